Source: an optimization exercise on an open RTL-to-GDS flow (aim: small area, a short achievable clock period and few clock cycles). Production flows keep margins and buffers that such runs may drop. RTL that was checked went through simulation tests only; none was proved equivalent to the original. Order is by start time. A run may have started before the one above it ended, and the first run may already hold edits. Some runs may be left out. An edit can pass the tests and still lose a function that they never use. Only the layout flow was run in runs 3 to 7, 11 to 26, 30, 32 to 34, 43, 55, 56, 58 to 60 and 62 to 64; the RTL was not checked for function there. The clock port is modelled as an ideal driver; clocking choices that lean on that would not hold on a real chip. No activity file was given, so power comes from the tool's default toggle rates.

==> design/flow/design.v <==
`timescale 1ns/1ps
`default_nettype none
package mem_pkg;
  localparam int ADDR_MSB = 17;  
  typedef logic [31:0] addr_t;
  typedef logic [31:0] word_t;
  typedef logic [7:0]  byte_t;
  typedef logic [1:0]  size_t;
  localparam size_t SIZE_BYTE = 2'd0;
  localparam size_t SIZE_HALF = 2'd1;
  localparam size_t SIZE_WORD = 2'd2;
  localparam logic [1:0] IO_SELECT = 2'b11;  
  localparam int ICACHE_LINES   = 16;
  localparam int ICACHE_INDEX_W = 4;
  typedef logic [ICACHE_INDEX_W-1:0] icache_index_t;
  typedef logic [ADDR_MSB-ICACHE_INDEX_W-2:0] icache_tag_t;  
  typedef enum logic [1:0] {
    CLIENT_NONE,
    CLIENT_FETCH,
    CLIENT_LOAD,
    CLIENT_STORE
  } client_t;
  typedef enum logic [1:0] {
    SEQ_IDLE,
    SEQ_READ,
    SEQ_WRITE,
    SEQ_FINISH
  } seq_state_t;
endpackage
`default_nettype wire
`timescale 1ns/1ps
`default_nettype none
module icache (
  input  logic                   clk_in,
  input  logic                   rst_in,
  input  logic                   rdy_in,
  input  logic                   fetch_en,
  input  mem_pkg::addr_t         fetch_addr,
  input  logic                   flush_in,
  output logic                   fetch_done,
  output mem_pkg::word_t         fetch_data,
  output logic                   refill_req,
  output mem_pkg::addr_t         refill_addr,
  input  logic                   refill_done,
  input  mem_pkg::word_t         refill_data
);
  logic [mem_pkg::ICACHE_LINES-1:0] line_valid;
  mem_pkg::icache_tag_t             tag_mem [mem_pkg::ICACHE_LINES];
  mem_pkg::word_t                   data_mem [mem_pkg::ICACHE_LINES];
  mem_pkg::icache_index_t fetch_idx;
  mem_pkg::icache_tag_t   fetch_tag;
  mem_pkg::icache_index_t refill_idx;
  logic                   hit;
  logic                   miss_pending;  
  logic                   refill_busy;   
  logic                   defer;         
  logic                   issue_now;
  mem_pkg::addr_t         want_addr;
  assign fetch_idx  = fetch_addr[mem_pkg::ICACHE_INDEX_W+1:2];
  assign fetch_tag  = fetch_addr[mem_pkg::ADDR_MSB:mem_pkg::ICACHE_INDEX_W+2];
  assign refill_idx = refill_addr[mem_pkg::ICACHE_INDEX_W+1:2];
  assign hit        = line_valid[fetch_idx] && (tag_mem[fetch_idx] == fetch_tag);
  assign issue_now  = !refill_busy || refill_done;
  always_ff @(posedge clk_in)
  begin
    if (rst_in)
    begin
      line_valid   <= '0;
      miss_pending <= 1'b0;
      refill_busy  <= 1'b0;
      defer        <= 1'b0;
      fetch_done   <= 1'b0;
      refill_req   <= 1'b0;
    end
    else if (rdy_in)
    begin
      fetch_done <= 1'b0;
      refill_req <= 1'b0;
      if (refill_done)
      begin
        line_valid[refill_idx] <= 1'b1;  
        refill_busy            <= 1'b0;
        if (defer)
        begin
          defer       <= 1'b0;  
          refill_req  <= 1'b1;
          refill_busy <= 1'b1;
        end
        else
        begin
          miss_pending <= 1'b0;
          fetch_done   <= miss_pending && !flush_in;
        end
      end
      if (fetch_en)
      begin
        if (hit)
          fetch_done <= 1'b1;
        else if (issue_now)
        begin
          refill_req   <= 1'b1;
          refill_busy  <= 1'b1;
          miss_pending <= 1'b1;
        end
        else
        begin
          defer        <= 1'b1;
          miss_pending <= 1'b1;
        end
      end
      if (flush_in)
      begin
        miss_pending <= 1'b0;  
        defer        <= 1'b0;
      end
    end
  end
  always_ff @(posedge clk_in)
  begin
    if (rdy_in)
    begin
      if (refill_done)
      begin
        tag_mem[refill_idx]  <= refill_addr[mem_pkg::ADDR_MSB:mem_pkg::ICACHE_INDEX_W+2];
        data_mem[refill_idx] <= refill_data;
        fetch_data           <= refill_data;
      end
      if (fetch_en && hit)
        fetch_data <= data_mem[fetch_idx];
      if (refill_done && defer)
        refill_addr <= want_addr;
      if (fetch_en && !hit && issue_now)
        refill_addr <= fetch_addr;
      if (fetch_en && !hit && !issue_now)
        want_addr <= fetch_addr;
    end
  end
endmodule
`default_nettype wire
`timescale 1ns/1ps
`default_nettype none
module mem_arbiter (
  input  logic                   clk_in,
  input  logic                   rst_in,
  input  logic                   rdy_in,
  input  logic                   refill_req,
  input  mem_pkg::addr_t         refill_addr,
  output logic                   refill_done,
  output mem_pkg::word_t         refill_data,
  input  logic                   load_en,
  input  mem_pkg::addr_t         load_addr,
  input  mem_pkg::size_t         load_size,
  output logic                   load_done,
  output mem_pkg::word_t         load_data,
  input  logic                   store_en,
  input  mem_pkg::addr_t         store_addr,
  input  mem_pkg::size_t         store_size,
  input  mem_pkg::word_t         store_data,
  output logic                   store_done,
  output logic                   seq_start,
  output mem_pkg::addr_t         seq_addr,
  output mem_pkg::size_t         seq_size,
  output logic                   seq_write,
  output mem_pkg::word_t         seq_wdata,
  input  logic                   seq_done,
  input  mem_pkg::word_t         seq_rdata
);
  logic refill_pend, load_pend, store_pend;
  mem_pkg::addr_t  refill_addr_q, load_addr_q, store_addr_q;
  mem_pkg::size_t  load_size_q, store_size_q;
  mem_pkg::word_t  store_data_q;
  mem_pkg::word_t  rdata_q;
  mem_pkg::client_t grant;
  mem_pkg::client_t pick;
  always_comb
  begin
    pick = mem_pkg::CLIENT_NONE;
    if (grant == mem_pkg::CLIENT_NONE)
    begin
      if (store_pend)
        pick = mem_pkg::CLIENT_STORE;
      else if (load_pend)
        pick = mem_pkg::CLIENT_LOAD;
      else if (refill_pend)
        pick = mem_pkg::CLIENT_FETCH;
    end
  end
  always_ff @(posedge clk_in)
  begin
    if (rst_in)
    begin
      refill_pend <= 1'b0;
      load_pend   <= 1'b0;
      store_pend  <= 1'b0;
      grant       <= mem_pkg::CLIENT_NONE;
      seq_start   <= 1'b0;
      refill_done <= 1'b0;
      load_done   <= 1'b0;
      store_done  <= 1'b0;
    end
    else if (rdy_in)
    begin
      refill_done <= 1'b0;
      load_done   <= 1'b0;
      store_done  <= 1'b0;
      seq_start   <= (pick != mem_pkg::CLIENT_NONE);
      if (pick != mem_pkg::CLIENT_NONE)
        grant <= pick;
      case (pick)
        mem_pkg::CLIENT_STORE: store_pend  <= 1'b0;
        mem_pkg::CLIENT_LOAD:  load_pend   <= 1'b0;
        mem_pkg::CLIENT_FETCH: refill_pend <= 1'b0;
        default: ;
      endcase
      if (seq_done)
      begin
        grant       <= mem_pkg::CLIENT_NONE;
        refill_done <= (grant == mem_pkg::CLIENT_FETCH);
        load_done   <= (grant == mem_pkg::CLIENT_LOAD);
        store_done  <= (grant == mem_pkg::CLIENT_STORE);
      end
      if (refill_req)
        refill_pend <= 1'b1;
      if (load_en)
        load_pend <= 1'b1;
      if (store_en)
        store_pend <= 1'b1;
    end
  end
  always_ff @(posedge clk_in)
  begin
    if (rdy_in)
    begin
      if (refill_req)
        refill_addr_q <= refill_addr;
      if (load_en)
      begin
        load_addr_q <= load_addr;
        load_size_q <= load_size;
      end
      if (store_en)
      begin
        store_addr_q <= store_addr;
        store_size_q <= store_size;
        store_data_q <= store_data;
      end
      case (pick)
        mem_pkg::CLIENT_STORE:
        begin
          seq_addr  <= store_addr_q;
          seq_size  <= store_size_q;
          seq_write <= 1'b1;
          seq_wdata <= store_data_q;
        end
        mem_pkg::CLIENT_LOAD:
        begin
          seq_addr  <= load_addr_q;
          seq_size  <= load_size_q;
          seq_write <= 1'b0;
        end
        mem_pkg::CLIENT_FETCH:
        begin
          seq_addr  <= refill_addr_q;
          seq_size  <= mem_pkg::SIZE_WORD;  
          seq_write <= 1'b0;
        end
        default: ;
      endcase
      if (seq_done)
        rdata_q <= seq_rdata;
    end
  end
  assign refill_data = rdata_q;
  assign load_data   = rdata_q;
endmodule
`default_nettype wire
`timescale 1ns/1ps
`default_nettype none
module byte_sequencer (
  input  logic                   clk_in,
  input  logic                   rst_in,
  input  logic                   rdy_in,
  input  logic                   seq_start,
  input  mem_pkg::addr_t         seq_addr,
  input  mem_pkg::size_t         seq_size,
  input  logic                   seq_write,
  input  mem_pkg::word_t         seq_wdata,
  output logic                   seq_done,
  output mem_pkg::word_t         seq_rdata,
  input  logic                   io_buffer_full,
  input  mem_pkg::byte_t         mem_din,
  output mem_pkg::byte_t         mem_dout,
  output mem_pkg::addr_t         mem_a,
  output logic                   mem_wr
);
  mem_pkg::seq_state_t state;
  logic [1:0]      byte_cnt;    
  logic [1:0]      last_cnt;
  logic [1:0]      last_sel;
  logic [1:0]      cap_idx;     
  logic            cap_en;
  logic            rdy_q;
  logic            io_stall;
  mem_pkg::word_t  wdata_q;     
  mem_pkg::byte_t  din_hold;
  mem_pkg::byte_t  cap_byte;
  always_comb
  begin
    case (seq_size)
      mem_pkg::SIZE_BYTE: last_sel = 2'd0;
      mem_pkg::SIZE_HALF: last_sel = 2'd1;
      default:            last_sel = 2'd3;
    endcase
  end
  assign io_stall = (mem_a[mem_pkg::ADDR_MSB -: 2] == mem_pkg::IO_SELECT) && io_buffer_full;
  assign mem_wr   = (state == mem_pkg::SEQ_WRITE) && rdy_in && !io_stall;
  always_ff @(posedge clk_in)
  begin
    if (rst_in)
      rdy_q <= 1'b0;
    else
      rdy_q <= rdy_in;
    if (rdy_q)
      din_hold <= mem_din;
  end
  assign cap_byte = rdy_q ? mem_din : din_hold;
  always_ff @(posedge clk_in)
  begin
    if (rst_in)
    begin
      state    <= mem_pkg::SEQ_IDLE;
      byte_cnt <= 2'd0;
      cap_en   <= 1'b0;
      seq_done <= 1'b0;
      mem_a    <= '0;
    end
    else if (rdy_in)
    begin
      seq_done <= 1'b0;
      cap_en   <= 1'b0;
      case (state)
        mem_pkg::SEQ_IDLE:
          if (seq_start)
          begin
            mem_a    <= seq_addr;
            byte_cnt <= 2'd0;
            state    <= seq_write ? mem_pkg::SEQ_WRITE : mem_pkg::SEQ_READ;
          end
        mem_pkg::SEQ_READ:
        begin
          cap_en <= 1'b1;  
          if (byte_cnt == last_cnt)
            state <= mem_pkg::SEQ_FINISH;
          else
          begin
            byte_cnt <= byte_cnt + 2'd1;
            mem_a    <= mem_a + 32'd1;
          end
        end
        mem_pkg::SEQ_WRITE:
          if (!io_stall)
          begin
            if (byte_cnt == last_cnt)
            begin
              seq_done <= 1'b1;
              state    <= mem_pkg::SEQ_IDLE;
            end
            else
            begin
              byte_cnt <= byte_cnt + 2'd1;
              mem_a    <= mem_a + 32'd1;
            end
          end
        default:
        begin
          seq_done <= 1'b1;  
          state    <= mem_pkg::SEQ_IDLE;
        end
      endcase
    end
  end
  always_ff @(posedge clk_in)
  begin
    if (rdy_in)
    begin
      if (state == mem_pkg::SEQ_IDLE && seq_start)
      begin
        last_cnt  <= last_sel;
        mem_dout  <= seq_wdata[7:0];
        wdata_q   <= seq_wdata >> 8;
        seq_rdata <= '0;  
      end
      if (state == mem_pkg::SEQ_WRITE && !io_stall && byte_cnt != last_cnt)
      begin
        mem_dout <= wdata_q[7:0];
        wdata_q  <= wdata_q >> 8;
      end
      if (state == mem_pkg::SEQ_READ)
        cap_idx <= byte_cnt;
      if (cap_en)
        seq_rdata[{cap_idx, 3'b000} +: 8] <= cap_byte;  
    end
  end
endmodule
`default_nettype wire
`timescale 1ns/1ps
`default_nettype none
module mem_unit (
  input  logic                   clk_in,
  input  logic                   rst_in,
  input  logic                   rdy_in,
  input  logic                   fetch_en,
  input  mem_pkg::addr_t         fetch_addr,
  output logic                   fetch_done,
  output mem_pkg::word_t         fetch_data,
  input  logic                   load_en,
  input  mem_pkg::addr_t         load_addr,
  input  mem_pkg::size_t         load_size,
  output logic                   load_done,
  output mem_pkg::word_t         load_data,
  input  logic                   store_en,
  input  mem_pkg::addr_t         store_addr,
  input  mem_pkg::size_t         store_size,
  input  mem_pkg::word_t         store_data,
  output logic                   store_done,
  input  logic                   flush_in,
  input  logic                   io_buffer_full,
  input  mem_pkg::byte_t         mem_din,
  output mem_pkg::byte_t         mem_dout,
  output mem_pkg::addr_t         mem_a,
  output logic                   mem_wr
);
  logic            refill_req;
  mem_pkg::addr_t  refill_addr;
  logic            refill_done;
  mem_pkg::word_t  refill_data;
  logic            seq_start;
  mem_pkg::addr_t  seq_addr;
  mem_pkg::size_t  seq_size;
  logic            seq_write;
  mem_pkg::word_t  seq_wdata;
  logic            seq_done;
  mem_pkg::word_t  seq_rdata;
  icache icache0 (
    .clk_in         (clk_in),
    .rst_in         (rst_in),
    .rdy_in         (rdy_in),
    .fetch_en       (fetch_en),
    .fetch_addr     (fetch_addr),
    .flush_in       (flush_in),
    .fetch_done     (fetch_done),
    .fetch_data     (fetch_data),
    .refill_req     (refill_req),
    .refill_addr    (refill_addr),
    .refill_done    (refill_done),
    .refill_data    (refill_data)
  );
  mem_arbiter arbiter0 (
    .clk_in         (clk_in),
    .rst_in         (rst_in),
    .rdy_in         (rdy_in),
    .refill_req     (refill_req),
    .refill_addr    (refill_addr),
    .refill_done    (refill_done),
    .refill_data    (refill_data),
    .load_en        (load_en),
    .load_addr      (load_addr),
    .load_size      (load_size),
    .load_done      (load_done),
    .load_data      (load_data),
    .store_en       (store_en),
    .store_addr     (store_addr),
    .store_size     (store_size),
    .store_data     (store_data),
    .store_done     (store_done),
    .seq_start      (seq_start),
    .seq_addr       (seq_addr),
    .seq_size       (seq_size),
    .seq_write      (seq_write),
    .seq_wdata      (seq_wdata),
    .seq_done       (seq_done),
    .seq_rdata      (seq_rdata)
  );
  byte_sequencer seq0 (
    .clk_in         (clk_in),
    .rst_in         (rst_in),
    .rdy_in         (rdy_in),
    .seq_start      (seq_start),
    .seq_addr       (seq_addr),
    .seq_size       (seq_size),
    .seq_write      (seq_write),
    .seq_wdata      (seq_wdata),
    .seq_done       (seq_done),
    .seq_rdata      (seq_rdata),
    .io_buffer_full (io_buffer_full),
    .mem_din        (mem_din),
    .mem_dout       (mem_dout),
    .mem_a          (mem_a),
    .mem_wr         (mem_wr)
  );
endmodule
`default_nettype wire
==> design/flow/run.sh <==
#!/bin/bash
# synth_recipe.tcl (not shown) runs the flow's synth.tcl, then flattens the netlist and writes it again
# the make line also repeats each setting of config.mk as NAME=value (left out here)
make -C /OpenROAD-flow-scripts/flow DESIGN_CONFIG=/design/flow/config.mk WORK_HOME=/design/flow/orfs CLKGATE_MAP_FILE= SYNTH_SCRIPT=/design/flow/synth_recipe.tcl finish
==> design/flow/config.mk <==
export PLATFORM = sky130hd
export DESIGN_NAME = mem_unit
export DESIGN_NICKNAME = mem_unit
export VERILOG_FILES = /design/flow/design.v
export SDC_FILE = /design/flow/constraint.sdc
export NUM_CORES = 4
export LEC_CHECK = 0
export CAP_MARGIN = 20
export CORE_MARGIN = 2
export CORE_UTILIZATION = 40
export SLEW_MARGIN = 20
==> design/flow/constraint.sdc <==
create_clock -name core_clock -period 5.0 [get_ports {clk_in}]
set_input_delay 1.0000 -clock core_clock [delete_from_list [all_inputs] [get_ports {clk_in}]]
set_output_delay 1.0000 -clock core_clock [all_outputs]
set_load 0.01 [all_outputs]
==> results of run 1 <==
-- layer usage --
metal,wire (µm),track usage
met1,46000,0.256
met2,54100,0.306
met3,6410,0.0322
met4,2310,0.0559
met5,18,0
-- kinds of logic after synthesis --
family          count (synthesis)  share of synthesized area
buf+inv                       148                     0.0139
fa+ha+maj                      20                    0.00555
mux                           341                      0.137
flops                        1176                      0.766
xor+xnor                       19                    0.00369
simple gates                  360                     0.0372
compound gates                279                     0.0373
-- final cells by class --
class | count | area [µm²] | share of cell area
sequential | 1176 | 34500 | 0.644
tap | 1500 | 1880 | 0.0350
multi-input combinational | 1019 | 10200 | 0.189
antenna | 8 | 20.0 | 0.000373
inverter | 35 | 131 | 0.00245
clock inverter | 71 | 737 | 0.0137
timing repair buffer | 309 | 3190 | 0.0594
clock buffer | 144 | 3020 | 0.0563
-- worst paths after layout --
kind,start,cells past startpoint,end
max,fetch_addr[4],9,icache0.fetch_data[21]$_DFFE_PP_
min,arbiter0.store_data_q[30]$_DFFE_PP_,0,arbiter0.seq_wdata[30]$_DFFE_PP_
max reg2reg,icache0.tag_mem[11][8]$_DFFE_PP_,8,icache0.fetch_data[21]$_DFFE_PP_
min reg2reg,arbiter0.store_data_q[30]$_DFFE_PP_,0,arbiter0.seq_wdata[30]$_DFFE_PP_
-- synthesized netlist by cell type (all sizes together), types with 2 or more instances --
cell and number:
nand3 22, dfxtp 77, nor2 91, or4b 2, nand4 9, nand2 136, xnor2 13, ha 20
and2 17, a22oi 36, a211o 2, o22ai 8, edfxtp 1099, a31oi 13, a21o 6, o21ai 100
buf 40, nor2b 13, xor2 6, o31ai 4, a21oi 73, o2bb2ai 2, clkbuf 73, o21a 3
a41oi 2, a211oi 12, or3 4, nand3b 6, nor3b 2, inv 35, nor3 33, nand2b 4
or2 2, and3 6, mux2i 46, o211ai 2, a311oi 3, mux2 93, mux4 202, nor4 9
-- cell usage in the layout (no fill, tap or decap), types with 13 or more instances in the layout --
master              n
nor3_1             28
ha_1               18
dfxtp_1            77
buf_4              38
mux2i_1            46
nor2b_1            13
mux2_4             28
a22oi_1            36
buf_12             16
clkinv_1           26
clkbuf_1           23
clkbuf_16         115
nand2_1           136
and2_1             15
clkdlybuf4s50_1   249
edfxtp_1         1099
a31oi_1            13
inv_1              34
clkinv_2           18
nor2_4             13
mux4_2            202
nand3_1            22
mux2_2             55
xnor2_1            13
o21ai_0           100
a21oi_1            70
nor2_1             78
-- per-stage QoR --
stage,std cells,utilization,setup WS [ps],total power [mW],instance area [µm²]
2_1_floorplan,2343,-,125,12.4,45100
3_3_place_gp,4037,0.444,346,13.0,49800
3_5_place_dp,4037,0.444,258,13.0,49800
4_1_cts,4252,0.478,986,21.6,53600
5_1_grt,4260,0.478,1140,22.1,53700
6_report,4262,0.478,1300,21.4,53700
-- worst max-delay path, delay by kind of cell --
family                    cells  cell delay [ps]
muxes                         3             1390
and+or+nand+nor               3              920
xor gates and xnor gates      1              180
buffers and inverters         2              620
-- power groups by stage --
stage | sequential (mW) | combinational, mW | clock (mW)
finish | 11.3 | 1.54 | 8.59
global route | 11.3 | 1.67 | 9.15
CTS | 11.3 | 1.54 | 8.77
detailed placement | 11.5 | 1.53 | 0
global placement | 11.5 | 1.50 | 0
floorplan | 11.4 | 0.935 | 0
==> qor.yml, run 1 <==
status:
  status: "complete, no violations"
setup_path:
  crit_arrival_ps: 4140
  end_kind: "flop"
  worstSetupPathType: "in -> reg"
  r2r_slack_ps: 1680
  start_kind: "input port"
  cp_common_cell: "mux4_2"
  path_cells: "buf_4 -> mux4_2 -> mux4_2 -> xor2_1 -> or4b_4 -> nor4_4 -> nand4_4 -> buf_12 -> mux2_4"
  path_max_fanout: 33
  crit_required_ps: 5440
  max_stage_delay_ps: 540
  cp_slowest_cell: "mux4_2"
layout:
  fillers: 9187
  syn_to_final_growth_pct: 19.0
  largest_reg_flops: 512
  drive_above_1_share: 0.199
  regMostFlops: "icache0.data_mem"
  nets: 2824
timing:
  fmax_mhz: 271
  fin_crit_ps: 3700
  setup_viol: 0
  finClkSkew_ps: 56.5
  slew_viol_final: 0
  hold_viol: 0
  hold_ws_ps: 418
  slew_headroom: 0.332
  worstMarginPinSlew_ps: 1000
  rsz0062_at_grt: "no"
  setup_tns_ps: 0
  fin_crit_sh: 0.739
detailed_routing:
  vias: 23032
  first_pass_iters: 5
  drt-wirelength-per-cell_um: 25.5
  drt_iter0_drc: 2220
  viasPerCell: 5.40
  wl_um: 109000
  drc: 0
  detail-route-antenna-nets: 0
clock_network:
  htreeDepth: 3
  cts-root-buf: "clkbuf_16"
  cts_tree: "done"
  cts_resized: 0
  post-cts-setup-buffers: 0
  insertion_delay_ps: 730
  clk_path_buf_depth: 3
  postCtsHoldBufs: 0
  cts.sinks: 1176
  cts_inserted_buffers: 115
  clk_pin_slew_ps: 60
floorplan:
  std_cell_rows: 123
  coreArea_um2: 112000
  start_util: 0.402
  die_w_um: 340
  die_y_um: 340
  io_pins: 256
  die_area_um2: 115000
pwr:
  p_leak_nw: 17.2
  clock_power_share: 0.401
  p_sw_frac: 0.224
  power.switching_mw: 4.79
  pwr_density_cell_nw_per_um2: 399
  vdd.ir_drop.worst_v: 0.000299
  seqPwrFrac: 0.527
  p_comb_frac: 0.072
  intPower_mw: 16.6
global_route:
  grt_pass1_vias: 23483
  grt_util_all_layers: 0.186
  grt_pass1_wl_um: 159000
  antenna_found_initial: 11
  grt_max_degree: 129
  grt-ovfl-total: 0
synth:
  avgSynthCellArea_um2: 19.3
  synth_seq_area_share: 0.766
  synthArstFlopShare: 0
  synth_top_area_frac: 0.732
  syn_area_um2: 45100
  yosysTopAreaCell: "edfxtp_1"
  synth_edf_count: 1099
  synthTopCellsByArea: "edfxtp_1, mux4_2, dfxtp_1"
  synth_seq_cells: 1176
  synth_ff_type: "edfxtp_1"
  yosys_warnings: 3
  syn-instance-count: 2343
  ys_types: 66
place:
  dp_hpwl_um: 64000
  gp_congestion: 0.823
  port_buffers: 255
job:
  maxCapViolCount: 0
min_path:
  hold_path.class: "reg -> reg"
Testbench counts, summed over its fixed seeds: cycles 136,172.
==> inputs of run 2 (changes only) <==
==> design/flow/design.v (replaced) <==
`timescale 1ns/1ps
`default_nettype none
package mem_pkg;
  typedef logic [31:0] addr_t;
  typedef logic [31:0] word_t;
  typedef logic [7:0]  byte_t;
  typedef logic [1:0]  size_t;
  localparam logic [1:0] IO_SELECT = 2'b11;  
endpackage
`default_nettype wire
`timescale 1ns/1ps
`default_nettype none
module mem_unit (
  input  logic                   clk_in,
  input  logic                   rst_in,
  input  logic                   rdy_in,
  input  logic                   fetch_en,
  input  mem_pkg::addr_t         fetch_addr,
  output logic                   fetch_done,
  output mem_pkg::word_t         fetch_data,
  input  logic                   load_en,
  input  mem_pkg::addr_t         load_addr,
  input  mem_pkg::size_t         load_size,
  output logic                   load_done,
  output mem_pkg::word_t         load_data,
  input  logic                   store_en,
  input  mem_pkg::addr_t         store_addr,
  input  mem_pkg::size_t         store_size,
  input  mem_pkg::word_t         store_data,
  output logic                   store_done,
  input  logic                   flush_in,
  input  logic                   io_buffer_full,
  input  mem_pkg::byte_t         mem_din,
  output mem_pkg::byte_t         mem_dout,
  output mem_pkg::addr_t         mem_a,
  output logic                   mem_wr
);
  logic        f_out;       
  logic        s_val;       
  logic [15:0] sw;
  logic [2:0]  fc;
  logic [1:0]  fl;
  logic [31:0] fa;          
  logic        fdin;        
  logic [1:0]  fdl;
  logic        f_sub;       
  logic        d_busy;      
  logic        d_st;        
  logic [17:0] d_q;         
  logic [1:0]  d_idx;       
  logic [1:0]  d_last;      
  logic [31:0] sd;          
  logic [31:0] la;          
  logic        ldin;        
  logic [1:0]  ldl;
  logic        d_req;
  logic        d_own;       
  logic [17:0] c_da;
  logic [1:0]  c_idx, c_last, req_last;
  logic        c_st;
  logic        c_io;
  logic        stall;
  logic        d_go;        
  logic        f_match;
  logic [15:0] c_sw;
  logic [2:0]  c_fc;
  logic        c_out;
  logic        f_go;        
  assign d_req    = load_en | store_en;
  assign d_own    = d_busy | load_en;    
  assign req_last = load_en ? (load_size == 2'd0 ? 2'd0 : load_size == 2'd1 ? 2'd1 : 2'd3)
                            : (store_size == 2'd0 ? 2'd0 : store_size == 2'd1 ? 2'd1 : 2'd3);
  assign c_da     = d_busy ? d_q    : load_addr[17:0];
  assign c_idx    = d_busy ? d_idx  : 2'd0;
  assign c_last   = d_busy ? d_last : req_last;
  assign c_st     = d_busy && d_st;
  assign c_io     = (c_da[17:16] == mem_pkg::IO_SELECT);
  assign stall    = c_st && c_io && io_buffer_full;
  assign d_go     = d_own && !stall;
  assign f_match  = s_val && (fetch_addr[17:2] == sw);
  assign c_sw     = (fetch_en && !f_match) ? fetch_addr[17:2] : sw;
  assign c_fc     = (fetch_en && !f_match) ? 3'd0 : fc;
  assign c_out    = fetch_en || (f_out && !flush_in);
  assign f_go     = !d_own && !c_fc[2] && (c_out || s_val);
  assign mem_a    = {14'd0, d_own ? c_da : {c_sw, fl}};
  assign mem_dout = sd[7:0];
  assign mem_wr   = rdy_in && d_own && c_st && !stall;
  always_comb
  begin
    for (int j = 0; j < 4; j++)
    begin
      fetch_data[8*j +: 8] = (f_sub && fdl == j) ? mem_din : fa[8*j +: 8];
      load_data[8*j +: 8]  = (ldin && ldl == j) ? mem_din : la[8*j +: 8];
      if (j > d_last)
        load_data[8*j +: 8] = 8'd0;
    end
  end
  always_ff @(posedge clk_in)
  begin
    if (fdin)
      fa[8*fdl +: 8] <= mem_din;
    if (ldin)
      la[8*ldl +: 8] <= mem_din;
  end
  always_ff @(posedge clk_in)
  begin
    if (rst_in)
    begin
      f_out      <= 1'b0;
      s_val      <= 1'b0;
      fc         <= 3'd0;
      fdin       <= 1'b0;
      f_sub      <= 1'b0;
      ldin       <= 1'b0;
      d_busy     <= 1'b0;
      fetch_done <= 1'b0;
      load_done  <= 1'b0;
      store_done <= 1'b0;
    end
    else if (!rdy_in)
    begin
      fdin  <= 1'b0;
      f_sub <= 1'b0;
      ldin  <= 1'b0;
    end
    else
    begin
      fetch_done <= 1'b0;
      load_done  <= 1'b0;
      store_done <= 1'b0;
      ldin       <= 1'b0;
      if (d_req)
      begin
        d_st   <= store_en;
        d_last <= req_last;
      end
      if (store_en)
      begin
        d_q        <= store_addr[17:0];
        d_idx      <= 2'd0;
        sd         <= store_data;
        d_busy     <= 1'b1;
        store_done <= (req_last == 2'd0) && (store_addr[17:16] != mem_pkg::IO_SELECT);
      end
      if (d_own)
      begin
        d_q   <= c_da;
        d_idx <= c_idx;
        d_busy <= 1'b1;
        if (d_go)
        begin
          d_q   <= c_da + 18'd1;
          d_idx <= c_idx + 2'd1;
          if (c_st)
            sd  <= sd >> 8;
          ldin  <= !c_st;
          ldl   <= c_idx;
          if (c_idx == c_last)
          begin
            d_busy     <= 1'b0;
            load_done  <= !c_st;
            store_done <= c_st && c_io;
          end
          else if (c_st && !c_io && c_idx + 2'd1 == c_last)
            store_done <= 1'b1;
        end
      end
      fdin  <= f_go;
      f_sub <= f_go && c_out && c_fc == 3'd2 + 3'd1;
      fdl   <= fl;
      if (f_go)
        fl <= fl + 2'd1;
      if (fetch_en)
        s_val <= 1'b1;
      if (c_out && (c_fc[2] || (f_go && c_fc == 3'd3)))
      begin
        fetch_done <= 1'b1;
        f_out      <= 1'b0;
        sw         <= c_sw + 16'd1;
        fc         <= 3'd0;
      end
      else
      begin
        f_out <= c_out;
        sw    <= c_sw;
        fc    <= c_fc + {2'd0, f_go};
      end
    end
  end
endmodule
`default_nettype wire
==> qor.yml, run 2 <==
status:
  status: "complete, no violations"
clock_network:
  cts.sinks: 153  # -87%
  cts_resized: 0  # unchanged
  htreeDepth: 4  # +1
  postCtsHoldBufs: 0  # unchanged
  cts_inserted_buffers: 17  # -85%
  clk_pin_slew_ps: 70  # about the same
  cts_tree: "done"
  clk_path_buf_depth: 2  # -1
  insertion_delay_ps: 430  # -300 ps
synth:
  ys_types: 49  # -26%
  synth_seq_area_share: 0.472  # -0.294
  synthTopCellsByCount: "edfxtp_1, nand2_1, o21ai_0"
  synthArstFlopShare: 0  # unchanged
  avgSynthCellArea_um2: 9.48  # -51%
  yosys_warnings: 1  # -2
  yosysTopAreaCell: "edfxtp_1"
  synth_seq_cells: 153  # -87%
  synthTopCellsByArea: "edfxtp_1, mux2i_1, mux2_2"
  synth_edf_count: 141  # -87%
  synth_ff_type: "edfxtp_1"
  syn_area_um2: 9480  # -79%
timing:
  finClkSkew_ps: 12.8  # -43.7 ps
  setup_viol: 0  # unchanged
  setup_tns_ps: 0  # unchanged
  fin_crit_ps: 4650  # +952 ps
  slew_viol_final: 0  # unchanged
  fmax_mhz: 215  # -20%
setup_path:
  worstSetupPathType: "in -> out"
  start_kind: "input port"
  cp_slowest_cell: "clkdlybuf4s50_1"
  cp_common_cell: "clkdlybuf4s50_1"
floorplan:
  io_pins: 256  # unchanged
  die_w_um: 158  # -54%
  start_util: 0.405  # +0.00320
  die_y_um: 158  # -54%
global_route:
  grt_max_degree: 57  # -56%
  antenna_found_initial: 0  # -11
  grt_util_all_layers: 0.198  # +0.0117
  busiest_layer: "met2"
  grt-ovfl-total: 0  # unchanged
  grt.met2_usage: 0.298  # -0.00749
  grt_pass1_vias: 7045  # -70%
  grt_use_met1: 0.288  # +0.0320
place:
  gp_congestion: 0.850  # +3.3%
  port_buffers: 197  # -23%
  pre_cts_slack_ps: 367  # +109 ps
pwr:
  p_sw_frac: 0.278  # +0.0541
  pwr_density_cell_nw_per_um2: 271  # -32%
  intPower_mw: 2.40  # -86%
  seqPwrFrac: 0.455  # -0.072
  p_comb_frac: 0.171  # +0.099
detailed_routing:
  wl_met1_um: 11900  # -74%
  detail-route-antenna-nets: 0  # unchanged
  first_pass_iters: 5  # unchanged
  drc: 0  # unchanged
  drt-wirelength-per-cell_um: 16.7  # -35%
  route.met2.wl_um: 11400  # -79%
  wl_um: 25100  # -77%
  dr_wl_met3_um: 1320  # -79%
job:
  maxCapViolCount: 0  # unchanged
layout:
  seq_area_um2: 4480  # -87%
  nFlopsAndLatches: 153  # -87%
  signal_buffers: 213  # -31%
  top_area_cell_class: "sequential cells"
  final_cell_mix: "clkdlybuf4s50_1, nand2_1, edfxtp_1"
  n_antenna_cell: 2  # -6
  nMultiInputCombCells: 708  # -31%
  multi_input_area_um2: 4420  # -57%
  nets: 1337  # -53%
min_path:
  hold_path.class: "reg -> reg"
run 2: cell types whose count changed after synthesis, sizes merged, moves of 27 or more:
cell    previous run  this run
a22oi             36         1
clkbuf            73        38
dfxtp             77        12
edfxtp          1099       141
inv               35        78
mux2              93        50
mux4             202         0
nand3             22        59
nor2              91        64
run 2: cell families after synthesis:
logic type | after synthesis | share of synthesized area
buffers and inverters | 152 | 0.0699
DFF | 153 | 0.472
xor gates and xnor gates | 47 | 0.0434
other | 1 | 0.000395
muxes | 110 | 0.123
adders and majority gates | 18 | 0.0237
AOI/OAI and AO/OA | 189 | 0.108
and+or+nand+nor | 330 | 0.160
run 2: critical path, delay by kind of cell:
| kind | cells | cell delay, ps |
|---|---|---|
| and+or+nand+nor | 2 | 550 |
| muxes | 1 | 340 |
| buffers and inverters | 3 | 1180 |
| AOI/OAI and AO/OA | 2 | 380 |
| xor gates and xnor gates | 1 | 190 |
run 2: power groups by stage:
stage          sequential (mW)  clock (mW)  combinational (mW)
2_1_floorplan             1.53           0               0.314
3_3_place_gp              1.54           0               0.563
4_1_cts                   1.51        1.27               0.571
6_report                  1.51        1.25               0.568
5_1_grt                   1.52        1.32               0.622
3_5_place_dp              1.54           0               0.568
run 2: metrics by stage:
stage                     utilization  instance area (µm²)  hold WS [ps]  instances
after floorplan                     -                 9530           436       1013
after global placement          0.500                11700           445       1471
after detailed placement        0.500                11700           455       1471
after CTS                       0.523                12300           465       1503
after global routing            0.524                12300           495       1503
final                           0.524                12300           460       1505
run 2: path summary, 6_finish.rpt:
kind                 startpoint                 end  slack (ps)  cells after the start
max               fetch_addr[9]            mem_a[4]         350                      9
min          f_out$_SDFFE_PP0P_  f_out$_SDFFE_PP0P_         460                      2
max reg2reg     sw[5]$_DFFE_PP_     sw[6]$_DFFE_PP_        1810                     13
min reg2reg  f_out$_SDFFE_PP0P_  f_out$_SDFFE_PP0P_         460                      2
Testbench counts for the RTL of run 2, summed over its fixed seeds: cycles 64,403.
==> inputs of run 3 (changes only) <==
--- a/design/flow/design.v
+++ b/design/flow/design.v
@@ -39,10 +39,8 @@
   logic        s_val;       
   logic [15:0] sw;
   logic [2:0]  fc;
-  logic [1:0]  fl;
   logic [31:0] fa;          
   logic        fdin;        
-  logic [1:0]  fdl;
   logic        f_sub;       
   logic        d_busy;      
   logic        d_st;        
@@ -50,23 +48,20 @@
   logic [1:0]  d_idx;       
   logic [1:0]  d_last;      
   logic [31:0] sd;          
-  logic [31:0] la;          
   logic        ldin;        
-  logic [1:0]  ldl;
-  logic        d_req;
   logic        d_own;       
   logic [17:0] c_da;
   logic [1:0]  c_idx, c_last, req_last;
   logic        c_st;
-  logic        c_io;
   logic        stall;
   logic        d_go;        
-  logic        f_match;
+  logic        f_new;       
   logic [15:0] c_sw;
   logic [2:0]  c_fc;
   logic        c_out;
   logic        f_go;        
-  assign d_req    = load_en | store_en;
+  logic        f_lost;      
+  logic [31:0] lv;
   assign d_own    = d_busy | load_en;    
   assign req_last = load_en ? (load_size == 2'd0 ? 2'd0 : load_size == 2'd1 ? 2'd1 : 2'd3)
                             : (store_size == 2'd0 ? 2'd0 : store_size == 2'd1 ? 2'd1 : 2'd3);
@@ -74,33 +69,29 @@
   assign c_idx    = d_busy ? d_idx  : 2'd0;
   assign c_last   = d_busy ? d_last : req_last;
   assign c_st     = d_busy && d_st;
-  assign c_io     = (c_da[17:16] == mem_pkg::IO_SELECT);
-  assign stall    = c_st && c_io && io_buffer_full;
+  assign stall    = c_st && (c_da[17:16] == mem_pkg::IO_SELECT) && io_buffer_full;
   assign d_go     = d_own && !stall;
-  assign f_match  = s_val && (fetch_addr[17:2] == sw);
-  assign c_sw     = (fetch_en && !f_match) ? fetch_addr[17:2] : sw;
-  assign c_fc     = (fetch_en && !f_match) ? 3'd0 : fc;
+  assign f_new    = fetch_en && !(s_val && fetch_addr[17:2] == sw);
+  assign c_sw     = fetch_en ? fetch_addr[17:2] : sw;
+  assign c_fc     = f_new ? 3'd0 : fc;
   assign c_out    = fetch_en || (f_out && !flush_in);
   assign f_go     = !d_own && !c_fc[2] && (c_out || s_val);
-  assign mem_a    = {14'd0, d_own ? c_da : {c_sw, fl}};
+  assign f_lost   = f_new && fc[1:0] != 2'd0;
+  assign mem_a    = {14'd0, d_own ? c_da : {c_sw, fc[1:0]}};
   assign mem_dout = sd[7:0];
-  assign mem_wr   = rdy_in && d_own && c_st && !stall;
-  always_comb
-  begin
-    for (int j = 0; j < 4; j++)
-    begin
-      fetch_data[8*j +: 8] = (f_sub && fdl == j) ? mem_din : fa[8*j +: 8];
-      load_data[8*j +: 8]  = (ldin && ldl == j) ? mem_din : la[8*j +: 8];
-      if (j > d_last)
-        load_data[8*j +: 8] = 8'd0;
-    end
-  end
+  assign mem_wr   = rdy_in && c_st && !stall;
+  assign fetch_data = f_sub ? {mem_din, fa[31:8]} : fa;
+  assign lv         = ldin ? {mem_din, sd[31:8]} : sd;
+  assign load_data  = (d_last == 2'd0) ? {24'd0, lv[31:24]} :
+                      (d_last == 2'd1) ? {16'd0, lv[31:16]} : lv;
   always_ff @(posedge clk_in)
   begin
     if (fdin)
-      fa[8*fdl +: 8] <= mem_din;
-    if (ldin)
-      la[8*ldl +: 8] <= mem_din;
+      fa <= {mem_din, fa[31:8]};
+    if (rdy_in && store_en)
+      sd <= store_data;
+    else if (ldin || (rdy_in && c_st && !stall))
+      sd <= {mem_din, sd[31:8]};
   end
   always_ff @(posedge clk_in)
   begin
@@ -128,8 +119,8 @@
       fetch_done <= 1'b0;
       load_done  <= 1'b0;
       store_done <= 1'b0;
-      ldin       <= 1'b0;
-      if (d_req)
+      ldin       <= d_go && !c_st;
+      if (load_en || store_en)
       begin
         d_st   <= store_en;
         d_last <= req_last;
@@ -138,41 +129,33 @@
       begin
         d_q        <= store_addr[17:0];
         d_idx      <= 2'd0;
-        sd         <= store_data;
         d_busy     <= 1'b1;
         store_done <= (req_last == 2'd0) && (store_addr[17:16] != mem_pkg::IO_SELECT);
       end
       if (d_own)
       begin
-        d_q   <= c_da;
-        d_idx <= c_idx;
+        d_q    <= c_da;
+        d_idx  <= c_idx;
         d_busy <= 1'b1;
         if (d_go)
         begin
           d_q   <= c_da + 18'd1;
           d_idx <= c_idx + 2'd1;
-          if (c_st)
-            sd  <= sd >> 8;
-          ldin  <= !c_st;
-          ldl   <= c_idx;
           if (c_idx == c_last)
           begin
             d_busy     <= 1'b0;
             load_done  <= !c_st;
-            store_done <= c_st && c_io;
+            store_done <= c_st && c_da[17:16] == mem_pkg::IO_SELECT;
           end
-          else if (c_st && !c_io && c_idx + 2'd1 == c_last)
+          else if (c_st && c_da[17:16] != mem_pkg::IO_SELECT && c_idx + 2'd1 == c_last)
             store_done <= 1'b1;
         end
       end
       fdin  <= f_go;
-      f_sub <= f_go && c_out && c_fc == 3'd2 + 3'd1;
-      fdl   <= fl;
-      if (f_go)
-        fl <= fl + 2'd1;
+      f_sub <= f_go && !f_lost && c_out && c_fc == 3'd3;
       if (fetch_en)
         s_val <= 1'b1;
-      if (c_out && (c_fc[2] || (f_go && c_fc == 3'd3)))
+      if (c_out && (c_fc[2] || (f_go && !f_lost && c_fc == 3'd3)))
       begin
         fetch_done <= 1'b1;
         f_out      <= 1'b0;
@@ -183,7 +166,7 @@
       begin
         f_out <= c_out;
         sw    <= c_sw;
-        fc    <= c_fc + {2'd0, f_go};
+        fc    <= c_fc + {2'd0, f_go && !f_lost};
       end
     end
   end
--- a/design/flow/config.mk
+++ b/design/flow/config.mk
@@ -8,4 +8,5 @@
 export CAP_MARGIN = 20
 export CORE_MARGIN = 2
 export CORE_UTILIZATION = 40
+export SETUP_SLACK_MARGIN = 2.5
 export SLEW_MARGIN = 20
==> qor.yml, run 3 <==
status:
  status: "complete, no violations"
timing:
  fmax_mhz: 337  # +56%
  rsz0062_at_grt: "yes"
  setup_tns_ps: 0  # unchanged
  slew_viol_final: 0  # unchanged
  finClkSkew_ps: 14.2  # +1.43 ps
  setup_viol: 0  # unchanged
synth:
  synth_comb_area_leader: "multiplexers"
  synthXorXnorAreaFrac: 0.0579  # +0.0145
  synthTopCellsByCount: "edfxtp_1, mux2_2, nor2_1"
  yosys.area_share.simple: 0.139  # -0.0216
  muxShareOfSynthArea: 0.200  # +0.0771
  yosysTopAreaCell: "edfxtp_1"
  yosys_warnings: 1  # unchanged
  synthArstFlopShare: 0  # unchanged
  synth_seq_cells: 115  # -25%
  synthTopCellsByArea: "edfxtp_1, mux2_2, mux2i_1"
  synth_edf_count: 103  # -27%
  synth_ff_type: "edfxtp_1"
  avgSynthCellArea_um2: 10.9  # +15%
  ys_types: 71  # +45%
  synth_fa_ha_area_frac: 0.00675  # -0.0170
  synth_compound_area_frac: 0.0963  # -0.0116
  synth_seq_area_share: 0.449  # -0.0223
  syn_area_um2: 7420  # -22%
setup_path:
  start_kind: "input port"
  end_kind: "output pin"
  r2r_end: "sw[12]$_DFFE_PP_"
  r2r-start: "sw[6]$_DFFE_PP_"
  worstSetupPathType: "in -> out"
  r2r_slack_ps: 2450  # +640 ps
min_path:
  holdPathEnd: "f_out$_SDFFE_PP0P_"
  min_path_cells: 1  # -1
pwr:
  vdd.ir_drop.worst_v: 0.000245
  p_comb_frac: 0.334  # +0.163
  p_sw_frac: 0.307  # +0.0288
  intPower_mw: 2.53  # +5.4%
  seqPwrFrac: 0.334  # -0.121
  pwr_density_cell_nw_per_um2: 285  # +5.0%
  clock_power_share: 0.332
global_route:
  grt_max_degree: 33  # -42%
  antenna_found_initial: 1  # +1
  grt-ovfl-total: 0  # unchanged
  grt_util_all_layers: 0.255  # +0.0564
floorplan:
  start_util: 0.410  # +0.00477
  die_y_um: 140  # -11%
  coreArea_um2: 18100
  die_w_um: 140  # -11%
  io_pins: 256  # unchanged
place:
  pre_cts_slack_ps: 783  # +416 ps
  gp_congestion: 0.904  # +6.3%
  port_buffers: 197  # unchanged
  place_area_um2: 9640  # -18%
detailed_routing:
  first_pass_iters: 27  # +22
  wl_um: 26200  # +4.4%
  drc: 0  # unchanged
  detail-route-antenna-nets: 0  # unchanged
  drt-wirelength-per-cell_um: 20.8  # +25%
clock_network:
  cts.sinks: 115  # -25%
  htreeDepth: 4  # unchanged
  insertion_delay_ps: 420  # about the same
  clk_path_buf_depth: 2  # unchanged
  clk_pin_slew_ps: 50  # -20 ps
  postCtsHoldBufs: 0  # unchanged
  cts_tree: "done"
job:
  maxCapViolCount: 0  # unchanged
layout:
  fin_area_um2: 12800  # +4.5%
  final_cell_mix: "edfxtp_1, buf_6, buf_4"
  final_util: 0.708  # +0.185
  seq_area_um2: 3340  # -25%
  multi_input_area_um2: 4920  # +11%
run 3: per-stage QoR:
stage	total power, mW	cells	hold WS, ps
floorplan	1.72	691	434
global placement	2.06	1072	448
detailed placement	2.07	1072	460
CTS	3.51	1221	476
global route	3.79	1259	496
finish	3.65	1259	477
run 3: critical path, cell delays in order:
cell and delay, ps:
buf_16 120, buf_12 130, buf_6 100, buf_6 110, mux2i_4 180, mux2i_1 160
buf_2 160
run 3: worst max-delay path by stage:
stage / startpoint / endpoint / slack [ps] / cells past startpoint
2_1_floorplan: fetch_en / sw[10]$_DFFE_PP_ / 1840 / 11
3_5_place_dp: fetch_en / mem_a[11] / 780 / 5
4_1_cts: fetch_en / mem_a[6] / 2050 / 6
3_3_place_gp: fetch_en / mem_a[11] / 810 / 5
5_1_grt: fetch_en / mem_a[6] / 1990 / 6
6_report: fetch_en / mem_a[14] / 2030 / 7
run 3: power groups by stage:
stage | clock (mW) | sequential, mW | combinational, mW
2_1_floorplan | 0 | 1.21 | 0.517
3_3_place_gp | 0 | 1.22 | 0.837
3_5_place_dp | 0 | 1.22 | 0.842
4_1_cts | 1.22 | 1.21 | 1.07
5_1_grt | 1.27 | 1.23 | 1.29
6_report | 1.21 | 1.22 | 1.22
run 3: layer usage:
layer	wire, µm	track usage	share of wire
met3	1580	0.0588	0.060
met1	10700	0.316	0.41
met2	13200	0.434	0.51
met5	15	0	0.00057
met4	672	0.0930	0.026
run 3: area by class of cell:
type,count,share of cell area
multi-input cells,513,0.384
inverters,10,0.00352
clock buffers,17,0.0332
flip-flops and latches,115,0.261
clock inverters,14,0.0121
repair buffers,361,0.284
well taps,229,0.0224
run 3: timing repair:
item,CTS,global route
setup buffers,105,34
endpoints found under the setup margin,176,112
resized for setup,726,162
cloned,13,4
pin swaps,61,60
==> inputs of run 4 (changes only) <==
--- a/design/flow/config.mk
+++ b/design/flow/config.mk
@@ -5,8 +5,9 @@
 export SDC_FILE = /design/flow/constraint.sdc
 export NUM_CORES = 4
 export LEC_CHECK = 0
+export ABC_CLOCK_PERIOD_IN_PS = 2500
 export CAP_MARGIN = 20
 export CORE_MARGIN = 2
 export CORE_UTILIZATION = 40
-export SETUP_SLACK_MARGIN = 2.5
+export SETUP_SLACK_MARGIN = 2.2
 export SLEW_MARGIN = 20
==> qor.yml, run 4 <==
status:
  status: "complete, no violations"
min_path:
  min_path_cells: 1  # unchanged
  hold_path.class: "reg -> reg"
  holdPathEnd: "f_out$_SDFFE_PP0P_"
  hold_path.startpoint: "f_out$_SDFFE_PP0P_"
setup_path:
  worstSetupStartpoint: "fetch_en"
  r2r_end: "sw[6]$_DFFE_PP_"
  start_kind: "input port"
  path_cells: "buf_16 -> buf_8 -> buf_6 -> mux2_4 -> nor2_4 -> a21oi_2 -> buf_2"
  end_kind: "output pin"
  worstSetupPathType: "in -> out"
  cp.depth: 7  # unchanged
  cp_top_family: "buffers and inverters"
  r2r_slack_ps: 2430  # -20 ps
  path_buf_inv: 4  # -1
  r2r-start: "sw[7]$_DFFE_PP_"
  cp_slowest_cell: "mux2_4"
  max_stage_delay_ps: 320  # +140 ps
  crit_end: "mem_a[3]"
floorplan:
  io_pins: 256  # unchanged
  coreArea_um2: 18100  # unchanged
  start_util: 0.410  # unchanged
  die_y_um: 140  # unchanged
  die_w_um: 140  # unchanged
synth:
  avgSynthCellArea_um2: 10.9  # unchanged
  synth_seq_area_share: 0.449  # unchanged
  yosys_warnings: 1  # unchanged
  synth_edf_count: 103  # unchanged
  synth_top_area_frac: 0.417
  syn_area_um2: 7420  # unchanged
  synth_seq_cells: 115  # unchanged
  synthTopCellsByCount: "edfxtp_1, mux2_2, nor2_1"
  yosysTopAreaCell: "edfxtp_1"
  synth_ff_type: "edfxtp_1"
  synthTopCellsByArea: "edfxtp_1, mux2_2, mux2i_1"
  synthArstFlopShare: 0  # unchanged
clock_network:
  postCtsHoldBufs: 0  # unchanged
  clk_path_buf_depth: 2  # unchanged
  htreeDepth: 4  # unchanged
  cts.sinks: 115  # unchanged
  clk_pin_slew_ps: 50  # about the same
  cts_tree: "done"
  insertion_delay_ps: 410  # about the same
detailed_routing:
  dr_wl_met3_um: 1310  # -17%
  detail-route-antenna-nets: 0  # unchanged
  wl_um: 23900  # -8.9%
  wl_met1_um: 10400  # -2.7%
  drc: 0  # unchanged
  route.met2.wl_um: 11700  # -12%
  top_layer: "met4"
  first_pass_iters: 25  # -7.4%
  drt-wirelength-per-cell_um: 19.6  # -5.8%
global_route:
  grt_max_degree: 41  # +24%
  grt_util_all_layers: 0.234  # -0.0206
  antenna_found_initial: 1  # unchanged
  grt-ovfl-total: 0  # unchanged
layout:
  final_cell_mix: "edfxtp_1, buf_4, mux2_2"
  fillers: 1399
timing:
  setup_viol: 0  # unchanged
  fmax_mhz: 331  # -1.6%
  setup_tns_ps: 0  # unchanged
  finClkSkew_ps: 5.88  # -8.30 ps
  rsz0062_at_grt: "yes"
  slew_viol_final: 0  # unchanged
pwr:
  pwr_density_cell_nw_per_um2: 287  # +0.66%
  vdd.ir_drop.worst_v: 0.000252  # +2.7%
job:
  maxCapViolCount: 0  # unchanged
place:
  port_buffers: 197  # unchanged
  gp_congestion: 0.825  # -8.7%
  dp_hpwl_um: 15100
  pre_cts_slack_ps: 721  # -61.7 ps
-- run 4: cell count changes in the layout (fill, tap and decap cells not counted), moves of 9 or more --
cell,change
buf_6,-80
dlygate4sd2_1,+43
mux2_2,+36
mux2_4,-36
buf_2,-19
nor2_1,+16
dlymetal6s2s_1,+15
nand2_1,+13
nand2_2,-11
buf_4,+9
-- run 4: what timing repair did --
action                     CTS  global route
pin swaps                   27            28
gates cloned                 9             1
setup buffers               68            37
gates resized for setup    392            55
setup endpoints to repair  128            71
-- run 4: per-layer routing --
layer	global-route usage	vias to the layer above
met1	0.308	3225
met4	0.0824	0
met2	0.388	240
li1	-	3057
met3	0.0444	37
met5	0	-
-- run 4: through the flow --
stage	util	hold slack [ps]	power [mW]	area, µm²	instances
2_1_floorplan	-	434	1.70	7590	691
3_3_place_gp	0.528	444	2.02	9550	1072
3_5_place_dp	0.528	453	2.04	9550	1072
4_1_cts	0.616	464	3.28	11100	1178
5_1_grt	0.640	481	3.46	11600	1216
6_report	0.640	466	3.32	11600	1217
-- run 4: kinds of logic after synthesis --
group | share of synthesized area
DFF | 0.449
other | 0.000506
muxes | 0.200
AOI/OAI and AO/OA | 0.0963
adders and majority gates | 0.00675
buffers and inverters | 0.0508
xor gates and xnor gates | 0.0579
and+or+nand+nor | 0.139
-- run 4: final cells by class --
cell class / count / area, µm² / area share
Multi-Input combinational cell: 511 / 4330 / 0.374
Antenna cell: 1 / 2.50 / 0.000216
Timing Repair Buffer: 322 / 3060 / 0.265
Tap cell: 229 / 287 / 0.0248
Sequential cell: 115 / 3340 / 0.289
Clock buffer: 19 / 433 / 0.0374
Inverter: 10 / 50.0 / 0.00433
Clock inverter: 10 / 70.1 / 0.00606
-- run 4: power by group --
part | switching (mW) | internal [mW] | total [mW]
sequential | 0.0637 | 1.15 | 1.21
clock | 0.407 | 0.660 | 1.07
combinational | 0.496 | 0.541 | 1.04
==> inputs of run 5 (changes only) <==
==> design/flow/design.v (replaced) <==
`timescale 1ns/1ps
`default_nettype none
package mem_pkg;
  typedef logic [31:0] addr_t;
  typedef logic [31:0] word_t;
  typedef logic [7:0]  byte_t;
  typedef logic [1:0]  size_t;
  localparam logic [1:0] IO_SELECT = 2'b11;  
endpackage
`default_nettype wire
`timescale 1ns/1ps
`default_nettype none
module mem_unit (
  input  logic                   clk_in,
  input  logic                   rst_in,
  input  logic                   rdy_in,
  input  logic                   fetch_en,
  input  mem_pkg::addr_t         fetch_addr,
  output logic                   fetch_done,
  output mem_pkg::word_t         fetch_data,
  input  logic                   load_en,
  input  mem_pkg::addr_t         load_addr,
  input  mem_pkg::size_t         load_size,
  output logic                   load_done,
  output mem_pkg::word_t         load_data,
  input  logic                   store_en,
  input  mem_pkg::addr_t         store_addr,
  input  mem_pkg::size_t         store_size,
  input  mem_pkg::word_t         store_data,
  output logic                   store_done,
  input  logic                   flush_in,
  input  logic                   io_buffer_full,
  input  mem_pkg::byte_t         mem_din,
  output mem_pkg::byte_t         mem_dout,
  output mem_pkg::addr_t         mem_a,
  output logic                   mem_wr
);
  logic        f_out;       
  logic        s_val;       
  logic [15:0] sw;
  logic [2:0]  fc;
  logic [1:0]  fl;
  logic [31:0] fa;          
  logic        fdin;        
  logic [1:0]  fdl;
  logic        f_sub;       
  logic        d_busy;
  logic        d_st;        
  logic        d_io;        
  logic [17:0] d_q;         
  logic [1:0]  d_idx;       
  logic [1:0]  d_last;      
  logic [31:0] sd;          
  logic        ldin;        
  logic [1:0]  req_size, req_last;
  logic [17:0] req_addr;
  logic        stall;
  logic        d_go;        
  logic        f_new;       
  logic [15:0] c_sw;
  logic [2:0]  c_fc;
  logic        c_out;
  logic        f_go;        
  logic [31:0] lv;
  assign req_size = load_en ? load_size : store_size;
  assign req_last = req_size[1] ? 2'd3 : {1'b0, req_size[0]};
  assign req_addr = load_en ? load_addr[17:0] : store_addr[17:0];
  assign stall    = d_st && d_io && io_buffer_full;
  assign d_go     = d_busy && !stall;
  assign f_new    = fetch_en && !(s_val && fetch_addr[17:2] == sw);
  assign c_sw     = fetch_en ? fetch_addr[17:2] : sw;
  assign c_fc     = f_new ? 3'd0 : fc;
  assign c_out    = fetch_en || (f_out && !flush_in);
  assign f_go     = !d_busy && !c_fc[2] && (c_out || s_val) && !f_new;
  assign mem_a    = {14'd0, d_busy ? d_q : {sw, fl}};    
  assign mem_dout = sd[7:0];
  assign mem_wr   = rdy_in && d_busy && d_st && !stall;
  always_comb
    for (int j = 0; j < 4; j++)
      fetch_data[8*j +: 8] = (f_sub && fdl == j) ? mem_din : fa[8*j +: 8];
  always_comb
  begin
    case (d_last)
      2'd0:    lv = ldin ? 32'd0 : {24'd0, sd[31:24]};
      2'd1:    lv = ldin ? {24'd0, sd[31:24]} : {16'd0, sd[31:16]};
      default: lv = ldin ? {8'd0, sd[31:8]} : sd;
    endcase
    load_data = lv;
    if (ldin)
      load_data[8*d_last +: 8] = mem_din;
  end
  always_ff @(posedge clk_in)
  begin
    if (fdin)
      fa[8*fdl +: 8] <= mem_din;
    if (rdy_in && store_en)
      sd <= store_data;
    else if (ldin || (rdy_in && d_go && d_st))
      sd <= {mem_din, sd[31:8]};
  end
  always_ff @(posedge clk_in)
  begin
    if (rst_in)
    begin
      f_out      <= 1'b0;
      s_val      <= 1'b0;
      fc         <= 3'd0;
      fdin       <= 1'b0;
      f_sub      <= 1'b0;
      ldin       <= 1'b0;
      d_busy     <= 1'b0;
      fetch_done <= 1'b0;
      load_done  <= 1'b0;
      store_done <= 1'b0;
    end
    else if (!rdy_in)
    begin
      fdin  <= 1'b0;
      f_sub <= 1'b0;
      ldin  <= 1'b0;
    end
    else
    begin
      fetch_done <= 1'b0;
      load_done  <= 1'b0;
      store_done <= 1'b0;
      ldin       <= d_go && !d_st;
      if (load_en || store_en)
      begin
        d_busy <= 1'b1;
        d_st   <= store_en;
        d_io   <= (req_addr[17:16] == mem_pkg::IO_SELECT);
        d_q    <= req_addr;
        d_idx  <= 2'd0;
        d_last <= req_last;
        store_done <= store_en && req_last == 2'd0 &&
                      (req_addr[17:16] != mem_pkg::IO_SELECT);
      end
      else if (d_go)
      begin
        d_q   <= d_q + 18'd1;
        d_idx <= d_idx + 2'd1;
        if (d_idx == d_last)
        begin
          d_busy     <= 1'b0;
          load_done  <= !d_st;
          store_done <= d_st && d_io;
        end
        else if (d_st && !d_io && d_idx + 2'd1 == d_last)
          store_done <= 1'b1;  
      end
      fdin  <= f_go;
      fdl   <= fl;
      f_sub <= f_go && c_out && c_fc == 3'd3;
      if (f_go)
        fl <= fl + 2'd1;
      if (fetch_en)
        s_val <= 1'b1;
      if (c_out && (c_fc[2] || (f_go && c_fc == 3'd3)))
      begin
        fetch_done <= 1'b1;
        f_out      <= 1'b0;
        sw         <= c_sw + 16'd1;
        fc         <= 3'd0;
      end
      else
      begin
        f_out <= c_out;
        sw    <= c_sw;
        fc    <= c_fc + {2'd0, f_go};
      end
    end
  end
endmodule
`default_nettype wire
==> design/flow/config.mk (replaced) <==
export PLATFORM = sky130hd
export DESIGN_NAME = mem_unit
export DESIGN_NICKNAME = mem_unit
export VERILOG_FILES = /design/flow/design.v
export SDC_FILE = /design/flow/constraint.sdc
export NUM_CORES = 4
export LEC_CHECK = 0
export CAP_MARGIN = 20
export CORE_MARGIN = 2
export CORE_UTILIZATION = 40
export SETUP_SLACK_MARGIN = 2.6
export SLEW_MARGIN = 20
==> qor.yml, run 5 <==
layout:
  drive_above_1_share: 0.431
  fillers: 1636  # +17%
  final_cell_mix: "edfxtp_1, buf_6, clkdlybuf4s50_1"
place:
  dp_hpwl_um: 17100  # +13%
  port_buffers: 197  # unchanged
  gp_congestion: 0.825  # about the same
pwr:
  seq_power_mw: 1.22  # about the same
  intPower_mw: 2.44  # +3.7%
  seqPwrFrac: 0.367  # about the same
  p_sw_frac: 0.264  # -0.0269
  clock_power_share: 0.407  # +0.085
  vdd.ir_drop.worst_v: 0.000255  # +1.2%
  pg_comb_mw: 0.749  # -28%
  p_comb_frac: 0.226  # -0.086
  p_clk_mw: 1.35  # +26%
global_route:
  grt_max_degree: 47  # +15%
  grt_util_all_layers: 0.245  # +0.0115
  grt-ovfl-total: 0  # unchanged
  antenna_found_initial: 1  # unchanged
timing:
  rsz0062_at_grt: "yes"
  fmax_mhz: 305  # -7.8%
  hold_ws_ps: 466  # +0.160 ps
  fin_crit_ps: 3280
  setup_viol: 0  # unchanged
  finClkSkew_ps: 9.45  # +3.58 ps
  setup_tns_ps: 0  # unchanged
  slew_viol_final: 0  # unchanged
setup_path:
  end_kind: "output pin"
  worstSetupPathType: "reg -> out"
  crit_arrival_ps: 2280
  start_kind: "flop"
floorplan:
  start_util: 0.404  # -0.00600
  io_pins: 256  # unchanged
  coreArea_um2: 20000  # +11%
  die_w_um: 146  # +4.4%
  die_y_um: 146  # +4.4%
synth:
  synth_seq_cells: 120  # +4.3%
  yosys.area_share.simple: 0.136  # -0.00237
  synthXorXnorAreaFrac: 0.0519  # -0.00595
  synth_compound_area_frac: 0.143  # +0.0471
  syn_area_um2: 8100  # +9.2%
  synth_ff_type: "edfxtp_1"
  yosys_warnings: 1  # unchanged
  muxShareOfSynthArea: 0.149  # -0.0513
  synth_comb_area_leader: "multiplexers"
  synth_edf_count: 108  # +4.9%
  synth_top_area_frac: 0.401  # -0.0165
  avgSynthCellArea_um2: 9.77  # -11%
  synthTopCellsByArea: "edfxtp_1, mux2_2, o21ai_0"
  synth_seq_area_share: 0.430  # -0.0192
  synthTopCellsByCount: "edfxtp_1, nand2_1, mux2_2"
  synthArstFlopShare: 0  # unchanged
  synth_fa_ha_area_frac: 0.0247  # +0.0180
  yosysTopAreaCell: "edfxtp_1"
job:
  maxCapViolCount: 0  # unchanged
detailed_routing:
  drc: 0  # unchanged
  route.met2.wl_um: 13200  # +14%
  dr_wl_met3_um: 1720  # +31%
  drt-wirelength-per-cell_um: 19.4  # -1.1%
  detail-route-antenna-nets: 0  # unchanged
  wl_um: 27300  # +15%
  wl_met1_um: 11700  # +12%
  first_pass_iters: 5  # -80%
  top_layer: "met4"
clock_network:
  clk_path_buf_depth: 2  # unchanged
  cts_resized: 558  # +42%
  post-cts-setup-buffers: 103  # +51%
  htreeDepth: 4  # unchanged
  cts_tree: "done"
  insertion_delay_ps: 430  # +20 ps
status:
  status: "complete, no violations"
[run 5: cell types whose count changed in the layout (fill, tap and decap cells not counted), moves of 15 or more]
cell,change
nor2_1,-31
buf_6,+85
nand2_1,+36
inv_1,+30
mux2_4,+40
dlygate4sd2_1,-47
a22o_1,+15
o21ai_0,+38
buf_4,-23
mux2_2,-33
[run 5: worst paths after layout]
path	from	end	slack (ps)	cells after the start
setup / recovery	d_last[0]$_DFFE_PP_	load_data[27]	1720	9
hold reg to reg	f_out$_SDFFE_PP0P_	f_out$_SDFFE_PP0P_	470	2
hold / removal	f_out$_SDFFE_PP0P_	f_out$_SDFFE_PP0P_	470	2
setup reg to reg	d_busy$_SDFFE_PP0P_	sw[12]$_DFFE_PP_	2640	8
[run 5: final cells by class]
type	instances	area (µm²)	area share
multi-input cells	610	5160	0.396
flip-flops and latches	120	3490	0.268
repair buffers	333	3250	0.249
clock buffers	19	433	0.0332
well taps	270	338	0.0259
clock inverters	13	201	0.0155
inverters	43	170	0.0131
diodes	1	2.50	0.000192
[run 5: layer usage]
metal / track usage / vias to the layer above
met2: 0.400 / 282
met1: 0.319 / 3638
met4: 0.0937 / 0
met5: 0 / -
li1: - / 3576
met3: 0.0575 / 35
[run 5: critical path: stages, from the launching register on]
cell      delay [ps]
edfxtp_1         490
buf_6            180
ha_4             180
buf_6            120
or2_4            260
nor2_4           150
buf_6            120
buf_6             80
a22o_1           140
buf_2            140
[run 5: metrics by stage]
step	cells	instance area, µm²	total power [mW]	utilization	setup WS (ps)
2_1_floorplan	842	8940	1.60	-	1820
3_3_place_gp	1247	10700	1.85	0.532	1210
3_5_place_dp	1247	10700	1.85	0.532	1190
4_1_cts	1385	12400	3.28	0.620	1710
5_1_grt	1409	13000	3.43	0.651	1640
6_report	1409	13000	3.32	0.651	1720
==> inputs of run 6 (changes only) <==
--- a/design/flow/design.v
+++ b/design/flow/design.v
@@ -39,7 +39,6 @@
   logic        s_val;       
   logic [15:0] sw;
   logic [2:0]  fc;
-  logic [1:0]  fl;
   logic [31:0] fa;          
   logic        fdin;        
   logic [1:0]  fdl;
@@ -52,50 +51,35 @@
   logic [1:0]  d_last;      
   logic [31:0] sd;          
   logic        ldin;        
+  logic        l_fin;       
   logic [1:0]  req_size, req_last;
   logic [17:0] req_addr;
   logic        stall;
   logic        d_go;        
   logic        f_new;       
-  logic [15:0] c_sw;
-  logic [2:0]  c_fc;
   logic        c_out;
   logic        f_go;        
-  logic [31:0] lv;
   assign req_size = load_en ? load_size : store_size;
   assign req_last = req_size[1] ? 2'd3 : {1'b0, req_size[0]};
   assign req_addr = load_en ? load_addr[17:0] : store_addr[17:0];
   assign stall    = d_st && d_io && io_buffer_full;
   assign d_go     = d_busy && !stall;
   assign f_new    = fetch_en && !(s_val && fetch_addr[17:2] == sw);
-  assign c_sw     = fetch_en ? fetch_addr[17:2] : sw;
-  assign c_fc     = f_new ? 3'd0 : fc;
   assign c_out    = fetch_en || (f_out && !flush_in);
-  assign f_go     = !d_busy && !c_fc[2] && (c_out || s_val) && !f_new;
-  assign mem_a    = {14'd0, d_busy ? d_q : {sw, fl}};    
+  assign f_go     = !d_busy && !fc[2] && (c_out || s_val) && !f_new;
+  assign mem_a    = {14'd0, d_busy ? d_q : {sw, fc[1:0]}};
   assign mem_dout = sd[7:0];
   assign mem_wr   = rdy_in && d_busy && d_st && !stall;
-  always_comb
-    for (int j = 0; j < 4; j++)
-      fetch_data[8*j +: 8] = (f_sub && fdl == j) ? mem_din : fa[8*j +: 8];
-  always_comb
-  begin
-    case (d_last)
-      2'd0:    lv = ldin ? 32'd0 : {24'd0, sd[31:24]};
-      2'd1:    lv = ldin ? {24'd0, sd[31:24]} : {16'd0, sd[31:16]};
-      default: lv = ldin ? {8'd0, sd[31:8]} : sd;
-    endcase
-    load_data = lv;
-    if (ldin)
-      load_data[8*d_last +: 8] = mem_din;
-  end
+  assign fetch_data = {f_sub ? mem_din : fa[31:24], fa[23:0]};
+  assign load_data  = d_last[1] ? {mem_din, sd[31:8]} :
+                      d_last[0] ? {16'd0, mem_din, sd[31:24]} : {24'd0, mem_din};
   always_ff @(posedge clk_in)
   begin
     if (fdin)
       fa[8*fdl +: 8] <= mem_din;
     if (rdy_in && store_en)
       sd <= store_data;
-    else if (ldin || (rdy_in && d_go && d_st))
+    else if ((ldin && !l_fin) || (rdy_in && d_go && d_st))
       sd <= {mem_din, sd[31:8]};
   end
   always_ff @(posedge clk_in)
@@ -108,6 +92,7 @@
       fdin       <= 1'b0;
       f_sub      <= 1'b0;
       ldin       <= 1'b0;
+      l_fin      <= 1'b0;
       d_busy     <= 1'b0;
       fetch_done <= 1'b0;
       load_done  <= 1'b0;
@@ -118,6 +103,12 @@
       fdin  <= 1'b0;
       f_sub <= 1'b0;
       ldin  <= 1'b0;
+      l_fin <= 1'b0;
+      if (l_fin)
+      begin
+        d_busy    <= 1'b1;
+        load_done <= 1'b0;
+      end
     end
     else
     begin
@@ -125,6 +116,7 @@
       load_done  <= 1'b0;
       store_done <= 1'b0;
       ldin       <= d_go && !d_st;
+      l_fin      <= 1'b0;
       if (load_en || store_en)
       begin
         d_busy <= 1'b1;
@@ -138,36 +130,43 @@
       end
       else if (d_go)
       begin
-        d_q   <= d_q + 18'd1;
-        d_idx <= d_idx + 2'd1;
         if (d_idx == d_last)
         begin
           d_busy     <= 1'b0;
           load_done  <= !d_st;
+          l_fin      <= !d_st;
           store_done <= d_st && d_io;
         end
-        else if (d_st && !d_io && d_idx + 2'd1 == d_last)
-          store_done <= 1'b1;  
+        else
+        begin
+          d_q   <= d_q + 18'd1;
+          d_idx <= d_idx + 2'd1;
+          if (d_st && !d_io && d_idx + 2'd1 == d_last)
+            store_done <= 1'b1;  
+        end
       end
       fdin  <= f_go;
-      fdl   <= fl;
-      f_sub <= f_go && c_out && c_fc == 3'd3;
-      if (f_go)
-        fl <= fl + 2'd1;
+      fdl   <= fc[1:0];
+      f_sub <= f_go && c_out && fc == 3'd3;
       if (fetch_en)
         s_val <= 1'b1;
-      if (c_out && (c_fc[2] || (f_go && c_fc == 3'd3)))
+      if (f_new)
+      begin
+        f_out <= 1'b1;
+        sw    <= fetch_addr[17:2];
+        fc    <= 3'd0;
+      end
+      else if (c_out && (fc[2] || (f_go && fc == 3'd3)))
       begin
         fetch_done <= 1'b1;
         f_out      <= 1'b0;
-        sw         <= c_sw + 16'd1;
+        sw         <= sw + 16'd1;
         fc         <= 3'd0;
       end
       else
       begin
         f_out <= c_out;
-        sw    <= c_sw;
-        fc    <= c_fc + {2'd0, f_go};
+        fc    <= fc + {2'd0, f_go};
       end
     end
   end
==> qor.yml, run 6 <==
status:
  status: "complete, no violations"
synth:
  yosys_warnings: 1  # unchanged
  synth_edf_count: 106  # -1.9%
  synthArstFlopShare: 0  # unchanged
  yosysTopAreaCell: "edfxtp_1"
  synth_top_area_frac: 0.446  # +0.0457
  syn_area_um2: 7130  # -12%
  synthTopCellsByArea: "edfxtp_1, mux2_2, o21ai_0"
  yosysMostFrequentCell: "edfxtp_1"
  synth_seq_area_share: 0.483  # +0.0525
  synth_seq_cells: 119  # -0.83%
  synth_ff_type: "edfxtp_1"
  avgSynthCellArea_um2: 10.2  # +4.9%
global_route:
  grt-ovfl-total: 0  # unchanged
  grt_util_all_layers: 0.221  # -0.0245
  grt_max_degree: 33  # -30%
  antenna_found_initial: 0  # -1
timing:
  fin_crit_sh: 0.567
  setup_viol: 0  # unchanged
  slew_viol_final: 0  # unchanged
  fin_crit_ps: 2830  # -442 ps
  fmax_mhz: 353  # +16%
  setup_tns_ps: 0  # unchanged
setup_path:
  cp_slowest_cell: "or2_4"
  path_buf_inv: 1  # -4
  cp.depth: 12  # +3
  r2r-start: "sw[2]$_DFFE_PP_"
  r2r_end: "sw[15]$_DFFE_PP_"
  worstSetupStartpoint: "fetch_addr[3]"
  cp_top_family: "simple AND/OR/NAND/NOR gates"
  path_cells: "clkdlybuf4s15_1 -> xor2_1 -> nor4_2 -> nand3_2 -> or2_4 -> a2111oi_4 -> ha_2 -> ha_4 -> o31ai_4 -> nand2_2 -> a21oi_2 -> a41o_1"
  crit_arrival_ps: 3140  # +860 ps
  r2r_cells: 9  # +1
  r2r_slack_ps: 2260  # -380 ps
  start_kind: "input port"
  max_stage_delay_ps: 280  # -210 ps
  crit_end: "fc[2]$_SDFFE_PP0P_"
  worstSetupPathType: "in -> reg"
  end_kind: "flop"
floorplan:
  coreArea_um2: 17400  # -13%
  die_w_um: 138  # -6.0%
  start_util: 0.411  # +0.00694
  io_pins: 256  # unchanged
  die_y_um: 138  # -6.0%
detailed_routing:
  viasPerCell: 5.17
  first_pass_iters: 5  # unchanged
  drt-wirelength-per-cell_um: 19.1  # -1.4%
  drt_iter0_drc: 325
  wl_um: 22000  # -20%
layout:
  fin_area_um2: 10900  # -16%
  fillers: 1354  # -17%
  final_cell_mix: "clkdlybuf4s50_1, edfxtp_1, buf_6"
  drive_above_1_share: 0.360  # -0.0702
pwr:
  p_clk_mw: 1.26  # -7%
  intPower_mw: 2.29  # -6.0%
  pg_comb_mw: 0.585  # -22%
  seq_power_mw: 1.18  # -3%
  clock_power_share: 0.417  # +0.010
  vdd.ir_drop.worst_v: 0.000234  # -8.2%
  seqPwrFrac: 0.390  # +0.023
  p_comb_frac: 0.193  # -0.033
  finalPower_mw: 3.02  # -8.8%
clock_network:
  insertion_delay_ps: 420  # about the same
  clk_path_buf_depth: 2  # unchanged
  cts_tree: "done"
  htreeDepth: 4  # unchanged
  postCtsHoldBufs: 0
place:
  gp_congestion: 0.841  # +1.9%
  place_area_um2: 9070  # -15%
  port_buffers: 197  # unchanged
job:
  maxCapViolCount: 0  # unchanged
-- run 6: cells by family after synthesis --
family,count (synthesis),share of synthesized area
multiplexers,80,0.123
other,1,0.000526
AO/OA/AOI/OAI,115,0.0945
buffers and inverters,124,0.0928
flip-flops,119,0.483
adder cells (fa/ha/maj),8,0.0140
AND/OR/NAND/NOR,199,0.131
XOR/XNOR,50,0.0614
-- run 6: worst min-delay path, cell delays in order (launching register included) --
cell     delay [ps]
dfxtp_1         330
a21oi_1          60
o21ai_0          60
-- run 6: layer usage --
metal,global-route usage,share of wire
met5,0,0
met4,0.0653,0.016
met2,0.383,0.50
met3,0.0574,0.082
met1,0.270,0.40
-- run 6: worst min path at each step --
stage | endpoint | slack (ps) | depth (start not counted)
after global placement | f_out$_SDFFE_PP0P_ | 460 | 2
after detailed placement | f_out$_SDFFE_PP0P_ | 460 | 2
after global routing | load_done$_SDFFE_PP0P_ | 510 | 1
after floorplan | f_out$_SDFFE_PP0P_ | 430 | 2
final | f_out$_SDFFE_PP0P_ | 480 | 2
after CTS | f_out$_SDFFE_PP0P_ | 480 | 2
-- run 6: repair_timing --
item                       4_1_cts  5_1_grt
cloned                           4        4
gates resized for setup        432      170
setup buffers                   40       12
pin swaps                       23       32
setup endpoints to repair      121      147
-- run 6: area by class of cell --
type / count / area (µm²) / area share
sequential: 119 / 3450 / 0.316
tap: 225 / 282 / 0.0258
multi-input combinational: 467 / 3610 / 0.330
timing repair buffer: 264 / 2830 / 0.259
inverter: 42 / 158 / 0.0144
clock buffer: 21 / 440 / 0.0403
clock inverter: 11 / 155 / 0.0142
-- run 6: per-stage QoR --
stage,cells,utilization,setup WS (ps)
after floorplan,709,-,2070
after global placement,1057,0.522,1270
after detailed placement,1057,0.522,1220
after CTS,1133,0.583,2100
after global routing,1149,0.630,2080
final,1149,0.630,2170
==> inputs of run 7 (changes only) <==
--- a/design/flow/config.mk
+++ b/design/flow/config.mk
@@ -8,5 +8,4 @@
 export CAP_MARGIN = 20
 export CORE_MARGIN = 2
 export CORE_UTILIZATION = 40
-export SETUP_SLACK_MARGIN = 2.6
 export SLEW_MARGIN = 20
==> qor.yml, run 7 <==
synth:
  yosys_warnings: 1  # unchanged
  synthTopCellsByArea: "edfxtp_1, mux2_2, o21ai_0"
  synth_seq_cells: 119  # unchanged
  syn-instance-count: 696
  synth_edf_count: 106  # unchanged
  yosysMostFrequentCell: "edfxtp_1"
  ys_types: 49
  syn_area_um2: 7130  # unchanged
  avgSynthCellArea_um2: 10.2  # unchanged
  yosysTopAreaCell: "edfxtp_1"
  synthArstFlopShare: 0  # unchanged
  synth_ff_type: "edfxtp_1"
  synth_top_area_frac: 0.446  # unchanged
  synth_seq_area_share: 0.483  # unchanged
setup_path:
  max_stage_delay_ps: 760  # +480 ps
  crit_arrival_ps: 2820  # -320 ps
  path_cells: "clkdlybuf4s50_1 -> nand2_1 -> o21ai_0 -> clkdlybuf4s50_1"
  path_buf_inv: 2  # +1
  worstSetupPathType: "in -> out"
  cp_common_cell: "clkdlybuf4s50_1"
  r2r-start: "sw[0]$_DFFE_PP_"
  r2r_cells: 11  # +2
  end_kind: "output pin"
  worstSetupStartpoint: "mem_din[3]"
  cp_slowest_cell: "clkdlybuf4s50_1"
  crit_required_ps: 4000
  r2r_end: "fc[2]$_SDFFE_PP0P_"
  cp_top_family: "buffers and inverters"
  start_kind: "input port"
  r2r_slack_ps: 2090  # -170 ps
  path_max_fanout: 9
timing:
  fin_crit_sh: 0.763  # +0.197
  slew_viol_final: 0  # unchanged
  worstMarginPinSlew_ps: 1030
  setup_ws_ps: 1180  # -983 ps
  rsz0062_at_grt: "no"
  hold_ws_ps: 462
  fmax_mhz: 262  # -26%
  fin_crit_ps: 3820  # +983 ps
  setup_tns_ps: 0  # unchanged
  setup_viol: 0  # unchanged
global_route:
  antenna_found_initial: 0  # unchanged
  grt_util_all_layers: 0.201  # -0.0200
  grt_use_met1: 0.248  # -0.0219
  grt.met2_usage: 0.344  # -0.0398
  grt-ovfl-total: 0  # unchanged
  grt_pass1_wl_um: 28800
  busiest_layer: "met2"
  grt_max_degree: 39  # +18%
  grt.met3_usage: 0.0530  # -0.00442
  grt_pass1_vias: 5307
detailed_routing:
  wl_um: 19000  # -14%
  drc: 0
  drt-wirelength-per-cell_um: 17.5  # -8.8%
  viasPerCell: 5.03  # -2.7%
  drt_iter0_drc: 288  # -11%
  detail-route-antenna-nets: 0
  first_pass_iters: 4  # -1
floorplan:
  coreArea_um2: 17400  # unchanged
  die_y_um: 138  # unchanged
  die_area_um2: 18900
  start_util: 0.411  # unchanged
  io_pins: 256  # unchanged
  std_cell_rows: 48
  die_w_um: 138  # unchanged
clock_network:
  clk_path_buf_depth: 2  # unchanged
  cts_tree: "done"
  htreeDepth: 4  # unchanged
  post-cts-setup-buffers: 0  # -100%
  cts_inserted_buffers: 17
  cts-root-buf: "clkbuf_16"
  postCtsHoldBufs: 0  # unchanged
  cts.sinks: 119
  cts_resized: 0  # -100%
  clk_pin_slew_ps: 50
  insertion_delay_ps: 420  # about the same
place:
  port_buffers: 197  # unchanged
  gp_congestion: 0.853  # +1.5%
  pre_cts_slack_ps: 1170  # -47.1 ps
  place_inst: 1058  # +0.095%
  place_area_um2: 9000  # -0.70%
  dp_hpwl_um: 14000
layout:
  fin_area_um2: 9520  # -13%
  drive_above_1_share: 0.128  # -0.232
  final_common_cell: "clkdlybuf4s50_1"
  fin_cells: 1090  # -5.1%
  multi_input_area_um2: 3090  # -14%
  final_util: 0.549  # -0.0810
  seq_area_um2: 3440  # -0.18%
  nets: 1009
  final_cell_mix: "clkdlybuf4s50_1, edfxtp_1, nand2_1"
  fillers: 1532  # +13%
status:
  status: "complete, no violations"
min_path:
  hold_path.startpoint: "f_out$_SDFFE_PP0P_"
  min_path_cells: 2  # unchanged
  hold_path.class: "reg -> reg"
  holdPathEnd: "f_out$_SDFFE_PP0P_"
job:
  maxCapViolCount: 0  # unchanged
pwr:
  finalPower_mw: 2.66  # -12%
  p_leak_nw: 3.49
  vdd.ir_drop.worst_v: 0.000242  # +3.5%
  pwr_density_cell_nw_per_um2: 279
run 7: cell counts after synthesis:
Identical to the previous run, type by type.
run 7: final cells by class:
| cell class | count | share of cell area |
|---|---|---|
| flip-flops and latches | 119 | 0.362 |
| multi-input cells | 466 | 0.324 |
| repair buffers | 207 | 0.216 |
| clock buffers | 19 | 0.0455 |
| well taps | 225 | 0.0296 |
| inverters | 42 | 0.0166 |
| clock inverters | 12 | 0.00670 |
run 7: worst max path at each step:
stage / end / slack [ps] / cells past startpoint
CTS: load_data[11] / 1180 / 4
global route: load_data[11] / 1100 / 4
global placement: load_data[11] / 1220 / 4
detailed placement: load_data[11] / 1170 / 4
finish: load_data[11] / 1180 / 4
floorplan: d_idx[0]$_SDFFCE_PN0P_ / 1990 / 4
run 7: power by group:
group          switching (mW)  internal (mW)  total (mW)
logic                   0.190          0.239       0.428
registers              0.0438           1.14        1.19
clock network           0.429          0.616        1.05
run 7: layer usage:
metal	vias up	routed length [µm]
li1	2706	-
met1	2550	8060
met2	210	9140
met3	19	1610
met4	0	218
met5	-	0
run 7: cells by family (layout without fill, tap and decap cells):
group                      Yosys count  count (layout)  synth area share
other                                1              14          0.000526
and+or+nand+nor                    199             199             0.131
DFF                                119             119             0.483
adders and majority gates            8               8            0.0140
buffers and inverters              124             280            0.0928
xor gates and xnor gates            50              50            0.0614
AOI/OAI and AO/OA                  115             115            0.0945
muxes                               80              80             0.123
run 7: worst min-delay path, stage by stage (launching register included):
cell	delay (ps)
dfxtp_1	320
a21oi_1	60
o21ai_0	60
==> inputs of run 8 (changes only) <==
--- a/design/flow/design.v
+++ b/design/flow/design.v
@@ -57,16 +57,22 @@
   logic        stall;
   logic        d_go;        
   logic        f_new;       
-  logic        c_out;
-  logic        f_go;        
+  logic        c_out;       
+  logic        f_go0;       
+  logic        f_done0;     
+  logic [2:0]  fc0;
+  logic [15:0] sw0;
   assign req_size = load_en ? load_size : store_size;
   assign req_last = req_size[1] ? 2'd3 : {1'b0, req_size[0]};
   assign req_addr = load_en ? load_addr[17:0] : store_addr[17:0];
   assign stall    = d_st && d_io && io_buffer_full;
   assign d_go     = d_busy && !stall;
+  assign c_out    = fetch_en || (f_out && !flush_in);
+  assign f_go0    = !d_busy && !fc[2] && (c_out || s_val);
+  assign f_done0  = c_out && (fc[2] || (f_go0 && fc == 3'd3));
+  assign fc0      = f_done0 ? 3'd0 : fc + {2'd0, f_go0};
+  assign sw0      = f_done0 ? sw + 16'd1 : sw;
   assign f_new    = fetch_en && !(s_val && fetch_addr[17:2] == sw);
-  assign c_out    = fetch_en || (f_out && !flush_in);
-  assign f_go     = !d_busy && !fc[2] && (c_out || s_val) && !f_new;
   assign mem_a    = {14'd0, d_busy ? d_q : {sw, fc[1:0]}};
   assign mem_dout = sd[7:0];
   assign mem_wr   = rdy_in && d_busy && d_st && !stall;
@@ -145,29 +151,15 @@
             store_done <= 1'b1;  
         end
       end
-      fdin  <= f_go;
-      fdl   <= fc[1:0];
-      f_sub <= f_go && c_out && fc == 3'd3;
+      fdin       <= f_go0 && !f_new;
+      fdl        <= fc[1:0];
+      f_sub      <= f_go0 && c_out && fc == 3'd3 && !f_new;
+      fetch_done <= f_done0 && !f_new;
+      f_out      <= f_new || (c_out && !f_done0);
+      fc         <= f_new ? 3'd0 : fc0;
+      sw         <= f_new ? fetch_addr[17:2] : sw0;
       if (fetch_en)
         s_val <= 1'b1;
-      if (f_new)
-      begin
-        f_out <= 1'b1;
-        sw    <= fetch_addr[17:2];
-        fc    <= 3'd0;
-      end
-      else if (c_out && (fc[2] || (f_go && fc == 3'd3)))
-      begin
-        fetch_done <= 1'b1;
-        f_out      <= 1'b0;
-        sw         <= sw + 16'd1;
-        fc         <= 3'd0;
-      end
-      else
-      begin
-        f_out <= c_out;
-        fc    <= fc + {2'd0, f_go};
-      end
     end
   end
 endmodule
--- a/design/flow/config.mk
+++ b/design/flow/config.mk
@@ -8,4 +8,5 @@
 export CAP_MARGIN = 20
 export CORE_MARGIN = 2
 export CORE_UTILIZATION = 40
+export SETUP_SLACK_MARGIN = 2.6
 export SLEW_MARGIN = 20
==> qor.yml, run 8 <==
setup_path:
  cp_top_family: "buffers and inverters"
  start_kind: "flop"
  max_stage_delay_ps: 430  # -330 ps
  worstSetupStartpoint: "d_last[1]$_DFFE_PP_"
  crit_end: "load_data[29]"
  path_buf_inv: 4  # +2
  path_cells: "buf_12 -> buf_12 -> buf_8 -> and2_4 -> buf_6"
  r2r_slack_ps: 2630  # +540 ps
  end_kind: "output pin"
  worstSetupPathType: "reg -> out"
  r2r-start: "d_busy$_SDFFE_PP0P_"
  crit_required_ps: 4000  # about the same
  cp_common_cell: "buf_12"
timing:
  hold_ws_ps: 496  # +33.5 ps
  setup_viol: 0  # unchanged
  slew_viol_final: 0  # unchanged
  fmax_mhz: 394  # +51%
  rsz0062_at_grt: "yes"
  worstMarginPinSlew_ps: 955  # -72.4 ps
floorplan:
  die_y_um: 138  # +0.36%
  io_pins: 256  # unchanged
  coreArea_um2: 17800  # +2.4%
  die_w_um: 138  # +0.36%
  std_cell_rows: 49  # +2.1%
  start_util: 0.404  # -0.00682
  die_area_um2: 19100  # +0.71%
place:
  gp_congestion: 0.838  # -1.7%
  place_area_um2: 9030  # +0.36%
  dp_hpwl_um: 13800  # -2.1%
  port_buffers: 197  # unchanged
clock_network:
  clk_path_buf_depth: 2  # unchanged
  clk_pin_slew_ps: 50  # about the same
  insertion_delay_ps: 420  # about the same
  cts.sinks: 119  # unchanged
  cts_tree: "done"
  htreeDepth: 4  # unchanged
  cts-root-buf: "clkbuf_16"
  postCtsHoldBufs: 0  # unchanged
  cts_inserted_buffers: 17  # unchanged
detailed_routing:
  viasPerCell: 5.16  # +2.6%
  wl_um: 21800  # +14%
  first_pass_iters: 5  # +1
  drt-wirelength-per-cell_um: 18.7  # +7.0%
  drt_iter0_drc: 318  # +10%
min_path:
  min_path_cells: 2  # unchanged
  hold_path.class: "reg -> reg"
  hold_path.startpoint: "store_done$_SDFFE_PP0P_"
synth:
  synth_edf_count: 106  # unchanged
  syn-instance-count: 699  # +0.43%
  yosys_warnings: 1  # unchanged
  avgSynthCellArea_um2: 10.3  # +0.30%
  synth_top_area_frac: 0.443  # -0.00326
  ys_types: 53  # +8.2%
  synthTopCellsByArea: "edfxtp_1, mux2_2, o21ai_0"
  synth_seq_area_share: 0.479  # -0.00353
  yosysMostFrequentCell: "edfxtp_1"
  yosysTopAreaCell: "edfxtp_1"
layout:
  fin_area_um2: 11000  # +15%
  final_cell_mix: "edfxtp_1, clkdlybuf4s50_1, nand2_1"
  drive_above_1_share: 0.384  # +0.255
  final_util: 0.616  # +0.0672
global_route:
  grt_pass1_wl_um: 33200  # +15%
  grt_util_all_layers: 0.221  # +0.0206
  grt_pass1_vias: 5922  # +12%
  antenna_found_initial: 0  # unchanged
  grt-ovfl-total: 0  # unchanged
pwr:
  pwr_density_cell_nw_per_um2: 270  # -3.2%
  p_leak_nw: 4.39  # +26%
  vdd.ir_drop.worst_v: 0.000253  # +4.4%
job:
  maxCapViolCount: 0  # unchanged
status:
  status: "complete, no violations"
[run 8: cell count changes after synthesis, sizes merged, moves of 5 or more]
cell	change
nor2	-6
nand3	+5
nor3	-6
buf	-8
xnor2	+8
xor2	-11
a21oi	-5
clkbuf	+12
[run 8: per-layer routing]
metal | vias to the layer above | routed length (µm) | GRT usage
met5 | - | 0 | 0
met1 | 2876 | 9540 | 0.293
met2 | 261 | 10300 | 0.364
met3 | 24 | 1610 | 0.0544
li1 | 2851 | - | -
met4 | 0 | 284 | 0.0628
[run 8: final cells by class]
| cell class | instances | area, µm² |
|---|---|---|
| Tap cell | 229 | 287 |
| Inverter | 44 | 173 |
| Clock inverter | 15 | 156 |
| Clock buffer | 17 | 425 |
| Sequential cell | 119 | 3450 |
| Fill cell | 1452 | 6830 |
| Multi-Input combinational cell | 464 | 3640 |
| Timing Repair Buffer | 277 | 2810 |
[run 8: through the flow]
stage                     worst slack, ps  instances
after floorplan                      2400        712
after global placement               1110       1056
after detailed placement             1080       1056
after CTS                            2420       1142
after global routing                 2410       1165
final                                2460       1165
[run 8: timing repair]
action / 4_1_cts / 5_1_grt
pin swaps: 34 / 20
gates cloned: 5 / 3
gates resized for setup: 427 / 163
endpoints found under the setup margin: 207 / 170
setup buffers: 49 / 20
[run 8: kinds of logic after synthesis]
| logic type | after synthesis | synth area share |
|---|---|---|
| AO/OA/AOI/OAI | 114 | 0.0900 |
| XOR/XNOR | 47 | 0.0573 |
| adder cells (fa/ha/maj) | 8 | 0.0139 |
| buffers and inverters | 130 | 0.0951 |
| flip-flops | 119 | 0.479 |
| multiplexers | 82 | 0.130 |
| other | 1 | 0.000522 |
| AND/OR/NAND/NOR | 198 | 0.134 |
[run 8: where the power goes]
part           switching, mW  internal (mW)
clock network          0.465          0.732
registers             0.0392           1.14
logic                  0.257          0.324
Testbench counts for the RTL of run 8, summed over its fixed seeds: cycles 66,661.
==> inputs of run 9 (changes only) <==
==> design/flow/flow/run.sh (new file) <==
#!/bin/bash
# Standard layout, with the port buffers made of plain buf_1 cells
# (the default pick is the slower and larger clkdlybuf4s50_1); the
# resizer still sizes them up where timing or slew needs it.
set -euo pipefail
export BUFFER_PORTS_ARGS="-buffer_cell sky130_fd_sc_hd__buf_1"
bash standard.sh > flow_make.log 2>&1
==> design/flow/standard.sh (new file) <==
#!/bin/bash
# synth_recipe.tcl (not shown) runs the flow's synth.tcl, then flattens the netlist and writes it again
# the make line also repeats each setting of config.mk as NAME=value (left out here)
make -C /OpenROAD-flow-scripts/flow DESIGN_CONFIG=/design/flow/config.mk WORK_HOME=/design/flow/orfs CLKGATE_MAP_FILE= SYNTH_SCRIPT=/design/flow/synth_recipe.tcl "${@:-finish}"
removed: design/flow/run.sh
==> qor.yml, run 9 <==
min_path:
  hold_path.class: "reg -> reg"
  hold_path.startpoint: "store_done$_SDFFE_PP0P_"
clock_network:
  insertion_delay_ps: 410  # about the same
  htreeDepth: 4  # unchanged
  cts_resized: 136  # -68%
  clk_pin_slew_ps: 50  # about the same
  clk_path_buf_depth: 2  # unchanged
  postCtsHoldBufs: 0  # unchanged
  cts-root-buf: "clkbuf_16"
  cts_inserted_buffers: 17  # unchanged
  post-cts-setup-buffers: 27  # -45%
synth:
  yosysMostFrequentCell: "edfxtp_1"
  yosys_warnings: 1  # unchanged
  synth_comb_area_leader: "simple AND/OR/NAND/NOR gates"
  yosys.area_share.simple: 0.134  # unchanged
  syn-instance-count: 699  # unchanged
  avgSynthCellArea_um2: 10.3  # unchanged
  muxShareOfSynthArea: 0.130  # unchanged
  synth_edf_count: 106  # unchanged
  synth_fa_ha_area_frac: 0.0139  # unchanged
  synthTopCellsByArea: "edfxtp_1, mux2_2, o21ai_0"
  yosysTopAreaCell: "edfxtp_1"
  synth_top_area_frac: 0.443  # unchanged
  synth_seq_area_share: 0.479  # unchanged
  synthXorXnorAreaFrac: 0.0573  # unchanged
setup_path:
  start_kind: "input port"
  r2r-start: "d_last[1]$_DFFE_PP_"
  crit_end: "load_data[2]"
  crit_required_ps: 4000  # about the same
  max_stage_delay_ps: 160  # -270 ps
  cp_top_family: "buffers and inverters"
  path_buf_inv: 2  # -2
  r2r_slack_ps: 2690  # +60 ps
  worstSetupStartpoint: "mem_din[2]"
  path_cells: "buf_12 -> mux2i_2 -> o21ai_1 -> buf_2"
  end_kind: "output pin"
floorplan:
  std_cell_rows: 49  # unchanged
  start_util: 0.404  # unchanged
  die_w_um: 138  # unchanged
  die_y_um: 138  # unchanged
  die_area_um2: 19100  # unchanged
  io_pins: 256  # unchanged
global_route:
  grt_pass1_wl_um: 29800  # -10%
  grt_pass1_vias: 5379  # -9.2%
  antenna_found_initial: 0  # unchanged
  grt-ovfl-total: 0  # unchanged
  grt_util_all_layers: 0.197  # -0.0244
layout:
  fillers: 1545  # +6.4%
  fin_area_um2: 9500  # -13%
  drive_above_1_share: 0.287  # -0.0964
  final_cell_mix: "buf_1, edfxtp_1, nand2_1"
place:
  dp_hpwl_um: 12700  # -7.5%
  place_area_um2: 7800  # -14%
  port_buffers: 197  # unchanged
  gp_congestion: 0.812  # -3.2%
pwr:
  pwr_density_cell_nw_per_um2: 303  # +12%
  vdd.ir_drop.worst_v: 0.000283  # +12%
  p_leak_nw: 3.66  # -17%
detailed_routing:
  viasPerCell: 5.11  # -1.0%
  first_pass_iters: 5  # unchanged
  wl_um: 20300  # -6.8%
  drt_iter0_drc: 404  # +27%
  drt-wirelength-per-cell_um: 17.9  # -3.9%
  drc: 0
timing:
  worstMarginPinSlew_ps: 912  # -42.1 ps
  rsz0062_at_grt: "yes"
  fmax_mhz: 398  # +0.86%
  slew_viol_final: 0  # unchanged
  setup_viol: 0  # unchanged
status:
  status: "complete, no violations"
job:
  maxCapViolCount: 0  # unchanged
## run 9: per-layer routing
layer	global-route usage	up-vias	part of all wire	routed length, µm
li1	-	2789	-	-
met1	0.268	2702	0.44	8920
met2	0.320	266	0.47	9610
met3	0.0475	19	0.075	1520
met4	0.0473	0	0.011	231
met5	0	-	0	0
## run 9: metrics by stage
step	setup slack (ps)	power [mW]	std cells	hold slack, ps	util
floorplan	2400	1.44	712	473	-
global placement	1730	1.53	1056	474	0.439
detailed placement	1690	1.54	1056	478	0.439
CTS	2470	2.84	1117	487	0.509
global route	2460	2.98	1131	530	0.534
finish	2490	2.88	1131	488	0.534
## run 9: worst min-delay path by stage
| stage | endpoint | slack, ps | cells after the start |
|---|---|---|---|
| after detailed placement | store_done$_SDFFE_PP0P_ | 480 | 2 |
| after global placement | store_done$_SDFFE_PP0P_ | 470 | 2 |
| after global routing | load_done$_SDFFE_PP0P_ | 530 | 1 |
| after CTS | store_done$_SDFFE_PP0P_ | 490 | 2 |
| after floorplan | f_sub$_SDFF_PN0_ | 470 | 2 |
| final | store_done$_SDFFE_PP0P_ | 490 | 2 |
## run 9: final cells by class
type / instances / area, µm² / area share
inverter: 44 / 166 / 0.0175
multi-input combinational: 464 / 3350 / 0.352
sequential: 119 / 3450 / 0.363
clock inverter: 15 / 165 / 0.0174
timing repair buffer: 243 / 1660 / 0.175
tap: 229 / 287 / 0.0302
clock buffer: 17 / 425 / 0.0448
## run 9: power breakdown
part,internal [mW],switching (mW)
Sequential,1.14,0.0368
Combinational,0.231,0.234
Clock,0.745,0.491
Total,2.12,0.762
## run 9: logic make-up after synthesis
kind of cell,after synthesis
buf+inv,130
mux,82
simple gates,198
flops,119
compound gates,114
fa+ha+maj,8
other cells,1
xor+xnor,47
## run 9: tightest hold or removal path, cell delays in order, from the launching register on
cell and delay (ps):
dfxtp_1 310, nor2_1 80, a211oi_1 50
==> inputs of run 10 (changes only) <==
--- a/design/flow/config.mk
+++ b/design/flow/config.mk
@@ -8,5 +8,8 @@
 export CAP_MARGIN = 20
 export CORE_MARGIN = 2
 export CORE_UTILIZATION = 40
+export CTS_BUF_LIST = sky130_fd_sc_hd__clkbuf_8
+export CTS_CLUSTER_DIAMETER = 100
+export CTS_CLUSTER_SIZE = 30
 export SETUP_SLACK_MARGIN = 2.6
 export SLEW_MARGIN = 20
==> qor.yml, run 10 <==
setup_path:
  crit_required_ps: 4000  # about the same
  cp_top_family: "simple AND/OR/NAND/NOR gates"
  end_kind: "output pin"
  cp_slowest_cell: "nor2_4"
  max_stage_delay_ps: 120  # -40 ps
  path_cells: "buf_1 -> nand2_2 -> nand3_2 -> nor2_4 -> buf_6"
  start_kind: "input port"
  r2r-start: "d_last[1]$_DFFE_PP_"
  worstSetupStartpoint: "io_buffer_full"
  path_buf_inv: 2  # unchanged
detailed_routing:
  drt-wirelength-per-cell_um: 18.1  # +0.92%
  top_layer: "met4"
  wl_um: 20500  # +1.0%
  dr_wl_met3_um: 1800  # +18%
  drc: 0  # unchanged
  first_pass_iters: 5  # unchanged
  viasPerCell: 5.12  # +0.29%
  route.met2.wl_um: 9680  # +0.69%
  drt_iter0_drc: 331  # -18%
global_route:
  grt_use_met1: 0.266  # -0.00161
  grt_pass1_wl_um: 29600  # -0.65%
  grt-ovfl-total: 0  # unchanged
  grt.met2_usage: 0.313  # -0.00756
  antenna_found_initial: 0  # unchanged
  grt_util_all_layers: 0.197  # about the same
place:
  port_buffers: 197  # unchanged
  dp_hpwl_um: 12700  # unchanged
  pre_cts_slack_ps: 1690  # unchanged
  place_area_um2: 7800  # unchanged
  gp_congestion: 0.812  # unchanged
floorplan:
  die_w_um: 138  # unchanged
  io_pins: 256  # unchanged
  std_cell_rows: 49  # unchanged
  die_y_um: 138  # unchanged
  start_util: 0.404  # unchanged
timing:
  worstMarginPinSlew_ps: 907  # -5.81 ps
  rsz0062_at_grt: "yes"
  setup_ws_ps: 2460  # -24.8 ps
  setup_viol: 0  # unchanged
  slew_viol_final: 0  # unchanged
status:
  status: "complete, no violations"
layout:
  fin_area_um2: 9440  # -0.65%
  fillers: 1552  # +0.45%
  final_cell_mix: "buf_1, edfxtp_1, nand2_1"
  drive_above_1_share: 0.312  # +0.0252
synth:
  synth_fa_ha_area_frac: 0.0139  # unchanged
  synth_edf_count: 106  # unchanged
  muxShareOfSynthArea: 0.130  # unchanged
  synth_top_area_frac: 0.443  # unchanged
  synthTopCellsByCount: "edfxtp_1, nand2_1, o21ai_0"
  yosys.area_share.simple: 0.134  # unchanged
  avgSynthCellArea_um2: 10.3  # unchanged
  synthTopCellsByArea: "edfxtp_1, mux2_2, o21ai_0"
  synth_comb_area_leader: "simple AND/OR/NAND/NOR gates"
  yosysTopAreaCell: "edfxtp_1"
  yosys_warnings: 1  # unchanged
  synthXorXnorAreaFrac: 0.0573  # unchanged
  synth_seq_area_share: 0.479  # unchanged
  syn-instance-count: 699  # unchanged
  yosysMostFrequentCell: "edfxtp_1"
clock_network:
  cts_resized: 146  # +7.4%
  clk_path_buf_depth: 2  # unchanged
  post-cts-setup-buffers: 28  # +3.7%
  insertion_delay_ps: 450  # +40 ps
  htreeDepth: 4  # unchanged
pwr:
  p_leak_nw: 3.66  # about the same
  pwr_density_cell_nw_per_um2: 272  # -10%
  finalPower_mw: 2.57  # -11%
  vdd.ir_drop.worst_v: 0.000165  # -42%
min_path:
  hold_path.startpoint: "store_done$_SDFFE_PP0P_"
  hold_path.class: "reg -> reg"
==> run 10: changes by cell type in the layout (fill, tap and decap cells not counted), moves of 5 or more <==
cell,previous run,this run
and2_4,7,15
clkbuf_8,0,17
buf_6,30,42
and2_1,13,5
clkbuf_16,21,4
o21ai_2,10,15
buf_1,136,128
==> run 10: kinds of logic after synthesis <==
logic type | count (synthesis)
flip-flops | 119
other | 1
multiplexers | 82
XOR/XNOR | 47
adder cells (fa/ha/maj) | 8
AND/OR/NAND/NOR | 198
buffers and inverters | 130
AO/OA/AOI/OAI | 114
==> run 10: report_power, final <==
| group | switching [mW] | leakage [nW] | internal, mW |
|---|---|---|---|
| sequential | 0.0375 | 1.09 | 1.14 |
| clock | 0.454 | 0.203 | 0.454 |
| combinational | 0.240 | 2.36 | 0.244 |
==> run 10: metrics by stage <==
stage / std cells / util / hold slack, ps
2_1_floorplan: 712 / - / 473
3_3_place_gp: 1056 / 0.439 / 474
3_5_place_dp: 1056 / 0.439 / 478
4_1_cts: 1117 / 0.500 / 489
5_1_grt: 1132 / 0.531 / 550
6_report: 1132 / 0.531 / 492
==> run 10: area by class of cell <==
class | instances | area (µm²) | area share
multi-input cells | 464 | 3390 | 0.359
inverters | 44 | 169 | 0.0179
clock buffers | 17 | 234 | 0.0248
clock inverters | 15 | 165 | 0.0175
repair buffers | 244 | 1740 | 0.185
well taps | 229 | 287 | 0.0303
flip-flops and latches | 119 | 3450 | 0.365
==> run 10: worst paths after layout <==
| check | end | slack [ps] | cells after the start |
|---|---|---|---|
| max | mem_wr | 2460 | 5 |
| min | store_done$_SDFFE_PP0P_ | 490 | 2 |
| max reg2reg | d_q[13]$_DFFE_PP_ | 2660 | 6 |
| min reg2reg | store_done$_SDFFE_PP0P_ | 490 | 2 |
==> inputs of run 11 (changes only) <==
--- a/design/flow/design.v
+++ b/design/flow/design.v
@@ -41,11 +41,9 @@
   logic [2:0]  fc;
   logic [31:0] fa;          
   logic        fdin;        
-  logic [1:0]  fdl;
   logic        f_sub;       
   logic        d_busy;
   logic        d_st;        
-  logic        d_io;        
   logic [17:0] d_q;         
   logic [1:0]  d_idx;       
   logic [1:0]  d_last;      
@@ -54,7 +52,9 @@
   logic        l_fin;       
   logic [1:0]  req_size, req_last;
   logic [17:0] req_addr;
+  logic        d_io;        
   logic        stall;
+  logic        n1, n2, n4;  
   logic        d_go;        
   logic        f_new;       
   logic        c_out;       
@@ -65,6 +65,7 @@
   assign req_size = load_en ? load_size : store_size;
   assign req_last = req_size[1] ? 2'd3 : {1'b0, req_size[0]};
   assign req_addr = load_en ? load_addr[17:0] : store_addr[17:0];
+  assign d_io     = (d_q[17:16] == mem_pkg::IO_SELECT);  
   assign stall    = d_st && d_io && io_buffer_full;
   assign d_go     = d_busy && !stall;
   assign c_out    = fetch_en || (f_out && !flush_in);
@@ -77,12 +78,17 @@
   assign mem_dout = sd[7:0];
   assign mem_wr   = rdy_in && d_busy && d_st && !stall;
   assign fetch_data = {f_sub ? mem_din : fa[31:24], fa[23:0]};
-  assign load_data  = d_last[1] ? {mem_din, sd[31:8]} :
-                      d_last[0] ? {16'd0, mem_din, sd[31:24]} : {24'd0, mem_din};
+  assign n1 = (d_last == 2'd0);
+  assign n2 = (d_last == 2'd1);
+  assign n4 = d_last[1];
+  assign load_data[7:0]   = ({8{n1}} & mem_din) | ({8{n2}} & sd[31:24]) | ({8{n4}} & sd[15:8]);
+  assign load_data[15:8]  = ({8{n2}} & mem_din) | ({8{n4}} & sd[23:16]);
+  assign load_data[23:16] = {8{n4}} & sd[31:24];
+  assign load_data[31:24] = {8{n4}} & mem_din;
   always_ff @(posedge clk_in)
   begin
     if (fdin)
-      fa[8*fdl +: 8] <= mem_din;
+      fa[8*(fc[1:0] - 2'd1) +: 8] <= mem_din;
     if (rdy_in && store_en)
       sd <= store_data;
     else if ((ldin && !l_fin) || (rdy_in && d_go && d_st))
@@ -127,7 +133,6 @@
       begin
         d_busy <= 1'b1;
         d_st   <= store_en;
-        d_io   <= (req_addr[17:16] == mem_pkg::IO_SELECT);
         d_q    <= req_addr;
         d_idx  <= 2'd0;
         d_last <= req_last;
@@ -152,7 +157,6 @@
         end
       end
       fdin       <= f_go0 && !f_new;
-      fdl        <= fc[1:0];
       f_sub      <= f_go0 && c_out && fc == 3'd3 && !f_new;
       fetch_done <= f_done0 && !f_new;
       f_out      <= f_new || (c_out && !f_done0);
--- a/design/flow/config.mk
+++ b/design/flow/config.mk
@@ -8,8 +8,5 @@
 export CAP_MARGIN = 20
 export CORE_MARGIN = 2
 export CORE_UTILIZATION = 40
-export CTS_BUF_LIST = sky130_fd_sc_hd__clkbuf_8
-export CTS_CLUSTER_DIAMETER = 100
-export CTS_CLUSTER_SIZE = 30
 export SETUP_SLACK_MARGIN = 2.6
 export SLEW_MARGIN = 20
==> qor.yml, run 11 <==
layout:
  final_common_cell: "buf_1"
  final_cell_mix: "buf_1, edfxtp_1, nand2_1"
  fin_area_um2: 9660  # +2.4%
  drive_above_1_share: 0.308  # -0.00426
  nets: 1040
  syn_to_final_growth_pct: 34.9
  final_util: 0.555  # +0.0239
timing:
  setup_viol: 0  # unchanged
  fmax_mhz: 381
  slew_headroom: 0.368
  slew_viol_final: 0  # unchanged
  hold_viol: 0
  fin_crit_ps: 2620
  setup_ws_ps: 2380  # -85.9 ps
  finClkSkew_ps: 7.46
  fin_crit_sh: 0.525
  setup_tns_ps: 0
  worstMarginPinSlew_ps: 944  # +37.2 ps
  rsz0062_at_grt: "yes"
place:
  place_area_um2: 7880  # +0.93%
  gp_congestion: 0.853  # +5.0%
  port_buffers: 197  # unchanged
  pre_cts_slack_ps: 1650  # -44.3 ps
  dp_hpwl_um: 12900  # +0.99%
pwr:
  p_comb_frac: 0.166  # -0.023
  p_clk_mw: 1.23  # +35%
  power.switching_mw: 0.721  # -1.5%
  seq_power_mw: 1.15  # about the same
  pwr_density_cell_nw_per_um2: 295  # +8.4%
  p_sw_frac: 0.253  # -0.0320
  pg_comb_mw: 0.472  # -3%
  p_leak_nw: 3.76  # +2.7%
  power_leader: "the clock network"
  finalPower_mw: 2.85  # +11%
  vdd.ir_drop.worst_v: 0.000234  # +42%
  intPower_mw: 2.13  # +16%
  seqPwrFrac: 0.404  # -0.054
  clock_power_share: 0.431  # +0.078
global_route:
  grt_pass1_vias: 5464
  grt_max_degree: 50
  grt-ovfl-total: 0  # unchanged
  antenna_found_initial: 1  # +1
  grt_pass1_wl_um: 28600  # -3.5%
  grt_util_all_layers: 0.200  # +0.00258
detailed_routing:
  viasPerCell: 5.13  # +0.14%
  drt_iter0_drc: 383  # +16%
  vias: 5755
  drc: 0  # unchanged
  first_pass_iters: 5  # unchanged
  detail-route-antenna-nets: 0
  drt-wirelength-per-cell_um: 18.4  # +1.8%
  wl_um: 20700  # +0.89%
min_path:
  hold_path.class: "reg -> reg"
  hold_path.startpoint: "load_done$_SDFFE_PP0P_"
setup_path:
  crit_end: "mem_wr"
  r2r_end: "sw[12]$_DFFE_PP_"
  start_kind: "input port"
  end_kind: "output pin"
  r2r-start: "sw[0]$_DFFE_PP_"
  worstSetupStartpoint: "io_buffer_full"
  r2r_slack_ps: 2660  # about the same
  crit_required_ps: 4000  # about the same
  crit_arrival_ps: 1620
  r2r_cells: 7  # +1
  path_max_fanout: 2
  worstSetupPathType: "in -> out"
synth:
  avgSynthCellArea_um2: 10.5  # +1.9%
  syn_area_um2: 7160
  yosysTopAreaCell: "edfxtp_1"
  syn-instance-count: 684  # -2.1%
  synthTopCellsByArea: "edfxtp_1, mux2_2, buf_4"
  synth_seq_cells: 116
  yosysMostFrequentCell: "edfxtp_1"
  synth_ff_type: "edfxtp_1"
  yosys_warnings: 1  # unchanged
  synth_seq_area_share: 0.468  # -0.0110
  synthArstFlopShare: 0
  synthTopCellsByCount: "edfxtp_1, nand2_1, mux2_2"
  synth_edf_count: 103  # -2.8%
  synth_top_area_frac: 0.432  # -0.0111
  ys_types: 48
floorplan:
  die_y_um: 138  # -0.16%
  std_cell_rows: 48  # -2.0%
  start_util: 0.411  # +0.00705
  die_area_um2: 19000
  coreArea_um2: 17400
  die_w_um: 138  # -0.16%
  io_pins: 256  # unchanged
clock_network:
  cts_tree: "done"
  clk_pin_slew_ps: 50
  clk_path_buf_depth: 2  # unchanged
  cts_inserted_buffers: 17
  insertion_delay_ps: 410  # -40 ps
  cts.sinks: 116
  cts-root-buf: "clkbuf_16"
  htreeDepth: 4  # unchanged
status:
  status: "complete, no violations"
job:
  maxCapViolCount: 0
[run 11: through the flow]
stage          hold slack (ps)  std cells
6_report                   460       1122
2_1_floorplan              445        697
4_1_cts                    460       1101
3_3_place_gp               445       1043
3_5_place_dp               452       1043
5_1_grt                    504       1121
[run 11: repair_timing]
| action | 4_1_cts | 5_1_grt |
|---|---|---|
| setup endpoints to repair | 92 | 108 |
| cloned | 1 | 10 |
| resized for setup | 105 | 134 |
| setup buffers | 25 | 10 |
| hold buffers | 0 | 0 |
| pin swaps | 12 | 15 |
[run 11: cells by family after synthesis]
kind of cell,after synthesis,share of synthesized area
xor gates and xnor gates,49,0.0610
DFF,116,0.468
muxes,93,0.147
and+or+nand+nor,191,0.132
AOI/OAI and AO/OA,104,0.0826
buffers and inverters,121,0.0935
other,1,0.000524
adders and majority gates,9,0.0157
[run 11: cell type report]
cell class	count	area [µm²]
Clock buffer	18	429
Tap cell	225	282
Sequential cell	116	3360
Antenna cell	1	2.50
Multi-Input combinational cell	462	3530
Clock inverter	14	163
Fill cell	1524	7750
Timing Repair Buffer	249	1750
Inverter	37	139
[run 11: per-layer routing]
metal | global-route usage | wire [µm]
met1 | 0.243 | 8640
met2 | 0.347 | 10100
met3 | 0.0574 | 1560
met4 | 0.0527 | 413
met5 | 0 | 0
[run 11: worst min-delay path by stage]
stage | endpoint | slack (ps) | cells past startpoint
finish | load_done$_SDFFE_PP0P_ | 460 | 2
floorplan | s_val$_SDFFE_PP0P_ | 450 | 2
global placement | load_done$_SDFFE_PP0P_ | 450 | 2
global route | load_done$_SDFFE_PP0P_ | 500 | 2
detailed placement | load_done$_SDFFE_PP0P_ | 450 | 2
CTS | load_done$_SDFFE_PP0P_ | 460 | 2
[run 11: critical path, cell delays in order]
cell	delay, ps
buf_1	70
nand2_1	60
o21a_1	190
and3_4	190
buf_6	120
==> inputs of run 12 (changes only) <==
--- a/design/flow/config.mk
+++ b/design/flow/config.mk
@@ -7,6 +7,6 @@
 export LEC_CHECK = 0
 export CAP_MARGIN = 20
 export CORE_MARGIN = 2
-export CORE_UTILIZATION = 40
+export CORE_UTILIZATION = 65
 export SETUP_SLACK_MARGIN = 2.6
 export SLEW_MARGIN = 20
==> qor.yml, run 12 <==
pwr:
  power.switching_mw: 0.744  # +3.2%
  p_sw_frac: 0.255  # +0.00224
  p_clk_mw: 1.25  # about the same
  finalPower_mw: 2.92  # +2.3%
  intPower_mw: 2.17  # +2.0%
  power_leader: "the clock network"
  pwr_density_cell_nw_per_um2: 301  # +2.0%
synth:
  synth_seq_area_share: 0.468  # unchanged
  synthArstFlopShare: 0  # unchanged
  ys_types: 48  # unchanged
  synthTopCellsByArea: "edfxtp_1, mux2_2, buf_4"
  syn-instance-count: 684  # unchanged
  yosysTopAreaCell: "edfxtp_1"
  synth_ff_type: "edfxtp_1"
  avgSynthCellArea_um2: 10.5  # unchanged
  synthTopCellsByCount: "edfxtp_1, nand2_1, mux2_2"
layout:
  multi_input_area_um2: 3570  # +1.1%
  fin_area_um2: 9690  # +0.30%
  final_common_cell: "buf_1"
  drive_above_1_share: 0.331  # +0.0234
  seq_area_um2: 3360  # about the same
  fillers: 446  # -71%
  final_util: 0.898  # +0.343
  nets: 1040  # unchanged
min_path:
  min_path_cells: 2  # unchanged
  hold_path.class: "reg -> reg"
place:
  port_buffers: 197  # unchanged
  pre_cts_slack_ps: 1640  # -0.360 ps
  gp_congestion: 0.906  # +6.3%
  dp_hpwl_um: 11800  # -8.0%
  place_inst: 955  # -8.4%
timing:
  fmax_mhz: 372  # -2.3%
  fin_crit_sh: 0.537  # +0.0122
  slew_headroom: 0.441  # +0.0726
  hold_viol: 0  # unchanged
  setup_tns_ps: 0  # unchanged
  fin_crit_ps: 2690  # +60.8 ps
  slew_viol_final: 0  # unchanged
  hold_ws_ps: 512  # +51.9 ps
  setup_viol: 0  # unchanged
setup_path:
  r2r_end: "fa[22]$_DFFE_PP_"
  r2r-start: "fc[1]$_SDFFE_PP0P_"
  end_kind: "output pin"
  worstSetupStartpoint: "d_last[1]$_DFFE_PP_"
  start_kind: "flop"
  crit_required_ps: 4000  # about the same
  worstSetupPathType: "reg -> out"
  path_max_fanout: 7  # +5
global_route:
  busiest_layer: "met2"
  grt.met3_usage: 0.0843  # +0.0269
  grt_max_degree: 38  # -24%
  grt_pass1_wl_um: 31100  # +9.0%
  grt.met2_usage: 0.652  # +0.305
  grt_use_met1: 0.382  # +0.139
  grt_util_all_layers: 0.354  # +0.154
job:
  maxCapViolCount: 0  # unchanged
floorplan:
  die_y_um: 109  # -21%
  start_util: 0.664  # +0.252
  io_pins: 256  # unchanged
  die_w_um: 109  # -21%
clock_network:
  clk_pin_slew_ps: 60  # about the same
  cts.sinks: 116  # unchanged
  cts-root-buf: "clkbuf_8"
  insertion_delay_ps: 520  # +110 ps
  cts_inserted_buffers: 17  # unchanged
  cts_tree: "done"
detailed_routing:
  drt-wirelength-per-cell_um: 22.8  # +24%
  drt_iter0_drc: 549  # +43%
  viasPerCell: 6.20  # +21%
  detail-route-antenna-nets: 0  # unchanged
status:
  status: "complete, no violations"
==> run 12: cells by family (layout without fill, tap and decap cells) <==
group / Yosys count / count (layout) / synth area share
fa+ha+maj: 9 / 9 / 0.0157
compound gates: 104 / 105 / 0.0826
xor+xnor: 49 / 49 / 0.0610
buf+inv: 121 / 319 / 0.0935
flops: 116 / 116 / 0.468
simple gates: 191 / 191 / 0.132
mux: 93 / 93 / 0.147
other cells: 1 / 15 / 0.000524
==> run 12: layout make-up <==
type,count,share of cell area
repair buffers,250,0.191
flip-flops and latches,116,0.347
multi-input cells,461,0.368
diodes,1,0.000258
clock inverters,11,0.0164
clock buffers,21,0.0443
well taps,140,0.0181
inverters,37,0.0143
==> run 12: metal layers <==
metal	routed length (µm)	up-vias
met5	0	-
met1	7790	3064
met4	1200	0
li1	-	2757
met3	2330	117
met2	12400	493
==> run 12: worst max-delay path: stages, from the launching register on <==
cell	delay, ps
edfxtp_1	410
buf_12	180
buf_12	130
buf_16	130
o21ai_2	140
buf_2	170
==> run 12: what timing repair did <==
item | in CTS | in global routing
endpoints found under the hold margin | 0 | 0
setup endpoints to repair | 128 | 90
pin swaps | 11 | 17
setup buffers | 24 | 16
gates cloned | 8 | 1
resized for setup | 170 | 88
==> run 12: how the worst min path moves through the flow <==
stage | from | to | slack (ps)
finish | s_val$_SDFFE_PP0P_ | s_val$_SDFFE_PP0P_ | 510
global placement | load_done$_SDFFE_PP0P_ | load_done$_SDFFE_PP0P_ | 460
floorplan | s_val$_SDFFE_PP0P_ | s_val$_SDFFE_PP0P_ | 450
CTS | d_st$_DFFE_PP_ | ldin$_SDFF_PN0_ | 500
detailed placement | load_done$_SDFFE_PP0P_ | load_done$_SDFFE_PP0P_ | 460
global route | d_st$_DFFE_PP_ | ldin$_SDFF_PN0_ | 560
==> inputs of run 13 (changes only) <==
--- a/design/flow/design.v
+++ b/design/flow/design.v
@@ -43,7 +43,8 @@
   logic        fdin;        
   logic        f_sub;       
   logic        d_busy;
-  logic        d_st;        
+  logic        d_wr;        
+  logic        d_io;        
   logic [17:0] d_q;         
   logic [1:0]  d_idx;       
   logic [1:0]  d_last;      
@@ -52,7 +53,6 @@
   logic        l_fin;       
   logic [1:0]  req_size, req_last;
   logic [17:0] req_addr;
-  logic        d_io;        
   logic        stall;
   logic        n1, n2, n4;  
   logic        d_go;        
@@ -65,8 +65,7 @@
   assign req_size = load_en ? load_size : store_size;
   assign req_last = req_size[1] ? 2'd3 : {1'b0, req_size[0]};
   assign req_addr = load_en ? load_addr[17:0] : store_addr[17:0];
-  assign d_io     = (d_q[17:16] == mem_pkg::IO_SELECT);  
-  assign stall    = d_st && d_io && io_buffer_full;
+  assign stall    = d_wr && d_io && io_buffer_full;
   assign d_go     = d_busy && !stall;
   assign c_out    = fetch_en || (f_out && !flush_in);
   assign f_go0    = !d_busy && !fc[2] && (c_out || s_val);
@@ -76,7 +75,7 @@
   assign f_new    = fetch_en && !(s_val && fetch_addr[17:2] == sw);
   assign mem_a    = {14'd0, d_busy ? d_q : {sw, fc[1:0]}};
   assign mem_dout = sd[7:0];
-  assign mem_wr   = rdy_in && d_busy && d_st && !stall;
+  assign mem_wr   = rdy_in && d_wr && !(d_io && io_buffer_full);
   assign fetch_data = {f_sub ? mem_din : fa[31:24], fa[23:0]};
   assign n1 = (d_last == 2'd0);
   assign n2 = (d_last == 2'd1);
@@ -91,7 +90,7 @@
       fa[8*(fc[1:0] - 2'd1) +: 8] <= mem_din;
     if (rdy_in && store_en)
       sd <= store_data;
-    else if ((ldin && !l_fin) || (rdy_in && d_go && d_st))
+    else if ((ldin && !l_fin) || (rdy_in && d_go && d_wr))
       sd <= {mem_din, sd[31:8]};
   end
   always_ff @(posedge clk_in)
@@ -106,6 +105,7 @@
       ldin       <= 1'b0;
       l_fin      <= 1'b0;
       d_busy     <= 1'b0;
+      d_wr       <= 1'b0;
       fetch_done <= 1'b0;
       load_done  <= 1'b0;
       store_done <= 1'b0;
@@ -127,12 +127,13 @@
       fetch_done <= 1'b0;
       load_done  <= 1'b0;
       store_done <= 1'b0;
-      ldin       <= d_go && !d_st;
+      ldin       <= d_go && !d_wr;
       l_fin      <= 1'b0;
       if (load_en || store_en)
       begin
         d_busy <= 1'b1;
-        d_st   <= store_en;
+        d_wr   <= store_en;
+        d_io   <= (req_addr[17:16] == mem_pkg::IO_SELECT);
         d_q    <= req_addr;
         d_idx  <= 2'd0;
         d_last <= req_last;
@@ -144,15 +145,16 @@
         if (d_idx == d_last)
         begin
           d_busy     <= 1'b0;
-          load_done  <= !d_st;
-          l_fin      <= !d_st;
-          store_done <= d_st && d_io;
+          d_wr       <= 1'b0;
+          load_done  <= !d_wr;
+          l_fin      <= !d_wr;
+          store_done <= d_wr && d_io;
         end
         else
         begin
           d_q   <= d_q + 18'd1;
           d_idx <= d_idx + 2'd1;
-          if (d_st && !d_io && d_idx + 2'd1 == d_last)
+          if (d_wr && !d_io && d_idx + 2'd1 == d_last)
             store_done <= 1'b1;  
         end
       end
--- a/design/flow/config.mk
+++ b/design/flow/config.mk
@@ -7,6 +7,6 @@
 export LEC_CHECK = 0
 export CAP_MARGIN = 20
 export CORE_MARGIN = 2
-export CORE_UTILIZATION = 65
+export CORE_UTILIZATION = 40
 export SETUP_SLACK_MARGIN = 2.6
 export SLEW_MARGIN = 20
==> qor.yml, run 13 <==
timing:
  slew_headroom: 0.539  # +0.0976
  rsz0062_at_grt: "yes"
  hold_viol: 0  # unchanged
  fin_crit_sh: 0.504  # -0.0336
  finClkSkew_ps: 6.99
  fin_crit_ps: 2520  # -168 ps
  setup_viol: 0  # unchanged
  worstMarginPinSlew_ps: 691
  slew_viol_final: 0  # unchanged
  setup_tns_ps: 0  # unchanged
  hold_ws_ps: 483  # -28.5 ps
  fmax_mhz: 397  # +6.7%
synth:
  avgSynthCellArea_um2: 10.4  # -0.80%
  synthTopCellsByArea: "edfxtp_1, mux2_2, buf_4"
  synth_seq_cells: 117
  synth_edf_count: 103
  synth_seq_area_share: 0.467  # -0.00161
  yosysTopAreaCell: "edfxtp_1"
  synth_ff_type: "edfxtp_1"
  synth_top_area_frac: 0.428
  syn-instance-count: 696  # +1.8%
  synthArstFlopShare: 0  # unchanged
  syn_area_um2: 7230
  ys_types: 52  # +8.3%
  yosysMostFrequentCell: "edfxtp_1"
  yosys_warnings: 1
  synthTopCellsByCount: "edfxtp_1, nand2_1, mux2_2"
layout:
  nets: 1059  # +1.8%
  drive_above_1_share: 0.297  # -0.0342
  fillers: 1623  # +260%
  multi_input_area_um2: 3590  # +0.63%
  final_common_cell: "buf_1"
  seq_area_um2: 3380  # +0.48%
  n_antenna_cell: 0  # -1
  syn_to_final_growth_pct: 34.5
  final_cell_mix: "buf_1, edfxtp_1, nand2_1"
detailed_routing:
  detail-route-antenna-nets: 0  # unchanged
  drt_iter0_drc: 365  # -34%
  drt-wirelength-per-cell_um: 17.3  # -24%
  viasPerCell: 5.14  # -17%
  wl_um: 19800
  first_pass_iters: 5
  drc: 0
  vias: 5880
job:
  maxCapViolCount: 0  # unchanged
floorplan:
  die_y_um: 138  # +27%
  coreArea_um2: 17800
  die_w_um: 138  # +27%
  die_area_um2: 19200
  io_pins: 256  # unchanged
  std_cell_rows: 49
  start_util: 0.405  # -0.258
setup_path:
  path_max_fanout: 6  # -1
  worstSetupPathType: "in -> reg"
  crit_arrival_ps: 2680
  end_kind: "flop"
  crit_required_ps: 5160  # +1160 ps
  start_kind: "input port"
pwr:
  p_leak_nw: 3.79
  vdd.ir_drop.worst_v: 0.000243
  pwr_density_cell_nw_per_um2: 288  # -4.4%
status:
  status: "complete, no violations"
global_route:
  grt_util_all_layers: 0.196  # -0.157
  grt_pass1_vias: 5603
  grt_max_degree: 51  # +34%
  antenna_found_initial: 0
  grt-ovfl-total: 0
  grt_pass1_wl_um: 30000  # -3.7%
clock_network:
  clk_pin_slew_ps: 50  # about the same
  cts_inserted_buffers: 17  # unchanged
  cts_tree: "done"
  post-cts-setup-buffers: 30  # +25%
  cts-root-buf: "clkbuf_16"
  postCtsHoldBufs: 0
  clk_path_buf_depth: 2
  cts_resized: 111  # -35%
  htreeDepth: 4
  cts.sinks: 117  # +0.86%
  insertion_delay_ps: 420  # -100 ps
place:
  gp_congestion: 0.817  # -9.8%
  port_buffers: 197  # unchanged
  dp_hpwl_um: 13100  # +11%
min_path:
  hold_path.class: "reg -> reg"
[run 13: power breakdown]
group	switching, mW	internal [mW]
Sequential	0.0383	1.12
Clock	0.454	0.727
Combinational	0.223	0.235
Total	0.715	2.08
[run 13: per-stage QoR]
step	instances	utilization	instance area (µm²)	worst slack, ps	power [mW]
finish	1144	0.545	9720	2480	2.80
global route	1144	0.545	9720	2430	2.90
CTS	1120	0.511	9120	2450	2.75
detailed placement	1057	0.447	7970	1450	1.52
global placement	1057	0.447	7970	1470	1.51
floorplan	709	-	7480	2200	1.42
[run 13: critical path, stage by stage]
cell and delay, ps:
buf_6 110, xnor2_4 140, nand4_1 150, or4_4 520, o21ai_4 250, clkbuf_16 210, mux2_4 290
[run 13: cell type report]
type / count / share of cell area
clock inverters: 14 / 0.0140
multi-input cells: 470 / 0.369
repair buffers: 260 / 0.181
clock buffers: 18 / 0.0441
well taps: 229 / 0.0295
flip-flops and latches: 117 / 0.348
inverters: 36 / 0.0139
[run 13: cells by family after synthesis]
kind of cell    after synthesis  synth area share
compound gates              108            0.0912
xor+xnor                     52            0.0640
fa+ha+maj                     9            0.0156
buf+inv                     123            0.0926
flops                       117             0.467
mux                          89             0.139
other cells                   1          0.000519
simple gates                197             0.130
[run 13: final timing paths]
path / from / endpoint / slack [ps] / cells past startpoint
worst min register to register: store_done$_SDFFE_PP0P_ / store_done$_SDFFE_PP0P_ / 480 / 2
worst max register to register: sw[0]$_DFFE_PP_ / sw[9]$_DFFE_PP_ / 2540 / 6
worst max-delay path: fetch_addr[4] / sw[9]$_DFFE_PP_ / 2480 / 7
worst min-delay path: store_done$_SDFFE_PP0P_ / store_done$_SDFFE_PP0P_ / 480 / 2
[run 13: per-layer routing]
layer  up-vias  wire length (µm)  track usage
li1       2837                 -            -
met1      2771              8440        0.262
met2       254              9620        0.323
met3        18              1460       0.0430
met4         0               249       0.0585
met5         -                 0            0
==> inputs of run 14 (changes only) <==
--- a/design/flow/config.mk
+++ b/design/flow/config.mk
@@ -8,5 +8,5 @@
 export CAP_MARGIN = 20
 export CORE_MARGIN = 2
 export CORE_UTILIZATION = 40
-export SETUP_SLACK_MARGIN = 2.6
+export SETUP_SLACK_MARGIN = 2.4
 export SLEW_MARGIN = 20
==> qor.yml, run 14 <==
status:
  status: "complete, no violations"
detailed_routing:
  viasPerCell: 5.16  # +0.32%
  first_pass_iters: 7  # +2
  detail-route-antenna-nets: 0  # unchanged
  wl_um: 18800  # -5.0%
  drc: 0  # unchanged
  drt_iter0_drc: 314  # -14%
  dr_wl_met3_um: 1360  # -6.7%
synth:
  synth_seq_cells: 117  # unchanged
  syn-instance-count: 696  # unchanged
  avgSynthCellArea_um2: 10.4  # unchanged
  ys_types: 52  # unchanged
  synth_compound_area_frac: 0.0912  # unchanged
  yosys.area_share.simple: 0.130  # unchanged
  syn_area_um2: 7230  # unchanged
  yosysTopAreaCell: "edfxtp_1"
  muxShareOfSynthArea: 0.139  # unchanged
  synth_seq_area_share: 0.467  # unchanged
  yosysMostFrequentCell: "edfxtp_1"
  synth_edf_count: 103  # unchanged
clock_network:
  cts_tree: "done"
  clk_path_buf_depth: 2  # unchanged
  cts_resized: 35  # -68%
  cts.sinks: 117  # unchanged
  postCtsHoldBufs: 0  # unchanged
  cts_inserted_buffers: 17  # unchanged
  htreeDepth: 4  # unchanged
  post-cts-setup-buffers: 6  # -80%
  insertion_delay_ps: 420  # about the same
floorplan:
  die_w_um: 138  # unchanged
  io_pins: 256  # unchanged
  coreArea_um2: 17800  # unchanged
  die_area_um2: 19200  # unchanged
setup_path:
  max_stage_delay_ps: 300  # -220 ps
  r2r_end: "sw[15]$_DFFE_PP_"
  end_kind: "output pin"
  path_max_fanout: 9  # +3
  r2r_cells: 6  # unchanged
  cp_slowest_cell: "mux2_2"
  r2r_slack_ps: 2500  # -40 ps
  path_buf_inv: 2  # unchanged
  start_kind: "input port"
  cp_top_family: "buffers and inverters"
timing:
  slew_viol_final: 0  # unchanged
  finClkSkew_ps: 9.23  # +2.25 ps
  worstMarginPinSlew_ps: 909  # +218 ps
  fmax_mhz: 385  # -3.0%
  hold_viol: 0  # unchanged
  fin_crit_sh: 0.519  # +0.0154
  setup_tns_ps: 0  # unchanged
pwr:
  intPower_mw: 2.04  # -1.8%
  finalPower_mw: 2.71  # -2.9%
  pwr_density_cell_nw_per_um2: 312  # +8.5%
  p_comb_frac: 0.131  # -0.033
  seqPwrFrac: 0.427  # +0.013
  p_sw_frac: 0.247  # -0.00908
  power.switching_mw: 0.670  # -6.4%
global_route:
  grt_max_degree: 51  # unchanged
  grt-ovfl-total: 0  # unchanged
  grt_pass1_wl_um: 29300  # -2.3%
  antenna_found_initial: 0  # unchanged
  grt_util_all_layers: 0.194  # -0.00224
place:
  port_buffers: 197  # unchanged
  gp_congestion: 0.862  # +5.5%
  place_inst: 1057  # unchanged
layout:
  fillers: 1692  # +4.3%
  final_cell_mix: "buf_1, edfxtp_1, nand2_1"
  nets: 1012  # -4.4%
  final_common_cell: "buf_1"
min_path:
  hold_path.startpoint: "f_out$_SDFFE_PP0P_"
  hold_path.class: "reg -> reg"
run 14: cell type report:
cell class,count,area [µm²],area share
Sequential cell,117,3380,0.388
Multi-Input combinational cell,469,3350,0.385
Inverter,36,135,0.0155
Timing Repair Buffer,214,981,0.113
Clock buffer,18,429,0.0493
Clock inverter,12,139,0.0160
Tap cell,229,287,0.0329
run 14: per-layer routing:
metal	up-vias	GRT usage
met5	-	0
met4	0	0.0424
met3	15	0.0506
met2	256	0.312
met1	2630	0.266
li1	2745	-
run 14: power by group through the flow:
stage	combinational (mW)	sequential [mW]	clock (mW)
2_1_floorplan	0.250	1.16	0
3_3_place_gp	0.329	1.18	0
3_5_place_dp	0.333	1.18	0
4_1_cts	0.353	1.16	1.22
5_1_grt	0.391	1.16	1.26
6_report	0.355	1.16	1.20
run 14: worst max-delay path by stage:
| stage | endpoint | cells after the start | slack [ps] | startpoint |
|---|---|---|---|---|
| 6_report | fetch_data[25] | 3 | 2410 | mem_din[1] |
| 3_3_place_gp | sw[15]$_DFFE_PP_ | 6 | 1580 | fetch_addr[12] |
| 5_1_grt | load_data[1] | 4 | 2370 | mem_din[1] |
| 2_1_floorplan | sw[10]$_DFFE_PP_ | 6 | 2200 | fetch_addr[12] |
| 4_1_cts | load_data[1] | 4 | 2350 | mem_din[1] |
| 3_5_place_dp | sw[6]$_DFFE_PP_ | 6 | 1560 | fetch_addr[12] |
run 14: stage by stage:
stage / hold WS (ps) / setup WS [ps] / util / instance area [µm²]
after CTS: 487 / 2350 / 0.485 / 8650
after detailed placement: 475 / 1560 / 0.445 / 7940
final: 485 / 2410 / 0.488 / 8700
after global placement: 470 / 1580 / 0.445 / 7930
after global routing: 503 / 2370 / 0.488 / 8700
after floorplan: 462 / 2200 / - / 7370
run 14: tightest hold or removal path: stages, from the launching register on:
cell      delay (ps)
dfxtp_1          310
nor2_1            80
a311oi_1          50
==> inputs of run 15 (changes only) <==
--- a/design/flow/design.v
+++ b/design/flow/design.v
@@ -162,8 +162,8 @@
       f_sub      <= f_go0 && c_out && fc == 3'd3 && !f_new;
       fetch_done <= f_done0 && !f_new;
       f_out      <= f_new || (c_out && !f_done0);
-      fc         <= f_new ? 3'd0 : fc0;
-      sw         <= f_new ? fetch_addr[17:2] : sw0;
+      fc         <= f_new ? 3'd0 : (fetch_en && f_done0) ? 3'd4 : fc0;
+      sw         <= fetch_en ? fetch_addr[17:2] : sw0;
       if (fetch_en)
         s_val <= 1'b1;
     end
--- a/design/flow/config.mk
+++ b/design/flow/config.mk
@@ -8,5 +8,5 @@
 export CAP_MARGIN = 20
 export CORE_MARGIN = 2
 export CORE_UTILIZATION = 40
-export SETUP_SLACK_MARGIN = 2.4
+export SETUP_SLACK_MARGIN = 2.6
 export SLEW_MARGIN = 20
==> qor.yml, run 15 <==
place:
  place_area_um2: 7830  # -1.4%
  place_inst: 1062  # +0.47%
  gp_congestion: 0.793  # -8.0%
  port_buffers: 197  # unchanged
timing:
  finClkSkew_ps: 13.1  # +3.90 ps
  hold_viol: 0  # unchanged
  worstMarginPinSlew_ps: 838  # -71.3 ps
  fin_crit_sh: 0.502  # -0.0173
  slew_viol_final: 0  # unchanged
  hold_ws_ps: 540  # +54.6 ps
  setup_tns_ps: 0  # unchanged
setup_path:
  worstSetupStartpoint: "d_last[0]$_DFFE_PP_"
  crit_required_ps: 4000
  r2r_slack_ps: 2700  # +200 ps
  r2r_cells: 15  # +9
  end_kind: "output pin"
  path_max_fanout: 11  # +2
  start_kind: "flop"
  r2r_end: "d_wr$_SDFFE_PP0P_"
global_route:
  grt_max_degree: 38  # -25%
  busiest_layer: "met2"
  grt-ovfl-total: 0  # unchanged
  grt_pass1_wl_um: 28800  # -1.8%
  grt_util_all_layers: 0.202  # +0.00770
  grt.met2_usage: 0.358  # +0.0458
  grt_use_met1: 0.243  # -0.0234
  antenna_found_initial: 0  # unchanged
  grt.met3_usage: 0.0500  # -0.000535
detailed_routing:
  detail-route-antenna-nets: 0  # unchanged
  first_pass_iters: 5  # -2
  viasPerCell: 5.18  # +0.51%
  wl_um: 20100  # +6.8%
synth:
  synth_seq_cells: 117  # unchanged
  avgSynthCellArea_um2: 10.1  # -2.4%
  synth_seq_area_share: 0.472  # +0.00556
  yosysMostFrequentCell: "edfxtp_1"
  yosysTopAreaCell: "edfxtp_1"
  syn_area_um2: 7140  # -1.2%
  ys_types: 53  # +1.9%
  synth_edf_count: 103  # unchanged
  syn-instance-count: 705  # +1.3%
layout:
  multi_input_area_share: 0.361  # -0.0236
  seq_share: 0.353  # -0.0353
  final-nonclk-buf-share: 0.182  # +0.0691
  final_common_cell: "buf_1"
  signal_buffers: 246  # +15%
  nets: 1054  # +4.2%
  top_area_cell_class: "multi-input gates"
  multi_input_area_um2: 3460  # +3.4%
  drive_above_1_share: 0.277
  inv_count: 32  # -11%
  area_share_clock_buf_inv: 0.0616  # -0.00367
  fillers: 1490  # -12%
  seq_area_um2: 3380  # +0.15%
floorplan:
  coreArea_um2: 17400  # -2.7%
  io_pins: 256  # unchanged
  num_tap_cells: 225  # -1.7%
  die_area_um2: 18900  # -1.1%
  start_util: 0.412
  die_w_um: 138  # -0.57%
clock_network:
  cts.sinks: 117  # unchanged
  htreeDepth: 4  # unchanged
  cts_inserted_buffers: 17  # unchanged
  postCtsHoldBufs: 0  # unchanged
  cts_tree: "done"
  insertion_delay_ps: 410  # about the same
  clk_path_buf_depth: 2  # unchanged
status:
  status: "complete, no violations"
pwr:
  pwr_density_cell_nw_per_um2: 297  # -4.9%
min_path:
  hold_path.startpoint: "s_val$_SDFFE_PP0P_"
  hold_path.class: "reg -> reg"
==> run 15: changes by cell type after synthesis, moves of 5 or more <==
| cell | previous run | this run |
|---|---|---|
| buf_2 | 1 | 6 |
| mux2_2 | 70 | 60 |
| mux2_4 | 6 | 0 |
| nand2_1 | 81 | 90 |
| o21ai_0 | 55 | 77 |
| xnor2_1 | 37 | 16 |
| xor2_1 | 14 | 33 |
==> run 15: kinds of logic after synthesis <==
group / synth area share
AOI/OAI and AO/OA: 0.104
xor gates and xnor gates: 0.0601
other: 0.000525
muxes: 0.110
adders and majority gates: 0.0158
buffers and inverters: 0.0897
and+or+nand+nor: 0.148
DFF: 0.472
==> run 15: per-stage QoR <==
stage               setup slack, ps  utilization  power, mW
floorplan                      2560            -       1.40
global placement               2000        0.451       1.49
detailed placement             2020        0.451       1.50
CTS                            2500        0.522       2.80
global route                   2430        0.552       2.95
finish                         2490        0.552       2.84
==> run 15: timing repair <==
item	4_1_cts	5_1_grt
cloned	3	2
endpoints found under the setup margin	95	78
setup buffers	29	7
pin swaps	7	17
resized for setup	110	147
hold endpoints to repair	0	0
==> run 15: power by group <==
part           leakage, nW  total (mW)  internal [mW]  switching (mW)
logic                 2.30       0.453          0.229           0.223
registers             1.07        1.16           1.12          0.0398
clock network        0.269        1.23          0.777           0.453
==> run 15: routing by layer <==
| layer | vias to the layer above | part of all wire |
|---|---|---|
| li1 | 2825 | - |
| met1 | 2810 | 0.41 |
| met2 | 231 | 0.51 |
| met3 | 16 | 0.072 |
| met4 | 0 | 0.0096 |
| met5 | - | 0 |
==> run 15: worst max-delay path, cell delays in order (launching register included) <==
cell	delay (ps)
edfxtp_1	440
buf_12	190
mux2i_1	120
o21ai_1	180
buf_2	170
==> inputs of run 16 (changes only) <==
--- a/design/flow/config.mk
+++ b/design/flow/config.mk
@@ -8,5 +8,5 @@
 export CAP_MARGIN = 20
 export CORE_MARGIN = 2
 export CORE_UTILIZATION = 40
-export SETUP_SLACK_MARGIN = 2.6
+export SETUP_SLACK_MARGIN = 2.0
 export SLEW_MARGIN = 20
==> qor.yml, run 16 <==
status:
  status: "complete, no violations"
synth:
  synth_edf_count: 103  # unchanged
  ys_types: 53  # unchanged
  syn_area_um2: 7140  # unchanged
  synth_top_area_frac: 0.433
  synthArstFlopShare: 0
  syn-instance-count: 705  # unchanged
  yosys_warnings: 1
  synthTopCellsByCount: "edfxtp_1, nand2_1, o21ai_0"
  avgSynthCellArea_um2: 10.1  # unchanged
  yosysMostFrequentCell: "edfxtp_1"
  synthTopCellsByArea: "edfxtp_1, mux2_2, o21ai_0"
  synth_seq_cells: 117  # unchanged
  synth_seq_area_share: 0.472  # unchanged
  synth_ff_type: "edfxtp_1"
  yosysTopAreaCell: "edfxtp_1"
clock_network:
  htreeDepth: 4  # unchanged
  clk_pin_slew_ps: 60
  insertion_delay_ps: 410  # about the same
  clk_path_buf_depth: 2  # unchanged
  cts_inserted_buffers: 17  # unchanged
  cts-root-buf: "clkbuf_16"
  cts.sinks: 117  # unchanged
  cts_tree: "done"
place:
  gp_congestion: 0.813  # +2.6%
  port_buffers: 197  # unchanged
  dp_hpwl_um: 13200
  place_area_um2: 7780  # -0.66%
timing:
  slew_headroom: 0.408
  setup_tns_ps: 0  # unchanged
  fin_crit_sh: 0.581  # +0.0792
  fmax_mhz: 344
  finClkSkew_ps: 10.2  # -2.97 ps
  setup_viol: 0
  worstMarginPinSlew_ps: 889  # +50.7 ps
  rsz0062_at_grt: "no"
  fin_crit_ps: 2900
  slew_viol_final: 0  # unchanged
  hold_viol: 0  # unchanged
pwr:
  finalPower_mw: 2.77  # -2.6%
  p_leak_nw: 2.97
  pwr_density_cell_nw_per_um2: 329  # +11%
  vdd.ir_drop.worst_v: 0.000260
setup_path:
  r2r_end: "fa[19]$_DFFE_PP_"
  crit_arrival_ps: 1900
  path_cells: "buf_1 -> mux2i_1 -> o21ai_0 -> buf_1"
  start_kind: "input port"
  end_kind: "output pin"
  cp_common_cell: "buf_1"
  r2r-start: "fc[0]$_SDFFE_PP0P_"
  crit_end: "load_data[7]"
  path_max_fanout: 9  # -2
  r2r_cells: 5  # -10
  worstSetupPathType: "in -> out"
  max_stage_delay_ps: 410  # -30 ps
  worstSetupStartpoint: "mem_din[7]"
  cp_slowest_cell: "buf_1"
  cp_top_family: "buffers and inverters"
  r2r_slack_ps: 2710  # about the same
  path_buf_inv: 2  # unchanged
  cp.depth: 4  # unchanged
  crit_required_ps: 4000  # about the same
floorplan:
  die_y_um: 138
  coreArea_um2: 17400  # unchanged
  die_w_um: 138  # unchanged
  die_area_um2: 18900  # unchanged
  io_pins: 256  # unchanged
  start_util: 0.412  # unchanged
  std_cell_rows: 48
detailed_routing:
  wl_um: 18500  # -7.6%
  drt_iter0_drc: 285
  first_pass_iters: 5  # unchanged
  viasPerCell: 5.06  # -2.3%
  detail-route-antenna-nets: 0  # unchanged
  drc: 0
  vias: 5557
  drt-wirelength-per-cell_um: 16.9
layout:
  n_antenna_cell: 0
  fin_area_um2: 8420
  fillers: 1660  # +11%
  drive_above_1_share: 0.137  # -0.139
  final_common_cell: "buf_1"
  nets: 1017  # -3.5%
  syn_to_final_growth_pct: 17.8
  final_cell_mix: "buf_1, edfxtp_1, nand2_1"
global_route:
  grt_max_degree: 50  # +32%
  grt_util_all_layers: 0.196  # -0.00606
  antenna_found_initial: 0  # unchanged
  grt-ovfl-total: 0  # unchanged
  grt_pass1_wl_um: 27900  # -2.9%
  grt_pass1_vias: 5231
min_path:
  holdPathEnd: "load_done$_SDFFE_PP0P_"
  min_path_cells: 1
  hold_path.startpoint: "load_done$_SDFFE_PP0P_"
  hold_path.class: "reg -> reg"
job:
  maxCapViolCount: 0
-- run 16: cell counts after synthesis --
Identical to the previous run, type by type.
-- run 16: metal layers --
metal	vias up	GRT usage	share of wire
met1	2569	0.263	0.44
met4	0	0.0504	0.0085
met3	9	0.0475	0.076
li1	2744	-	-
met5	-	0	0
met2	235	0.318	0.47
-- run 16: stage by stage --
stage          setup WS (ps)  hold WS [ps]  cells   util
4_1_cts                 1990           493   1098  0.485
6_report                2100           492   1098  0.485
3_5_place_dp            1810           480   1064  0.448
5_1_grt                 2000           510   1098  0.485
2_1_floorplan           2140           457    718      -
3_3_place_gp            1810           485   1064  0.448
-- run 16: cell families (layout without fill, tap and decap cells) --
family / Yosys count / after routing / synth area share
and+or+nand+nor: 210 / 210 / 0.148
AOI/OAI and AO/OA: 130 / 130 / 0.104
buffers and inverters: 118 / 273 / 0.0897
DFF: 117 / 117 / 0.472
muxes: 71 / 71 / 0.110
xor gates and xnor gates: 49 / 49 / 0.0601
adders and majority gates: 9 / 9 / 0.0158
other: 1 / 14 / 0.000525
-- run 16: area by class of cell --
cell class / count / area, µm² / area share
Inverter: 32 / 120 / 0.0143
Multi-Input combinational cell: 483 / 3190 / 0.379
Tap cell: 225 / 282 / 0.0334
Clock buffer: 17 / 425 / 0.0505
Clock inverter: 15 / 195 / 0.0232
Timing Repair Buffer: 209 / 835 / 0.0991
Sequential cell: 117 / 3370 / 0.401
-- run 16: timing repair --
| action | 4_1_cts | 5_1_grt |
|---|---|---|
| hold buffers | 0 | 0 |
| endpoints found under the setup margin | 11 | 4 |
| setup buffers | 2 | 0 |
| gates resized for setup | 1 | 3 |
-- run 16: power by group --
group	leakage, nW	internal, mW	total, mW	switching (mW)
clock	0.297	0.798	1.29	0.494
sequential	1.07	1.12	1.15	0.0360
combinational	1.60	0.129	0.321	0.192
==> inputs of run 17 (changes only) <==
--- a/design/flow/config.mk
+++ b/design/flow/config.mk
@@ -8,5 +8,5 @@
 export CAP_MARGIN = 20
 export CORE_MARGIN = 2
 export CORE_UTILIZATION = 40
-export SETUP_SLACK_MARGIN = 2.0
+export SETUP_SLACK_MARGIN = 2.3
 export SLEW_MARGIN = 20
==> qor.yml, run 17 <==
timing:
  hold_viol: 0  # unchanged
  hold_ws_ps: 499  # +6.61 ps
  finClkSkew_ps: 7.41  # -2.76 ps
  fin_crit_sh: 0.534  # -0.0471
  worstMarginPinSlew_ps: 798  # -90.0 ps
  rsz0062_at_grt: "yes"
  slew_headroom: 0.466  # +0.0586
  setup_viol: 0  # unchanged
  fin_crit_ps: 2670  # -236 ps
  fmax_mhz: 375  # +8.8%
layout:
  nets: 1019  # +0.20%
  top_area_cell_class: "sequential cells"
  final_cell_mix: "buf_1, edfxtp_1, nand2_1"
  multi_input_area_um2: 3200  # +0.24%
  n_antenna_cell: 0  # unchanged
  fin_cells: 1100  # +0.18%
  final_common_cell: "buf_1"
  nFlopsAndLatches: 117  # unchanged
  fillers: 1670  # +0.60%
  n_clock_buffer: 18  # +1
  drive_above_1_share: 0.151  # +0.0134
  inv_count: 32  # unchanged
  area_share_clock_buf_inv: 0.0748  # +0.00107
  final-nonclk-buf-share: 0.108  # +0.00894
  fin_area_um2: 8530  # +1.4%
  seq_share: 0.396  # -0.00520
job:
  maxCapViolCount: 0  # unchanged
synth:
  syn-instance-count: 705  # unchanged
  syn_area_um2: 7140  # unchanged
  avgSynthCellArea_um2: 10.1  # unchanged
  synth_seq_cells: 117  # unchanged
  yosysTopAreaCell: "edfxtp_1"
  synth_top_area_frac: 0.433  # unchanged
  synth_seq_area_share: 0.472  # unchanged
  synthArstFlopShare: 0  # unchanged
  synth_ff_type: "edfxtp_1"
  synthTopCellsByCount: "edfxtp_1, nand2_1, o21ai_0"
  ys_types: 53  # unchanged
  yosys_warnings: 1  # unchanged
global_route:
  grt_pass1_wl_um: 28100  # +0.52%
  grt-ovfl-total: 0  # unchanged
  grt_util_all_layers: 0.197  # +0.000676
  grt_pass1_vias: 5332  # +1.9%
clock_network:
  cts-root-buf: "clkbuf_16"
  cts_tree: "done"
  cts.sinks: 117  # unchanged
  insertion_delay_ps: 410  # about the same
  htreeDepth: 4  # unchanged
  clk_pin_slew_ps: 60  # about the same
  clk_path_buf_depth: 2  # unchanged
  cts_inserted_buffers: 17  # unchanged
min_path:
  hold_path.class: "reg -> reg"
detailed_routing:
  viasPerCell: 5.12  # +1.1%
  drc: 0  # unchanged
  detail-route-antenna-nets: 0  # unchanged
  wl_um: 18300  # -1.2%
floorplan:
  die_w_um: 138  # unchanged
  std_cell_rows: 48  # unchanged
  die_area_um2: 18900  # unchanged
  die_y_um: 138  # unchanged
  coreArea_um2: 17400  # unchanged
place:
  place_inst: 1064  # unchanged
  port_buffers: 197  # unchanged
  dp_hpwl_um: 13200  # -0.21%
setup_path:
  start_kind: "input port"
  crit_required_ps: 4000  # about the same
  path_max_fanout: 9  # unchanged
pwr:
  vdd.ir_drop.worst_v: 0.000229  # -12%
  p_leak_nw: 3.03  # +2.3%
  pwr_density_cell_nw_per_um2: 330  # +0.23%
status:
  status: "complete, no violations"
-- run 17: cell counts after synthesis --
No cell type changed its count.
-- run 17: cell families after synthesis --
group,count (synthesis),share of synthesized area
compound gates,130,0.104
xor+xnor,49,0.0601
fa+ha+maj,9,0.0158
buf+inv,118,0.0897
flops,117,0.472
mux,71,0.110
other cells,1,0.000525
simple gates,210,0.148
-- run 17: metal layers --
metal / wire length (µm) / part of all wire / GRT usage
met2: 8750 / 0.48 / 0.329
met4: 196 / 0.011 / 0.0578
met1: 8070 / 0.44 / 0.254
met5: 0 / 0 / 0
met3: 1290 / 0.071 / 0.0430
-- run 17: final timing paths --
kind,start,end,slack [ps],cells after the start
worst min register to register,load_done$_SDFFE_PP0P_,load_done$_SDFFE_PP0P_,500,1
worst max register to register,d_last[1]$_DFFE_PP_,d_idx[0]$_SDFFCE_PN0P_,2700,5
worst max-delay path,mem_din[7],load_data[7],2330,4
worst min-delay path,load_done$_SDFFE_PP0P_,load_done$_SDFFE_PP0P_,500,1
-- run 17: worst max-delay path: stages --
cell and delay [ps]:
clkbuf_4 200, mux2i_1 110, o21ai_0 180, clkbuf_2 180
-- run 17: stage by stage --
step / setup WS [ps] / power, mW
after floorplan: 2300 / 1.39
after global placement: 1820 / 1.49
after detailed placement: 1870 / 1.49
after CTS: 2230 / 2.83
after global routing: 2290 / 2.92
final: 2330 / 2.81
-- run 17: what timing repair did --
item / in CTS / in global routing
setup buffers: 4 / 0
setup endpoints to repair: 45 / 42
gates resized for setup: 12 / 13
hold endpoints to repair: 0 / 0
-- run 17: report_power, final --
part	total, mW	internal (mW)	switching, mW
Sequential	1.16	1.12	0.0367
Clock	1.33	0.880	0.446
Combinational	0.330	0.138	0.191
==> inputs of run 18 (changes only) <==
--- a/design/flow/config.mk
+++ b/design/flow/config.mk
@@ -8,5 +8,5 @@
 export CAP_MARGIN = 20
 export CORE_MARGIN = 2
 export CORE_UTILIZATION = 40
-export SETUP_SLACK_MARGIN = 2.3
+export SETUP_SLACK_MARGIN = 2.4
 export SLEW_MARGIN = 20
==> qor.yml, run 18 <==
status:
  status: "complete, no violations"
detailed_routing:
  drc: 0  # unchanged
  wl_um: 18300  # -0.17%
  detail-route-antenna-nets: 0  # unchanged
  viasPerCell: 5.08  # -0.64%
pwr:
  pg_comb_mw: 0.332  # about the same
  pwr_density_cell_nw_per_um2: 331  # +0.57%
  intPower_mw: 2.15  # +0.38%
  p_leak_nw: 3.07  # +1.3%
  seqPwrFrac: 0.407  # -0.004
  power_leader: "the clock network"
  clock_power_share: 0.476  # +0.004
  p_comb_frac: 0.117  # about the same
  power.switching_mw: 0.690  # +2.3%
  p_sw_frac: 0.243  # +0.00353
clock_network:
  cts_tree: "done"
  htreeDepth: 4  # unchanged
  cts_inserted_buffers: 17  # unchanged
  insertion_delay_ps: 410  # about the same
  cts-root-buf: "clkbuf_16"
  clk_pin_slew_ps: 50  # about the same
  clk_path_buf_depth: 2  # unchanged
  cts.sinks: 117  # unchanged
layout:
  fin_area_um2: 8560  # +0.28%
  n_antenna_cell: 0  # unchanged
  final_common_cell: "buf_1"
  drive_above_1_share: 0.163  # +0.0120
timing:
  slew_headroom: 0.486  # +0.0198
  setup_ws_ps: 2400  # +66.9 ps
  fmax_mhz: 384  # +2.6%
  hold_viol: 0  # unchanged
  setup_viol: 0  # unchanged
  rsz0062_at_grt: "yes"
  fin_crit_ps: 2600  # -66.9 ps
setup_path:
  r2r-start: "fc[1]$_SDFFE_PP0P_"
  crit_required_ps: 4000  # about the same
  max_stage_delay_ps: 180  # -20 ps
  r2r_cells: 4  # -1
  cp_slowest_cell: "buf_1"
  path_cells: "buf_4 -> mux2i_1 -> o21ai_1 -> buf_1"
  start_kind: "input port"
  path_max_fanout: 9  # unchanged
  path_buf_inv: 2  # unchanged
  cp_top_family: "buffers and inverters"
  r2r_end: "sw[0]$_DFFE_PP_"
  r2r_slack_ps: 2830  # +130 ps
min_path:
  hold_path.startpoint: "load_done$_SDFFE_PP0P_"
  holdPathEnd: "load_done$_SDFFE_PP0P_"
  min_path_cells: 1  # unchanged
global_route:
  grt_pass1_vias: 5295  # -0.69%
  grt-ovfl-total: 0  # unchanged
  grt_pass1_wl_um: 28100  # about the same
  grt_util_all_layers: 0.195  # -0.00154
synth:
  syn_area_um2: 7140  # unchanged
  syn-instance-count: 705  # unchanged
  synth_seq_area_share: 0.472  # unchanged
  yosysTopAreaCell: "edfxtp_1"
  ys_types: 53  # unchanged
  synthTopCellsByCount: "edfxtp_1, nand2_1, o21ai_0"
  synthArstFlopShare: 0  # unchanged
  yosys_warnings: 1  # unchanged
  synth_ff_type: "edfxtp_1"
  avgSynthCellArea_um2: 10.1  # unchanged
floorplan:
  die_w_um: 138  # unchanged
  die_area_um2: 18900  # unchanged
  coreArea_um2: 17400  # unchanged
  die_y_um: 138  # unchanged
place:
  dp_hpwl_um: 13100  # -0.23%
  place_inst: 1062  # -0.19%
  pre_cts_slack_ps: 2000  # +133 ps
job:
  maxCapViolCount: 0  # unchanged
run 18: cell counts after synthesis:
No cell type changed its count.
run 18: cell families after synthesis:
| kind of cell | synth area share |
|---|---|
| simple gates | 0.148 |
| compound gates | 0.104 |
| flops | 0.472 |
| xor+xnor | 0.0601 |
| other cells | 0.000525 |
| mux | 0.110 |
| buf+inv | 0.0897 |
| fa+ha+maj | 0.0158 |
run 18: what timing repair did:
| action | CTS | global route |
|---|---|---|
| cloned | 0 | 1 |
| gates resized for setup | 24 | 26 |
| setup buffers | 2 | 0 |
| pin swaps | 0 | 1 |
| endpoints found under the setup margin | 40 | 78 |
run 18: worst max-delay path by stage:
stage / startpoint / to / slack (ps) / cells after the start
global route: mem_din[0] / load_data[0] / 2340 / 4
finish: mem_din[4] / load_data[4] / 2400 / 4
floorplan: flush_in / fc[1]$_SDFFE_PP0P_ / 2430 / 9
detailed placement: mem_din[3] / load_data[3] / 2000 / 4
global placement: mem_din[3] / load_data[3] / 1980 / 4
CTS: mem_din[4] / load_data[4] / 2320 / 4
run 18: area by class of cell:
type | instances | area [µm²]
inverters | 32 | 120
clock inverters | 15 | 228
well taps | 225 | 282
clock buffers | 17 | 425
repair buffers | 207 | 902
multi-input cells | 484 | 3220
fillers | 1660 | 8800
flip-flops and latches | 117 | 3370
run 18: metal layers:
metal	up-vias	part of all wire	GRT usage
li1	2750	-	-
met1	2592	0.43	0.244
met2	215	0.48	0.334
met3	19	0.081	0.0482
met4	0	0.010	0.0550
met5	-	0	0
run 18: stage by stage:
stage               total power [mW]  hold slack (ps)
CTS                             2.86              515
floorplan                       1.39              457
global placement                1.49              480
finish                          2.84              507
detailed placement              1.49              496
global route                    2.95              519
==> inputs of run 19 (changes only) <==
--- a/design/flow/config.mk
+++ b/design/flow/config.mk
@@ -8,5 +8,6 @@
 export CAP_MARGIN = 20
 export CORE_MARGIN = 2
 export CORE_UTILIZATION = 40
-export SETUP_SLACK_MARGIN = 2.4
+export SETUP_SLACK_MARGIN = 2.6
 export SLEW_MARGIN = 20
+export TNS_END_PERCENT = 5
==> qor.yml, run 19 <==
layout:
  final_util: 0.504
  multi_input_area_um2: 3250  # +0.66%
  final_cell_mix: "buf_1, edfxtp_1, nand2_1"
  fin_cells: 1103
  syn_to_final_growth_pct: 22.4
  fin_area_um2: 8740  # +2.2%
  n_antenna_cell: 0  # unchanged
  final_common_cell: "buf_1"
  drive_above_1_share: 0.183  # +0.0205
  nets: 1022
  fillers: 1663  # +0.18%
  seq_area_um2: 3380  # +0.15%
clock_network:
  cts-root-buf: "clkbuf_16"
  clk_pin_slew_ps: 60  # about the same
  insertion_delay_ps: 410  # about the same
  postCtsHoldBufs: 0
  cts_inserted_buffers: 17  # unchanged
  cts_tree: "done"
  cts.sinks: 117  # unchanged
  htreeDepth: 4  # unchanged
  clk_path_buf_depth: 2  # unchanged
floorplan:
  die_y_um: 138  # unchanged
  die_w_um: 138  # unchanged
  die_area_um2: 18900  # unchanged
  std_cell_rows: 48
  start_util: 0.412
  coreArea_um2: 17400  # unchanged
  io_pins: 256
setup_path:
  crit_required_ps: 4000  # about the same
  max_stage_delay_ps: 280  # +100 ps
  cp_slowest_cell: "mux2_2"
  r2r_slack_ps: 2800  # -30 ps
  start_kind: "input port"
  crit_arrival_ps: 1530
  cp_common_cell: "buf_6"
  worstSetupPathType: "in -> out"
  path_max_fanout: 9  # unchanged
  path_cells: "buf_6 -> mux2_2 -> buf_6"
  end_kind: "output pin"
synth:
  synthTopCellsByArea: "edfxtp_1, mux2_2, o21ai_0"
  synth_comb_area_leader: "simple AND/OR/NAND/NOR gates"
  avgSynthCellArea_um2: 10.1  # unchanged
  yosys_warnings: 1  # unchanged
  synth_top_area_frac: 0.433
  synthArstFlopShare: 0  # unchanged
  synthTopCellsByCount: "edfxtp_1, nand2_1, o21ai_0"
  synth_seq_cells: 117
  syn_area_um2: 7140  # unchanged
  synth_seq_area_share: 0.472  # unchanged
  synth_fa_ha_area_frac: 0.0158  # unchanged
  synth_compound_area_frac: 0.104  # unchanged
  synth_ff_type: "edfxtp_1"
  yosysTopAreaCell: "edfxtp_1"
  synth_edf_count: 103
  synthXorXnorAreaFrac: 0.0601  # unchanged
  ys_types: 53  # unchanged
  muxShareOfSynthArea: 0.110  # unchanged
  syn-instance-count: 705  # unchanged
  yosys.area_share.simple: 0.148  # unchanged
  yosysMostFrequentCell: "edfxtp_1"
status:
  status: "complete, no violations"
detailed_routing:
  viasPerCell: 5.04  # -0.88%
  detail-route-antenna-nets: 0  # unchanged
  vias: 5557
  wl_um: 18700  # +2.3%
  drt-wirelength-per-cell_um: 16.9
  first_pass_iters: 4
  drt_iter0_drc: 250
  drc: 0  # unchanged
timing:
  slew_headroom: 0.484  # -0.00254
  finClkSkew_ps: 7.76
  worstMarginPinSlew_ps: 768
  fin_crit_sh: 0.506
  rsz0062_at_grt: "yes"
  hold_viol: 0  # unchanged
  fmax_mhz: 395  # +2.8%
  slew_viol_final: 0
  fin_crit_ps: 2530  # -69.7 ps
  setup_viol: 0  # unchanged
  setup_tns_ps: 0
  setup_ws_ps: 2470  # +69.7 ps
  hold_ws_ps: 498  # -8.22 ps
global_route:
  grt_max_degree: 49
  grt_util_all_layers: 0.193  # -0.00178
  grt-ovfl-total: 0  # unchanged
  grt_pass1_vias: 5168  # -2.4%
  grt_pass1_wl_um: 27600  # -1.6%
  antenna_found_initial: 0
place:
  port_buffers: 197
  place_area_um2: 7780
  place_inst: 1063  # +0.094%
  dp_hpwl_um: 13200  # +0.42%
  gp_congestion: 0.814
  pre_cts_slack_ps: 1960  # -37.7 ps
pwr:
  p_leak_nw: 3.15  # +2.5%
  pwr_density_cell_nw_per_um2: 310  # -6.3%
  finalPower_mw: 2.71  # -4.3%
  vdd.ir_drop.worst_v: 0.000260
job:
  maxCapViolCount: 0  # unchanged
min_path:
  hold_path.class: "reg -> reg"
## run 19: cell counts after synthesis
Identical to the previous run, type by type.
## run 19: where the power goes
part	total (mW)	switching, mW	internal, mW
registers	1.16	0.0391	1.12
logic	0.355	0.196	0.159
clock network	1.20	0.467	0.735
## run 19: layout make-up
class	count	area share
clock buffer	17	0.0487
clock inverter	15	0.0179
inverter	32	0.0137
multi-input combinational	483	0.371
sequential	117	0.387
tap	225	0.0322
timing repair buffer	214	0.130
## run 19: logic make-up after synthesis
kind of cell,count (synthesis)
adders and majority gates,9
muxes,71
other,1
xor gates and xnor gates,49
DFF,117
AOI/OAI and AO/OA,130
and+or+nand+nor,210
buffers and inverters,118
## run 19: critical path, delay by kind of cell
kind,cells,cell delay [ps]
mux,1,280
buf+inv,2,250
## run 19: final timing paths
check / startpoint / end / cells after the start
worst max-delay path: mem_din[2] / fetch_data[26] / 3
worst min-delay path: load_done$_SDFFE_PP0P_ / load_done$_SDFFE_PP0P_ / 1
worst max register to register: fc[1]$_SDFFE_PP0P_ / sw[1]$_DFFE_PP_ / 4
worst min register to register: load_done$_SDFFE_PP0P_ / load_done$_SDFFE_PP0P_ / 1
## run 19: repair_timing
action,4_1_cts,5_1_grt
resized for setup,35,87
pin swaps,1,4
gates cloned,0,2
setup endpoints to repair,75,120
setup buffers,5,1
## run 19: metal layers
metal	global-route usage	share of wire	vias to the layer above
met5	0	0	-
met4	0.0590	0.012	0
met3	0.0434	0.069	15
met2	0.323	0.48	205
met1	0.250	0.44	2573
li1	-	-	2764
==> inputs of run 20 (changes only) <==
==> design/flow/design.v (replaced) <==
`timescale 1ns/1ps
`default_nettype none
package mem_pkg;
  typedef logic [31:0] addr_t;
  typedef logic [31:0] word_t;
  typedef logic [7:0]  byte_t;
  typedef logic [1:0]  size_t;
  localparam logic [1:0] IO_SELECT = 2'b11;  
endpackage
`default_nettype wire
`timescale 1ns/1ps
`default_nettype none
module mem_unit (
  input  logic                   clk_in,
  input  logic                   rst_in,
  input  logic                   rdy_in,
  input  logic                   fetch_en,
  input  mem_pkg::addr_t         fetch_addr,
  output logic                   fetch_done,
  output mem_pkg::word_t         fetch_data,
  input  logic                   load_en,
  input  mem_pkg::addr_t         load_addr,
  input  mem_pkg::size_t         load_size,
  output logic                   load_done,
  output mem_pkg::word_t         load_data,
  input  logic                   store_en,
  input  mem_pkg::addr_t         store_addr,
  input  mem_pkg::size_t         store_size,
  input  mem_pkg::word_t         store_data,
  output logic                   store_done,
  input  logic                   flush_in,
  input  logic                   io_buffer_full,
  input  mem_pkg::byte_t         mem_din,
  output mem_pkg::byte_t         mem_dout,
  output mem_pkg::addr_t         mem_a,
  output logic                   mem_wr
);
  logic        f_out;       
  logic        s_val;       
  logic [15:0] sw;
  logic [2:0]  fc;
  logic        fdin;        
  logic        f_sub;       
  logic [31:0] ra;
  logic        d_busy;
  logic        d_run;       
  logic        own;         
  logic        own_w;       
  logic        d_wr;        
  logic        d_io;        
  logic [17:0] d_q;         
  logic [1:0]  d_idx;       
  logic [1:0]  d_last;      
  logic [31:0] sd;          
  logic        ldin;        
  logic        l_fin;       
  logic        d_req;
  logic [1:0]  req_size, req_last;
  logic [17:0] req_addr;
  logic        req_io;
  logic        d_go;        
  logic        d_end;       
  logic        l_start;     
  logic        f_new;       
  logic        c_out;       
  logic        f_go0;       
  logic        f_done0;     
  logic [2:0]  fc0;
  logic [15:0] sw0;
  logic        n_busy, n_run, n_wr, n_io, n_fout, n_own;
  logic [1:0]  n_idx, n_last;
  logic [2:0]  n_fc;
  assign d_req    = load_en || store_en;
  assign req_size = load_en ? load_size : store_size;
  assign req_last = req_size[1] ? 2'd3 : {1'b0, req_size[0]};
  assign req_addr = load_en ? load_addr[17:0] : store_addr[17:0];
  assign req_io   = (req_addr[17:16] == mem_pkg::IO_SELECT);
  assign d_go     = own && !(d_wr && d_io && io_buffer_full);
  assign d_end    = d_go && d_idx == d_last;
  assign c_out    = fetch_en || (f_out && !flush_in);
  assign f_go0    = !own && !fc[2] && (c_out || s_val);
  assign l_start  = own && !d_run && !d_wr;
  assign f_done0  = c_out && ((fc[2] && !l_start) || (f_go0 && fc == 3'd3));
  assign fc0      = f_done0 ? 3'd0 : fc + {2'd0, f_go0};
  assign sw0      = f_done0 ? sw + 16'd1 : sw;
  assign f_new    = fetch_en && !(s_val && fetch_addr[17:2] == sw);
  assign mem_a    = {14'd0, own ? d_q : {sw, fc[1:0]}};
  assign mem_dout = sd[8*d_idx +: 8];
  assign mem_wr   = rdy_in && own_w && !(d_io && io_buffer_full);
  assign fetch_data = {f_sub ? mem_din : ra[31:24], ra[23:0]};
  assign load_data[7:0]   = (d_last == 2'd0) ? mem_din : ra[7:0];
  assign load_data[15:8]  = (d_last == 2'd1) ? mem_din : {8{d_last[1]}} & ra[15:8];
  assign load_data[23:16] = {8{d_last[1]}} & ra[23:16];
  assign load_data[31:24] = {8{d_last[1]}} & mem_din;
  always_ff @(posedge clk_in)
  begin
    if (fdin)
      ra[8*(fc[1:0] - 2'd1) +: 8] <= mem_din;
    if (ldin && !l_fin)
      ra[8*(d_idx - 2'd1) +: 8] <= mem_din;
    if (rdy_in && store_en)
      sd <= store_data;
  end
  always_comb
  begin
    n_busy = d_busy;
    n_run  = d_run;
    n_wr   = d_wr;
    n_io   = d_io;
    n_idx  = d_idx;
    n_last = d_last;
    n_fout = f_out;
    n_fc   = fc;
    if (!rdy_in)
    begin
      if (l_fin)
      begin
        n_busy = 1'b1;
        n_run  = 1'b1;
      end
    end
    else
    begin
      if (d_req)
      begin
        n_busy = 1'b1;
        n_run  = 1'b0;
        n_wr   = store_en;
        n_io   = req_io;
        n_idx  = 2'd0;
        n_last = req_last;
      end
      else if (own)
      begin
        n_run = 1'b1;
        if (d_end)
        begin
          n_busy = 1'b0;
          n_wr   = 1'b0;
        end
        else if (d_go)
          n_idx = d_idx + 2'd1;
      end
      n_fout = f_new || (c_out && !f_done0);
      n_fc   = (f_new || l_start) ? 3'd0 :
               (fetch_en && f_done0) ? 3'd4 : fc0;
    end
    n_own = n_busy && (n_run || !(n_fout && n_fc != 3'd0 && !n_fc[2]));
  end
  always_ff @(posedge clk_in)
  begin
    if (rst_in)
    begin
      f_out      <= 1'b0;
      s_val      <= 1'b0;
      fc         <= 3'd0;
      fdin       <= 1'b0;
      f_sub      <= 1'b0;
      ldin       <= 1'b0;
      l_fin      <= 1'b0;
      d_busy     <= 1'b0;
      d_run      <= 1'b0;
      own        <= 1'b0;
      own_w      <= 1'b0;
      d_wr       <= 1'b0;
      fetch_done <= 1'b0;
      load_done  <= 1'b0;
      store_done <= 1'b0;
    end
    else
    begin
      d_busy <= n_busy;
      d_run  <= n_run;
      d_wr   <= n_wr;
      d_io   <= n_io;
      d_idx  <= n_idx;
      d_last <= n_last;
      f_out  <= n_fout;
      fc     <= n_fc;
      own    <= n_own;
      own_w  <= n_own && n_wr;
      if (!rdy_in)
      begin
        fdin  <= 1'b0;
        f_sub <= 1'b0;
        ldin  <= 1'b0;
        l_fin <= 1'b0;
        if (l_fin)
          load_done <= 1'b0;
      end
      else
      begin
        if (d_req)
          d_q <= req_addr;
        else if (d_go && !d_end)
          d_q <= d_q + 18'd1;
        ldin      <= d_go && !d_wr;
        l_fin     <= d_end && !d_wr;
        load_done <= d_end && !d_wr;
        store_done <= (n_own && n_wr && !n_io && n_idx == n_last) ||
                      (d_end && d_wr && d_io);
        fdin       <= f_go0 && !f_new;
        f_sub      <= f_go0 && c_out && fc == 3'd3 && !f_new;
        fetch_done <= f_done0 && !f_new;
        sw         <= fetch_en ? fetch_addr[17:2] : sw0;
        if (fetch_en)
          s_val <= 1'b1;
      end
    end
  end
endmodule
`default_nettype wire
--- a/design/flow/config.mk
+++ b/design/flow/config.mk
@@ -8,6 +8,5 @@
 export CAP_MARGIN = 20
 export CORE_MARGIN = 2
 export CORE_UTILIZATION = 40
-export SETUP_SLACK_MARGIN = 2.6
+export SETUP_SLACK_MARGIN = 2.4
 export SLEW_MARGIN = 20
-export TNS_END_PERCENT = 5
==> qor.yml, run 20 <==
layout:
  nets: 1025  # +0.29%
  final_util: 0.519  # +0.0151
  fillers: 1577  # -5.2%
  n_antenna_cell: 0  # unchanged
  final_common_cell: "buf_1"
  drive_above_1_share: 0.183  # -0.000514
  fin_area_um2: 8630  # -1.2%
  final_cell_mix: "buf_1, nand2_1, edfxtp_1"
  fin_cells: 1095  # -0.73%
job:
  maxCapViolCount: 0  # unchanged
clock_network:
  htreeDepth: 4  # unchanged
  postCtsHoldBufs: 0  # unchanged
  cts_tree: "done"
  cts.sinks: 120  # +2.6%
min_path:
  min_path_cells: 2  # +1
synth:
  synth_seq_area_share: 0.456  # -0.0166
  yosysTopAreaCell: "edfxtp_1"
  syn_area_um2: 6830  # -4.4%
  yosys_warnings: 1  # unchanged
  avgSynthCellArea_um2: 10.1  # -0.11%
  synth_edf_count: 71  # -31%
  synthTopCellsByCount: "nand2_1, edfxtp_1, dfxtp_1"
  synth_seq_cells: 120  # +2.6%
  synthTopCellsByArea: "edfxtp_1, dfxtp_1, mux2_2"
  synthXorXnorAreaFrac: 0.0703  # +0.0102
  synth_ff_type: "edfxtp_1"
  synth_top_area_frac: 0.312  # -0.121
  yosysMostFrequentCell: "nand2_1"
  yosys.area_share.simple: 0.154  # +0.00656
  syn-instance-count: 675  # -4.3%
  muxShareOfSynthArea: 0.0928  # -0.0171
  synth_compound_area_frac: 0.131  # +0.0267
  synth_fa_ha_area_frac: 0.0275  # +0.0117
timing:
  setup_viol: 0  # unchanged
  fmax_mhz: 379  # -4.1%
  hold_viol: 0  # unchanged
  fin_crit_sh: 0.528  # +0.0219
  hold_ws_ps: 478  # -20.1 ps
  rsz0062_at_grt: "yes"
  setup_tns_ps: 0  # unchanged
  setup_ws_ps: 2360  # -109 ps
  worstMarginPinSlew_ps: 739  # -29.5 ps
  slew_headroom: 0.507  # +0.0239
pwr:
  finalPower_mw: 3.05  # +12%
  p_leak_nw: 3.17  # +0.80%
place:
  dp_hpwl_um: 12600  # -4.2%
  port_buffers: 197  # unchanged
  place_area_um2: 7560  # -2.9%
detailed_routing:
  drc: 0  # unchanged
  viasPerCell: 5.08  # +0.86%
  drt_iter0_drc: 241  # -3.6%
  vias: 5564  # +0.13%
  detail-route-antenna-nets: 0  # unchanged
  first_pass_iters: 5  # +1
  drt-wirelength-per-cell_um: 16.3  # -4.0%
setup_path:
  path_max_fanout: 8  # -1
  r2r_cells: 7  # +3
  crit_required_ps: 4000  # about the same
global_route:
  grt_pass1_wl_um: 27500  # -0.25%
  grt_pass1_vias: 5288  # +2.3%
  grt_max_degree: 38  # -22%
  grt_util_all_layers: 0.197  # +0.00339
  antenna_found_initial: 0  # unchanged
  grt-ovfl-total: 0  # unchanged
floorplan:
  coreArea_um2: 16600  # -4.1%
  die_area_um2: 18100  # -4.2%
  die_y_um: 135  # -2.1%
  io_pins: 256  # unchanged
  std_cell_rows: 47  # -2.1%
  die_w_um: 135  # -2.1%
status:
  status: "complete, no violations"
==> run 20: cell types whose count changed after synthesis, sizes merged, moves of 9 or more <==
cell / before / now
edfxtp: 103 / 71
xor2: 33 / 20
nand2: 90 / 79
clkbuf: 29 / 20
dfxtp: 14 / 49
o21ai: 78 / 49
xnor2: 16 / 34
a22o: 8 / 32
nor2: 27 / 39
inv: 32 / 14
mux2: 60 / 35
==> run 20: layer usage <==
layer  part of all wire  vias up  track usage
met5                  0        -            0
met4              0.012        0       0.0614
met3              0.053       13       0.0357
met2               0.48      167        0.325
met1               0.46     2614        0.263
li1                   -     2770            -
==> run 20: worst max path at each step <==
stage | startpoint | end | slack, ps | cells past startpoint
after floorplan | fetch_en | store_done$_SDFFE_PP0P_ | 2400 | 10
after global placement | rdy_in | mem_wr | 1880 | 5
after detailed placement | rdy_in | mem_wr | 1870 | 5
after CTS | d_last[1]$_DFFE_PN_ | load_data[5] | 2300 | 4
after global routing | d_last[0]$_DFFE_PN_ | load_data[5] | 2300 | 4
final | d_last[1]$_DFFE_PN_ | load_data[5] | 2360 | 4
==> run 20: area by class of cell <==
cell class	instances	area, µm²	area share
Clock inverter	15	190	0.0220
Multi-Input combinational cell	484	3430	0.397
Inverter	14	52.6	0.00609
Clock buffer	17	425	0.0493
Timing Repair Buffer	225	1140	0.132
Tap cell	220	275	0.0319
Sequential cell	120	3120	0.361
==> run 20: worst max-delay path, cell delays in order, from the launching register on <==
cell,delay (ps)
edfxtp_1,500
nor2_4,150
buf_12,150
mux2_4,310
buf_6,120
==> run 20: power breakdown <==
group	switching [mW]	total, mW	internal (mW)
combinational	0.282	0.546	0.263
clock	0.480	1.27	0.795
sequential	0.0772	1.23	1.15
total	0.840	3.05	2.21
==> inputs of run 21 (changes only) <==
--- a/design/flow/config.mk
+++ b/design/flow/config.mk
@@ -8,5 +8,6 @@
 export CAP_MARGIN = 20
 export CORE_MARGIN = 2
 export CORE_UTILIZATION = 40
-export SETUP_SLACK_MARGIN = 2.4
+export SETUP_SLACK_MARGIN = 2.6
 export SLEW_MARGIN = 20
+export TNS_END_PERCENT = 5
==> qor.yml, run 21 <==
detailed_routing:
  vias: 5477  # -1.6%
  route.met2.wl_um: 8150  # -4.6%
  drt_iter0_drc: 331  # +37%
  top_layer: "met4"
  wl_met1_um: 7960  # -1.9%
  detail-route-antenna-nets: 0  # unchanged
  dr_wl_met3_um: 915  # -2.1%
  first_pass_iters: 5  # unchanged
  viasPerCell: 5.05  # -0.66%
global_route:
  antenna_found_initial: 0  # unchanged
  grt_pass1_wl_um: 27300  # -0.88%
  grt.met2_usage: 0.308  # -0.0175
  grt-ovfl-total: 0  # unchanged
  grt_use_met1: 0.264  # +0.00135
  grt_max_degree: 34  # -11%
  grt_pass1_vias: 5153  # -2.6%
  grt_util_all_layers: 0.195  # -0.00111
  grt.met3_usage: 0.0357  # unchanged
  busiest_layer: "met2"
place:
  dp_hpwl_um: 12700  # +0.37%
  port_buffers: 197  # unchanged
timing:
  hold_viol: 0  # unchanged
  hold_ws_ps: 470  # -7.85 ps
  setup_tns_ps: 0  # unchanged
  setup_viol: 0  # unchanged
  fmax_mhz: 376  # -0.67%
  rsz0062_at_grt: "yes"
  slew_headroom: 0.467  # -0.0400
pwr:
  p_sw_frac: 0.272  # -0.00385
  p_leak_nw: 3.04  # -4.2%
  p_comb_frac: 0.174  # -0.005
  intPower_mw: 2.19  # -1.1%
  power.switching_mw: 0.815  # -3.0%
  clock_power_share: 0.416  # -0.002
  seqPwrFrac: 0.410  # +0.007
job:
  maxCapViolCount: 0  # unchanged
clock_network:
  clk_pin_slew_ps: 60
  cts.sinks: 120  # unchanged
  htreeDepth: 4  # unchanged
  postCtsHoldBufs: 0  # unchanged
layout:
  fillers: 1570  # -0.44%
  multi_input_area_um2: 3400  # -0.69%
  final_common_cell: "buf_1"
  nets: 1015  # -0.98%
  seq_area_um2: 3120  # about the same
  final_cell_mix: "buf_1, nand2_1, edfxtp_1"
  drive_above_1_share: 0.154  # -0.0291
floorplan:
  die_area_um2: 18100  # unchanged
  std_cell_rows: 47  # unchanged
  die_w_um: 135  # unchanged
  io_pins: 256  # unchanged
  die_y_um: 135  # unchanged
synth:
  yosysTopAreaCell: "edfxtp_1"
  avgSynthCellArea_um2: 10.1  # unchanged
  yosysMostFrequentCell: "nand2_1"
  synthTopCellsByArea: "edfxtp_1, dfxtp_1, mux2_2"
  synth_edf_count: 71  # unchanged
  synth_ff_type: "edfxtp_1"
  yosys_warnings: 1  # unchanged
  syn-instance-count: 675  # unchanged
  syn_area_um2: 6830  # unchanged
  synth_seq_area_share: 0.456  # unchanged
  synth_seq_cells: 120  # unchanged
setup_path:
  cp_top_family: "flip-flops"
  path_buf_inv: 2  # unchanged
  cp_slowest_cell: "edfxtp_1"
  r2r_slack_ps: 2700
  crit_required_ps: 4000  # about the same
  max_stage_delay_ps: 500  # about the same
  path_cells: "nor2_4 -> buf_12 -> mux2_4 -> buf_6"
status:
  status: "complete, no violations"
run 21: final cells by class:
| cell class | count | share of cell area |
|---|---|---|
| clock inverters | 14 | 0.0206 |
| well taps | 220 | 0.0326 |
| clock buffers | 18 | 0.0508 |
| flip-flops and latches | 120 | 0.369 |
| repair buffers | 215 | 0.118 |
| multi-input cells | 484 | 0.403 |
| inverters | 14 | 0.00622 |
run 21: stage by stage:
stage	utilization	std cells	power (mW)	worst slack (ps)	cell area, µm²
floorplan	-	688	1.61	2410	6930
global placement	0.455	1040	1.73	1740	7570
global route	0.508	1085	3.15	2290	8450
finish	0.508	1085	3.00	2340	8450
CTS	0.505	1083	3.03	2320	8400
detailed placement	0.455	1040	1.74	1790	7570
run 21: power groups by stage:
stage               registers (mW)  clock network, mW  logic [mW]
floorplan                     1.22                  0       0.391
global placement              1.26                  0       0.471
detailed placement            1.26                  0       0.475
CTS                           1.23               1.27       0.524
global route                  1.24               1.32       0.578
finish                        1.23               1.25       0.523
run 21: cell families (layout without fill, tap and decap cells):
group,after synthesis,in the layout,synth area share
other cells,1,14,0.000549
buf+inv,84,261,0.0681
simple gates,216,216,0.154
fa+ha+maj,15,15,0.0275
compound gates,136,136,0.131
flops,120,120,0.456
xor+xnor,54,54,0.0703
mux,49,49,0.0928
run 21: final timing paths:
path | startpoint | end | depth (start not counted)
setup / recovery | d_last[0]$_DFFE_PN_ | load_data[3] | 4
hold / removal | fetch_done$_SDFFE_PP0P_ | fetch_done$_SDFFE_PP0P_ | 2
setup reg to reg | own$_SDFF_PP0_ | store_done$_SDFFE_PP0P_ | 10
hold reg to reg | fetch_done$_SDFFE_PP0P_ | fetch_done$_SDFFE_PP0P_ | 2
run 21: repair_timing:
action	CTS	global route
pin swaps	1	2
endpoints found under the setup margin	147	112
gates resized for setup	38	4
setup buffers	11	2
==> inputs of run 22 (changes only) <==
--- a/design/flow/design.v
+++ b/design/flow/design.v
@@ -51,6 +51,7 @@
   logic [17:0] d_q;         
   logic [1:0]  d_idx;       
   logic [1:0]  d_last;      
+  logic        sz1, sz2, sz4;  
   logic [31:0] sd;          
   logic        ldin;        
   logic        l_fin;       
@@ -88,10 +89,10 @@
   assign mem_dout = sd[8*d_idx +: 8];
   assign mem_wr   = rdy_in && own_w && !(d_io && io_buffer_full);
   assign fetch_data = {f_sub ? mem_din : ra[31:24], ra[23:0]};
-  assign load_data[7:0]   = (d_last == 2'd0) ? mem_din : ra[7:0];
-  assign load_data[15:8]  = (d_last == 2'd1) ? mem_din : {8{d_last[1]}} & ra[15:8];
-  assign load_data[23:16] = {8{d_last[1]}} & ra[23:16];
-  assign load_data[31:24] = {8{d_last[1]}} & mem_din;
+  assign load_data[7:0]   = ({8{sz1}} & mem_din) | ({8{!sz1}} & ra[7:0]);
+  assign load_data[15:8]  = ({8{sz2}} & mem_din) | ({8{sz4}} & ra[15:8]);
+  assign load_data[23:16] = {8{sz4}} & ra[23:16];
+  assign load_data[31:24] = {8{sz4}} & mem_din;
   always_ff @(posedge clk_in)
   begin
     if (fdin)
@@ -179,6 +180,9 @@
       fc     <= n_fc;
       own    <= n_own;
       own_w  <= n_own && n_wr;
+      sz1    <= (n_last == 2'd0);
+      sz2    <= (n_last == 2'd1);
+      sz4    <= n_last[1];
       if (!rdy_in)
       begin
         fdin  <= 1'b0;
--- a/design/flow/config.mk
+++ b/design/flow/config.mk
@@ -8,6 +8,5 @@
 export CAP_MARGIN = 20
 export CORE_MARGIN = 2
 export CORE_UTILIZATION = 40
-export SETUP_SLACK_MARGIN = 2.6
+export SETUP_SLACK_MARGIN = 2.4
 export SLEW_MARGIN = 20
-export TNS_END_PERCENT = 5
==> qor.yml, run 22 <==
setup_path:
  r2r_cells: 7  # -3
  r2r_end: "ra[9]$_DFF_P_"
  path_cells: "buf_6 -> mux4_2 -> clkbuf_2"
  path_buf_inv: 2  # unchanged
  cp_top_family: "multiplexers"
  r2r_slack_ps: 2550  # -150 ps
status:
  status: "complete, no violations"
floorplan:
  die_y_um: 135  # -0.14%
  io_pins: 256  # unchanged
  die_area_um2: 18100  # -0.29%
  std_cell_rows: 47  # unchanged
min_path:
  holdPathEnd: "ra[28]$_DFF_P_"
  min_path_cells: 1  # -1
  hold_path.startpoint: "ra[28]$_DFF_P_"
layout:
  drive_above_1_share: 0.151  # -0.00304
  nets: 986  # -2.9%
  final_common_cell: "buf_1"
  final_cell_mix: "buf_1, edfxtp_1, nand2_1"
  fin_area_um2: 8300  # -1.7%
  fin_cells: 1056  # -2.7%
  seq_area_um2: 3180  # +1.9%
  fillers: 1572  # +0.13%
synth:
  yosysMostFrequentCell: "edfxtp_1"
  synth_ff_type: "edfxtp_1"
  synth_seq_area_share: 0.466  # +0.0102
  synth_seq_cells: 122  # +1.7%
  syn-instance-count: 653  # -3.3%
  yosysTopAreaCell: "edfxtp_1"
  yosys_warnings: 1  # unchanged
  avgSynthCellArea_um2: 10.4  # +3.1%
  synthTopCellsByArea: "edfxtp_1, dfxtp_1, mux2_2"
  syn_area_um2: 6810  # -0.29%
  synth_edf_count: 73  # +2.8%
global_route:
  grt-ovfl-total: 0  # unchanged
  grt_max_degree: 40  # +18%
  grt_pass1_vias: 4913  # -4.7%
  grt_util_all_layers: 0.189  # -0.00695
  antenna_found_initial: 1  # +1
  grt_pass1_wl_um: 26200  # -4.0%
detailed_routing:
  wl_met1_um: 8150  # +2.3%
  first_pass_iters: 4  # -1
  viasPerCell: 5.04  # -0.14%
  detail-route-antenna-nets: 0  # unchanged
  drt_iter0_drc: 251  # -24%
  top_layer: "met5"
  route.met2.wl_um: 7630  # -6.3%
  dr_wl_met3_um: 869  # -5.0%
pwr:
  p_sw_frac: 0.272  # about the same
  p_comb_frac: 0.167  # -0.007
  seqPwrFrac: 0.421  # +0.011
  power.switching_mw: 0.803  # -1.4%
  seq_power_mw: 1.24  # about the same
  clock_power_share: 0.413  # -0.003
  intPower_mw: 2.15  # -1.5%
  finalPower_mw: 2.96  # -1.5%
  p_leak_nw: 2.99  # -1.6%
timing:
  rsz0062_at_grt: "yes"
  slew_headroom: 0.282  # -0.186
  setup_viol: 0  # unchanged
  hold_ws_ps: 476  # +5.45 ps
  setup_tns_ps: 0  # unchanged
  fmax_mhz: 377  # +0.23%
  setup_ws_ps: 2350  # +6.12 ps
place:
  port_buffers: 197  # unchanged
  place_area_um2: 7500  # -0.89%
  dp_hpwl_um: 12200  # -3.6%
  place_inst: 1015  # -2.4%
clock_network:
  postCtsHoldBufs: 0  # unchanged
  cts.sinks: 122  # +1.7%
  clk_pin_slew_ps: 50  # about the same
job:
  maxCapViolCount: 0  # unchanged
[run 22: changes by cell type in the layout (fill, tap and decap cells not counted), moves of 5 or more]
cell,change
nand2_1,-17
a22o_1,+10
mux2_2,+8
a21oi_1,-7
mux2_4,-7
nor2_1,+7
clkbuf_2,+6
o21ai_0,-6
nand3_1,-5
o22ai_1,-5
[run 22: layer usage]
layer | global-route usage | vias to the layer above
met2 | 0.283 | 148
met3 | 0.0526 | 21
li1 | - | 2667
met5 | 0 | -
met1 | 0.264 | 2485
met4 | 0.0620 | 2
[run 22: kinds of logic after synthesis]
| logic type | after synthesis | synth area share |
|---|---|---|
| adders and majority gates | 15 | 0.0275 |
| muxes | 50 | 0.0953 |
| DFF | 122 | 0.466 |
| AOI/OAI and AO/OA | 134 | 0.136 |
| other | 1 | 0.000550 |
| xor gates and xnor gates | 54 | 0.0694 |
| buffers and inverters | 86 | 0.0702 |
| and+or+nand+nor | 191 | 0.135 |
[run 22: what timing repair did]
item,CTS,global route
pin swaps,2,2
cloned,0,0
gates resized for setup,25,23
setup buffers,9,0
setup endpoints to repair,120,32
[run 22: how the worst max path moves through the flow]
stage                       start               end  cells after the start
2_1_floorplan              rdy_in            mem_wr                      5
3_3_place_gp             fetch_en  own_w$_SDFF_PP0_                     12
3_5_place_dp             fetch_en  own_w$_SDFF_PP0_                     12
4_1_cts        d_idx[0]$_DFFE_PN_       mem_dout[7]                      3
5_1_grt        d_idx[0]$_DFFE_PN_       mem_dout[7]                      3
6_report       d_idx[0]$_DFFE_PN_       mem_dout[7]                      3
[run 22: layout make-up]
type,instances,share of cell area
multi-input cells,458,0.396
flip-flops and latches,122,0.383
repair buffers,211,0.111
clock buffers,21,0.0582
well taps,220,0.0332
clock inverters,11,0.0127
inverters,13,0.00588
==> inputs of run 23 (changes only) <==
--- a/design/flow/config.mk
+++ b/design/flow/config.mk
@@ -8,5 +8,6 @@
 export CAP_MARGIN = 20
 export CORE_MARGIN = 2
 export CORE_UTILIZATION = 40
-export SETUP_SLACK_MARGIN = 2.4
+export SETUP_SLACK_MARGIN = 2.6
 export SLEW_MARGIN = 20
+export TNS_END_PERCENT = 5
==> qor.yml, run 23 <==
status:
  status: "complete, no violations"
timing:
  hold_ws_ps: 479  # +3.24 ps
  worstMarginPinSlew_ps: 830
  finClkSkew_ps: 6.05
  slew_headroom: 0.446  # +0.165
  fin_crit_sh: 0.524
  hold_viol: 0
  setup_viol: 0  # unchanged
  slew_viol_final: 0
  rsz0062_at_grt: "yes"
  fin_crit_ps: 2620
  setup_tns_ps: 0  # unchanged
  fmax_mhz: 381  # +1.2%
clock_network:
  clk_pin_slew_ps: 60  # about the same
  cts_resized: 11  # -56%
  cts.sinks: 122  # unchanged
  htreeDepth: 4
  cts-root-buf: "clkbuf_16"
  cts_inserted_buffers: 17
  clk_path_buf_depth: 2
  post-cts-setup-buffers: 8  # -1
  cts_tree: "done"
  postCtsHoldBufs: 0  # unchanged
  insertion_delay_ps: 410
pwr:
  vdd.ir_drop.worst_v: 0.000253
  p_leak_nw: 3.06  # +2.1%
  pwr_density_cell_nw_per_um2: 363
detailed_routing:
  viasPerCell: 5.00  # -0.88%
  drt-wirelength-per-cell_um: 16.0
  drt_iter0_drc: 374  # +49%
  drc: 0
  vias: 5296
  first_pass_iters: 7  # +3
  wl_um: 17000
  detail-route-antenna-nets: 0  # unchanged
synth:
  synth_ff_type: "edfxtp_1"
  synth_seq_area_share: 0.466  # unchanged
  synthTopCellsByArea: "edfxtp_1, dfxtp_1, mux2_2"
  synth_top_area_frac: 0.322
  synth_edf_count: 73  # unchanged
  synth_seq_cells: 122  # unchanged
  synthArstFlopShare: 0
  yosys_warnings: 1  # unchanged
  syn_area_um2: 6810  # unchanged
  yosysTopAreaCell: "edfxtp_1"
  ys_types: 58
  synthTopCellsByCount: "edfxtp_1, nand2_1, dfxtp_1"
  avgSynthCellArea_um2: 10.4  # unchanged
  syn-instance-count: 653  # unchanged
  yosysMostFrequentCell: "edfxtp_1"
min_path:
  hold_path.class: "reg -> reg"
place:
  gp_congestion: 0.812
  dp_hpwl_um: 12000  # -1.4%
  port_buffers: 197  # unchanged
floorplan:
  die_area_um2: 18100  # unchanged
  die_y_um: 135  # unchanged
  start_util: 0.409
  std_cell_rows: 47  # unchanged
  coreArea_um2: 16600
  io_pins: 256  # unchanged
  die_w_um: 135
global_route:
  grt_max_degree: 39  # -2.5%
  grt_util_all_layers: 0.185  # -0.00312
  grt_pass1_wl_um: 25900  # -1.1%
  grt_pass1_vias: 4847  # -1.3%
  antenna_found_initial: 0  # -1
  grt-ovfl-total: 0  # unchanged
setup_path:
  crit_arrival_ps: 1620
  start_kind: "flop"
  end_kind: "output pin"
  crit_required_ps: 4000
  worstSetupPathType: "reg -> out"
  path_max_fanout: 7
job:
  maxCapViolCount: 0  # unchanged
layout:
  nets: 990  # +0.41%
  drive_above_1_share: 0.161  # +0.0100
  final_cell_mix: "buf_1, edfxtp_1, nand2_1"
  syn_to_final_growth_pct: 24.2
  n_antenna_cell: 0
  final_common_cell: "buf_1"
  final_util: 0.509
run 23: metrics by stage:
stage | area, µm² | worst slack [ps] | power [mW] | cells
floorplan | 6920 | 2400 | 1.61 | 666
global placement | 7500 | 1800 | 1.73 | 1014
finish | 8460 | 2380 | 3.07 | 1060
detailed placement | 7500 | 1830 | 1.73 | 1014
global route | 8460 | 2300 | 3.20 | 1060
CTS | 8230 | 2280 | 3.07 | 1054
run 23: layout make-up:
class | count | area [µm²]
sequential | 122 | 3180
clock inverter | 15 | 204
tap | 220 | 275
multi-input combinational | 458 | 3330
fill | 1590 | 8180
timing repair buffer | 215 | 1010
inverter | 13 | 48.8
clock buffer | 17 | 425
run 23: power breakdown:
group          internal, mW  switching [mW]  total (mW)
clock network         0.806           0.510        1.32
logic                 0.252           0.262       0.514
registers              1.17          0.0731        1.24
total                  2.23           0.845        3.07
run 23: worst paths after layout:
| kind | from | to | slack (ps) | cells after the start |
|---|---|---|---|---|
| max | d_idx[0]$_DFFE_PN_ | mem_dout[1] | 2380 | 3 |
| min | ra[29]$_DFF_P_ | ra[29]$_DFF_P_ | 480 | 1 |
| max reg2reg | d_idx[0]$_DFFE_PN_ | ra[19]$_DFF_P_ | 2710 | 6 |
| min reg2reg | ra[29]$_DFF_P_ | ra[29]$_DFF_P_ | 480 | 1 |
run 23: critical path, stage by stage, from the launching register on:
cell and delay [ps]:
edfxtp_1 370, buf_6 170, mux4_2 520, buf_6 140
run 23: cells by family after synthesis:
group           after synthesis  synth area share
simple gates                191             0.135
flops                       122             0.466
other cells                   1          0.000550
mux                          50            0.0953
buf+inv                      86            0.0702
xor+xnor                     54            0.0694
compound gates              134             0.136
fa+ha+maj                    15            0.0275
run 23: metal layers:
metal	part of all wire	global-route usage	up-vias
li1	-	-	2664
met1	0.47	0.260	2485
met2	0.47	0.285	137
met3	0.046	0.0428	10
met4	0.011	0.0573	0
met5	0	0	-
==> inputs of run 24 (changes only) <==
--- a/design/flow/design.v
+++ b/design/flow/design.v
@@ -51,10 +51,10 @@
   logic [17:0] d_q;         
   logic [1:0]  d_idx;       
   logic [1:0]  d_last;      
-  logic        sz1, sz2, sz4;  
   logic [31:0] sd;          
   logic        ldin;        
   logic        l_fin;       
+  logic        ls1, ls2, ls4;  
   logic        d_req;
   logic [1:0]  req_size, req_last;
   logic [17:0] req_addr;
@@ -89,10 +89,10 @@
   assign mem_dout = sd[8*d_idx +: 8];
   assign mem_wr   = rdy_in && own_w && !(d_io && io_buffer_full);
   assign fetch_data = {f_sub ? mem_din : ra[31:24], ra[23:0]};
-  assign load_data[7:0]   = ({8{sz1}} & mem_din) | ({8{!sz1}} & ra[7:0]);
-  assign load_data[15:8]  = ({8{sz2}} & mem_din) | ({8{sz4}} & ra[15:8]);
-  assign load_data[23:16] = {8{sz4}} & ra[23:16];
-  assign load_data[31:24] = {8{sz4}} & mem_din;
+  assign load_data[7:0]   = ls1 ? mem_din : ra[7:0];
+  assign load_data[15:8]  = ls2 ? mem_din : {8{ls4}} & ra[15:8];
+  assign load_data[23:16] = {8{ls4}} & ra[23:16];
+  assign load_data[31:24] = {8{ls4}} & mem_din;
   always_ff @(posedge clk_in)
   begin
     if (fdin)
@@ -159,6 +159,9 @@
       f_sub      <= 1'b0;
       ldin       <= 1'b0;
       l_fin      <= 1'b0;
+      ls1        <= 1'b0;
+      ls2        <= 1'b0;
+      ls4        <= 1'b0;
       d_busy     <= 1'b0;
       d_run      <= 1'b0;
       own        <= 1'b0;
@@ -180,15 +183,15 @@
       fc     <= n_fc;
       own    <= n_own;
       own_w  <= n_own && n_wr;
-      sz1    <= (n_last == 2'd0);
-      sz2    <= (n_last == 2'd1);
-      sz4    <= n_last[1];
       if (!rdy_in)
       begin
         fdin  <= 1'b0;
         f_sub <= 1'b0;
         ldin  <= 1'b0;
         l_fin <= 1'b0;
+        ls1   <= 1'b0;
+        ls2   <= 1'b0;
+        ls4   <= 1'b0;
         if (l_fin)
           load_done <= 1'b0;
       end
@@ -200,6 +203,9 @@
           d_q <= d_q + 18'd1;
         ldin      <= d_go && !d_wr;
         l_fin     <= d_end && !d_wr;
+        ls1       <= d_end && !d_wr && d_last == 2'd0;
+        ls2       <= d_end && !d_wr && d_last == 2'd1;
+        ls4       <= d_end && !d_wr && d_last[1];
         load_done <= d_end && !d_wr;
         store_done <= (n_own && n_wr && !n_io && n_idx == n_last) ||
                       (d_end && d_wr && d_io);
--- a/design/flow/config.mk
+++ b/design/flow/config.mk
@@ -8,6 +8,5 @@
 export CAP_MARGIN = 20
 export CORE_MARGIN = 2
 export CORE_UTILIZATION = 40
-export SETUP_SLACK_MARGIN = 2.6
+export SETUP_SLACK_MARGIN = 2.4
 export SLEW_MARGIN = 20
-export TNS_END_PERCENT = 5
==> qor.yml, run 24 <==
place:
  dp_hpwl_um: 12100  # +0.31%
  pre_cts_slack_ps: 1620  # -207 ps
  port_buffers: 197  # unchanged
  gp_congestion: 0.862  # +6.2%
  place_inst: 1037  # +2.3%
synth:
  synth_edf_count: 71  # -2.7%
  synthTopCellsByArea: "edfxtp_1, dfxtp_1, mux2_2"
  synthTopCellsByCount: "nand2_1, edfxtp_1, dfxtp_1"
  synth_seq_area_share: 0.464  # -0.00153
  syn-instance-count: 670  # +2.6%
  yosysMostFrequentCell: "nand2_1"
  avgSynthCellArea_um2: 10.2  # -2.2%
  yosys_warnings: 1  # unchanged
  synth_seq_cells: 123  # +0.82%
timing:
  worstMarginPinSlew_ps: 803  # -27.9 ps
  hold_viol: 0  # unchanged
  slew_viol_final: 0  # unchanged
  rsz0062_at_grt: "yes"
  fin_crit_sh: 0.522  # -0.00179
  setup_tns_ps: 0  # unchanged
  finClkSkew_ps: 8.13  # +2.08 ps
  fin_crit_ps: 2610  # -8.94 ps
layout:
  fillers: 1575  # -0.94%
  final_cell_mix: "buf_1, nand2_1, edfxtp_1"
  drive_above_1_share: 0.172  # +0.0109
  multi_input_area_um2: 3390  # +2.0%
  n_antenna_cell: 0  # unchanged
  syn_to_final_growth_pct: 24.9
clock_network:
  postCtsHoldBufs: 0  # unchanged
  cts_tree: "done"
  htreeDepth: 4  # unchanged
  cts.sinks: 123  # +0.82%
  cts-root-buf: "clkbuf_16"
detailed_routing:
  route.met2.wl_um: 8000  # -0.24%
  drc: 0  # unchanged
  detail-route-antenna-nets: 0  # unchanged
  vias: 5568  # +5.1%
  top_layer: "met4"
  viasPerCell: 5.12  # +2.4%
  wl_um: 17400  # +2.2%
  wl_met1_um: 8310  # +3.9%
  drt-wirelength-per-cell_um: 16.0  # -0.45%
  drt_iter0_drc: 409  # +9.4%
global_route:
  grt-ovfl-total: 0  # unchanged
  grt_pass1_wl_um: 27300  # +5.2%
  grt_use_met1: 0.266  # +0.00537
  grt.met3_usage: 0.0443  # +0.00150
  antenna_found_initial: 0  # unchanged
  grt.met2_usage: 0.299  # +0.0132
  grt_max_degree: 34  # -13%
  grt_pass1_vias: 5321  # +9.8%
  busiest_layer: "met2"
setup_path:
  worstSetupPathType: "in -> reg"
  path_max_fanout: 5  # -2
  crit_required_ps: 5330  # +1330 ps
  start_kind: "input port"
  end_kind: "flop"
  crit_arrival_ps: 2950  # +1330 ps
  cp_top_family: "compound AO/OA/AOI/OAI gates"
floorplan:
  die_area_um2: 18100  # +0.32%
  std_cell_rows: 47  # unchanged
  coreArea_um2: 16600  # unchanged
  io_pins: 256  # unchanged
  die_w_um: 135  # +0.16%
  die_y_um: 135  # +0.16%
status:
  status: "complete, no violations"
pwr:
  vdd.ir_drop.worst_v: 0.000227  # -10%
  p_leak_nw: 3.11  # +1.6%
  pwr_density_cell_nw_per_um2: 342  # -5.9%
job:
  maxCapViolCount: 0  # unchanged
min_path:
  hold_path.class: "reg -> reg"
run 24: cell count changes in the layout (fill, tap and decap cells not counted), moves of 5 or more:
cell / previous run / this run
a22o_1: 42 / 36
buf_1: 181 / 176
buf_4: 12 / 20
clkbuf_2: 3 / 9
nand2_1: 62 / 75
o21ai_1: 1 / 10
xnor2_1: 36 / 31
run 24: cells by family (layout without fill, tap and decap cells):
logic type	after synthesis	after routing	synth area share
AOI/OAI and AO/OA	141	141	0.139
xor gates and xnor gates	51	51	0.0653
adders and majority gates	15	15	0.0275
buffers and inverters	84	269	0.0679
DFF	123	123	0.464
muxes	46	46	0.0882
other	1	14	0.000549
and+or+nand+nor	209	209	0.148
run 24: path summary, 6_finish.rpt:
| path | cells past startpoint | start | end | slack, ps |
|---|---|---|---|---|
| setup reg to reg | 9 | d_idx[0]$_DFFE_PN_ | store_done$_SDFFE_PP0P_ | 2540 |
| hold reg to reg | 2 | load_done$_SDFFE_PP0P_ | load_done$_SDFFE_PP0P_ | 460 |
| setup / recovery | 8 | load_en | store_done$_SDFFE_PP0P_ | 2390 |
| hold / removal | 2 | load_done$_SDFFE_PP0P_ | load_done$_SDFFE_PP0P_ | 460 |
run 24: repair_timing:
action,4_1_cts,5_1_grt
endpoints found under the setup margin,123,15
setup buffers,14,3
cloned,2,0
pin swaps,5,6
resized for setup,34,29
run 24: layout make-up:
cell class                      count  area share
Timing Repair Buffer              221       0.124
Inverter                           16     0.00704
Multi-Input combinational cell    476       0.397
Sequential cell                   123       0.372
Tap cell                          220      0.0322
Clock buffer                       20      0.0548
Clock inverter                     12      0.0128
run 24: power by group:
part           switching [mW]  internal (mW)  total [mW]
logic                   0.246          0.228       0.474
clock network           0.460          0.730        1.19
registers              0.0755           1.18        1.25
total                   0.782           2.13        2.92
==> inputs of run 25 (changes only) <==
--- a/design/flow/design.v
+++ b/design/flow/design.v
@@ -86,7 +86,7 @@
   assign sw0      = f_done0 ? sw + 16'd1 : sw;
   assign f_new    = fetch_en && !(s_val && fetch_addr[17:2] == sw);
   assign mem_a    = {14'd0, own ? d_q : {sw, fc[1:0]}};
-  assign mem_dout = sd[8*d_idx +: 8];
+  assign mem_dout = sd[7:0];
   assign mem_wr   = rdy_in && own_w && !(d_io && io_buffer_full);
   assign fetch_data = {f_sub ? mem_din : ra[31:24], ra[23:0]};
   assign load_data[7:0]   = ls1 ? mem_din : ra[7:0];
@@ -101,6 +101,8 @@
       ra[8*(d_idx - 2'd1) +: 8] <= mem_din;
     if (rdy_in && store_en)
       sd <= store_data;
+    else if (rdy_in && d_go && d_wr)
+      sd <= sd >> 8;
   end
   always_comb
   begin
==> qor.yml, run 25 <==
setup_path:
  cp_top_family: "buffers and inverters"
  crit_arrival_ps: 1590  # -1360 ps
  worstSetupPathType: "in -> out"
  start_kind: "input port"
  crit_required_ps: 4000  # -1330 ps
  path_max_fanout: 8  # +3
  end_kind: "output pin"
layout:
  final_cell_mix: "buf_1, nand2_1, edfxtp_1"
  syn_to_final_growth_pct: 18.9
  fillers: 1707  # +8.4%
  drive_above_1_share: 0.160  # -0.0116
  final_common_cell: "buf_1"
  n_antenna_cell: 0  # unchanged
detailed_routing:
  top_layer: "met4"
  wl_met1_um: 7750  # -6.7%
  route.met2.wl_um: 8290  # +3.5%
  detail-route-antenna-nets: 0  # unchanged
  vias: 5582  # +0.25%
  viasPerCell: 5.05  # -1.4%
  wl_um: 17300  # -0.56%
  drt_iter0_drc: 264  # -35%
clock_network:
  cts_tree: "done"
  cts.sinks: 123  # unchanged
  post-cts-setup-buffers: 0  # -14
  cts_resized: 20  # -41%
  postCtsHoldBufs: 0  # unchanged
  cts-root-buf: "clkbuf_16"
floorplan:
  die_y_um: 138  # +2.2%
  start_util: 0.411
  std_cell_rows: 48  # +2.1%
  io_pins: 256  # unchanged
  die_w_um: 138  # +2.2%
  die_area_um2: 19000  # +4.5%
  coreArea_um2: 17400  # +4.7%
place:
  gp_congestion: 0.824  # -4.4%
  pre_cts_slack_ps: 1690  # +66.4 ps
  port_buffers: 197  # unchanged
  dp_hpwl_um: 12300  # +2.0%
synth:
  yosys_warnings: 1  # unchanged
  yosysMostFrequentCell: "nand2_1"
  synthTopCellsByArea: "edfxtp_1, dfxtp_1, mux2_2"
  synth_top_area_frac: 0.298
  syn-instance-count: 712  # +6.3%
  synth_seq_area_share: 0.444  # -0.0205
  avgSynthCellArea_um2: 10.0  # -1.5%
  synth_seq_cells: 123  # unchanged
  synth_edf_count: 71  # unchanged
  synthTopCellsByCount: "nand2_1, edfxtp_1, mux2_2"
timing:
  slew_headroom: 0.406
  rsz0062_at_grt: "no"
  setup_ws_ps: 2410
  setup_tns_ps: 0  # unchanged
  slew_viol_final: 0  # unchanged
  setup_viol: 0
  hold_viol: 0  # unchanged
  finClkSkew_ps: 9.33  # +1.20 ps
  worstMarginPinSlew_ps: 889  # +86.1 ps
min_path:
  hold_path.class: "reg -> reg"
job:
  maxCapViolCount: 0  # unchanged
global_route:
  grt_use_met1: 0.235  # -0.0309
  grt_pass1_wl_um: 26600  # -2.6%
  antenna_found_initial: 0  # unchanged
  grt_pass1_vias: 5097  # -4.2%
  grt.met3_usage: 0.0427  # -0.00162
  busiest_layer: "met2"
  grt_max_degree: 46  # +35%
  grt-ovfl-total: 0  # unchanged
pwr:
  p_leak_nw: 3.07  # -1.1%
  pwr_density_cell_nw_per_um2: 352  # +3.1%
  vdd.ir_drop.worst_v: 0.000238  # +4.8%
status:
  status: "complete, no violations"
[run 25: changes by cell type in the layout (fill, tap and decap cells not counted), sizes merged, moves of 4 or more]
cell     change
a2111oi      +4
a21oi        +8
a22o         -4
and3         +8
buf         -14
clkbuf       -4
mux2        +27
mux4         -8
nand2b       -5
nor3         +4
xnor2        +4
[run 25: final cells by class]
| cell class | instances | area, µm² | area share |
|---|---|---|---|
| inverters | 16 | 60.1 | 0.00706 |
| clock buffers | 18 | 429 | 0.0505 |
| multi-input cells | 507 | 3540 | 0.416 |
| repair buffers | 203 | 841 | 0.0989 |
| well taps | 225 | 282 | 0.0331 |
| flip-flops and latches | 123 | 3170 | 0.373 |
| clock inverters | 14 | 183 | 0.0215 |
[run 25: report_power, final]
group / internal (mW) / switching (mW) / total [mW]
Sequential: 1.18 / 0.0709 / 1.25
Combinational: 0.214 / 0.246 / 0.460
Clock: 0.794 / 0.494 / 1.29
Total: 2.18 / 0.812 / 3.00
[run 25: kinds of logic (layout without fill, tap and decap cells)]
family          after synthesis  count (layout)  share of synthesized area
simple gates                212             212                      0.145
compound gates              149             149                      0.140
flops                       123             123                      0.444
buf+inv                      95             251                     0.0765
mux                          65              65                      0.102
xor+xnor                     52              52                     0.0668
fa+ha+maj                    15              15                     0.0262
other cells                   1              14                   0.000524
[run 25: tightest hold or removal path, cell delays in order (launching register included)]
cell	delay [ps]
dfxtp_1	310
nand2_1	60
a21oi_1	50
[run 25: path summary, 6_finish.rpt]
path                                              start                 endpoint  slack, ps  cells past startpoint
worst max register to register         fc[0]$_SDFF_PP0_           ra[20]$_DFF_P_       2630                      7
worst min register to register  fetch_done$_SDFFE_PP0P_  fetch_done$_SDFFE_PP0P_        470                      2
worst min-delay path            fetch_done$_SDFFE_PP0P_  fetch_done$_SDFFE_PP0P_        470                      2
worst max-delay path                         mem_din[1]             load_data[1]       2410                      3
==> inputs of run 26 (changes only) <==
--- a/design/flow/design.v
+++ b/design/flow/design.v
@@ -51,10 +51,10 @@
   logic [17:0] d_q;         
   logic [1:0]  d_idx;       
   logic [1:0]  d_last;      
+  logic        sz1, sz2, sz4;  
   logic [31:0] sd;          
   logic        ldin;        
   logic        l_fin;       
-  logic        ls1, ls2, ls4;  
   logic        d_req;
   logic [1:0]  req_size, req_last;
   logic [17:0] req_addr;
@@ -86,23 +86,24 @@
   assign sw0      = f_done0 ? sw + 16'd1 : sw;
   assign f_new    = fetch_en && !(s_val && fetch_addr[17:2] == sw);
   assign mem_a    = {14'd0, own ? d_q : {sw, fc[1:0]}};
-  assign mem_dout = sd[7:0];
+  assign mem_dout = sd[8*d_idx +: 8];
   assign mem_wr   = rdy_in && own_w && !(d_io && io_buffer_full);
   assign fetch_data = {f_sub ? mem_din : ra[31:24], ra[23:0]};
-  assign load_data[7:0]   = ls1 ? mem_din : ra[7:0];
-  assign load_data[15:8]  = ls2 ? mem_din : {8{ls4}} & ra[15:8];
-  assign load_data[23:16] = {8{ls4}} & ra[23:16];
-  assign load_data[31:24] = {8{ls4}} & mem_din;
+  assign load_data[7:0]   = ({8{sz1}} & mem_din) | ({8{!sz1}} & ra[7:0]);
+  assign load_data[15:8]  = ({8{sz2}} & mem_din) | ({8{sz4}} & ra[15:8]);
+  assign load_data[23:16] = {8{sz4}} & ra[23:16];
+  assign load_data[31:24] = {8{sz4}} & mem_din;
+  logic [1:0] f_lane, l_lane;
+  assign f_lane = fc[1:0] - 2'd1;
+  assign l_lane = d_idx - 2'd1;
   always_ff @(posedge clk_in)
   begin
     if (fdin)
-      ra[8*(fc[1:0] - 2'd1) +: 8] <= mem_din;
+      ra[8*f_lane +: 8] <= mem_din;
     if (ldin && !l_fin)
-      ra[8*(d_idx - 2'd1) +: 8] <= mem_din;
+      ra[8*l_lane +: 8] <= mem_din;
     if (rdy_in && store_en)
       sd <= store_data;
-    else if (rdy_in && d_go && d_wr)
-      sd <= sd >> 8;
   end
   always_comb
   begin
@@ -161,9 +162,6 @@
       f_sub      <= 1'b0;
       ldin       <= 1'b0;
       l_fin      <= 1'b0;
-      ls1        <= 1'b0;
-      ls2        <= 1'b0;
-      ls4        <= 1'b0;
       d_busy     <= 1'b0;
       d_run      <= 1'b0;
       own        <= 1'b0;
@@ -185,15 +183,15 @@
       fc     <= n_fc;
       own    <= n_own;
       own_w  <= n_own && n_wr;
+      sz1    <= (n_last == 2'd0);
+      sz2    <= (n_last == 2'd1);
+      sz4    <= n_last[1];
       if (!rdy_in)
       begin
         fdin  <= 1'b0;
         f_sub <= 1'b0;
         ldin  <= 1'b0;
         l_fin <= 1'b0;
-        ls1   <= 1'b0;
-        ls2   <= 1'b0;
-        ls4   <= 1'b0;
         if (l_fin)
           load_done <= 1'b0;
       end
@@ -205,9 +203,6 @@
           d_q <= d_q + 18'd1;
         ldin      <= d_go && !d_wr;
         l_fin     <= d_end && !d_wr;
-        ls1       <= d_end && !d_wr && d_last == 2'd0;
-        ls2       <= d_end && !d_wr && d_last == 2'd1;
-        ls4       <= d_end && !d_wr && d_last[1];
         load_done <= d_end && !d_wr;
         store_done <= (n_own && n_wr && !n_io && n_idx == n_last) ||
                       (d_end && d_wr && d_io);
==> qor.yml, run 26 <==
detailed_routing:
  wl_um: 17000  # -1.3%
  detail-route-antenna-nets: 0  # unchanged
  drt_iter0_drc: 309  # +17%
  vias: 5326  # -4.6%
  drc: 0
setup_path:
  worstSetupStartpoint: "fetch_en"
  crit_arrival_ps: 2920  # +1330 ps
  crit_required_ps: 5280  # +1280 ps
  r2r_slack_ps: 2600  # -30 ps
  r2r_cells: 9  # +2
  worstSetupPathType: "in -> reg"
  end_kind: "flop"
  crit_end: "store_done$_SDFFE_PP0P_"
  r2r-start: "d_idx[0]$_DFFE_PN_"
  r2r_end: "store_done$_SDFFE_PP0P_"
  start_kind: "input port"
  path_max_fanout: 7  # -1
clock_network:
  cts_resized: 24  # +20%
  htreeDepth: 4
  post-cts-setup-buffers: 7  # +7
  postCtsHoldBufs: 0  # unchanged
  cts.sinks: 122  # -0.81%
  cts_tree: "done"
  cts-root-buf: "clkbuf_16"
synth:
  yosys_warnings: 1  # unchanged
  synthTopCellsByArea: "edfxtp_1, dfxtp_1, mux2_2"
  avgSynthCellArea_um2: 10.5  # +4.9%
  synth_top_area_frac: 0.326  # +0.0274
  yosysMostFrequentCell: "edfxtp_1"
  synth_seq_cells: 122  # -0.81%
  synth_seq_area_share: 0.471  # +0.0275
  syn-instance-count: 639  # -10%
  synth_edf_count: 73  # +2.8%
layout:
  n_antenna_cell: 0  # unchanged
  final_common_cell: "buf_1"
  fillers: 1595  # -6.6%
  final_cell_mix: "buf_1, edfxtp_1, nand2_1"
  syn_to_final_growth_pct: 22.6
  drive_above_1_share: 0.153  # -0.00703
global_route:
  grt_pass1_wl_um: 26500  # -0.29%
  grt_pass1_vias: 5016  # -1.6%
  antenna_found_initial: 0  # unchanged
  grt-ovfl-total: 0  # unchanged
  grt_max_degree: 46  # unchanged
pwr:
  p_leak_nw: 2.99  # -2.7%
  vdd.ir_drop.worst_v: 0.000209  # -12%
  pwr_density_cell_nw_per_um2: 358  # +1.7%
min_path:
  min_path_cells: 2  # unchanged
  hold_path.startpoint: "fetch_done$_SDFFE_PP0P_"
  hold_path.class: "reg -> reg"
  holdPathEnd: "fetch_done$_SDFFE_PP0P_"
timing:
  slew_headroom: 0.446  # +0.0400
  rsz0062_at_grt: "yes"
  worstMarginPinSlew_ps: 831  # -57.9 ps
  finClkSkew_ps: 4.71  # -4.62 ps
  hold_viol: 0  # unchanged
  setup_viol: 0  # unchanged
  setup_ws_ps: 2360  # -53.2 ps
  setup_tns_ps: 0  # unchanged
floorplan:
  std_cell_rows: 47  # -2.1%
  die_area_um2: 17900  # -5.7%
  coreArea_um2: 16500  # -5.1%
  start_util: 0.408  # -0.00312
  io_pins: 256  # unchanged
  die_w_um: 134  # -2.9%
place:
  gp_congestion: 0.835  # +1.3%
  dp_hpwl_um: 12000  # -2.4%
  port_buffers: 197  # unchanged
  pre_cts_slack_ps: 1690  # +2.95 ps
job:
  maxCapViolCount: 0  # unchanged
status:
  status: "complete, no violations"
==> run 26: final cells by class <==
type / count / area, µm² / share of cell area
clock inverters: 12 / 85.1 / 0.0103
well taps: 220 / 275 / 0.0333
flip-flops and latches: 122 / 3180 / 0.385
multi-input cells: 450 / 3210 / 0.389
repair buffers: 214 / 980 / 0.119
clock buffers: 20 / 479 / 0.0580
inverters: 12 / 46.3 / 0.00561
==> run 26: per-stage QoR <==
step / utilization / instances / power (mW) / area, µm²
after floorplan: - / 652 / 1.67 / 6820
after global placement: 0.450 / 1002 / 1.79 / 7430
after detailed placement: 0.450 / 1002 / 1.79 / 7430
after CTS: 0.491 / 1041 / 2.98 / 8120
after global routing: 0.500 / 1050 / 3.10 / 8260
final: 0.500 / 1050 / 2.96 / 8260
==> run 26: cell families (layout without fill, tap and decap cells) <==
logic type                 Yosys count  after routing  synth area share
and+or+nand+nor                    178            178             0.125
AOI/OAI and AO/OA                  144            144             0.145
DFF                                122            122             0.471
buffers and inverters               80            258            0.0678
muxes                               52             52            0.0990
xor gates and xnor gates            49             49            0.0676
adders and majority gates           13             13            0.0242
other                                1             14          0.000557
==> run 26: report_power, final <==
group	internal, mW	total (mW)	switching, mW
clock network	0.697	1.16	0.468
registers	1.18	1.27	0.0857
logic	0.251	0.526	0.276
total	2.13	2.96	0.829
==> run 26: per-layer routing <==
metal / GRT usage / routed length (µm) / up-vias
li1: - / - / 2651
met1: 0.264 / 7860 / 2472
met2: 0.292 / 7880 / 188
met3: 0.0449 / 1080 / 15
met4: 0.0579 / 210 / 0
met5: 0 / 0 / -
==> run 26: critical path: cells and delay by family <==
kind	cells	cell delay, ps
AO/OA/AOI/OAI	5	970
AND/OR/NAND/NOR	3	430
buffers and inverters	2	220
adder cells (fa/ha/maj)	1	170
XOR/XNOR	1	130
==> inputs of run 27 (changes only) <==
--- a/design/flow/design.v
+++ b/design/flow/design.v
@@ -51,10 +51,11 @@
   logic [17:0] d_q;         
   logic [1:0]  d_idx;       
   logic [1:0]  d_last;      
-  logic        sz1, sz2, sz4;  
   logic [31:0] sd;          
+  logic [3:0]  wb;          
   logic        ldin;        
   logic        l_fin;       
+  logic        ls1, ls2, ls4;  
   logic        d_req;
   logic [1:0]  req_size, req_last;
   logic [17:0] req_addr;
@@ -86,13 +87,14 @@
   assign sw0      = f_done0 ? sw + 16'd1 : sw;
   assign f_new    = fetch_en && !(s_val && fetch_addr[17:2] == sw);
   assign mem_a    = {14'd0, own ? d_q : {sw, fc[1:0]}};
-  assign mem_dout = sd[8*d_idx +: 8];
+  assign mem_dout = ({8{wb[0]}} & sd[7:0])   | ({8{wb[1]}} & sd[15:8]) |
+                    ({8{wb[2]}} & sd[23:16]) | ({8{wb[3]}} & sd[31:24]);
   assign mem_wr   = rdy_in && own_w && !(d_io && io_buffer_full);
   assign fetch_data = {f_sub ? mem_din : ra[31:24], ra[23:0]};
-  assign load_data[7:0]   = ({8{sz1}} & mem_din) | ({8{!sz1}} & ra[7:0]);
-  assign load_data[15:8]  = ({8{sz2}} & mem_din) | ({8{sz4}} & ra[15:8]);
-  assign load_data[23:16] = {8{sz4}} & ra[23:16];
-  assign load_data[31:24] = {8{sz4}} & mem_din;
+  assign load_data[7:0]   = ls1 ? mem_din : ra[7:0];
+  assign load_data[15:8]  = ls2 ? mem_din : {8{ls4}} & ra[15:8];
+  assign load_data[23:16] = {8{ls4}} & ra[23:16];
+  assign load_data[31:24] = {8{ls4}} & mem_din;
   logic [1:0] f_lane, l_lane;
   assign f_lane = fc[1:0] - 2'd1;
   assign l_lane = d_idx - 2'd1;
@@ -162,6 +164,9 @@
       f_sub      <= 1'b0;
       ldin       <= 1'b0;
       l_fin      <= 1'b0;
+      ls1        <= 1'b0;
+      ls2        <= 1'b0;
+      ls4        <= 1'b0;
       d_busy     <= 1'b0;
       d_run      <= 1'b0;
       own        <= 1'b0;
@@ -183,15 +188,16 @@
       fc     <= n_fc;
       own    <= n_own;
       own_w  <= n_own && n_wr;
-      sz1    <= (n_last == 2'd0);
-      sz2    <= (n_last == 2'd1);
-      sz4    <= n_last[1];
+      wb     <= 4'b0001 << n_idx;
       if (!rdy_in)
       begin
         fdin  <= 1'b0;
         f_sub <= 1'b0;
         ldin  <= 1'b0;
         l_fin <= 1'b0;
+        ls1   <= 1'b0;
+        ls2   <= 1'b0;
+        ls4   <= 1'b0;
         if (l_fin)
           load_done <= 1'b0;
       end
@@ -203,6 +209,9 @@
           d_q <= d_q + 18'd1;
         ldin      <= d_go && !d_wr;
         l_fin     <= d_end && !d_wr;
+        ls1       <= d_end && !d_wr && d_last == 2'd0;
+        ls2       <= d_end && !d_wr && d_last == 2'd1;
+        ls4       <= d_end && !d_wr && d_last[1];
         load_done <= d_end && !d_wr;
         store_done <= (n_own && n_wr && !n_io && n_idx == n_last) ||
                       (d_end && d_wr && d_io);
==> qor.yml, run 27 <==
status:
  status: "complete, no violations"
timing:
  setup_ws_ps: 2420  # +59.1 ps
  finClkSkew_ps: 11.0  # +6.30 ps
  worstMarginPinSlew_ps: 812  # -18.4 ps
  setup_viol: 0  # unchanged
  rsz0062_at_grt: "yes"
  setup_tns_ps: 0  # unchanged
  slew_headroom: 0.458  # +0.0123
  hold_viol: 0  # unchanged
floorplan:
  std_cell_rows: 48  # +2.1%
  start_util: 0.404  # -0.00334
  coreArea_um2: 17100  # +3.6%
  io_pins: 256  # unchanged
  die_w_um: 136  # +1.3%
  die_area_um2: 18400  # +2.6%
setup_path:
  r2r-start: "sw[8]$_DFFE_PP_"
  crit_required_ps: 4000  # -1280 ps
  worstSetupPathType: "in -> out"
  crit_arrival_ps: 1580  # -1340 ps
  path_max_fanout: 8  # +1
  worstSetupStartpoint: "mem_din[2]"
  end_kind: "output pin"
detailed_routing:
  drt_iter0_drc: 296  # -4.2%
  drc: 0  # unchanged
  detail-route-antenna-nets: 0  # unchanged
  vias: 5567  # +4.5%
  wl_um: 17500  # +2.6%
clock_network:
  clk_pin_slew_ps: 60
  htreeDepth: 4  # unchanged
  cts_tree: "done"
  cts-root-buf: "clkbuf_16"
  cts.sinks: 127  # +4.1%
  postCtsHoldBufs: 0  # unchanged
layout:
  fillers: 1637  # +2.6%
  drive_above_1_share: 0.136  # -0.0168
  n_antenna_cell: 0  # unchanged
  syn_to_final_growth_pct: 20.7
  final_common_cell: "buf_1"
  final_util: 0.488  # -0.0117
  final_cell_mix: "buf_1, nand2_1, edfxtp_1"
  fin_area_um2: 8350  # +1.2%
  fin_cells: 1091  # +3.9%
global_route:
  grt_use_met1: 0.252  # -0.0120
  grt_pass1_vias: 5155  # +2.8%
  grt.met2_usage: 0.304  # +0.0120
  grt_util_all_layers: 0.190
  grt.met3_usage: 0.0486  # +0.00373
  antenna_found_initial: 0  # unchanged
  busiest_layer: "met2"
  grt_pass1_wl_um: 27000  # +2.0%
  grt-ovfl-total: 0  # unchanged
  grt_max_degree: 38  # -17%
min_path:
  hold_path.startpoint: "load_done$_SDFFE_PP0P_"
  hold_path.class: "reg -> reg"
synth:
  ys_types: 63
  yosysMostFrequentCell: "nand2_1"
  synth_top_area_frac: 0.326  # about the same
  synth_seq_area_share: 0.476  # +0.00484
  avgSynthCellArea_um2: 10.2  # -3.3%
  synth_seq_cells: 127  # +4.1%
  syn-instance-count: 679  # +6.3%
place:
  place_inst: 1052  # +5.0%
  gp_congestion: 0.860  # +2.9%
  port_buffers: 197  # unchanged
  place_area_um2: 7600  # +2.3%
  dp_hpwl_um: 12400  # +2.7%
pwr:
  pwr_density_cell_nw_per_um2: 357  # -0.48%
  finalPower_mw: 2.98  # +0.67%
  p_leak_nw: 3.03  # +1.2%
  vdd.ir_drop.worst_v: 0.000238  # +14%
job:
  maxCapViolCount: 0  # unchanged
run 27: cell types whose count changed after synthesis, sizes merged, moves of 7 or more:
cell | previous run | this run
xnor2 | 31 | 19
a22oi | 4 | 24
a22o | 43 | 33
xor2 | 18 | 30
nand2 | 64 | 87
and2 | 20 | 27
mux4 | 8 | 0
run 27: what timing repair did:
item                       4_1_cts  5_1_grt
pin swaps                        1        3
gates resized for setup         19       15
gates cloned                     0        1
setup endpoints to repair       88       38
setup buffers                    1        5
run 27: routing by layer:
| metal | vias to the layer above | part of all wire |
|---|---|---|
| met1 | 2614 | 0.46 |
| met3 | 17 | 0.054 |
| li1 | 2769 | - |
| met4 | 0 | 0.0098 |
| met5 | - | 0 |
| met2 | 167 | 0.48 |
run 27: power breakdown:
| group | internal, mW | total (mW) | switching (mW) |
|---|---|---|---|
| logic | 0.212 | 0.453 | 0.241 |
| registers | 1.23 | 1.32 | 0.0941 |
| clock network | 0.699 | 1.20 | 0.505 |
run 27: kinds of logic after synthesis:
kind of cell               synth area share
AOI/OAI and AO/OA                     0.159
xor gates and xnor gates             0.0631
adders and majority gates            0.0235
buffers and inverters                0.0671
DFF                                   0.476
muxes                                0.0646
other                              0.000542
and+or+nand+nor                       0.146
run 27: final cells by class:
class / count / area (µm²) / area share
well taps: 225 / 282 / 0.0337
clock inverters: 15 / 150 / 0.0180
repair buffers: 208 / 893 / 0.107
inverters: 12 / 45.0 / 0.00539
clock buffers: 17 / 425 / 0.0509
multi-input cells: 487 / 3260 / 0.390
flip-flops and latches: 127 / 3300 / 0.395
run 27: worst max-delay path: cells and delay by family:
kind,cells,cell delay (ps)
muxes,1,280
buffers and inverters,2,300
run 27: path summary, 6_finish.rpt:
check	depth (start not counted)	to
max	3	fetch_data[26]
min	2	load_done$_SDFFE_PP0P_
max reg2reg	7	store_done$_SDFFE_PP0P_
min reg2reg	2	load_done$_SDFFE_PP0P_
Testbench counts for the RTL of run 27, summed over its fixed seeds: cycles 65,234.
==> inputs of run 28 (changes only) <==
--- a/design/flow/config.mk
+++ b/design/flow/config.mk
@@ -8,5 +8,8 @@
 export CAP_MARGIN = 20
 export CORE_MARGIN = 2
 export CORE_UTILIZATION = 40
+export CTS_BUF_LIST = sky130_fd_sc_hd__clkbuf_4 sky130_fd_sc_hd__clkbuf_8
+export CTS_CLUSTER_DIAMETER = 150
+export CTS_CLUSTER_SIZE = 40
 export SETUP_SLACK_MARGIN = 2.4
 export SLEW_MARGIN = 20
==> qor.yml, run 28 <==
min_path:
  holdPathEnd: "load_done$_SDFFE_PP0P_"
  hold_path.startpoint: "load_done$_SDFFE_PP0P_"
  min_path_cells: 2  # unchanged
clock_network:
  htreeDepth: 4  # unchanged
  cts-root-buf: "clkbuf_8"
  clk_pin_slew_ps: 80  # +20 ps
  postCtsHoldBufs: 0  # unchanged
  cts_tree: "done"
  cts.sinks: 127  # unchanged
place:
  dp_hpwl_um: 12400  # unchanged
  place_inst: 1052  # unchanged
  pre_cts_slack_ps: 1770
  gp_congestion: 0.860  # unchanged
  place_area_um2: 7600  # unchanged
floorplan:
  coreArea_um2: 17100  # unchanged
  std_cell_rows: 48  # unchanged
  start_util: 0.404  # unchanged
  io_pins: 256  # unchanged
  die_area_um2: 18400  # unchanged
setup_path:
  crit_required_ps: 4000  # about the same
  r2r_cells: 7  # unchanged
  r2r_end: "store_done$_SDFFE_PP0P_"
  worstSetupPathType: "in -> out"
  end_kind: "output pin"
  path_max_fanout: 8  # unchanged
  crit_arrival_ps: 1570  # about the same
  r2r-start: "sw[8]$_DFFE_PP_"
layout:
  fin_cells: 1089  # -0.18%
  drive_above_1_share: 0.137  # +0.000315
  final_util: 0.475  # -0.0124
  final_cell_mix: "buf_1, nand2_1, edfxtp_1"
  fin_area_um2: 8140  # -2.5%
  syn_to_final_growth_pct: 17.6
  n_antenna_cell: 0  # unchanged
  final_common_cell: "buf_1"
synth:
  syn-instance-count: 679  # unchanged
  yosys.area_share.simple: 0.146  # unchanged
  synthXorXnorAreaFrac: 0.0631  # unchanged
  avgSynthCellArea_um2: 10.2  # unchanged
  synth_fa_ha_area_frac: 0.0235  # unchanged
  ys_types: 63  # unchanged
  synth_top_area_frac: 0.326  # unchanged
  yosysMostFrequentCell: "nand2_1"
  muxShareOfSynthArea: 0.0646  # unchanged
  synth_compound_area_frac: 0.159  # unchanged
  synth_seq_cells: 127  # unchanged
  synth_seq_area_share: 0.476  # unchanged
job:
  maxCapViolCount: 0  # unchanged
pwr:
  p_leak_nw: 2.93  # -3.1%
  pwr_density_cell_nw_per_um2: 325  # -8.9%
  finalPower_mw: 2.65  # -11%
  vdd.ir_drop.worst_v: 0.000156  # -34%
global_route:
  antenna_found_initial: 0  # unchanged
  grt-ovfl-total: 0  # unchanged
  grt_max_degree: 38  # unchanged
  grt_pass1_wl_um: 27000  # -0.20%
  grt_pass1_vias: 5159  # +0.078%
  grt_util_all_layers: 0.189  # -0.00112
timing:
  setup_tns_ps: 0  # unchanged
  finClkSkew_ps: 9.81  # -1.20 ps
  fin_crit_sh: 0.515
  setup_ws_ps: 2430  # +5.90 ps
  rsz0062_at_grt: "yes"
  worstMarginPinSlew_ps: 835  # +22.3 ps
  slew_headroom: 0.444  # -0.0149
detailed_routing:
  drt_iter0_drc: 266  # -10%
  vias: 5550  # -0.31%
  wl_um: 17400  # -0.51%
  drc: 0  # unchanged
  detail-route-antenna-nets: 0  # unchanged
status:
  status: "complete, no violations"
==> run 28: cell counts after synthesis <==
Identical to the previous run, type by type.
==> run 28: cell families after synthesis <==
group                      count (synthesis)
adders and majority gates                 13
and+or+nand+nor                          209
xor gates and xnor gates                  49
muxes                                     40
DFF                                      127
buffers and inverters                     78
other                                      1
AOI/OAI and AO/OA                        162
==> run 28: worst max-delay path: stages <==
cell,delay [ps]
buf_2,160
mux2_2,280
buf_1,130
==> run 28: cell type report <==
cell class,instances,area (µm²)
fill,1666,8980
sequential,127,3300
timing repair buffer,206,876
inverter,12,45.0
multi-input combinational,487,3250
clock buffer,17,234
tap,225,282
clock inverter,15,150
==> run 28: worst max-delay path by stage <==
stage / end / cells after the start / from / slack (ps)
after floorplan: store_done$_SDFFE_PP0P_ / 11 / fetch_en / 2240
after global placement: sw[0]$_DFFE_PP_ / 6 / fetch_en / 1780
after detailed placement: sw[6]$_DFFE_PP_ / 6 / fetch_en / 1770
after CTS: fetch_data[24] / 3 / mem_din[0] / 2410
after global routing: store_done$_SDFFE_PP0P_ / 9 / fetch_en / 2320
final: fetch_data[26] / 3 / mem_din[2] / 2430
==> run 28: power breakdown <==
part / switching, mW / internal (mW)
combinational: 0.239 / 0.210
clock: 0.468 / 0.407
sequential: 0.0935 / 1.23
==> run 28: routing by layer <==
layer  track usage  share of wire  vias to the layer above
li1              -              -                     2759
met1         0.251           0.45                     2585
met2         0.305           0.47                      189
met3        0.0486          0.064                       17
met4        0.0556          0.012                        0
met5             0              0                        -
==> run 28: repair_timing <==
action | 4_1_cts | 5_1_grt
cloned | 0 | 1
resized for setup | 19 | 16
pin swaps | 1 | 2
setup endpoints to repair | 90 | 15
setup buffers | 0 | 4
==> inputs of run 29 (changes only) <==
--- a/design/flow/config.mk
+++ b/design/flow/config.mk
@@ -8,8 +8,7 @@
 export CAP_MARGIN = 20
 export CORE_MARGIN = 2
 export CORE_UTILIZATION = 40
-export CTS_BUF_LIST = sky130_fd_sc_hd__clkbuf_4 sky130_fd_sc_hd__clkbuf_8
-export CTS_CLUSTER_DIAMETER = 150
-export CTS_CLUSTER_SIZE = 40
+export CTS_CLUSTER_DIAMETER = 300
+export CTS_CLUSTER_SIZE = 60
 export SETUP_SLACK_MARGIN = 2.4
 export SLEW_MARGIN = 20
==> qor.yml, run 29 <==
status:
  status: "complete, no violations"
layout:
  final_cell_mix: "buf_1, nand2_1, edfxtp_1"
  top_area_cell_class: "sequential cells"
  final-nonclk-buf-share: 0.107  # -0.000644
  syn_to_final_growth_pct: 20.7
  n_antenna_cell: 0  # unchanged
  fillers: 1637  # -1.7%
  final_common_cell: "buf_1"
  fin_cells: 1091  # +0.18%
  seq_share: 0.395  # -0.0108
  multi_input_area_share: 0.390  # -0.00927
  nMultiInputCombCells: 487  # unchanged
  multi_input_area_um2: 3260  # +0.23%
  seq_area_um2: 3300  # -0.11%
  n_clock_buffer: 17  # unchanged
  final_util: 0.488  # +0.0124
  inv_count: 12  # unchanged
  fin_area_um2: 8350  # +2.6%
  area_share_clock_buf_inv: 0.0689  # +0.0217
detailed_routing:
  detail-route-antenna-nets: 0  # unchanged
  top_layer: "met4"
  vias: 5567  # +0.31%
  wl_met1_um: 8050  # +2.3%
  drc: 0  # unchanged
  route.met2.wl_um: 8300  # +1.5%
clock_network:
  cts_tree: "done"
  htreeDepth: 4  # unchanged
  postCtsHoldBufs: 0  # unchanged
  cts.sinks: 127  # unchanged
  cts-root-buf: "clkbuf_16"
job:
  maxCapViolCount: 0  # unchanged
setup_path:
  crit_end: "fetch_data[26]"
  r2r-start: "sw[8]$_DFFE_PP_"
  path_buf_inv: 2  # unchanged
  cp.depth: 3  # unchanged
  worstSetupStartpoint: "mem_din[2]"
  path_max_fanout: 8  # unchanged
  path_cells: "buf_2 -> mux2_2 -> buf_1"
  r2r_cells: 7  # unchanged
  cp_slowest_cell: "mux2_2"
  crit_arrival_ps: 1580  # about the same
  crit_required_ps: 4000  # about the same
global_route:
  grt_pass1_vias: 5155  # -0.078%
  grt_max_degree: 38  # unchanged
  busiest_layer: "met2"
  grt_pass1_wl_um: 27000  # +0.20%
  grt.met3_usage: 0.0486  # unchanged
  grt.met2_usage: 0.304  # -0.00113
  antenna_found_initial: 0  # unchanged
  grt_util_all_layers: 0.190  # +0.00112
  grt_use_met1: 0.252  # +0.000952
pwr:
  finalPower_mw: 2.98  # +13%
  vdd.ir_drop.worst_v: 0.000238  # +52%
  pwr_density_cell_nw_per_um2: 357  # +9.8%
  p_leak_nw: 3.03  # +3.2%
floorplan:
  start_util: 0.404  # unchanged
synth:
  avgSynthCellArea_um2: 10.2  # unchanged
  synth_seq_cells: 127  # unchanged
  synth_top_area_frac: 0.326  # unchanged
  yosysMostFrequentCell: "nand2_1"
  synth_seq_area_share: 0.476  # unchanged
  syn-instance-count: 679  # unchanged
timing:
  worstMarginPinSlew_ps: 812  # -22.3 ps
  setup_tns_ps: 0  # unchanged
  slew_headroom: 0.458  # +0.0149
  finClkSkew_ps: 11.0  # +1.20 ps
  fin_crit_sh: 0.516  # +0.00118
  rsz0062_at_grt: "yes"
  setup_ws_ps: 2420  # -5.90 ps
place:
  place_area_um2: 7600  # unchanged
  dp_hpwl_um: 12400  # unchanged
-- run 29: repair_timing --
| item | 4_1_cts | 5_1_grt |
|---|---|---|
| resized for setup | 19 | 15 |
| endpoints found under the setup margin | 88 | 38 |
| pin swaps | 1 | 3 |
| setup buffers | 1 | 5 |
| hold endpoints to repair | 0 | 0 |
| cloned | 0 | 1 |
-- run 29: worst reg2reg max path, cell delays in order (launching register included) --
cell and delay (ps):
edfxtp_1 520, xor2_1 210, nor4_1 310, nand2_1 190
o31ai_4 380, a21oi_1 190, nor4b_4 320, nor4_2 70
-- run 29: worst min path at each step --
| stage | from | to | slack, ps | cells after the start |
|---|---|---|---|---|
| after floorplan | ra[24]$_DFF_P_ | ra[24]$_DFF_P_ | 450 | 1 |
| after global placement | load_done$_SDFFE_PP0P_ | load_done$_SDFFE_PP0P_ | 440 | 2 |
| after detailed placement | load_done$_SDFFE_PP0P_ | load_done$_SDFFE_PP0P_ | 450 | 2 |
| after CTS | load_done$_SDFFE_PP0P_ | load_done$_SDFFE_PP0P_ | 460 | 2 |
| after global routing | load_done$_SDFFE_PP0P_ | load_done$_SDFFE_PP0P_ | 480 | 2 |
| final | load_done$_SDFFE_PP0P_ | load_done$_SDFFE_PP0P_ | 450 | 2 |
-- run 29: report_power, final --
| group | leakage, nW | switching (mW) | internal, mW | total (mW) |
|---|---|---|---|---|
| registers | 1.14 | 0.0941 | 1.23 | 1.32 |
| clock network | 0.277 | 0.505 | 0.699 | 1.20 |
| logic | 1.61 | 0.241 | 0.212 | 0.453 |
| total | 3.03 | 0.840 | 2.14 | 2.98 |
-- run 29: cell families after synthesis --
logic type      Yosys count  synth area share
xor+xnor                 49            0.0631
compound gates          162             0.159
buf+inv                  78            0.0671
fa+ha+maj                13            0.0235
other cells               1          0.000542
simple gates            209             0.146
flops                   127             0.476
mux                      40            0.0646
==> inputs of run 30 (changes only) <==
--- a/design/flow/design.v
+++ b/design/flow/design.v
@@ -49,13 +49,12 @@
   logic        d_wr;        
   logic        d_io;        
   logic [17:0] d_q;         
-  logic [1:0]  d_idx;       
   logic [1:0]  d_last;      
   logic [31:0] sd;          
   logic [3:0]  wb;          
   logic        ldin;        
-  logic        l_fin;       
   logic        ls1, ls2, ls4;  
+  logic        l_fin;
   logic        d_req;
   logic [1:0]  req_size, req_last;
   logic [17:0] req_addr;
@@ -70,7 +69,8 @@
   logic [2:0]  fc0;
   logic [15:0] sw0;
   logic        n_busy, n_run, n_wr, n_io, n_fout, n_own;
-  logic [1:0]  n_idx, n_last;
+  logic [1:0]  n_last;
+  logic [3:0]  n_wb;
   logic [2:0]  n_fc;
   assign d_req    = load_en || store_en;
   assign req_size = load_en ? load_size : store_size;
@@ -78,7 +78,7 @@
   assign req_addr = load_en ? load_addr[17:0] : store_addr[17:0];
   assign req_io   = (req_addr[17:16] == mem_pkg::IO_SELECT);
   assign d_go     = own && !(d_wr && d_io && io_buffer_full);
-  assign d_end    = d_go && d_idx == d_last;
+  assign d_end    = d_go && (d_last[1] ? wb[3] : d_last[0] ? wb[1] : wb[0]);
   assign c_out    = fetch_en || (f_out && !flush_in);
   assign f_go0    = !own && !fc[2] && (c_out || s_val);
   assign l_start  = own && !d_run && !d_wr;
@@ -95,15 +95,16 @@
   assign load_data[15:8]  = ls2 ? mem_din : {8{ls4}} & ra[15:8];
   assign load_data[23:16] = {8{ls4}} & ra[23:16];
   assign load_data[31:24] = {8{ls4}} & mem_din;
-  logic [1:0] f_lane, l_lane;
+  logic [1:0] f_lane;
+  assign l_fin  = ls1 || ls2 || ls4;
   assign f_lane = fc[1:0] - 2'd1;
-  assign l_lane = d_idx - 2'd1;
   always_ff @(posedge clk_in)
   begin
     if (fdin)
       ra[8*f_lane +: 8] <= mem_din;
-    if (ldin && !l_fin)
-      ra[8*l_lane +: 8] <= mem_din;
+    for (int j = 0; j < 3; j++)
+      if (ldin && !l_fin && wb[j+1])
+        ra[8*j +: 8] <= mem_din;
     if (rdy_in && store_en)
       sd <= store_data;
   end
@@ -113,7 +114,7 @@
     n_run  = d_run;
     n_wr   = d_wr;
     n_io   = d_io;
-    n_idx  = d_idx;
+    n_wb   = wb;
     n_last = d_last;
     n_fout = f_out;
     n_fc   = fc;
@@ -133,7 +134,7 @@
         n_run  = 1'b0;
         n_wr   = store_en;
         n_io   = req_io;
-        n_idx  = 2'd0;
+        n_wb   = 4'b0001;
         n_last = req_last;
       end
       else if (own)
@@ -145,7 +146,7 @@
           n_wr   = 1'b0;
         end
         else if (d_go)
-          n_idx = d_idx + 2'd1;
+          n_wb  = {wb[2:0], 1'b0};
       end
       n_fout = f_new || (c_out && !f_done0);
       n_fc   = (f_new || l_start) ? 3'd0 :
@@ -163,7 +164,6 @@
       fdin       <= 1'b0;
       f_sub      <= 1'b0;
       ldin       <= 1'b0;
-      l_fin      <= 1'b0;
       ls1        <= 1'b0;
       ls2        <= 1'b0;
       ls4        <= 1'b0;
@@ -182,19 +182,17 @@
       d_run  <= n_run;
       d_wr   <= n_wr;
       d_io   <= n_io;
-      d_idx  <= n_idx;
+      wb     <= n_wb;
       d_last <= n_last;
       f_out  <= n_fout;
       fc     <= n_fc;
       own    <= n_own;
       own_w  <= n_own && n_wr;
-      wb     <= 4'b0001 << n_idx;
       if (!rdy_in)
       begin
         fdin  <= 1'b0;
         f_sub <= 1'b0;
         ldin  <= 1'b0;
-        l_fin <= 1'b0;
         ls1   <= 1'b0;
         ls2   <= 1'b0;
         ls4   <= 1'b0;
@@ -208,12 +206,11 @@
         else if (d_go && !d_end)
           d_q <= d_q + 18'd1;
         ldin      <= d_go && !d_wr;
-        l_fin     <= d_end && !d_wr;
         ls1       <= d_end && !d_wr && d_last == 2'd0;
         ls2       <= d_end && !d_wr && d_last == 2'd1;
         ls4       <= d_end && !d_wr && d_last[1];
         load_done <= d_end && !d_wr;
-        store_done <= (n_own && n_wr && !n_io && n_idx == n_last) ||
+        store_done <= (n_own && n_wr && !n_io && (n_last[1] ? n_wb[3] : n_last[0] ? n_wb[1] : n_wb[0])) ||
                       (d_end && d_wr && d_io);
         fdin       <= f_go0 && !f_new;
         f_sub      <= f_go0 && c_out && fc == 3'd3 && !f_new;
--- a/design/flow/config.mk
+++ b/design/flow/config.mk
@@ -8,7 +8,5 @@
 export CAP_MARGIN = 20
 export CORE_MARGIN = 2
 export CORE_UTILIZATION = 40
-export CTS_CLUSTER_DIAMETER = 300
-export CTS_CLUSTER_SIZE = 60
 export SETUP_SLACK_MARGIN = 2.4
 export SLEW_MARGIN = 20
==> qor.yml, run 30 <==
pwr:
  vdd.ir_drop.worst_v: 0.000256  # +7.5%
  finalPower_mw: 2.80  # -6.1%
  pwr_density_cell_nw_per_um2: 327  # -8.5%
  p_leak_nw: 3.08  # +1.6%
synth:
  avgSynthCellArea_um2: 10.3  # +1.1%
  synthTopCellsByArea: "edfxtp_1, dfxtp_1, nand2_1"
  syn-instance-count: 685  # +0.88%
  synthXorXnorAreaFrac: 0.0583  # -0.00481
  yosysTopAreaCell: "edfxtp_1"
  synth_top_area_frac: 0.447  # +0.121
  synth_compound_area_frac: 0.155  # -0.00425
  synth_seq_cells: 124  # -2.4%
  synthArstFlopShare: 0
  synth_comb_area_leader: "compound AO/OA/AOI/OAI gates"
  muxShareOfSynthArea: 0.0498  # -0.0148
  yosys.area_share.simple: 0.151  # +0.00559
  yosys_warnings: 1
  syn_area_um2: 7060
  synth_edf_count: 105
  yosysMostFrequentCell: "edfxtp_1"
  synthTopCellsByCount: "edfxtp_1, nand2_1, o21ai_0"
  synth_seq_area_share: 0.501  # +0.0245
  synth_ff_type: "edfxtp_1"
  synth_fa_ha_area_frac: 0.0142  # -0.00933
  ys_types: 62
setup_path:
  end_kind: "output pin"
  cp_slowest_cell: "mux2_2"
  cp_top_family: "buffers and inverters"
  path_cells: "buf_2 -> mux2_2 -> buf_1"
  worstSetupPathType: "in -> out"
  path_max_fanout: 8  # unchanged
  path_buf_inv: 2  # unchanged
  max_stage_delay_ps: 280
  crit_required_ps: 4000  # about the same
  crit_arrival_ps: 1580  # about the same
  start_kind: "input port"
detailed_routing:
  route.met2.wl_um: 8300  # about the same
  first_pass_iters: 4
  wl_um: 18100
  drt_iter0_drc: 322
  wl_met1_um: 8310  # +3.2%
  vias: 5645  # +1.4%
  dr_wl_met3_um: 1130
  detail-route-antenna-nets: 0  # unchanged
  top_layer: "met4"
  viasPerCell: 5.12
  drt-wirelength-per-cell_um: 16.4
  drc: 0  # unchanged
timing:
  fin_crit_sh: 0.517  # +0.000904
  setup_viol: 0
  fmax_mhz: 387
  slew_viol_final: 0
  rsz0062_at_grt: "yes"
  setup_tns_ps: 0  # unchanged
  worstMarginPinSlew_ps: 977  # +165 ps
  fin_crit_ps: 2580
  slew_headroom: 0.343  # -0.115
  hold_viol: 0
  finClkSkew_ps: 5.77  # -5.25 ps
floorplan:
  coreArea_um2: 17300
  die_area_um2: 18700
  start_util: 0.408  # +0.00396
  die_w_um: 137
  die_y_um: 137
  io_pins: 256
  std_cell_rows: 48
global_route:
  antenna_found_initial: 0  # unchanged
  grt.met2_usage: 0.312  # +0.00794
  grt.met3_usage: 0.0456  # -0.00308
  grt_pass1_vias: 5349  # +3.8%
  grt_pass1_wl_um: 27900  # +3.2%
  busiest_layer: "met2"
  grt_util_all_layers: 0.197  # +0.00691
  grt-ovfl-total: 0
  grt_use_met1: 0.262  # +0.0104
  grt_max_degree: 40  # +5.3%
clock_network:
  cts-root-buf: "clkbuf_16"
  cts_tree: "done"
  cts_inserted_buffers: 17
  insertion_delay_ps: 420
  cts.sinks: 124  # -2.4%
  clk_path_buf_depth: 2
  htreeDepth: 4  # unchanged
  clk_pin_slew_ps: 60
layout:
  drive_above_1_share: 0.130
  final_common_cell: "buf_1"
  final_cell_mix: "buf_1, edfxtp_1, nand2_1"
  nets: 1020
  syn_to_final_growth_pct: 21.4
  n_antenna_cell: 0  # unchanged
  final_util: 0.495  # +0.00750
place:
  dp_hpwl_um: 12600  # +1.8%
  port_buffers: 197
  gp_congestion: 0.820
min_path:
  hold_path.class: "reg -> reg"
job:
  maxCapViolCount: 0  # unchanged
status:
  status: "complete, no violations"
-- run 30: changes by cell type in the layout (fill, tap and decap cells not counted), moves of 6 or more --
cell      change
buf_4         +6
dfxtp_1      -34
inv_1         +9
o21ai_0       +9
ha_1          -6
edfxtp_1     +30
xnor2_1       +9
xor2_1       -10
mux2_2       -11
-- run 30: final cells by class --
class,instances,area (µm²)
fillers,1671,8730
flip-flops and latches,124,3540
multi-input cells,484,3130
repair buffers,215,961
clock buffers,17,425
well taps,225,282
clock inverters,15,140
inverters,22,86.3
-- run 30: tightest hold or removal path: stages, from the launching register on --
cell and delay, ps:
dfxtp_1 320, nand2_1 60, o21ai_0 60
-- run 30: repair_timing --
| item | 4_1_cts | 5_1_grt |
|---|---|---|
| hold buffers | 0 | 0 |
| pin swaps | 0 | 12 |
| setup buffers | 7 | 4 |
| endpoints found under the setup margin | 91 | 28 |
| gates resized for setup | 21 | 17 |
| cloned | 2 | 0 |
-- run 30: stage by stage --
step           cells  area [µm²]  hold slack, ps  setup slack [ps]
2_1_floorplan    698        7140             490              2320
3_3_place_gp    1057        7780             459              1600
3_5_place_dp    1057        7780             470              1580
4_1_cts         1098        8500             479              2400
5_1_grt         1102        8570             518              2350
6_report        1102        8570             485              2420
-- run 30: worst paths after layout --
check / start / endpoint / slack, ps / cells past startpoint
worst max register to register: wb[0]$_DFFE_PN_ / d_q[8]$_DFFE_PP_ / 2630 / 5
worst min-delay path: load_done$_SDFFE_PP0P_ / load_done$_SDFFE_PP0P_ / 480 / 2
worst min register to register: load_done$_SDFFE_PP0P_ / load_done$_SDFFE_PP0P_ / 480 / 2
worst max-delay path: mem_din[2] / load_data[2] / 2420 / 3
-- run 30: report_power, final --
group	switching (mW)	internal [mW]
combinational	0.211	0.157
clock	0.492	0.691
sequential	0.0549	1.19
==> inputs of run 31 (changes only) <==
==> design/flow/design.v: back to that of run 27 <==
==> design/flow/flow/run.sh (replaced) <==
#!/bin/bash
set -euo pipefail
export BUFFER_PORTS_ARGS="-buffer_cell sky130_fd_sc_hd__buf_1"
export RECOVER_POWER=100
bash standard.sh > flow_make.log 2>&1
==> qor.yml, run 31 <==
synth:
  synthTopCellsByCount: "nand2_1, edfxtp_1, dfxtp_1"
  synthXorXnorAreaFrac: 0.0631  # +0.00481
  yosysTopAreaCell: "edfxtp_1"
  syn_area_um2: 6920  # -2.0%
  synth_comb_area_leader: "compound AO/OA/AOI/OAI gates"
  yosysMostFrequentCell: "nand2_1"
  muxShareOfSynthArea: 0.0646  # +0.0148
  yosys_warnings: 1  # unchanged
  synthTopCellsByArea: "edfxtp_1, dfxtp_1, mux2_2"
  ys_types: 63  # +1.6%
  avgSynthCellArea_um2: 10.2  # -1.1%
  synthArstFlopShare: 0  # unchanged
detailed_routing:
  vias: 5535  # -1.9%
  drt_iter0_drc: 330  # +2.5%
  first_pass_iters: 5  # +1
  detail-route-antenna-nets: 0  # unchanged
  drt-wirelength-per-cell_um: 16.0  # -2.7%
  wl_um: 17400  # -3.7%
  viasPerCell: 5.07  # -0.96%
timing:
  fmax_mhz: 285  # -26%
  slew_headroom: 0.130  # -0.213
  rsz0062_at_grt: "yes"
  setup_viol: 0  # unchanged
  slew_viol_final: 0  # unchanged
  finClkSkew_ps: 9.35  # +3.58 ps
  hold_viol: 0  # unchanged
  fin_crit_sh: 0.701  # +0.184
  setup_tns_ps: 0  # unchanged
  hold_ws_ps: 448  # -36.5 ps
setup_path:
  path_max_fanout: 31  # +23
  path_buf_inv: 3  # +1
  max_stage_delay_ps: 950  # +670 ps
  path_cells: "buf_1 -> clkbuf_1 -> nor2_1 -> and3_2 -> a22oi_1 -> clkinv_1 -> xnor2_1 -> a21oi_1 -> nor4_2"
  worstSetupPathType: "in -> reg"
  crit_arrival_ps: 3780  # +2200 ps
  end_kind: "flop"
  cp_slowest_cell: "clkbuf_1"
  cp_top_family: "buffers and inverters"
  start_kind: "input port"
global_route:
  antenna_found_initial: 0  # unchanged
  grt_max_degree: 38  # -5.0%
  grt_pass1_wl_um: 27000  # -3.1%
  grt_pass1_vias: 5155  # -3.6%
pwr:
  vdd.ir_drop.worst_v: 0.000237  # -7.4%
floorplan:
  die_area_um2: 18400  # -1.9%
  coreArea_um2: 17100  # -1.0%
  die_w_um: 136  # -0.98%
layout:
  final_util: 0.482  # -0.0134
  seq_area_um2: 3290  # -7.0%
  fillers: 1668  # -0.18%
  drive_above_1_share: 0.100  # -0.0295
  n_antenna_cell: 0  # unchanged
  fin_area_um2: 8250  # -3.7%
  final_common_cell: "buf_1"
  nets: 1014  # -0.59%
  final_cell_mix: "buf_1, nand2_1, edfxtp_1"
clock_network:
  cts-root-buf: "clkbuf_16"
  cts.sinks: 127  # +2.4%
  cts_tree: "done"
  clk_pin_slew_ps: 60  # about the same
  cts_inserted_buffers: 17  # unchanged
  post-cts-setup-buffers: 1  # -6
  insertion_delay_ps: 420  # about the same
  htreeDepth: 4  # unchanged
  clk_path_buf_depth: 2  # unchanged
place:
  place_area_um2: 7600  # -2.3%
  gp_congestion: 0.860  # +4.9%
  dp_hpwl_um: 12400  # -1.8%
  pre_cts_slack_ps: 1770  # +189 ps
status:
  status: "complete, no violations"
job:
  maxCapViolCount: 0  # unchanged
==> run 31: worst register-to-register path, delay by kind of cell (launching register included) <==
family	cells	cell delay (ps)
DFF	1	980
AOI/OAI and AO/OA	1	290
buffers and inverters	2	1050
and+or+nand+nor	2	220
==> run 31: final cells by class <==
| type | count | share of cell area |
|---|---|---|
| Tap cell | 225 | 0.0341 |
| Multi-Input combinational cell | 487 | 0.390 |
| Sequential cell | 127 | 0.399 |
| Clock inverter | 15 | 0.0182 |
| Inverter | 12 | 0.00546 |
| Clock buffer | 17 | 0.0516 |
| Timing Repair Buffer | 208 | 0.101 |
==> run 31: power breakdown <==
part           internal [mW]  switching (mW)  total [mW]
clock                  0.699           0.504        1.20
combinational          0.205           0.239       0.444
sequential              1.23          0.0942        1.32
==> run 31: kinds of logic (layout without fill, tap and decap cells) <==
kind of cell / after synthesis / count (layout)
AND/OR/NAND/NOR: 209 / 209
AO/OA/AOI/OAI: 162 / 162
flip-flops: 127 / 127
buffers and inverters: 78 / 252
XOR/XNOR: 49 / 49
multiplexers: 40 / 40
adder cells (fa/ha/maj): 13 / 13
other: 1 / 14
==> run 31: per-layer routing <==
layer  share of wire  up-vias  wire length, µm  track usage
met5               0        -                0            0
met4           0.012        0              204       0.0637
met3           0.059       13             1040       0.0486
met1            0.45     2588             7880        0.252
li1                -     2766                -            -
met2            0.48      168             8300        0.304
==> run 31: path summary, 6_finish.rpt <==
path / start / end / slack (ps) / cells after the start
hold / removal: load_done$_SDFFE_PP0P_ / load_done$_SDFFE_PP0P_ / 450 / 2
hold reg to reg: load_done$_SDFFE_PP0P_ / load_done$_SDFFE_PP0P_ / 450 / 2
setup reg to reg: own$_SDFF_PP0_ / d_q[0]$_DFFE_PP_ / 2070 / 5
setup / recovery: store_en / store_done$_SDFFE_PP0P_ / 1490 / 9
Testbench counts for the RTL of run 31, summed over its fixed seeds: cycles 65,234.
==> inputs of run 32 (changes only) <==
--- a/design/flow/design.v
+++ b/design/flow/design.v
@@ -90,10 +90,10 @@
   assign mem_dout = ({8{wb[0]}} & sd[7:0])   | ({8{wb[1]}} & sd[15:8]) |
                     ({8{wb[2]}} & sd[23:16]) | ({8{wb[3]}} & sd[31:24]);
   assign mem_wr   = rdy_in && own_w && !(d_io && io_buffer_full);
-  assign fetch_data = {f_sub ? mem_din : ra[31:24], ra[23:0]};
-  assign load_data[7:0]   = ls1 ? mem_din : ra[7:0];
-  assign load_data[15:8]  = ls2 ? mem_din : {8{ls4}} & ra[15:8];
-  assign load_data[23:16] = {8{ls4}} & ra[23:16];
+  assign fetch_data = {({8{f_sub}} & mem_din) | ra[31:24], ra[23:0]};
+  assign load_data[7:0]   = ({8{ls1}} & mem_din) | ra[7:0];
+  assign load_data[15:8]  = ({8{ls2}} & mem_din) | ra[15:8];
+  assign load_data[23:16] = ra[23:16];
   assign load_data[31:24] = {8{ls4}} & mem_din;
   logic [1:0] f_lane, l_lane;
   assign f_lane = fc[1:0] - 2'd1;
@@ -104,6 +104,15 @@
       ra[8*f_lane +: 8] <= mem_din;
     if (ldin && !l_fin)
       ra[8*l_lane +: 8] <= mem_din;
+    if (rdy_in && l_start)
+    begin
+      if (d_last == 2'd0)
+        ra[7:0] <= 8'd0;
+      if (!d_last[1])
+        ra[23:8] <= 16'd0;
+    end
+    if (rdy_in && f_go0 && c_out && fc == 3'd3 && !f_new)
+      ra[31:24] <= 8'd0;
     if (rdy_in && store_en)
       sd <= store_data;
   end
==> design/flow/flow/run.sh (replaced) <==
#!/bin/bash
# Standard layout, with the port buffers made of plain buf_1 cells
# (the default pick is the slower and larger clkdlybuf4s50_1); the
# resizer still sizes them up where timing or slew needs it.
set -euo pipefail
export BUFFER_PORTS_ARGS="-buffer_cell sky130_fd_sc_hd__buf_1"
bash standard.sh > flow_make.log 2>&1
==> qor.yml, run 32 <==
timing:
  hold_ws_ps: 449  # +0.887 ps
  setup_viol: 0  # unchanged
  fmax_mhz: 374  # +31%
  setup_tns_ps: 0  # unchanged
  hold_viol: 0  # unchanged
  fin_crit_sh: 0.535  # -0.167
  rsz0062_at_grt: "yes"
  slew_viol_final: 0  # unchanged
min_path:
  hold_path.class: "reg -> reg"
  hold_path.startpoint: "load_done$_SDFFE_PP0P_"
setup_path:
  path_cells: "buf_6 -> nand2b_4 -> a211oi_4 -> and2_1 -> ha_2 -> mux2i_2 -> or4_1 -> a31oi_1 -> a311o_1 -> a31o_1"
  r2r-start: "own$_SDFF_PP0_"
  worstSetupPathType: "in -> reg"
  worstSetupStartpoint: "flush_in"
  end_kind: "flop"
  start_kind: "input port"
  max_stage_delay_ps: 370  # -580 ps
  path_max_fanout: 5  # -84%
  crit_arrival_ps: 2990  # -790 ps
detailed_routing:
  viasPerCell: 5.23  # +3.2%
  drt-wirelength-per-cell_um: 16.3  # +2.3%
  first_pass_iters: 5  # unchanged
  route.met2.wl_um: 8830  # +6.4%
  drt_iter0_drc: 398  # +21%
  top_layer: "met4"
  detail-route-antenna-nets: 0  # unchanged
  wl_met1_um: 7770  # -1.3%
  dr_wl_met3_um: 1300  # +25%
clock_network:
  cts-root-buf: "clkbuf_16"
  clk_path_buf_depth: 2  # unchanged
  cts_inserted_buffers: 17  # unchanged
  htreeDepth: 4  # unchanged
  cts_tree: "done"
  clk_pin_slew_ps: 60  # about the same
layout:
  nets: 1037  # +2.3%
  n_antenna_cell: 0  # unchanged
  final_cell_mix: "buf_1, nand2_1, edfxtp_1"
  fin_area_um2: 8440  # +2.3%
  final_common_cell: "buf_1"
  drive_above_1_share: 0.115  # +0.0141
  fillers: 1669  # +0.060%
  final_util: 0.490  # +0.00760
status:
  status: "complete, no violations"
place:
  dp_hpwl_um: 12800  # +3.4%
  gp_congestion: 0.862  # +0.28%
  place_area_um2: 7650  # +0.56%
  pre_cts_slack_ps: 1690  # -83.1 ps
synth:
  syn_area_um2: 7010  # +1.3%
  muxShareOfSynthArea: 0.0395  # -0.0251
  synth_comb_area_leader: "simple AND/OR/NAND/NOR gates"
  yosys_warnings: 1  # unchanged
  yosysMostFrequentCell: "nand2_1"
  synthArstFlopShare: 0  # unchanged
  yosysTopAreaCell: "edfxtp_1"
  synthXorXnorAreaFrac: 0.0623  # -0.000811
  synthTopCellsByArea: "edfxtp_1, dfxtp_1, a22oi_1"
  avgSynthCellArea_um2: 9.76  # -4.2%
global_route:
  grt_use_met1: 0.243  # -0.00903
  grt.met3_usage: 0.0593  # +0.0106
  grt-ovfl-total: 0
  grt_pass1_vias: 5539  # +7.4%
  grt_max_degree: 41  # +7.9%
  grt.met2_usage: 0.325  # +0.0210
  antenna_found_initial: 0  # unchanged
  busiest_layer: "met2"
  grt_pass1_wl_um: 28200  # +4.5%
pwr:
  vdd.ir_drop.worst_v: 0.000245  # +3.6%
  finalPower_mw: 2.98
job:
  maxCapViolCount: 0  # unchanged
floorplan:
  coreArea_um2: 17200  # +0.70%
  die_w_um: 136  # +0.63%
run 32: changes by cell type after synthesis, moves of 10 or more:
cell / before / now
nand2_1: 87 / 76
nor2_1: 39 / 68
clkbuf_1: 18 / 28
a22oi_1: 23 / 53
a22o_1: 33 / 1
a21o_1: 1 / 27
mux2_2: 37 / 21
and2_1: 26 / 15
run 32: area by class of cell:
type / count / area share
clock buffers: 17 / 0.0504
clock inverters: 15 / 0.0175
repair buffers: 211 / 0.115
inverters: 11 / 0.00489
well taps: 225 / 0.0334
flip-flops and latches: 127 / 0.391
multi-input cells: 509 / 0.388
run 32: logic make-up after synthesis:
group | Yosys count
buffers and inverters | 95
XOR/XNOR | 49
AND/OR/NAND/NOR | 239
adder cells (fa/ha/maj) | 12
other | 1
AO/OA/AOI/OAI | 170
multiplexers | 25
flip-flops | 127
run 32: critical path, delay by kind of cell:
family                   cells  cell delay, ps
AO/OA/AOI/OAI                4             980
AND/OR/NAND/NOR              3             470
multiplexers                 1             260
adder cells (fa/ha/maj)      1             180
buffers and inverters        1              90
run 32: where the power goes:
part | leakage [nW] | switching [mW] | internal, mW
Sequential | 1.13 | 0.0804 | 1.21
Clock | 0.276 | 0.517 | 0.700
Combinational | 1.82 | 0.271 | 0.207
Total | 3.23 | 0.868 | 2.12
run 32: worst paths after layout:
path,endpoint,slack (ps),depth (start not counted)
worst max-delay path,store_done$_SDFFE_PP0P_,2330,10
worst min-delay path,load_done$_SDFFE_PP0P_,450,2
worst max register to register,store_done$_SDFFE_PP0P_,2560,9
worst min register to register,load_done$_SDFFE_PP0P_,450,2
run 32: timing repair:
item / 4_1_cts / 5_1_grt
cloned: 2 / 0
setup endpoints to repair: 96 / 37
pin swaps: 5 / 4
setup buffers: 2 / 4
endpoints found under the hold margin: 0 / 0
hold buffers: 0 / 0
gates resized for setup: 24 / 5
==> inputs of run 33 (changes only) <==
--- a/design/flow/config.mk
+++ b/design/flow/config.mk
@@ -8,5 +8,5 @@
 export CAP_MARGIN = 20
 export CORE_MARGIN = 2
 export CORE_UTILIZATION = 40
-export SETUP_SLACK_MARGIN = 2.4
+export SETUP_SLACK_MARGIN = 2.5
 export SLEW_MARGIN = 20
==> qor.yml, run 33 <==
min_path:
  hold_path.class: "reg -> reg"
  min_path_cells: 2  # unchanged
  hold_path.startpoint: "load_done$_SDFFE_PP0P_"
  holdPathEnd: "load_done$_SDFFE_PP0P_"
synth:
  yosysTopAreaCell: "edfxtp_1"
  syn-instance-count: 718
  synthTopCellsByArea: "edfxtp_1, dfxtp_1, a22oi_1"
  avgSynthCellArea_um2: 9.76  # unchanged
  yosysMostFrequentCell: "nand2_1"
  synthArstFlopShare: 0  # unchanged
  syn_area_um2: 7010  # unchanged
  yosys_warnings: 1  # unchanged
global_route:
  grt-ovfl-total: 0  # unchanged
  grt_pass1_vias: 5442  # -1.8%
  antenna_found_initial: 0  # unchanged
  grt_max_degree: 41  # unchanged
  grt_pass1_wl_um: 28300  # +0.32%
clock_network:
  clk_path_buf_depth: 2  # unchanged
  htreeDepth: 4  # unchanged
  clk_pin_slew_ps: 60  # about the same
  cts_inserted_buffers: 17  # unchanged
  cts_tree: "done"
  cts-root-buf: "clkbuf_16"
  postCtsHoldBufs: 0  # unchanged
setup_path:
  worstSetupPathType: "in -> reg"
  start_kind: "input port"
  path_buf_inv: 1  # unchanged
  cp.depth: 10  # unchanged
  r2r-start: "f_out$_SDFF_PP0_"
  max_stage_delay_ps: 360  # about the same
  path_cells: "buf_6 -> nand2b_4 -> a211oi_4 -> and2_1 -> ha_2 -> mux2i_2 -> o31ai_1 -> nand2b_1 -> a311o_1 -> a31o_1"
  crit_arrival_ps: 2860  # -130 ps
  end_kind: "flop"
  r2r_slack_ps: 2740  # +180 ps
  r2r_end: "store_done$_SDFFE_PP0P_"
  path_max_fanout: 3  # -2
  r2r_cells: 9  # unchanged
  cp_top_family: "compound AO/OA/AOI/OAI gates"
timing:
  hold_ws_ps: 454  # +4.84 ps
  slew_headroom: 0.518
  rsz0062_at_grt: "yes"
  slew_viol_final: 0  # unchanged
  hold_viol: 0  # unchanged
  fmax_mhz: 391  # +4.5%
  fin_crit_sh: 0.511  # -0.0231
  setup_viol: 0  # unchanged
  setup_tns_ps: 0  # unchanged
place:
  gp_congestion: 0.809  # -6.1%
  place_area_um2: 7650  # about the same
  pre_cts_slack_ps: 1650  # -32.0 ps
  dp_hpwl_um: 12700  # -1.0%
floorplan:
  coreArea_um2: 17200  # unchanged
  start_util: 0.407
  die_w_um: 136  # unchanged
layout:
  final_common_cell: "buf_1"
  final_cell_mix: "buf_1, edfxtp_1, nand2_1"
  nets: 1048  # +1.1%
  drive_above_1_share: 0.131  # +0.0164
  fillers: 1613  # -3.4%
  fin_area_um2: 8650  # +2.5%
  n_antenna_cell: 0  # unchanged
  final_util: 0.502  # +0.0123
pwr:
  vdd.ir_drop.worst_v: 0.000251  # +2.4%
  finalPower_mw: 3.07  # +2.9%
detailed_routing:
  drt_iter0_drc: 266  # -33%
  viasPerCell: 5.12  # -2.2%
  drt-wirelength-per-cell_um: 16.0  # -1.9%
  first_pass_iters: 4  # -1
  detail-route-antenna-nets: 0  # unchanged
status:
  status: "complete, no violations"
job:
  maxCapViolCount: 0  # unchanged
-- run 33: metal layers --
| metal | global-route usage | routed length, µm | part of all wire |
|---|---|---|---|
| met1 | 0.246 | 7950 | 0.44 |
| met2 | 0.330 | 8700 | 0.48 |
| met3 | 0.0570 | 1070 | 0.059 |
| met4 | 0.0654 | 317 | 0.018 |
| met5 | 0 | 0 | 0 |
-- run 33: worst max path at each step --
stage / from / endpoint
3_5_place_dp: fetch_en / store_done$_SDFFE_PP0P_
5_1_grt: flush_in / store_done$_SDFFE_PP0P_
2_1_floorplan: flush_in / store_done$_SDFFE_PP0P_
3_3_place_gp: fetch_en / store_done$_SDFFE_PP0P_
4_1_cts: flush_in / store_done$_SDFFE_PP0P_
6_report: flush_in / store_done$_SDFFE_PP0P_
-- run 33: cells by family (layout without fill, tap and decap cells) --
kind of cell,Yosys count,in the layout,synth area share
other cells,1,14,0.000535
simple gates,239,239,0.166
mux,25,25,0.0395
flops,127,127,0.470
fa+ha+maj,12,12,0.0214
buf+inv,95,265,0.0775
compound gates,170,170,0.163
xor+xnor,49,49,0.0623
-- run 33: repair_timing --
action	4_1_cts	5_1_grt
pin swaps	4	8
endpoints found under the setup margin	89	73
setup buffers	9	7
gates resized for setup	33	15
cloned	3	0
-- run 33: final cells by class --
class                   count  area (µm²)  share of cell area
clock buffers              18         429              0.0496
clock inverters            14         181              0.0210
inverters                  11        45.0             0.00521
multi-input cells         509        3280               0.379
flip-flops and latches    127        3300               0.382
well taps                 225         282              0.0325
repair buffers            222        1130               0.131
-- run 33: report_power, final --
| group | switching (mW) | internal [mW] | leakage (nW) |
|---|---|---|---|
| logic | 0.278 | 0.225 | 1.91 |
| clock network | 0.492 | 0.794 | 0.291 |
| registers | 0.0751 | 1.21 | 1.13 |
-- run 33: tightest hold or removal path, stage by stage (launching register included) --
cell and delay (ps):
dfxtp_1 310, inv_1 50, o41ai_1 50
==> inputs of run 34 (changes only) <==
--- a/design/flow/design.v
+++ b/design/flow/design.v
@@ -70,6 +70,8 @@
   logic [2:0]  fc0;
   logic [15:0] sw0;
   logic        n_busy, n_run, n_wr, n_io, n_fout, n_own;
+  logic        f_hold;      
+  logic [2:0]  fc_h;
   logic [1:0]  n_idx, n_last;
   logic [2:0]  n_fc;
   assign d_req    = load_en || store_en;
@@ -90,10 +92,10 @@
   assign mem_dout = ({8{wb[0]}} & sd[7:0])   | ({8{wb[1]}} & sd[15:8]) |
                     ({8{wb[2]}} & sd[23:16]) | ({8{wb[3]}} & sd[31:24]);
   assign mem_wr   = rdy_in && own_w && !(d_io && io_buffer_full);
-  assign fetch_data = {({8{f_sub}} & mem_din) | ra[31:24], ra[23:0]};
-  assign load_data[7:0]   = ({8{ls1}} & mem_din) | ra[7:0];
-  assign load_data[15:8]  = ({8{ls2}} & mem_din) | ra[15:8];
-  assign load_data[23:16] = ra[23:16];
+  assign fetch_data = {f_sub ? mem_din : ra[31:24], ra[23:0]};
+  assign load_data[7:0]   = ls1 ? mem_din : ra[7:0];
+  assign load_data[15:8]  = ls2 ? mem_din : {8{ls4}} & ra[15:8];
+  assign load_data[23:16] = {8{ls4}} & ra[23:16];
   assign load_data[31:24] = {8{ls4}} & mem_din;
   logic [1:0] f_lane, l_lane;
   assign f_lane = fc[1:0] - 2'd1;
@@ -104,15 +106,6 @@
       ra[8*f_lane +: 8] <= mem_din;
     if (ldin && !l_fin)
       ra[8*l_lane +: 8] <= mem_din;
-    if (rdy_in && l_start)
-    begin
-      if (d_last == 2'd0)
-        ra[7:0] <= 8'd0;
-      if (!d_last[1])
-        ra[23:8] <= 16'd0;
-    end
-    if (rdy_in && f_go0 && c_out && fc == 3'd3 && !f_new)
-      ra[31:24] <= 8'd0;
     if (rdy_in && store_en)
       sd <= store_data;
   end
@@ -160,7 +153,12 @@
       n_fc   = (f_new || l_start) ? 3'd0 :
                (fetch_en && f_done0) ? 3'd4 : fc0;
     end
-    n_own = n_busy && (n_run || !(n_fout && n_fc != 3'd0 && !n_fc[2]));
+    fc_h   = fc + {2'd0, !own && !fc[2]};
+    f_hold = (fetch_en || f_out) && fc_h != 3'd0 && !fc_h[2];
+    if (!rdy_in)
+      n_own = own || l_fin;
+    else
+      n_own = n_busy && (n_run || !f_hold);
   end
   always_ff @(posedge clk_in)
   begin
--- a/design/flow/config.mk
+++ b/design/flow/config.mk
@@ -8,5 +8,5 @@
 export CAP_MARGIN = 20
 export CORE_MARGIN = 2
 export CORE_UTILIZATION = 40
-export SETUP_SLACK_MARGIN = 2.5
+export SETUP_SLACK_MARGIN = 2.4
 export SLEW_MARGIN = 20
==> qor.yml, run 34 <==
clock_network:
  cts-root-buf: "clkbuf_16"
  cts_tree: "done"
  cts_inserted_buffers: 17  # unchanged
  htreeDepth: 4  # unchanged
  cts_resized: 20  # -39%
  clk_pin_slew_ps: 60  # about the same
  clk_path_buf_depth: 2  # unchanged
  postCtsHoldBufs: 0  # unchanged
  post-cts-setup-buffers: 2  # -7
timing:
  finClkSkew_ps: 6.63
  slew_headroom: 0.424  # -0.0940
  rsz0062_at_grt: "yes"
  fin_crit_sh: 0.517  # +0.00596
  setup_tns_ps: 0  # unchanged
  slew_viol_final: 0  # unchanged
  fmax_mhz: 387  # -1.2%
  hold_viol: 0  # unchanged
  setup_viol: 0  # unchanged
layout:
  seq_area_um2: 3300  # unchanged
  final_cell_mix: "buf_1, nand2_1, edfxtp_1"
  nets: 1006  # -4.0%
  drive_above_1_share: 0.117  # -0.0140
  final_common_cell: "buf_1"
  n_antenna_cell: 0  # unchanged
  fillers: 1618  # +0.31%
  fin_area_um2: 8250  # -4.6%
  multi_input_area_um2: 3150  # -4.1%
synth:
  yosys_warnings: 1  # unchanged
  synth_compound_area_frac: 0.157  # -0.00569
  syn_area_um2: 6860  # -2.2%
  synthArstFlopShare: 0  # unchanged
  yosysMostFrequentCell: "nand2_1"
  synthXorXnorAreaFrac: 0.0600  # -0.00226
  ys_types: 53
  syn-instance-count: 674  # -6.1%
  avgSynthCellArea_um2: 10.2  # +4.2%
  synthTopCellsByArea: "edfxtp_1, dfxtp_1, mux2_2"
  yosysTopAreaCell: "edfxtp_1"
  muxShareOfSynthArea: 0.0642  # +0.0248
  synthTopCellsByCount: "nand2_1, edfxtp_1, dfxtp_1"
detailed_routing:
  drc: 0
  detail-route-antenna-nets: 0  # unchanged
  drt-wirelength-per-cell_um: 16.2  # +1.1%
  drt_iter0_drc: 237  # -11%
  viasPerCell: 5.10  # -0.38%
  first_pass_iters: 4  # unchanged
floorplan:
  start_util: 0.412  # +0.00535
  die_w_um: 135  # -1.1%
  coreArea_um2: 16600  # -3.4%
setup_path:
  max_stage_delay_ps: 300  # -60 ps
  start_kind: "input port"
  path_cells: "buf_2 -> mux2_2 -> buf_1"
  crit_required_ps: 4000
  worstSetupPathType: "in -> out"
  end_kind: "output pin"
  crit_arrival_ps: 1590  # -1270 ps
min_path:
  hold_path.class: "reg -> reg"
place:
  dp_hpwl_um: 12500  # -1.1%
  gp_congestion: 0.838  # +3.6%
  pre_cts_slack_ps: 1880  # +224 ps
  place_area_um2: 7540  # -1.4%
  port_buffers: 197
  place_inst: 1040
pwr:
  vdd.ir_drop.worst_v: 0.000204  # -19%
global_route:
  grt_pass1_wl_um: 27300  # -3.6%
  antenna_found_initial: 0  # unchanged
  grt_pass1_vias: 5286  # -2.9%
  grt-ovfl-total: 0  # unchanged
  grt_max_degree: 39  # -4.9%
status:
  status: "complete, no violations"
job:
  maxCapViolCount: 0  # unchanged
==> run 34: critical path: cells and delay by family <==
kind                   cells  cell delay, ps
multiplexers               1             300
buffers and inverters      2             290
==> run 34: layout make-up <==
type / count / area share
inverter: 18 / 0.00819
tap: 220 / 0.0334
multi-input combinational: 474 / 0.381
clock buffer: 18 / 0.0520
clock inverter: 14 / 0.0218
timing repair buffer: 204 / 0.103
sequential: 127 / 0.400
==> run 34: per-stage QoR <==
stage	total power [mW]	utilization	hold WS, ps
global placement	1.77	0.453	436
global route	3.18	0.496	482
detailed placement	1.78	0.453	451
CTS	3.08	0.495	460
finish	3.05	0.496	454
floorplan	1.67	-	445
==> run 34: final timing paths <==
check / startpoint / end / slack [ps] / cells past startpoint
worst max-delay path: mem_din[4] / fetch_data[28] / 2410 / 3
worst min-delay path: load_done$_SDFFE_PP0P_ / load_done$_SDFFE_PP0P_ / 450 / 2
worst max register to register: fc[0]$_SDFFE_PP0P_ / ra[26]$_DFF_P_ / 2650 / 5
worst min register to register: load_done$_SDFFE_PP0P_ / load_done$_SDFFE_PP0P_ / 450 / 2
==> run 34: metal layers <==
metal | vias to the layer above | track usage | share of wire
met5 | - | 0 | 0
met4 | 0 | 0.0614 | 0.014
met3 | 18 | 0.0563 | 0.068
met2 | 175 | 0.319 | 0.48
met1 | 2532 | 0.246 | 0.44
li1 | 2753 | - | -
==> run 34: report_power, final <==
part | total (mW) | switching (mW) | internal (mW) | leakage [nW]
combinational | 0.442 | 0.238 | 0.205 | 1.57
sequential | 1.32 | 0.0947 | 1.23 | 1.14
clock | 1.28 | 0.491 | 0.793 | 0.292
==> run 34: cells by family (layout without fill, tap and decap cells) <==
kind of cell,Yosys count,after routing
and+or+nand+nor,199,199
adders and majority gates,16,16
DFF,127,127
muxes,39,39
buffers and inverters,86,254
xor gates and xnor gates,47,47
AOI/OAI and AO/OA,159,159
other,1,14
==> inputs of run 35 (changes only) <==
--- a/design/flow/design.v
+++ b/design/flow/design.v
@@ -92,10 +92,10 @@
   assign mem_dout = ({8{wb[0]}} & sd[7:0])   | ({8{wb[1]}} & sd[15:8]) |
                     ({8{wb[2]}} & sd[23:16]) | ({8{wb[3]}} & sd[31:24]);
   assign mem_wr   = rdy_in && own_w && !(d_io && io_buffer_full);
-  assign fetch_data = {f_sub ? mem_din : ra[31:24], ra[23:0]};
-  assign load_data[7:0]   = ls1 ? mem_din : ra[7:0];
-  assign load_data[15:8]  = ls2 ? mem_din : {8{ls4}} & ra[15:8];
-  assign load_data[23:16] = {8{ls4}} & ra[23:16];
+  assign fetch_data = {({8{f_sub}} & mem_din) | ra[31:24], ra[23:0]};
+  assign load_data[7:0]   = ({8{ls1}} & mem_din) | ra[7:0];
+  assign load_data[15:8]  = ({8{ls2}} & mem_din) | ra[15:8];
+  assign load_data[23:16] = ra[23:16];
   assign load_data[31:24] = {8{ls4}} & mem_din;
   logic [1:0] f_lane, l_lane;
   assign f_lane = fc[1:0] - 2'd1;
@@ -106,6 +106,15 @@
       ra[8*f_lane +: 8] <= mem_din;
     if (ldin && !l_fin)
       ra[8*l_lane +: 8] <= mem_din;
+    if (rdy_in && l_start)
+    begin
+      if (d_last == 2'd0)
+        ra[7:0] <= 8'd0;
+      if (!d_last[1])
+        ra[23:8] <= 16'd0;
+    end
+    if (rdy_in && f_go0 && c_out && fc == 3'd3 && !f_new)
+      ra[31:24] <= 8'd0;
     if (rdy_in && store_en)
       sd <= store_data;
   end
==> qor.yml, run 35 <==
timing:
  setup_tns_ps: 0  # unchanged
  finClkSkew_ps: 13.3  # +6.64 ps
  slew_headroom: 0.485  # +0.0612
  fmax_mhz: 397  # +2.8%
  fin_crit_sh: 0.503  # -0.0140
  rsz0062_at_grt: "no"
  worstMarginPinSlew_ps: 772
  hold_viol: 0  # unchanged
  slew_viol_final: 0  # unchanged
detailed_routing:
  viasPerCell: 5.06  # -0.73%
  drt_iter0_drc: 234  # -1.3%
  drc: 0  # unchanged
  drt-wirelength-per-cell_um: 15.7  # -3.3%
  detail-route-antenna-nets: 0  # unchanged
  first_pass_iters: 4  # unchanged
  wl_um: 17100
synth:
  synth_compound_area_frac: 0.161  # +0.00391
  yosys_warnings: 1  # unchanged
  synthXorXnorAreaFrac: 0.0630  # +0.00300
  synthTopCellsByArea: "edfxtp_1, dfxtp_1, a22oi_1"
  syn-instance-count: 706  # +4.7%
  synthTopCellsByCount: "nand2_1, edfxtp_1, nor2_1"
  yosysMostFrequentCell: "nand2_1"
  avgSynthCellArea_um2: 9.78  # -3.8%
  muxShareOfSynthArea: 0.0433  # -0.0209
  yosysTopAreaCell: "edfxtp_1"
layout:
  final_cell_mix: "buf_1, nand2_1, edfxtp_1"
  fin_area_um2: 8150  # -1.2%
  final_common_cell: "buf_1"
  n_antenna_cell: 0  # unchanged
  drive_above_1_share: 0.100  # -0.0170
  seq_area_um2: 3300  # about the same
  final_util: 0.476  # -0.0196
  multi_input_area_um2: 3140  # -0.32%
  fillers: 1708  # +5.6%
global_route:
  grt_pass1_wl_um: 26800  # -1.7%
  grt_use_met1: 0.242  # -0.00419
  busiest_layer: "met2"
  grt_max_degree: 38  # -2.6%
  grt-ovfl-total: 0  # unchanged
  grt.met3_usage: 0.0419  # -0.0144
  antenna_found_initial: 0  # unchanged
  grt.met2_usage: 0.311  # -0.00733
setup_path:
  r2r_cells: 6  # +1
  crit_arrival_ps: 1520  # -70 ps
  start_kind: "flop"
  r2r-start: "sw[6]$_DFFE_PP_"
  crit_end: "mem_a[14]"
  worstSetupPathType: "reg -> out"
  r2r_slack_ps: 2710  # +60 ps
  r2r_end: "ra[27]$_SDFF_PP0_"
  worstSetupStartpoint: "own$_SDFF_PP0_"
  end_kind: "output pin"
place:
  dp_hpwl_um: 12300  # -1.4%
  port_buffers: 197  # unchanged
  place_area_um2: 7540  # -0.12%
min_path:
  holdPathEnd: "fetch_done$_SDFFE_PP0P_"
  hold_path.startpoint: "fetch_done$_SDFFE_PP0P_"
  hold_path.class: "reg -> reg"
clock_network:
  htreeDepth: 4  # unchanged
  cts_inserted_buffers: 17  # unchanged
  clk_pin_slew_ps: 60  # about the same
  cts-root-buf: "clkbuf_16"
  cts_tree: "done"
floorplan:
  start_util: 0.404  # -0.00842
  die_w_um: 135  # +0.36%
  std_cell_rows: 48
  coreArea_um2: 17100  # +2.8%
status:
  status: "complete, no violations"
pwr:
  vdd.ir_drop.worst_v: 0.000235  # +15%
  p_leak_nw: 3.09
## run 35: cell count changes after synthesis, moves of 9 or more
cell / delta
a21o_1: +23
a22o_1: -32
a22oi_1: +31
and2_1: -10
clkbuf_1: +14
mux2_2: -13
nand2_1: -9
nor2_1: +46
xnor2_1: +19
xor2_1: -20
## run 35: critical path, cell delays in order (launching register included)
cell,delay (ps)
dfxtp_4,560
mux2_2,400
buf_1,130
## run 35: routing by layer
layer | wire [µm] | vias up
li1 | - | 2765
met3 | 1050 | 19
met2 | 8010 | 180
met5 | 0 | -
met1 | 7830 | 2575
met4 | 261 | 0
## run 35: layout make-up
| cell class | instances | area share |
|---|---|---|
| Inverter | 17 | 0.00783 |
| Timing Repair Buffer | 203 | 0.0990 |
| Clock buffer | 18 | 0.0527 |
| Tap cell | 225 | 0.0345 |
| Sequential cell | 127 | 0.405 |
| Clock inverter | 14 | 0.0164 |
| Multi-Input combinational cell | 491 | 0.385 |
## run 35: report_power, final
part	internal (mW)	switching [mW]
registers	1.21	0.0810
clock network	0.693	0.496
logic	0.188	0.250
## run 35: repair_timing
| item | 4_1_cts | 5_1_grt |
|---|---|---|
| pin swaps | 0 | 1 |
| resized for setup | 12 | 2 |
| setup buffers | 0 | 1 |
| setup endpoints to repair | 85 | 17 |
| hold buffers | 0 | 0 |
## run 35: stage by stage
step,power (mW),setup WS (ps)
after floorplan,1.64,2410
after global placement,1.75,1890
after detailed placement,1.75,1860
after CTS,2.95,2330
after global routing,3.06,2410
final,2.92,2480
## run 35: cell families after synthesis
family | Yosys count
mux | 27
fa+ha+maj | 15
xor+xnor | 48
other cells | 1
buf+inv | 101
simple gates | 221
flops | 127
compound gates | 166
Testbench counts for the RTL of run 35, summed over its fixed seeds: cycles 65,049.
==> inputs of run 36 (changes only) <==
--- a/design/flow/config.mk
+++ b/design/flow/config.mk
@@ -8,5 +8,5 @@
 export CAP_MARGIN = 20
 export CORE_MARGIN = 2
 export CORE_UTILIZATION = 40
-export SETUP_SLACK_MARGIN = 2.4
+export SETUP_SLACK_MARGIN = 2.5
 export SLEW_MARGIN = 20
==> qor.yml, run 36 <==
synth:
  ys_types: 53
  synth_seq_area_share: 0.477
  syn-instance-count: 706  # unchanged
  yosys_warnings: 1  # unchanged
  synth_top_area_frac: 0.326
  syn_area_um2: 6910
  synthTopCellsByCount: "nand2_1, edfxtp_1, nor2_1"
  synth_ff_type: "edfxtp_1"
  synthArstFlopShare: 0
  synthTopCellsByArea: "edfxtp_1, dfxtp_1, a22oi_1"
  avgSynthCellArea_um2: 9.78  # unchanged
  synth_edf_count: 75
  synth_seq_cells: 127
  yosysMostFrequentCell: "nand2_1"
  yosysTopAreaCell: "edfxtp_1"
place:
  place_area_um2: 7550  # +0.20%
  port_buffers: 197  # unchanged
  place_inst: 1062
  gp_congestion: 0.836
  pre_cts_slack_ps: 1790  # -68.8 ps
  dp_hpwl_um: 12500  # +1.6%
setup_path:
  start_kind: "input port"
  worstSetupPathType: "in -> out"
  worstSetupStartpoint: "mem_din[5]"
  r2r_slack_ps: 2710  # about the same
  end_kind: "output pin"
  r2r-start: "sw[6]$_DFFE_PP_"
  crit_arrival_ps: 1460  # -60 ps
  r2r_end: "fc[2]$_SDFFE_PP0P_"
  path_max_fanout: 8
  r2r_cells: 6  # unchanged
  crit_required_ps: 4000
layout:
  fillers: 1667  # -2.4%
  multi_input_area_um2: 3150  # +0.44%
  drive_above_1_share: 0.114  # +0.0143
  final_common_cell: "buf_1"
  seq_area_um2: 3300  # about the same
  nets: 1025
  syn_to_final_growth_pct: 19.3
  final_cell_mix: "buf_1, nand2_1, edfxtp_1"
  final_util: 0.481  # +0.00526
  n_antenna_cell: 0  # unchanged
  fin_area_um2: 8240  # +1.1%
  fin_cells: 1100
timing:
  rsz0062_at_grt: "no"
  slew_headroom: 0.475  # -0.0100
  fmax_mhz: 407  # +2.4%
  fin_crit_ps: 2460
  worstMarginPinSlew_ps: 787  # +15.0 ps
  hold_ws_ps: 457
  finClkSkew_ps: 7.48  # -5.80 ps
  setup_tns_ps: 0  # unchanged
  slew_viol_final: 0  # unchanged
  fin_crit_sh: 0.492  # -0.0119
  setup_ws_ps: 2540  # +59.3 ps
  setup_viol: 0
  hold_viol: 0  # unchanged
global_route:
  grt_pass1_vias: 5327
  grt_max_degree: 36  # -5.3%
  grt_pass1_wl_um: 27200  # +1.5%
  antenna_found_initial: 0  # unchanged
  grt_util_all_layers: 0.192
  grt-ovfl-total: 0  # unchanged
floorplan:
  die_w_um: 135  # unchanged
  start_util: 0.404  # unchanged
  std_cell_rows: 48  # unchanged
  io_pins: 256
  die_y_um: 135
  die_area_um2: 18300
  coreArea_um2: 17100  # unchanged
clock_network:
  clk_path_buf_depth: 2
  htreeDepth: 4  # unchanged
  cts_tree: "done"
  cts.sinks: 127
  clk_pin_slew_ps: 60  # about the same
  cts_inserted_buffers: 17  # unchanged
  insertion_delay_ps: 410
  cts-root-buf: "clkbuf_16"
  postCtsHoldBufs: 0  # unchanged
detailed_routing:
  drt_iter0_drc: 246  # +5.1%
  drt-wirelength-per-cell_um: 15.7  # +0.28%
  viasPerCell: 5.04  # -0.42%
  wl_um: 17300  # +0.74%
  first_pass_iters: 4  # unchanged
  drc: 0  # unchanged
  detail-route-antenna-nets: 0  # unchanged
  vias: 5541
min_path:
  holdPathEnd: "fetch_done$_SDFFE_PP0P_"
  hold_path.startpoint: "fetch_done$_SDFFE_PP0P_"
  hold_path.class: "reg -> reg"
  min_path_cells: 2
pwr:
  p_leak_nw: 3.14  # +1.5%
  vdd.ir_drop.worst_v: 0.000234  # -0.48%
  pwr_density_cell_nw_per_um2: 349
  finalPower_mw: 2.87  # -1.5%
job:
  maxCapViolCount: 0
status:
  status: "complete, no violations"
[run 36: cell types whose count changed in the layout (fill, tap and decap cells not counted), moves of 2 or more]
| cell | before | now |
|---|---|---|
| buf_1 | 189 | 184 |
| buf_4 | 5 | 10 |
| buf_2 | 8 | 4 |
| buf_6 | 0 | 3 |
| clkbuf_4 | 0 | 3 |
| buf_12 | 1 | 3 |
[run 36: per-layer routing]
layer,share of wire,routed length (µm),GRT usage
met2,0.48,8260,0.322
met3,0.057,978,0.0468
met1,0.45,7810,0.245
met4,0.013,223,0.0573
met5,0,0,0
[run 36: cells by family after synthesis]
group,share of synthesized area
AOI/OAI and AO/OA,0.161
xor gates and xnor gates,0.0630
adders and majority gates,0.0272
buffers and inverters,0.0803
DFF,0.477
muxes,0.0433
other,0.000543
and+or+nand+nor,0.148
[run 36: final cells by class]
type                       count  share of cell area
multi-input combinational    491               0.382
timing repair buffer         208               0.110
sequential                   127               0.400
clock buffer                  17              0.0516
clock inverter                15              0.0137
inverter                      17             0.00774
tap                          225              0.0342
[run 36: repair_timing]
action                     CTS  global route
gates resized for setup     23            11
setup buffers                4             1
cloned                       1             0
setup endpoints to repair   78            40
pin swaps                    0             1
[run 36: worst max path at each step]
stage / end / cells after the start
after floorplan: mem_wr / 4
after global placement: store_done$_SDFFE_PP0P_ / 7
after detailed placement: store_done$_SDFFE_PP0P_ / 7
after CTS: load_data[29] / 3
after global routing: load_data[29] / 3
final: load_data[29] / 3
[run 36: worst max-delay path: stages]
cell and delay [ps]:
clkbuf_4 170, and2_1 140, buf_1 140
[run 36: power breakdown]
part / internal, mW / switching (mW) / total (mW)
Clock: 0.638 / 0.491 / 1.13
Combinational: 0.198 / 0.260 / 0.458
Sequential: 1.21 / 0.0749 / 1.28
Total: 2.05 / 0.826 / 2.87
==> inputs of run 37 (changes only) <==
--- a/design/flow/config.mk
+++ b/design/flow/config.mk
@@ -8,5 +8,8 @@
 export CAP_MARGIN = 20
 export CORE_MARGIN = 2
 export CORE_UTILIZATION = 40
-export SETUP_SLACK_MARGIN = 2.5
+export CTS_BUF_LIST = sky130_fd_sc_hd__clkbuf_4 sky130_fd_sc_hd__clkbuf_8
+export CTS_CLUSTER_DIAMETER = 150
+export CTS_CLUSTER_SIZE = 40
+export SETUP_SLACK_MARGIN = 2.4
 export SLEW_MARGIN = 20
==> qor.yml, run 37 <==
setup_path:
  crit_required_ps: 4000  # about the same
  crit_arrival_ps: 1540  # +80 ps
  max_stage_delay_ps: 570  # +400 ps
  start_kind: "flop"
  r2r_slack_ps: 2720  # about the same
  r2r-start: "sw[6]$_DFFE_PP_"
  worstSetupPathType: "reg -> out"
  worstSetupStartpoint: "own$_SDFF_PP0_"
  end_kind: "output pin"
  path_max_fanout: 31  # +23
  path_buf_inv: 1  # -1
  cp_slowest_cell: "dfxtp_4"
layout:
  seq_area_um2: 3300  # unchanged
  n_antenna_cell: 0  # unchanged
  nets: 1019  # -0.59%
  final_common_cell: "buf_1"
  syn_to_final_growth_pct: 15.0
clock_network:
  cts_inserted_buffers: 17  # unchanged
  clk_pin_slew_ps: 80  # +20 ps
  post-cts-setup-buffers: 0  # -4
  clk_path_buf_depth: 2  # unchanged
  postCtsHoldBufs: 0  # unchanged
  cts_resized: 13  # -43%
  htreeDepth: 4  # unchanged
  insertion_delay_ps: 440  # +30 ps
  cts-root-buf: "clkbuf_8"
synth:
  yosys_warnings: 1  # unchanged
  synthTopCellsByCount: "nand2_1, edfxtp_1, nor2_1"
  synth_edf_count: 75  # unchanged
  syn_area_um2: 6910  # unchanged
  syn-instance-count: 706  # unchanged
  synth_ff_type: "edfxtp_1"
  synth_top_area_frac: 0.326  # unchanged
  synth_seq_area_share: 0.477  # unchanged
  avgSynthCellArea_um2: 9.78  # unchanged
floorplan:
  start_util: 0.404  # unchanged
  std_cell_rows: 48  # unchanged
  die_area_um2: 18300  # unchanged
  io_pins: 256  # unchanged
  die_w_um: 135  # unchanged
timing:
  rsz0062_at_grt: "yes"
  fmax_mhz: 394  # -3.2%
  setup_viol: 0  # unchanged
  hold_viol: 0  # unchanged
  fin_crit_ps: 2540  # +80.0 ps
  finClkSkew_ps: 14.3  # +6.78 ps
  slew_headroom: 0.491  # +0.0163
detailed_routing:
  drt-wirelength-per-cell_um: 15.6  # -0.50%
  viasPerCell: 5.07  # +0.60%
  vias: 5544  # +0.054%
  detail-route-antenna-nets: 0  # unchanged
  wl_um: 17100  # -1.0%
  first_pass_iters: 4  # unchanged
min_path:
  holdPathEnd: "load_done$_SDFFE_PP0P_"
  min_path_cells: 2  # unchanged
  hold_path.class: "reg -> reg"
  hold_path.startpoint: "load_done$_SDFFE_PP0P_"
pwr:
  clock_power_share: 0.331  # -0.062
  pwr_density_cell_nw_per_um2: 325  # -6.8%
  p_comb_frac: 0.169  # +0.010
  intPower_mw: 1.80  # -12%
  vdd.ir_drop.worst_v: 0.000139  # -41%
  p_sw_frac: 0.301  # +0.0139
global_route:
  antenna_found_initial: 0  # unchanged
  grt-ovfl-total: 0  # unchanged
  grt_util_all_layers: 0.187  # -0.00485
  grt_pass1_wl_um: 26800  # -1.8%
place:
  port_buffers: 197  # unchanged
  gp_congestion: 0.839  # +0.44%
status:
  status: "complete, no violations"
job:
  maxCapViolCount: 0  # unchanged
==> run 37: cell types whose count changed in the layout (fill, tap and decap cells not counted), sizes merged <==
cell | before | now
bufinv | 0 | 1
buf | 204 | 202
clkinvlp | 3 | 1
clkbuf | 21 | 18
==> run 37: logic make-up (layout without fill, tap and decap cells) <==
group,Yosys count,in the layout,share of synthesized area
compound gates,166,166,0.161
xor+xnor,48,48,0.0630
fa+ha+maj,15,15,0.0272
buf+inv,101,251,0.0803
flops,127,127,0.477
mux,27,27,0.0433
other cells,1,14,0.000543
simple gates,221,221,0.148
==> run 37: per-stage QoR <==
stage / hold slack (ps) / instances / power, mW / setup slack [ps] / instance area [µm²]
after global placement: 446 / 1062 / 1.75 / 1890 / 7540
after floorplan: 459 / 719 / 1.64 / 2410 / 6970
after global routing: 511 / 1094 / 2.72 / 2380 / 7940
final: 478 / 1094 / 2.58 / 2460 / 7940
after detailed placement: 450 / 1062 / 1.75 / 1860 / 7540
after CTS: 479 / 1094 / 2.61 / 2440 / 7940
==> run 37: power groups by stage <==
stage	logic, mW	clock network, mW	registers, mW
CTS	0.442	0.882	1.29
floorplan	0.366	0	1.28
finish	0.436	0.854	1.29
global route	0.492	0.926	1.30
detailed placement	0.437	0	1.31
global placement	0.434	0	1.31
==> run 37: layout make-up <==
class                      count  area share
tap                          225      0.0354
clock buffer                  18      0.0304
sequential                   127       0.415
inverter                      17     0.00803
multi-input combinational    491       0.395
timing repair buffer         202      0.0991
clock inverter                14      0.0169
==> run 37: metal layers <==
| layer | vias to the layer above | share of wire | global-route usage |
|---|---|---|---|
| li1 | 2760 | - | - |
| met1 | 2591 | 0.46 | 0.239 |
| met2 | 175 | 0.47 | 0.313 |
| met3 | 18 | 0.057 | 0.0479 |
| met4 | 0 | 0.015 | 0.0561 |
| met5 | - | 0 | 0 |
==> inputs of run 38 (changes only) <==
--- a/design/flow/config.mk
+++ b/design/flow/config.mk
@@ -7,9 +7,9 @@
 export LEC_CHECK = 0
 export CAP_MARGIN = 20
 export CORE_MARGIN = 2
-export CORE_UTILIZATION = 40
+export CORE_UTILIZATION = 30
 export CTS_BUF_LIST = sky130_fd_sc_hd__clkbuf_4 sky130_fd_sc_hd__clkbuf_8
 export CTS_CLUSTER_DIAMETER = 150
 export CTS_CLUSTER_SIZE = 40
-export SETUP_SLACK_MARGIN = 2.4
+export SETUP_SLACK_MARGIN = 2.5
 export SLEW_MARGIN = 20
==> qor.yml, run 38 <==
status:
  status: "complete, no violations"
min_path:
  holdPathEnd: "fetch_done$_SDFFE_PP0P_"
  hold_path.class: "reg -> reg"
  hold_path.startpoint: "fetch_done$_SDFFE_PP0P_"
  min_path_cells: 2  # unchanged
global_route:
  grt_pass1_vias: 5292
  grt_util_all_layers: 0.153  # -0.0339
  grt_pass1_wl_um: 28500  # +6.5%
  antenna_found_initial: 0  # unchanged
  grt-ovfl-total: 0  # unchanged
floorplan:
  die_area_um2: 24300  # +32%
  std_cell_rows: 55  # +15%
  die_w_um: 156  # +15%
  io_pins: 256  # unchanged
  start_util: 0.305  # -0.0985
setup_path:
  r2r-start: "d_idx[0]$_DFFE_PN_"
  max_stage_delay_ps: 400  # -170 ps
  r2r_slack_ps: 2760  # +40 ps
  crit_arrival_ps: 1470  # -70 ps
  worstSetupStartpoint: "own$_SDFF_PP0_"
  cp_slowest_cell: "dfxtp_4"
  end_kind: "output pin"
  worstSetupPathType: "reg -> out"
  crit_required_ps: 4000  # about the same
  path_max_fanout: 8  # -74%
layout:
  seq_area_um2: 3300  # about the same
  nets: 1030  # +1.1%
  n_antenna_cell: 0  # unchanged
  final_common_cell: "buf_1"
  fin_area_um2: 8390  # +5.6%
  syn_to_final_growth_pct: 21.4
timing:
  setup_viol: 0  # unchanged
  hold_ws_ps: 472  # -5.43 ps
  setup_ws_ps: 2530  # +62.9 ps
  slew_headroom: 0.485  # -0.00697
  finClkSkew_ps: 12.8  # -1.43 ps
  fin_crit_ps: 2470  # -62.9 ps
  hold_viol: 0  # unchanged
  fmax_mhz: 404  # +2.5%
  rsz0062_at_grt: "yes"
synth:
  synth_fa_ha_area_frac: 0.0272  # unchanged
  muxShareOfSynthArea: 0.0433  # unchanged
  synth_top_area_frac: 0.326  # unchanged
  yosys.area_share.simple: 0.148  # unchanged
  synth_seq_area_share: 0.477  # unchanged
  synthXorXnorAreaFrac: 0.0630  # unchanged
  synth_edf_count: 75  # unchanged
  synth_seq_cells: 127
  synth_compound_area_frac: 0.161  # unchanged
  synth_ff_type: "edfxtp_1"
  avgSynthCellArea_um2: 9.78  # unchanged
  synthTopCellsByCount: "nand2_1, edfxtp_1, nor2_1"
  yosys_warnings: 1  # unchanged
  syn-instance-count: 706  # unchanged
detailed_routing:
  vias: 5699  # +2.8%
  first_pass_iters: 5  # +1
  viasPerCell: 4.89  # -3.5%
  wl_um: 19000  # +11%
  drt-wirelength-per-cell_um: 16.3  # +4.5%
place:
  gp_congestion: 0.870  # +3.7%
  pre_cts_slack_ps: 1640  # -222 ps
  place_area_um2: 7630  # +1.2%
clock_network:
  clk_pin_slew_ps: 80  # about the same
  postCtsHoldBufs: 0  # unchanged
  clk_path_buf_depth: 2  # unchanged
  cts-root-buf: "clkbuf_8"
  htreeDepth: 4  # unchanged
  cts_inserted_buffers: 17  # unchanged
pwr:
  vdd.ir_drop.worst_v: 0.000146  # +5.1%
  pwr_density_cell_nw_per_um2: 326  # +0.43%
job:
  maxCapViolCount: 0  # unchanged
-- run 38: changes by cell type in the layout (fill, tap and decap cells not counted), moves of 3 or more --
cell / change
buf_2: -6
a22oi_1: -8
mux2_2: -4
buf_1: -18
mux2_4: +4
buf_6: +6
o21ai_1: +3
buf_12: +3
buf_4: +11
a22oi_2: +8
o21ai_0: -3
clkbuf_2: +12
-- run 38: layout make-up --
class,instances,area share
Sequential cell,127,0.394
Multi-Input combinational cell,491,0.382
Timing Repair Buffer,213,0.124
Tap cell,285,0.0425
Clock buffer,20,0.0313
Clock inverter,12,0.0189
Inverter,17,0.00761
-- run 38: cells by family (layout without fill, tap and decap cells) --
kind of cell,after synthesis,after routing
xor gates and xnor gates,48,48
and+or+nand+nor,221,221
DFF,127,127
AOI/OAI and AO/OA,166,166
adders and majority gates,15,15
buffers and inverters,101,262
muxes,27,27
other,1,14
-- run 38: through the flow --
stage	cells	power, mW	util
floorplan	719	1.65	-
global placement	1122	1.75	0.337
detailed placement	1122	1.76	0.337
CTS	1158	2.74	0.359
global route	1165	2.88	0.370
finish	1165	2.73	0.370
-- run 38: metal layers --
metal / part of all wire / GRT usage
met1: 0.45 / 0.193
met2: 0.47 / 0.259
met3: 0.062 / 0.0389
met5: 0 / 0
met4: 0.013 / 0.0450
-- run 38: report_power, final --
| group | leakage, nW | total (mW) | internal (mW) | switching, mW |
|---|---|---|---|---|
| clock | 0.219 | 0.960 | 0.522 | 0.438 |
| combinational | 1.86 | 0.494 | 0.217 | 0.277 |
| sequential | 1.13 | 1.28 | 1.21 | 0.0729 |
-- run 38: repair_timing --
item,in CTS,in global routing
setup buffers,4,5
pin swaps,0,2
gates cloned,0,2
gates resized for setup,28,47
endpoints found under the setup margin,103,68
-- run 38: worst max-delay path: cells and delay by family (launching register included) --
family | cells | cell delay, ps
buf+inv | 2 | 280
flops | 1 | 400
mux | 1 | 360
==> inputs of run 39 (changes only) <==
--- a/design/flow/config.mk
+++ b/design/flow/config.mk
@@ -7,9 +7,10 @@
 export LEC_CHECK = 0
 export CAP_MARGIN = 20
 export CORE_MARGIN = 2
-export CORE_UTILIZATION = 30
+export CORE_UTILIZATION = 40
 export CTS_BUF_LIST = sky130_fd_sc_hd__clkbuf_4 sky130_fd_sc_hd__clkbuf_8
 export CTS_CLUSTER_DIAMETER = 150
 export CTS_CLUSTER_SIZE = 40
-export SETUP_SLACK_MARGIN = 2.5
+export SETUP_SLACK_MARGIN = 2.6
 export SLEW_MARGIN = 20
+export TNS_END_PERCENT = 5
==> qor.yml, run 39 <==
detailed_routing:
  first_pass_iters: 7  # +2
  vias: 5588  # -1.9%
  wl_met1_um: 7670  # -11%
  route.met2.wl_um: 8100  # -10%
  wl_um: 17100  # -10%
  viasPerCell: 5.05  # +3.3%
  top_layer: "met4"
  dr_wl_met3_um: 1120  # -4.5%
  drt-wirelength-per-cell_um: 15.5  # -5.3%
timing:
  rsz0062_at_grt: "yes"
  fin_crit_ps: 2450  # -29.5 ps
  slew_headroom: 0.470  # -0.0147
  fmax_mhz: 409  # +1.2%
  hold_viol: 0  # unchanged
  setup_ws_ps: 2550  # +29.5 ps
  hold_ws_ps: 461  # -11.0 ps
  setup_viol: 0  # unchanged
pwr:
  finalPower_mw: 2.69  # -1.7%
  vdd.ir_drop.worst_v: 0.000193  # +32%
  pwr_density_cell_nw_per_um2: 330  # +1.1%
synth:
  synth_ff_type: "edfxtp_1"
  synth_compound_area_frac: 0.161  # unchanged
  yosys.area_share.simple: 0.148  # unchanged
  synth_edf_count: 75  # unchanged
  yosys_warnings: 1  # unchanged
  synth_seq_cells: 127  # unchanged
  avgSynthCellArea_um2: 9.78  # unchanged
  synth_fa_ha_area_frac: 0.0272  # unchanged
  syn-instance-count: 706  # unchanged
  synth_top_area_frac: 0.326  # unchanged
  synthTopCellsByCount: "nand2_1, edfxtp_1, nor2_1"
  synth_comb_area_leader: "compound AO/OA/AOI/OAI gates"
  synth_seq_area_share: 0.477  # unchanged
  muxShareOfSynthArea: 0.0433  # unchanged
floorplan:
  start_util: 0.404  # +0.0985
  die_w_um: 135  # -13%
  die_area_um2: 18300  # -24%
  std_cell_rows: 48  # -13%
  io_pins: 256  # unchanged
layout:
  n_antenna_cell: 0  # unchanged
  fin_area_um2: 8150  # -2.8%
  final_util: 0.476  # +0.106
  final_common_cell: "buf_1"
  nets: 1031  # +0.097%
  fin_cells: 1106  # -5.1%
min_path:
  holdPathEnd: "fetch_done$_SDFFE_PP0P_"
  hold_path.class: "reg -> reg"
  hold_path.startpoint: "fetch_done$_SDFFE_PP0P_"
  min_path_cells: 2  # unchanged
clock_network:
  cts-root-buf: "clkbuf_8"
  htreeDepth: 4  # unchanged
  clk_pin_slew_ps: 80  # about the same
  cts_inserted_buffers: 17  # unchanged
  clk_path_buf_depth: 2  # unchanged
status:
  status: "complete, no violations"
setup_path:
  crit_arrival_ps: 2800  # +1330 ps
  r2r-start: "sw[11]$_DFFE_PP_"
  end_kind: "flop"
  r2r_slack_ps: 2740  # -20 ps
  worstSetupPathType: "in -> reg"
  path_max_fanout: 24  # +16
  r2r_cells: 6
place:
  pre_cts_slack_ps: 1780  # +144 ps
  gp_congestion: 0.793  # -8.8%
  place_area_um2: 7550  # -0.95%
  place_inst: 1062  # -5.3%
global_route:
  grt-ovfl-total: 0  # unchanged
  grt_util_all_layers: 0.187  # +0.0335
  grt_pass1_wl_um: 26300  # -7.7%
  antenna_found_initial: 0  # unchanged
job:
  maxCapViolCount: 0  # unchanged
-- run 39: cell types whose count changed in the layout (fill, tap and decap cells not counted), moves of 5 or more --
| cell | previous run | this run |
|---|---|---|
| a22oi_2 | 8 | 0 |
| buf_1 | 171 | 182 |
| clkbuf_2 | 12 | 0 |
| buf_2 | 2 | 7 |
| a22oi_1 | 43 | 51 |
-- run 39: cells by family after synthesis --
| group | after synthesis |
|---|---|
| DFF | 127 |
| AOI/OAI and AO/OA | 166 |
| and+or+nand+nor | 221 |
| buffers and inverters | 101 |
| muxes | 27 |
| adders and majority gates | 15 |
| xor gates and xnor gates | 48 |
| other | 1 |
-- run 39: power breakdown --
part / switching (mW) / total, mW / internal (mW)
Combinational: 0.263 / 0.464 / 0.201
Sequential: 0.0689 / 1.28 / 1.21
Clock: 0.424 / 0.946 / 0.522
Total: 0.757 / 2.69 / 1.93
-- run 39: critical path, cell delays in order --
cell	delay, ps
buf_2	270
buf_4	300
mux2_2	400
a32o_1	270
nor4_1	320
a31oi_1	130
nor3_1	130
-- run 39: metal layers --
metal | up-vias | GRT usage
met5 | - | 0
met4 | 0 | 0.0498
met3 | 14 | 0.0621
met2 | 182 | 0.305
met1 | 2602 | 0.238
li1 | 2790 | -
-- run 39: what timing repair did --
action | CTS | global route
setup buffers | 10 | 1
gates cloned | 1 | 0
resized for setup | 33 | 0
hold buffers | 0 | 0
pin swaps | 0 | 1
endpoints found under the hold margin | 0 | 0
endpoints found under the setup margin | 87 | 86
-- run 39: area by class of cell --
class	instances	area [µm²]
Tap cell	225	282
Timing Repair Buffer	214	946
Clock inverter	12	159
Fill cell	1744	8960
Inverter	17	63.8
Sequential cell	127	3300
Multi-Input combinational cell	491	3140
Clock buffer	20	263
==> inputs of run 40 (changes only) <==
--- a/design/flow/config.mk
+++ b/design/flow/config.mk
@@ -11,6 +11,6 @@
 export CTS_BUF_LIST = sky130_fd_sc_hd__clkbuf_4 sky130_fd_sc_hd__clkbuf_8
 export CTS_CLUSTER_DIAMETER = 150
 export CTS_CLUSTER_SIZE = 40
-export SETUP_SLACK_MARGIN = 2.6
+export GPL_TIMING_DRIVEN = 0
+export SETUP_SLACK_MARGIN = 2.5
 export SLEW_MARGIN = 20
-export TNS_END_PERCENT = 5
==> qor.yml, run 40 <==
clock_network:
  cts_inserted_buffers: 17  # unchanged
  clk_pin_slew_ps: 80  # about the same
  htreeDepth: 4  # unchanged
  cts-root-buf: "clkbuf_8"
  postCtsHoldBufs: 0  # unchanged
synth:
  syn-instance-count: 706  # unchanged
  yosys_warnings: 1  # unchanged
  synth_top_area_frac: 0.326  # unchanged
  synth_ff_type: "edfxtp_1"
  avgSynthCellArea_um2: 9.78  # unchanged
  synth_edf_count: 75  # unchanged
  synth_seq_area_share: 0.477  # unchanged
  synthTopCellsByCount: "nand2_1, edfxtp_1, nor2_1"
  synth_seq_cells: 127  # unchanged
  yosysTopAreaCell: "edfxtp_1"
floorplan:
  start_util: 0.404  # unchanged
  die_area_um2: 18300  # unchanged
  die_w_um: 135  # unchanged
  io_pins: 256  # unchanged
  std_cell_rows: 48  # unchanged
setup_path:
  start_kind: "flop"
  r2r_cells: 9  # +3
  worstSetupPathType: "reg -> out"
  r2r-start: "d_idx[0]$_DFFE_PN_"
  cp_slowest_cell: "dfxtp_2"
  crit_arrival_ps: 1580  # -1220 ps
  cp_common_cell: "buf_8"
  end_kind: "output pin"
  max_stage_delay_ps: 330  # -70 ps
  path_max_fanout: 5  # -79%
  cp_top_family: "buffers and inverters"
  path_cells: "buf_8 -> buf_12 -> buf_8 -> mux2_4 -> buf_6"
global_route:
  grt-ovfl-total: 0  # unchanged
  grt_util_all_layers: 0.200  # +0.0130
  antenna_found_initial: 0  # unchanged
  grt_pass1_wl_um: 28400  # +7.9%
layout:
  multi_input_area_um2: 3200  # +2.0%
  fillers: 1640  # -6.0%
  fin_cells: 1172  # +6.0%
  final_util: 0.514  # +0.0380
  drive_above_1_share: 0.190
  fin_area_um2: 8800  # +8.0%
  nets: 1097  # +6.4%
  seq_area_um2: 3300  # unchanged
  n_antenna_cell: 0  # unchanged
min_path:
  min_path_cells: 2  # unchanged
  hold_path.startpoint: "fetch_done$_SDFFE_PP0P_"
  hold_path.class: "reg -> reg"
timing:
  finClkSkew_ps: 9.20
  slew_headroom: 0.448  # -0.0213
  hold_viol: 0  # unchanged
  fmax_mhz: 388  # -5.2%
  slew_viol_final: 0
  rsz0062_at_grt: "yes"
  hold_ws_ps: 469  # +7.90 ps
  setup_viol: 0  # unchanged
  fin_crit_ps: 2580  # +135 ps
pwr:
  pwr_density_cell_nw_per_um2: 314  # -4.7%
  finalPower_mw: 2.77  # +2.9%
  vdd.ir_drop.worst_v: 0.000186  # -3.4%
detailed_routing:
  first_pass_iters: 5  # -2
  wl_um: 18400  # +7.4%
  viasPerCell: 5.01  # -0.89%
  vias: 5869  # +5.0%
  drt-wirelength-per-cell_um: 15.7  # +1.4%
place:
  pre_cts_slack_ps: 1990  # +207 ps
  place_inst: 1129  # +6.3%
  gp_congestion: 0.850  # +7.2%
  place_area_um2: 7970  # +5.5%
job:
  maxCapViolCount: 0  # unchanged
status:
  status: "complete, no violations"
[run 40: cell counts after synthesis]
No cell type changed its count.
[run 40: kinds of logic (layout without fill, tap and decap cells)]
logic type | Yosys count | in the layout | share of synthesized area
AO/OA/AOI/OAI | 166 | 166 | 0.161
XOR/XNOR | 48 | 48 | 0.0630
adder cells (fa/ha/maj) | 15 | 15 | 0.0272
buffers and inverters | 101 | 329 | 0.0803
flip-flops | 127 | 127 | 0.477
multiplexers | 27 | 27 | 0.0433
other | 1 | 14 | 0.000543
AND/OR/NAND/NOR | 221 | 221 | 0.148
[run 40: power breakdown]
group / switching, mW / total [mW] / internal [mW]
Clock: 0.446 / 0.911 / 0.465
Combinational: 0.292 / 0.578 / 0.286
Sequential: 0.0692 / 1.28 / 1.21
Total: 0.807 / 2.77 / 1.96
[run 40: final timing paths]
kind                                                end  slack, ps
worst min register to register  fetch_done$_SDFFE_PP0P_        470
worst min-delay path            fetch_done$_SDFFE_PP0P_        470
worst max register to register  store_done$_SDFFE_PP0P_       2700
worst max-delay path                          mem_a[12]       2420
[run 40: layout make-up]
cell class                 instances  area share
inverter                          17     0.00725
multi-input combinational        491       0.364
clock buffer                      19      0.0283
sequential                       127       0.375
clock inverter                    13      0.0175
tap                              225      0.0320
timing repair buffer             196       0.109
buffer                            84      0.0672
[run 40: tightest hold or removal path, stage by stage, from the launching register on]
cell	delay, ps
dfxtp_1	330
nand2_1	40
o21ai_0	60
[run 40: timing repair]
| action | in CTS | in global routing |
|---|---|---|
| resized for setup | 54 | 66 |
| setup buffers | 6 | 4 |
| pin swaps | 0 | 2 |
| cloned | 1 | 0 |
| setup endpoints to repair | 60 | 78 |
[run 40: per-layer routing]
metal	track usage	up-vias	routed length, µm
li1	-	2925	-
met1	0.265	2707	8160
met2	0.331	216	8790
met3	0.0423	21	1170
met4	0.0556	0	242
met5	0	-	0
==> inputs of run 41 (changes only) <==
--- a/design/flow/config.mk
+++ b/design/flow/config.mk
@@ -7,10 +7,9 @@
 export LEC_CHECK = 0
 export CAP_MARGIN = 20
 export CORE_MARGIN = 2
-export CORE_UTILIZATION = 40
+export CORE_UTILIZATION = 50
 export CTS_BUF_LIST = sky130_fd_sc_hd__clkbuf_4 sky130_fd_sc_hd__clkbuf_8
 export CTS_CLUSTER_DIAMETER = 150
 export CTS_CLUSTER_SIZE = 40
-export GPL_TIMING_DRIVEN = 0
 export SETUP_SLACK_MARGIN = 2.5
 export SLEW_MARGIN = 20
==> qor.yml, run 41 <==
synth:
  yosys_warnings: 1  # unchanged
  synth_ff_type: "edfxtp_1"
  syn-instance-count: 706  # unchanged
  synth_seq_cells: 127  # unchanged
  yosysTopAreaCell: "edfxtp_1"
  synthTopCellsByCount: "nand2_1, edfxtp_1, nor2_1"
  synth_top_area_frac: 0.326  # unchanged
  synth_edf_count: 75  # unchanged
  avgSynthCellArea_um2: 9.78  # unchanged
detailed_routing:
  wl_um: 17300  # -5.5%
  viasPerCell: 5.42  # +8.3%
  vias: 5741  # -2.2%
  first_pass_iters: 5  # unchanged
clock_network:
  cts_inserted_buffers: 17  # unchanged
  postCtsHoldBufs: 0  # unchanged
  cts-root-buf: "clkbuf_8"
  clk_pin_slew_ps: 70  # about the same
  htreeDepth: 4  # unchanged
job:
  maxCapViolCount: 0  # unchanged
global_route:
  grt_pass1_wl_um: 27000  # -4.9%
  grt_util_all_layers: 0.234  # +0.0345
  grt-ovfl-total: 0  # unchanged
setup_path:
  path_max_fanout: 9  # +4
  r2r-start: "d_idx[0]$_DFFE_PN_"
  r2r_cells: 9  # unchanged
  r2r_slack_ps: 2700  # about the same
  crit_arrival_ps: 1470  # -110 ps
  path_cells: "clkbuf_4 -> a21o_1 -> buf_1"
  worstSetupPathType: "in -> out"
  cp_top_family: "buffers and inverters"
  r2r_end: "store_done$_SDFFE_PP0P_"
  cp_slowest_cell: "a21o_1"
  end_kind: "output pin"
timing:
  setup_viol: 0  # unchanged
  rsz0062_at_grt: "no"
  slew_viol_final: 0  # unchanged
  fin_crit_ps: 2470  # -111 ps
  slew_headroom: 0.471  # +0.0230
  fmax_mhz: 405  # +4.5%
  hold_ws_ps: 481  # +11.4 ps
  finClkSkew_ps: 14.9  # +5.66 ps
place:
  gp_congestion: 0.810  # -4.8%
  pre_cts_slack_ps: 2100  # +112 ps
  place_inst: 1013  # -10%
layout:
  fillers: 1212  # -26%
  nets: 1033  # -5.8%
  final_util: 0.605  # +0.0907
  drive_above_1_share: 0.123  # -0.0666
  fin_cells: 1059  # -9.6%
  n_antenna_cell: 0  # unchanged
  fin_area_um2: 8080  # -8.3%
pwr:
  finalPower_mw: 2.59  # -6.3%
  pg_comb_mw: 0.472  # -18%
  seqPwrFrac: 0.493  # +0.031
  p_sw_frac: 0.297  # +0.00484
  power.switching_mw: 0.769  # -4.7%
  vdd.ir_drop.worst_v: 0.000185  # -0.87%
  p_clk_mw: 0.842  # -7.6%
  intPower_mw: 1.82  # -6.9%
  power_leader: "registers"
  p_comb_frac: 0.182  # -0.027
  clock_power_share: 0.325  # -0.004
  pwr_density_cell_nw_per_um2: 321  # +2.2%
floorplan:
  std_cell_rows: 42  # -13%
  die_area_um2: 14800  # -19%
  start_util: 0.517  # +0.114
  die_w_um: 122  # -10%
min_path:
  min_path_cells: 2  # unchanged
  hold_path.startpoint: "load_done$_SDFFE_PP0P_"
  hold_path.class: "reg -> reg"
status:
  status: "complete, no violations"
## run 41: repair_timing
| item | 4_1_cts | 5_1_grt |
|---|---|---|
| gates cloned | 1 | 0 |
| setup buffers | 4 | 9 |
| setup endpoints to repair | 60 | 54 |
| pin swaps | 0 | 1 |
| gates resized for setup | 21 | 13 |
## run 41: cell families after synthesis
logic type / Yosys count / share of synthesized area
compound gates: 166 / 0.161
mux: 27 / 0.0433
fa+ha+maj: 15 / 0.0272
buf+inv: 101 / 0.0803
xor+xnor: 48 / 0.0630
other cells: 1 / 0.000543
flops: 127 / 0.477
simple gates: 221 / 0.148
## run 41: final cells by class
type	instances	area, µm²	area share
Inverter	17	63.8	0.00790
Clock inverter	13	116	0.0144
Sequential cell	127	3300	0.409
Timing Repair Buffer	216	962	0.119
Tap cell	176	220	0.0273
Clock buffer	19	255	0.0316
Multi-Input combinational cell	491	3160	0.391
## run 41: per-layer routing
layer	vias up	wire length, µm	GRT usage
li1	2784	-	-
met1	2749	7340	0.280
met2	184	8670	0.407
met3	24	1080	0.0655
met4	0	250	0.0783
met5	-	0	0
## run 41: worst min-delay path, cell delays in order, from the launching register on
cell and delay, ps:
dfxtp_1 320, nand3b_1 80, nand2_1 50
## run 41: how the worst max path moves through the flow
stage          slack (ps)          endpoint  cells past startpoint      startpoint
2_1_floorplan        2500            mem_wr                      4          rdy_in
3_3_place_gp         2130   sw[7]$_DFFE_PP_                      6        fetch_en
3_5_place_dp         2100  d_q[5]$_DFFE_PP_                      4          rst_in
4_1_cts              2510     load_data[27]                      3      mem_din[3]
5_1_grt              2500         mem_a[17]                      3  own$_SDFF_PP0_
6_report             2530      load_data[6]                      3      mem_din[6]
==> inputs of run 42 (changes only) <==
--- a/design/flow/config.mk
+++ b/design/flow/config.mk
@@ -7,9 +7,9 @@
 export LEC_CHECK = 0
 export CAP_MARGIN = 20
 export CORE_MARGIN = 2
-export CORE_UTILIZATION = 50
+export CORE_UTILIZATION = 40
 export CTS_BUF_LIST = sky130_fd_sc_hd__clkbuf_4 sky130_fd_sc_hd__clkbuf_8
 export CTS_CLUSTER_DIAMETER = 150
 export CTS_CLUSTER_SIZE = 40
-export SETUP_SLACK_MARGIN = 2.5
+export SETUP_SLACK_MARGIN = 2.55
 export SLEW_MARGIN = 20
==> qor.yml, run 42 <==
status:
  status: "complete, no violations"
detailed_routing:
  viasPerCell: 5.07  # -6.4%
  drt-wirelength-per-cell_um: 15.8
  vias: 5627  # -2.0%
  wl_um: 17600  # +1.3%
  first_pass_iters: 4  # -1
  detail-route-antenna-nets: 0
  drt_iter0_drc: 282
  drc: 0
min_path:
  min_path_cells: 2  # unchanged
  hold_path.startpoint: "fetch_done$_SDFFE_PP0P_"
  holdPathEnd: "fetch_done$_SDFFE_PP0P_"
  hold_path.class: "reg -> reg"
layout:
  n_antenna_cell: 0  # unchanged
  final_common_cell: "buf_1"
  drive_above_1_share: 0.154  # +0.0304
  fin_area_um2: 8310  # +2.9%
  final_cell_mix: "buf_1, nand2_1, edfxtp_1"
  syn_to_final_growth_pct: 20.3
  nets: 1034  # +0.097%
clock_network:
  cts-root-buf: "clkbuf_8"
  clk_path_buf_depth: 2
  cts.sinks: 127
  cts_inserted_buffers: 17  # unchanged
  cts_tree: "done"
  insertion_delay_ps: 440
  clk_pin_slew_ps: 80  # about the same
  htreeDepth: 4  # unchanged
  postCtsHoldBufs: 0  # unchanged
synth:
  synthArstFlopShare: 0
  yosys_warnings: 1  # unchanged
  avgSynthCellArea_um2: 9.78  # unchanged
  synth_edf_count: 75  # unchanged
  synthTopCellsByArea: "edfxtp_1, dfxtp_1, a22oi_1"
  yosysMostFrequentCell: "nand2_1"
  synth_seq_cells: 127  # unchanged
  ys_types: 53
  yosysTopAreaCell: "edfxtp_1"
  syn-instance-count: 706  # unchanged
  synth_seq_area_share: 0.477
  synth_ff_type: "edfxtp_1"
  synth_top_area_frac: 0.326  # unchanged
  syn_area_um2: 6910
  synthTopCellsByCount: "nand2_1, edfxtp_1, nor2_1"
pwr:
  pwr_density_cell_nw_per_um2: 330  # +2.7%
  vdd.ir_drop.worst_v: 0.000240  # +30%
  finalPower_mw: 2.74  # +5.7%
  p_leak_nw: 3.22
place:
  dp_hpwl_um: 12500
  gp_congestion: 0.816  # +0.72%
  place_area_um2: 7550
  port_buffers: 197
setup_path:
  r2r_cells: 7  # -2
  r2r-start: "sw[6]$_DFFE_PP_"
  start_kind: "input port"
  crit_required_ps: 4000
  path_max_fanout: 2  # -7
  max_stage_delay_ps: 140
  worstSetupStartpoint: "rdy_in"
  end_kind: "output pin"
  worstSetupPathType: "in -> out"
  crit_end: "mem_wr"
  crit_arrival_ps: 1440  # -30 ps
  r2r_slack_ps: 2750  # +50 ps
  r2r_end: "ra[27]$_SDFF_PP0_"
  path_cells: "buf_8 -> buf_6 -> nand2_2 -> a21oi_2 -> buf_2"
  cp_slowest_cell: "buf_2"
floorplan:
  die_w_um: 135  # +11%
  std_cell_rows: 48  # +14%
  coreArea_um2: 17100
  die_area_um2: 18300  # +24%
  io_pins: 256
  start_util: 0.404  # -0.114
  die_y_um: 135
timing:
  setup_viol: 0  # unchanged
  fin_crit_ps: 2440  # -31.4 ps
  fmax_mhz: 410  # +1.3%
  setup_tns_ps: 0
  hold_viol: 0
  slew_viol_final: 0  # unchanged
  worstMarginPinSlew_ps: 769
  finClkSkew_ps: 12.3  # -2.58 ps
  fin_crit_sh: 0.488
  slew_headroom: 0.487  # +0.0156
  rsz0062_at_grt: "yes"
global_route:
  grt-ovfl-total: 0  # unchanged
  grt_max_degree: 38
  grt_util_all_layers: 0.192  # -0.0423
  antenna_found_initial: 0
  grt_pass1_wl_um: 27000  # about the same
  grt_pass1_vias: 5139
job:
  maxCapViolCount: 0  # unchanged
==> run 42: cell counts after synthesis <==
Identical to the previous run, type by type.
==> run 42: power breakdown <==
part	switching [mW]	total, mW	internal (mW)
clock	0.464	0.972	0.509
combinational	0.271	0.489	0.218
sequential	0.0702	1.28	1.21
==> run 42: stage by stage <==
step	util	setup WS (ps)	hold WS, ps	instances
floorplan	-	2530	459	719
global placement	0.441	1850	446	1062
detailed placement	0.441	1810	447	1062
CTS	0.476	2540	466	1105
global route	0.485	2510	510	1109
finish	0.485	2560	460	1109
==> run 42: logic make-up (layout without fill, tap and decap cells) <==
logic type                 after synthesis  count (layout)  synth area share
and+or+nand+nor                        221             221             0.148
AOI/OAI and AO/OA                      166             166             0.161
DFF                                    127             127             0.477
buffers and inverters                  101             266            0.0803
xor gates and xnor gates                48              48            0.0630
muxes                                   27              27            0.0433
adders and majority gates               15              15            0.0272
other                                    1              14          0.000543
==> run 42: per-layer routing <==
layer | vias up | routed length (µm) | GRT usage
met4 | 0 | 157 | 0.0532
met5 | - | 0 | 0
met1 | 2646 | 7860 | 0.250
met2 | 180 | 8450 | 0.313
met3 | 13 | 1100 | 0.0542
li1 | 2788 | - | -
==> run 42: layout make-up <==
class                      count  area [µm²]
clock buffer                  17         234
tap                          225         282
clock inverter                15         196
fill                        1662        8810
inverter                      17        63.8
sequential                   127        3300
timing repair buffer         217        1040
multi-input combinational    491        3190
==> run 42: critical path: cells and delay by family <==
family	cells	cell delay (ps)
buffers and inverters	3	290
AO/OA/AOI/OAI	1	100
AND/OR/NAND/NOR	1	40
==> run 42: what timing repair did <==
item,4_1_cts,5_1_grt
gates resized for setup,35,44
endpoints found under the setup margin,69,75
pin swaps,1,2
gates cloned,1,0
setup buffers,10,4
==> inputs of run 43 (changes only) <==
--- a/design/flow/design.v
+++ b/design/flow/design.v
@@ -49,13 +49,12 @@
   logic        d_wr;        
   logic        d_io;        
   logic [17:0] d_q;         
-  logic [1:0]  d_idx;       
   logic [1:0]  d_last;      
   logic [31:0] sd;          
   logic [3:0]  wb;          
   logic        ldin;        
-  logic        l_fin;       
   logic        ls1, ls2, ls4;  
+  logic        l_fin;
   logic        d_req;
   logic [1:0]  req_size, req_last;
   logic [17:0] req_addr;
@@ -72,7 +71,8 @@
   logic        n_busy, n_run, n_wr, n_io, n_fout, n_own;
   logic        f_hold;      
   logic [2:0]  fc_h;
-  logic [1:0]  n_idx, n_last;
+  logic [1:0]  n_last;
+  logic [3:0]  n_wb;
   logic [2:0]  n_fc;
   assign d_req    = load_en || store_en;
   assign req_size = load_en ? load_size : store_size;
@@ -80,7 +80,8 @@
   assign req_addr = load_en ? load_addr[17:0] : store_addr[17:0];
   assign req_io   = (req_addr[17:16] == mem_pkg::IO_SELECT);
   assign d_go     = own && !(d_wr && d_io && io_buffer_full);
-  assign d_end    = d_go && d_idx == d_last;
+  assign d_end    = d_go && (d_last[1] ? wb[3] : d_last[0] ? wb[1] : wb[0]);
+  assign l_fin    = ls1 || ls2 || ls4;
   assign c_out    = fetch_en || (f_out && !flush_in);
   assign f_go0    = !own && !fc[2] && (c_out || s_val);
   assign l_start  = own && !d_run && !d_wr;
@@ -99,7 +100,7 @@
   assign load_data[31:24] = {8{ls4}} & mem_din;
   logic [1:0] f_lane, l_lane;
   assign f_lane = fc[1:0] - 2'd1;
-  assign l_lane = d_idx - 2'd1;
+  assign l_lane = {wb[3], wb[2]};
   always_ff @(posedge clk_in)
   begin
     if (fdin)
@@ -124,7 +125,7 @@
     n_run  = d_run;
     n_wr   = d_wr;
     n_io   = d_io;
-    n_idx  = d_idx;
+    n_wb   = wb;
     n_last = d_last;
     n_fout = f_out;
     n_fc   = fc;
@@ -144,7 +145,7 @@
         n_run  = 1'b0;
         n_wr   = store_en;
         n_io   = req_io;
-        n_idx  = 2'd0;
+        n_wb   = 4'b0001;
         n_last = req_last;
       end
       else if (own)
@@ -156,7 +157,7 @@
           n_wr   = 1'b0;
         end
         else if (d_go)
-          n_idx = d_idx + 2'd1;
+          n_wb  = {wb[2:0], 1'b0};
       end
       n_fout = f_new || (c_out && !f_done0);
       n_fc   = (f_new || l_start) ? 3'd0 :
@@ -179,7 +180,6 @@
       fdin       <= 1'b0;
       f_sub      <= 1'b0;
       ldin       <= 1'b0;
-      l_fin      <= 1'b0;
       ls1        <= 1'b0;
       ls2        <= 1'b0;
       ls4        <= 1'b0;
@@ -198,19 +198,17 @@
       d_run  <= n_run;
       d_wr   <= n_wr;
       d_io   <= n_io;
-      d_idx  <= n_idx;
       d_last <= n_last;
       f_out  <= n_fout;
       fc     <= n_fc;
       own    <= n_own;
       own_w  <= n_own && n_wr;
-      wb     <= 4'b0001 << n_idx;
+      wb     <= n_wb;
       if (!rdy_in)
       begin
         fdin  <= 1'b0;
         f_sub <= 1'b0;
         ldin  <= 1'b0;
-        l_fin <= 1'b0;
         ls1   <= 1'b0;
         ls2   <= 1'b0;
         ls4   <= 1'b0;
@@ -224,12 +222,11 @@
         else if (d_go && !d_end)
           d_q <= d_q + 18'd1;
         ldin      <= d_go && !d_wr;
-        l_fin     <= d_end && !d_wr;
         ls1       <= d_end && !d_wr && d_last == 2'd0;
         ls2       <= d_end && !d_wr && d_last == 2'd1;
         ls4       <= d_end && !d_wr && d_last[1];
         load_done <= d_end && !d_wr;
-        store_done <= (n_own && n_wr && !n_io && n_idx == n_last) ||
+        store_done <= (n_own && n_wr && !n_io && (n_last[1] ? n_wb[3] : n_last[0] ? n_wb[1] : n_wb[0])) ||
                       (d_end && d_wr && d_io);
         fdin       <= f_go0 && !f_new;
         f_sub      <= f_go0 && c_out && fc == 3'd3 && !f_new;
--- a/design/flow/config.mk
+++ b/design/flow/config.mk
@@ -11,5 +11,5 @@
 export CTS_BUF_LIST = sky130_fd_sc_hd__clkbuf_4 sky130_fd_sc_hd__clkbuf_8
 export CTS_CLUSTER_DIAMETER = 150
 export CTS_CLUSTER_SIZE = 40
-export SETUP_SLACK_MARGIN = 2.55
+export SETUP_SLACK_MARGIN = 2.5
 export SLEW_MARGIN = 20
==> qor.yml, run 43 <==
setup_path:
  crit_arrival_ps: 1480  # +40 ps
  path_cells: "clkbuf_4 -> a21o_1 -> buf_1"
  crit_required_ps: 4000  # about the same
  r2r_cells: 8  # +1
  max_stage_delay_ps: 180  # +40 ps
  cp_top_family: "buffers and inverters"
  path_max_fanout: 8  # +6
  r2r-start: "wb[3]$_DFFE_PN_"
  end_kind: "output pin"
  r2r_end: "store_done$_SDFFE_PP0P_"
synth:
  syn-instance-count: 710  # +0.57%
  avgSynthCellArea_um2: 9.72  # -0.60%
  synth_seq_cells: 124  # -2.4%
  synth_compound_area_frac: 0.173  # +0.0126
  synth_seq_area_share: 0.465  # -0.0114
  yosys.area_share.simple: 0.150  # +0.00241
  ys_types: 58  # +9.4%
  synth_fa_ha_area_frac: 0.0272  # about the same
  yosys_warnings: 1  # unchanged
  synth_edf_count: 73  # -2.7%
  synth_comb_area_leader: "compound AO/OA/AOI/OAI gates"
  muxShareOfSynthArea: 0.0406  # -0.00270
timing:
  fin_crit_sh: 0.495  # +0.00749
  finClkSkew_ps: 10.6  # -1.65 ps
  fin_crit_ps: 2480  # +37.4 ps
  slew_headroom: 0.510  # +0.0225
  hold_viol: 0  # unchanged
  setup_ws_ps: 2520  # -37.4 ps
  fmax_mhz: 404  # -1.5%
  rsz0062_at_grt: "yes"
layout:
  nets: 1035  # +0.097%
  fin_cells: 1110  # +0.090%
  final_common_cell: "buf_1"
  final_cell_mix: "buf_1, nand2_1, edfxtp_1"
  fin_area_um2: 8090  # -2.7%
  drive_above_1_share: 0.118  # -0.0363
global_route:
  grt_pass1_wl_um: 27700  # +2.7%
  grt_util_all_layers: 0.195  # +0.00375
  grt_use_met1: 0.270  # +0.0201
pwr:
  finalPower_mw: 2.55  # -6.9%
  intPower_mw: 1.77  # -8.7%
  seqPwrFrac: 0.486  # +0.019
  pwr_density_cell_nw_per_um2: 315  # -4.4%
  power_leader: "registers"
  clock_power_share: 0.336  # -0.019
  vdd.ir_drop.worst_v: 0.000148  # -38%
  seq_power_mw: 1.24  # -3%
  p_leak_nw: 3.16  # -1.7%
  p_comb_frac: 0.178  # about the same
clock_network:
  cts_tree: "done"
  insertion_delay_ps: 440  # about the same
  cts_inserted_buffers: 17  # unchanged
  cts-root-buf: "clkbuf_8"
  clk_path_buf_depth: 2  # unchanged
  clk_pin_slew_ps: 80  # about the same
min_path:
  hold_path.startpoint: "load_done$_SDFFE_PP0P_"
  min_path_cells: 2  # unchanged
place:
  pre_cts_slack_ps: 1770  # -39.7 ps
  dp_hpwl_um: 12600  # +1.0%
  place_inst: 1063  # +0.094%
detailed_routing:
  detail-route-antenna-nets: 0  # unchanged
  first_pass_iters: 5  # +1
  drc: 0  # unchanged
  drt-wirelength-per-cell_um: 15.9  # +0.52%
  vias: 5656  # +0.52%
status:
  status: "complete, no violations"
job:
  maxCapViolCount: 0  # unchanged
floorplan:
  io_pins: 256  # unchanged
  die_area_um2: 18300  # about the same
  coreArea_um2: 17100  # -0.35%
  die_y_um: 135  # about the same
==> run 43: cell types whose count changed after synthesis, moves of 3 or more <==
cell,previous run,this run
mux2i_1,4,10
xor2_1,11,24
o21ai_0,48,52
and3_1,3,8
nand3_1,19,23
buf_6,0,3
nor2_1,68,65
mux2_2,23,16
nor2b_1,2,5
xnor2_1,35,22
==> run 43: tightest hold or removal path: stages (launching register included) <==
cell	delay [ps]
dfxtp_1	310
inv_1	50
o32ai_1	70
==> run 43: layout make-up <==
| type | count | area, µm² |
|---|---|---|
| clock buffer | 17 | 234 |
| clock inverter | 15 | 138 |
| fill | 1739 | 8970 |
| inverter | 17 | 63.8 |
| multi-input combinational | 497 | 3210 |
| sequential | 124 | 3220 |
| tap | 225 | 282 |
| timing repair buffer | 215 | 942 |
==> run 43: how the worst max path moves through the flow <==
stage	startpoint	endpoint	slack (ps)	depth (start not counted)
global placement	rdy_in	ra[2]$_DFF_P_	1810	6
finish	mem_din[1]	load_data[9]	2520	3
CTS	own$_SDFF_PP0_	mem_a[4]	2360	3
global route	own$_SDFF_PP0_	mem_a[14]	2470	3
floorplan	fetch_en	sw[0]$_DFFE_PP_	2570	5
detailed placement	load_en	store_done$_SDFFE_PP0P_	1770	7
==> run 43: cell families (layout without fill, tap and decap cells) <==
family	Yosys count	after routing
flip-flops	124	124
other	1	14
AND/OR/NAND/NOR	218	218
buffers and inverters	102	264
adder cells (fa/ha/maj)	15	15
AO/OA/AOI/OAI	178	178
multiplexers	26	26
XOR/XNOR	46	46
==> run 43: layer usage <==
layer  share of wire  vias to the layer above
li1                -                     2814
met1            0.47                     2648
met2            0.46                      170
met3           0.049                       24
met4           0.018                        0
met5               0                        -
==> run 43: repair_timing <==
item	in CTS	in global routing
setup buffers	13	2
endpoints found under the setup margin	86	25
resized for setup	25	17
==> inputs of run 44 (changes only) <==
==> design/flow/design.v: back to that of run 35 <==
==> qor.yml, run 44 <==
status:
  status: "complete, no violations"
min_path:
  hold_path.class: "reg -> reg"
  min_path_cells: 2  # unchanged
detailed_routing:
  vias: 5571  # -1.5%
  drt-wirelength-per-cell_um: 15.7  # -1.3%
  viasPerCell: 5.05
  drc: 0  # unchanged
  wl_um: 17300
  detail-route-antenna-nets: 0  # unchanged
  drt_iter0_drc: 293
  first_pass_iters: 5  # unchanged
timing:
  rsz0062_at_grt: "yes"
  finClkSkew_ps: 11.3  # +0.666 ps
  slew_headroom: 0.474  # -0.0351
  slew_viol_final: 0
  setup_ws_ps: 2540  # +13.8 ps
  hold_ws_ps: 461
  hold_viol: 0  # unchanged
  setup_tns_ps: 0
  fin_crit_ps: 2460  # -13.8 ps
  worstMarginPinSlew_ps: 788
  setup_viol: 0
  fin_crit_sh: 0.492  # -0.00276
  fmax_mhz: 406  # +0.56%
clock_network:
  cts.sinks: 127
  clk_pin_slew_ps: 80  # about the same
  cts_tree: "done"
  post-cts-setup-buffers: 3  # -10
  insertion_delay_ps: 430  # about the same
  cts_resized: 23  # -8.0%
  cts-root-buf: "clkbuf_8"
  cts_inserted_buffers: 17  # unchanged
  clk_path_buf_depth: 2  # unchanged
  postCtsHoldBufs: 0
  htreeDepth: 4
setup_path:
  max_stage_delay_ps: 170  # about the same
  r2r_slack_ps: 2730
  path_cells: "clkbuf_4 -> and2_1 -> buf_1"
  cp_top_family: "buffers and inverters"
  path_max_fanout: 8  # unchanged
  cp.depth: 3  # unchanged
  crit_required_ps: 4000  # about the same
  path_buf_inv: 2
  crit_arrival_ps: 1460  # -20 ps
  r2r_cells: 9  # +1
  start_kind: "input port"
  worstSetupPathType: "in -> out"
  cp_slowest_cell: "clkbuf_4"
  end_kind: "output pin"
global_route:
  grt_use_met1: 0.246  # -0.0234
  grt.met2_usage: 0.322
  grt_pass1_vias: 5317
  grt.met3_usage: 0.0453
  grt_pass1_wl_um: 27200  # -1.8%
  antenna_found_initial: 0
  grt_max_degree: 36
  busiest_layer: "met2"
  grt_util_all_layers: 0.191  # -0.00467
  grt-ovfl-total: 0
floorplan:
  io_pins: 256  # unchanged
  std_cell_rows: 48
  coreArea_um2: 17100  # +0.35%
  die_y_um: 135  # about the same
  start_util: 0.404
  die_area_um2: 18300  # about the same
  die_w_um: 135
synth:
  syn-instance-count: 706  # -0.56%
  synth_seq_area_share: 0.477  # +0.0114
  yosysMostFrequentCell: "nand2_1"
  synthTopCellsByCount: "nand2_1, edfxtp_1, nor2_1"
  syn_area_um2: 6910
  yosysTopAreaCell: "edfxtp_1"
  synth_edf_count: 75  # +2.7%
  synth_seq_cells: 127  # +2.4%
  synthArstFlopShare: 0
  synth_top_area_frac: 0.326
  avgSynthCellArea_um2: 9.78  # +0.60%
  synthTopCellsByArea: "edfxtp_1, dfxtp_1, a22oi_1"
  synth_ff_type: "edfxtp_1"
  ys_types: 53  # -8.6%
  yosys_warnings: 1  # unchanged
layout:
  drive_above_1_share: 0.120  # +0.00208
  final_cell_mix: "buf_1, nand2_1, edfxtp_1"
  final_common_cell: "buf_1"
  nets: 1028  # -0.68%
  syn_to_final_growth_pct: 17.1
  multi_input_area_um2: 3160  # -1.4%
  fillers: 1702  # -2.1%
  n_antenna_cell: 0
  final_util: 0.472
  seq_area_um2: 3300  # +2.6%
pwr:
  pwr_density_cell_nw_per_um2: 314  # -0.40%
  p_leak_nw: 3.07  # -3.0%
  vdd.ir_drop.worst_v: 0.000144  # -2.5%
place:
  port_buffers: 197
  gp_congestion: 0.836
  pre_cts_slack_ps: 1790  # +23.4 ps
  dp_hpwl_um: 12500  # -0.42%
job:
  maxCapViolCount: 0  # unchanged
run 44: logic make-up after synthesis:
logic type	count (synthesis)	share of synthesized area
adder cells (fa/ha/maj)	15	0.0272
XOR/XNOR	48	0.0630
buffers and inverters	101	0.0803
other	1	0.000543
multiplexers	27	0.0433
flip-flops	127	0.477
AND/OR/NAND/NOR	221	0.148
AO/OA/AOI/OAI	166	0.161
run 44: metrics by stage:
step | cell area (µm²) | power, mW | std cells
floorplan | 7000 | 1.65 | 719
global placement | 7550 | 1.75 | 1062
detailed placement | 7550 | 1.75 | 1062
CTS | 7980 | 2.56 | 1098
global route | 8090 | 2.68 | 1103
finish | 8090 | 2.54 | 1103
run 44: layer usage:
| layer | wire length, µm | part of all wire |
|---|---|---|
| met2 | 8330 | 0.48 |
| met1 | 7820 | 0.45 |
| met5 | 0 | 0 |
| met4 | 167 | 0.0096 |
| met3 | 1020 | 0.059 |
run 44: worst paths after layout:
kind / from / endpoint
setup / recovery: mem_din[5] / load_data[29]
hold / removal: fetch_done$_SDFFE_PP0P_ / fetch_done$_SDFFE_PP0P_
setup reg to reg: d_idx[0]$_DFFE_PN_ / store_done$_SDFFE_PP0P_
hold reg to reg: fetch_done$_SDFFE_PP0P_ / fetch_done$_SDFFE_PP0P_
run 44: report_power, final:
part | switching [mW] | total, mW | leakage [nW] | internal [mW]
clock | 0.448 | 0.795 | 0.171 | 0.348
combinational | 0.262 | 0.462 | 1.76 | 0.200
sequential | 0.0739 | 1.28 | 1.13 | 1.21
total | 0.784 | 2.54 | 3.07 | 1.76
run 44: layout make-up:
type	count	share of cell area
clock buffers	17	0.0289
well taps	225	0.0348
multi-input cells	491	0.391
inverters	17	0.00789
clock inverters	15	0.0139
flip-flops and latches	127	0.408
repair buffers	211	0.115
Testbench counts for the RTL of run 44, summed over its fixed seeds: cycles 65,049.
==> inputs of run 45 (changes only) <==
--- a/design/flow/config.mk
+++ b/design/flow/config.mk
@@ -11,5 +11,6 @@
 export CTS_BUF_LIST = sky130_fd_sc_hd__clkbuf_4 sky130_fd_sc_hd__clkbuf_8
 export CTS_CLUSTER_DIAMETER = 150
 export CTS_CLUSTER_SIZE = 40
+export PLACE_DENSITY = 0.8
 export SETUP_SLACK_MARGIN = 2.5
 export SLEW_MARGIN = 20
==> qor.yml, run 45 <==
status:
  status: "complete, no violations"
detailed_routing:
  wl_um: 18600  # +7.2%
  detail-route-antenna-nets: 0  # unchanged
  drc: 0  # unchanged
clock_network:
  clk_pin_slew_ps: 70  # about the same
  postCtsHoldBufs: 0  # unchanged
  insertion_delay_ps: 450  # +20 ps
  clk_path_buf_depth: 2  # unchanged
  cts-root-buf: "clkbuf_8"
  htreeDepth: 4  # unchanged
place:
  gp_congestion: 0.895  # +7.1%
  dp_hpwl_um: 13000  # +3.8%
  place_area_um2: 7550  # unchanged
  place_inst: 1062  # unchanged
  pre_cts_slack_ps: 1920  # +126 ps
setup_path:
  worstSetupPathType: "in -> out"
  path_cells: "clkbuf_2 -> buf_6 -> nand2_1 -> a21oi_2 -> buf_2"
  max_stage_delay_ps: 140  # -30 ps
  start_kind: "input port"
  path_max_fanout: 2  # -6
  crit_required_ps: 4000  # about the same
  end_kind: "output pin"
  cp_top_family: "buffers and inverters"
  cp_slowest_cell: "buf_2"
job:
  maxCapViolCount: 0  # unchanged
synth:
  synthXorXnorAreaFrac: 0.0630  # unchanged
  syn_area_um2: 6910  # unchanged
  synth_compound_area_frac: 0.161  # unchanged
  synthTopCellsByCount: "nand2_1, edfxtp_1, nor2_1"
  ys_types: 53  # unchanged
  yosysTopAreaCell: "edfxtp_1"
  synth_ff_type: "edfxtp_1"
  synth_fa_ha_area_frac: 0.0272  # unchanged
  synthTopCellsByArea: "edfxtp_1, dfxtp_1, a22oi_1"
  synthArstFlopShare: 0  # unchanged
  synth_seq_cells: 127  # unchanged
  yosys.area_share.simple: 0.148  # unchanged
  synth_top_area_frac: 0.326  # unchanged
  synth_seq_area_share: 0.477  # unchanged
  muxShareOfSynthArea: 0.0433  # unchanged
  avgSynthCellArea_um2: 9.78  # unchanged
global_route:
  antenna_found_initial: 0  # unchanged
  grt_pass1_wl_um: 28000  # +3.0%
  grt_max_degree: 38  # +5.6%
  grt-ovfl-total: 0  # unchanged
  grt_util_all_layers: 0.198  # +0.00722
  grt_pass1_vias: 5374  # +1.1%
min_path:
  hold_path.class: "reg -> reg"
pwr:
  vdd.ir_drop.worst_v: 0.000189  # +31%
  pwr_density_cell_nw_per_um2: 328  # +4.5%
  finalPower_mw: 2.75  # +8.4%
  p_leak_nw: 3.30  # +7.5%
layout:
  final_cell_mix: "buf_1, nand2_1, edfxtp_1"
  n_antenna_cell: 0  # unchanged
  syn_to_final_growth_pct: 21.4
  fin_area_um2: 8390  # +3.7%
  final_util: 0.490  # +0.0175
  fin_cells: 1107  # +0.36%
  nets: 1032  # +0.39%
  drive_above_1_share: 0.152  # +0.0323
timing:
  setup_ws_ps: 2470  # -65.7 ps
  hold_viol: 0  # unchanged
  fin_crit_ps: 2530  # +65.7 ps
  hold_ws_ps: 465  # +3.82 ps
  fmax_mhz: 396  # -2.6%
  fin_crit_sh: 0.506  # +0.0131
  finClkSkew_ps: 11.4  # +0.140 ps
floorplan:
  die_area_um2: 18300  # unchanged
  io_pins: 256  # unchanged
  die_y_um: 135  # unchanged
  std_cell_rows: 48  # unchanged
run 45: cell counts after synthesis:
No cell type changed its count.
run 45: cells by family after synthesis:
logic type / count (synthesis)
xor+xnor: 48
mux: 27
other cells: 1
simple gates: 221
fa+ha+maj: 15
flops: 127
buf+inv: 101
compound gates: 166
run 45: worst register-to-register path, stage by stage, from the launching register on:
cell and delay [ps]:
dfxtp_4 400, clkbuf_16 180, buf_4 110, nand2b_1 70, or2_2 330, nor3b_4 610
and2_1 410, nor2_1 90
run 45: layout make-up:
type,count,area (µm²)
flip-flops and latches,127,3300
well taps,225,282
repair buffers,215,1090
multi-input cells,491,3230
inverters,17,63.8
fillers,1588,8730
clock buffers,18,241
clock inverters,14,179
run 45: report_power, final:
part           internal [mW]  total (mW)  leakage [nW]  switching (mW)
combinational          0.229       0.515          1.95           0.286
sequential              1.21        1.28          1.13          0.0726
clock                  0.509       0.957         0.217           0.448
total                   1.95        2.75          3.30           0.806
run 45: final timing paths:
kind                      startpoint                       to  slack (ps)  cells past startpoint
max reg2reg           own$_SDFF_PP0_            ra[0]$_DFF_P_        2690                      7
min reg2reg  fetch_done$_SDFFE_PP0P_  fetch_done$_SDFFE_PP0P_         470                      2
max                           rdy_in                   mem_wr        2470                      5
min          fetch_done$_SDFFE_PP0P_  fetch_done$_SDFFE_PP0P_         470                      2
run 45: what timing repair did:
item / 4_1_cts / 5_1_grt
setup endpoints to repair: 61 / 76
pin swaps: 0 / 1
setup buffers: 2 / 8
resized for setup: 32 / 74
gates cloned: 2 / 1
run 45: routing by layer:
layer  vias to the layer above  track usage  share of wire
met3                        39       0.0542          0.083
met1                      2720        0.242           0.41
li1                       2788            -              -
met4                         0       0.0642          0.022
met2                       314        0.339           0.48
met5                         -            0              0
==> inputs of run 46 (changes only) <==
--- a/design/flow/config.mk
+++ b/design/flow/config.mk
@@ -11,6 +11,6 @@
 export CTS_BUF_LIST = sky130_fd_sc_hd__clkbuf_4 sky130_fd_sc_hd__clkbuf_8
 export CTS_CLUSTER_DIAMETER = 150
 export CTS_CLUSTER_SIZE = 40
-export PLACE_DENSITY = 0.8
+export PLACE_DENSITY = 0.45
 export SETUP_SLACK_MARGIN = 2.5
 export SLEW_MARGIN = 20
==> qor.yml, run 46 <==
setup_path:
  crit_end: "load_data[27]"
  path_max_fanout: 8  # +6
  r2r_slack_ps: 2700  # about the same
  worstSetupStartpoint: "mem_din[3]"
  end_kind: "output pin"
  r2r_end: "store_done$_SDFFE_PP0P_"
  r2r_cells: 9  # +2
  r2r-start: "d_idx[0]$_DFFE_PN_"
synth:
  synthArstFlopShare: 0  # unchanged
  synth_compound_area_frac: 0.161  # unchanged
  synth_fa_ha_area_frac: 0.0272  # unchanged
  synth_seq_cells: 127  # unchanged
  ys_types: 53  # unchanged
  muxShareOfSynthArea: 0.0433  # unchanged
  synth_seq_area_share: 0.477  # unchanged
  synth_top_area_frac: 0.326  # unchanged
  yosys.area_share.simple: 0.148  # unchanged
  avgSynthCellArea_um2: 9.78  # unchanged
  synth_ff_type: "edfxtp_1"
  synthXorXnorAreaFrac: 0.0630  # unchanged
  yosysTopAreaCell: "edfxtp_1"
  synthTopCellsByCount: "nand2_1, edfxtp_1, nor2_1"
  syn_area_um2: 6910  # unchanged
clock_network:
  insertion_delay_ps: 440  # about the same
  postCtsHoldBufs: 0  # unchanged
  cts-root-buf: "clkbuf_8"
  htreeDepth: 4  # unchanged
pwr:
  power.switching_mw: 0.768  # -4.7%
  p_sw_frac: 0.298  # +0.00533
  clock_power_share: 0.320  # -0.028
  seqPwrFrac: 0.497  # +0.032
  vdd.ir_drop.worst_v: 0.000161  # -15%
  finalPower_mw: 2.58  # -6.4%
  p_leak_nw: 3.09  # -6.4%
  pwr_density_cell_nw_per_um2: 317  # -3.3%
  p_comb_frac: 0.183  # -0.004
global_route:
  grt_pass1_wl_um: 27900  # -0.52%
  grt-ovfl-total: 0  # unchanged
  grt_pass1_vias: 5379  # +0.093%
  antenna_found_initial: 0  # unchanged
  grt_util_all_layers: 0.197  # -0.00101
  grt_max_degree: 36  # -5.3%
layout:
  fillers: 1713  # +7.9%
  seq_area_um2: 3300  # unchanged
  drive_above_1_share: 0.121  # -0.0306
  final_cell_mix: "buf_1, nand2_1, edfxtp_1"
  syn_to_final_growth_pct: 17.5
  multi_input_area_um2: 3140  # -2.8%
  n_antenna_cell: 0  # unchanged
place:
  gp_congestion: 0.849  # -5.2%
  port_buffers: 197
  dp_hpwl_um: 13300  # +2.0%
timing:
  finClkSkew_ps: 9.47  # -1.96 ps
  fin_crit_sh: 0.492  # -0.0140
  hold_viol: 0  # unchanged
  fin_crit_ps: 2460  # -70.0 ps
  setup_tns_ps: 0
  fmax_mhz: 407  # +2.8%
detailed_routing:
  detail-route-antenna-nets: 0  # unchanged
  wl_um: 18100  # -2.6%
  viasPerCell: 5.02
floorplan:
  die_area_um2: 18300  # unchanged
  io_pins: 256  # unchanged
  die_y_um: 135  # unchanged
  std_cell_rows: 48  # unchanged
min_path:
  hold_path.startpoint: "fetch_done$_SDFFE_PP0P_"
  holdPathEnd: "fetch_done$_SDFFE_PP0P_"
  hold_path.class: "reg -> reg"
  min_path_cells: 2  # unchanged
status:
  status: "complete, no violations"
job:
  maxCapViolCount: 0  # unchanged
run 46: logic make-up after synthesis:
kind of cell    after synthesis
simple gates                221
compound gates              166
flops                       127
buf+inv                     101
xor+xnor                     48
mux                          27
fa+ha+maj                    15
other cells                   1
run 46: what timing repair did:
action	4_1_cts	5_1_grt
gates cloned	1	0
setup buffers	1	11
pin swaps	0	1
setup endpoints to repair	60	63
resized for setup	25	10
run 46: worst max-delay path: stages:
cell    delay, ps
buf_4         160
and2_1        150
buf_1         150
run 46: stage by stage:
stage / setup WS (ps) / hold slack [ps] / cell area (µm²) / cells / util
6_report: 2540 / 480 / 8120 / 1107 / 0.474
5_1_grt: 2490 / 522 / 8120 / 1107 / 0.474
3_5_place_dp: 2020 / 475 / 7550 / 1062 / 0.441
3_3_place_gp: 2050 / 467 / 7550 / 1062 / 0.441
2_1_floorplan: 2500 / 459 / 7000 / 719 / -
4_1_cts: 2440 / 486 / 7970 / 1096 / 0.466
run 46: layout make-up:
class                      instances  share of cell area
timing repair buffer             215               0.119
inverter                          17             0.00786
clock inverter                    14              0.0146
sequential                       127               0.407
tap                              225              0.0347
clock buffer                      18              0.0297
multi-input combinational        491               0.387
run 46: metal layers:
layer  global-route usage  vias to the layer above  part of all wire
met1                0.240                     2607              0.43
li1                     -                     2788                 -
met4               0.0538                        0             0.010
met3               0.0516                        9             0.056
met5                    0                        -                 0
met2                0.345                      153              0.50
run 46: power groups by stage:
stage / logic (mW) / registers (mW) / clock network, mW
6_report: 0.472 / 1.28 / 0.823
4_1_cts: 0.449 / 1.29 / 0.850
5_1_grt: 0.529 / 1.29 / 0.895
3_5_place_dp: 0.442 / 1.32 / 0
3_3_place_gp: 0.436 / 1.31 / 0
2_1_floorplan: 0.368 / 1.28 / 0
==> inputs of run 47 (changes only) <==
==> design/flow/flow/run.sh (replaced) <==
#!/bin/bash
# Standard layout, except:
# - the port buffers are plain buf_1 cells (the default pick is the slower
#   and larger clkdlybuf4s50_1); the resizer still sizes them up where
#   timing or slew needs it;
# - the clock tree is built by flow/clock_tree.tcl just before the CTS step
#   (one root buffer, one leaf buffer per cluster of flip-flops), and the
#   CTS step is then left with nothing to do. Its usual tree for this small
#   design is 17 leaf buffers of about 8 flip-flops each.
set -euo pipefail
export BUFFER_PORTS_ARGS="-buffer_cell sky130_fd_sc_hd__buf_1"
export PRE_CTS_TCL="$PWD/flow/clock_tree.tcl"
export CTS_ARGS="-clk_nets clk_in"
bash standard.sh > flow_make.log 2>&1
==> design/flow/flow/clock_tree.tcl (new file) <==
# A small balanced clock tree made by hand: the clock port drives one root
# buffer, which drives one leaf buffer per cluster of flip-flops (clusters
# by k-means on the flip-flops' places); every flip-flop is two buffers from
# the port.
proc my_manual_clock_tree {nleaf rootcell leafcell} {
  set db [ord::get_db]
  set block [ord::get_db_block]
  set clknet [$block findNet clk_in]
  set pts {}
  foreach it [$clknet getITerms] {
    set box [[$it getInst] getBBox]
    lappend pts [list [expr {([$box xMin] + [$box xMax]) / 2}] [expr {([$box yMin] + [$box yMax]) / 2}] $it]
  }
  # start the centres on a spread of the flip-flops sorted by x then y
  set sorted [lsort -integer -index 0 $pts]
  set n [llength $sorted]
  set cs {}
  for {set g 0} {$g < $nleaf} {incr g} {
    set p [lindex $sorted [expr {($g * $n + $n / 2) / $nleaf}]]
    lappend cs [list [lindex $p 0] [lindex $p 1]]
  }
  for {set iter 0} {$iter < 30} {incr iter} {
    set sum {}
    for {set g 0} {$g < $nleaf} {incr g} { lappend sum [list 0 0 0] }
    set asg {}
    foreach p $pts {
      lassign $p x y
      set best 0; set bd -1
      for {set g 0} {$g < $nleaf} {incr g} {
        lassign [lindex $cs $g] cx cy
        set d [expr {abs($x - $cx) + abs($y - $cy)}]
        if {$bd < 0 || $d < $bd} { set bd $d; set best $g }
      }
      lappend asg $best
      lassign [lindex $sum $best] sx sy sn
      lset sum $best [list [expr {$sx + $x}] [expr {$sy + $y}] [expr {$sn + 1}]]
    }
    set ncs {}
    for {set g 0} {$g < $nleaf} {incr g} {
      lassign [lindex $sum $g] sx sy sn
      if {$sn > 0} { lappend ncs [list [expr {$sx / $sn}] [expr {$sy / $sn}]] } else { lappend ncs [lindex $cs $g] }
    }
    set cs $ncs
  }
  set mroot [$db findMaster $rootcell]
  set mleaf [$db findMaster $leafcell]
  set root [odb::dbInst_create $block $mroot clktree_root]
  set rnet [odb::dbNet_create $block clktree_root_net]
  $rnet setSigType CLOCK
  [$root findITerm A] connect $clknet
  [$root findITerm X] connect $rnet
  set leaves {}
  set lnets {}
  for {set g 0} {$g < $nleaf} {incr g} {
    set leaf [odb::dbInst_create $block $mleaf clktree_leaf_$g]
    set lnet [odb::dbNet_create $block clktree_leaf_net_$g]
    $lnet setSigType CLOCK
    [$leaf findITerm A] connect $rnet
    [$leaf findITerm X] connect $lnet
    lassign [lindex $cs $g] cx cy
    $leaf setLocation $cx $cy
    $leaf setPlacementStatus PLACED
    lappend lnets $lnet
  }
  foreach p $pts g $asg {
    set it [lindex $p 2]
    $it disconnect
    $it connect [lindex $lnets $g]
  }
  set sx 0; set sy 0
  foreach c $cs { incr sx [lindex $c 0]; incr sy [lindex $c 1] }
  $root setLocation [expr {$sx / $nleaf}] [expr {$sy / $nleaf}]
  $root setPlacementStatus PLACED
}

my_manual_clock_tree 5 sky130_fd_sc_hd__clkbuf_8 sky130_fd_sc_hd__clkbuf_16
set_propagated_clock [all_clocks]
==> design/flow/config.mk (replaced) <==
export PLATFORM = sky130hd
export DESIGN_NAME = mem_unit
export DESIGN_NICKNAME = mem_unit
export VERILOG_FILES = /design/flow/design.v
export SDC_FILE = /design/flow/constraint.sdc
export NUM_CORES = 4
export LEC_CHECK = 0
export CAP_MARGIN = 20
export CORE_MARGIN = 2
export CORE_UTILIZATION = 40
export SETUP_SLACK_MARGIN = 2.5
export SLEW_MARGIN = 20
==> qor.yml, run 47 <==
clock_network:
  insertion_delay_ps: 400  # -40 ps
  post-cts-setup-buffers: 4  # +3
  postCtsHoldBufs: 0  # unchanged
  cts_resized: 22  # -12%
global_route:
  grt_util_all_layers: 0.179  # -0.0180
  grt-ovfl-total: 0  # unchanged
  grt_max_degree: 36  # unchanged
  grt_pass1_vias: 5192  # -3.5%
  antenna_found_initial: 0  # unchanged
  grt_pass1_wl_um: 26700  # -4.3%
synth:
  synth_seq_cells: 127  # unchanged
  avgSynthCellArea_um2: 9.78  # unchanged
  synth_top_area_frac: 0.326  # unchanged
  synth_ff_type: "edfxtp_1"
  yosysTopAreaCell: "edfxtp_1"
  syn_area_um2: 6910  # unchanged
  synthTopCellsByCount: "nand2_1, edfxtp_1, nor2_1"
  synthArstFlopShare: 0  # unchanged
  synth_seq_area_share: 0.477  # unchanged
  ys_types: 53  # unchanged
place:
  dp_hpwl_um: 12500  # -5.6%
  gp_congestion: 0.836  # -1.5%
  port_buffers: 197  # unchanged
setup_path:
  cp_slowest_cell: "clkbuf_4"
  r2r-start: "sw[6]$_DFFE_PP_"
  cp_top_family: "buffers and inverters"
  worstSetupStartpoint: "mem_din[5]"
  path_max_fanout: 8  # unchanged
  r2r_end: "fc[2]$_SDFFE_PP0P_"
  path_buf_inv: 2  # unchanged
  r2r_slack_ps: 2690  # about the same
  end_kind: "output pin"
  crit_end: "load_data[29]"
  cp.depth: 3  # unchanged
  r2r_cells: 6  # -3
pwr:
  vdd.ir_drop.worst_v: 0.000180  # +12%
  finalPower_mw: 2.25  # -13%
  clock_power_share: 0.227  # -0.093
  p_sw_frac: 0.287  # -0.0113
  p_leak_nw: 2.96  # -4.2%
  p_comb_frac: 0.205  # +0.022
  seqPwrFrac: 0.568  # +0.071
  power.switching_mw: 0.646  # -16%
layout:
  final_cell_mix: "buf_1, nand2_1, edfxtp_1"
  seq_area_um2: 3300  # unchanged
  final_util: 0.459  # -0.0151
  syn_to_final_growth_pct: 13.8
  multi_input_area_um2: 3150  # +0.28%
  n_antenna_cell: 0  # unchanged
  fillers: 1700  # -0.76%
  drive_above_1_share: 0.0893  # -0.0320
min_path:
  min_path_cells: 2  # unchanged
  hold_path.class: "reg -> reg"
  holdPathEnd: "fetch_done$_SDFFE_PP0P_"
  hold_path.startpoint: "fetch_done$_SDFFE_PP0P_"
timing:
  finClkSkew_ps: 19.8  # +10.3 ps
  setup_tns_ps: 0  # unchanged
  hold_viol: 0  # unchanged
  fin_crit_sh: 0.493  # +0.00105
  fmax_mhz: 406  # -0.21%
  fin_crit_ps: 2460  # +5.25 ps
job:
  maxCapViolCount: 0  # unchanged
floorplan:
  die_y_um: 135  # unchanged
  io_pins: 256  # unchanged
  std_cell_rows: 48  # unchanged
  die_area_um2: 18300  # unchanged
detailed_routing:
  detail-route-antenna-nets: 0  # unchanged
  wl_um: 17000  # -6.1%
  viasPerCell: 5.09  # +1.4%
  vias: 5477
status:
  status: "complete, no violations"
run 47: changes by cell type in the layout (fill, tap and decap cells not counted), moves of 3 or more:
cell,change
buf_4,-7
clkinvlp_4,-6
buf_1,+3
clkbuf_4,+3
clkbuf_2,-4
clkbuf_16,+5
clkbuf_8,-17
run 47: per-layer routing:
metal	GRT usage	part of all wire
met5	0	0
met4	0.0220	0.014
met3	0.0210	0.061
met2	0.316	0.48
met1	0.243	0.44
run 47: stage by stage:
step / instances / worst slack [ps] / area, µm² / hold slack, ps
3_5_place_dp: 1062 / 1790 / 7550 / 450
5_1_grt: 1076 / 2500 / 7860 / 529
3_3_place_gp: 1062 / 1870 / 7550 / 447
2_1_floorplan: 719 / 2500 / 7000 / 459
4_1_cts: 1073 / 2500 / 7790 / 473
6_report: 1076 / 2540 / 7860 / 465
run 47: layout make-up:
cell class | instances | area share
flip-flops and latches | 127 | 0.420
multi-input cells | 491 | 0.401
repair buffers | 210 | 0.117
well taps | 225 | 0.0358
plain buffers | 6 | 0.0177
inverters | 17 | 0.00812
run 47: power groups by stage:
stage / logic, mW / registers, mW / clock network (mW)
3_3_place_gp: 0.435 / 1.31 / 0
5_1_grt: 0.519 / 1.30 / 0.559
4_1_cts: 0.459 / 1.28 / 0.536
3_5_place_dp: 0.439 / 1.31 / 0
2_1_floorplan: 0.368 / 1.28 / 0
6_report: 0.461 / 1.28 / 0.511
run 47: logic make-up after synthesis:
kind of cell	count (synthesis)	synth area share
DFF	127	0.477
AOI/OAI and AO/OA	166	0.161
buffers and inverters	101	0.0803
xor gates and xnor gates	48	0.0630
and+or+nand+nor	221	0.148
other	1	0.000543
adders and majority gates	15	0.0272
muxes	27	0.0433
run 47: worst register-to-register path, cell delays in order, from the launching register on:
cell,delay (ps)
edfxtp_1,550
xnor2_1,230
nand4_1,130
nor4_1,450
a31oi_1,280
or2_2,390
o31ai_1,220
==> inputs of run 48 (changes only) <==
--- a/design/flow/config.mk
+++ b/design/flow/config.mk
@@ -8,5 +8,5 @@
 export CAP_MARGIN = 20
 export CORE_MARGIN = 2
 export CORE_UTILIZATION = 40
-export SETUP_SLACK_MARGIN = 2.5
+export SETUP_SLACK_MARGIN = 2.6
 export SLEW_MARGIN = 20
==> qor.yml, run 48 <==
status:
  status: "complete, no violations"
timing:
  worstMarginPinSlew_ps: 772
  hold_ws_ps: 471  # +6.17 ps
  slew_viol_final: 0
  hold_viol: 0  # unchanged
  finClkSkew_ps: 35.9  # +16.1 ps
  fin_crit_ps: 2430  # -32.0 ps
  fin_crit_sh: 0.486  # -0.00640
  setup_viol: 0
  rsz0062_at_grt: "yes"
  setup_tns_ps: 0  # unchanged
  slew_headroom: 0.485
  fmax_mhz: 411  # +1.3%
floorplan:
  start_util: 0.404
  coreArea_um2: 17100
  io_pins: 256  # unchanged
  die_area_um2: 18300  # unchanged
  die_w_um: 135
  die_y_um: 135  # unchanged
  std_cell_rows: 48  # unchanged
layout:
  syn_to_final_growth_pct: 20.3
  nets: 1037
  final_common_cell: "buf_1"
  final_cell_mix: "buf_1, edfxtp_1, nand2_1"
  n_antenna_cell: 0  # unchanged
  drive_above_1_share: 0.153  # +0.0632
synth:
  syn_area_um2: 6910  # unchanged
  synthArstFlopShare: 0  # unchanged
  synth_top_area_frac: 0.326  # unchanged
  synth_edf_count: 75
  ys_types: 53  # unchanged
  yosysMostFrequentCell: "nand2_1"
  synth_ff_type: "edfxtp_1"
  synthTopCellsByArea: "edfxtp_1, dfxtp_1, a22oi_1"
  avgSynthCellArea_um2: 9.78  # unchanged
  synthTopCellsByCount: "nand2_1, edfxtp_1, nor2_1"
  synth_seq_cells: 127  # unchanged
  yosys_warnings: 1
  synth_seq_area_share: 0.477  # unchanged
  syn-instance-count: 706
  yosysTopAreaCell: "edfxtp_1"
setup_path:
  r2r-start: "d_idx[0]$_DFFE_PN_"
  start_kind: "input port"
  crit_required_ps: 4000
  worstSetupPathType: "in -> out"
  end_kind: "output pin"
  crit_end: "mem_wr"
  worstSetupStartpoint: "rdy_in"
  path_max_fanout: 2  # -6
  r2r_cells: 9  # +3
  r2r_end: "store_done$_SDFFE_PP0P_"
  crit_arrival_ps: 1430
  r2r_slack_ps: 2790  # +100 ps
detailed_routing:
  drc: 0
  first_pass_iters: 4
  drt-wirelength-per-cell_um: 15.9
  wl_um: 17500  # +3.0%
  drt_iter0_drc: 264
  vias: 5534  # +1.0%
  viasPerCell: 5.04  # -0.89%
  detail-route-antenna-nets: 0  # unchanged
clock_network:
  insertion_delay_ps: 410  # about the same
  clk_pin_slew_ps: 120
place:
  gp_congestion: 0.820  # -1.9%
  dp_hpwl_um: 12400  # -0.83%
  port_buffers: 197  # unchanged
global_route:
  grt_pass1_wl_um: 26400  # -1.1%
  grt_max_degree: 38  # +5.6%
  grt_pass1_vias: 5144  # -0.92%
  grt_util_all_layers: 0.177  # -0.00235
  antenna_found_initial: 0  # unchanged
  grt-ovfl-total: 0  # unchanged
min_path:
  hold_path.startpoint: "fetch_done$_SDFFE_PP0P_"
  min_path_cells: 2  # unchanged
  hold_path.class: "reg -> reg"
  holdPathEnd: "fetch_done$_SDFFE_PP0P_"
job:
  maxCapViolCount: 0  # unchanged
pwr:
  vdd.ir_drop.worst_v: 0.000161  # -11%
  p_leak_nw: 3.28  # +11%
  pwr_density_cell_nw_per_um2: 277
## run 48: cell types whose count changed in the layout (fill, tap and decap cells not counted), sizes merged
cell    before  now
buf        205  220
clkbuf      11   16
and2        12   13
## run 48: critical path: stages
cell,delay (ps)
buf_8,70
buf_6,90
nand2_4,40
a21oi_2,100
buf_2,140
## run 48: where the power goes
group	switching [mW]	internal, mW
combinational	0.276	0.244
clock	0.310	0.199
sequential	0.0699	1.21
total	0.656	1.65
## run 48: what timing repair did
action	in CTS	in global routing
endpoints found under the setup margin	85	68
gates resized for setup	56	69
cloned	1	2
hold buffers	0	0
setup buffers	9	17
pin swaps	0	2
## run 48: cell families after synthesis
family,after synthesis,share of synthesized area
muxes,27,0.0433
and+or+nand+nor,221,0.148
other,1,0.000543
AOI/OAI and AO/OA,166,0.161
buffers and inverters,101,0.0803
xor gates and xnor gates,48,0.0630
DFF,127,0.477
adders and majority gates,15,0.0272
## run 48: routing by layer
metal | track usage | vias to the layer above | wire length, µm
met4 | 0.0179 | 0 | 257
li1 | - | 2789 | -
met2 | 0.313 | 152 | 8210
met1 | 0.238 | 2578 | 7990
met5 | 0 | - | 0
met3 | 0.0251 | 15 | 1040
## run 48: per-stage QoR
step | std cells | utilization | setup slack, ps | power [mW] | area (µm²)
6_report | 1097 | 0.485 | 2570 | 2.31 | 8310
5_1_grt | 1097 | 0.485 | 2540 | 2.43 | 8310
4_1_cts | 1078 | 0.463 | 2560 | 2.29 | 7920
3_5_place_dp | 1062 | 0.441 | 1980 | 1.75 | 7560
3_3_place_gp | 1062 | 0.441 | 1980 | 1.75 | 7560
2_1_floorplan | 719 | - | 2560 | 1.65 | 7030
## run 48: final cells by class
type                            count  area (µm²)
Timing Repair Buffer              230        1290
Fill cell                        1710        8810
Inverter                           17        63.8
Tap cell                          225         282
Multi-Input combinational cell    492        3230
Sequential cell                   127        3300
Buffer                              6         139
==> inputs of run 49 (changes only) <==
--- a/design/flow/design.v
+++ b/design/flow/design.v
@@ -51,7 +51,6 @@
   logic [17:0] d_q;         
   logic [1:0]  d_idx;       
   logic [1:0]  d_last;      
-  logic [31:0] sd;          
   logic [3:0]  wb;          
   logic        ldin;        
   logic        l_fin;       
@@ -82,15 +81,15 @@
   assign d_go     = own && !(d_wr && d_io && io_buffer_full);
   assign d_end    = d_go && d_idx == d_last;
   assign c_out    = fetch_en || (f_out && !flush_in);
-  assign f_go0    = !own && !fc[2] && (c_out || s_val);
+  assign f_go0    = !own && !fc[2] && (c_out || s_val) && !store_en;
   assign l_start  = own && !d_run && !d_wr;
-  assign f_done0  = c_out && ((fc[2] && !l_start) || (f_go0 && fc == 3'd3));
+  assign f_done0  = c_out && ((fc[2] && !l_start && !store_en) || (f_go0 && fc == 3'd3));
   assign fc0      = f_done0 ? 3'd0 : fc + {2'd0, f_go0};
   assign sw0      = f_done0 ? sw + 16'd1 : sw;
   assign f_new    = fetch_en && !(s_val && fetch_addr[17:2] == sw);
   assign mem_a    = {14'd0, own ? d_q : {sw, fc[1:0]}};
-  assign mem_dout = ({8{wb[0]}} & sd[7:0])   | ({8{wb[1]}} & sd[15:8]) |
-                    ({8{wb[2]}} & sd[23:16]) | ({8{wb[3]}} & sd[31:24]);
+  assign mem_dout = ({8{wb[0]}} & ra[7:0])   | ({8{wb[1]}} & ra[15:8]) |
+                    ({8{wb[2]}} & ra[23:16]) | ({8{wb[3]}} & ra[31:24]);
   assign mem_wr   = rdy_in && own_w && !(d_io && io_buffer_full);
   assign fetch_data = {({8{f_sub}} & mem_din) | ra[31:24], ra[23:0]};
   assign load_data[7:0]   = ({8{ls1}} & mem_din) | ra[7:0];
@@ -116,7 +115,7 @@
     if (rdy_in && f_go0 && c_out && fc == 3'd3 && !f_new)
       ra[31:24] <= 8'd0;
     if (rdy_in && store_en)
-      sd <= store_data;
+      ra <= store_data;
   end
   always_comb
   begin
@@ -159,7 +158,7 @@
           n_idx = d_idx + 2'd1;
       end
       n_fout = f_new || (c_out && !f_done0);
-      n_fc   = (f_new || l_start) ? 3'd0 :
+      n_fc   = (f_new || l_start || store_en) ? 3'd0 :
                (fetch_en && f_done0) ? 3'd4 : fc0;
     end
     fc_h   = fc + {2'd0, !own && !fc[2]};
@@ -167,7 +166,7 @@
     if (!rdy_in)
       n_own = own || l_fin;
     else
-      n_own = n_busy && (n_run || !f_hold);
+      n_own = n_busy && (n_run || n_wr || !f_hold);
   end
   always_ff @(posedge clk_in)
   begin
==> design/flow/flow/run.sh (replaced) <==
#!/bin/bash
# Standard layout, with the port buffers made of plain buf_1 cells
# (the default pick is the slower and larger clkdlybuf4s50_1); the
# resizer still sizes them up where timing or slew needs it.
set -euo pipefail
export BUFFER_PORTS_ARGS="-buffer_cell sky130_fd_sc_hd__buf_1"
bash standard.sh > flow_make.log 2>&1
--- a/design/flow/config.mk
+++ b/design/flow/config.mk
@@ -8,5 +8,8 @@
 export CAP_MARGIN = 20
 export CORE_MARGIN = 2
 export CORE_UTILIZATION = 40
-export SETUP_SLACK_MARGIN = 2.6
+export CTS_BUF_LIST = sky130_fd_sc_hd__clkbuf_4 sky130_fd_sc_hd__clkbuf_8
+export CTS_CLUSTER_DIAMETER = 150
+export CTS_CLUSTER_SIZE = 40
+export SETUP_SLACK_MARGIN = 2.5
 export SLEW_MARGIN = 20
removed: design/flow/flow/clock_tree.tcl
==> qor.yml, run 49 <==
synth:
  yosysTopAreaCell: "edfxtp_1"
  synth_compound_area_frac: 0.224  # +0.0636
  synthXorXnorAreaFrac: 0.0695  # +0.00650
  synthArstFlopShare: 0  # unchanged
  synth_edf_count: 43  # -43%
  synth_seq_area_share: 0.378  # -0.0989
  yosys_warnings: 1  # unchanged
  synth_fa_ha_area_frac: 0.0304  # +0.00324
  yosysMostFrequentCell: "nand2_1"
  syn_area_um2: 6170  # -11%
  muxShareOfSynthArea: 0.0444  # +0.00111
  avgSynthCellArea_um2: 8.73  # -11%
  synth_top_area_frac: 0.209  # -0.117
  synth_comb_area_leader: "compound AO/OA/AOI/OAI gates"
  synthTopCellsByCount: "nand2_1, o21ai_0, dfxtp_1"
  syn-instance-count: 707  # +0.14%
  yosys.area_share.simple: 0.160  # +0.0116
global_route:
  grt_pass1_vias: 5087  # -1.1%
  grt-ovfl-total: 0  # unchanged
  antenna_found_initial: 0  # unchanged
  grt_max_degree: 43  # +13%
  grt_pass1_wl_um: 27500  # +4.3%
  grt_util_all_layers: 0.216  # +0.0393
setup_path:
  r2r_cells: 6  # -3
  path_max_fanout: 8  # +6
  r2r_end: "ra[19]$_DFF_P_"
  cp.depth: 3  # -2
  cp_slowest_cell: "edfxtp_1"
  end_kind: "output pin"
  max_stage_delay_ps: 550  # +410 ps
  path_buf_inv: 1  # -2
  path_cells: "a22oi_1 -> nand2_1 -> buf_1"
  worstSetupStartpoint: "wb[0]$_SDFFCE_PN0N_"
  crit_arrival_ps: 1510  # +80 ps
  r2r-start: "d_idx[0]$_DFFE_PN_"
  crit_required_ps: 4000  # about the same
floorplan:
  std_cell_rows: 45  # -6.3%
  coreArea_um2: 15100  # -12%
  io_pins: 256  # unchanged
pwr:
  intPower_mw: 1.35  # -18%
  power.switching_mw: 0.654  # -0.23%
  p_sw_frac: 0.326  # +0.0418
  seqPwrFrac: 0.487  # -0.067
  clock_power_share: 0.275  # +0.054
  pwr_density_cell_nw_per_um2: 280  # +0.85%
  finalPower_mw: 2.01  # -13%
clock_network:
  post-cts-setup-buffers: 5  # -4
  insertion_delay_ps: 380  # -30 ps
  clk_pin_slew_ps: 100  # -20 ps
timing:
  fin_crit_sh: 0.502  # +0.0157
  slew_viol_final: 0  # unchanged
  rsz0062_at_grt: "yes"
  slew_headroom: 0.422  # -0.0632
  fin_crit_ps: 2510  # +78.5 ps
  setup_viol: 0  # unchanged
detailed_routing:
  vias: 5632  # +1.8%
  wl_um: 18100  # +3.2%
  drt_iter0_drc: 391  # +48%
  detail-route-antenna-nets: 0  # unchanged
  first_pass_iters: 6  # +2
min_path:
  hold_path.startpoint: "fetch_done$_SDFFE_PP0P_"
  min_path_cells: 2  # unchanged
  holdPathEnd: "fetch_done$_SDFFE_PP0P_"
  hold_path.class: "reg -> reg"
place:
  dp_hpwl_um: 13400  # +7.6%
  port_buffers: 197  # unchanged
  gp_congestion: 0.878  # +7.2%
layout:
  fillers: 1548  # -9.5%
  syn_to_final_growth_pct: 16.2
job:
  maxCapViolCount: 0  # unchanged
status:
  status: "complete, no violations"
run 49: power by group through the flow:
stage / Sequential (mW) / Combinational [mW] / Clock (mW)
final: 0.976 / 0.477 / 0.552
after detailed placement: 0.990 / 0.454 / 0
after global placement: 0.989 / 0.453 / 0
after floorplan: 0.949 / 0.376 / 0
after global routing: 0.984 / 0.528 / 0.594
after CTS: 0.972 / 0.472 / 0.569
run 49: stage by stage:
stage          setup WS (ps)  cell area, µm²  hold WS (ps)  std cells
2_1_floorplan           2490            6260           459        720
3_3_place_gp            1710            6730           453       1020
3_5_place_dp            1690            6730           458       1020
4_1_cts                 2480            7100           472       1042
5_1_grt                 2460            7170           522       1044
6_report                2490            7170           472       1044
run 49: cell families after synthesis:
logic type / count (synthesis)
flip-flops: 95
buffers and inverters: 105
multiplexers: 25
AO/OA/AOI/OAI: 206
XOR/XNOR: 49
AND/OR/NAND/NOR: 211
adder cells (fa/ha/maj): 15
other: 1
run 49: cell type report:
type | instances | area (µm²) | area share
tap | 188 | 235 | 0.0328
sequential | 95 | 2340 | 0.326
timing repair buffer | 209 | 952 | 0.133
clock buffer | 11 | 151 | 0.0211
inverter | 16 | 63.8 | 0.00890
multi-input combinational | 520 | 3370 | 0.470
clock inverter | 5 | 56.3 | 0.00785
run 49: tightest hold or removal path: stages, from the launching register on:
cell	delay, ps
dfxtp_1	320
nand2_1	60
a21oi_1	50
run 49: layer usage:
metal | vias to the layer above | share of wire | GRT usage | routed length (µm)
met2 | 223 | 0.46 | 0.340 | 8280
li1 | 2779 | - | - | -
met3 | 26 | 0.061 | 0.0363 | 1090
met1 | 2604 | 0.46 | 0.296 | 8310
met4 | 0 | 0.021 | 0.0827 | 375
met5 | - | 0 | 0 | 0
Testbench counts for the RTL of run 49, summed over its fixed seeds: cycles 68,456.
==> inputs of run 50 (changes only) <==
==> design/flow/flow/run.sh (replaced) <==
#!/bin/bash
# Standard layout, except:
# - the port buffers are plain buf_1 cells (the default pick is the slower
#   and larger clkdlybuf4s50_1); the resizer still sizes them up where
#   timing or slew needs it;
# - the clock tree is built by flow/clock_tree.tcl just before the CTS step
#   (one root buffer, one leaf buffer per cluster of flip-flops), and the
#   CTS step is then left with nothing to do. Its usual tree for this small
#   design is 17 leaf buffers of about 8 flip-flops each.
set -euo pipefail
export BUFFER_PORTS_ARGS="-buffer_cell sky130_fd_sc_hd__buf_1"
export PRE_CTS_TCL="$PWD/flow/clock_tree.tcl"
export CTS_ARGS="-clk_nets clk_in"
bash standard.sh > flow_make.log 2>&1
==> design/flow/flow/clock_tree.tcl: back to that of run 47 <==
--- a/design/flow/config.mk
+++ b/design/flow/config.mk
@@ -8,8 +8,5 @@
 export CAP_MARGIN = 20
 export CORE_MARGIN = 2
 export CORE_UTILIZATION = 40
-export CTS_BUF_LIST = sky130_fd_sc_hd__clkbuf_4 sky130_fd_sc_hd__clkbuf_8
-export CTS_CLUSTER_DIAMETER = 150
-export CTS_CLUSTER_SIZE = 40
 export SETUP_SLACK_MARGIN = 2.5
 export SLEW_MARGIN = 20
==> qor.yml, run 50 <==
global_route:
  grt.met2_usage: 0.341  # +0.00125
  grt-ovfl-total: 0  # unchanged
  grt_max_degree: 43  # unchanged
  grt_pass1_vias: 5055  # -0.63%
  grt_use_met1: 0.291  # -0.00555
  grt.met3_usage: 0.0213  # -0.0150
  grt_util_all_layers: 0.206  # -0.0103
  busiest_layer: "met2"
pwr:
  intPower_mw: 1.29  # -4.4%
  p_sw_frac: 0.325  # -0.00122
  power.switching_mw: 0.621  # -5.0%
  clock_power_share: 0.239  # -0.036
  seqPwrFrac: 0.509  # +0.022
timing:
  fin_crit_sh: 0.499  # -0.00265
  slew_viol_final: 0  # unchanged
  fin_crit_ps: 2500  # -13.3 ps
  worstMarginPinSlew_ps: 858
  setup_viol: 0  # unchanged
  slew_headroom: 0.428  # +0.00546
  rsz0062_at_grt: "yes"
synth:
  yosysTopAreaCell: "edfxtp_1"
  yosys_warnings: 1  # unchanged
  synth_top_area_frac: 0.209  # unchanged
  avgSynthCellArea_um2: 8.73  # unchanged
  synth_seq_area_share: 0.378  # unchanged
  syn_area_um2: 6170  # unchanged
  synthArstFlopShare: 0  # unchanged
  synthTopCellsByCount: "nand2_1, o21ai_0, dfxtp_1"
  synth_edf_count: 43  # unchanged
  yosysMostFrequentCell: "nand2_1"
  syn-instance-count: 707  # unchanged
  synth_ff_type: "dfxtp_1"
setup_path:
  cp_top_family: "buffers and inverters"
  path_max_fanout: 8  # unchanged
  cp.depth: 3  # unchanged
  path_cells: "buf_4 -> a21o_1 -> buf_1"
  crit_required_ps: 4000  # about the same
  cp_slowest_cell: "buf_4"
  path_buf_inv: 2  # +1
  r2r_cells: 6  # unchanged
  max_stage_delay_ps: 170  # -380 ps
  end_kind: "output pin"
detailed_routing:
  first_pass_iters: 5  # -1
  vias: 5617  # -0.27%
  drt_iter0_drc: 411  # +5.1%
  detail-route-antenna-nets: 0  # unchanged
layout:
  seq_share: 0.330  # +0.00339
  seq_area_um2: 2340  # unchanged
  multi_input_area_share: 0.475  # +0.00489
  inv_count: 16  # unchanged
  nFlopsAndLatches: 95  # unchanged
  nMultiInputCombCells: 520  # unchanged
  top_area_cell_class: "multi-input gates"
  fin_area_um2: 7090  # -1.0%
  syn_to_final_growth_pct: 15.0
  multi_input_area_um2: 3370  # unchanged
  fillers: 1551  # +0.19%
min_path:
  hold_path.class: "reg -> reg"
place:
  gp_congestion: 0.878  # unchanged
  dp_hpwl_um: 13400  # unchanged
  place_area_um2: 6730  # unchanged
  port_buffers: 197  # unchanged
floorplan:
  num_tap_cells: 188  # unchanged
  start_util: 0.407
  coreArea_um2: 15100  # unchanged
  io_pins: 256  # unchanged
job:
  maxCapViolCount: 0  # unchanged
clock_network:
  clk_pin_slew_ps: 60  # -40 ps
  insertion_delay_ps: 390  # about the same
  post-cts-setup-buffers: 5  # unchanged
status:
  status: "complete, no violations"
==> run 50: layer usage <==
layer | vias to the layer above | routed length [µm]
met5 | - | 0
met4 | 0 | 355
met3 | 23 | 1210
met2 | 249 | 8370
met1 | 2585 | 8150
li1 | 2760 | -
==> run 50: cell families (layout without fill, tap and decap cells) <==
group / after synthesis / in the layout / share of synthesized area
and+or+nand+nor: 211 / 211 / 0.160
AOI/OAI and AO/OA: 206 / 206 / 0.224
buffers and inverters: 105 / 231 / 0.0931
DFF: 95 / 95 / 0.378
xor gates and xnor gates: 49 / 49 / 0.0695
muxes: 25 / 25 / 0.0444
adders and majority gates: 15 / 15 / 0.0304
other: 1 / 14 / 0.000608
==> run 50: per-stage QoR <==
stage               setup slack (ps)  total power [mW]  instances   util  hold slack (ps)
global placement                1710              1.44       1020  0.445              453
finish                          2500              1.91       1034  0.468              468
CTS                             2480              1.92       1032  0.464              468
floorplan                       2490              1.33        720      -              459
detailed placement              1690              1.44       1020  0.445              458
global route                    2460              2.01       1034  0.468              517
==> run 50: tightest hold or removal path, delay by kind of cell (launching register included) <==
family	cells	cell delay (ps)
AOI/OAI and AO/OA	1	50
DFF	1	310
and+or+nand+nor	1	60
==> run 50: path summary, 6_finish.rpt <==
path / slack [ps] / end / startpoint
max: 2500 / fetch_data[29] / mem_din[5]
min: 470 / fetch_done$_SDFFE_PP0P_ / fetch_done$_SDFFE_PP0P_
max reg2reg: 2720 / ra[19]$_DFF_P_ / d_idx[0]$_DFFE_PN_
min reg2reg: 470 / fetch_done$_SDFFE_PP0P_ / fetch_done$_SDFFE_PP0P_
==> run 50: power groups by stage <==
stage	clock [mW]	combinational (mW)	sequential [mW]
after floorplan	0	0.376	0.949
final	0.458	0.481	0.974
after global routing	0.496	0.532	0.982
after detailed placement	0	0.454	0.990
after global placement	0	0.453	0.989
after CTS	0.476	0.472	0.972
==> inputs of run 51 (changes only) <==
--- a/design/flow/flow/clock_tree.tcl
+++ b/design/flow/flow/clock_tree.tcl
@@ -62,10 +62,43 @@
     $leaf setPlacementStatus PLACED
     lappend lnets $lnet
   }
+  # final assignment with balanced clusters: nearest centre first, each
+  # centre taking at most ceil(n / nleaf) flip-flops
+  set cap [expr {($n + $nleaf - 1) / $nleaf}]
+  set pairs {}
+  set i 0
+  foreach p $pts {
+    lassign $p x y
+    for {set g 0} {$g < $nleaf} {incr g} {
+      lassign [lindex $cs $g] cx cy
+      lappend pairs [list [expr {abs($x - $cx) + abs($y - $cy)}] $i $g]
+    }
+    incr i
+  }
+  set pairs [lsort -integer -index 0 $pairs]
+  set asg [lrepeat $n -1]
+  set cnt [lrepeat $nleaf 0]
+  foreach pr $pairs {
+    lassign $pr d i g
+    if {[lindex $asg $i] >= 0 || [lindex $cnt $g] >= $cap} { continue }
+    lset asg $i $g
+    lset cnt $g [expr {[lindex $cnt $g] + 1}]
+  }
+  # leaf buffers at the centres of their flip-flops
+  set sum {}
+  for {set g 0} {$g < $nleaf} {incr g} { lappend sum [list 0 0 0] }
   foreach p $pts g $asg {
-    set it [lindex $p 2]
+    lassign $p x y it
     $it disconnect
     $it connect [lindex $lnets $g]
+    lassign [lindex $sum $g] sx sy sn
+    lset sum $g [list [expr {$sx + $x}] [expr {$sy + $y}] [expr {$sn + 1}]]
+  }
+  for {set g 0} {$g < $nleaf} {incr g} {
+    lassign [lindex $sum $g] sx sy sn
+    set cx [expr {$sx / $sn}]; set cy [expr {$sy / $sn}]
+    lset cs $g [list $cx $cy]
+    [$block findInst clktree_leaf_$g] setLocation $cx $cy
   }
   set sx 0; set sy 0
   foreach c $cs { incr sx [lindex $c 0]; incr sy [lindex $c 1] }
@@ -73,5 +106,5 @@
   $root setPlacementStatus PLACED
 }
 
-my_manual_clock_tree 5 sky130_fd_sc_hd__clkbuf_8 sky130_fd_sc_hd__clkbuf_16
+my_manual_clock_tree 6 sky130_fd_sc_hd__clkbuf_8 sky130_fd_sc_hd__clkbuf_16
 set_propagated_clock [all_clocks]
==> qor.yml, run 51 <==
status:
  status: "complete, no violations"
timing:
  fin_crit_ps: 2510  # +13.1 ps
  slew_headroom: 0.420  # -0.00748
  hold_ws_ps: 472  # +4.12 ps
  setup_ws_ps: 2490  # -13.1 ps
  hold_viol: 0
  fin_crit_sh: 0.502  # +0.00263
  rsz0062_at_grt: "yes"
  worstMarginPinSlew_ps: 870  # +11.2 ps
  setup_tns_ps: 0
  fmax_mhz: 399
  slew_viol_final: 0  # unchanged
  setup_viol: 0  # unchanged
  finClkSkew_ps: 21.3
floorplan:
  die_area_um2: 16400
  start_util: 0.407  # unchanged
  io_pins: 256  # unchanged
  std_cell_rows: 45
  coreArea_um2: 15100  # unchanged
  die_y_um: 128
  die_w_um: 128
detailed_routing:
  first_pass_iters: 5  # unchanged
  wl_um: 18300
  route.met2.wl_um: 8340  # -0.41%
  detail-route-antenna-nets: 0  # unchanged
  wl_met1_um: 8280  # +1.6%
  drt_iter0_drc: 392  # -4.6%
  dr_wl_met3_um: 1280  # +5.7%
  top_layer: "met4"
  drc: 0
  vias: 5684  # +1.2%
  viasPerCell: 5.49
  drt-wirelength-per-cell_um: 17.7
synth:
  synthTopCellsByArea: "edfxtp_1, dfxtp_1, o21ai_0"
  synthTopCellsByCount: "nand2_1, o21ai_0, dfxtp_1"
  synth_seq_cells: 95
  synth_top_area_frac: 0.209  # unchanged
  avgSynthCellArea_um2: 8.73  # unchanged
  synthArstFlopShare: 0  # unchanged
  syn_area_um2: 6170  # unchanged
  synth_seq_area_share: 0.378  # unchanged
  yosys_warnings: 1  # unchanged
  synth_ff_type: "dfxtp_1"
  ys_types: 54
  yosysTopAreaCell: "edfxtp_1"
  syn-instance-count: 707  # unchanged
  synth_edf_count: 43  # unchanged
  yosysMostFrequentCell: "nand2_1"
place:
  gp_congestion: 0.878  # unchanged
  dp_hpwl_um: 13400  # unchanged
  port_buffers: 197  # unchanged
  pre_cts_slack_ps: 1690  # unchanged
  place_inst: 1020  # unchanged
  place_area_um2: 6730  # unchanged
global_route:
  antenna_found_initial: 0
  busiest_layer: "met2"
  grt.met3_usage: 0.0196  # -0.00167
  grt_use_met1: 0.297  # +0.00600
  grt_util_all_layers: 0.209  # +0.00354
  grt_pass1_wl_um: 27800
  grt.met2_usage: 0.344  # +0.00313
  grt_pass1_vias: 5076  # +0.42%
  grt_max_degree: 43  # unchanged
  grt-ovfl-total: 0  # unchanged
pwr:
  p_leak_nw: 2.82
  finalPower_mw: 1.97  # +3.0%
  pwr_density_cell_nw_per_um2: 276
  vdd.ir_drop.worst_v: 0.000136
clock_network:
  clk_pin_slew_ps: 90  # +30 ps
  insertion_delay_ps: 400  # about the same
  postCtsHoldBufs: 0
setup_path:
  end_kind: "output pin"
  worstSetupPathType: "reg -> out"
  start_kind: "flop"
  cp_top_family: "flip-flops"
  crit_required_ps: 4000  # about the same
  cp_slowest_cell: "edfxtp_1"
  path_cells: "a22oi_1 -> nand2_1 -> buf_1"
  path_max_fanout: 8  # unchanged
  path_buf_inv: 1  # -1
  crit_arrival_ps: 1510
  max_stage_delay_ps: 540  # +370 ps
layout:
  nets: 1013
  fillers: 1547  # -0.26%
  final_cell_mix: "buf_1, nand2_1, o21ai_0"
  largest_reg_flops: 32
  seq_area_um2: 2340  # unchanged
  final_common_cell: "buf_1"
  multi_input_area_um2: 3370  # -0.15%
  n_antenna_cell: 0
  final_util: 0.471  # +0.00297
  fin_area_um2: 7140  # +0.64%
  syn_to_final_growth_pct: 15.7
  fin_cells: 1036  # +0.19%
  drive_above_1_share: 0.0920
  regMostFlops: "ra"
job:
  maxCapViolCount: 0  # unchanged
min_path:
  hold_path.class: "reg -> reg"
run 51: cell counts after synthesis:
Identical to the previous run, type by type.
run 51: worst reg2reg max path, cell delays in order, from the launching register on:
cell,delay [ps]
edfxtp_1,630
inv_1,230
ha_1,410
nor2_1,180
a22o_1,390
a22oi_1,170
o21ai_0,190
run 51: final cells by class:
type | instances | area share
plain buffers | 7 | 0.0230
inverters | 16 | 0.00894
repair buffers | 210 | 0.136
flip-flops and latches | 95 | 0.328
multi-input cells | 520 | 0.471
well taps | 188 | 0.0329
run 51: cell families (layout without fill, tap and decap cells):
logic type      Yosys count  in the layout  share of synthesized area
buf+inv                 105            233                     0.0931
mux                      25             25                     0.0444
xor+xnor                 49             49                     0.0695
simple gates            211            211                      0.160
compound gates          206            206                      0.224
other cells               1             14                   0.000608
fa+ha+maj                15             15                     0.0304
flops                    95             95                      0.378
run 51: what timing repair did:
action                                  in CTS  in global routing
endpoints found under the setup margin     103                 59
hold endpoints to repair                     0                  0
gates resized for setup                     29                 14
setup buffers                                7                  1
pin swaps                                    0                  2
cloned                                       1                  0
run 51: path summary, 6_finish.rpt:
check,slack [ps],end,from,cells past startpoint
setup reg to reg,2720,ra[19]$_DFF_P_,d_idx[0]$_DFFE_PN_,6
hold / removal,470,fetch_done$_SDFFE_PP0P_,fetch_done$_SDFFE_PP0P_,2
hold reg to reg,470,fetch_done$_SDFFE_PP0P_,fetch_done$_SDFFE_PP0P_,2
setup / recovery,2490,mem_dout[1],wb[3]$_SDFFCE_PP0N_,3
run 51: power by group:
part	internal (mW)	switching, mW	total [mW]	leakage [nW]
logic	0.211	0.277	0.488	1.90
clock network	0.231	0.280	0.512	0.0811
registers	0.885	0.0852	0.970	0.840
total	1.33	0.642	1.97	2.82
==> inputs of run 52 (changes only) <==
--- a/design/flow/flow/clock_tree.tcl
+++ b/design/flow/flow/clock_tree.tcl
@@ -62,43 +62,10 @@
     $leaf setPlacementStatus PLACED
     lappend lnets $lnet
   }
-  # final assignment with balanced clusters: nearest centre first, each
-  # centre taking at most ceil(n / nleaf) flip-flops
-  set cap [expr {($n + $nleaf - 1) / $nleaf}]
-  set pairs {}
-  set i 0
-  foreach p $pts {
-    lassign $p x y
-    for {set g 0} {$g < $nleaf} {incr g} {
-      lassign [lindex $cs $g] cx cy
-      lappend pairs [list [expr {abs($x - $cx) + abs($y - $cy)}] $i $g]
-    }
-    incr i
-  }
-  set pairs [lsort -integer -index 0 $pairs]
-  set asg [lrepeat $n -1]
-  set cnt [lrepeat $nleaf 0]
-  foreach pr $pairs {
-    lassign $pr d i g
-    if {[lindex $asg $i] >= 0 || [lindex $cnt $g] >= $cap} { continue }
-    lset asg $i $g
-    lset cnt $g [expr {[lindex $cnt $g] + 1}]
-  }
-  # leaf buffers at the centres of their flip-flops
-  set sum {}
-  for {set g 0} {$g < $nleaf} {incr g} { lappend sum [list 0 0 0] }
   foreach p $pts g $asg {
-    lassign $p x y it
+    set it [lindex $p 2]
     $it disconnect
     $it connect [lindex $lnets $g]
-    lassign [lindex $sum $g] sx sy sn
-    lset sum $g [list [expr {$sx + $x}] [expr {$sy + $y}] [expr {$sn + 1}]]
-  }
-  for {set g 0} {$g < $nleaf} {incr g} {
-    lassign [lindex $sum $g] sx sy sn
-    set cx [expr {$sx / $sn}]; set cy [expr {$sy / $sn}]
-    lset cs $g [list $cx $cy]
-    [$block findInst clktree_leaf_$g] setLocation $cx $cy
   }
   set sx 0; set sy 0
   foreach c $cs { incr sx [lindex $c 0]; incr sy [lindex $c 1] }
@@ -106,5 +73,5 @@
   $root setPlacementStatus PLACED
 }
 
-my_manual_clock_tree 6 sky130_fd_sc_hd__clkbuf_8 sky130_fd_sc_hd__clkbuf_16
+my_manual_clock_tree 5 sky130_fd_sc_hd__clkbuf_8 sky130_fd_sc_hd__clkbuf_16
 set_propagated_clock [all_clocks]
--- a/design/flow/config.mk
+++ b/design/flow/config.mk
@@ -7,6 +7,6 @@
 export LEC_CHECK = 0
 export CAP_MARGIN = 20
 export CORE_MARGIN = 2
-export CORE_UTILIZATION = 40
+export CORE_UTILIZATION = 55
 export SETUP_SLACK_MARGIN = 2.5
 export SLEW_MARGIN = 20
==> qor.yml, run 52 <==
timing:
  hold_viol: 0  # unchanged
  setup_tns_ps: 0  # unchanged
  worstMarginPinSlew_ps: 858  # -11.9 ps
  finClkSkew_ps: 18.6  # -2.75 ps
  slew_headroom: 0.428  # +0.00795
  fmax_mhz: 401  # +0.57%
  setup_viol: 0  # unchanged
global_route:
  grt_pass1_wl_um: 26500  # -4.8%
  grt_use_met1: 0.356  # +0.0591
  grt_util_all_layers: 0.272  # +0.0630
  grt.met3_usage: 0.0314  # +0.0118
  antenna_found_initial: 0  # unchanged
  grt_max_degree: 43  # unchanged
  busiest_layer: "met2"
  grt_pass1_vias: 5321  # +4.8%
  grt.met2_usage: 0.491  # +0.147
synth:
  yosysTopAreaCell: "edfxtp_1"
  yosys_warnings: 1  # unchanged
  synth_top_area_frac: 0.209  # unchanged
  synthArstFlopShare: 0  # unchanged
  synth_edf_count: 43  # unchanged
  syn-instance-count: 707  # unchanged
  yosysMostFrequentCell: "nand2_1"
  avgSynthCellArea_um2: 8.73  # unchanged
  synthTopCellsByArea: "edfxtp_1, dfxtp_1, o21ai_0"
  synth_seq_area_share: 0.378  # unchanged
  syn_area_um2: 6170  # unchanged
  synth_seq_cells: 95  # unchanged
  ys_types: 54  # unchanged
place:
  place_inst: 972  # -4.7%
  pre_cts_slack_ps: 1650  # -45.9 ps
  dp_hpwl_um: 12800  # -4.4%
  port_buffers: 197  # unchanged
min_path:
  holdPathEnd: "fetch_done$_SDFFE_PP0P_"
  min_path_cells: 2  # unchanged
  hold_path.startpoint: "fetch_done$_SDFFE_PP0P_"
  hold_path.class: "reg -> reg"
job:
  maxCapViolCount: 0  # unchanged
status:
  status: "complete, no violations"
pwr:
  p_leak_nw: 2.79  # -1.2%
  finalPower_mw: 1.89  # -4.1%
detailed_routing:
  detail-route-antenna-nets: 0  # unchanged
  route.met2.wl_um: 8590  # +3.0%
  top_layer: "met4"
  wl_met1_um: 7210  # -13%
  drt_iter0_drc: 358  # -8.7%
  drt-wirelength-per-cell_um: 17.4  # -1.4%
  viasPerCell: 5.76  # +5.0%
  drc: 0  # unchanged
  first_pass_iters: 5  # unchanged
layout:
  final_cell_mix: "buf_1, nand2_1, o21ai_0"
  fin_area_um2: 6970  # -2.3%
  fin_cells: 984  # -5.0%
  regMostFlops: "ra"
  final_common_cell: "buf_1"
  syn_to_final_growth_pct: 13.0
setup_path:
  path_max_fanout: 8  # unchanged
  crit_required_ps: 4000  # about the same
  end_kind: "output pin"
  crit_arrival_ps: 1500  # about the same
  r2r_end: "store_done$_SDFFE_PP0P_"
  r2r_slack_ps: 2770  # +50 ps
  r2r-start: "own$_SDFF_PP0_"
  worstSetupPathType: "reg -> out"
  r2r_cells: 10  # +4
floorplan:
  start_util: 0.567  # +0.159
  io_pins: 256  # unchanged
  die_w_um: 110  # -14%
  coreArea_um2: 10900  # -28%
  die_y_um: 110  # -14%
clock_network:
  clk_pin_slew_ps: 90  # about the same
run 52: what timing repair did:
| action | CTS | global route |
|---|---|---|
| setup buffers | 5 | 1 |
| gates resized for setup | 19 | 20 |
| setup endpoints to repair | 118 | 77 |
| pin swaps | 1 | 2 |
| endpoints found under the hold margin | 0 | 0 |
run 52: worst max path at each step:
stage	startpoint	end	slack, ps	cells past startpoint
after floorplan	rdy_in	mem_wr	2490	4
after global placement	rst_in	d_q[4]$_DFFE_PP_	1660	4
after detailed placement	rst_in	d_q[8]$_DFFE_PP_	1650	4
after CTS	mem_din[5]	load_data[29]	2500	3
after global routing	wb[2]$_SDFFCE_PP0N_	mem_dout[1]	2470	3
final	wb[2]$_SDFFCE_PP0N_	mem_dout[1]	2500	3
run 52: area by class of cell:
cell class | count | area [µm²]
tap | 140 | 175
timing repair buffer | 207 | 897
multi-input combinational | 520 | 3370
buffer | 6 | 139
fill | 957 | 3910
inverter | 16 | 60.1
sequential | 95 | 2340
run 52: worst max-delay path, stage by stage, from the launching register on:
cell and delay, ps:
edfxtp_1 560, a22oi_1 310, nand2_1 100, buf_1 130
run 52: logic make-up (layout without fill, tap and decap cells):
family / after synthesis / after routing / share of synthesized area
compound gates: 206 / 206 / 0.224
xor+xnor: 49 / 49 / 0.0695
fa+ha+maj: 15 / 15 / 0.0304
buf+inv: 105 / 229 / 0.0931
flops: 95 / 95 / 0.378
mux: 25 / 25 / 0.0444
other cells: 1 / 14 / 0.000608
simple gates: 211 / 211 / 0.160
run 52: report_power, final:
part / total (mW) / switching (mW) / internal [mW]
clock network: 0.447 / 0.250 / 0.197
logic: 0.474 / 0.269 / 0.205
registers: 0.969 / 0.0836 / 0.885
total: 1.89 / 0.603 / 1.29
run 52: metrics by stage:
step,util,hold WS [ps]
after floorplan,-,459
after global placement,0.613,453
final,0.641,475
after CTS,0.636,482
after detailed placement,0.613,471
after global routing,0.641,514
==> inputs of run 53 (changes only) <==
--- a/design/flow/config.mk
+++ b/design/flow/config.mk
@@ -7,6 +7,6 @@
 export LEC_CHECK = 0
 export CAP_MARGIN = 20
 export CORE_MARGIN = 2
-export CORE_UTILIZATION = 55
+export CORE_UTILIZATION = 70
 export SETUP_SLACK_MARGIN = 2.5
 export SLEW_MARGIN = 20
==> qor.yml, run 53 <==
synth:
  synth_top_area_frac: 0.209  # unchanged
  synthArstFlopShare: 0  # unchanged
  synth_ff_type: "dfxtp_1"
  yosys_warnings: 1  # unchanged
  synth_seq_area_share: 0.378  # unchanged
  yosysMostFrequentCell: "nand2_1"
  syn_area_um2: 6170  # unchanged
  syn-instance-count: 707  # unchanged
  synthTopCellsByCount: "nand2_1, o21ai_0, dfxtp_1"
  yosysTopAreaCell: "edfxtp_1"
  ys_types: 54  # unchanged
  synth_edf_count: 43  # unchanged
  synthTopCellsByArea: "edfxtp_1, dfxtp_1, o21ai_0"
  synth_seq_cells: 95  # unchanged
  avgSynthCellArea_um2: 8.73  # unchanged
timing:
  rsz0062_at_grt: "no"
  hold_viol: 0  # unchanged
  setup_viol: 0  # unchanged
  fmax_mhz: 402  # +0.28%
  worstMarginPinSlew_ps: 823  # -34.7 ps
  slew_headroom: 0.451  # +0.0231
  finClkSkew_ps: 25.3  # +6.67 ps
  setup_tns_ps: 0  # unchanged
  fin_crit_sh: 0.498
  slew_viol_final: 0
  hold_ws_ps: 477  # +2.37 ps
  fin_crit_ps: 2490
  setup_ws_ps: 2510
pwr:
  finalPower_mw: 1.89  # about the same
  intPower_mw: 1.28  # -0.23%
  pwr_density_cell_nw_per_um2: 274
  p_sw_frac: 0.321  # +0.00165
  power.switching_mw: 0.606  # +0.53%
  vdd.ir_drop.worst_v: 0.000242
  p_comb_frac: 0.250  # about the same
  p_leak_nw: 2.76  # -0.80%
  clock_power_share: 0.237  # about the same
  seqPwrFrac: 0.514  # about the same
place:
  pre_cts_slack_ps: 1700  # +54.9 ps
  place_area_um2: 6630
  gp_congestion: 0.973
  place_inst: 940  # -3.3%
  port_buffers: 197  # unchanged
  dp_hpwl_um: 12500  # -2.5%
setup_path:
  end_kind: "output pin"
  r2r_end: "store_done$_SDFFE_PP0P_"
  path_max_fanout: 8  # unchanged
  r2r_slack_ps: 2670  # -100 ps
  crit_end: "fetch_data[25]"
  start_kind: "input port"
  r2r_cells: 10  # unchanged
  crit_arrival_ps: 1490  # about the same
  crit_required_ps: 4000  # about the same
  r2r-start: "own$_SDFF_PP0_"
  worstSetupStartpoint: "mem_din[1]"
  worstSetupPathType: "in -> out"
layout:
  final_util: 0.799  # +0.158
  fin_cells: 949  # -3.6%
  largest_reg_flops: 32
  fin_area_um2: 6900  # -1.1%
  drive_above_1_share: 0.0880
  n_antenna_cell: 0
  regMostFlops: "ra"
  final_common_cell: "buf_1"
  final_cell_mix: "buf_1, nand2_1, o21ai_0"
  syn_to_final_growth_pct: 11.8
  nets: 1006
detailed_routing:
  route.met2.wl_um: 8560  # -0.38%
  drt-wirelength-per-cell_um: 17.9  # +2.5%
  wl_um: 17000
  viasPerCell: 6.20  # +7.5%
  drt_iter0_drc: 449  # +25%
  first_pass_iters: 5  # unchanged
  top_layer: "met4"
  dr_wl_met3_um: 1380
  drc: 0  # unchanged
  vias: 5880
  wl_met1_um: 6660  # -7.7%
  detail-route-antenna-nets: 0  # unchanged
min_path:
  hold_path.class: "reg -> reg"
  min_path_cells: 2  # unchanged
  holdPathEnd: "load_done$_SDFFE_PP0P_"
  hold_path.startpoint: "load_done$_SDFFE_PP0P_"
floorplan:
  io_pins: 256  # unchanged
  start_util: 0.715  # +0.148
  std_cell_rows: 34
  coreArea_um2: 8640  # -21%
  die_area_um2: 9580
  die_w_um: 97.9  # -11%
  die_y_um: 97.9  # -11%
global_route:
  antenna_found_initial: 0  # unchanged
  grt_max_degree: 43  # unchanged
  grt_util_all_layers: 0.332  # +0.0594
  grt_pass1_wl_um: 26600  # +0.34%
  grt_pass1_vias: 5544  # +4.2%
  grt-ovfl-total: 0
status:
  status: "complete, no violations"
job:
  maxCapViolCount: 0  # unchanged
clock_network:
  insertion_delay_ps: 380
  clk_pin_slew_ps: 90  # about the same
  postCtsHoldBufs: 0
## run 53: power by group through the flow
stage | Combinational, mW | Sequential [mW] | Clock [mW]
floorplan | 0.376 | 0.949 | 0
global placement | 0.439 | 0.982 | 0
detailed placement | 0.449 | 0.985 | 0
CTS | 0.458 | 0.968 | 0.448
global route | 0.516 | 0.978 | 0.466
finish | 0.472 | 0.970 | 0.448
## run 53: cells by family (layout without fill, tap and decap cells)
| logic type | count (synthesis) | count (layout) | synth area share |
|---|---|---|---|
| xor gates and xnor gates | 49 | 49 | 0.0695 |
| muxes | 25 | 25 | 0.0444 |
| and+or+nand+nor | 211 | 211 | 0.160 |
| DFF | 95 | 95 | 0.378 |
| other | 1 | 14 | 0.000608 |
| buffers and inverters | 105 | 226 | 0.0931 |
| adders and majority gates | 15 | 15 | 0.0304 |
| AOI/OAI and AO/OA | 206 | 206 | 0.224 |
## run 53: repair_timing
action	CTS	global route
endpoints found under the hold margin	0	0
endpoints found under the setup margin	118	76
resized for setup	23	15
pin swaps	0	1
setup buffers	1	2
## run 53: layout make-up
| cell class | count | area, µm² |
|---|---|---|
| Multi-Input combinational cell | 520 | 3360 |
| Sequential cell | 95 | 2340 |
| Fill cell | 613 | 1740 |
| Timing Repair Buffer | 204 | 865 |
| Buffer | 6 | 139 |
| Tap cell | 108 | 135 |
| Inverter | 16 | 63.8 |
## run 53: worst max-delay path: stages
cell	delay, ps
buf_4	150
a21o_1	190
buf_2	150
## run 53: layer usage
| metal | global-route usage | vias to the layer above |
|---|---|---|
| met5 | 0 | - |
| met1 | 0.421 | 2776 |
| met4 | 0.0972 | 0 |
| li1 | - | 2742 |
| met2 | 0.596 | 326 |
| met3 | 0.0379 | 36 |
==> inputs of run 54 (changes only) <==
--- a/design/flow/config.mk
+++ b/design/flow/config.mk
@@ -7,6 +7,6 @@
 export LEC_CHECK = 0
 export CAP_MARGIN = 20
 export CORE_MARGIN = 2
-export CORE_UTILIZATION = 70
+export CORE_UTILIZATION = 80
 export SETUP_SLACK_MARGIN = 2.5
 export SLEW_MARGIN = 20
==> qor.yml, run 54 <==
detailed_routing:
  wl_um: 19200  # +13%
  drt_iter0_drc: 710  # +58%
  vias: 6319  # +7.5%
  dr_wl_met3_um: 2150  # +56%
  drt-wirelength-per-cell_um: 20.3  # +14%
  top_layer: "met4"
  detail-route-antenna-nets: 0  # unchanged
  wl_met1_um: 6420  # -3.5%
min_path:
  hold_path.class: "reg -> reg"
  holdPathEnd: "fetch_done$_SDFFE_PP0P_"
  hold_path.startpoint: "fetch_done$_SDFFE_PP0P_"
  min_path_cells: 2  # unchanged
clock_network:
  postCtsHoldBufs: 0  # unchanged
  insertion_delay_ps: 380  # about the same
  clk_pin_slew_ps: 80  # about the same
pwr:
  seq_power_mw: 0.976  # +0.6%
  power_leader: "registers"
  finalPower_mw: 1.91  # +1.3%
  vdd.ir_drop.worst_v: 0.000197  # -19%
  clock_power_share: 0.235  # -0.002
  p_sw_frac: 0.330  # +0.00898
  pwr_density_cell_nw_per_um2: 277  # +1.3%
global_route:
  grt_max_degree: 43  # unchanged
  grt_pass1_wl_um: 29400  # +11%
  grt-ovfl-total: 0  # unchanged
  antenna_found_initial: 0  # unchanged
  grt_util_all_layers: 0.428  # +0.0961
  grt_pass1_vias: 6011  # +8.4%
synth:
  yosys_warnings: 1  # unchanged
  yosysMostFrequentCell: "nand2_1"
  synthTopCellsByArea: "edfxtp_1, dfxtp_1, o21ai_0"
  synth_seq_cells: 95  # unchanged
  synthArstFlopShare: 0  # unchanged
  synth_edf_count: 43  # unchanged
  avgSynthCellArea_um2: 8.73  # unchanged
  synth_seq_area_share: 0.378  # unchanged
  syn_area_um2: 6170  # unchanged
  ys_types: 54  # unchanged
layout:
  regMostFlops: "ra"
  drive_above_1_share: 0.0844  # -0.00357
  final_cell_mix: "buf_1, nand2_1, o21ai_0"
  nets: 1006  # unchanged
  n_antenna_cell: 0  # unchanged
  syn_to_final_growth_pct: 11.8  # about the same
floorplan:
  start_util: 0.811  # +0.0966
  std_cell_rows: 32  # -5.9%
  io_pins: 256  # unchanged
  coreArea_um2: 7610  # -12%
  die_w_um: 91.8  # -6.2%
timing:
  slew_viol_final: 0  # unchanged
  hold_viol: 0  # unchanged
  setup_tns_ps: 0  # unchanged
  rsz0062_at_grt: "yes"
  fmax_mhz: 401  # -0.33%
  fin_crit_ps: 2500  # +8.12 ps
  finClkSkew_ps: 20.1  # -5.12 ps
  slew_headroom: 0.439  # -0.0122
setup_path:
  r2r_slack_ps: 2660  # about the same
  cp_slowest_cell: "and3_4"
  r2r-start: "fc[1]$_SDFFE_PP0P_"
  start_kind: "input port"
  r2r_end: "ra[14]$_DFF_P_"
  path_buf_inv: 2  # unchanged
  crit_required_ps: 4000  # about the same
  end_kind: "output pin"
  worstSetupPathType: "in -> out"
  cp_top_family: "simple AND/OR/NAND/NOR gates"
place:
  gp_congestion: 0.999  # +2.7%
  dp_hpwl_um: 13300  # +6.5%
  port_buffers: 197  # unchanged
status:
  status: "complete, no violations"
[run 54: cell counts after synthesis]
No cell type changed its count.
[run 54: area by class of cell]
cell class	count	area [µm²]
multi-input combinational	520	3370
sequential	95	2340
timing repair buffer	204	861
fill	364	707
buffer	6	139
tap	102	128
inverter	16	63.8
[run 54: worst max path at each step]
stage | to | cells after the start
after global placement | d_q[12]$_DFFE_PP_ | 4
after global routing | mem_a[16] | 4
after detailed placement | d_q[12]$_DFFE_PP_ | 4
after CTS | load_done$_SDFFE_PP0P_ | 6
after floorplan | mem_wr | 4
final | mem_wr | 4
[run 54: per-stage QoR]
stage / hold WS [ps] / cell area [µm²] / utilization / worst slack, ps / cells
floorplan: 459 / 6260 / - / 2490 / 720
global placement: 451 / 6630 / 0.871 / 1830 / 934
detailed placement: 460 / 6630 / 0.871 / 1770 / 934
CTS: 471 / 6820 / 0.897 / 2430 / 941
global route: 497 / 6900 / 0.907 / 2480 / 943
finish: 471 / 6900 / 0.907 / 2500 / 943
[run 54: metal layers]
metal,up-vias,GRT usage
li1,2750,-
met4,0,0.204
met5,-,0
met2,574,0.773
met1,2864,0.501
met3,131,0.0559
[run 54: cells by family (layout without fill, tap and decap cells)]
logic type	count (synthesis)	after routing	share of synthesized area
compound gates	206	206	0.224
xor+xnor	49	49	0.0695
simple gates	211	211	0.160
buf+inv	105	226	0.0931
fa+ha+maj	15	15	0.0304
mux	25	25	0.0444
flops	95	95	0.378
other cells	1	14	0.000608
[run 54: timing repair]
item                       4_1_cts  5_1_grt
pin swaps                        0        2
setup endpoints to repair      115       81
resized for setup               19       18
setup buffers                    1        2
[run 54: tightest hold or removal path, stage by stage, from the launching register on]
cell     delay (ps)
dfxtp_1         310
nand2_1          60
a21oi_1          50
==> inputs of run 55 (changes only) <==
--- a/design/flow/design.v
+++ b/design/flow/design.v
@@ -51,7 +51,6 @@
   logic [17:0] d_q;         
   logic [1:0]  d_idx;       
   logic [1:0]  d_last;      
-  logic [3:0]  wb;          
   logic        ldin;        
   logic        l_fin;       
   logic        ls1, ls2, ls4;  
@@ -88,8 +87,7 @@
   assign sw0      = f_done0 ? sw + 16'd1 : sw;
   assign f_new    = fetch_en && !(s_val && fetch_addr[17:2] == sw);
   assign mem_a    = {14'd0, own ? d_q : {sw, fc[1:0]}};
-  assign mem_dout = ({8{wb[0]}} & ra[7:0])   | ({8{wb[1]}} & ra[15:8]) |
-                    ({8{wb[2]}} & ra[23:16]) | ({8{wb[3]}} & ra[31:24]);
+  assign mem_dout = ra[8*d_idx +: 8];
   assign mem_wr   = rdy_in && own_w && !(d_io && io_buffer_full);
   assign fetch_data = {({8{f_sub}} & mem_din) | ra[31:24], ra[23:0]};
   assign load_data[7:0]   = ({8{ls1}} & mem_din) | ra[7:0];
@@ -203,7 +201,6 @@
       fc     <= n_fc;
       own    <= n_own;
       own_w  <= n_own && n_wr;
-      wb     <= 4'b0001 << n_idx;
       if (!rdy_in)
       begin
         fdin  <= 1'b0;
--- a/design/flow/config.mk
+++ b/design/flow/config.mk
@@ -7,6 +7,6 @@
 export LEC_CHECK = 0
 export CAP_MARGIN = 20
 export CORE_MARGIN = 2
-export CORE_UTILIZATION = 80
+export CORE_UTILIZATION = 70
 export SETUP_SLACK_MARGIN = 2.5
 export SLEW_MARGIN = 20
==> qor.yml, run 55 <==
synth:
  avgSynthCellArea_um2: 9.25  # +5.9%
  synthArstFlopShare: 0  # unchanged
  synth_seq_cells: 91  # -4.2%
  syn_area_um2: 6130  # -0.67%
  synth_seq_area_share: 0.361  # -0.0171
  yosysMostFrequentCell: "nand2_1"
  ys_types: 66  # +22%
  synth_edf_count: 39  # -9.3%
  synthTopCellsByArea: "edfxtp_1, dfxtp_1, buf_4"
  yosys_warnings: 1  # unchanged
setup_path:
  r2r_slack_ps: 2640  # -20 ps
  worstSetupPathType: "reg -> out"
  crit_required_ps: 4000  # about the same
  r2r-start: "d_idx[0]$_DFFE_PN_"
  path_buf_inv: 2  # unchanged
  cp_slowest_cell: "mux4_2"
  cp_top_family: "multiplexers"
  path_cells: "buf_12 -> mux4_2 -> clkbuf_2"
  start_kind: "flop"
  r2r_end: "d_q[17]$_DFFE_PP_"
min_path:
  min_path_cells: 2  # unchanged
  hold_path.class: "reg -> reg"
  hold_path.startpoint: "s_val$_SDFFE_PP0P_"
  holdPathEnd: "s_val$_SDFFE_PP0P_"
floorplan:
  start_util: 0.713  # -0.0979
  io_pins: 256  # unchanged
  std_cell_rows: 34  # +6.3%
  die_w_um: 97.6  # +6.3%
  coreArea_um2: 8590  # +13%
detailed_routing:
  detail-route-antenna-nets: 0  # unchanged
  wl_met1_um: 6380  # -0.72%
  vias: 5645  # -11%
  dr_wl_met3_um: 1350  # -37%
  top_layer: "met4"
  wl_um: 16700  # -13%
  drt-wirelength-per-cell_um: 18.2  # -10%
  drt_iter0_drc: 352  # -50%
layout:
  n_antenna_cell: 0  # unchanged
  syn_to_final_growth_pct: 11.9  # about the same
  nets: 972  # -3.4%
  fin_cells: 915  # -3.0%
  final_cell_mix: "buf_1, nand2_1, o21ai_0"
  drive_above_1_share: 0.107  # +0.0221
  regMostFlops: "ra"
timing:
  finClkSkew_ps: 17.1  # -3.07 ps
  setup_ws_ps: 2430  # -77.5 ps
  rsz0062_at_grt: "yes"
  setup_tns_ps: 0  # unchanged
  hold_viol: 0  # unchanged
  slew_headroom: 0.408  # -0.0314
  slew_viol_final: 0  # unchanged
  fmax_mhz: 389  # -3.0%
global_route:
  antenna_found_initial: 0  # unchanged
  grt_pass1_wl_um: 26500  # -9.7%
  grt_util_all_layers: 0.331  # -0.0965
  grt_pass1_vias: 5483  # -8.8%
  grt_max_degree: 41  # -4.7%
  grt.met2_usage: 0.608  # -0.165
  grt_use_met1: 0.404  # -0.0962
  busiest_layer: "met2"
  grt.met3_usage: 0.0353  # -0.0206
place:
  port_buffers: 197  # unchanged
  pre_cts_slack_ps: 1580  # -181 ps
  place_inst: 900  # -3.6%
  gp_congestion: 0.921  # -7.8%
  dp_hpwl_um: 12400  # -6.6%
clock_network:
  clk_pin_slew_ps: 90  # about the same
  insertion_delay_ps: 380  # about the same
pwr:
  vdd.ir_drop.worst_v: 0.000198  # +0.46%
  pwr_density_cell_nw_per_um2: 265  # -4.4%
status:
  status: "complete, no violations"
run 55: worst max-delay path by stage:
stage               depth (start not counted)               end  slack [ps]
global placement                            3  d_q[9]$_DFFE_PP_        1630
detailed placement                          3  d_q[9]$_DFFE_PP_        1580
CTS                                         3       mem_dout[0]        2420
floorplan                                   4            mem_wr        2380
finish                                      3       mem_dout[1]        2430
global route                                3       mem_dout[1]        2370
run 55: kinds of logic after synthesis:
group,Yosys count,synth area share
AND/OR/NAND/NOR,191,0.154
AO/OA/AOI/OAI,179,0.206
buffers and inverters,98,0.0929
flip-flops,91,0.361
XOR/XNOR,49,0.0712
multiplexers,39,0.0841
adder cells (fa/ha/maj),15,0.0306
other,1,0.000612
run 55: timing repair:
action                                  in CTS  in global routing
hold buffers                                 0                  0
setup buffers                                6                  2
gates resized for setup                     18                 11
gates cloned                                 1                  0
endpoints found under the setup margin     130                 59
run 55: layout make-up:
cell class / count / area, µm²
plain buffers: 6 / 139
fillers: 613 / 1740
inverters: 13 / 48.8
multi-input cells: 487 / 3430
flip-flops and latches: 91 / 2220
well taps: 108 / 135
repair buffers: 210 / 891
run 55: power breakdown:
group	switching (mW)	leakage (nW)	total, mW	internal [mW]
Sequential	0.0708	0.799	0.911	0.840
Clock	0.241	0.0688	0.438	0.196
Combinational	0.259	1.81	0.470	0.211
run 55: tightest hold or removal path, stage by stage (launching register included):
cell and delay, ps:
dfxtp_1 370, a21oi_1 60, nor2_1 70
run 55: per-stage QoR:
step / utilization / total power, mW / cell area, µm² / hold slack [ps]
CTS: 0.793 / 1.81 / 6820 / 533
global route: 0.798 / 1.89 / 6860 / 562
detailed placement: 0.765 / 1.37 / 6570 / 515
finish: 0.798 / 1.82 / 6860 / 534
global placement: 0.765 / 1.36 / 6570 / 462
floorplan: - / 1.27 / 6190 / 451
==> inputs of run 56 (changes only) <==
--- a/design/flow/design.v
+++ b/design/flow/design.v
@@ -51,6 +51,7 @@
   logic [17:0] d_q;         
   logic [1:0]  d_idx;       
   logic [1:0]  d_last;      
+  logic [3:0]  wb;          
   logic        ldin;        
   logic        l_fin;       
   logic        ls1, ls2, ls4;  
@@ -87,7 +88,8 @@
   assign sw0      = f_done0 ? sw + 16'd1 : sw;
   assign f_new    = fetch_en && !(s_val && fetch_addr[17:2] == sw);
   assign mem_a    = {14'd0, own ? d_q : {sw, fc[1:0]}};
-  assign mem_dout = ra[8*d_idx +: 8];
+  assign mem_dout = ({8{wb[0]}} & ra[15:8])  | ({8{wb[1]}} & ra[23:16]) |
+                    ({8{wb[2]}} & ra[31:24]) | ({8{wb[3]}} & ra[7:0]);
   assign mem_wr   = rdy_in && own_w && !(d_io && io_buffer_full);
   assign fetch_data = {({8{f_sub}} & mem_din) | ra[31:24], ra[23:0]};
   assign load_data[7:0]   = ({8{ls1}} & mem_din) | ra[7:0];
@@ -113,7 +115,11 @@
     if (rdy_in && f_go0 && c_out && fc == 3'd3 && !f_new)
       ra[31:24] <= 8'd0;
     if (rdy_in && store_en)
-      ra <= store_data;
+    begin
+      ra[31:8] <= store_data[23:0];
+      if (store_size[1])
+        ra[7:0] <= store_data[31:24];
+    end
   end
   always_comb
   begin
@@ -156,7 +162,7 @@
           n_idx = d_idx + 2'd1;
       end
       n_fout = f_new || (c_out && !f_done0);
-      n_fc   = (f_new || l_start || store_en) ? 3'd0 :
+      n_fc   = (f_new || l_start || (store_en && (store_size[1] || fc[2] || fc[1]))) ? 3'd0 :
                (fetch_en && f_done0) ? 3'd4 : fc0;
     end
     fc_h   = fc + {2'd0, !own && !fc[2]};
@@ -201,6 +207,7 @@
       fc     <= n_fc;
       own    <= n_own;
       own_w  <= n_own && n_wr;
+      wb     <= 4'b0001 << n_idx;
       if (!rdy_in)
       begin
         fdin  <= 1'b0;
==> qor.yml, run 56 <==
synth:
  synthArstFlopShare: 0  # unchanged
  yosysMostFrequentCell: "nand2_1"
  synth_ff_type: "dfxtp_1"
  ys_types: 57  # -14%
  synth_seq_cells: 95  # +4.4%
  syn_area_um2: 6200  # +1.2%
  synth_edf_count: 43  # +10%
  avgSynthCellArea_um2: 8.60  # -7.0%
  syn-instance-count: 721
  synth_top_area_frac: 0.208
  synthTopCellsByCount: "nand2_1, o21ai_0, dfxtp_1"
  synthTopCellsByArea: "edfxtp_1, dfxtp_1, o21ai_0"
  yosys_warnings: 1  # unchanged
  yosysTopAreaCell: "edfxtp_1"
  synth_seq_area_share: 0.376  # +0.0152
clock_network:
  post-cts-setup-buffers: 4  # -2
  clk_pin_slew_ps: 80  # about the same
  cts_resized: 19  # +1
  insertion_delay_ps: 380  # about the same
  postCtsHoldBufs: 0  # unchanged
place:
  place_area_um2: 6670  # +1.4%
  port_buffers: 197  # unchanged
  place_inst: 952  # +5.8%
  gp_congestion: 0.923  # +0.25%
  pre_cts_slack_ps: 1510  # -69.4 ps
  dp_hpwl_um: 12700  # +2.2%
layout:
  drive_above_1_share: 0.0871  # -0.0195
  nets: 1026  # +5.6%
  final_common_cell: "buf_1"
  n_antenna_cell: 0  # unchanged
  largest_reg_flops: 32
  final_util: 0.815  # +0.0172
  fin_cells: 969  # +5.9%
  syn_to_final_growth_pct: 13.5
  multi_input_area_um2: 3430  # about the same
  seq_area_um2: 2340  # +5.4%
  fillers: 609  # -0.65%
  regMostFlops: "ra"
  fin_area_um2: 7040  # +2.7%
  final_cell_mix: "buf_1, nand2_1, o21ai_0"
floorplan:
  coreArea_um2: 8640  # +0.50%
  std_cell_rows: 34  # unchanged
  start_util: 0.718  # +0.00474
  io_pins: 256  # unchanged
  die_w_um: 98.1  # +0.56%
  die_area_um2: 9630
  die_y_um: 98.1
status:
  status: "complete, no violations"
pwr:
  pwr_density_cell_nw_per_um2: 267  # +0.81%
  vdd.ir_drop.worst_v: 0.000199  # +0.62%
  finalPower_mw: 1.88  # +3.5%
  p_leak_nw: 2.77
detailed_routing:
  wl_um: 17300  # +3.8%
  viasPerCell: 6.14
  vias: 5948  # +5.4%
  first_pass_iters: 5
  detail-route-antenna-nets: 0  # unchanged
  drt-wirelength-per-cell_um: 17.8  # -2.0%
  drc: 0
  drt_iter0_drc: 441  # +25%
timing:
  fmax_mhz: 391  # +0.53%
  hold_ws_ps: 478  # -56.1 ps
  setup_viol: 0
  slew_headroom: 0.402  # -0.00612
  setup_tns_ps: 0  # unchanged
  finClkSkew_ps: 11.6  # -5.44 ps
  fin_crit_sh: 0.512
  fin_crit_ps: 2560
  rsz0062_at_grt: "yes"
  setup_ws_ps: 2440  # +13.6 ps
  hold_viol: 0  # unchanged
  worstMarginPinSlew_ps: 898
  slew_viol_final: 0  # unchanged
setup_path:
  crit_arrival_ps: 2840
  path_cells: "buf_1 -> inv_1 -> nor2_2 -> a31oi_1 -> nor3_1 -> o41ai_1 -> o32ai_1"
  path_buf_inv: 2  # unchanged
  cp_top_family: "buffers and inverters"
  max_stage_delay_ps: 490
  start_kind: "input port"
  cp_slowest_cell: "inv_1"
  end_kind: "flop"
  crit_required_ps: 5280  # +1280 ps
  worstSetupPathType: "in -> reg"
  path_max_fanout: 14
global_route:
  grt_util_all_layers: 0.338  # +0.00715
  grt-ovfl-total: 0
  antenna_found_initial: 0  # unchanged
  grt_max_degree: 48  # +17%
  grt_pass1_wl_um: 26800  # +1.1%
  grt_pass1_vias: 5615  # +2.4%
job:
  maxCapViolCount: 0
min_path:
  hold_path.class: "reg -> reg"
==> run 56: changes by cell type after synthesis, sizes merged, moves of 5 or more <==
cell	previous run	this run
a22o	33	5
nand2	75	103
o21ai	51	79
a22oi	23	49
clkbuf	28	36
mux4	8	0
nor2	34	26
and3	8	13
==> run 56: where the power goes <==
group,internal [mW],switching [mW],leakage [nW]
clock network,0.197,0.244,0.0688
registers,0.885,0.0831,0.840
logic,0.200,0.275,1.86
==> run 56: worst min-delay path, stage by stage (launching register included) <==
cell and delay [ps]:
dfxtp_1 320, nand2_1 60, a21oi_1 50
==> run 56: logic make-up (layout without fill, tap and decap cells) <==
group / count (synthesis) / after routing / synth area share
and+or+nand+nor: 223 / 223 / 0.168
adders and majority gates: 15 / 15 / 0.0303
xor gates and xnor gates: 50 / 50 / 0.0706
AOI/OAI and AO/OA: 201 / 201 / 0.211
other: 1 / 14 / 0.000605
buffers and inverters: 107 / 234 / 0.0932
DFF: 95 / 95 / 0.376
muxes: 29 / 29 / 0.0500
==> run 56: path summary, 6_finish.rpt <==
path                                               from  cells past startpoint  slack, ps                 endpoint
worst max register to register       d_idx[0]$_DFFE_PN_                      6       2580           ra[21]$_DFF_P_
worst min-delay path            fetch_done$_SDFFE_PP0P_                      2        480  fetch_done$_SDFFE_PP0P_
worst max-delay path                           store_en                      7       2440  store_done$_SDFFE_PP0P_
worst min register to register  fetch_done$_SDFFE_PP0P_                      2        480  fetch_done$_SDFFE_PP0P_
==> run 56: final cells by class <==
type | count | share of cell area
timing repair buffer | 211 | 0.132
sequential | 95 | 0.332
tap | 108 | 0.0192
multi-input combinational | 532 | 0.487
inverter | 17 | 0.00960
buffer | 6 | 0.0197
==> run 56: metal layers <==
metal	global-route usage	up-vias	routed length, µm
met4	0.134	0	711
met5	0	-	0
li1	-	2798	-
met2	0.613	356	8660
met1	0.416	2725	6520
met3	0.0301	69	1390
==> inputs of run 57 (changes only) <==
--- a/design/flow/design.v
+++ b/design/flow/design.v
@@ -88,8 +88,8 @@
   assign sw0      = f_done0 ? sw + 16'd1 : sw;
   assign f_new    = fetch_en && !(s_val && fetch_addr[17:2] == sw);
   assign mem_a    = {14'd0, own ? d_q : {sw, fc[1:0]}};
-  assign mem_dout = ({8{wb[0]}} & ra[15:8])  | ({8{wb[1]}} & ra[23:16]) |
-                    ({8{wb[2]}} & ra[31:24]) | ({8{wb[3]}} & ra[7:0]);
+  assign mem_dout = ({8{wb[0]}} & ra[7:0])   | ({8{wb[1]}} & ra[15:8]) |
+                    ({8{wb[2]}} & ra[23:16]) | ({8{wb[3]}} & ra[31:24]);
   assign mem_wr   = rdy_in && own_w && !(d_io && io_buffer_full);
   assign fetch_data = {({8{f_sub}} & mem_din) | ra[31:24], ra[23:0]};
   assign load_data[7:0]   = ({8{ls1}} & mem_din) | ra[7:0];
@@ -115,11 +115,7 @@
     if (rdy_in && f_go0 && c_out && fc == 3'd3 && !f_new)
       ra[31:24] <= 8'd0;
     if (rdy_in && store_en)
-    begin
-      ra[31:8] <= store_data[23:0];
-      if (store_size[1])
-        ra[7:0] <= store_data[31:24];
-    end
+      ra <= store_data;
   end
   always_comb
   begin
@@ -162,7 +158,7 @@
           n_idx = d_idx + 2'd1;
       end
       n_fout = f_new || (c_out && !f_done0);
-      n_fc   = (f_new || l_start || (store_en && (store_size[1] || fc[2] || fc[1]))) ? 3'd0 :
+      n_fc   = (f_new || l_start || store_en) ? 3'd0 :
                (fetch_en && f_done0) ? 3'd4 : fc0;
     end
     fc_h   = fc + {2'd0, !own && !fc[2]};
--- a/design/flow/config.mk
+++ b/design/flow/config.mk
@@ -8,5 +8,5 @@
 export CAP_MARGIN = 20
 export CORE_MARGIN = 2
 export CORE_UTILIZATION = 70
-export SETUP_SLACK_MARGIN = 2.5
+export SETUP_SLACK_MARGIN = 2.55
 export SLEW_MARGIN = 20
==> qor.yml, run 57 <==
status:
  status: "complete, no violations"
place:
  dp_hpwl_um: 12500  # -1.7%
  port_buffers: 197  # unchanged
setup_path:
  start_kind: "flop"
  cp_slowest_cell: "mux2_2"
  path_cells: "buf_12 -> mux2_2 -> buf_1"
  path_max_fanout: 29  # +15
  r2r-start: "d_idx[0]$_DFFE_PN_"
  end_kind: "output pin"
  r2r_end: "ra[19]$_DFF_P_"
  crit_required_ps: 4000  # -1280 ps
  crit_arrival_ps: 1450  # -1390 ps
  max_stage_delay_ps: 370  # -120 ps
global_route:
  grt_pass1_wl_um: 26800  # -0.36%
  grt_pass1_vias: 5531  # -1.5%
  grt-ovfl-total: 0  # unchanged
  antenna_found_initial: 0  # unchanged
  grt_max_degree: 43  # -10%
layout:
  fillers: 613  # +0.66%
  largest_reg_flops: 32  # unchanged
  final_common_cell: "buf_1"
  n_antenna_cell: 0  # unchanged
  seq_area_um2: 2330  # -0.16%
  final_util: 0.810  # -0.00522
  syn_to_final_growth_pct: 13.4
  drive_above_1_share: 0.0937  # +0.00660
  multi_input_area_um2: 3370  # -1.6%
synth:
  synth_seq_area_share: 0.378  # +0.00183
  synth_top_area_frac: 0.209  # +0.00101
  synthArstFlopShare: 0  # unchanged
  syn-instance-count: 707  # -1.9%
  synth_ff_type: "dfxtp_1"
  synth_edf_count: 43  # unchanged
  yosysTopAreaCell: "edfxtp_1"
  ys_types: 54  # -5.3%
  synthTopCellsByArea: "edfxtp_1, dfxtp_1, o21ai_0"
  synth_seq_cells: 95  # unchanged
  syn_area_um2: 6170  # -0.48%
  synthTopCellsByCount: "nand2_1, o21ai_0, dfxtp_1"
  yosysMostFrequentCell: "nand2_1"
detailed_routing:
  detail-route-antenna-nets: 0  # unchanged
  viasPerCell: 6.22  # +1.3%
  drt_iter0_drc: 408  # -7.5%
  drt-wirelength-per-cell_um: 18.1  # +1.4%
  dr_wl_met3_um: 1440  # +3.2%
  first_pass_iters: 6  # +1
  route.met2.wl_um: 8470  # -2.2%
  top_layer: "met4"
  drc: 0  # unchanged
  wl_met1_um: 6790  # +4.2%
timing:
  hold_viol: 0  # unchanged
  fmax_mhz: 408  # +4.5%
  finClkSkew_ps: 17.1  # +5.49 ps
  setup_ws_ps: 2550  # +111 ps
  worstMarginPinSlew_ps: 871  # -26.6 ps
  slew_headroom: 0.419  # +0.0177
  fin_crit_sh: 0.490  # -0.0222
  fin_crit_ps: 2450  # -111 ps
clock_network:
  clk_pin_slew_ps: 90  # about the same
floorplan:
  die_w_um: 97.9  # -0.23%
  die_y_um: 97.9  # -0.23%
  die_area_um2: 9580  # -0.47%
  start_util: 0.715  # -0.00348
  std_cell_rows: 34  # unchanged
  coreArea_um2: 8640  # unchanged
pwr:
  finalPower_mw: 1.91  # +1.5%
  vdd.ir_drop.worst_v: 0.000156  # -22%
  pwr_density_cell_nw_per_um2: 273  # +2.2%
min_path:
  holdPathEnd: "fetch_done$_SDFFE_PP0P_"
  min_path_cells: 2  # unchanged
job:
  maxCapViolCount: 0  # unchanged
## run 57: cell count changes in the layout (fill, tap and decap cells not counted), sizes merged, moves of 6 or more
cell,before,now
xnor2,35,20
nand2,103,93
nor2,26,32
mux2i,13,6
a22o,5,19
o21ai,79,73
xor2,15,29
nor3,20,11
## run 57: cell families (layout without fill, tap and decap cells)
kind of cell | after synthesis | after routing | synth area share
flops | 95 | 95 | 0.378
buf+inv | 105 | 228 | 0.0931
compound gates | 206 | 206 | 0.224
fa+ha+maj | 15 | 15 | 0.0304
other cells | 1 | 14 | 0.000608
xor+xnor | 49 | 49 | 0.0695
simple gates | 211 | 211 | 0.160
mux | 25 | 25 | 0.0444
## run 57: area by class of cell
cell class | instances | share of cell area
Sequential cell | 95 | 0.334
Timing Repair Buffer | 206 | 0.136
Tap cell | 108 | 0.0193
Buffer | 6 | 0.0199
Inverter | 16 | 0.00912
Multi-Input combinational cell | 520 | 0.482
## run 57: power by group
part	switching [mW]	internal, mW
registers	0.0831	0.885
logic	0.278	0.213
clock network	0.256	0.197
total	0.616	1.30
## run 57: repair_timing
item,in CTS,in global routing
setup buffers,1,3
endpoints found under the setup margin,98,50
pin swaps,1,4
resized for setup,34,25
## run 57: metal layers
layer | up-vias | GRT usage
met4 | 0 | 0.0876
met2 | 353 | 0.599
li1 | 2748 | -
met5 | - | 0
met3 | 47 | 0.0243
met1 | 2766 | 0.435
## run 57: how the worst max path moves through the flow
stage	cells after the start	endpoint
after floorplan	4	mem_wr
after global routing	7	store_done$_SDFFE_PP0P_
final	3	mem_a[17]
after CTS	4	mem_wr
after detailed placement	5	wb[0]$_SDFFCE_PN0N_
after global placement	7	store_done$_SDFFE_PP0P_
## run 57: worst max-delay path, delay by kind of cell, from the launching register on
kind,cells,cell delay (ps)
buffers and inverters,2,320
flip-flops,1,360
multiplexers,1,370
Testbench counts for the RTL of run 57, summed over its fixed seeds: cycles 68,456.
==> inputs of run 58 (changes only) <==
--- a/design/flow/design.v
+++ b/design/flow/design.v
@@ -88,8 +88,8 @@
   assign sw0      = f_done0 ? sw + 16'd1 : sw;
   assign f_new    = fetch_en && !(s_val && fetch_addr[17:2] == sw);
   assign mem_a    = {14'd0, own ? d_q : {sw, fc[1:0]}};
-  assign mem_dout = ({8{wb[0]}} & ra[7:0])   | ({8{wb[1]}} & ra[15:8]) |
-                    ({8{wb[2]}} & ra[23:16]) | ({8{wb[3]}} & ra[31:24]);
+  assign mem_dout = ({8{wb[0]}} & ra[15:8])  | ({8{wb[1]}} & ra[23:16]) |
+                    ({8{wb[2]}} & ra[31:24]) | ({8{wb[3]}} & ra[7:0]);
   assign mem_wr   = rdy_in && own_w && !(d_io && io_buffer_full);
   assign fetch_data = {({8{f_sub}} & mem_din) | ra[31:24], ra[23:0]};
   assign load_data[7:0]   = ({8{ls1}} & mem_din) | ra[7:0];
@@ -115,7 +115,11 @@
     if (rdy_in && f_go0 && c_out && fc == 3'd3 && !f_new)
       ra[31:24] <= 8'd0;
     if (rdy_in && store_en)
-      ra <= store_data;
+    begin
+      ra[31:8] <= store_data[23:0];
+      if (store_size[1])
+        ra[7:0] <= store_data[31:24];
+    end
   end
   always_comb
   begin
@@ -158,7 +162,7 @@
           n_idx = d_idx + 2'd1;
       end
       n_fout = f_new || (c_out && !f_done0);
-      n_fc   = (f_new || l_start || store_en) ? 3'd0 :
+      n_fc   = (f_new || l_start || (store_en && (store_size[1] || fc[2] || fc[1]))) ? 3'd0 :
                (fetch_en && f_done0) ? 3'd4 : fc0;
     end
     fc_h   = fc + {2'd0, !own && !fc[2]};
==> qor.yml, run 58 <==
global_route:
  grt_max_degree: 48  # +12%
  grt_pass1_wl_um: 27400  # +2.3%
  antenna_found_initial: 0  # unchanged
  grt_pass1_vias: 5655  # +2.2%
floorplan:
  std_cell_rows: 34  # unchanged
  die_y_um: 98.1  # +0.23%
  coreArea_um2: 8640  # unchanged
  start_util: 0.718  # +0.00348
  die_area_um2: 9630  # +0.47%
  die_w_um: 98.1  # +0.23%
min_path:
  holdPathEnd: "fetch_done$_SDFFE_PP0P_"
  min_path_cells: 2  # unchanged
detailed_routing:
  drt-wirelength-per-cell_um: 18.4  # +1.7%
  first_pass_iters: 8  # +2
  drt_iter0_drc: 673  # +65%
  detail-route-antenna-nets: 0  # unchanged
  drc: 0  # unchanged
  viasPerCell: 6.22  # about the same
synth:
  synth_comb_area_leader: "compound AO/OA/AOI/OAI gates"
  synthXorXnorAreaFrac: 0.0706  # +0.00108
  synthTopCellsByCount: "nand2_1, o21ai_0, dfxtp_1"
  yosysMostFrequentCell: "nand2_1"
  synth_edf_count: 43  # unchanged
  synth_compound_area_frac: 0.211  # -0.0132
  syn-instance-count: 721  # +2.0%
  synth_top_area_frac: 0.208  # -0.00101
  ys_types: 57  # +5.6%
  muxShareOfSynthArea: 0.0500  # +0.00564
  synth_seq_area_share: 0.376  # -0.00183
  synth_seq_cells: 95  # unchanged
  synth_fa_ha_area_frac: 0.0303  # -0.000147
  synthTopCellsByArea: "edfxtp_1, dfxtp_1, o21ai_0"
  yosys.area_share.simple: 0.168  # +0.00831
  syn_area_um2: 6200  # +0.49%
setup_path:
  crit_required_ps: 4000  # about the same
  r2r_end: "store_done$_SDFFE_PP0P_"
  start_kind: "flop"
  r2r-start: "d_idx[0]$_DFFE_PN_"
  crit_arrival_ps: 1500  # +50 ps
  end_kind: "output pin"
  path_max_fanout: 8  # -72%
layout:
  fillers: 565  # -7.8%
  drive_above_1_share: 0.103  # +0.00962
  final_util: 0.829  # +0.0193
  final_common_cell: "buf_1"
  syn_to_final_growth_pct: 15.5
  largest_reg_flops: 32  # unchanged
pwr:
  finalPower_mw: 1.91  # -0.12%
  p_comb_frac: 0.261  # +0.004
  power_leader: "registers"
  pg_comb_mw: 0.498  # +1%
  p_sw_frac: 0.322  # -0.000428
  seqPwrFrac: 0.506  # about the same
  p_clk_mw: 0.445  # -2%
  vdd.ir_drop.worst_v: 0.000215  # +38%
  clock_power_share: 0.233  # -0.004
  intPower_mw: 1.29  # about the same
  power.switching_mw: 0.615  # -0.25%
place:
  dp_hpwl_um: 12900  # +3.0%
  port_buffers: 197  # unchanged
timing:
  fin_crit_ps: 2500  # +45.9 ps
  fin_crit_sh: 0.499  # +0.00918
  setup_ws_ps: 2500  # -45.9 ps
  worstMarginPinSlew_ps: 824  # -47.4 ps
  fmax_mhz: 401  # -1.8%
  hold_viol: 0  # unchanged
  slew_headroom: 0.451  # +0.0316
  finClkSkew_ps: 41.8  # +24.7 ps
job:
  maxCapViolCount: 0  # unchanged
clock_network:
  clk_pin_slew_ps: 110  # +20 ps
status:
  status: "complete, no violations"
run 58: timing repair:
action / 4_1_cts / 5_1_grt
gates resized for setup: 42 / 16
setup endpoints to repair: 123 / 56
pin swaps: 2 / 3
setup buffers: 9 / 10
run 58: worst max-delay path by stage:
stage                     slack, ps                 endpoint  cells after the start                 from
after floorplan                2500       fc[2]$_SDFFE_PP0P_                      9             fetch_en
after global placement         1960           ra[10]$_DFF_P_                      6               rdy_in
after detailed placement       1860           ra[16]$_DFF_P_                      6               rdy_in
after CTS                      2500                   mem_wr                      4               rdy_in
after global routing           2460  store_done$_SDFFE_PP0P_                      6  d_last[0]$_DFFE_PN_
final                          2500              mem_dout[4]                      3  wb[0]$_SDFFCE_PN0N_
run 58: cell type report:
class | instances | area [µm²] | share of cell area
multi-input combinational | 532 | 3420 | 0.478
sequential | 95 | 2340 | 0.327
timing repair buffer | 221 | 1050 | 0.147
buffer | 6 | 139 | 0.0194
tap | 108 | 135 | 0.0189
inverter | 17 | 71.3 | 0.00996
run 58: routing by layer:
metal / global-route usage / vias to the layer above / wire [µm]
li1: - / 2817 / -
met4: 0.155 / 0 / 786
met5: 0 / - / 0
met2: 0.616 / 409 / 8870
met1: 0.421 / 2782 / 6760
met3: 0.0315 / 78 / 1600
run 58: cells by family after synthesis:
kind of cell,after synthesis
other,1
xor gates and xnor gates,50
and+or+nand+nor,223
buffers and inverters,107
DFF,95
adders and majority gates,15
AOI/OAI and AO/OA,201
muxes,29
run 58: worst max-delay path, stage by stage, from the launching register on:
cell and delay (ps):
edfxtp_1 570, a22oi_1 290, nand2_1 100, buf_1 140
==> inputs of run 59 (changes only) <==
--- a/design/flow/design.v
+++ b/design/flow/design.v
@@ -88,9 +88,13 @@
   assign sw0      = f_done0 ? sw + 16'd1 : sw;
   assign f_new    = fetch_en && !(s_val && fetch_addr[17:2] == sw);
   assign mem_a    = {14'd0, own ? d_q : {sw, fc[1:0]}};
-  assign mem_dout = ({8{wb[0]}} & ra[15:8])  | ({8{wb[1]}} & ra[23:16]) |
-                    ({8{wb[2]}} & ra[31:24]) | ({8{wb[3]}} & ra[7:0]);
+  assign mem_dout = ({8{wb[0]}} & ra[7:0])   | ({8{wb[1]}} & ra[15:8]) |
+                    ({8{wb[2]}} & ra[23:16]) | ({8{wb[3]}} & ra[31:24]);
   assign mem_wr   = rdy_in && own_w && !(d_io && io_buffer_full);
+  assign wb       = 4'b0001 << d_idx;
+  assign ls1      = l_fin && d_last == 2'd0;
+  assign ls2      = l_fin && d_last == 2'd1;
+  assign ls4      = l_fin && d_last[1];
   assign fetch_data = {({8{f_sub}} & mem_din) | ra[31:24], ra[23:0]};
   assign load_data[7:0]   = ({8{ls1}} & mem_din) | ra[7:0];
   assign load_data[15:8]  = ({8{ls2}} & mem_din) | ra[15:8];
@@ -115,11 +119,7 @@
     if (rdy_in && f_go0 && c_out && fc == 3'd3 && !f_new)
       ra[31:24] <= 8'd0;
     if (rdy_in && store_en)
-    begin
-      ra[31:8] <= store_data[23:0];
-      if (store_size[1])
-        ra[7:0] <= store_data[31:24];
-    end
+      ra <= store_data;
   end
   always_comb
   begin
@@ -162,7 +162,7 @@
           n_idx = d_idx + 2'd1;
       end
       n_fout = f_new || (c_out && !f_done0);
-      n_fc   = (f_new || l_start || (store_en && (store_size[1] || fc[2] || fc[1]))) ? 3'd0 :
+      n_fc   = (f_new || l_start || store_en) ? 3'd0 :
                (fetch_en && f_done0) ? 3'd4 : fc0;
     end
     fc_h   = fc + {2'd0, !own && !fc[2]};
@@ -183,9 +183,6 @@
       f_sub      <= 1'b0;
       ldin       <= 1'b0;
       l_fin      <= 1'b0;
-      ls1        <= 1'b0;
-      ls2        <= 1'b0;
-      ls4        <= 1'b0;
       d_busy     <= 1'b0;
       d_run      <= 1'b0;
       own        <= 1'b0;
@@ -207,16 +204,12 @@
       fc     <= n_fc;
       own    <= n_own;
       own_w  <= n_own && n_wr;
-      wb     <= 4'b0001 << n_idx;
       if (!rdy_in)
       begin
         fdin  <= 1'b0;
         f_sub <= 1'b0;
         ldin  <= 1'b0;
         l_fin <= 1'b0;
-        ls1   <= 1'b0;
-        ls2   <= 1'b0;
-        ls4   <= 1'b0;
         if (l_fin)
           load_done <= 1'b0;
       end
@@ -228,9 +221,6 @@
           d_q <= d_q + 18'd1;
         ldin      <= d_go && !d_wr;
         l_fin     <= d_end && !d_wr;
-        ls1       <= d_end && !d_wr && d_last == 2'd0;
-        ls2       <= d_end && !d_wr && d_last == 2'd1;
-        ls4       <= d_end && !d_wr && d_last[1];
         load_done <= d_end && !d_wr;
         store_done <= (n_own && n_wr && !n_io && n_idx == n_last) ||
                       (d_end && d_wr && d_io);
--- a/design/flow/config.mk
+++ b/design/flow/config.mk
@@ -8,5 +8,5 @@
 export CAP_MARGIN = 20
 export CORE_MARGIN = 2
 export CORE_UTILIZATION = 70
-export SETUP_SLACK_MARGIN = 2.55
+export SETUP_SLACK_MARGIN = 2.5
 export SLEW_MARGIN = 20
==> qor.yml, run 59 <==
pwr:
  clock_power_share: 0.234  # about the same
  power.switching_mw: 0.617  # +0.40%
  seqPwrFrac: 0.485  # -0.021
  p_clk_mw: 0.436  # -2%
  seq_power_mw: 0.902
  p_leak_nw: 2.92
  intPower_mw: 1.24  # -4.0%
  vdd.ir_drop.worst_v: 0.000214  # -0.49%
  power_leader: "registers"
  p_comb_frac: 0.281  # +0.020
  pg_comb_mw: 0.522  # +4.8%
  finalPower_mw: 1.86  # -2.6%
  p_sw_frac: 0.332  # +0.00991
  pwr_density_cell_nw_per_um2: 261
setup_path:
  r2r_end: "ra[23]$_DFF_P_"
  crit_required_ps: 4000  # about the same
  start_kind: "flop"
  path_max_fanout: 9  # +1
  worstSetupPathType: "reg -> out"
  r2r-start: "d_idx[0]$_DFFE_PN_"
  r2r_slack_ps: 2410
  end_kind: "output pin"
  crit_arrival_ps: 1640  # +140 ps
  r2r_cells: 6
floorplan:
  die_y_um: 96.5  # -1.7%
  die_w_um: 96.5  # -1.7%
  die_area_um2: 9310  # -3.3%
  coreArea_um2: 8260  # -4.4%
  io_pins: 256
  std_cell_rows: 33  # -2.9%
  start_util: 0.725  # +0.00710
timing:
  rsz0062_at_grt: "yes"
  setup_ws_ps: 2360  # -140 ps
  finClkSkew_ps: 44.1  # +2.25 ps
  fin_crit_ps: 2640  # +140 ps
  slew_viol_final: 0
  fin_crit_sh: 0.527  # +0.0280
  setup_viol: 0
  slew_headroom: 0.271  # -0.180
  worstMarginPinSlew_ps: 1080  # +258 ps
  setup_tns_ps: 0
  fmax_mhz: 379  # -5.3%
  hold_viol: 0  # unchanged
  hold_ws_ps: 472
synth:
  syn-instance-count: 672  # -6.8%
  yosysMostFrequentCell: "nand2_1"
  synth_seq_cells: 88  # -7.4%
  synthTopCellsByArea: "edfxtp_1, dfxtp_1, buf_4"
  avgSynthCellArea_um2: 8.91
  synth_top_area_frac: 0.196  # -0.0127
  synth_edf_count: 39  # -9.3%
  synthTopCellsByCount: "nand2_1, o21ai_0, dfxtp_1"
  synth_seq_area_share: 0.359  # -0.0167
  yosys_warnings: 1
  syn_area_um2: 5990  # -3.4%
  synth_ff_type: "dfxtp_1"
  ys_types: 57  # unchanged
  synthArstFlopShare: 0
  yosysTopAreaCell: "edfxtp_1"
place:
  place_inst: 903
  gp_congestion: 0.922
  place_area_um2: 6450
  port_buffers: 197  # unchanged
  pre_cts_slack_ps: 1840
  dp_hpwl_um: 12900  # +0.72%
clock_network:
  insertion_delay_ps: 400
  postCtsHoldBufs: 0
  clk_pin_slew_ps: 70  # -40 ps
global_route:
  grt_pass1_vias: 5500  # -2.7%
  antenna_found_initial: 0  # unchanged
  grt-ovfl-total: 0
  grt_max_degree: 36  # -25%
  grt_pass1_wl_um: 28200  # +3.0%
  grt_util_all_layers: 0.392
detailed_routing:
  drt_iter0_drc: 739  # +9.8%
  detail-route-antenna-nets: 0  # unchanged
  viasPerCell: 6.62  # +6.5%
  vias: 6194
  drc: 0  # unchanged
  drt-wirelength-per-cell_um: 21.2  # +15%
  first_pass_iters: 5  # -3
  wl_um: 19900
layout:
  fin_area_um2: 7130
  fillers: 486  # -14%
  nets: 998
  final_cell_mix: "buf_1, nand2_1, o21ai_0"
  fin_cells: 936
  n_antenna_cell: 0
  final_util: 0.863  # +0.0337
  largest_reg_flops: 32  # unchanged
  final_common_cell: "buf_1"
  syn_to_final_growth_pct: 19.0
  drive_above_1_share: 0.193  # +0.0892
  regMostFlops: "ra"
min_path:
  holdPathEnd: "fetch_done$_SDFFE_PP0P_"
  hold_path.startpoint: "fetch_done$_SDFFE_PP0P_"
  min_path_cells: 2  # unchanged
  hold_path.class: "reg -> reg"
job:
  maxCapViolCount: 0  # unchanged
status:
  status: "complete, no violations"
run 59: repair_timing:
item / in CTS / in global routing
resized for setup: 66 / 48
gates cloned: 1 / 0
setup buffers: 21 / 5
setup endpoints to repair: 94 / 70
pin swaps: 11 / 14
run 59: cells by family (layout without fill, tap and decap cells):
group | after synthesis | count (layout) | synth area share
AO/OA/AOI/OAI | 197 | 197 | 0.233
buffers and inverters | 102 | 248 | 0.101
multiplexers | 25 | 25 | 0.0460
XOR/XNOR | 51 | 51 | 0.0758
adder cells (fa/ha/maj) | 17 | 17 | 0.0355
other | 1 | 14 | 0.000626
flip-flops | 88 | 88 | 0.359
AND/OR/NAND/NOR | 191 | 191 | 0.149
run 59: cell type report:
cell class	count	area, µm²	share of cell area
timing repair buffer	229	1120	0.157
tap	105	131	0.0184
inverter	13	66.3	0.00930
multi-input combinational	495	3510	0.492
buffer	6	139	0.0195
sequential	88	2160	0.303
run 59: how the worst max path moves through the flow:
stage                  startpoint            endpoint  slack (ps)  cells past startpoint
2_1_floorplan            fetch_en  fc[2]$_SDFFE_PP0P_        2500                     10
3_3_place_gp     l_fin$_SDFF_PP0_       load_data[15]        1910                      4
3_5_place_dp     l_fin$_SDFF_PP0_        load_data[8]        1840                      4
4_1_cts        d_idx[0]$_DFFE_PN_         mem_dout[2]        2420                      5
5_1_grt        d_idx[0]$_DFFE_PN_      ra[23]$_DFF_P_        2310                      6
6_report       d_idx[0]$_DFFE_PN_         mem_dout[6]        2360                      5
run 59: per-layer routing:
metal	wire length, µm	vias up	track usage
li1	-	2703	-
met1	7210	2874	0.504
met2	9370	505	0.672
met3	2270	112	0.0442
met4	1030	0	0.161
met5	0	-	0
run 59: critical path, stage by stage, from the launching register on:
cell      delay, ps
edfxtp_1        450
buf_4           190
ha_4            200
a22oi_1         220
nand2_1          80
buf_2           140
==> inputs of run 60 (changes only) <==
--- a/design/flow/design.v
+++ b/design/flow/design.v
@@ -45,7 +45,6 @@
   logic        d_busy;
   logic        d_run;       
   logic        own;         
-  logic        own_w;       
   logic        d_wr;        
   logic        d_io;        
   logic [17:0] d_q;         
@@ -90,7 +89,7 @@
   assign mem_a    = {14'd0, own ? d_q : {sw, fc[1:0]}};
   assign mem_dout = ({8{wb[0]}} & ra[7:0])   | ({8{wb[1]}} & ra[15:8]) |
                     ({8{wb[2]}} & ra[23:16]) | ({8{wb[3]}} & ra[31:24]);
-  assign mem_wr   = rdy_in && own_w && !(d_io && io_buffer_full);
+  assign mem_wr   = rdy_in && own && d_wr && !(d_io && io_buffer_full);
   assign wb       = 4'b0001 << d_idx;
   assign ls1      = l_fin && d_last == 2'd0;
   assign ls2      = l_fin && d_last == 2'd1;
@@ -186,7 +185,6 @@
       d_busy     <= 1'b0;
       d_run      <= 1'b0;
       own        <= 1'b0;
-      own_w      <= 1'b0;
       d_wr       <= 1'b0;
       fetch_done <= 1'b0;
       load_done  <= 1'b0;
@@ -203,7 +201,6 @@
       f_out  <= n_fout;
       fc     <= n_fc;
       own    <= n_own;
-      own_w  <= n_own && n_wr;
       if (!rdy_in)
       begin
         fdin  <= 1'b0;
==> qor.yml, run 60 <==
synth:
  muxShareOfSynthArea: 0.0506  # +0.00460
  ys_types: 61  # +7.0%
  synth_top_area_frac: 0.194  # -0.00158
  synth_fa_ha_area_frac: 0.0352  # -0.000287
  synth_seq_cells: 87  # -1.1%
  yosys.area_share.simple: 0.164  # +0.0148
  synth_comb_area_leader: "compound AO/OA/AOI/OAI gates"
  yosys_warnings: 1  # unchanged
  synthTopCellsByCount: "nand2_1, dfxtp_1, buf_4"
  yosysMostFrequentCell: "nand2_1"
  synthTopCellsByArea: "edfxtp_1, dfxtp_1, buf_4"
  avgSynthCellArea_um2: 8.72  # -2.1%
  syn-instance-count: 692  # +3.0%
  yosysTopAreaCell: "edfxtp_1"
timing:
  worstMarginPinSlew_ps: 1010  # -68.4 ps
  setup_viol: 0  # unchanged
  rsz0062_at_grt: "yes"
  hold_viol: 0  # unchanged
  fin_crit_sh: 0.526  # -0.000610
  fin_crit_ps: 2630  # -3.05 ps
  fmax_mhz: 380  # +0.12%
pwr:
  pg_comb_mw: 0.530  # +2%
  p_comb_frac: 0.286  # +0.005
  p_leak_nw: 2.85  # -2.4%
  seqPwrFrac: 0.482  # -0.003
  seq_power_mw: 0.895  # -0.8%
  p_clk_mw: 0.431  # -1%
  p_sw_frac: 0.330  # -0.00196
  power.switching_mw: 0.612  # -0.81%
  power_leader: "registers"
clock_network:
  insertion_delay_ps: 380  # -20 ps
  postCtsHoldBufs: 0  # unchanged
setup_path:
  path_buf_inv: 2  # unchanged
  start_kind: "flop"
  path_max_fanout: 8  # -1
  max_stage_delay_ps: 430  # -20 ps
  end_kind: "output pin"
  cp_top_family: "flip-flops"
  cp_slowest_cell: "edfxtp_1"
  path_cells: "buf_6 -> ha_4 -> a22oi_1 -> nand2_1 -> buf_1"
layout:
  fin_area_um2: 6980  # -2.0%
  regMostFlops: "ra"
  final_common_cell: "buf_1"
  fin_cells: 939  # +0.32%
  final_cell_mix: "buf_1, nand2_1, dfxtp_1"
  final_util: 0.841  # -0.0216
global_route:
  grt_use_met1: 0.431  # -0.0736
  grt_pass1_vias: 5848  # +6.3%
  antenna_found_initial: 0  # unchanged
  grt.met3_usage: 0.0419  # -0.00231
  grt_pass1_wl_um: 28500  # +1.1%
  grt-ovfl-total: 0  # unchanged
  busiest_layer: "met2"
  grt_max_degree: 41  # +14%
status:
  status: "complete, no violations"
min_path:
  hold_path.class: "reg -> reg"
detailed_routing:
  wl_um: 18100  # -9.2%
  drt_iter0_drc: 498  # -33%
  drc: 0  # unchanged
  top_layer: "met4"
  drt-wirelength-per-cell_um: 19.2  # -9.5%
  detail-route-antenna-nets: 0  # unchanged
place:
  dp_hpwl_um: 12700  # -2.0%
  port_buffers: 197  # unchanged
  place_inst: 918  # +1.7%
floorplan:
  die_y_um: 96.9  # +0.39%
  std_cell_rows: 33  # unchanged
  die_area_um2: 9380  # +0.78%
  io_pins: 256  # unchanged
  die_w_um: 96.9  # +0.39%
  coreArea_um2: 8300  # +0.50%
-- run 60: changes by cell type in the layout (fill, tap and decap cells not counted), moves of 7 or more --
cell     before  now
o21ai_1       1   21
buf_1       154  166
o21ai_0      49   33
a22oi_2      13    4
buf_2        25   14
buf_4        30   17
a22oi_1      24   31
-- run 60: layout make-up --
cell class / count / area [µm²]
tap: 105 / 131
timing repair buffer: 217 / 1010
fill: 550 / 1320
inverter: 14 / 52.6
sequential: 87 / 2140
multi-input combinational: 510 / 3510
buffer: 6 / 139
-- run 60: stage by stage --
stage               setup slack [ps]  hold WS (ps)  power (mW)
floorplan                       2500           436        1.26
global placement                1990           444        1.36
detailed placement              1970           464        1.37
CTS                             2360           479        1.82
global route                    2340           496        1.93
finish                          2370           481        1.86
-- run 60: cell families (layout without fill, tap and decap cells) --
| group | Yosys count | count (layout) |
|---|---|---|
| other | 1 | 14 |
| DFF | 87 | 87 |
| AOI/OAI and AO/OA | 193 | 193 |
| and+or+nand+nor | 208 | 208 |
| adders and majority gates | 17 | 17 |
| buffers and inverters | 108 | 237 |
| xor gates and xnor gates | 50 | 50 |
| muxes | 28 | 28 |
-- run 60: path summary, 6_finish.rpt --
kind | from | to | slack (ps) | cells past startpoint
max | d_idx[0]$_DFFE_PN_ | mem_dout[5] | 2370 | 5
min | fetch_done$_SDFFE_PP0P_ | fetch_done$_SDFFE_PP0P_ | 480 | 2
max reg2reg | d_idx[0]$_DFFE_PN_ | ra[10]$_DFF_P_ | 2610 | 6
min reg2reg | fetch_done$_SDFFE_PP0P_ | fetch_done$_SDFFE_PP0P_ | 480 | 2
-- run 60: timing repair --
| item | in CTS | in global routing |
|---|---|---|
| pin swaps | 7 | 11 |
| endpoints found under the setup margin | 110 | 67 |
| gates cloned | 1 | 0 |
| setup buffers | 12 | 2 |
| gates resized for setup | 56 | 25 |
==> inputs of run 61 (changes only) <==
--- a/design/flow/design.v
+++ b/design/flow/design.v
@@ -45,6 +45,7 @@
   logic        d_busy;
   logic        d_run;       
   logic        own;         
+  logic        own_w;       
   logic        d_wr;        
   logic        d_io;        
   logic [17:0] d_q;         
@@ -89,11 +90,7 @@
   assign mem_a    = {14'd0, own ? d_q : {sw, fc[1:0]}};
   assign mem_dout = ({8{wb[0]}} & ra[7:0])   | ({8{wb[1]}} & ra[15:8]) |
                     ({8{wb[2]}} & ra[23:16]) | ({8{wb[3]}} & ra[31:24]);
-  assign mem_wr   = rdy_in && own && d_wr && !(d_io && io_buffer_full);
-  assign wb       = 4'b0001 << d_idx;
-  assign ls1      = l_fin && d_last == 2'd0;
-  assign ls2      = l_fin && d_last == 2'd1;
-  assign ls4      = l_fin && d_last[1];
+  assign mem_wr   = rdy_in && own_w && !(d_io && io_buffer_full);
   assign fetch_data = {({8{f_sub}} & mem_din) | ra[31:24], ra[23:0]};
   assign load_data[7:0]   = ({8{ls1}} & mem_din) | ra[7:0];
   assign load_data[15:8]  = ({8{ls2}} & mem_din) | ra[15:8];
@@ -182,9 +179,13 @@
       f_sub      <= 1'b0;
       ldin       <= 1'b0;
       l_fin      <= 1'b0;
+      ls1        <= 1'b0;
+      ls2        <= 1'b0;
+      ls4        <= 1'b0;
       d_busy     <= 1'b0;
       d_run      <= 1'b0;
       own        <= 1'b0;
+      own_w      <= 1'b0;
       d_wr       <= 1'b0;
       fetch_done <= 1'b0;
       load_done  <= 1'b0;
@@ -201,12 +202,17 @@
       f_out  <= n_fout;
       fc     <= n_fc;
       own    <= n_own;
+      own_w  <= n_own && n_wr;
+      wb     <= 4'b0001 << n_idx;
       if (!rdy_in)
       begin
         fdin  <= 1'b0;
         f_sub <= 1'b0;
         ldin  <= 1'b0;
         l_fin <= 1'b0;
+        ls1   <= 1'b0;
+        ls2   <= 1'b0;
+        ls4   <= 1'b0;
         if (l_fin)
           load_done <= 1'b0;
       end
@@ -218,6 +224,9 @@
           d_q <= d_q + 18'd1;
         ldin      <= d_go && !d_wr;
         l_fin     <= d_end && !d_wr;
+        ls1       <= d_end && !d_wr && d_last == 2'd0;
+        ls2       <= d_end && !d_wr && d_last == 2'd1;
+        ls4       <= d_end && !d_wr && d_last[1];
         load_done <= d_end && !d_wr;
         store_done <= (n_own && n_wr && !n_io && n_idx == n_last) ||
                       (d_end && d_wr && d_io);
--- a/design/flow/config.mk
+++ b/design/flow/config.mk
@@ -5,8 +5,8 @@
 export SDC_FILE = /design/flow/constraint.sdc
 export NUM_CORES = 4
 export LEC_CHECK = 0
-export CAP_MARGIN = 20
+export CAP_MARGIN = 5
 export CORE_MARGIN = 2
 export CORE_UTILIZATION = 70
 export SETUP_SLACK_MARGIN = 2.5
-export SLEW_MARGIN = 20
+export SLEW_MARGIN = 5
==> qor.yml, run 61 <==
timing:
  setup_viol: 0  # unchanged
  fin_crit_sh: 0.498  # -0.0288
  hold_viol: 0  # unchanged
  fin_crit_ps: 2490  # -144 ps
  rsz0062_at_grt: "no"
  fmax_mhz: 402  # +5.8%
  hold_ws_ps: 477  # -3.10 ps
  worstMarginPinSlew_ps: 823  # -191 ps
  slew_headroom: 0.451
clock_network:
  postCtsHoldBufs: 0  # unchanged
  insertion_delay_ps: 380  # about the same
setup_path:
  path_max_fanout: 8  # unchanged
  r2r-start: "own$_SDFF_PP0_"
  r2r_end: "store_done$_SDFFE_PP0P_"
  r2r_cells: 10  # +4
  crit_end: "fetch_data[25]"
  start_kind: "input port"
  path_cells: "buf_4 -> a21o_1 -> buf_2"
  end_kind: "output pin"
  r2r_slack_ps: 2670  # +60 ps
  max_stage_delay_ps: 190  # -240 ps
  cp_slowest_cell: "a21o_1"
  crit_arrival_ps: 1490
  worstSetupStartpoint: "mem_din[1]"
detailed_routing:
  drc: 0  # unchanged
  drt_iter0_drc: 449  # -9.8%
  wl_um: 17000  # -6.0%
  top_layer: "met4"
  wl_met1_um: 6660
  drt-wirelength-per-cell_um: 17.9  # -7.0%
  detail-route-antenna-nets: 0  # unchanged
pwr:
  p_sw_frac: 0.321  # -0.00927
  p_leak_nw: 2.76  # -3.1%
  power.switching_mw: 0.606  # -1.0%
  finalPower_mw: 1.89  # +1.8%
  seqPwrFrac: 0.514  # +0.032
  p_comb_frac: 0.250  # -0.036
min_path:
  min_path_cells: 2  # unchanged
  hold_path.startpoint: "load_done$_SDFFE_PP0P_"
  hold_path.class: "reg -> reg"
  holdPathEnd: "load_done$_SDFFE_PP0P_"
global_route:
  busiest_layer: "met2"
  grt_use_met1: 0.421  # -0.0103
  grt-ovfl-total: 0  # unchanged
  grt_pass1_vias: 5544  # -5.2%
  grt_pass1_wl_um: 26600  # -6.7%
floorplan:
  die_area_um2: 9580  # +2.1%
  coreArea_um2: 8640  # +4.1%
  io_pins: 256  # unchanged
  std_cell_rows: 34  # +3.0%
  die_y_um: 97.9  # +1.1%
  die_w_um: 97.9  # +1.1%
synth:
  yosysMostFrequentCell: "nand2_1"
  synthTopCellsByArea: "edfxtp_1, dfxtp_1, o21ai_0"
  yosys_warnings: 1  # unchanged
  syn-instance-count: 707  # +2.2%
  synth_top_area_frac: 0.209  # +0.0153
  synth_seq_cells: 95  # +9.2%
  avgSynthCellArea_um2: 8.73  # about the same
  yosysTopAreaCell: "edfxtp_1"
  ys_types: 54  # -11%
  synthTopCellsByCount: "nand2_1, o21ai_0, dfxtp_1"
layout:
  regMostFlops: "ra"
  final_common_cell: "buf_1"
  final_cell_mix: "buf_1, nand2_1, o21ai_0"
  fin_area_um2: 6900  # -1.2%
  final_util: 0.799  # -0.0426
status:
  status: "complete, no violations"
place:
  dp_hpwl_um: 12500  # -1.6%
  gp_congestion: 0.973
job:
  maxCapViolCount: 0
[run 61: cell types whose count changed after synthesis, sizes merged, moves of 5 or more]
cell / delta
buf: +5
clkbuf: -10
a21oi: +7
and2: +6
nand2: +10
a22o: -14
a22oi: +10
o21ai: +17
nand4: -5
[run 61: power by group through the flow]
stage               clock network, mW  logic (mW)  registers, mW
floorplan                           0       0.376          0.949
global placement                    0       0.439          0.982
detailed placement                  0       0.449          0.985
CTS                             0.448       0.458          0.968
global route                    0.466       0.516          0.978
finish                          0.448       0.472          0.970
[run 61: kinds of logic (layout without fill, tap and decap cells)]
family                   count (synthesis)  in the layout  share of synthesized area
AND/OR/NAND/NOR                        211            211                      0.160
AO/OA/AOI/OAI                          206            206                      0.224
buffers and inverters                  105            226                     0.0931
flip-flops                              95             95                      0.378
XOR/XNOR                                49             49                     0.0695
multiplexers                            25             25                     0.0444
adder cells (fa/ha/maj)                 15             15                     0.0304
other                                    1             14                   0.000608
[run 61: critical path: cells and delay by family]
family / cells / cell delay (ps)
buffers and inverters: 2 / 300
AOI/OAI and AO/OA: 1 / 190
[run 61: area by class of cell]
| cell class | count | area [µm²] |
|---|---|---|
| Fill cell | 613 | 1740 |
| Buffer | 6 | 139 |
| Sequential cell | 95 | 2340 |
| Inverter | 16 | 63.8 |
| Multi-Input combinational cell | 520 | 3360 |
| Tap cell | 108 | 135 |
| Timing Repair Buffer | 204 | 865 |
[run 61: stage by stage]
stage | setup slack [ps] | std cells
3_3_place_gp | 1780 | 940
4_1_cts | 2480 | 947
2_1_floorplan | 2490 | 720
6_report | 2510 | 949
5_1_grt | 2500 | 949
3_5_place_dp | 1700 | 940
[run 61: what timing repair did]
action                                  CTS  global route
pin swaps                                 0             1
gates resized for setup                  23            15
endpoints found under the setup margin  118            76
setup buffers                             1             2
Testbench counts for the RTL of run 61, summed over its fixed seeds: cycles 68,456.
==> inputs of run 62 (changes only) <==
--- a/design/flow/design.v
+++ b/design/flow/design.v
@@ -68,6 +68,8 @@
   logic        f_done0;     
   logic [2:0]  fc0;
   logic [15:0] sw0;
+  logic [17:0] a_bus;       
+  logic [17:0] a_inc;       
   logic        n_busy, n_run, n_wr, n_io, n_fout, n_own;
   logic        f_hold;      
   logic [2:0]  fc_h;
@@ -85,9 +87,11 @@
   assign l_start  = own && !d_run && !d_wr;
   assign f_done0  = c_out && ((fc[2] && !l_start && !store_en) || (f_go0 && fc == 3'd3));
   assign fc0      = f_done0 ? 3'd0 : fc + {2'd0, f_go0};
-  assign sw0      = f_done0 ? sw + 16'd1 : sw;
+  assign sw0      = f_done0 ? a_inc[17:2] : sw;
   assign f_new    = fetch_en && !(s_val && fetch_addr[17:2] == sw);
-  assign mem_a    = {14'd0, own ? d_q : {sw, fc[1:0]}};
+  assign a_bus    = own ? d_q : {sw, fc[1:0]};
+  assign a_inc    = a_bus + 18'd1;
+  assign mem_a    = {14'd0, a_bus};
   assign mem_dout = ({8{wb[0]}} & ra[7:0])   | ({8{wb[1]}} & ra[15:8]) |
                     ({8{wb[2]}} & ra[23:16]) | ({8{wb[3]}} & ra[31:24]);
   assign mem_wr   = rdy_in && own_w && !(d_io && io_buffer_full);
@@ -221,7 +225,7 @@
         if (d_req)
           d_q <= req_addr;
         else if (d_go && !d_end)
-          d_q <= d_q + 18'd1;
+          d_q <= a_inc;
         ldin      <= d_go && !d_wr;
         l_fin     <= d_end && !d_wr;
         ls1       <= d_end && !d_wr && d_last == 2'd0;
--- a/design/flow/config.mk
+++ b/design/flow/config.mk
@@ -5,8 +5,8 @@
 export SDC_FILE = /design/flow/constraint.sdc
 export NUM_CORES = 4
 export LEC_CHECK = 0
-export CAP_MARGIN = 5
+export CAP_MARGIN = 20
 export CORE_MARGIN = 2
 export CORE_UTILIZATION = 70
 export SETUP_SLACK_MARGIN = 2.5
-export SLEW_MARGIN = 5
+export SLEW_MARGIN = 20
==> qor.yml, run 62 <==
place:
  gp_congestion: 0.948  # -2.6%
  port_buffers: 197
setup_path:
  end_kind: "output pin"
  max_stage_delay_ps: 450  # +260 ps
  path_cells: "buf_12 -> mux2_2 -> buf_1"
  crit_arrival_ps: 1520  # +30 ps
  path_buf_inv: 2  # unchanged
  start_kind: "flop"
  cp_slowest_cell: "dfxtp_4"
  cp_top_family: "flip-flops"
  path_max_fanout: 9  # +1
  r2r-start: "own$_SDFF_PP0_"
  worstSetupStartpoint: "own$_SDFF_PP0_"
clock_network:
  postCtsHoldBufs: 0  # unchanged
  insertion_delay_ps: 380  # about the same
synth:
  muxShareOfSynthArea: 0.0335  # -0.0109
  synth_ff_type: "dfxtp_1"
  yosys.area_share.simple: 0.148  # -0.0111
  yosysMostFrequentCell: "nand2_1"
  synthTopCellsByArea: "edfxtp_1, dfxtp_1, a22oi_1"
  synth_compound_area_frac: 0.253  # +0.0281
  yosys_warnings: 1  # unchanged
  synth_top_area_frac: 0.212  # +0.00297
  synthXorXnorAreaFrac: 0.0533  # -0.0163
  synth_comb_area_leader: "compound AO/OA/AOI/OAI gates"
  synth_seq_cells: 95  # unchanged
  avgSynthCellArea_um2: 8.91  # +2.1%
  ys_types: 61  # +13%
  syn-instance-count: 683  # -3.4%
  synth_seq_area_share: 0.383
global_route:
  grt_pass1_vias: 5663  # +2.1%
  antenna_found_initial: 0
  grt_pass1_wl_um: 28200  # +6.2%
  grt_use_met1: 0.441  # +0.0199
  grt-ovfl-total: 0  # unchanged
  grt.met2_usage: 0.666
floorplan:
  coreArea_um2: 8590  # -0.49%
  std_cell_rows: 34  # unchanged
  die_area_um2: 9450  # -1.3%
  die_w_um: 97.2  # -0.67%
  die_y_um: 97.2  # -0.67%
  io_pins: 256  # unchanged
timing:
  hold_viol: 0  # unchanged
  fmax_mhz: 397  # -1.2%
  fin_crit_ps: 2520  # +31.3 ps
  slew_headroom: 0.332  # -0.119
  worstMarginPinSlew_ps: 998  # +175 ps
  fin_crit_sh: 0.504  # +0.00626
  setup_viol: 0  # unchanged
pwr:
  power.switching_mw: 0.625  # +3.1%
  p_comb_frac: 0.271  # +0.021
  seqPwrFrac: 0.498  # -0.016
  finalPower_mw: 1.93  # +2.1%
  p_clk_mw: 0.446  # about the same
  power_leader: "registers"
  p_sw_frac: 0.324  # +0.00325
  pg_comb_mw: 0.524  # +11%
layout:
  final_common_cell: "buf_1"
  multi_input_area_um2: 3330  # -0.86%
  fin_area_um2: 7030  # +2.0%
  fillers: 578  # -5.7%
  regMostFlops: "ra"
  seq_area_um2: 2340  # about the same
detailed_routing:
  drt-wirelength-per-cell_um: 19.7  # +10%
  drc: 0  # unchanged
  drt_iter0_drc: 577  # +29%
  detail-route-antenna-nets: 0  # unchanged
min_path:
  hold_path.startpoint: "d_busy$_SDFF_PP0_"
  hold_path.class: "reg -> reg"
status:
  status: "complete, no violations"
job:
  maxCapViolCount: 0  # unchanged
==> run 62: changes by cell type after synthesis, sizes merged, moves of 5 or more <==
cell / delta
xor2: -22
nand2: -17
o21ai: -15
xnor2: +10
o31ai: +9
and3: -8
mux2: -8
a2bb2oi: +6
nand3: -6
a22oi: +5
nand3b: +5
==> run 62: area by class of cell <==
class,instances,area share
Multi-Input combinational cell,493,0.473
Sequential cell,95,0.333
Timing Repair Buffer,216,0.146
Buffer,6,0.0197
Tap cell,108,0.0192
Inverter,17,0.00907
==> run 62: per-stage QoR <==
stage,hold slack (ps),util,setup slack [ps],std cells
finish,520,0.818,2480,935
global route,530,0.818,2450,935
CTS,518,0.801,2500,931
detailed placement,494,0.760,1760,916
global placement,466,0.760,1840,916
floorplan,458,-,2440,696
==> run 62: worst reg2reg max path, cell delays in order, from the launching register on <==
cell	delay, ps
dfxtp_4	450
buf_4	160
or3b_2	480
nor2_1	110
nor2_1	50
nor2_1	760
o21ai_0	240
==> run 62: logic make-up (layout without fill, tap and decap cells) <==
group | count (synthesis) | after routing
xor+xnor | 37 | 37
compound gates | 219 | 219
other cells | 1 | 14
simple gates | 190 | 190
fa+ha+maj | 14 | 14
mux | 19 | 19
flops | 95 | 95
buf+inv | 108 | 239
==> run 62: timing repair <==
action | CTS | global route
endpoints found under the setup margin | 134 | 57
resized for setup | 40 | 29
setup buffers | 9 | 3
gates cloned | 0 | 1
pin swaps | 1 | 0
==> run 62: path summary, 6_finish.rpt <==
check                                         end  slack, ps  cells after the start
worst max-delay path                    mem_a[11]       2480                      3
worst max register to register     ra[13]$_DFF_P_       2600                      6
worst min register to register  d_busy$_SDFF_PP0_        520                      1
worst min-delay path            d_busy$_SDFF_PP0_        520                      1
==> run 62: layer usage <==
layer,vias to the layer above,wire length (µm)
met5,-,0
met4,0,561
met3,52,1670
met2,417,9580
met1,2834,6620
li1,2715,-
==> inputs of run 63 (changes only) <==
--- a/design/flow/config.mk
+++ b/design/flow/config.mk
@@ -7,6 +7,6 @@
 export LEC_CHECK = 0
 export CAP_MARGIN = 20
 export CORE_MARGIN = 2
-export CORE_UTILIZATION = 70
+export CORE_UTILIZATION = 40
 export SETUP_SLACK_MARGIN = 2.5
 export SLEW_MARGIN = 20
==> qor.yml, run 63 <==
job:
  maxCapViolCount: 0  # unchanged
timing:
  fmax_mhz: 401  # +1.1%
  setup_tns_ps: 0
  slew_viol_final: 0
  rsz0062_at_grt: "yes"
  slew_headroom: 0.273  # -0.0595
  worstMarginPinSlew_ps: 1090  # +92.9 ps
  hold_viol: 0  # unchanged
  hold_ws_ps: 500  # -19.3 ps
  finClkSkew_ps: 46.7
  setup_viol: 0  # unchanged
  fin_crit_sh: 0.499  # -0.00534
  setup_ws_ps: 2510  # +26.7 ps
  fin_crit_ps: 2490  # -26.7 ps
layout:
  seq_area_um2: 2340  # unchanged
  fin_cells: 1023  # +9.4%
  syn_to_final_growth_pct: 18.3
  drive_above_1_share: 0.117
  final_util: 0.479  # -0.340
  final_common_cell: "buf_1"
  regMostFlops: "ra"
  n_antenna_cell: 0
  multi_input_area_um2: 3330  # +0.11%
  final_cell_mix: "buf_1, nand2_1, o21ai_0"
  nets: 999
  largest_reg_flops: 32
  fillers: 1474  # +160%
  fin_area_um2: 7200  # +2.3%
global_route:
  grt_pass1_vias: 5173  # -8.7%
  grt_max_degree: 37
  grt-ovfl-total: 0  # unchanged
  antenna_found_initial: 0  # unchanged
  grt_util_all_layers: 0.216
  grt_pass1_wl_um: 28400  # +0.76%
clock_network:
  insertion_delay_ps: 390  # about the same
  postCtsHoldBufs: 0  # unchanged
  clk_pin_slew_ps: 120
synth:
  syn_area_um2: 6080
  synthTopCellsByArea: "edfxtp_1, dfxtp_1, a22oi_1"
  synth_seq_cells: 95  # unchanged
  yosys_warnings: 1  # unchanged
  synthArstFlopShare: 0
  yosysTopAreaCell: "edfxtp_1"
  synth_top_area_frac: 0.212  # unchanged
  yosysMostFrequentCell: "nand2_1"
  avgSynthCellArea_um2: 8.91  # unchanged
  synth_edf_count: 43
  ys_types: 61  # unchanged
  synth_seq_area_share: 0.383  # unchanged
  syn-instance-count: 683  # unchanged
  synth_ff_type: "dfxtp_1"
  synthTopCellsByCount: "nand2_1, o21ai_0, dfxtp_1"
pwr:
  finalPower_mw: 1.93  # about the same
  vdd.ir_drop.worst_v: 0.000201
  p_leak_nw: 2.80
  pwr_density_cell_nw_per_um2: 268
detailed_routing:
  drt_iter0_drc: 400  # -31%
  drt-wirelength-per-cell_um: 18.2  # -7.9%
  vias: 5690
  drc: 0  # unchanged
  viasPerCell: 5.56
  first_pass_iters: 5
  wl_um: 18600
  detail-route-antenna-nets: 0  # unchanged
floorplan:
  coreArea_um2: 15000  # +75%
  die_w_um: 127  # +31%
  io_pins: 256  # unchanged
  std_cell_rows: 45  # +32%
  die_area_um2: 16200  # +72%
  start_util: 0.405
  die_y_um: 127  # +31%
setup_path:
  crit_required_ps: 4000
  crit_arrival_ps: 1490  # -30 ps
  end_kind: "output pin"
  start_kind: "input port"
  path_max_fanout: 9  # unchanged
  worstSetupPathType: "in -> out"
place:
  port_buffers: 197  # unchanged
  place_inst: 998  # +9.0%
  gp_congestion: 0.818  # -14%
  dp_hpwl_um: 13300
  place_area_um2: 6650
  pre_cts_slack_ps: 1730  # -22.9 ps
status:
  status: "complete, no violations"
min_path:
  hold_path.class: "reg -> reg"
==> run 63: cell counts after synthesis <==
Identical to the previous run, type by type.
==> run 63: kinds of logic (layout without fill, tap and decap cells) <==
group	count (synthesis)	count (layout)	synth area share
AO/OA/AOI/OAI	219	219	0.253
flip-flops	95	95	0.383
buffers and inverters	108	247	0.0995
AND/OR/NAND/NOR	190	190	0.148
multiplexers	19	19	0.0335
adder cells (fa/ha/maj)	14	14	0.0288
XOR/XNOR	37	37	0.0533
other	1	14	0.000616
==> run 63: worst max-delay path, stage by stage <==
cell and delay [ps]:
buf_12 120, buf_8 120, and3_4 140, buf_6 110
==> run 63: layout make-up <==
class | instances | area share
buffer | 6 | 0.0193
tap | 188 | 0.0327
inverter | 17 | 0.00939
sequential | 95 | 0.325
multi-input combinational | 493 | 0.463
timing repair buffer | 224 | 0.150
==> run 63: where the power goes <==
| part | switching [mW] | internal (mW) |
|---|---|---|
| clock | 0.251 | 0.197 |
| combinational | 0.297 | 0.231 |
| sequential | 0.0718 | 0.883 |
==> run 63: metal layers <==
metal	GRT usage	share of wire
met5	0	0
met3	0.0276	0.074
met4	0.0265	0.016
met1	0.297	0.44
met2	0.375	0.47
==> run 63: timing repair <==
action | 4_1_cts | 5_1_grt
cloned | 1 | 1
resized for setup | 38 | 26
setup buffers | 4 | 13
pin swaps | 1 | 0
setup endpoints to repair | 109 | 59
hold endpoints to repair | 0 | 0
==> run 63: path summary, 6_finish.rpt <==
| check | startpoint | slack [ps] | cells after the start | to |
|---|---|---|---|---|
| worst max register to register | own$_SDFF_PP0_ | 2650 | 8 | d_q[17]$_DFFE_PP_ |
| worst min-delay path | load_done$_SDFFE_PP0P_ | 500 | 1 | load_done$_SDFFE_PP0P_ |
| worst min register to register | load_done$_SDFFE_PP0P_ | 500 | 1 | load_done$_SDFFE_PP0P_ |
| worst max-delay path | rdy_in | 2510 | 4 | mem_wr |
==> inputs of run 64 (changes only) <==
--- a/design/flow/config.mk
+++ b/design/flow/config.mk
@@ -7,6 +7,6 @@
 export LEC_CHECK = 0
 export CAP_MARGIN = 20
 export CORE_MARGIN = 2
-export CORE_UTILIZATION = 40
+export CORE_UTILIZATION = 55
 export SETUP_SLACK_MARGIN = 2.5
 export SLEW_MARGIN = 20
==> qor.yml, run 64 <==
global_route:
  grt_max_degree: 37  # unchanged
  antenna_found_initial: 0  # unchanged
  busiest_layer: "met2"
  grt_util_all_layers: 0.287  # +0.0714
  grt-ovfl-total: 0  # unchanged
  grt.met3_usage: 0.0251  # -0.00253
  grt_use_met1: 0.372  # +0.0753
  grt.met2_usage: 0.507  # +0.132
synth:
  synth_comb_area_leader: "compound AO/OA/AOI/OAI gates"
  syn-instance-count: 683  # unchanged
  synth_top_area_frac: 0.212  # unchanged
  synthTopCellsByCount: "nand2_1, o21ai_0, dfxtp_1"
  yosysTopAreaCell: "edfxtp_1"
  synthTopCellsByArea: "edfxtp_1, dfxtp_1, a22oi_1"
  synth_ff_type: "dfxtp_1"
  synth_seq_cells: 95  # unchanged
  synth_seq_area_share: 0.383  # unchanged
  muxShareOfSynthArea: 0.0335  # unchanged
  synth_fa_ha_area_frac: 0.0288  # unchanged
  synthXorXnorAreaFrac: 0.0533  # unchanged
  yosys.area_share.simple: 0.148  # unchanged
  ys_types: 61  # unchanged
  yosysMostFrequentCell: "nand2_1"
detailed_routing:
  drt_iter0_drc: 556  # +39%
  vias: 5790  # +1.8%
  drc: 0  # unchanged
  wl_um: 18400  # -0.96%
  viasPerCell: 6.00  # +7.9%
  detail-route-antenna-nets: 0  # unchanged
timing:
  worstMarginPinSlew_ps: 1060  # -29.0 ps
  hold_viol: 0  # unchanged
  fmax_mhz: 398  # -0.82%
  setup_viol: 0  # unchanged
  rsz0062_at_grt: "yes"
  slew_viol_final: 0  # unchanged
  setup_tns_ps: 0  # unchanged
  fin_crit_ps: 2510  # +20.7 ps
  hold_ws_ps: 486  # -13.9 ps
min_path:
  hold_path.class: "reg -> reg"
setup_path:
  crit_required_ps: 4000  # about the same
  path_max_fanout: 12  # +3
  worstSetupPathType: "reg -> out"
  end_kind: "output pin"
clock_network:
  insertion_delay_ps: 400  # about the same
  clk_pin_slew_ps: 80  # -40 ps
place:
  port_buffers: 197  # unchanged
  dp_hpwl_um: 13200  # -1.1%
  place_inst: 949  # -4.9%
  gp_congestion: 0.897  # +9.6%
layout:
  largest_reg_flops: 32  # unchanged
  nets: 989  # -1.0%
  regMostFlops: "ra"
  n_antenna_cell: 0  # unchanged
  drive_above_1_share: 0.113  # -0.00464
  final_cell_mix: "buf_1, nand2_1, o21ai_0"
  syn_to_final_growth_pct: 16.3
  final_util: 0.653  # +0.174
  fillers: 962  # -35%
floorplan:
  die_area_um2: 11900  # -26%
  std_cell_rows: 38  # -16%
  die_w_um: 109  # -14%
  die_y_um: 109  # -14%
  coreArea_um2: 10800  # -28%
job:
  maxCapViolCount: 0  # unchanged
pwr:
  pwr_density_cell_nw_per_um2: 273  # +1.8%
  seqPwrFrac: 0.495  # about the same
  p_leak_nw: 2.76  # -1.3%
  power.switching_mw: 0.627  # +1.1%
  vdd.ir_drop.worst_v: 0.000161  # -20%
  p_comb_frac: 0.272  # -0.002
status:
  status: "complete, no violations"
[run 64: metal layers]
metal	up-vias	routed length [µm]
met2	334	8970
met3	43	1540
li1	2703	-
met4	0	523
met5	-	0
met1	2710	7370
[run 64: final cells by class]
class,instances,area (µm²),share of cell area
Buffer,6,139,0.0196
Inverter,17,63.8,0.00902
Multi-Input combinational cell,493,3350,0.474
Sequential cell,95,2340,0.330
Tap cell,140,175,0.0247
Timing Repair Buffer,214,1010,0.142
[run 64: worst max-delay path, cell delays in order, from the launching register on]
cell and delay, ps:
dfxtp_4 420, buf_12 180, mux2_2 390, buf_1 140
[run 64: worst paths after layout]
check | slack [ps] | startpoint | to | cells past startpoint
hold / removal | 490 | load_done$_SDFFE_PP0P_ | load_done$_SDFFE_PP0P_ | 1
hold reg to reg | 490 | load_done$_SDFFE_PP0P_ | load_done$_SDFFE_PP0P_ | 1
setup reg to reg | 2680 | fc[0]$_SDFFE_PP0P_ | d_q[8]$_DFFE_PP_ | 8
setup / recovery | 2490 | own$_SDFF_PP0_ | mem_a[11] | 3
[run 64: power by group through the flow]
stage | Sequential (mW) | Clock (mW) | Combinational [mW]
6_report | 0.957 | 0.451 | 0.526
4_1_cts | 0.955 | 0.455 | 0.508
5_1_grt | 0.964 | 0.481 | 0.578
3_5_place_dp | 0.970 | 0 | 0.476
3_3_place_gp | 0.967 | 0 | 0.469
2_1_floorplan | 0.940 | 0 | 0.389
[run 64: what timing repair did]
action	CTS	global route
resized for setup	46	29
setup buffers	3	4
pin swaps	1	0
cloned	3	0
endpoints found under the setup margin	96	36
[run 64: metrics by stage]
step | setup WS (ps) | total power, mW | cell area, µm²
after floorplan | 2440 | 1.33 | 6180
after global routing | 2460 | 2.02 | 7080
after global placement | 1850 | 1.44 | 6580
after detailed placement | 1760 | 1.45 | 6580
final | 2490 | 1.93 | 7080
after CTS | 2500 | 1.92 | 6960

==> static timing again, ports no longer ideal <==
How much do the figures lean on ideal ports? The routed layouts below were timed once more, with nothing changed but the port constraints.
Step 1 assumes that a clkbuf_16 drives the clock port and a buf_2 every other input.
Step 2, shift: input delay + t, output delay - t, t = (earliest + latest rising clock arrival at the registers) / 2. This alone moves slack from input paths to output paths.
Three values: no drivers, after step 1, after step 2; two values: the first two.
run | t, ns | setup slack, ns | worst setup path after step 2 | clock arrival spread, ns | slew at the worst register clock pin (ns)
run 1 | 0.774 | 1.305 / 1.337 / 0.562 | input to register | 0.057 / 0.057 | 0.07 / 0.07
run 2 | 0.469 | 0.353 / 0.332 / 0.332 | input to output | 0.016 / 0.016 | 0.07 / 0.07
run 3 | 0.466 | 2.030 / 1.969 / 1.603 | input to register | 0.016 / 0.016 | 0.07 / 0.07
run 4 | 0.449 | 1.980 / 1.916 / 1.626 | input to register | 0.008 / 0.008 | 0.06 / 0.06
run 5 | 0.465 | 1.723 / 1.679 / 2.043 | input to register | 0.011 / 0.010 | 0.06 / 0.06
run 6 | 0.453 | 2.165 / 2.176 / 1.723 | input to register | 0.012 / 0.012 | 0.06 / 0.06
run 7 | 0.454 | 1.183 / 1.156 / 1.156 | input to output | 0.007 / 0.008 | 0.06 / 0.06
run 8 | 0.460 | 2.464 / 2.422 / 2.034 | input to register | 0.008 / 0.008 | 0.06 / 0.06
run 9 | 0.446 | 2.486 / 2.432 / 2.259 | input to register | 0.010 / 0.010 | 0.06 / 0.06
run 10 | 0.476 | 2.461 / 2.405 / 2.259 | input to register | 0.012 / 0.012 | 0.09 / 0.09
run 11 | 0.448 | 2.375 / 2.304 / 2.167 | input to register | 0.008 / 0.008 | 0.06 / 0.06
run 12 | 0.554 | 2.315 / 2.277 / 2.158 | input to register | 0.015 / 0.015 | 0.06 / 0.06
run 13 | 0.453 | 2.482 / 2.441 / 2.034 | input to register | 0.008 / 0.008 | 0.06 / 0.06
run 14 | 0.451 | 2.405 / 2.381 / 2.000 | input to register | 0.012 / 0.013 | 0.06 / 0.06
run 15 | 0.450 | 2.492 / 2.432 / 2.025 | input to register | 0.014 / 0.014 | 0.06 / 0.06
run 16 | 0.449 | 2.096 / 2.072 / 1.911 | input to register | 0.014 / 0.014 | 0.07 / 0.07
run 17 | 0.450 | 2.331 / 2.305 / 2.153 | input to register | 0.009 / 0.009 | 0.06 / 0.06
run 18 | 0.453 | 2.398 / 2.371 / 2.233 | input to register | 0.007 / 0.007 | 0.06 / 0.06
run 19 | 0.457 | 2.468 / 2.433 / 2.198 | input to register | 0.009 / 0.009 | 0.06 / 0.06
run 20 | 0.458 | 2.358 / 2.316 / 1.963 | input to register | 0.013 / 0.013 | 0.06 / 0.06
run 21 | 0.455 | 2.341 / 2.297 / 1.962 | input to register | 0.011 / 0.011 | 0.06 / 0.06
run 22 | 0.460 | 2.347 / 2.303 / 2.004 | input to register | 0.012 / 0.012 | 0.06 / 0.06
run 23 | 0.460 | 2.379 / 2.332 / 2.052 | input to register | 0.009 / 0.009 | 0.06 / 0.06
run 24 | 0.453 | 2.388 / 2.368 / 1.959 | input to register | 0.014 / 0.014 | 0.06 / 0.06
run 25 | 0.461 | 2.414 / 2.392 / 2.025 | input to register | 0.010 / 0.010 | 0.06 / 0.06
run 26 | 0.447 | 2.361 / 2.332 / 1.913 | input to register | 0.007 / 0.006 | 0.06 / 0.06
run 27 | 0.457 | 2.420 / 2.400 / 2.078 | input to register | 0.013 / 0.013 | 0.06 / 0.06
run 28 | 0.482 | 2.426 / 2.406 / 1.969 | input to register | 0.011 / 0.011 | 0.09 / 0.09
run 29 | 0.457 | 2.420 / 2.400 / 2.078 | input to register | 0.013 / 0.013 | 0.06 / 0.06
run 30 | 0.457 | 2.415 / 2.395 / 2.012 | input to register | 0.007 / 0.007 | 0.06 / 0.06
run 31 | 0.455 | 1.494 / 1.509 / 1.054 | input to register | 0.010 / 0.010 | 0.06 / 0.06
run 32 | 0.462 | 2.327 / 2.317 / 1.855 | input to register | 0.010 / 0.010 | 0.06 / 0.06
run 33 | 0.457 | 2.443 / 2.451 / 1.994 | input to register | 0.015 / 0.015 | 0.06 / 0.06
run 34 | 0.455 | 2.413 / 2.391 / 2.150 | input to register | 0.010 / 0.010 | 0.06 / 0.06
run 35 | 0.456 | 2.483 / 2.442 / 2.094 | input to register | 0.013 / 0.013 | 0.07 / 0.07
run 36 | 0.453 | 2.542 / 2.518 / 2.150 | input to register | 0.008 / 0.008 | 0.06 / 0.06
run 37 | 0.467 | 2.462 / 2.425 / 2.109 | input to register | 0.014 / 0.015 | 0.08 / 0.08
run 38 | 0.473 | 2.525 / 2.392 / 2.192 | input to register | 0.015 / 0.016 | 0.08 / 0.08
run 39 | 0.472 | 2.555 / 2.502 / 2.105 | input to register | 0.015 / 0.016 | 0.08 / 0.08
run 40 | 0.472 | 2.420 / 2.376 / 2.194 | input to register | 0.012 / 0.012 | 0.08 / 0.08
run 41 | 0.487 | 2.530 / 2.499 / 2.128 | input to register | 0.017 / 0.016 | 0.09 / 0.09
run 42 | 0.475 | 2.562 / 2.506 / 2.190 | input to register | 0.014 / 0.014 | 0.09 / 0.09
run 43 | 0.479 | 2.524 / 2.479 / 2.171 | input to register | 0.012 / 0.012 | 0.08 / 0.08
run 44 | 0.465 | 2.538 / 2.517 / 2.145 | input to register | 0.013 / 0.013 | 0.08 / 0.08
run 45 | 0.479 | 2.472 / 2.434 / 2.182 | input to register | 0.016 / 0.017 | 0.09 / 0.09
run 46 | 0.469 | 2.542 / 2.510 / 2.213 | input to register | 0.011 / 0.010 | 0.08 / 0.08
run 47 | 0.437 | 2.537 / 2.514 / 2.169 | input to register | 0.021 / 0.020 | 0.11 / 0.11
run 48 | 0.430 | 2.569 / 2.513 / 2.280 | input to register | 0.036 / 0.036 | 0.12 / 0.12
run 49 | 0.418 | 2.490 / 2.451 / 2.233 | input to register | 0.011 / 0.011 | 0.10 / 0.10
run 50 | 0.419 | 2.504 / 2.473 / 2.209 | input to register | 0.028 / 0.028 | 0.09 / 0.09
run 51 | 0.429 | 2.491 / 2.452 / 2.223 | input to register | 0.021 / 0.022 | 0.09 / 0.09
run 52 | 0.410 | 2.505 / 2.469 / 2.196 | input to register | 0.019 / 0.019 | 0.09 / 0.09
run 53 | 0.406 | 2.512 / 2.490 / 2.214 | input to register | 0.025 / 0.025 | 0.09 / 0.09
run 54 | 0.408 | 2.504 / 2.473 / 2.210 | input to register | 0.021 / 0.021 | 0.10 / 0.10
run 55 | 0.406 | 2.426 / 2.393 / 2.200 | input to register | 0.017 / 0.017 | 0.09 / 0.09
run 56 | 0.407 | 2.440 / 2.450 / 2.044 | input to register | 0.013 / 0.013 | 0.09 / 0.09
run 57 | 0.404 | 2.551 / 2.516 / 2.211 | input to register | 0.018 / 0.018 | 0.09 / 0.09
run 58 | 0.408 | 2.505 / 2.451 / 2.153 | input to register | 0.042 / 0.041 | 0.11 / 0.11
run 59 | 0.409 | 2.365 / 2.331 / 2.080 | input to register | 0.045 / 0.045 | 0.10 / 0.10
run 60 | 0.399 | 2.368 / 2.333 / 2.156 | input to register | 0.026 / 0.025 | 0.09 / 0.09
run 61 | 0.406 | 2.512 / 2.490 / 2.214 | input to register | 0.025 / 0.025 | 0.09 / 0.09
run 62 | 0.409 | 2.481 / 2.444 / 2.164 | input to register | 0.017 / 0.017 | 0.09 / 0.09
run 63 | 0.406 | 2.507 / 2.461 / 2.193 | input to register | 0.046 / 0.047 | 0.12 / 0.12
run 64 | 0.418 | 2.487 / 2.450 / 2.191 | input to register | 0.033 / 0.032 | 0.10 / 0.10
After both steps setup and hold are still met in every run listed. For run 1, which loses most, drivers alone change the setup slack by +0.032 ns; drivers and shift together by -0.743 ns.
